What follows belongs to an exercise in optimizing a design on an open flow for small area and a short achievable clock period; a production flow would make more cautious choices.
Where RTL was checked, it was by simulation tests only, not by an equivalence proof against the original.
Order is by start time. A run may have started before the one above it ended, and the first run may already hold edits.
Some runs may be left out. An edit can pass the tests and still lose a function that they never use.
Only the layout flow was run in runs 2, 7 to 9 and 13; the RTL was not checked for function there.

File: run.sh
#!/bin/bash
# synth_recipe.tcl (not shown) runs the flow's synth.tcl, then flattens the netlist and writes it again
# the make line also repeats each setting of config.mk as NAME=value (left out here)
make -C /OpenROAD-flow-scripts/flow DESIGN_CONFIG=/design/flow/config.mk WORK_HOME=/design/flow/orfs CLKGATE_MAP_FILE= SYNTH_SCRIPT=/design/flow/synth_recipe.tcl finish
File: constraint.sdc
create_clock -name core_clock -period 12.0 [get_ports {sys_clk}]
set_input_delay 2.4000 -clock core_clock [delete_from_list [all_inputs] [get_ports {sys_clk}]]
set_output_delay 2.4000 -clock core_clock [all_outputs]
set_load 0.01 [all_outputs]
File: design.v
`default_nettype none
package frame_gen_pkg;
	typedef logic [47:0] mac_addr_t;
	typedef logic [31:0] ip_addr_t;
	typedef logic [15:0] udp_port_t;
	typedef logic [2:0]  cfg_addr_t;
	typedef logic [31:0] cfg_word_t;
	typedef enum logic [1:0] {
		KIND_UDP  = 2'd0,
		KIND_ARP  = 2'd1,
		KIND_ICMP = 2'd2
	} frame_kind_t;
	typedef struct packed {
		logic      enable;
		mac_addr_t local_mac;
		ip_addr_t  local_ip;
		mac_addr_t peer_mac;
		ip_addr_t  peer_ip;
		udp_port_t src_port;
		udp_port_t dst_port;
	} frame_cfg_t;
	typedef struct packed {
		logic [7:0] data;
		logic       last;
	} stream_beat_t;
	localparam cfg_addr_t REG_CTRL         = 3'd0;  
	localparam cfg_addr_t REG_LOCAL_MAC_HI = 3'd1;
	localparam cfg_addr_t REG_LOCAL_MAC_LO = 3'd2;
	localparam cfg_addr_t REG_LOCAL_IP     = 3'd3;
	localparam cfg_addr_t REG_PEER_MAC_HI  = 3'd4;
	localparam cfg_addr_t REG_PEER_MAC_LO  = 3'd5;
	localparam cfg_addr_t REG_PEER_IP      = 3'd6;
	localparam cfg_addr_t REG_PORTS        = 3'd7;  
	localparam mac_addr_t DEF_LOCAL_MAC = 48'h0024_7EDF_CA5E;
	localparam ip_addr_t  DEF_LOCAL_IP  = {8'd192, 8'd168, 8'd0, 8'd119};
	localparam mac_addr_t DEF_PEER_MAC  = 48'h00D0_0800_0002;
	localparam ip_addr_t  DEF_PEER_IP   = {8'd192, 8'd168, 8'd0, 8'd110};
	localparam udp_port_t DEF_PORT      = 16'd8080;
	localparam logic [15:0] ETH_TYPE_IPV4  = 16'h0800;
	localparam logic [15:0] ETH_TYPE_ARP   = 16'h0806;
	localparam logic [15:0] ARP_OP_REQUEST = 16'h0001;
	localparam logic [7:0]  IP_PROTO_UDP   = 8'd17;
	localparam logic [7:0]  IP_PROTO_ICMP  = 8'd1;
	localparam logic [7:0]  IP_TTL         = 8'h80;
	localparam logic [31:0]  UDP_FLAG_WORD = 32'hE1EC_0C0D;
	localparam logic [127:0] UDP_PAYLOAD   = 128'h1234_5611_1134_5678_1234_5678_AABB_CCDD;
	localparam logic [15:0]  ICMP_ID       = 16'h0001;
	localparam logic [15:0]  ICMP_SEQ      = 16'h0005;
	localparam logic [255:0] ICMP_PAYLOAD  =
		256'h6162_6364_6566_6768_696a_6b6c_6d6e_6f70_7172_7374_7576_7761_6263_6465_6667_6869;
	localparam int ETH_HDR_BYTES   = 14;
	localparam int IP_HDR_BYTES    = 20;
	localparam int ARP_BYTES       = 42;
	localparam int ICMP_BYTES      = 74;
	localparam int UDP_BYTES       = 62;
	localparam int MIN_FRAME_BYTES = 60;
	localparam int FCS_BYTES       = 4;
	localparam int MAX_BODY_BYTES  = ICMP_BYTES;
	localparam int BYTE_IDX_W      = $clog2(MAX_BODY_BYTES);
	localparam int FRAMES_PER_KIND   = 5;
	localparam int FRAME_CNT_W       = $clog2(FRAMES_PER_KIND);
	localparam int GAP_CYCLES        = 16;
	localparam int GAP_CNT_W         = $clog2(GAP_CYCLES);
	localparam logic [31:0] CRC_POLY = 32'hEDB8_8320;
	function automatic int padded_len(input int n);
		int r;
		if (n < MIN_FRAME_BYTES)
			r = MIN_FRAME_BYTES;
		else
			r = n;
		padded_len = r;
	endfunction
endpackage
`default_nettype wire
`timescale 1ns/1ps
`default_nettype none
module frame_cfg_regs (
	input  logic       sys_clk,
	input  logic       sys_rst,
	input  logic       cfg_we,
	input  frame_gen_pkg::cfg_addr_t  cfg_addr,
	input  frame_gen_pkg::cfg_word_t  cfg_wdata,
	output frame_gen_pkg::frame_cfg_t cfg
);
	always_ff @(posedge sys_clk) begin
		if (sys_rst) begin
			cfg.enable    <= 1'b0;
			cfg.local_mac <= frame_gen_pkg::DEF_LOCAL_MAC;
			cfg.local_ip  <= frame_gen_pkg::DEF_LOCAL_IP;
			cfg.peer_mac  <= frame_gen_pkg::DEF_PEER_MAC;
			cfg.peer_ip   <= frame_gen_pkg::DEF_PEER_IP;
			cfg.src_port  <= frame_gen_pkg::DEF_PORT;
			cfg.dst_port  <= frame_gen_pkg::DEF_PORT;
		end else if (cfg_we) begin
			case (cfg_addr)
				frame_gen_pkg::REG_CTRL:         cfg.enable <= cfg_wdata[0];
				frame_gen_pkg::REG_LOCAL_MAC_HI: cfg.local_mac[47:32] <= cfg_wdata[15:0];
				frame_gen_pkg::REG_LOCAL_MAC_LO: cfg.local_mac[31:0] <= cfg_wdata;
				frame_gen_pkg::REG_LOCAL_IP:     cfg.local_ip <= cfg_wdata;
				frame_gen_pkg::REG_PEER_MAC_HI:  cfg.peer_mac[47:32] <= cfg_wdata[15:0];
				frame_gen_pkg::REG_PEER_MAC_LO:  cfg.peer_mac[31:0] <= cfg_wdata;
				frame_gen_pkg::REG_PEER_IP:      cfg.peer_ip <= cfg_wdata;
				frame_gen_pkg::REG_PORTS: begin
					cfg.src_port <= cfg_wdata[31:16];
					cfg.dst_port <= cfg_wdata[15:0];
				end
				default: ;
			endcase
		end
	end
endmodule
`default_nettype wire
`timescale 1ns/1ps
`default_nettype none
module frame_scheduler (
	input  logic        sys_clk,
	input  logic        sys_rst,
	input  frame_gen_pkg::frame_cfg_t  cfg,
	input  logic        frame_done,
	output logic        frame_start,
	output frame_gen_pkg::frame_kind_t frame_kind
);
	logic                   busy;  
	logic [frame_gen_pkg::GAP_CNT_W-1:0]   gap_cnt;
	logic [frame_gen_pkg::FRAME_CNT_W-1:0] frame_cnt;
	logic                   gap_done;
	frame_gen_pkg::frame_kind_t            next_kind;
	assign gap_done = !busy && cfg.enable && (gap_cnt == frame_gen_pkg::GAP_CNT_W'(frame_gen_pkg::GAP_CYCLES - 1));
	always_ff @(posedge sys_clk) begin
		if (sys_rst) begin
			busy        <= 1'b0;
			gap_cnt     <= '0;
			frame_start <= 1'b0;
		end else begin
			frame_start <= gap_done;
			if (gap_done)
				busy <= 1'b1;
			else if (frame_done)
				busy <= 1'b0;
			if (busy || !cfg.enable || gap_done)
				gap_cnt <= '0;
			else
				gap_cnt <= gap_cnt + 1'b1;
		end
	end
	always_comb begin
		case (frame_kind)
			frame_gen_pkg::KIND_UDP: next_kind = frame_gen_pkg::KIND_ARP;
			frame_gen_pkg::KIND_ARP: next_kind = frame_gen_pkg::KIND_ICMP;
			default:  next_kind = frame_gen_pkg::KIND_UDP;
		endcase
	end
	always_ff @(posedge sys_clk) begin
		if (sys_rst) begin
			frame_kind <= frame_gen_pkg::KIND_UDP;
			frame_cnt  <= '0;
		end else if (frame_done) begin
			if (frame_cnt == frame_gen_pkg::FRAME_CNT_W'(frame_gen_pkg::FRAMES_PER_KIND - 1)) begin
				frame_cnt  <= '0;
				frame_kind <= next_kind;
			end else begin
				frame_cnt <= frame_cnt + 1'b1;
			end
		end
	end
endmodule
`default_nettype wire
`timescale 1ns/1ps
`default_nettype none
module frame_builder (
	input  logic         sys_clk,
	input  logic         sys_rst,
	input  frame_gen_pkg::frame_cfg_t   cfg,
	input  logic         frame_start,
	input  frame_gen_pkg::frame_kind_t  frame_kind,
	output frame_gen_pkg::stream_beat_t body_beat,
	output logic         body_valid,
	input  logic         body_ready
);
	frame_gen_pkg::frame_cfg_t                     cur_cfg;
	frame_gen_pkg::frame_kind_t                    cur_kind;
	logic                           active;
	logic [frame_gen_pkg::BYTE_IDX_W-1:0]          byte_idx;
	logic [frame_gen_pkg::BYTE_IDX_W-1:0]          last_idx;
	logic [15:0]                    ip_len;
	logic [7:0]                     ip_proto;
	logic [15:0]                    ip_csum;
	logic [0:frame_gen_pkg::IP_HDR_BYTES-1][7:0]   ip_hdr;
	logic [0:frame_gen_pkg::MAX_BODY_BYTES-1][7:0] image;  
	function automatic logic [15:0] fold_sum(input logic [31:0] sum);
		logic [31:0] s;
		s = sum[15:0] + sum[31:16];
		s = s[15:0] + s[31:16];
		fold_sum = ~s[15:0];
	endfunction
	function automatic logic [15:0] ip_checksum(input logic [15:0] len, input logic [7:0] proto,
			input frame_gen_pkg::ip_addr_t src, input frame_gen_pkg::ip_addr_t dst);
		logic [31:0] sum;
		sum = 32'h4500 + len + 32'h4000 + {frame_gen_pkg::IP_TTL, proto}
			+ src[31:16] + src[15:0] + dst[31:16] + dst[15:0];
		ip_checksum = fold_sum(sum);
	endfunction
	function automatic logic [15:0] icmp_checksum(input logic [15:0] id, input logic [15:0] seq,
			input logic [255:0] payload);
		logic [31:0] sum;
		sum = 32'h0800 + id + seq;
		for (int i = 0; i < 16; i++)
			sum = sum + payload[i*16 +: 16];
		icmp_checksum = fold_sum(sum);
	endfunction
	assign ip_csum = ip_checksum(ip_len, ip_proto, cur_cfg.local_ip, cur_cfg.peer_ip);
	assign ip_hdr = {8'h45, 8'h00, ip_len, 16'h0000, 16'h4000, frame_gen_pkg::IP_TTL, ip_proto, ip_csum,
		cur_cfg.local_ip, cur_cfg.peer_ip};
	always_comb begin
		ip_proto = frame_gen_pkg::IP_PROTO_UDP;
		ip_len   = 16'(frame_gen_pkg::UDP_BYTES - frame_gen_pkg::ETH_HDR_BYTES);
		last_idx = frame_gen_pkg::BYTE_IDX_W'(frame_gen_pkg::padded_len(frame_gen_pkg::UDP_BYTES) - 1);
		if (cur_kind == frame_gen_pkg::KIND_ICMP) begin
			ip_proto = frame_gen_pkg::IP_PROTO_ICMP;
			ip_len   = 16'(frame_gen_pkg::ICMP_BYTES - frame_gen_pkg::ETH_HDR_BYTES);
			last_idx = frame_gen_pkg::BYTE_IDX_W'(frame_gen_pkg::padded_len(frame_gen_pkg::ICMP_BYTES) - 1);
		end else if (cur_kind == frame_gen_pkg::KIND_ARP) begin
			last_idx = frame_gen_pkg::BYTE_IDX_W'(frame_gen_pkg::padded_len(frame_gen_pkg::ARP_BYTES) - 1);
		end
	end
	always_comb begin
		case (cur_kind)
			frame_gen_pkg::KIND_ARP: image = {48'hFFFF_FFFF_FFFF, cur_cfg.local_mac, frame_gen_pkg::ETH_TYPE_ARP,
				16'h0001, frame_gen_pkg::ETH_TYPE_IPV4, 8'd6, 8'd4, frame_gen_pkg::ARP_OP_REQUEST,
				cur_cfg.local_mac, cur_cfg.local_ip, 48'h0, cur_cfg.peer_ip,
				{((frame_gen_pkg::MAX_BODY_BYTES - frame_gen_pkg::ARP_BYTES) * 8){1'b0}}};
			frame_gen_pkg::KIND_ICMP: image = {cur_cfg.peer_mac, cur_cfg.local_mac, frame_gen_pkg::ETH_TYPE_IPV4, ip_hdr,
				8'h08, 8'h00, icmp_checksum(frame_gen_pkg::ICMP_ID, frame_gen_pkg::ICMP_SEQ, frame_gen_pkg::ICMP_PAYLOAD),
				frame_gen_pkg::ICMP_ID, frame_gen_pkg::ICMP_SEQ, frame_gen_pkg::ICMP_PAYLOAD};
			default: image = {cur_cfg.peer_mac, cur_cfg.local_mac, frame_gen_pkg::ETH_TYPE_IPV4, ip_hdr,
				cur_cfg.src_port, cur_cfg.dst_port,
				16'(frame_gen_pkg::UDP_BYTES - frame_gen_pkg::ETH_HDR_BYTES - frame_gen_pkg::IP_HDR_BYTES), 16'h0000,
				frame_gen_pkg::UDP_FLAG_WORD, frame_gen_pkg::UDP_PAYLOAD, {((frame_gen_pkg::MAX_BODY_BYTES - frame_gen_pkg::UDP_BYTES) * 8){1'b0}}};
		endcase
	end
	always_ff @(posedge sys_clk) begin
		if (sys_rst) begin
			active   <= 1'b0;
			byte_idx <= '0;
			cur_kind <= frame_gen_pkg::KIND_UDP;
		end else if (frame_start) begin
			active   <= 1'b1;
			byte_idx <= '0;
			cur_kind <= frame_kind;
		end else if (active && body_ready) begin
			if (byte_idx == last_idx) begin
				active   <= 1'b0;
				byte_idx <= '0;
			end else begin
				byte_idx <= byte_idx + 1'b1;
			end
		end
	end
	always_ff @(posedge sys_clk) begin
		if (frame_start)
			cur_cfg <= cfg;  
	end
	assign body_valid     = active;
	assign body_beat.data = image[byte_idx];
	assign body_beat.last = (byte_idx == last_idx);
endmodule
`default_nettype wire
`timescale 1ns/1ps
`default_nettype none
module fcs_append (
	input  logic         sys_clk,
	input  logic         sys_rst,
	input  frame_gen_pkg::stream_beat_t body_beat,
	input  logic         body_valid,
	output logic         body_ready,
	output frame_gen_pkg::stream_beat_t tx_beat,
	output logic         tx_valid,
	input  logic         tx_ready,
	output logic         frame_done
);
	logic                          fcs_phase;
	logic [$clog2(frame_gen_pkg::FCS_BYTES)-1:0]  fcs_idx;
	logic [31:0]                   crc;
	logic [31:0]                   fcs;
	logic                          body_xfer;
	logic                          fcs_xfer;
	function automatic logic [31:0] crc_byte(input logic [31:0] c, input logic [7:0] d);
		logic [31:0] r;
		r = c ^ {24'h0, d};
		for (int b = 0; b < 8; b++)
			r = r[0] ? ((r >> 1) ^ frame_gen_pkg::CRC_POLY) : (r >> 1);
		crc_byte = r;
	endfunction
	assign fcs        = ~crc;
	assign body_ready = !fcs_phase && tx_ready;
	assign body_xfer  = body_valid && body_ready;
	assign fcs_xfer   = fcs_phase && tx_ready;
	always_comb begin
		if (fcs_phase) begin
			tx_valid     = 1'b1;
			tx_beat.data = fcs[fcs_idx*8 +: 8];  
			tx_beat.last = (fcs_idx == $bits(fcs_idx)'(frame_gen_pkg::FCS_BYTES - 1));
		end else begin
			tx_valid     = body_valid;
			tx_beat.data = body_beat.data;
			tx_beat.last = 1'b0;
		end
	end
	always_ff @(posedge sys_clk) begin
		if (sys_rst) begin
			fcs_phase  <= 1'b0;
			fcs_idx    <= '0;
			crc        <= '1;
			frame_done <= 1'b0;
		end else begin
			frame_done <= 1'b0;
			if (body_xfer) begin
				crc <= crc_byte(crc, body_beat.data);
				if (body_beat.last) begin
					fcs_phase <= 1'b1;
					fcs_idx   <= '0;
				end
			end else if (fcs_xfer) begin
				if (tx_beat.last) begin
					fcs_phase  <= 1'b0;
					crc        <= '1;
					frame_done <= 1'b1;
				end else begin
					fcs_idx <= fcs_idx + 1'b1;
				end
			end
		end
	end
endmodule
`default_nettype wire
`timescale 1ns/1ps
`default_nettype none
module frame_gen_top (
	input  logic         sys_clk,
	input  logic         sys_rst,
	input  logic         cfg_we,
	input  frame_gen_pkg::cfg_addr_t    cfg_addr,
	input  frame_gen_pkg::cfg_word_t    cfg_wdata,
	output frame_gen_pkg::stream_beat_t tx_beat,
	output logic         tx_valid,
	input  logic         tx_ready
);
	frame_gen_pkg::frame_cfg_t   cfg;
	logic         frame_start;
	frame_gen_pkg::frame_kind_t  frame_kind;
	frame_gen_pkg::stream_beat_t body_beat;
	logic         body_valid;
	logic         body_ready;
	logic         frame_done;
	frame_cfg_regs u_cfg_regs (
		.sys_clk   (sys_clk),
		.sys_rst   (sys_rst),
		.cfg_we    (cfg_we),
		.cfg_addr  (cfg_addr),
		.cfg_wdata (cfg_wdata),
		.cfg       (cfg)
	);
	frame_scheduler u_scheduler (
		.sys_clk     (sys_clk),
		.sys_rst     (sys_rst),
		.cfg         (cfg),
		.frame_done  (frame_done),
		.frame_start (frame_start),
		.frame_kind  (frame_kind)
	);
	frame_builder u_builder (
		.sys_clk     (sys_clk),
		.sys_rst     (sys_rst),
		.cfg         (cfg),
		.frame_start (frame_start),
		.frame_kind  (frame_kind),
		.body_beat   (body_beat),
		.body_valid  (body_valid),
		.body_ready  (body_ready)
	);
	fcs_append u_fcs (
		.sys_clk    (sys_clk),
		.sys_rst    (sys_rst),
		.body_beat  (body_beat),
		.body_valid (body_valid),
		.body_ready (body_ready),
		.tx_beat    (tx_beat),
		.tx_valid   (tx_valid),
		.tx_ready   (tx_ready),
		.frame_done (frame_done)
	);
endmodule
`default_nettype wire
File: config.mk
export PLATFORM = sky130hd
export DESIGN_NAME = frame_gen_top
export DESIGN_NICKNAME = frame_gen_top
export VERILOG_FILES = /design/flow/design.v
export SDC_FILE = /design/flow/constraint.sdc
export NUM_CORES = 4
export LEC_CHECK = 0
export CAP_MARGIN = 20
export CORE_MARGIN = 2
export CORE_UTILIZATION = 40
export SLEW_MARGIN = 20
==> summary.txt, run 1 <==
# TYPE chip_impl_metric gauge
chip_impl_metric{name="synth.distinct_cells",unit=""} 95
chip_impl_metric{name="fmax",unit="MHz"} 87.4
chip_impl_metric{name="share_of_cells_above_drive_strength_1",unit="%"} 8.06
chip_impl_metric{name="arrival",unit="ns"} 9.05
chip_impl_metric{name="synthesis.instances",unit=""} 2335
chip_impl_metric{name="place.port_buffers",unit=""} 48
chip_impl_metric{name="cts_htree_levels",unit=""} 2
chip_impl_metric{name="synth.avg_cell_area",unit="um2"} 9.67
chip_impl_metric{name="clock_path_buffers",unit=""} 3
chip_impl_metric{name="clkLatencyLatePin",unit="ns"} 0.59
chip_impl_metric{name="die_width",unit="um"} 242
chip_impl_metric{name="grt_antenna_before_repair",unit=""} 1
chip_impl_info{name="cts_root_cell",value="clkbuf_16"} 1
chip_impl_metric{name="clock_sinks",unit=""} 442
chip_impl_metric{name="yosys_register_bits",unit=""} 442
chip_impl_metric{name="finalCriticalPeriod",unit="ns"} 11.45
chip_impl_info{name="crit_path_end_kind",value="primary output"} 1
chip_impl_metric{name="nets",unit=""} 2447
chip_impl_info{name="critical-path-top-cell-by-count",value="ha_1"} 1
chip_impl_metric{name="synth_fp_nets",unit=""} 2462
chip_impl_metric{name="final_critical_path_share_of_the_clock_period",unit="%"} 95.4
chip_impl_metric{name="route.detailed.drc",unit=""} 0
chip_impl_metric{name="routed_wirelength",unit="um"} 71500
chip_impl_info{name="min-delay-path-class",value="reg -> reg"} 1
chip_impl_metric{name="globalRouteOverflowTotal",unit=""} 0
chip_impl_metric{name="synth_top_area_share",unit="%"} 25.5
chip_impl_metric{name="area_growth_syn_to_layout",unit="%"} 11.9
chip_impl_metric{name="yosys_warnings",unit=""} 4
chip_impl_metric{name="std_cell_rows",unit=""} 87
chip_impl_metric{name="dieHeight",unit="um"} 242
chip_impl_info{name="setup_repair_after_global_routing_missed_its_margin",value="no"} 1
chip_impl_info{name="crit_path_start_kind",value="flip-flop"} 1
chip_impl_metric{name="syn_area",unit="mm2"} 0.0226
chip_impl_metric{name="max-slew-margin-rel",unit="%"} 34.9
chip_impl_metric{name="fp.coreArea",unit="mm2"} 0.0561
chip_impl_metric{name="critical-path-max-stage-delay",unit="ns"} 0.52
chip_impl_info{name="synth_top_cells_by_count",value="476 x nand2_1, 250 x dfxtp_1, 235 x a21oi_1, 192 x edfxtp_1, 115 x clkbuf_1"} 1
chip_impl_metric{name="timing_worst_slew_pin_value",unit="ns"} 0.977
chip_impl_metric{name="seq_area_frac_synth",unit="%"} 47.7
chip_impl_metric{name="design.die.area",unit="mm2"} 0.0584
chip_impl_metric{name="final-max-slew-violation-count",unit=""} 0
chip_impl_metric{name="first_global_vias",unit=""} 17000
chip_impl_info{name="path_class",value="reg -> out"} 1
chip_impl_metric{name="setup_violations",unit=""} 0
chip_impl_metric{name="whs_path_depth",unit=""} 0
chip_impl_metric{name="asyncSetResetFlopFracSynth",unit="%"} 0
chip_impl_metric{name="hpwlAfterDp",unit="um"} 49900
chip_impl_metric{name="cts_buffer_count",unit=""} 46
chip_impl_metric{name="grt_max_degree",unit=""} 164
chip_impl_metric{name="totalNegativeSetupSlack",unit="ns"} 0
chip_impl_info{name="cell_types_with_the_largest_area_share_after_synthesis",value="edfxtp_1 26%, dfxtp_1 22%, nand2_1 7.9%"} 1
chip_impl_metric{name="postCtsHoldBufs",unit=""} 0
chip_impl_metric{name="drt_first_iter_violations",unit=""} 1718
chip_impl_metric{name="cp_max_fo",unit=""} 5
chip_impl_metric{name="maxCapViolations",unit=""} 0
chip_impl_metric{name="grt_pass1_wl",unit="um"} 108000
chip_impl_metric{name="io_pins",unit=""} 49
chip_impl_metric{name="initial_utilization",unit="%"} 40.3
chip_impl_info{name="tritoncts",value="done"} 1
chip_impl_info{name="slowest_stage",value="fa_1"} 1
chip_impl_metric{name="depth_of_the_worst_register_to_register_path",unit=""} 38
chip_impl_metric{name="insertedDiodeCount",unit=""} 0
chip_impl_metric{name="grt_util_all_layers",unit="%"} 24.2
chip_impl_metric{name="postCtsResizedCells",unit=""} 0
chip_impl_info{name="cell_type_with_the_largest_total_area_after_synthesis",value="edfxtp_1"} 1
chip_impl_metric{name="edff_count_synth",unit=""} 192
chip_impl_metric{name="cp_data_required_time",unit="ns"} 9.60
chip_impl_metric{name="clk_pin_slew",unit="ns"} 0.06
chip_impl_info{name="dominantRegCellSynth",value="dfxtp_1"} 1
chip_impl_info{name="most_common_cell_in_the_synthesized_netlist",value="nand2_1"} 1
chip_impl_metric{name="skew",unit="ns"} 0.0132
chip_impl_info{name="run_status",value="no timing/DRC/antenna violations"} 1
chip_impl_metric{name="gp_routability_congestion",unit=""} 1.02
chip_impl_metric{name="wire_per_inst",unit="um"} 23.0
chip_impl_metric{name="total_number_of_vias",unit=""} 17600
chip_impl_metric{name="post-cts-setup-buffers",unit=""} 0
chip_impl_metric{name="drt_first_pass_iters",unit=""} 7
chip_impl_metric{name="final-hold-violation-count",unit=""} 0
chip_impl_metric{name="vias_per_cell",unit=""} 5.67
chip_impl_metric{name="ant_nets",unit=""} 0
[metrics by stage]
stage               hold slack, ns  instances  util (%)  setup slack (ns)  cell area (um2)
floorplan                    0.408       2335         -              2.14            22600
detailed placement           0.412       3028      42.4              1.04            23800
global placement             0.411       3028      42.4              1.23            23800
CTS                          0.425       3113      45.0             0.373            25200
finish                       0.425       3113      45.1             0.554            25300
global route                 0.432       3113      45.1            0.0197            25300
[flip-flops by register name (all words and copies together) (netlist names), 2 cells and up]
register and flops:
u_builder.byte_idx 7, u_builder.cur_cfg 192, u_cfg_regs.cfg 193, u_scheduler.frame_cnt 3, u_builder.cur_kind 2, u_scheduler.gap_cnt 4, u_scheduler.frame_kind 2, u_fcs.fcs_idx 2
u_fcs.crc 32
[worst max-delay path: cells and delay by family, from the launching register on]
| family | cells | cell delay (ns) |
|---|---|---|
| AOI/OAI and AO/OA | 8 | 2.09 |
| xor gates and xnor gates | 3 | 0.48 |
| adders and majority gates | 8 | 2.57 |
| buffers and inverters | 4 | 0.69 |
| DFF | 1 | 0.39 |
| muxes | 1 | 0.13 |
| and+or+nand+nor | 8 | 2.10 |
[routing by layer]
metal / part of all wire [%] / track usage [%]
met2: 46 / 38.5
met4: 2.5 / 7.29
met1: 45 / 34.0
met3: 6.4 / 3.61
met5: 0 / 0
[cell usage in the layout, fill, tap and decap left out, types with 21 or more instances in the layout]
cell type / n
nand3_1: 38
dfxtp_1: 247
fa_1: 34
nand2b_1: 25
xnor2_1: 59
ha_1: 54
xor2_1: 39
nand3b_1: 69
clkdlybuf4s50_1: 47
mux4_2: 24
nor3_1: 25
clkbuf_16: 47
nand2_1: 475
mux2i_1: 73
nor2_1: 100
o21ai_0: 82
edfxtp_1: 192
inv_1: 93
a31oi_1: 21
a21oi_1: 234
o22ai_1: 31
buf_4: 30
[worst paths after layout]
path              slack (ns)                     end             startpoint
hold reg to reg         0.42  u_builder.cur_cfg[114]    u_cfg_regs.cfg[114]
setup / recovery        0.55              tx_beat[8]  u_builder.cur_kind[0]
hold / removal          0.42  u_builder.cur_cfg[114]    u_cfg_regs.cfg[114]
setup reg to reg        2.62           u_fcs.crc[30]  u_builder.cur_kind[0]
[area by class of cell]
type | count | area, um2
fillers | 5374 | 30800
multi-input cells | 1657 | 11000
flip-flops and latches | 442 | 10800
clock buffers | 70 | 1330
well taps | 756 | 946
repair buffers | 79 | 727
inverters | 94 | 353
clock inverters | 15 | 155
[logic make-up after synthesis]
kind of cell | synth area share [%]
AOI/OAI and AO/OA | 14.5
and+or+nand+nor | 16.9
muxes | 6.18
adders and majority gates | 6.01
DFF | 47.7
xor gates and xnor gates | 4.77
buffers and inverters | 4.01
Power of run 1 is not shown: the default activity estimate is doubtful for this run.
==> inputs of run 2 (changes only) <==
==> design.v (replaced) <==
`default_nettype none
package frame_gen_pkg;
	typedef logic [47:0] mac_addr_t;
	typedef logic [31:0] ip_addr_t;
	typedef logic [15:0] udp_port_t;
	typedef logic [2:0]  cfg_addr_t;
	typedef logic [31:0] cfg_word_t;
	typedef enum logic [1:0] {
		KIND_UDP  = 2'd0,
		KIND_ARP  = 2'd1,
		KIND_ICMP = 2'd2
	} frame_kind_t;
	typedef struct packed {
		logic      enable;
		mac_addr_t local_mac;
		ip_addr_t  local_ip;
		mac_addr_t peer_mac;
		ip_addr_t  peer_ip;
		udp_port_t src_port;
		udp_port_t dst_port;
	} frame_cfg_t;
	typedef struct packed {
		logic [7:0] data;
		logic       last;
	} stream_beat_t;
	localparam cfg_addr_t REG_CTRL         = 3'd0;  
	localparam cfg_addr_t REG_LOCAL_MAC_HI = 3'd1;
	localparam cfg_addr_t REG_LOCAL_MAC_LO = 3'd2;
	localparam cfg_addr_t REG_LOCAL_IP     = 3'd3;
	localparam cfg_addr_t REG_PEER_MAC_HI  = 3'd4;
	localparam cfg_addr_t REG_PEER_MAC_LO  = 3'd5;
	localparam cfg_addr_t REG_PEER_IP      = 3'd6;
	localparam cfg_addr_t REG_PORTS        = 3'd7;  
	localparam mac_addr_t DEF_LOCAL_MAC = 48'h0024_7EDF_CA5E;
	localparam ip_addr_t  DEF_LOCAL_IP  = {8'd192, 8'd168, 8'd0, 8'd119};
	localparam mac_addr_t DEF_PEER_MAC  = 48'h00D0_0800_0002;
	localparam ip_addr_t  DEF_PEER_IP   = {8'd192, 8'd168, 8'd0, 8'd110};
	localparam udp_port_t DEF_PORT      = 16'd8080;
	localparam logic [15:0] ETH_TYPE_IPV4  = 16'h0800;
	localparam logic [15:0] ETH_TYPE_ARP   = 16'h0806;
	localparam logic [15:0] ARP_OP_REQUEST = 16'h0001;
	localparam logic [7:0]  IP_PROTO_UDP   = 8'd17;
	localparam logic [7:0]  IP_PROTO_ICMP  = 8'd1;
	localparam logic [7:0]  IP_TTL         = 8'h80;
	localparam logic [31:0]  UDP_FLAG_WORD = 32'hE1EC_0C0D;
	localparam logic [127:0] UDP_PAYLOAD   = 128'h1234_5611_1134_5678_1234_5678_AABB_CCDD;
	localparam logic [15:0]  ICMP_ID       = 16'h0001;
	localparam logic [15:0]  ICMP_SEQ      = 16'h0005;
	localparam logic [255:0] ICMP_PAYLOAD  =
		256'h6162_6364_6566_6768_696a_6b6c_6d6e_6f70_7172_7374_7576_7761_6263_6465_6667_6869;
	localparam int ETH_HDR_BYTES   = 14;
	localparam int IP_HDR_BYTES    = 20;
	localparam int ARP_BYTES       = 42;
	localparam int ICMP_BYTES      = 74;
	localparam int UDP_BYTES       = 62;
	localparam int MIN_FRAME_BYTES = 60;
	localparam int FCS_BYTES       = 4;
	localparam int MAX_BODY_BYTES  = ICMP_BYTES;
	localparam int BYTE_IDX_W      = $clog2(MAX_BODY_BYTES);
	localparam int FRAMES_PER_KIND   = 5;
	localparam int FRAME_CNT_W       = $clog2(FRAMES_PER_KIND);
	localparam int GAP_CYCLES        = 16;
	localparam int GAP_CNT_W         = $clog2(GAP_CYCLES);
	localparam logic [31:0] CRC_POLY = 32'hEDB8_8320;
	function automatic int padded_len(input int n);
		int r;
		if (n < MIN_FRAME_BYTES)
			r = MIN_FRAME_BYTES;
		else
			r = n;
		padded_len = r;
	endfunction
endpackage
`default_nettype wire
`timescale 1ns/1ps
`default_nettype none
module frame_cfg_regs (
	input  logic       sys_clk,
	input  logic       sys_rst,
	input  logic       cfg_we,
	input  frame_gen_pkg::cfg_addr_t  cfg_addr,
	input  frame_gen_pkg::cfg_word_t  cfg_wdata,
	output frame_gen_pkg::frame_cfg_t cfg
);
	always_ff @(posedge sys_clk) begin
		if (sys_rst) begin
			cfg.enable    <= 1'b0;
			cfg.local_mac <= frame_gen_pkg::DEF_LOCAL_MAC;
			cfg.local_ip  <= frame_gen_pkg::DEF_LOCAL_IP;
			cfg.peer_mac  <= frame_gen_pkg::DEF_PEER_MAC;
			cfg.peer_ip   <= frame_gen_pkg::DEF_PEER_IP;
			cfg.src_port  <= frame_gen_pkg::DEF_PORT;
			cfg.dst_port  <= frame_gen_pkg::DEF_PORT;
		end else if (cfg_we) begin
			case (cfg_addr)
				frame_gen_pkg::REG_CTRL:         cfg.enable <= cfg_wdata[0];
				frame_gen_pkg::REG_LOCAL_MAC_HI: cfg.local_mac[47:32] <= cfg_wdata[15:0];
				frame_gen_pkg::REG_LOCAL_MAC_LO: cfg.local_mac[31:0] <= cfg_wdata;
				frame_gen_pkg::REG_LOCAL_IP:     cfg.local_ip <= cfg_wdata;
				frame_gen_pkg::REG_PEER_MAC_HI:  cfg.peer_mac[47:32] <= cfg_wdata[15:0];
				frame_gen_pkg::REG_PEER_MAC_LO:  cfg.peer_mac[31:0] <= cfg_wdata;
				frame_gen_pkg::REG_PEER_IP:      cfg.peer_ip <= cfg_wdata;
				frame_gen_pkg::REG_PORTS: begin
					cfg.src_port <= cfg_wdata[31:16];
					cfg.dst_port <= cfg_wdata[15:0];
				end
				default: ;
			endcase
		end
	end
endmodule
`default_nettype wire
`timescale 1ns/1ps
`default_nettype none
module frame_gen_top (
	input  logic         sys_clk,
	input  logic         sys_rst,
	input  logic         cfg_we,
	input  frame_gen_pkg::cfg_addr_t    cfg_addr,
	input  frame_gen_pkg::cfg_word_t    cfg_wdata,
	output frame_gen_pkg::stream_beat_t tx_beat,
	output logic         tx_valid,
	input  logic         tx_ready
);
	frame_gen_pkg::frame_cfg_t  cfg;
	frame_cfg_regs u_cfg_regs (
		.sys_clk   (sys_clk),
		.sys_rst   (sys_rst),
		.cfg_we    (cfg_we),
		.cfg_addr  (cfg_addr),
		.cfg_wdata (cfg_wdata),
		.cfg       (cfg)
	);
	logic       frame_start;
	logic       frame_done;
	logic       valid;      
	logic       busy;       
	logic       gap_done;
	logic [3:0] gap_cnt;
	logic [2:0] frame_cnt;
	frame_gen_pkg::frame_kind_t frame_kind;
	frame_gen_pkg::frame_kind_t next_kind;
	assign busy     = frame_start || valid || frame_done;
	assign gap_done = !busy && cfg.enable && (gap_cnt == 4'd15);
	always_ff @(posedge sys_clk) begin
		if (sys_rst) begin
			gap_cnt     <= '0;
			frame_start <= 1'b0;
		end else begin
			frame_start <= gap_done;
			if (busy || !cfg.enable || gap_done)
				gap_cnt <= '0;
			else
				gap_cnt <= gap_cnt + 1'b1;
		end
	end
	always_comb begin
		case (frame_kind)
			frame_gen_pkg::KIND_UDP: next_kind = frame_gen_pkg::KIND_ARP;
			frame_gen_pkg::KIND_ARP: next_kind = frame_gen_pkg::KIND_ICMP;
			default:  next_kind = frame_gen_pkg::KIND_UDP;
		endcase
	end
	always_ff @(posedge sys_clk) begin
		if (sys_rst) begin
			frame_kind <= frame_gen_pkg::KIND_UDP;
			frame_cnt  <= '0;
		end else if (frame_done) begin
			if (frame_cnt == 3'd4) begin
				frame_cnt  <= '0;
				frame_kind <= next_kind;
			end else begin
				frame_cnt <= frame_cnt + 1'b1;
			end
		end
	end
	frame_gen_pkg::mac_addr_t s_local_mac;
	frame_gen_pkg::ip_addr_t  s_local_ip;
	frame_gen_pkg::mac_addr_t s_peer_mac;
	frame_gen_pkg::ip_addr_t  s_peer_ip;
	frame_gen_pkg::udp_port_t s_src_port;
	frame_gen_pkg::udp_port_t s_dst_port;
	always_ff @(posedge sys_clk) begin
		if (frame_start) begin
			s_local_mac <= cfg.local_mac;
			s_local_ip  <= cfg.local_ip;
			s_peer_mac  <= cfg.peer_mac;
			s_peer_ip   <= cfg.peer_ip;
			s_src_port  <= cfg.src_port;
			s_dst_port  <= cfg.dst_port;
		end
	end
	logic [18:0] csum_sum;
	logic [16:0] csum_f1;
	logic [16:0] csum_f2;
	logic [15:0] ip_csum;
	always_comb begin
		csum_sum = 19'(s_local_ip[31:16]) + 19'(s_local_ip[15:0]) + 19'(s_peer_ip[31:16]) + 19'(s_peer_ip[15:0])
			+ ((frame_kind == frame_gen_pkg::KIND_ICMP) ? 19'h1053D : 19'h10541);
		csum_f1  = 17'(csum_sum[15:0]) + 17'(csum_sum[18:16]);
		csum_f2  = 17'(csum_f1[15:0]) + 17'(csum_f1[16]);
	end
	always_ff @(posedge sys_clk)
		ip_csum <= ~csum_f2[15:0];
	logic [6:0] nidx;
	logic [6:0] last_idx;
	logic [7:0] nxt_byte;
	always_comb begin
		case (frame_kind)
			frame_gen_pkg::KIND_ARP:  last_idx = 7'd59;
			frame_gen_pkg::KIND_ICMP: last_idx = 7'd73;
			default:                  last_idx = 7'd61;
		endcase
	end
	always_comb begin
		nxt_byte = 8'h00;
		case (frame_kind)
			frame_gen_pkg::KIND_ARP: begin
				case (nidx)
					7'd1: nxt_byte = 8'hFF;
					7'd2: nxt_byte = 8'hFF;
					7'd3: nxt_byte = 8'hFF;
					7'd4: nxt_byte = 8'hFF;
					7'd5: nxt_byte = 8'hFF;
					7'd6: nxt_byte = s_local_mac[47:40];
					7'd7: nxt_byte = s_local_mac[39:32];
					7'd8: nxt_byte = s_local_mac[31:24];
					7'd9: nxt_byte = s_local_mac[23:16];
					7'd10: nxt_byte = s_local_mac[15:8];
					7'd11: nxt_byte = s_local_mac[7:0];
					7'd12: nxt_byte = 8'h08;
					7'd13: nxt_byte = 8'h06;
					7'd15: nxt_byte = 8'h01;
					7'd16: nxt_byte = 8'h08;
					7'd18: nxt_byte = 8'h06;
					7'd19: nxt_byte = 8'h04;
					7'd21: nxt_byte = 8'h01;
					7'd22: nxt_byte = s_local_mac[47:40];
					7'd23: nxt_byte = s_local_mac[39:32];
					7'd24: nxt_byte = s_local_mac[31:24];
					7'd25: nxt_byte = s_local_mac[23:16];
					7'd26: nxt_byte = s_local_mac[15:8];
					7'd27: nxt_byte = s_local_mac[7:0];
					7'd28: nxt_byte = s_local_ip[31:24];
					7'd29: nxt_byte = s_local_ip[23:16];
					7'd30: nxt_byte = s_local_ip[15:8];
					7'd31: nxt_byte = s_local_ip[7:0];
					7'd38: nxt_byte = s_peer_ip[31:24];
					7'd39: nxt_byte = s_peer_ip[23:16];
					7'd40: nxt_byte = s_peer_ip[15:8];
					7'd41: nxt_byte = s_peer_ip[7:0];
					default: nxt_byte = 8'h00;
				endcase
			end
			frame_gen_pkg::KIND_ICMP: begin
				case (nidx)
					7'd1: nxt_byte = s_peer_mac[39:32];
					7'd2: nxt_byte = s_peer_mac[31:24];
					7'd3: nxt_byte = s_peer_mac[23:16];
					7'd4: nxt_byte = s_peer_mac[15:8];
					7'd5: nxt_byte = s_peer_mac[7:0];
					7'd6: nxt_byte = s_local_mac[47:40];
					7'd7: nxt_byte = s_local_mac[39:32];
					7'd8: nxt_byte = s_local_mac[31:24];
					7'd9: nxt_byte = s_local_mac[23:16];
					7'd10: nxt_byte = s_local_mac[15:8];
					7'd11: nxt_byte = s_local_mac[7:0];
					7'd12: nxt_byte = 8'h08;
					7'd14: nxt_byte = 8'h45;
					7'd17: nxt_byte = 8'h3C;
					7'd20: nxt_byte = 8'h40;
					7'd22: nxt_byte = 8'h80;
					7'd23: nxt_byte = 8'h01;
					7'd24: nxt_byte = ip_csum[15:8];
					7'd25: nxt_byte = ip_csum[7:0];
					7'd26: nxt_byte = s_local_ip[31:24];
					7'd27: nxt_byte = s_local_ip[23:16];
					7'd28: nxt_byte = s_local_ip[15:8];
					7'd29: nxt_byte = s_local_ip[7:0];
					7'd30: nxt_byte = s_peer_ip[31:24];
					7'd31: nxt_byte = s_peer_ip[23:16];
					7'd32: nxt_byte = s_peer_ip[15:8];
					7'd33: nxt_byte = s_peer_ip[7:0];
					7'd34: nxt_byte = 8'h08;
					7'd36: nxt_byte = 8'h4D;
					7'd37: nxt_byte = 8'h56;
					7'd39: nxt_byte = 8'h01;
					7'd41: nxt_byte = 8'h05;
					7'd42: nxt_byte = 8'h61;
					7'd43: nxt_byte = 8'h62;
					7'd44: nxt_byte = 8'h63;
					7'd45: nxt_byte = 8'h64;
					7'd46: nxt_byte = 8'h65;
					7'd47: nxt_byte = 8'h66;
					7'd48: nxt_byte = 8'h67;
					7'd49: nxt_byte = 8'h68;
					7'd50: nxt_byte = 8'h69;
					7'd51: nxt_byte = 8'h6A;
					7'd52: nxt_byte = 8'h6B;
					7'd53: nxt_byte = 8'h6C;
					7'd54: nxt_byte = 8'h6D;
					7'd55: nxt_byte = 8'h6E;
					7'd56: nxt_byte = 8'h6F;
					7'd57: nxt_byte = 8'h70;
					7'd58: nxt_byte = 8'h71;
					7'd59: nxt_byte = 8'h72;
					7'd60: nxt_byte = 8'h73;
					7'd61: nxt_byte = 8'h74;
					7'd62: nxt_byte = 8'h75;
					7'd63: nxt_byte = 8'h76;
					7'd64: nxt_byte = 8'h77;
					7'd65: nxt_byte = 8'h61;
					7'd66: nxt_byte = 8'h62;
					7'd67: nxt_byte = 8'h63;
					7'd68: nxt_byte = 8'h64;
					7'd69: nxt_byte = 8'h65;
					7'd70: nxt_byte = 8'h66;
					7'd71: nxt_byte = 8'h67;
					7'd72: nxt_byte = 8'h68;
					7'd73: nxt_byte = 8'h69;
					default: nxt_byte = 8'h00;
				endcase
			end
			default: begin
				case (nidx)
					7'd1: nxt_byte = s_peer_mac[39:32];
					7'd2: nxt_byte = s_peer_mac[31:24];
					7'd3: nxt_byte = s_peer_mac[23:16];
					7'd4: nxt_byte = s_peer_mac[15:8];
					7'd5: nxt_byte = s_peer_mac[7:0];
					7'd6: nxt_byte = s_local_mac[47:40];
					7'd7: nxt_byte = s_local_mac[39:32];
					7'd8: nxt_byte = s_local_mac[31:24];
					7'd9: nxt_byte = s_local_mac[23:16];
					7'd10: nxt_byte = s_local_mac[15:8];
					7'd11: nxt_byte = s_local_mac[7:0];
					7'd12: nxt_byte = 8'h08;
					7'd14: nxt_byte = 8'h45;
					7'd17: nxt_byte = 8'h30;
					7'd20: nxt_byte = 8'h40;
					7'd22: nxt_byte = 8'h80;
					7'd23: nxt_byte = 8'h11;
					7'd24: nxt_byte = ip_csum[15:8];
					7'd25: nxt_byte = ip_csum[7:0];
					7'd26: nxt_byte = s_local_ip[31:24];
					7'd27: nxt_byte = s_local_ip[23:16];
					7'd28: nxt_byte = s_local_ip[15:8];
					7'd29: nxt_byte = s_local_ip[7:0];
					7'd30: nxt_byte = s_peer_ip[31:24];
					7'd31: nxt_byte = s_peer_ip[23:16];
					7'd32: nxt_byte = s_peer_ip[15:8];
					7'd33: nxt_byte = s_peer_ip[7:0];
					7'd34: nxt_byte = s_src_port[15:8];
					7'd35: nxt_byte = s_src_port[7:0];
					7'd36: nxt_byte = s_dst_port[15:8];
					7'd37: nxt_byte = s_dst_port[7:0];
					7'd39: nxt_byte = 8'h1C;
					7'd42: nxt_byte = 8'hE1;
					7'd43: nxt_byte = 8'hEC;
					7'd44: nxt_byte = 8'h0C;
					7'd45: nxt_byte = 8'h0D;
					7'd46: nxt_byte = 8'h12;
					7'd47: nxt_byte = 8'h34;
					7'd48: nxt_byte = 8'h56;
					7'd49: nxt_byte = 8'h11;
					7'd50: nxt_byte = 8'h11;
					7'd51: nxt_byte = 8'h34;
					7'd52: nxt_byte = 8'h56;
					7'd53: nxt_byte = 8'h78;
					7'd54: nxt_byte = 8'h12;
					7'd55: nxt_byte = 8'h34;
					7'd56: nxt_byte = 8'h56;
					7'd57: nxt_byte = 8'h78;
					7'd58: nxt_byte = 8'hAA;
					7'd59: nxt_byte = 8'hBB;
					7'd60: nxt_byte = 8'hCC;
					7'd61: nxt_byte = 8'hDD;
					default: nxt_byte = 8'h00;
				endcase
			end
		endcase
	end
	function automatic logic [31:0] crc_tab(input logic [7:0] x);
		logic [31:0] r;
		r = {24'h0, x};
		for (int b = 0; b < 8; b++)
			r = r[0] ? ((r >> 1) ^ frame_gen_pkg::CRC_POLY) : (r >> 1);
		crc_tab = r;
	endfunction
	logic [7:0]  out_data;
	logic        out_last;
	logic        fcs;        
	logic        is_last;    
	logic [1:0]  fcs_cnt;
	logic [31:0] crc;
	logic [7:0]  crc_x;
	logic [31:0] crc_next;
	logic        xfer;
	assign xfer     = valid && tx_ready;
	assign crc_x    = fcs ? 8'h00 : (crc[7:0] ^ out_data);
	assign crc_next = (crc >> 8) ^ crc_tab(crc_x);
	always_ff @(posedge sys_clk) begin
		if (sys_rst) begin
			valid      <= 1'b0;
			out_last   <= 1'b0;
			frame_done <= 1'b0;
		end else begin
			frame_done <= xfer && out_last;
			if (frame_start) begin
				valid    <= 1'b1;
				out_last <= 1'b0;
			end else if (xfer) begin
				if (out_last)
					valid <= 1'b0;
				out_last <= fcs && (fcs_cnt == 2'd2);
			end
		end
	end
	always_ff @(posedge sys_clk) begin
		if (frame_start) begin
			fcs      <= 1'b0;
			is_last  <= 1'b0;
			nidx     <= 7'd1;
			crc      <= '1;
			out_data <= (frame_kind == frame_gen_pkg::KIND_ARP) ? 8'hFF : cfg.peer_mac[47:40];
		end else if (xfer) begin
			crc <= crc_next;
			if (fcs || is_last) begin
				fcs      <= 1'b1;
				fcs_cnt  <= is_last ? 2'd0 : fcs_cnt + 1'b1;
				is_last  <= 1'b0;
				out_data <= ~crc_next[7:0];
			end else begin
				nidx     <= nidx + 1'b1;
				is_last  <= (nidx == last_idx);
				out_data <= nxt_byte;
			end
		end
	end
	assign tx_valid     = valid;
	assign tx_beat.data = out_data;
	assign tx_beat.last = out_last;
endmodule
`default_nettype wire
==> run 2 against run 1 <==
Cell area decreased by 2.2%. Area after synthesis decreased by 3.7%. Synthesized cell count decreased by 4.4%. Non-clock buffer count increased by 9. Largest cell class is now registers. Sequential share of layout area increased by 2.3 points. Register-to-register slack improved by 1.1 ns.
==> summary.txt, run 2 <==
# TYPE chip_impl_metric gauge
chip_impl_info{name="run_status",value="no timing/DRC/antenna violations"} 1
chip_impl_metric{name="yosys_warnings",unit=""} 2
chip_impl_metric{name="place.port_buffers",unit=""} 48
chip_impl_metric{name="crit_buf_inv",unit=""} 6
chip_impl_metric{name="synthesis.instances",unit=""} 2233
chip_impl_metric{name="cp_data_required_time",unit="ns"} 12.43
chip_impl_metric{name="final.hold.worst_slack",unit="ns"} 0.424
chip_impl_info{name="hold_start",value="u_cfg_regs.cfg[169]"} 1
chip_impl_info{name="largest-register",value="u_cfg_regs.cfg"} 1
chip_impl_metric{name="first_global_vias",unit=""} 16600
chip_impl_metric{name="finish.cell_count_without_fillers",unit=""} 2979
chip_impl_info{name="path_delay_family",value="adder cells"} 1
chip_impl_metric{name="nets",unit=""} 2365
chip_impl_metric{name="cp_max_fo",unit=""} 8
chip_impl_info{name="cts_root_cell",value="clkbuf_16"} 1
chip_impl_metric{name="synthMuxAreaShare",unit="%"} 0.374
chip_impl_metric{name="routed_wirelength",unit="um"} 79500
chip_impl_metric{name="grt_pass1_wl",unit="um"} 115000
chip_impl_metric{name="seq_area_frac_synth",unit="%"} 51.0
chip_impl_metric{name="cts_buffer_count",unit=""} 50
chip_impl_metric{name="drt_first_iter_violations",unit=""} 2139
chip_impl_metric{name="yosys.area_share.simple",unit="%"} 19.0
chip_impl_metric{name="placed_cells",unit=""} 2885
chip_impl_metric{name="asyncSetResetFlopFracSynth",unit="%"} 0
chip_impl_metric{name="initial_utilization",unit="%"} 40.4
chip_impl_info{name="cell_types_with_the_largest_area_share_after_synthesis",value="edfxtp_1 27%, dfxtp_1 24%, nand2_1 7.6%"} 1
chip_impl_metric{name="final_critical_path_share_of_the_clock_period",unit="%"} 68.9
chip_impl_metric{name="yosys.area_share.adder",unit="%"} 6.03
chip_impl_info{name="most-common-layout-cells",value="439 x nand2_1, 262 x dfxtp_1, 194 x edfxtp_1"} 1
chip_impl_info{name="layout_commonest_cell",value="nand2_1"} 1
chip_impl_info{name="crit_path_end_kind",value="flip-flop"} 1
chip_impl_metric{name="total_number_of_vias",unit=""} 17700
chip_impl_info{name="min-delay-path-class",value="reg -> reg"} 1
chip_impl_info{name="critical_path.startpoint",value="frame_kind[0]"} 1
chip_impl_metric{name="clock_sinks",unit=""} 457
chip_impl_metric{name="arrival",unit="ns"} 8.70
chip_impl_metric{name="design.die.area",unit="mm2"} 0.0562
chip_impl_metric{name="post-cts-setup-buffers",unit=""} 0
chip_impl_info{name="most_common_cell_in_the_synthesized_netlist",value="nand2_1"} 1
chip_impl_metric{name="hpwlAfterDp",unit="um"} 56600
chip_impl_metric{name="die_width",unit="um"} 237
chip_impl_metric{name="seqCellArea",unit="mm2"} 0.0111
chip_impl_metric{name="totalNegativeSetupSlack",unit="ns"} 0
chip_impl_metric{name="globalRouteOverflowTotal",unit=""} 0
chip_impl_metric{name="io_pins",unit=""} 49
chip_impl_info{name="dominantRegCellSynth",value="dfxtp_1"} 1
chip_impl_metric{name="setup_violations",unit=""} 0
chip_impl_metric{name="vias_per_cell",unit=""} 5.94
chip_impl_info{name="crit_path_start_kind",value="flip-flop"} 1
chip_impl_metric{name="max-slew-margin-rel",unit="%"} 22.4
chip_impl_metric{name="share_of_cells_above_drive_strength_1",unit="%"} 7.27
chip_impl_metric{name="clkLatencyLatePin",unit="ns"} 0.64
chip_impl_metric{name="ant_nets",unit=""} 0
chip_impl_metric{name="grt_max_degree",unit=""} 158
chip_impl_metric{name="finalCriticalPeriod",unit="ns"} 8.27
chip_impl_metric{name="gp_routability_congestion",unit=""} 1.00
chip_impl_metric{name="yosys_register_bits",unit=""} 457
chip_impl_metric{name="grt_util_all_layers",unit="%"} 28.0
chip_impl_metric{name="compound_cell_area_share_of_the_yosys_netlist",unit="%"} 15.0
chip_impl_metric{name="area_growth_syn_to_layout",unit="%"} 13.6
chip_impl_metric{name="grt_antenna_before_repair",unit=""} 0
chip_impl_metric{name="final_core_util",unit="%"} 45.9
chip_impl_info{name="reg2reg_from",value="frame_kind[0]"} 1
chip_impl_metric{name="edff_count_synth",unit=""} 194
chip_impl_metric{name="largest_register_ffs",unit=""} 193
chip_impl_metric{name="timing_worst_slew_pin_value",unit="ns"} 1.16
chip_impl_metric{name="synth_xor_area_share",unit="%"} 4.79
chip_impl_metric{name="insertedDiodeCount",unit=""} 0
chip_impl_metric{name="cts_htree_levels",unit=""} 2
chip_impl_metric{name="area_of_the_multi_input_gates",unit="mm2"} 0.00989
chip_impl_info{name="tritoncts",value="done"} 1
chip_impl_metric{name="path_depth",unit=""} 35
chip_impl_metric{name="route.detailed.drc",unit=""} 0
chip_impl_metric{name="synth_fp_nets",unit=""} 2357
chip_impl_metric{name="dieHeight",unit="um"} 237
chip_impl_info{name="synth_top_cells_by_count",value="440 x nand2_1, 263 x dfxtp_1, 194 x edfxtp_1, 174 x a21oi_1, 123 x nor2_1"} 1
chip_impl_metric{name="clock_path_buffers",unit=""} 3
chip_impl_metric{name="fmax",unit="MHz"} 121
chip_impl_metric{name="drt_first_pass_iters",unit=""} 8
chip_impl_metric{name="synth.avg_cell_area",unit="um2"} 9.74
chip_impl_metric{name="depth_of_the_worst_register_to_register_path",unit=""} 35
chip_impl_metric{name="skew",unit="ns"} 0.0760
chip_impl_metric{name="synth_top_area_share",unit="%"} 26.8
chip_impl_info{name="largestRegisters",value="u_cfg_regs.cfg (193), s_local_mac (48), s_peer_mac (40)"} 1
chip_impl_info{name="cell_type_with_the_largest_total_area_after_synthesis",value="edfxtp_1"} 1
chip_impl_metric{name="final-hold-violation-count",unit=""} 0
chip_impl_info{name="main_combinational_cell_family_by_area_after_synthesis",value="simple AND/OR/NAND/NOR gates"} 1
chip_impl_metric{name="ff2ff_setup_slack",unit="ns"} 3.73
chip_impl_metric{name="n_fill_cell",unit=""} 5069
chip_impl_metric{name="synth.distinct_cells",unit=""} 83
chip_impl_info{name="slowest_stage",value="fa_1"} 1
chip_impl_metric{name="wire_per_inst",unit="um"} 26.7
chip_impl_metric{name="postCtsHoldBufs",unit=""} 0
chip_impl_info{name="setup_repair_after_global_routing_missed_its_margin",value="no"} 1
chip_impl_metric{name="maxCapViolations",unit=""} 0
chip_impl_metric{name="critical-path-max-stage-delay",unit="ns"} 0.51
chip_impl_metric{name="syn_area",unit="mm2"} 0.0217
chip_impl_metric{name="std_cell_rows",unit=""} 85
chip_impl_info{name="worstSetupEndpoint",value="ip_csum[11]"} 1
chip_impl_info{name="critical-path-top-cell-by-count",value="inv_1"} 1
chip_impl_info{name="critical_path.reg2reg.endpoint",value="ip_csum[11]"} 1
chip_impl_metric{name="fp.coreArea",unit="mm2"} 0.0538
chip_impl_metric{name="final-max-slew-violation-count",unit=""} 0
chip_impl_metric{name="clk_pin_slew",unit="ns"} 0.06
chip_impl_info{name="path_class",value="reg -> reg"} 1
chip_impl_metric{name="postCtsResizedCells",unit=""} 0
## run 2: area by class of cell
type                    instances  share of cell area, %
flip-flops and latches        457                   44.9
multi-input cells            1561                   40.0
clock buffers                  71                   5.92
well taps                     696                   3.53
repair buffers                 88                   3.22
inverters                      83                   1.26
clock inverters                23                   1.13
## run 2: worst min-delay path by stage
| stage | cells past startpoint | slack (ns) | end |
|---|---|---|---|
| 2_1_floorplan | 0 | 0.41 | s_dst_port[0] |
| 3_3_place_gp | 0 | 0.41 | s_local_mac[44] |
| 3_5_place_dp | 0 | 0.41 | s_local_mac[25] |
| 4_1_cts | 0 | 0.43 | s_local_mac[25] |
| 5_1_grt | 0 | 0.43 | s_src_port[10] |
| 6_report | 0 | 0.42 | s_local_mac[25] |
## run 2: routing by layer
layer / wire length (um) / global-route usage [%] / vias up
li1: - / - / 7955
met1: 35600 / 40.3 / 8728
met2: 33700 / 41.1 / 821
met3: 6470 / 5.09 / 178
met4: 3800 / 12.5 / 0
met5: 0 / 0 / -
## run 2: stage by stage
step / setup WS, ns / instance area, um2
2_1_floorplan: 4.57 / 21700
3_3_place_gp: 3.99 / 23000
3_5_place_dp: 3.78 / 23000
4_1_cts: 3.71 / 24700
5_1_grt: 2.96 / 24700
6_report: 3.73 / 24700
## run 2: cell families (layout without fill, tap and decap cells)
family,Yosys count,count (layout)
XOR/XNOR,119,119
AO/OA/AOI/OAI,484,484
adder cells (fa/ha/maj),85,85
AND/OR/NAND/NOR,865,865
buffers and inverters,215,265
multiplexers,8,8
flip-flops,457,457
Power of run 2 is not shown: the default activity estimate is doubtful for this run.
==> inputs of run 3 (changes only) <==
==> design.v (replaced) <==
`default_nettype none
package frame_gen_pkg;
	typedef logic [47:0] mac_addr_t;
	typedef logic [31:0] ip_addr_t;
	typedef logic [15:0] udp_port_t;
	typedef logic [2:0]  cfg_addr_t;
	typedef logic [31:0] cfg_word_t;
	typedef enum logic [1:0] {
		KIND_UDP  = 2'd0,
		KIND_ARP  = 2'd1,
		KIND_ICMP = 2'd2
	} frame_kind_t;
	typedef struct packed {
		logic      enable;
		mac_addr_t local_mac;
		ip_addr_t  local_ip;
		mac_addr_t peer_mac;
		ip_addr_t  peer_ip;
		udp_port_t src_port;
		udp_port_t dst_port;
	} frame_cfg_t;
	typedef struct packed {
		logic [7:0] data;
		logic       last;
	} stream_beat_t;
	localparam cfg_addr_t REG_CTRL         = 3'd0;  
	localparam cfg_addr_t REG_LOCAL_MAC_HI = 3'd1;
	localparam cfg_addr_t REG_LOCAL_MAC_LO = 3'd2;
	localparam cfg_addr_t REG_LOCAL_IP     = 3'd3;
	localparam cfg_addr_t REG_PEER_MAC_HI  = 3'd4;
	localparam cfg_addr_t REG_PEER_MAC_LO  = 3'd5;
	localparam cfg_addr_t REG_PEER_IP      = 3'd6;
	localparam cfg_addr_t REG_PORTS        = 3'd7;  
	localparam mac_addr_t DEF_LOCAL_MAC = 48'h0024_7EDF_CA5E;
	localparam ip_addr_t  DEF_LOCAL_IP  = {8'd192, 8'd168, 8'd0, 8'd119};
	localparam mac_addr_t DEF_PEER_MAC  = 48'h00D0_0800_0002;
	localparam ip_addr_t  DEF_PEER_IP   = {8'd192, 8'd168, 8'd0, 8'd110};
	localparam udp_port_t DEF_PORT      = 16'd8080;
	localparam logic [15:0] ETH_TYPE_IPV4  = 16'h0800;
	localparam logic [15:0] ETH_TYPE_ARP   = 16'h0806;
	localparam logic [15:0] ARP_OP_REQUEST = 16'h0001;
	localparam logic [7:0]  IP_PROTO_UDP   = 8'd17;
	localparam logic [7:0]  IP_PROTO_ICMP  = 8'd1;
	localparam logic [7:0]  IP_TTL         = 8'h80;
	localparam logic [31:0]  UDP_FLAG_WORD = 32'hE1EC_0C0D;
	localparam logic [127:0] UDP_PAYLOAD   = 128'h1234_5611_1134_5678_1234_5678_AABB_CCDD;
	localparam logic [15:0]  ICMP_ID       = 16'h0001;
	localparam logic [15:0]  ICMP_SEQ      = 16'h0005;
	localparam logic [255:0] ICMP_PAYLOAD  =
		256'h6162_6364_6566_6768_696a_6b6c_6d6e_6f70_7172_7374_7576_7761_6263_6465_6667_6869;
	localparam int ETH_HDR_BYTES   = 14;
	localparam int IP_HDR_BYTES    = 20;
	localparam int ARP_BYTES       = 42;
	localparam int ICMP_BYTES      = 74;
	localparam int UDP_BYTES       = 62;
	localparam int MIN_FRAME_BYTES = 60;
	localparam int FCS_BYTES       = 4;
	localparam int MAX_BODY_BYTES  = ICMP_BYTES;
	localparam int BYTE_IDX_W      = $clog2(MAX_BODY_BYTES);
	localparam int FRAMES_PER_KIND   = 5;
	localparam int FRAME_CNT_W       = $clog2(FRAMES_PER_KIND);
	localparam int GAP_CYCLES        = 16;
	localparam int GAP_CNT_W         = $clog2(GAP_CYCLES);
	localparam logic [31:0] CRC_POLY = 32'hEDB8_8320;
	function automatic int padded_len(input int n);
		int r;
		if (n < MIN_FRAME_BYTES)
			r = MIN_FRAME_BYTES;
		else
			r = n;
		padded_len = r;
	endfunction
endpackage
`default_nettype wire
`timescale 1ns/1ps
`default_nettype none
module frame_cfg_regs (
	input  logic       sys_clk,
	input  logic       sys_rst,
	input  logic       cfg_we,
	input  frame_gen_pkg::cfg_addr_t  cfg_addr,
	input  frame_gen_pkg::cfg_word_t  cfg_wdata,
	output frame_gen_pkg::frame_cfg_t cfg
);
	logic [7:0]  we;
	logic [31:0] d_zero;  
	logic [31:0] d_one;   
	always_comb
		for (int a = 0; a < 8; a++)
			we[a] = sys_rst || (cfg_we && cfg_addr == 3'(a));
	assign d_zero = sys_rst ? 32'h0 : cfg_wdata;
	assign d_one  = sys_rst ? 32'hFFFF_FFFF : cfg_wdata;
	function automatic logic [31:0] pick(input logic [31:0] def);
		pick = (def & d_one) | (~def & d_zero);
	endfunction
	always_ff @(posedge sys_clk) begin
		if (we[frame_gen_pkg::REG_CTRL])         cfg.enable             <= d_zero[0];
		if (we[frame_gen_pkg::REG_LOCAL_MAC_HI]) cfg.local_mac[47:32]   <= 16'(pick(32'(frame_gen_pkg::DEF_LOCAL_MAC[47:32])));
		if (we[frame_gen_pkg::REG_LOCAL_MAC_LO]) cfg.local_mac[31:0]    <= pick(frame_gen_pkg::DEF_LOCAL_MAC[31:0]);
		if (we[frame_gen_pkg::REG_LOCAL_IP])     cfg.local_ip           <= pick(frame_gen_pkg::DEF_LOCAL_IP);
		if (we[frame_gen_pkg::REG_PEER_MAC_HI])  cfg.peer_mac[47:32]    <= 16'(pick(32'(frame_gen_pkg::DEF_PEER_MAC[47:32])));
		if (we[frame_gen_pkg::REG_PEER_MAC_LO])  cfg.peer_mac[31:0]     <= pick(frame_gen_pkg::DEF_PEER_MAC[31:0]);
		if (we[frame_gen_pkg::REG_PEER_IP])      cfg.peer_ip            <= pick(frame_gen_pkg::DEF_PEER_IP);
		if (we[frame_gen_pkg::REG_PORTS]) begin
			cfg.src_port <= 16'(pick({frame_gen_pkg::DEF_PORT, 16'h0}) >> 16);
			cfg.dst_port <= 16'(pick({16'h0, frame_gen_pkg::DEF_PORT}));
		end
	end
endmodule
`default_nettype wire
`timescale 1ns/1ps
`default_nettype none
module frame_gen_top (
	input  logic         sys_clk,
	input  logic         sys_rst,
	input  logic         cfg_we,
	input  frame_gen_pkg::cfg_addr_t    cfg_addr,
	input  frame_gen_pkg::cfg_word_t    cfg_wdata,
	output frame_gen_pkg::stream_beat_t tx_beat,
	output logic         tx_valid,
	input  logic         tx_ready
);
	frame_gen_pkg::frame_cfg_t  cfg;
	frame_cfg_regs u_cfg_regs (
		.sys_clk   (sys_clk),
		.sys_rst   (sys_rst),
		.cfg_we    (cfg_we),
		.cfg_addr  (cfg_addr),
		.cfg_wdata (cfg_wdata),
		.cfg       (cfg)
	);
	logic       frame_start;
	logic       frame_done;
	logic       valid;      
	logic       busy;       
	logic       gap_done;
	logic [3:0] gap_cnt;
	logic [2:0] frame_cnt;
	frame_gen_pkg::frame_kind_t frame_kind;
	frame_gen_pkg::frame_kind_t next_kind;
	assign busy     = frame_start || valid || frame_done;
	assign gap_done = !busy && cfg.enable && (gap_cnt == 4'd15);
	always_ff @(posedge sys_clk) begin
		if (sys_rst) begin
			gap_cnt     <= '0;
			frame_start <= 1'b0;
		end else begin
			frame_start <= gap_done;
			if (busy || !cfg.enable || gap_done)
				gap_cnt <= '0;
			else
				gap_cnt <= gap_cnt + 1'b1;
		end
	end
	always_comb begin
		case (frame_kind)
			frame_gen_pkg::KIND_UDP: next_kind = frame_gen_pkg::KIND_ARP;
			frame_gen_pkg::KIND_ARP: next_kind = frame_gen_pkg::KIND_ICMP;
			default:  next_kind = frame_gen_pkg::KIND_UDP;
		endcase
	end
	always_ff @(posedge sys_clk) begin
		if (sys_rst) begin
			frame_kind <= frame_gen_pkg::KIND_UDP;
			frame_cnt  <= '0;
		end else if (frame_done) begin
			if (frame_cnt == 3'd4) begin
				frame_cnt  <= '0;
				frame_kind <= next_kind;
			end else begin
				frame_cnt <= frame_cnt + 1'b1;
			end
		end
	end
	frame_gen_pkg::mac_addr_t s_local_mac;
	frame_gen_pkg::ip_addr_t  s_local_ip;
	frame_gen_pkg::mac_addr_t s_peer_mac;
	frame_gen_pkg::ip_addr_t  s_peer_ip;
	frame_gen_pkg::udp_port_t s_src_port;
	frame_gen_pkg::udp_port_t s_dst_port;
	always_ff @(posedge sys_clk) begin
		if (frame_start) begin
			s_local_mac <= cfg.local_mac;
			s_local_ip  <= cfg.local_ip;
			s_peer_mac  <= cfg.peer_mac;
			s_peer_ip   <= cfg.peer_ip;
			s_src_port  <= cfg.src_port;
			s_dst_port  <= cfg.dst_port;
		end
	end
	logic [4:0]  cs_cnt;
	logic [15:0] cs_acc;
	logic        cs_c;
	logic [3:0]  cs_nib;
	logic [4:0]  cs_sum;
	logic [63:0] cs_words;
	logic [15:0] ip_csum;
	assign cs_words = {s_peer_ip, s_local_ip};
	assign cs_nib   = cs_cnt[4] ? 4'h0 : cs_words[cs_cnt[3:0]*4 +: 4];
	assign cs_sum   = 5'(cs_acc[3:0]) + 5'(cs_nib) + 5'(cs_c);
	always_ff @(posedge sys_clk) begin
		if (frame_start) begin
			cs_cnt <= '0;
			cs_c   <= 1'b0;
			cs_acc <= (frame_kind == frame_gen_pkg::KIND_ICMP) ? 16'h053E : 16'h0542;
		end else if (cs_cnt != 5'd20) begin
			cs_cnt <= cs_cnt + 1'b1;
			cs_c   <= cs_sum[4];
			cs_acc <= {cs_sum[3:0], cs_acc[15:4]};
		end
	end
	assign ip_csum = ~{cs_acc[15:1], cs_acc[0] | cs_c};
	logic [6:0] nidx;
	logic [6:0] last_idx;
	logic [7:0] nxt_byte;
	always_comb begin
		case (frame_kind)
			frame_gen_pkg::KIND_ARP:  last_idx = 7'd59;
			frame_gen_pkg::KIND_ICMP: last_idx = 7'd73;
			default:                  last_idx = 7'd61;
		endcase
	end
	logic [24:0] nsel;
	logic [7:0] nconst;
	logic [74:0] at;  
	logic k_udp, k_arp, k_icmp;
	assign k_arp  = (frame_kind == frame_gen_pkg::KIND_ARP);
	assign k_icmp = (frame_kind == frame_gen_pkg::KIND_ICMP);
	assign k_udp  = !k_arp && !k_icmp;
	always_comb
		for (int i = 0; i < 75; i++)
			at[i] = (nidx == 7'(i));
	assign nsel[0] = (k_udp && at[1]) | (k_icmp && at[1]);  
	assign nsel[1] = (k_udp && at[2]) | (k_icmp && at[2]);  
	assign nsel[2] = (k_udp && at[3]) | (k_icmp && at[3]);  
	assign nsel[3] = (k_udp && at[4]) | (k_icmp && at[4]);  
	assign nsel[4] = (k_udp && at[5]) | (k_icmp && at[5]);  
	assign nsel[5] = (k_udp && at[6]) | (k_arp && at[6]) | (k_arp && at[22]) | (k_icmp && at[6]);  
	assign nsel[6] = (k_udp && at[7]) | (k_arp && at[7]) | (k_arp && at[23]) | (k_icmp && at[7]);  
	assign nsel[7] = (k_udp && at[8]) | (k_arp && at[8]) | (k_arp && at[24]) | (k_icmp && at[8]);  
	assign nsel[8] = (k_udp && at[9]) | (k_arp && at[9]) | (k_arp && at[25]) | (k_icmp && at[9]);  
	assign nsel[9] = (k_udp && at[10]) | (k_arp && at[10]) | (k_arp && at[26]) | (k_icmp && at[10]);  
	assign nsel[10] = (k_udp && at[11]) | (k_arp && at[11]) | (k_arp && at[27]) | (k_icmp && at[11]);  
	assign nsel[11] = (k_udp && at[26]) | (k_arp && at[28]) | (k_icmp && at[26]);  
	assign nsel[12] = (k_udp && at[27]) | (k_arp && at[29]) | (k_icmp && at[27]);  
	assign nsel[13] = (k_udp && at[28]) | (k_arp && at[30]) | (k_icmp && at[28]);  
	assign nsel[14] = (k_udp && at[29]) | (k_arp && at[31]) | (k_icmp && at[29]);  
	assign nsel[15] = (k_udp && at[30]) | (k_arp && at[38]) | (k_icmp && at[30]);  
	assign nsel[16] = (k_udp && at[31]) | (k_arp && at[39]) | (k_icmp && at[31]);  
	assign nsel[17] = (k_udp && at[32]) | (k_arp && at[40]) | (k_icmp && at[32]);  
	assign nsel[18] = (k_udp && at[33]) | (k_arp && at[41]) | (k_icmp && at[33]);  
	assign nsel[19] = (k_udp && at[34]);  
	assign nsel[20] = (k_udp && at[35]);  
	assign nsel[21] = (k_udp && at[36]);  
	assign nsel[22] = (k_udp && at[37]);  
	assign nsel[23] = (k_udp && at[24]) | (k_icmp && at[24]);  
	assign nsel[24] = (k_udp && at[25]) | (k_icmp && at[25]);  
	assign nconst[0] = (k_udp && at[14]) | (k_udp && at[23]) | (k_udp && at[42]) | (k_udp && at[45]) | (k_udp && at[49]) | (k_udp && at[50]) | (k_udp && at[59]) | (k_udp && at[61]) | (k_arp && at[1]) | (k_arp && at[2]) | (k_arp && at[3]) | (k_arp && at[4]) | (k_arp && at[5]) | (k_arp && at[15]) | (k_arp && at[21]) | (k_icmp && at[14]) | (k_icmp && at[23]) | (k_icmp && at[36]) | (k_icmp && at[39]) | (k_icmp && at[41]) | (k_icmp && at[42]) | (k_icmp && at[44]) | (k_icmp && at[46]) | (k_icmp && at[48]) | (k_icmp && at[50]) | (k_icmp && at[52]) | (k_icmp && at[54]) | (k_icmp && at[56]) | (k_icmp && at[58]) | (k_icmp && at[60]) | (k_icmp && at[62]) | (k_icmp && at[64]) | (k_icmp && at[65]) | (k_icmp && at[67]) | (k_icmp && at[69]) | (k_icmp && at[71]) | (k_icmp && at[73]);
	assign nconst[1] = (k_udp && at[46]) | (k_udp && at[48]) | (k_udp && at[52]) | (k_udp && at[54]) | (k_udp && at[56]) | (k_udp && at[58]) | (k_udp && at[59]) | (k_arp && at[1]) | (k_arp && at[2]) | (k_arp && at[3]) | (k_arp && at[4]) | (k_arp && at[5]) | (k_arp && at[13]) | (k_arp && at[18]) | (k_icmp && at[37]) | (k_icmp && at[43]) | (k_icmp && at[44]) | (k_icmp && at[47]) | (k_icmp && at[48]) | (k_icmp && at[51]) | (k_icmp && at[52]) | (k_icmp && at[55]) | (k_icmp && at[56]) | (k_icmp && at[59]) | (k_icmp && at[60]) | (k_icmp && at[63]) | (k_icmp && at[64]) | (k_icmp && at[66]) | (k_icmp && at[67]) | (k_icmp && at[70]) | (k_icmp && at[71]);
	assign nconst[2] = (k_udp && at[14]) | (k_udp && at[39]) | (k_udp && at[43]) | (k_udp && at[44]) | (k_udp && at[45]) | (k_udp && at[47]) | (k_udp && at[48]) | (k_udp && at[51]) | (k_udp && at[52]) | (k_udp && at[55]) | (k_udp && at[56]) | (k_udp && at[60]) | (k_udp && at[61]) | (k_arp && at[1]) | (k_arp && at[2]) | (k_arp && at[3]) | (k_arp && at[4]) | (k_arp && at[5]) | (k_arp && at[13]) | (k_arp && at[18]) | (k_arp && at[19]) | (k_icmp && at[14]) | (k_icmp && at[17]) | (k_icmp && at[36]) | (k_icmp && at[37]) | (k_icmp && at[41]) | (k_icmp && at[45]) | (k_icmp && at[46]) | (k_icmp && at[47]) | (k_icmp && at[48]) | (k_icmp && at[53]) | (k_icmp && at[54]) | (k_icmp && at[55]) | (k_icmp && at[56]) | (k_icmp && at[61]) | (k_icmp && at[62]) | (k_icmp && at[63]) | (k_icmp && at[64]) | (k_icmp && at[68]) | (k_icmp && at[69]) | (k_icmp && at[70]) | (k_icmp && at[71]);
	assign nconst[3] = (k_udp && at[12]) | (k_udp && at[39]) | (k_udp && at[43]) | (k_udp && at[44]) | (k_udp && at[45]) | (k_udp && at[53]) | (k_udp && at[57]) | (k_udp && at[58]) | (k_udp && at[59]) | (k_udp && at[60]) | (k_udp && at[61]) | (k_arp && at[1]) | (k_arp && at[2]) | (k_arp && at[3]) | (k_arp && at[4]) | (k_arp && at[5]) | (k_arp && at[12]) | (k_arp && at[16]) | (k_icmp && at[12]) | (k_icmp && at[17]) | (k_icmp && at[34]) | (k_icmp && at[36]) | (k_icmp && at[49]) | (k_icmp && at[50]) | (k_icmp && at[51]) | (k_icmp && at[52]) | (k_icmp && at[53]) | (k_icmp && at[54]) | (k_icmp && at[55]) | (k_icmp && at[56]) | (k_icmp && at[72]) | (k_icmp && at[73]);
	assign nconst[4] = (k_udp && at[17]) | (k_udp && at[23]) | (k_udp && at[39]) | (k_udp && at[46]) | (k_udp && at[47]) | (k_udp && at[48]) | (k_udp && at[49]) | (k_udp && at[50]) | (k_udp && at[51]) | (k_udp && at[52]) | (k_udp && at[53]) | (k_udp && at[54]) | (k_udp && at[55]) | (k_udp && at[56]) | (k_udp && at[57]) | (k_udp && at[59]) | (k_udp && at[61]) | (k_arp && at[1]) | (k_arp && at[2]) | (k_arp && at[3]) | (k_arp && at[4]) | (k_arp && at[5]) | (k_icmp && at[17]) | (k_icmp && at[37]) | (k_icmp && at[57]) | (k_icmp && at[58]) | (k_icmp && at[59]) | (k_icmp && at[60]) | (k_icmp && at[61]) | (k_icmp && at[62]) | (k_icmp && at[63]) | (k_icmp && at[64]);
	assign nconst[5] = (k_udp && at[17]) | (k_udp && at[42]) | (k_udp && at[43]) | (k_udp && at[47]) | (k_udp && at[51]) | (k_udp && at[53]) | (k_udp && at[55]) | (k_udp && at[57]) | (k_udp && at[58]) | (k_udp && at[59]) | (k_arp && at[1]) | (k_arp && at[2]) | (k_arp && at[3]) | (k_arp && at[4]) | (k_arp && at[5]) | (k_icmp && at[17]) | (k_icmp && at[42]) | (k_icmp && at[43]) | (k_icmp && at[44]) | (k_icmp && at[45]) | (k_icmp && at[46]) | (k_icmp && at[47]) | (k_icmp && at[48]) | (k_icmp && at[49]) | (k_icmp && at[50]) | (k_icmp && at[51]) | (k_icmp && at[52]) | (k_icmp && at[53]) | (k_icmp && at[54]) | (k_icmp && at[55]) | (k_icmp && at[56]) | (k_icmp && at[57]) | (k_icmp && at[58]) | (k_icmp && at[59]) | (k_icmp && at[60]) | (k_icmp && at[61]) | (k_icmp && at[62]) | (k_icmp && at[63]) | (k_icmp && at[64]) | (k_icmp && at[65]) | (k_icmp && at[66]) | (k_icmp && at[67]) | (k_icmp && at[68]) | (k_icmp && at[69]) | (k_icmp && at[70]) | (k_icmp && at[71]) | (k_icmp && at[72]) | (k_icmp && at[73]);
	assign nconst[6] = (k_udp && at[14]) | (k_udp && at[20]) | (k_udp && at[42]) | (k_udp && at[43]) | (k_udp && at[48]) | (k_udp && at[52]) | (k_udp && at[53]) | (k_udp && at[56]) | (k_udp && at[57]) | (k_udp && at[60]) | (k_udp && at[61]) | (k_arp && at[1]) | (k_arp && at[2]) | (k_arp && at[3]) | (k_arp && at[4]) | (k_arp && at[5]) | (k_icmp && at[14]) | (k_icmp && at[20]) | (k_icmp && at[36]) | (k_icmp && at[37]) | (k_icmp && at[42]) | (k_icmp && at[43]) | (k_icmp && at[44]) | (k_icmp && at[45]) | (k_icmp && at[46]) | (k_icmp && at[47]) | (k_icmp && at[48]) | (k_icmp && at[49]) | (k_icmp && at[50]) | (k_icmp && at[51]) | (k_icmp && at[52]) | (k_icmp && at[53]) | (k_icmp && at[54]) | (k_icmp && at[55]) | (k_icmp && at[56]) | (k_icmp && at[57]) | (k_icmp && at[58]) | (k_icmp && at[59]) | (k_icmp && at[60]) | (k_icmp && at[61]) | (k_icmp && at[62]) | (k_icmp && at[63]) | (k_icmp && at[64]) | (k_icmp && at[65]) | (k_icmp && at[66]) | (k_icmp && at[67]) | (k_icmp && at[68]) | (k_icmp && at[69]) | (k_icmp && at[70]) | (k_icmp && at[71]) | (k_icmp && at[72]) | (k_icmp && at[73]);
	assign nconst[7] = (k_udp && at[22]) | (k_udp && at[42]) | (k_udp && at[43]) | (k_udp && at[58]) | (k_udp && at[59]) | (k_udp && at[60]) | (k_udp && at[61]) | (k_arp && at[1]) | (k_arp && at[2]) | (k_arp && at[3]) | (k_arp && at[4]) | (k_arp && at[5]) | (k_icmp && at[22]);
	always_comb begin
		nxt_byte = nconst;
		nxt_byte = nxt_byte | ({8{nsel[0]}} & s_peer_mac[39:32]);
		nxt_byte = nxt_byte | ({8{nsel[1]}} & s_peer_mac[31:24]);
		nxt_byte = nxt_byte | ({8{nsel[2]}} & s_peer_mac[23:16]);
		nxt_byte = nxt_byte | ({8{nsel[3]}} & s_peer_mac[15:8]);
		nxt_byte = nxt_byte | ({8{nsel[4]}} & s_peer_mac[7:0]);
		nxt_byte = nxt_byte | ({8{nsel[5]}} & s_local_mac[47:40]);
		nxt_byte = nxt_byte | ({8{nsel[6]}} & s_local_mac[39:32]);
		nxt_byte = nxt_byte | ({8{nsel[7]}} & s_local_mac[31:24]);
		nxt_byte = nxt_byte | ({8{nsel[8]}} & s_local_mac[23:16]);
		nxt_byte = nxt_byte | ({8{nsel[9]}} & s_local_mac[15:8]);
		nxt_byte = nxt_byte | ({8{nsel[10]}} & s_local_mac[7:0]);
		nxt_byte = nxt_byte | ({8{nsel[11]}} & s_local_ip[31:24]);
		nxt_byte = nxt_byte | ({8{nsel[12]}} & s_local_ip[23:16]);
		nxt_byte = nxt_byte | ({8{nsel[13]}} & s_local_ip[15:8]);
		nxt_byte = nxt_byte | ({8{nsel[14]}} & s_local_ip[7:0]);
		nxt_byte = nxt_byte | ({8{nsel[15]}} & s_peer_ip[31:24]);
		nxt_byte = nxt_byte | ({8{nsel[16]}} & s_peer_ip[23:16]);
		nxt_byte = nxt_byte | ({8{nsel[17]}} & s_peer_ip[15:8]);
		nxt_byte = nxt_byte | ({8{nsel[18]}} & s_peer_ip[7:0]);
		nxt_byte = nxt_byte | ({8{nsel[19]}} & s_src_port[15:8]);
		nxt_byte = nxt_byte | ({8{nsel[20]}} & s_src_port[7:0]);
		nxt_byte = nxt_byte | ({8{nsel[21]}} & s_dst_port[15:8]);
		nxt_byte = nxt_byte | ({8{nsel[22]}} & s_dst_port[7:0]);
		nxt_byte = nxt_byte | ({8{nsel[23]}} & ip_csum[15:8]);
		nxt_byte = nxt_byte | ({8{nsel[24]}} & ip_csum[7:0]);
	end
	function automatic logic [31:0] crc_tab(input logic [7:0] x);
		logic [31:0] r;
		r = {24'h0, x};
		for (int b = 0; b < 8; b++)
			r = r[0] ? ((r >> 1) ^ frame_gen_pkg::CRC_POLY) : (r >> 1);
		crc_tab = r;
	endfunction
	logic [7:0]  out_data;
	logic        out_last;
	logic        fcs;        
	logic        is_last;    
	logic [1:0]  fcs_cnt;
	logic [31:0] crc;
	logic [7:0]  crc_x;
	logic [31:0] crc_next;
	logic        xfer;
	assign xfer     = valid && tx_ready;
	assign crc_x    = fcs ? 8'h00 : (crc[7:0] ^ out_data);
	assign crc_next = (crc >> 8) ^ crc_tab(crc_x);
	always_ff @(posedge sys_clk) begin
		if (sys_rst) begin
			valid      <= 1'b0;
			out_last   <= 1'b0;
			frame_done <= 1'b0;
		end else begin
			frame_done <= xfer && out_last;
			if (frame_start) begin
				valid    <= 1'b1;
				out_last <= 1'b0;
			end else if (xfer) begin
				if (out_last)
					valid <= 1'b0;
				out_last <= fcs && (fcs_cnt == 2'd2);
			end
		end
	end
	always_ff @(posedge sys_clk) begin
		if (frame_start) begin
			fcs      <= 1'b0;
			is_last  <= 1'b0;
			nidx     <= 7'd1;
			crc      <= '1;
			out_data <= (frame_kind == frame_gen_pkg::KIND_ARP) ? 8'hFF : cfg.peer_mac[47:40];
		end else if (xfer) begin
			crc <= crc_next;
			if (fcs || is_last) begin
				fcs      <= 1'b1;
				fcs_cnt  <= is_last ? 2'd0 : fcs_cnt + 1'b1;
				is_last  <= 1'b0;
				out_data <= ~crc_next[7:0];
			end else begin
				nidx     <= nidx + 1'b1;
				is_last  <= (nidx == last_idx);
				out_data <= nxt_byte;
			end
		end
	end
	assign tx_valid     = valid;
	assign tx_beat.data = out_data;
	assign tx_beat.last = out_last;
endmodule
`default_nettype wire
==> run 3 against run 2 <==
Critical endpoint is now tx_valid. Die area fell by 10%. Clock-buffer cell count shrank 17. Sequential share of layout area is 15 points higher.
==> summary.txt, run 3 <==
# TYPE chip_impl_metric gauge
chip_impl_metric{name="use_met2",unit="%"} 34.3
chip_impl_metric{name="largest_register_ffs",unit=""} 193
chip_impl_info{name="cts_root_cell",value="clkbuf_16"} 1
chip_impl_metric{name="clkLatencyLatePin",unit="ns"} 0.60
chip_impl_metric{name="ant_nets",unit=""} 0
chip_impl_info{name="setup_repair_after_global_routing_missed_its_margin",value="no"} 1
chip_impl_metric{name="synth_fp_nets",unit=""} 1404
chip_impl_metric{name="dieHeight",unit="um"} 225
chip_impl_metric{name="clock_sinks",unit=""} 463
chip_impl_info{name="run_status",value="no timing/DRC/antenna violations"} 1
chip_impl_metric{name="drt_first_iter_violations",unit=""} 1658
chip_impl_metric{name="hpwlAfterDp",unit="um"} 37700
chip_impl_info{name="crit_chain",value="clkdlybuf4s50_1"} 1
chip_impl_metric{name="place.port_buffers",unit=""} 48
chip_impl_info{name="critical_path.startpoint",value="valid"} 1
chip_impl_metric{name="place_area",unit="mm2"} 0.0206
chip_impl_info{name="hold_start",value="u_cfg_regs.cfg[70]"} 1
chip_impl_metric{name="initial_utilization",unit="%"} 40.7
chip_impl_metric{name="total_number_of_vias",unit=""} 12200
chip_impl_metric{name="grt_max_degree",unit=""} 176
chip_impl_metric{name="final_critical_path_share_of_the_clock_period",unit="%"} 33.5
chip_impl_metric{name="setup_violations",unit=""} 0
chip_impl_metric{name="yosys_register_bits",unit=""} 463
chip_impl_metric{name="maxCapViolations",unit=""} 0
chip_impl_metric{name="vias_per_cell",unit=""} 5.99
chip_impl_info{name="path_class",value="reg -> out"} 1
chip_impl_metric{name="design.die.area",unit="mm2"} 0.0506
chip_impl_info{name="dominantRegCellSynth",value="edfxtp_1"} 1
chip_impl_info{name="slowest_stage",value="clkdlybuf4s50_1"} 1
chip_impl_metric{name="postCtsResizedCells",unit=""} 0
chip_impl_metric{name="gp_routability_congestion",unit=""} 0.963
chip_impl_info{name="cell_type_with_the_largest_total_area_after_synthesis",value="edfxtp_1"} 1
chip_impl_metric{name="first_global_vias",unit=""} 12100
chip_impl_metric{name="final-max-slew-violation-count",unit=""} 0
chip_impl_metric{name="grt.met3_usage",unit="%"} 5.45
chip_impl_metric{name="critical-path-max-stage-delay",unit="ns"} 0.59
chip_impl_metric{name="syn_area",unit="mm2"} 0.0195
chip_impl_metric{name="cp_max_fo",unit=""} 6
chip_impl_info{name="largest-register",value="u_cfg_regs.cfg"} 1
chip_impl_metric{name="synth.distinct_cells",unit=""} 93
chip_impl_metric{name="insertedDiodeCount",unit=""} 0
chip_impl_metric{name="design_area",unit="mm2"} 0.0221
chip_impl_metric{name="synth.avg_cell_area",unit="um2"} 14.5
chip_impl_metric{name="nets",unit=""} 1445
chip_impl_metric{name="route.detailed.drc",unit=""} 0
chip_impl_metric{name="cts_htree_levels",unit=""} 2
chip_impl_info{name="synth_top_cells_by_count",value="403 x edfxtp_1, 85 x nor2_1, 60 x dfxtp_1, 55 x xnor2_1, 52 x nand2_1"} 1
chip_impl_info{name="grt_most_used_layer",value="met2"} 1
chip_impl_info{name="tritoncts",value="done"} 1
chip_impl_metric{name="grt_pass1_wl",unit="um"} 81800
chip_impl_info{name="crit_path_start_kind",value="flip-flop"} 1
chip_impl_metric{name="asyncSetResetFlopFracSynth",unit="%"} 0
chip_impl_metric{name="totalNegativeSetupSlack",unit="ns"} 0
chip_impl_metric{name="wire_per_inst",unit="um"} 27.4
chip_impl_metric{name="clk_pin_slew",unit="ns"} 0.06
chip_impl_metric{name="drt_first_pass_iters",unit=""} 6
chip_impl_metric{name="skew",unit="ns"} 0.0319
chip_impl_metric{name="max-slew-margin-rel",unit="%"} 28.0
chip_impl_info{name="cell_types_with_the_largest_area_share_after_synthesis",value="edfxtp_1 62%, dfxtp_1 6.2%, xnor2_1 2.5%"} 1
chip_impl_metric{name="cts_buffer_count",unit=""} 49
chip_impl_metric{name="routed_wirelength",unit="um"} 55900
chip_impl_metric{name="met1_track_demand_over_resource_in_global_routing",unit="%"} 30.5
chip_impl_metric{name="area_growth_syn_to_layout",unit="%"} 13.3
chip_impl_info{name="min-delay-path-class",value="reg -> reg"} 1
chip_impl_info{name="most_common_cell_in_the_synthesized_netlist",value="edfxtp_1"} 1
chip_impl_metric{name="clock_path_buffers",unit=""} 3
chip_impl_metric{name="post-cts-setup-buffers",unit=""} 0
chip_impl_info{name="path_delay_family",value="buffers and inverters"} 1
chip_impl_metric{name="globalRouteOverflowTotal",unit=""} 0
chip_impl_info{name="crit_path_end_kind",value="primary output"} 1
chip_impl_info{name="reg2reg_from",value="nidx[1]"} 1
chip_impl_metric{name="grt_util_all_layers",unit="%"} 22.3
chip_impl_metric{name="edff_count_synth",unit=""} 403
chip_impl_info{name="largestRegisters",value="u_cfg_regs.cfg (193), s_local_mac (48), s_peer_mac (40)"} 1
chip_impl_metric{name="finalCriticalPeriod",unit="ns"} 4.02
chip_impl_metric{name="final-hold-violation-count",unit=""} 0
chip_impl_metric{name="fp.coreArea",unit="mm2"} 0.0479
chip_impl_metric{name="yosys_warnings",unit=""} 2
chip_impl_metric{name="postCtsHoldBufs",unit=""} 0
chip_impl_metric{name="std_cell_rows",unit=""} 80
chip_impl_metric{name="cp_data_required_time",unit="ns"} 9.60
chip_impl_metric{name="grt_antenna_before_repair",unit=""} 2
chip_impl_info{name="most-common-layout-cells",value="403 x edfxtp_1, 85 x nor2_1, 58 x dfxtp_1"} 1
chip_impl_metric{name="crit_buf_inv",unit=""} 1
chip_impl_info{name="layout_commonest_cell",value="edfxtp_1"} 1
chip_impl_metric{name="share_of_cells_above_drive_strength_1",unit="%"} 13.6
chip_impl_metric{name="io_pins",unit=""} 49
chip_impl_metric{name="arrival",unit="ns"} 1.62
chip_impl_metric{name="synthesis.instances",unit=""} 1347
chip_impl_metric{name="die_width",unit="um"} 225
chip_impl_metric{name="timing_worst_slew_pin_value",unit="ns"} 1.08
chip_impl_metric{name="fmax",unit="MHz"} 249
chip_impl_metric{name="seq_area_frac_synth",unit="%"} 68.2
chip_impl_metric{name="synth_top_area_share",unit="%"} 62.0
==> run 3: cell count changes after synthesis, moves of 29 or more <==
cell      change
dfxtp_1     -203
edfxtp_1    +209
a22oi_1      -76
or2_2        +29
nor2_1       -38
a21oi_1     -138
fa_1         -31
nand2_1     -388
nor2b_1      +33
ha_1         -36
nand3b_1     -64
inv_1        -59
clkbuf_1     -79
==> run 3: routing by layer <==
layer,share of wire (%),wire length (um)
met1,41,22900
met2,45,25200
met3,9.5,5330
met4,4.3,2400
met5,0.023,13
==> run 3: kinds of logic after synthesis <==
family / share of synthesized area [%]
AOI/OAI and AO/OA: 10.2
buffers and inverters: 2.53
DFF: 68.2
and+or+nand+nor: 11.2
adders and majority gates: 1.23
xor gates and xnor gates: 3.79
muxes: 2.86
==> run 3: path summary, 6_finish.rpt <==
check / to / slack [ns] / cells after the start
worst max-delay path: tx_valid / 7.98 / 1
worst min-delay path: s_peer_mac[6] / 0.41 / 0
worst max register to register: out_data[5] / 8.09 / 8
worst min register to register: s_peer_mac[6] / 0.41 / 0
==> run 3: area by class of cell <==
class | count | area [um2]
fillers | 4169 | 25800
flip-flops and latches | 463 | 13300
multi-input cells | 779 | 5730
clock buffers | 54 | 1240
well taps | 615 | 769
repair buffers | 71 | 661
clock inverters | 34 | 292
inverters | 24 | 90.1
==> run 3: stage by stage <==
stage	setup WS, ns	cells	util [%]	hold WS (ns)
6_report	7.98	2040	46.1	0.412
5_1_grt	7.91	2040	46.1	0.419
3_5_place_dp	7.43	1952	42.9	0.405
4_1_cts	7.94	2040	46.1	0.415
3_3_place_gp	7.49	1952	42.9	0.401
2_1_floorplan	6.33	1347	-	0.400
Power of run 3 is not shown: the default activity estimate is doubtful for this run.
==> inputs of run 4 (changes only) <==
==> flow/run.sh (new file) <==
#!/bin/bash
# Own layout flow: the standard layout (standard.sh, unchanged synthesis),
# with repair_timing asked for a larger setup margin so that it optimises the
# paths below the 12 ns constraint as well. Full output of the ORFS run goes to
# standard.log here; ORFS also keeps each step's log under orfs/logs/.
set -euo pipefail
MARGIN=$(cat flow/margin.txt)
bash standard.sh SETUP_SLACK_MARGIN="$MARGIN" finish > standard.log 2>&1
==> flow/margin.txt (new file) <==
7.5
==> standard.sh (new file) <==
#!/bin/bash
# synth_recipe.tcl (not shown) runs the flow's synth.tcl, then flattens the netlist and writes it again
# the make line also repeats each setting of config.mk as NAME=value (left out here)
make -C /OpenROAD-flow-scripts/flow DESIGN_CONFIG=/design/flow/config.mk WORK_HOME=/design/flow/orfs CLKGATE_MAP_FILE= SYNTH_SCRIPT=/design/flow/synth_recipe.tcl "${@:-finish}"
removed: run.sh
==> run 4 against run 3 <==
Final cell count barely moved. Routed wire length grew 0.62%. Hold slack better by 0.0020 ns. Clock-buffer cell count unchanged. Core utilization grew 0.18 points. Global-route usage shrank 0.17 points. Non-clock buffer count decreased by 2. Fmax decreased by 4.8%. Highest routed layer unchanged.
==> summary.txt, run 4 <==
# TYPE chip_impl_metric gauge
chip_impl_info{name="run_status",value="no timing/DRC/antenna violations"} 1
chip_impl_metric{name="syn_area",unit="mm2"} 0.0195
chip_impl_info{name="most-common-layout-cells",value="403 x edfxtp_1, 85 x nor2_1, 58 x dfxtp_1"} 1
chip_impl_metric{name="asyncSetResetFlopFracSynth",unit="%"} 0
chip_impl_metric{name="timing_worst_slew_pin_value",unit="ns"} 1.13
chip_impl_metric{name="maxCapViolations",unit=""} 0
chip_impl_metric{name="postCtsHoldBufs",unit=""} 0
chip_impl_metric{name="final_core_util",unit="%"} 46.3
chip_impl_metric{name="final_critical_path_share_of_the_clock_period",unit="%"} 35.2
chip_impl_metric{name="vias_per_cell",unit=""} 6.00
chip_impl_metric{name="fmax",unit="MHz"} 237
chip_impl_info{name="tritoncts",value="done"} 1
chip_impl_metric{name="route.detailed.drc",unit=""} 0
chip_impl_metric{name="place.port_buffers",unit=""} 48
chip_impl_info{name="crit_chain",value="inv_1, ha_1, nor4bb_2, a32oi_1, nor2b_1, a222oi_1, a31oi_1"} 1
chip_impl_metric{name="std_cell_rows",unit=""} 80
chip_impl_metric{name="ff2ff_setup_slack",unit="ns"} 7.78
chip_impl_metric{name="synth_top_area_share",unit="%"} 62.0
chip_impl_metric{name="totalNegativeSetupSlack",unit="ns"} 0
chip_impl_metric{name="drt_first_iter_violations",unit=""} 1753
chip_impl_metric{name="cts_htree_levels",unit=""} 2
chip_impl_metric{name="yosys_warnings",unit=""} 2
chip_impl_info{name="path_delay_family",value="simple AND/OR/NAND/NOR gates"} 1
chip_impl_metric{name="post-cts-setup-buffers",unit=""} 0
chip_impl_metric{name="clk_pin_slew",unit="ns"} 0.06
chip_impl_metric{name="seq_area_frac_synth",unit="%"} 68.2
chip_impl_info{name="largestRegisters",value="u_cfg_regs.cfg (193), s_local_mac (48), s_peer_mac (40)"} 1
chip_impl_info{name="reg2reg_from",value="frame_kind[1]"} 1
chip_impl_metric{name="arrival",unit="ns"} 4.54
chip_impl_metric{name="edff_count_synth",unit=""} 403
chip_impl_metric{name="postCtsResizedCells",unit=""} 0
chip_impl_metric{name="cp_data_required_time",unit="ns"} 12.32
chip_impl_metric{name="grt_max_degree",unit=""} 174
chip_impl_info{name="synth_top_cells_by_count",value="403 x edfxtp_1, 85 x nor2_1, 60 x dfxtp_1, 55 x xnor2_1, 52 x nand2_1"} 1
chip_impl_metric{name="critical-path-max-stage-delay",unit="ns"} 1.08
chip_impl_metric{name="grt_antenna_before_repair",unit=""} 1
chip_impl_metric{name="design.die.area",unit="mm2"} 0.0506
chip_impl_metric{name="fp.coreArea",unit="mm2"} 0.0479
chip_impl_metric{name="dieHeight",unit="um"} 225
chip_impl_metric{name="setup_violations",unit=""} 0
chip_impl_metric{name="synth.avg_cell_area",unit="um2"} 14.5
chip_impl_metric{name="initial_utilization",unit="%"} 40.7
chip_impl_metric{name="hpwlAfterDp",unit="um"} 37100
chip_impl_metric{name="largest_register_ffs",unit=""} 193
chip_impl_metric{name="grt_pass1_wl",unit="um"} 80900
chip_impl_metric{name="die_width",unit="um"} 225
chip_impl_metric{name="skew",unit="ns"} 0.0165
chip_impl_info{name="dominantRegCellSynth",value="edfxtp_1"} 1
chip_impl_info{name="layout_commonest_cell",value="edfxtp_1"} 1
chip_impl_info{name="min-delay-path-class",value="reg -> reg"} 1
chip_impl_metric{name="synthesis.instances",unit=""} 1347
chip_impl_metric{name="crit_buf_inv",unit=""} 1
chip_impl_metric{name="synth_fp_nets",unit=""} 1404
chip_impl_info{name="cell_types_with_the_largest_area_share_after_synthesis",value="edfxtp_1 62%, dfxtp_1 6.2%, xnor2_1 2.5%"} 1
chip_impl_metric{name="final-hold-violation-count",unit=""} 0
chip_impl_metric{name="cts_buffer_count",unit=""} 47
chip_impl_metric{name="depth_of_the_worst_register_to_register_path",unit=""} 7
chip_impl_info{name="crit_path_end_kind",value="flip-flop"} 1
chip_impl_info{name="hold_start",value="u_cfg_regs.cfg[62]"} 1
chip_impl_metric{name="clock_sinks",unit=""} 463
chip_impl_info{name="crit_path_start_kind",value="flip-flop"} 1
chip_impl_metric{name="n_fill_cell",unit=""} 4127
chip_impl_info{name="largest-register",value="u_cfg_regs.cfg"} 1
chip_impl_metric{name="share_of_cells_above_drive_strength_1",unit="%"} 13.5
chip_impl_metric{name="gp_routability_congestion",unit=""} 0.967
chip_impl_metric{name="finalCriticalPeriod",unit="ns"} 4.22
chip_impl_metric{name="max-slew-margin-rel",unit="%"} 23.7
chip_impl_metric{name="clock_path_buffers",unit=""} 3
chip_impl_metric{name="clkLatencyLatePin",unit="ns"} 0.60
chip_impl_metric{name="cp_max_fo",unit=""} 10
chip_impl_metric{name="routed_wirelength",unit="um"} 56200
chip_impl_metric{name="first_global_vias",unit=""} 12000
chip_impl_info{name="worstHoldEndpoint",value="s_peer_ip[30]"} 1
chip_impl_metric{name="nets",unit=""} 1441
chip_impl_metric{name="wire_per_inst",unit="um"} 27.6
chip_impl_metric{name="ant_nets",unit=""} 0
chip_impl_metric{name="grt_util_all_layers",unit="%"} 22.2
chip_impl_info{name="cell_type_with_the_largest_total_area_after_synthesis",value="edfxtp_1"} 1
chip_impl_info{name="critical_path.reg2reg.endpoint",value="out_data[1]"} 1
chip_impl_info{name="slowest_stage",value="nor4bb_2"} 1
chip_impl_info{name="path_class",value="reg -> reg"} 1
chip_impl_metric{name="io_pins",unit=""} 49
chip_impl_metric{name="final-max-slew-violation-count",unit=""} 0
chip_impl_metric{name="insertedDiodeCount",unit=""} 0
chip_impl_info{name="setup_repair_after_global_routing_missed_its_margin",value="no"} 1
chip_impl_metric{name="globalRouteOverflowTotal",unit=""} 0
chip_impl_metric{name="drt_first_pass_iters",unit=""} 6
chip_impl_metric{name="whs_path_depth",unit=""} 0
chip_impl_metric{name="area_growth_syn_to_layout",unit="%"} 13.7
chip_impl_metric{name="yosys_register_bits",unit=""} 463
chip_impl_info{name="most_common_cell_in_the_synthesized_netlist",value="edfxtp_1"} 1
chip_impl_metric{name="synth.distinct_cells",unit=""} 93
chip_impl_info{name="cts_root_cell",value="clkbuf_16"} 1
chip_impl_metric{name="total_number_of_vias",unit=""} 12200
run 4: cell counts after synthesis:
No cell type changed its count.
run 4: worst max-delay path by stage:
stage	from	endpoint	cells after the start
6_report	frame_kind[1]	out_data[1]	7
2_1_floorplan	sys_rst	u_cfg_regs.cfg[0]	2
5_1_grt	frame_kind[1]	out_data[1]	7
3_5_place_dp	sys_rst	u_cfg_regs.cfg[164]	3
4_1_cts	sys_rst	u_cfg_regs.cfg[152]	3
3_3_place_gp	sys_rst	u_cfg_regs.cfg[164]	3
run 4: cell families (layout without fill, tap and decap cells):
kind of cell,Yosys count,after routing,synth area share [%]
flip-flops,463,463,68.2
AND/OR/NAND/NOR,381,381,11.2
AO/OA/AOI/OAI,269,269,10.2
buffers and inverters,105,181,2.53
XOR/XNOR,81,81,3.79
multiplexers,30,30,2.86
adder cells (fa/ha/maj),18,18,1.23
run 4: worst register-to-register path: cells and delay by family, from the launching register on:
kind / cells / cell delay, ns
flops: 1 / 0.33
buf+inv: 1 / 0.08
simple gates: 2 / 1.93
compound gates: 3 / 1.06
fa+ha+maj: 1 / 0.57
run 4: through the flow:
step | area [um2] | setup WS (ns) | std cells | hold WS [ns]
after floorplan | 19500 | 8.19 | 1347 | 0.400
after global placement | 20500 | 7.39 | 1950 | 0.401
after detailed placement | 20500 | 7.28 | 1950 | 0.405
after CTS | 22200 | 7.90 | 2038 | 0.416
after global routing | 22200 | 7.77 | 2038 | 0.421
final | 22200 | 7.78 | 2038 | 0.414
run 4: per-layer routing:
metal / GRT usage (%) / share of wire, % / up-vias
met5: 0 / 0.023 / -
met4: 7.14 / 3.2 / 2
met3: 5.79 / 10 / 127
met2: 34.5 / 45 / 705
met1: 30.4 / 41 / 6098
li1: - / - / 5291
run 4: area by class of cell:
| type | count | area [um2] | share of cell area, % |
|---|---|---|---|
| sequential | 463 | 13300 | 60.0 |
| tap | 615 | 769 | 3.47 |
| multi-input combinational | 779 | 5750 | 25.9 |
| inverter | 24 | 90.1 | 0.406 |
| clock inverter | 34 | 400 | 1.80 |
| timing repair buffer | 69 | 646 | 2.91 |
| clock buffer | 54 | 1220 | 5.52 |
Power of run 4 is not shown: the default activity estimate is doubtful for this run.
==> inputs of run 5 (changes only) <==
==> flow/margin.txt (replaced) <==
8.5
==> run 5 against run 4 <==
Via count grew 2.0%. Hold slack lost 0.019 ns. Register-to-register slack gained 0.72 ns. Area after synthesis is the same. Non-clock buffer count grew 29. Die area is the same. Global-route usage grew 1.4 points. First-iteration DRC count shrank 2.1%. Clock skew grew 0.036 ns. Cell area grew 1.9%. Clock-buffer cell count shrank 1. Sequential cell count is the same. Critical endpoint is now tx_beat[8].
==> summary.txt, run 5 <==
# TYPE chip_impl_metric gauge
chip_impl_metric{name="setup_violations",unit=""} 0
chip_impl_metric{name="yosys_warnings",unit=""} 2
chip_impl_info{name="path_class",value="reg -> out"} 1
chip_impl_metric{name="die_width",unit="um"} 225
chip_impl_metric{name="final.hold.worst_slack",unit="ns"} 0.395
chip_impl_metric{name="initial_utilization",unit="%"} 40.7
chip_impl_metric{name="drt_first_pass_iters",unit=""} 8
chip_impl_metric{name="clkLatencyLatePin",unit="ns"} 0.61
chip_impl_metric{name="grt_antenna_before_repair",unit=""} 3
chip_impl_metric{name="clock_sinks",unit=""} 463
chip_impl_metric{name="asyncSetResetFlopFracSynth",unit="%"} 0
chip_impl_metric{name="grt_util_all_layers",unit="%"} 23.6
chip_impl_metric{name="io_pins",unit=""} 49
chip_impl_metric{name="cts_htree_levels",unit=""} 2
chip_impl_info{name="routed.top_layer",value="met5"} 1
chip_impl_metric{name="setup_slack",unit="ns"} 8.40
chip_impl_metric{name="synth.distinct_cells",unit=""} 93
chip_impl_metric{name="dieHeight",unit="um"} 225
chip_impl_metric{name="routed_wirelength",unit="um"} 59000
chip_impl_metric{name="met1_length",unit="um"} 23500
chip_impl_metric{name="clk_pin_slew",unit="ns"} 0.06
chip_impl_metric{name="largest_register_ffs",unit=""} 193
chip_impl_metric{name="yosys.area_share.adder",unit="%"} 1.23
chip_impl_metric{name="seq_area_frac_synth",unit="%"} 68.2
chip_impl_info{name="path_delay_family",value="flip-flops"} 1
chip_impl_metric{name="yosys_register_bits",unit=""} 463
chip_impl_metric{name="met2_length",unit="um"} 27100
chip_impl_metric{name="std_cell_rows",unit=""} 80
chip_impl_metric{name="cts_buffer_count",unit=""} 47
chip_impl_metric{name="globalRouteOverflowTotal",unit=""} 0
chip_impl_info{name="most-common-layout-cells",value="403 x edfxtp_1, 84 x nor2_1, 55 x xnor2_1, 55 x dfxtp_1, 49 x nand2_1"} 1
chip_impl_metric{name="grt_pass1_wl",unit="um"} 85300
chip_impl_metric{name="synth_fp_nets",unit=""} 1404
chip_impl_metric{name="final-hold-violation-count",unit=""} 0
chip_impl_info{name="cts_root_cell",value="clkbuf_16"} 1
chip_impl_metric{name="max-slew-margin-rel",unit="%"} 31.1
chip_impl_metric{name="nets",unit=""} 1475
chip_impl_metric{name="final-max-slew-violation-count",unit=""} 0
chip_impl_info{name="most_common_cell_in_the_synthesized_netlist",value="edfxtp_1"} 1
chip_impl_metric{name="drt_first_iter_violations",unit=""} 1717
chip_impl_metric{name="critical-path-max-stage-delay",unit="ns"} 0.43
chip_impl_metric{name="area_growth_syn_to_layout",unit="%"} 15.9
chip_impl_metric{name="timing_worst_slew_pin_value",unit="ns"} 1.03
chip_impl_info{name="crit_path_start_kind",value="flip-flop"} 1
chip_impl_metric{name="synth.avg_cell_area",unit="um2"} 14.5
chip_impl_info{name="slowest_stage",value="edfxtp_1"} 1
chip_impl_metric{name="synth_xor_area_share",unit="%"} 3.79
chip_impl_metric{name="crit_buf_inv",unit=""} 1
chip_impl_metric{name="edff_count_synth",unit=""} 403
chip_impl_metric{name="fp.coreArea",unit="mm2"} 0.0479
chip_impl_metric{name="ant_nets",unit=""} 0
chip_impl_metric{name="compound_cell_area_share_of_the_yosys_netlist",unit="%"} 10.2
chip_impl_metric{name="wire_per_inst",unit="um"} 28.5
chip_impl_metric{name="design.die.area",unit="mm2"} 0.0506
chip_impl_metric{name="synth_top_area_share",unit="%"} 62.0
chip_impl_info{name="crit_chain",value="buf_2"} 1
chip_impl_metric{name="arrival",unit="ns"} 1.20
chip_impl_metric{name="skew",unit="ns"} 0.0530
chip_impl_info{name="main_combinational_cell_family_by_area_after_synthesis",value="simple AND/OR/NAND/NOR gates"} 1
chip_impl_metric{name="gp_routability_congestion",unit=""} 0.949
chip_impl_metric{name="first_global_vias",unit=""} 12300
chip_impl_info{name="tritoncts",value="done"} 1
chip_impl_metric{name="grt_max_degree",unit=""} 87
chip_impl_metric{name="final_critical_path_share_of_the_clock_period",unit="%"} 30.0
chip_impl_metric{name="synthMuxAreaShare",unit="%"} 2.86
chip_impl_info{name="setup_repair_after_global_routing_missed_its_margin",value="yes"} 1
chip_impl_metric{name="cp_data_required_time",unit="ns"} 9.60
chip_impl_metric{name="finalCriticalPeriod",unit="ns"} 3.60
chip_impl_info{name="largestRegisters",value="u_cfg_regs.cfg (193), s_local_mac (48), s_peer_mac (40)"} 1
chip_impl_metric{name="pre_cts_slack",unit="ns"} 7.30
chip_impl_info{name="crit_path_end_kind",value="primary output"} 1
chip_impl_metric{name="clock_path_buffers",unit=""} 3
chip_impl_metric{name="cp_max_fo",unit=""} 2
chip_impl_info{name="cell_type_with_the_largest_total_area_after_synthesis",value="edfxtp_1"} 1
chip_impl_info{name="min-delay-path-class",value="reg -> reg"} 1
chip_impl_metric{name="fmax",unit="MHz"} 278
chip_impl_info{name="cell_types_with_the_largest_area_share_after_synthesis",value="edfxtp_1 62%, dfxtp_1 6.2%, xnor2_1 2.5%"} 1
chip_impl_metric{name="syn_area",unit="mm2"} 0.0195
chip_impl_metric{name="totalNegativeSetupSlack",unit="ns"} 0
chip_impl_info{name="largest-register",value="u_cfg_regs.cfg"} 1
chip_impl_metric{name="total_number_of_vias",unit=""} 12500
chip_impl_metric{name="maxCapViolations",unit=""} 0
chip_impl_metric{name="yosys.area_share.simple",unit="%"} 11.2
chip_impl_metric{name="route.detailed.drc",unit=""} 0
chip_impl_metric{name="place.port_buffers",unit=""} 48
chip_impl_info{name="run_status",value="no timing/DRC/antenna violations"} 1
chip_impl_metric{name="hpwlAfterDp",unit="um"} 37500
chip_impl_metric{name="insertedDiodeCount",unit=""} 0
chip_impl_info{name="synth_top_cells_by_count",value="403 x edfxtp_1, 85 x nor2_1, 60 x dfxtp_1, 55 x xnor2_1, 52 x nand2_1"} 1
chip_impl_metric{name="vias_per_cell",unit=""} 6.03
chip_impl_info{name="layout_commonest_cell",value="edfxtp_1"} 1
chip_impl_metric{name="dr_wl_met3",unit="um"} 5800
chip_impl_info{name="dominantRegCellSynth",value="edfxtp_1"} 1
chip_impl_metric{name="share_of_cells_above_drive_strength_1",unit="%"} 17.5
chip_impl_metric{name="synthesis.instances",unit=""} 1347
[run 5: cell counts after synthesis]
Identical to the previous run, type by type.
[run 5: per-stage QoR]
stage / area (um2) / cells / utilization [%]
finish: 22600 / 2069 / 47.2
global route: 22600 / 2069 / 47.2
CTS: 22500 / 2055 / 46.9
detailed placement: 20500 / 1950 / 42.9
global placement: 20500 / 1950 / 42.9
floorplan: 19500 / 1347 / -
[run 5: what timing repair did]
action                     4_1_cts  5_1_grt
gates cloned                     6        0
gates resized for setup         85        9
setup endpoints to repair      210       60
pin swaps                        7        1
setup buffers                   14       14
hold buffers                     0        0
[run 5: path summary, 6_finish.rpt]
check	from	endpoint	slack [ns]	depth (start not counted)
setup / recovery	out_data[7]	tx_beat[8]	8.40	1
hold / removal	u_cfg_regs.cfg[45]	s_peer_ip[13]	0.40	0
setup reg to reg	nidx[2]	out_data[1]	8.50	7
hold reg to reg	u_cfg_regs.cfg[45]	s_peer_ip[13]	0.40	0
[run 5: layout make-up]
type | instances | area [um2]
inverter | 24 | 90.1
sequential | 463 | 13300
timing repair buffer | 98 | 898
fill | 4157 | 25300
tap | 615 | 769
clock inverter | 32 | 360
clock buffer | 53 | 1200
multi-input combinational | 784 | 5980
[run 5: cell families after synthesis]
family                   Yosys count
AO/OA/AOI/OAI                    269
XOR/XNOR                          81
adder cells (fa/ha/maj)           18
buffers and inverters            105
flip-flops                       463
multiplexers                      30
AND/OR/NAND/NOR                  381
[run 5: routing by layer]
layer	global-route usage [%]	vias to the layer above
met4	9.40	6
met3	6.06	198
met5	0	-
met1	31.3	6199
met2	37.0	707
li1	-	5361
Power of run 5 is not shown: the default activity estimate is doubtful for this run.
==> inputs of run 6 (changes only) <==
==> flow/run.sh (replaced) <==
#!/bin/bash
# Own layout flow: the standard layout (standard.sh, unchanged synthesis),
# with repair_timing asked for a larger setup margin so that it optimises the
# paths below the 12 ns constraint as well, and a flatter clock tree without
# dummy loads. Full output of the ORFS run goes to standard.log here; ORFS also
# keeps each step's log under orfs/logs/.
set -euo pipefail
MARGIN=$(cat flow/margin.txt)
CTS="-sink_clustering_enable -repair_clock_nets -dont_use_dummy_load $(cat flow/cts.txt)"
bash standard.sh SETUP_SLACK_MARGIN="$MARGIN" "CTS_ARGS=$CTS" finish > standard.log 2>&1
==> flow/cts.txt (new file) <==
-sink_clustering_size 30 -sink_clustering_max_diameter 100
--- a/config.mk
+++ b/config.mk
@@ -8,4 +8,4 @@
 export CAP_MARGIN = 20
 export CORE_MARGIN = 2
-export CORE_UTILIZATION = 40
+export CORE_UTILIZATION = 60
 export SLEW_MARGIN = 20
==> run 6 against run 5 <==
First-iteration DRC count up 7.4%. Sequential share of layout area up 3.3 points. Die area fell by 33%. Fmax up 1.6%. Largest cell class unchanged.
==> summary.txt, run 6 <==
# TYPE chip_impl_metric gauge
chip_impl_metric{name="setup_violations",unit=""} 0
chip_impl_metric{name="total_number_of_vias",unit=""} 12300
chip_impl_metric{name="n_fill_cell",unit=""} 2322
chip_impl_info{name="path_delay_family",value="flip-flops"} 1
chip_impl_metric{name="design.die.area",unit="mm2"} 0.0340
chip_impl_metric{name="place.port_buffers",unit=""} 48
chip_impl_metric{name="totalNegativeSetupSlack",unit="ns"} 0
chip_impl_metric{name="synth.avg_cell_area",unit="um2"} 14.5
chip_impl_metric{name="synth_fp_nets",unit=""} 1404
chip_impl_info{name="largestRegisters",value="u_cfg_regs.cfg (193), s_local_mac (48), s_peer_mac (40)"} 1
chip_impl_metric{name="insertedDiodeCount",unit=""} 0
chip_impl_metric{name="clkLatencyLatePin",unit="ns"} 0.57
chip_impl_metric{name="drt_first_pass_iters",unit=""} 7
chip_impl_metric{name="nets",unit=""} 1448
chip_impl_metric{name="gp_routability_congestion",unit=""} 0.996
chip_impl_metric{name="path_depth",unit=""} 1
chip_impl_info{name="min-delay-path-class",value="reg -> reg"} 1
chip_impl_metric{name="yosys_warnings",unit=""} 2
chip_impl_info{name="run_status",value="no timing/DRC/antenna violations"} 1
chip_impl_info{name="setup_repair_after_global_routing_missed_its_margin",value="yes"} 1
chip_impl_metric{name="final-hold-violation-count",unit=""} 0
chip_impl_metric{name="max-slew-margin-rel",unit="%"} 32.0
chip_impl_metric{name="seq_area_frac_synth",unit="%"} 68.2
chip_impl_metric{name="asyncSetResetFlopFracSynth",unit="%"} 0
chip_impl_metric{name="area_growth_syn_to_layout",unit="%"} 9.79
chip_impl_metric{name="cts_buffer_count",unit=""} 20
chip_impl_info{name="reg2reg_from",value="nidx[1]"} 1
chip_impl_info{name="most-common-layout-cells",value="403 x edfxtp_1, 83 x nor2_1, 56 x dfxtp_1"} 1
chip_impl_metric{name="vias_per_cell",unit=""} 6.70
chip_impl_info{name="slowest_stage",value="edfxtp_1"} 1
chip_impl_metric{name="clk_pin_slew",unit="ns"} 0.10
chip_impl_metric{name="whs_path_depth",unit=""} 0
chip_impl_metric{name="grt_pass1_wl",unit="um"} 79800
chip_impl_metric{name="route.detailed.drc",unit=""} 0
chip_impl_info{name="critical_path.reg2reg.endpoint",value="out_data[1]"} 1
chip_impl_metric{name="postCtsHoldBufs",unit=""} 0
chip_impl_metric{name="io_pins",unit=""} 49
chip_impl_metric{name="clock_path_buffers",unit=""} 3
chip_impl_metric{name="globalRouteOverflowTotal",unit=""} 0
chip_impl_metric{name="fmax",unit="MHz"} 282
chip_impl_metric{name="dieHeight",unit="um"} 184
chip_impl_info{name="tritoncts",value="done"} 1
chip_impl_info{name="cell_types_with_the_largest_area_share_after_synthesis",value="edfxtp_1 62%, dfxtp_1 6.2%, xnor2_1 2.5%"} 1
chip_impl_metric{name="maxCapViolations",unit=""} 0
chip_impl_metric{name="yosys_register_bits",unit=""} 463
chip_impl_info{name="cts_root_cell",value="clkbuf_16"} 1
chip_impl_metric{name="initial_utilization",unit="%"} 60.4
chip_impl_metric{name="grt_antenna_before_repair",unit=""} 2
chip_impl_metric{name="depth_of_the_worst_register_to_register_path",unit=""} 8
chip_impl_metric{name="largest_register_ffs",unit=""} 193
chip_impl_metric{name="edff_count_synth",unit=""} 403
chip_impl_info{name="crit_path_start_kind",value="flip-flop"} 1
chip_impl_info{name="most_common_cell_in_the_synthesized_netlist",value="edfxtp_1"} 1
chip_impl_metric{name="skew",unit="ns"} 0.0886
chip_impl_metric{name="first_global_vias",unit=""} 11400
chip_impl_metric{name="syn_area",unit="mm2"} 0.0195
chip_impl_metric{name="std_cell_rows",unit=""} 66
chip_impl_metric{name="cp_data_required_time",unit="ns"} 9.60
chip_impl_metric{name="final_critical_path_share_of_the_clock_period",unit="%"} 29.5
chip_impl_metric{name="cp_max_fo",unit=""} 2
chip_impl_metric{name="ant_nets",unit=""} 0
chip_impl_metric{name="placed_cells",unit=""} 1780
chip_impl_info{name="largest-register",value="u_cfg_regs.cfg"} 1
chip_impl_metric{name="wire_per_inst",unit="um"} 30.5
chip_impl_info{name="layout_commonest_cell",value="edfxtp_1"} 1
chip_impl_info{name="synth_top_cells_by_count",value="403 x edfxtp_1, 85 x nor2_1, 60 x dfxtp_1, 55 x xnor2_1, 52 x nand2_1"} 1
chip_impl_info{name="path_class",value="reg -> out"} 1
chip_impl_metric{name="grt_max_degree",unit=""} 83
chip_impl_info{name="crit_path_end_kind",value="primary output"} 1
chip_impl_metric{name="synth_top_area_share",unit="%"} 62.0
chip_impl_metric{name="synth.distinct_cells",unit=""} 93
chip_impl_metric{name="finish.cell_count_without_fillers",unit=""} 1831
chip_impl_metric{name="hpwlAfterDp",unit="um"} 37300
chip_impl_metric{name="drt_first_iter_violations",unit=""} 1844
chip_impl_info{name="dominantRegCellSynth",value="edfxtp_1"} 1
chip_impl_metric{name="synthesis.instances",unit=""} 1347
chip_impl_info{name="worstHoldEndpoint",value="s_local_ip[24]"} 1
chip_impl_metric{name="fp.coreArea",unit="mm2"} 0.0323
chip_impl_metric{name="ff2ff_setup_slack",unit="ns"} 8.55
chip_impl_info{name="hold_start",value="u_cfg_regs.cfg[136]"} 1
chip_impl_metric{name="final-max-slew-violation-count",unit=""} 0
chip_impl_metric{name="share_of_cells_above_drive_strength_1",unit="%"} 14.7
chip_impl_metric{name="finalCriticalPeriod",unit="ns"} 3.54
chip_impl_metric{name="crit_buf_inv",unit=""} 1
chip_impl_metric{name="arrival",unit="ns"} 1.14
chip_impl_info{name="cell_type_with_the_largest_total_area_after_synthesis",value="edfxtp_1"} 1
chip_impl_metric{name="clock_sinks",unit=""} 463
chip_impl_metric{name="timing_worst_slew_pin_value",unit="ns"} 1.02
chip_impl_metric{name="die_width",unit="um"} 184
chip_impl_metric{name="routed_wirelength",unit="um"} 55900
chip_impl_metric{name="critical-path-max-stage-delay",unit="ns"} 0.46
chip_impl_metric{name="cts_htree_levels",unit=""} 1
chip_impl_info{name="crit_chain",value="buf_2"} 1
chip_impl_metric{name="grt_util_all_layers",unit="%"} 33.4
[run 6: layout make-up]
| type | count | area, um2 | area share [%] |
|---|---|---|---|
| well taps | 442 | 553 | 2.58 |
| repair buffers | 98 | 992 | 4.63 |
| flip-flops and latches | 463 | 13300 | 62.2 |
| inverters | 24 | 90.1 | 0.421 |
| clock buffers | 20 | 500 | 2.34 |
| multi-input cells | 784 | 5970 | 27.9 |
[run 6: how the worst max path moves through the flow]
stage / startpoint / end / slack [ns]
2_1_floorplan: cfg_we / u_cfg_regs.cfg[144] / 8.44
3_3_place_gp: sys_rst / u_cfg_regs.cfg[144] / 7.32
3_5_place_dp: sys_rst / u_cfg_regs.cfg[152] / 7.28
4_1_cts: sys_rst / u_cfg_regs.cfg[17] / 8.27
5_1_grt: out_data[6] / tx_beat[7] / 8.41
6_report: out_data[6] / tx_beat[7] / 8.46
[run 6: worst register-to-register path: stages (launching register included)]
cell and delay (ns):
dfxtp_1 0.47, inv_1 0.14, ha_4 0.34, nand3b_1 0.56
o221a_2 0.33, a21boi_1 0.43, a21boi_1 0.55, and4_1 0.28
a31oi_1 0.14
[run 6: metal layers]
| metal | routed length, um | GRT usage [%] | up-vias | part of all wire (%) |
|---|---|---|---|---|
| li1 | - | - | 5256 | - |
| met1 | 22600 | 48.7 | 6032 | 40 |
| met2 | 24400 | 49.3 | 802 | 44 |
| met3 | 6260 | 6.78 | 176 | 11 |
| met4 | 2760 | 14.0 | 2 | 4.9 |
| met5 | 9 | 0 | - | 0.016 |
[run 6: cell families (layout without fill, tap and decap cells)]
logic type / count (synthesis) / in the layout / synth area share [%]
and+or+nand+nor: 381 / 381 / 11.2
muxes: 30 / 30 / 2.86
adders and majority gates: 18 / 18 / 1.23
AOI/OAI and AO/OA: 269 / 274 / 10.2
xor gates and xnor gates: 81 / 81 / 3.79
buffers and inverters: 105 / 142 / 2.53
DFF: 463 / 463 / 68.2
[run 6: metrics by stage]
step	instance area [um2]	utilization [%]	hold WS [ns]	worst slack (ns)
after global placement	20300	63.0	0.400	7.32
after floorplan	19500	-	0.400	8.44
after global routing	21400	66.3	0.381	8.41
final	21400	66.3	0.375	8.46
after CTS	21300	65.9	0.379	8.27
after detailed placement	20400	63.0	0.405	7.28
[run 6: repair_timing]
| action | in CTS | in global routing |
|---|---|---|
| pin swaps | 5 | 1 |
| endpoints found under the setup margin | 213 | 169 |
| gates resized for setup | 71 | 18 |
| setup buffers | 16 | 8 |
| cloned | 6 | 1 |
Power of run 6 is not shown: the default activity estimate is doubtful for this run.
==> inputs of run 7 (changes only) <==
==> design.v (replaced) <==
`default_nettype none
package frame_gen_pkg;
	typedef logic [47:0] mac_addr_t;
	typedef logic [31:0] ip_addr_t;
	typedef logic [15:0] udp_port_t;
	typedef logic [2:0]  cfg_addr_t;
	typedef logic [31:0] cfg_word_t;
	typedef enum logic [1:0] {
		KIND_UDP  = 2'd0,
		KIND_ARP  = 2'd1,
		KIND_ICMP = 2'd2
	} frame_kind_t;
	typedef struct packed {
		logic      enable;
		mac_addr_t local_mac;
		ip_addr_t  local_ip;
		mac_addr_t peer_mac;
		ip_addr_t  peer_ip;
		udp_port_t src_port;
		udp_port_t dst_port;
	} frame_cfg_t;
	typedef struct packed {
		logic [7:0] data;
		logic       last;
	} stream_beat_t;
	localparam cfg_addr_t REG_CTRL         = 3'd0;  
	localparam cfg_addr_t REG_LOCAL_MAC_HI = 3'd1;
	localparam cfg_addr_t REG_LOCAL_MAC_LO = 3'd2;
	localparam cfg_addr_t REG_LOCAL_IP     = 3'd3;
	localparam cfg_addr_t REG_PEER_MAC_HI  = 3'd4;
	localparam cfg_addr_t REG_PEER_MAC_LO  = 3'd5;
	localparam cfg_addr_t REG_PEER_IP      = 3'd6;
	localparam cfg_addr_t REG_PORTS        = 3'd7;  
	localparam mac_addr_t DEF_LOCAL_MAC = 48'h0024_7EDF_CA5E;
	localparam ip_addr_t  DEF_LOCAL_IP  = {8'd192, 8'd168, 8'd0, 8'd119};
	localparam mac_addr_t DEF_PEER_MAC  = 48'h00D0_0800_0002;
	localparam ip_addr_t  DEF_PEER_IP   = {8'd192, 8'd168, 8'd0, 8'd110};
	localparam udp_port_t DEF_PORT      = 16'd8080;
	localparam logic [15:0] ETH_TYPE_IPV4  = 16'h0800;
	localparam logic [15:0] ETH_TYPE_ARP   = 16'h0806;
	localparam logic [15:0] ARP_OP_REQUEST = 16'h0001;
	localparam logic [7:0]  IP_PROTO_UDP   = 8'd17;
	localparam logic [7:0]  IP_PROTO_ICMP  = 8'd1;
	localparam logic [7:0]  IP_TTL         = 8'h80;
	localparam logic [31:0]  UDP_FLAG_WORD = 32'hE1EC_0C0D;
	localparam logic [127:0] UDP_PAYLOAD   = 128'h1234_5611_1134_5678_1234_5678_AABB_CCDD;
	localparam logic [15:0]  ICMP_ID       = 16'h0001;
	localparam logic [15:0]  ICMP_SEQ      = 16'h0005;
	localparam logic [255:0] ICMP_PAYLOAD  =
		256'h6162_6364_6566_6768_696a_6b6c_6d6e_6f70_7172_7374_7576_7761_6263_6465_6667_6869;
	localparam int ETH_HDR_BYTES   = 14;
	localparam int IP_HDR_BYTES    = 20;
	localparam int ARP_BYTES       = 42;
	localparam int ICMP_BYTES      = 74;
	localparam int UDP_BYTES       = 62;
	localparam int MIN_FRAME_BYTES = 60;
	localparam int FCS_BYTES       = 4;
	localparam int MAX_BODY_BYTES  = ICMP_BYTES;
	localparam int BYTE_IDX_W      = $clog2(MAX_BODY_BYTES);
	localparam int FRAMES_PER_KIND   = 5;
	localparam int FRAME_CNT_W       = $clog2(FRAMES_PER_KIND);
	localparam int GAP_CYCLES        = 16;
	localparam int GAP_CNT_W         = $clog2(GAP_CYCLES);
	localparam logic [31:0] CRC_POLY = 32'hEDB8_8320;
	function automatic int padded_len(input int n);
		int r;
		if (n < MIN_FRAME_BYTES)
			r = MIN_FRAME_BYTES;
		else
			r = n;
		padded_len = r;
	endfunction
endpackage
`default_nettype wire
`timescale 1ns/1ps
`default_nettype none
module frame_cfg_regs (
	input  logic       sys_clk,
	input  logic       sys_rst,
	input  logic       cfg_we,
	input  frame_gen_pkg::cfg_addr_t  cfg_addr,
	input  frame_gen_pkg::cfg_word_t  cfg_wdata,
	output frame_gen_pkg::frame_cfg_t cfg
);
	logic [7:0]  we;
	logic [31:0] d_zero;  
	logic [31:0] d_one;   
	always_comb
		for (int a = 0; a < 8; a++)
			we[a] = sys_rst || (cfg_we && cfg_addr == 3'(a));
	assign d_zero = sys_rst ? 32'h0 : cfg_wdata;
	assign d_one  = sys_rst ? 32'hFFFF_FFFF : cfg_wdata;
	function automatic logic [31:0] pick(input logic [31:0] def);
		pick = (def & d_one) | (~def & d_zero);
	endfunction
	always_ff @(posedge sys_clk) begin
		if (we[frame_gen_pkg::REG_CTRL])         cfg.enable             <= d_zero[0];
		if (we[frame_gen_pkg::REG_LOCAL_MAC_HI]) cfg.local_mac[47:32]   <= 16'(pick(32'(frame_gen_pkg::DEF_LOCAL_MAC[47:32])));
		if (we[frame_gen_pkg::REG_LOCAL_MAC_LO]) cfg.local_mac[31:0]    <= pick(frame_gen_pkg::DEF_LOCAL_MAC[31:0]);
		if (we[frame_gen_pkg::REG_LOCAL_IP])     cfg.local_ip           <= pick(frame_gen_pkg::DEF_LOCAL_IP);
		if (we[frame_gen_pkg::REG_PEER_MAC_HI])  cfg.peer_mac[47:32]    <= 16'(pick(32'(frame_gen_pkg::DEF_PEER_MAC[47:32])));
		if (we[frame_gen_pkg::REG_PEER_MAC_LO])  cfg.peer_mac[31:0]     <= pick(frame_gen_pkg::DEF_PEER_MAC[31:0]);
		if (we[frame_gen_pkg::REG_PEER_IP])      cfg.peer_ip            <= pick(frame_gen_pkg::DEF_PEER_IP);
		if (we[frame_gen_pkg::REG_PORTS]) begin
			cfg.src_port <= 16'(pick({frame_gen_pkg::DEF_PORT, 16'h0}) >> 16);
			cfg.dst_port <= 16'(pick({16'h0, frame_gen_pkg::DEF_PORT}));
		end
	end
endmodule
`default_nettype wire
`timescale 1ns/1ps
`default_nettype none
module frame_byte_dec (
	input  frame_gen_pkg::frame_kind_t kind,
	input  logic [6:0]  idx,
	output logic [24:0] sel,
	output logic [7:0]  cbyte
);
	logic [7:0] lo;   
	logic [9:0] hi;   
	logic k_udp, k_arp, k_icmp, k_ip;
	assign k_arp  = (kind == frame_gen_pkg::KIND_ARP);
	assign k_icmp = (kind == frame_gen_pkg::KIND_ICMP);
	assign k_udp  = !k_arp && !k_icmp;
	assign k_ip   = !k_arp;
	always_comb begin
		for (int i = 0; i < 8; i++)
			lo[i] = (idx[2:0] == 3'(i));
		for (int i = 0; i < 10; i++)
			hi[i] = (idx[6:3] == 4'(i));
	end
	assign sel[0] = (k_ip && hi[0] && lo[1]);  
	assign sel[1] = (k_ip && hi[0] && lo[2]);  
	assign sel[2] = (k_ip && hi[0] && lo[3]);  
	assign sel[3] = (k_ip && hi[0] && lo[4]);  
	assign sel[4] = (k_ip && hi[0] && lo[5]);  
	assign sel[5] = (k_arp && hi[2] && lo[6]) || (hi[0] && lo[6]);  
	assign sel[6] = (k_arp && hi[2] && lo[7]) || (hi[0] && lo[7]);  
	assign sel[7] = (k_arp && hi[3] && lo[0]) || (hi[1] && lo[0]);  
	assign sel[8] = (k_arp && hi[3] && lo[1]) || (hi[1] && lo[1]);  
	assign sel[9] = (k_arp && hi[3] && lo[2]) || (hi[1] && lo[2]);  
	assign sel[10] = (k_arp && hi[3] && lo[3]) || (hi[1] && lo[3]);  
	assign sel[11] = (k_arp && hi[3] && lo[4]) || (k_ip && hi[3] && lo[2]);  
	assign sel[12] = (k_arp && hi[3] && lo[5]) || (k_ip && hi[3] && lo[3]);  
	assign sel[13] = (k_arp && hi[3] && lo[6]) || (k_ip && hi[3] && lo[4]);  
	assign sel[14] = (k_arp && hi[3] && lo[7]) || (k_ip && hi[3] && lo[5]);  
	assign sel[15] = (k_arp && hi[4] && lo[6]) || (k_ip && hi[3] && lo[6]);  
	assign sel[16] = (k_arp && hi[4] && lo[7]) || (k_ip && hi[3] && lo[7]);  
	assign sel[17] = (k_arp && hi[5] && lo[0]) || (k_ip && hi[4] && lo[0]);  
	assign sel[18] = (k_arp && hi[5] && lo[1]) || (k_ip && hi[4] && lo[1]);  
	assign sel[19] = (k_udp && hi[4] && lo[2]);  
	assign sel[20] = (k_udp && hi[4] && lo[3]);  
	assign sel[21] = (k_udp && hi[4] && lo[4]);  
	assign sel[22] = (k_udp && hi[4] && lo[5]);  
	assign sel[23] = (k_ip && hi[3] && lo[0]);  
	assign sel[24] = (k_ip && hi[3] && lo[1]);  
	assign cbyte[0] = (k_arp && hi[0] && (lo[1] || lo[2] || lo[3] || lo[4] || lo[5])) || (k_arp && hi[1] && lo[7]) || (k_arp && hi[2] && lo[5]) || (k_icmp && hi[4] && (lo[4] || lo[7])) || (k_icmp && hi[5] && (lo[1] || lo[4] || lo[6])) || (k_icmp && hi[6] && (lo[0] || lo[4] || lo[6])) || (k_icmp && hi[7] && (lo[0] || lo[2] || lo[4] || lo[6])) || (k_icmp && hi[8] && (lo[0] || lo[1] || lo[3] || lo[5] || lo[7])) || (k_icmp && hi[9] && lo[1]) || (k_udp && hi[5] && lo[5]) || (k_udp && hi[6] && lo[1]) || (k_udp && hi[7] && (lo[3] || lo[5])) || (k_ip && hi[1] && lo[6]) || (k_ip && hi[2] && lo[7]) || (k_ip && hi[5] && lo[2]) || (k_ip && hi[6] && lo[2]);
	assign cbyte[1] = (k_arp && hi[0] && (lo[1] || lo[2] || lo[3] || lo[4] || lo[5])) || (k_arp && hi[1] && lo[5]) || (k_arp && hi[2] && lo[2]) || (k_icmp && hi[4] && lo[5]) || (k_icmp && hi[5] && (lo[3] || lo[4] || lo[7])) || (k_icmp && hi[6] && (lo[3] || lo[7])) || (k_icmp && hi[7] && (lo[4] || lo[7])) || (k_icmp && hi[8] && (lo[0] || lo[2] || lo[3] || lo[6] || lo[7])) || (k_udp && hi[5] && lo[6]) || (k_udp && hi[6] && lo[6]) || (k_udp && hi[7] && lo[2]) || (k_ip && hi[6] && (lo[0] || lo[4])) || (k_ip && hi[7] && (lo[0] || lo[3]));
	assign cbyte[2] = (k_arp && hi[0] && (lo[1] || lo[2] || lo[3] || lo[4] || lo[5])) || (k_arp && hi[1] && lo[5]) || (k_arp && hi[2] && (lo[2] || lo[3])) || (k_icmp && hi[2] && lo[1]) || (k_icmp && hi[4] && (lo[4] || lo[5])) || (k_icmp && hi[5] && (lo[1] || lo[6])) || (k_icmp && hi[6] && (lo[5] || lo[6])) || (k_icmp && hi[7] && (lo[6] || lo[7])) || (k_icmp && hi[8] && (lo[0] || lo[4] || lo[5] || lo[6] || lo[7])) || (k_udp && hi[4] && lo[7]) || (k_udp && hi[5] && (lo[3] || lo[4])) || (k_udp && hi[6] && (lo[3] || lo[4])) || (k_udp && hi[7] && lo[4]) || (k_ip && hi[1] && lo[6]) || (k_ip && hi[5] && (lo[5] || lo[7])) || (k_ip && hi[6] && (lo[0] || lo[7])) || (k_ip && hi[7] && (lo[0] || lo[5]));
	assign cbyte[3] = (k_arp && hi[0] && (lo[1] || lo[2] || lo[3] || lo[4] || lo[5])) || (k_arp && hi[2] && lo[0]) || (k_icmp && hi[2] && lo[1]) || (k_icmp && hi[4] && (lo[2] || lo[4])) || (k_icmp && hi[6] && (lo[1] || lo[2] || lo[3] || lo[4] || lo[6] || lo[7])) || (k_icmp && hi[7] && lo[0]) || (k_icmp && hi[9] && (lo[0] || lo[1])) || (k_udp && hi[4] && lo[7]) || (k_udp && hi[5] && (lo[3] || lo[4] || lo[5])) || (k_udp && hi[7] && (lo[1] || lo[2] || lo[3] || lo[4] || lo[5])) || (hi[1] && lo[4]) || (k_ip && hi[6] && lo[5]);
	assign cbyte[4] = (k_arp && hi[0] && (lo[1] || lo[2] || lo[3] || lo[4] || lo[5])) || (k_icmp && hi[4] && lo[5]) || (k_icmp && hi[7] && (lo[2] || lo[4] || lo[6] || lo[7])) || (k_icmp && hi[8] && lo[0]) || (k_udp && hi[2] && lo[7]) || (k_udp && hi[4] && lo[7]) || (k_udp && hi[5] && (lo[6] || lo[7])) || (k_udp && hi[6]) || (k_udp && hi[7] && lo[0]) || (k_ip && hi[2] && lo[1]) || (k_ip && hi[7] && (lo[1] || lo[3] || lo[5]));
	assign cbyte[5] = (k_arp && hi[0] && (lo[1] || lo[2] || lo[3] || lo[4] || lo[5])) || (k_icmp && hi[5] && (lo[4] || lo[5] || lo[6])) || (k_icmp && hi[6] && (lo[0] || lo[1] || lo[2] || lo[4] || lo[6])) || (k_icmp && hi[7] && (lo[0] || lo[4] || lo[5] || lo[6] || lo[7])) || (k_icmp && hi[8]) || (k_icmp && hi[9] && (lo[0] || lo[1])) || (k_ip && hi[2] && lo[1]) || (k_ip && hi[5] && (lo[2] || lo[3] || lo[7])) || (k_ip && hi[6] && (lo[3] || lo[5] || lo[7])) || (k_ip && hi[7] && (lo[1] || lo[2] || lo[3]));
	assign cbyte[6] = (k_arp && hi[0] && (lo[1] || lo[2] || lo[3] || lo[4] || lo[5])) || (k_icmp && hi[4] && (lo[4] || lo[5])) || (k_icmp && hi[5] && (lo[4] || lo[5] || lo[6] || lo[7])) || (k_icmp && hi[6] && (lo[1] || lo[2] || lo[3] || lo[6] || lo[7])) || (k_icmp && hi[7] && (lo[2] || lo[3] || lo[6] || lo[7])) || (k_icmp && hi[8]) || (k_icmp && hi[9] && (lo[0] || lo[1])) || (k_ip && hi[1] && lo[6]) || (k_ip && hi[2] && lo[4]) || (k_ip && hi[5] && (lo[2] || lo[3])) || (k_ip && hi[6] && (lo[0] || lo[4] || lo[5])) || (k_ip && hi[7] && (lo[0] || lo[1] || lo[4] || lo[5]));
	assign cbyte[7] = (k_arp && hi[0] && (lo[1] || lo[2] || lo[3] || lo[4] || lo[5])) || (k_udp && hi[5] && (lo[2] || lo[3])) || (k_udp && hi[7] && (lo[2] || lo[3] || lo[4] || lo[5])) || (k_ip && hi[2] && lo[6]);
endmodule
module frame_byte_sel (
	input  logic [24:0] sel,
	input  logic [7:0]  cbyte,
	input  frame_gen_pkg::mac_addr_t peer_mac,
	input  frame_gen_pkg::mac_addr_t local_mac,
	input  frame_gen_pkg::ip_addr_t  local_ip,
	input  frame_gen_pkg::ip_addr_t  peer_ip,
	input  frame_gen_pkg::udp_port_t src_port,
	input  frame_gen_pkg::udp_port_t dst_port,
	input  logic [15:0] ip_csum,
	output logic [7:0]  byte_out
);
	always_comb begin
		byte_out = cbyte;
		byte_out = byte_out | ({8{sel[0]}} & peer_mac[39:32]);
		byte_out = byte_out | ({8{sel[1]}} & peer_mac[31:24]);
		byte_out = byte_out | ({8{sel[2]}} & peer_mac[23:16]);
		byte_out = byte_out | ({8{sel[3]}} & peer_mac[15:8]);
		byte_out = byte_out | ({8{sel[4]}} & peer_mac[7:0]);
		byte_out = byte_out | ({8{sel[5]}} & local_mac[47:40]);
		byte_out = byte_out | ({8{sel[6]}} & local_mac[39:32]);
		byte_out = byte_out | ({8{sel[7]}} & local_mac[31:24]);
		byte_out = byte_out | ({8{sel[8]}} & local_mac[23:16]);
		byte_out = byte_out | ({8{sel[9]}} & local_mac[15:8]);
		byte_out = byte_out | ({8{sel[10]}} & local_mac[7:0]);
		byte_out = byte_out | ({8{sel[11]}} & local_ip[31:24]);
		byte_out = byte_out | ({8{sel[12]}} & local_ip[23:16]);
		byte_out = byte_out | ({8{sel[13]}} & local_ip[15:8]);
		byte_out = byte_out | ({8{sel[14]}} & local_ip[7:0]);
		byte_out = byte_out | ({8{sel[15]}} & peer_ip[31:24]);
		byte_out = byte_out | ({8{sel[16]}} & peer_ip[23:16]);
		byte_out = byte_out | ({8{sel[17]}} & peer_ip[15:8]);
		byte_out = byte_out | ({8{sel[18]}} & peer_ip[7:0]);
		byte_out = byte_out | ({8{sel[19]}} & src_port[15:8]);
		byte_out = byte_out | ({8{sel[20]}} & src_port[7:0]);
		byte_out = byte_out | ({8{sel[21]}} & dst_port[15:8]);
		byte_out = byte_out | ({8{sel[22]}} & dst_port[7:0]);
		byte_out = byte_out | ({8{sel[23]}} & ip_csum[15:8]);
		byte_out = byte_out | ({8{sel[24]}} & ip_csum[7:0]);
	end
endmodule
`default_nettype wire
`timescale 1ns/1ps
`default_nettype none
module frame_gen_top (
	input  logic         sys_clk,
	input  logic         sys_rst,
	input  logic         cfg_we,
	input  frame_gen_pkg::cfg_addr_t    cfg_addr,
	input  frame_gen_pkg::cfg_word_t    cfg_wdata,
	output frame_gen_pkg::stream_beat_t tx_beat,
	output logic         tx_valid,
	input  logic         tx_ready
);
	frame_gen_pkg::frame_cfg_t  cfg;
	frame_cfg_regs u_cfg_regs (
		.sys_clk   (sys_clk),
		.sys_rst   (sys_rst),
		.cfg_we    (cfg_we),
		.cfg_addr  (cfg_addr),
		.cfg_wdata (cfg_wdata),
		.cfg       (cfg)
	);
	logic       frame_start;
	logic       frame_done;
	logic       valid;      
	logic       busy;       
	logic       gap_done;
	logic [4:0] cnt;
	logic [2:0] frame_cnt;
	frame_gen_pkg::frame_kind_t frame_kind;
	frame_gen_pkg::frame_kind_t next_kind;
	assign busy     = frame_start || valid || frame_done;
	assign gap_done = !busy && cfg.enable && (cnt == 5'd15);
	always_ff @(posedge sys_clk) begin
		if (sys_rst) begin
			cnt         <= '0;
			frame_start <= 1'b0;
		end else begin
			frame_start <= gap_done;
			if (busy) begin
				if (frame_done)
					cnt <= '0;
				else if (!frame_start && cnt != 5'd20)
					cnt <= cnt + 1'b1;
			end else if (!cfg.enable || gap_done) begin
				cnt <= '0;
			end else begin
				cnt <= cnt + 1'b1;
			end
		end
	end
	always_comb begin
		case (frame_kind)
			frame_gen_pkg::KIND_UDP: next_kind = frame_gen_pkg::KIND_ARP;
			frame_gen_pkg::KIND_ARP: next_kind = frame_gen_pkg::KIND_ICMP;
			default:  next_kind = frame_gen_pkg::KIND_UDP;
		endcase
	end
	always_ff @(posedge sys_clk) begin
		if (sys_rst) begin
			frame_kind <= frame_gen_pkg::KIND_UDP;
			frame_cnt  <= '0;
		end else if (frame_done) begin
			if (frame_cnt == 3'd4) begin
				frame_cnt  <= '0;
				frame_kind <= next_kind;
			end else begin
				frame_cnt <= frame_cnt + 1'b1;
			end
		end
	end
	frame_gen_pkg::mac_addr_t s_local_mac;
	frame_gen_pkg::ip_addr_t  s_local_ip;
	frame_gen_pkg::mac_addr_t s_peer_mac;
	frame_gen_pkg::ip_addr_t  s_peer_ip;
	frame_gen_pkg::udp_port_t s_src_port;
	frame_gen_pkg::udp_port_t s_dst_port;
	always_ff @(posedge sys_clk) begin
		if (frame_start) begin
			s_local_mac <= cfg.local_mac;
			s_local_ip  <= cfg.local_ip;
			s_peer_mac  <= cfg.peer_mac;
			s_peer_ip   <= cfg.peer_ip;
			s_src_port  <= cfg.src_port;
			s_dst_port  <= cfg.dst_port;
		end
	end
	logic [15:0] cs_acc;
	logic        cs_c;
	logic [3:0]  cs_nib;
	logic [4:0]  cs_sum;
	logic [63:0] cs_words;
	logic [15:0] ip_csum;
	assign cs_words = {s_peer_ip, s_local_ip};
	assign cs_nib   = cnt[4] ? 4'h0 : cs_words[cnt[3:0]*4 +: 4];
	assign cs_sum   = 5'(cs_acc[3:0]) + 5'(cs_nib) + 5'(cs_c);
	always_ff @(posedge sys_clk) begin
		if (frame_start) begin
			cs_c   <= 1'b0;
			cs_acc <= (frame_kind == frame_gen_pkg::KIND_ICMP) ? 16'h053E : 16'h0542;
		end else if (cnt != 5'd20) begin
			cs_c   <= cs_sum[4];
			cs_acc <= {cs_sum[3:0], cs_acc[15:4]};
		end
	end
	assign ip_csum = ~{cs_acc[15:1], cs_acc[0] | cs_c};
	logic [6:0]  nidx;
	logic [6:0]  last_idx;
	logic [24:0] nsel;
	logic [7:0]  nconst;
	logic [7:0]  nxt_byte;
	always_comb begin
		case (frame_kind)
			frame_gen_pkg::KIND_ARP:  last_idx = 7'd59;
			frame_gen_pkg::KIND_ICMP: last_idx = 7'd73;
			default:                  last_idx = 7'd61;
		endcase
	end
	frame_byte_dec u_byte_dec (
		.kind  (frame_kind),
		.idx   (nidx),
		.sel   (nsel),
		.cbyte (nconst)
	);
	frame_byte_sel u_byte_sel (
		.sel       (nsel),
		.cbyte     (nconst),
		.peer_mac  (s_peer_mac),
		.local_mac (s_local_mac),
		.local_ip  (s_local_ip),
		.peer_ip   (s_peer_ip),
		.src_port  (s_src_port),
		.dst_port  (s_dst_port),
		.ip_csum   (ip_csum),
		.byte_out  (nxt_byte)
	);
	function automatic logic [31:0] crc_tab(input logic [7:0] x);
		logic [31:0] r;
		r = {24'h0, x};
		for (int b = 0; b < 8; b++)
			r = r[0] ? ((r >> 1) ^ frame_gen_pkg::CRC_POLY) : (r >> 1);
		crc_tab = r;
	endfunction
	logic [7:0]  out_data;
	logic        out_last;
	logic        fcs;        
	logic        is_last;    
	logic [1:0]  fcs_cnt;
	logic [31:0] crc;
	logic [7:0]  crc_x;
	logic [31:0] crc_next;
	logic        xfer;
	assign xfer     = valid && tx_ready;
	assign crc_x    = fcs ? 8'h00 : (crc[7:0] ^ out_data);
	assign crc_next = (crc >> 8) ^ crc_tab(crc_x);
	always_ff @(posedge sys_clk) begin
		if (sys_rst) begin
			valid      <= 1'b0;
			out_last   <= 1'b0;
			frame_done <= 1'b0;
		end else begin
			frame_done <= xfer && out_last;
			if (frame_start) begin
				valid    <= 1'b1;
				out_last <= 1'b0;
			end else if (xfer) begin
				if (out_last)
					valid <= 1'b0;
				out_last <= fcs && (fcs_cnt == 2'd2);
			end
		end
	end
	always_ff @(posedge sys_clk) begin
		if (frame_start) begin
			fcs      <= 1'b0;
			is_last  <= 1'b0;
			nidx     <= 7'd1;
			crc      <= '1;
			out_data <= (frame_kind == frame_gen_pkg::KIND_ARP) ? 8'hFF : cfg.peer_mac[47:40];
		end else if (xfer) begin
			crc <= crc_next;
			if (fcs || is_last) begin
				fcs      <= 1'b1;
				fcs_cnt  <= is_last ? 2'd0 : fcs_cnt + 1'b1;
				is_last  <= 1'b0;
				out_data <= ~crc_next[7:0];
			end else begin
				nidx     <= nidx + 1'b1;
				is_last  <= (nidx == last_idx);
				out_data <= nxt_byte;
			end
		end
	end
	assign tx_valid     = valid;
	assign tx_beat.data = out_data;
	assign tx_beat.last = out_last;
endmodule
`default_nettype wire
==> run 7 against run 6 <==
Via count up 3.3%. Setup slack worse by 0.048 ns. Routed wire length up 0.64%. Critical path depth up 9. Clock-buffer cell count down 1. Critical path type is now reg -> reg. Highest routed layer unchanged.
==> summary.txt, run 7 <==
# TYPE chip_impl_metric gauge
chip_impl_metric{name="largest_register_ffs",unit=""} 193
chip_impl_info{name="setup_repair_after_global_routing_missed_its_margin",value="yes"} 1
chip_impl_metric{name="seq_area_frac_synth",unit="%"} 67.6
chip_impl_metric{name="drt_first_iter_violations",unit=""} 2147
chip_impl_metric{name="synthMuxAreaShare",unit="%"} 2.57
chip_impl_metric{name="clock_path_buffers",unit=""} 3
chip_impl_info{name="path_class",value="reg -> reg"} 1
chip_impl_info{name="synth_top_cells_by_count",value="403 x edfxtp_1, 101 x nor2_1, 65 x nand2_1, 56 x dfxtp_1"} 1
chip_impl_metric{name="area_growth_syn_to_layout",unit="%"} 9.31
chip_impl_metric{name="grt_antenna_before_repair",unit=""} 2
chip_impl_metric{name="synth.avg_cell_area",unit="um2"} 14.0
chip_impl_metric{name="synth.distinct_cells",unit=""} 86
chip_impl_info{name="cell_type_with_the_largest_total_area_after_synthesis",value="edfxtp_1"} 1
chip_impl_metric{name="cts_buffer_count",unit=""} 19
chip_impl_metric{name="edff_count_synth",unit=""} 403
chip_impl_metric{name="final-hold-violation-count",unit=""} 0
chip_impl_metric{name="fmax",unit="MHz"} 278
chip_impl_metric{name="ff2ff_setup_slack",unit="ns"} 8.41
chip_impl_info{name="min-delay-path-class",value="reg -> reg"} 1
chip_impl_metric{name="gp_routability_congestion",unit=""} 1.00
chip_impl_metric{name="insertedDiodeCount",unit=""} 0
chip_impl_metric{name="cts_htree_levels",unit=""} 1
chip_impl_metric{name="final_critical_path_share_of_the_clock_period",unit="%"} 29.9
chip_impl_metric{name="depth_of_the_worst_register_to_register_path",unit=""} 10
chip_impl_info{name="critical_path.reg2reg.endpoint",value="out_data[6]"} 1
chip_impl_metric{name="vias_per_cell",unit=""} 6.79
chip_impl_metric{name="yosys.area_share.adder",unit="%"} 1.36
chip_impl_metric{name="design.die.area",unit="mm2"} 0.0340
chip_impl_info{name="hold_start",value="u_cfg_regs.cfg[46]"} 1
chip_impl_info{name="layout_commonest_cell",value="edfxtp_1"} 1
chip_impl_metric{name="place.port_buffers",unit=""} 48
chip_impl_info{name="largestRegisters",value="u_cfg_regs.cfg (193), s_local_mac (48), s_peer_mac (40)"} 1
chip_impl_metric{name="syn_area",unit="mm2"} 0.0196
chip_impl_info{name="largest-register",value="u_cfg_regs.cfg"} 1
chip_impl_metric{name="grt_max_degree",unit=""} 89
chip_impl_metric{name="crit_buf_inv",unit=""} 3
chip_impl_metric{name="synth_xor_area_share",unit="%"} 3.97
chip_impl_metric{name="routed_wirelength",unit="um"} 56300
chip_impl_info{name="worstHoldEndpoint",value="s_peer_ip[14]"} 1
chip_impl_metric{name="critical-path-max-stage-delay",unit="ns"} 0.45
chip_impl_metric{name="yosys_register_bits",unit=""} 459
chip_impl_metric{name="synth_top_area_share",unit="%"} 61.9
chip_impl_info{name="critical-path-top-cell-by-count",value="inv_1"} 1
chip_impl_metric{name="grt_pass1_wl",unit="um"} 81300
chip_impl_metric{name="maxCapViolations",unit=""} 0
chip_impl_metric{name="first_global_vias",unit=""} 11900
chip_impl_info{name="tritoncts",value="done"} 1
chip_impl_metric{name="final-max-slew-violation-count",unit=""} 0
chip_impl_metric{name="route.detailed.drc",unit=""} 0
chip_impl_metric{name="total_number_of_vias",unit=""} 12700
chip_impl_info{name="reg2reg_from",value="nidx[0]"} 1
chip_impl_metric{name="yosys.area_share.simple",unit="%"} 10.4
chip_impl_info{name="dominantRegCellSynth",value="edfxtp_1"} 1
chip_impl_metric{name="nets",unit=""} 1484
chip_impl_metric{name="drt_first_pass_iters",unit=""} 6
chip_impl_metric{name="ant_nets",unit=""} 0
chip_impl_metric{name="globalRouteOverflowTotal",unit=""} 0
chip_impl_info{name="slowest_stage",value="dfxtp_2"} 1
chip_impl_metric{name="postCtsHoldBufs",unit=""} 0
chip_impl_metric{name="clk_pin_slew",unit="ns"} 0.11
chip_impl_metric{name="fp.coreArea",unit="mm2"} 0.0323
chip_impl_metric{name="whs_path_depth",unit=""} 0
chip_impl_info{name="most_common_cell_in_the_synthesized_netlist",value="edfxtp_1"} 1
chip_impl_info{name="cts_root_cell",value="clkbuf_16"} 1
chip_impl_info{name="run_status",value="no timing/DRC/antenna violations"} 1
chip_impl_metric{name="asyncSetResetFlopFracSynth",unit="%"} 0
chip_impl_metric{name="synthesis.instances",unit=""} 1396
chip_impl_metric{name="max-slew-margin-rel",unit="%"} 19.7
chip_impl_info{name="main_combinational_cell_family_by_area_after_synthesis",value="compound AO/OA/AOI/OAI gates"} 1
chip_impl_metric{name="clkLatencyLatePin",unit="ns"} 0.56
chip_impl_metric{name="arrival",unit="ns"} 3.90
chip_impl_metric{name="clock_sinks",unit=""} 459
chip_impl_metric{name="io_pins",unit=""} 49
chip_impl_metric{name="yosys_warnings",unit=""} 4
chip_impl_metric{name="synth_fp_nets",unit=""} 1455
chip_impl_metric{name="std_cell_rows",unit=""} 66
chip_impl_metric{name="grt_util_all_layers",unit="%"} 33.6
chip_impl_info{name="crit_path_start_kind",value="flip-flop"} 1
chip_impl_metric{name="timing_worst_slew_pin_value",unit="ns"} 1.20
chip_impl_metric{name="wire_per_inst",unit="um"} 30.2
chip_impl_metric{name="path_depth",unit=""} 10
chip_impl_metric{name="die_width",unit="um"} 185
chip_impl_info{name="cell_types_with_the_largest_area_share_after_synthesis",value="edfxtp_1 62%, dfxtp_1 5.7%, mux4_2 2.3%"} 1
chip_impl_metric{name="totalNegativeSetupSlack",unit="ns"} 0
chip_impl_metric{name="cp_data_required_time",unit="ns"} 12.31
chip_impl_metric{name="setup_violations",unit=""} 0
chip_impl_metric{name="compound_cell_area_share_of_the_yosys_netlist",unit="%"} 11.4
chip_impl_info{name="crit_chain",value="inv_1, ha_1, buf_4, inv_1, nand2_1, a31oi_1, or3b_1, a2111oi_0, nand4_1, o221a_2"} 1
chip_impl_metric{name="finalCriticalPeriod",unit="ns"} 3.59
chip_impl_metric{name="share_of_cells_above_drive_strength_1",unit="%"} 13.7
chip_impl_metric{name="skew",unit="ns"} 0.0321
chip_impl_info{name="crit_path_end_kind",value="flip-flop"} 1
chip_impl_metric{name="dieHeight",unit="um"} 185
chip_impl_metric{name="hpwlAfterDp",unit="um"} 37300
chip_impl_metric{name="cp_max_fo",unit=""} 22
chip_impl_info{name="most-common-layout-cells",value="403 x edfxtp_1, 99 x nor2_1, 64 x nand2_1"} 1
chip_impl_info{name="path_delay_family",value="compound AO/OA/AOI/OAI gates"} 1
chip_impl_metric{name="initial_utilization",unit="%"} 60.6
## run 7: cell types whose count changed in the layout (fill, tap and decap cells not counted), moves of 7 or more
| cell | before | now |
|---|---|---|
| a211oi_1 | 2 | 11 |
| nand2_1 | 50 | 64 |
| and4_1 | 7 | 0 |
| a21oi_1 | 36 | 54 |
| buf_12 | 10 | 3 |
| a31oi_1 | 16 | 8 |
| o21ai_0 | 30 | 37 |
| buf_4 | 35 | 43 |
| nor2_1 | 83 | 99 |
| inv_1 | 22 | 29 |
## run 7: what timing repair did
action                     4_1_cts  5_1_grt
setup buffers                   17        3
pin swaps                        8        3
resized for setup               79        8
setup endpoints to repair      187       17
cloned                           7        0
## run 7: cell families (layout without fill, tap and decap cells)
logic type	after synthesis	after routing
AO/OA/AOI/OAI	302	307
XOR/XNOR	81	81
adder cells (fa/ha/maj)	20	20
buffers and inverters	124	146
flip-flops	459	459
multiplexers	25	25
AND/OR/NAND/NOR	385	385
## run 7: stage by stage
stage | util [%] | cells | hold WS (ns) | cell area, um2 | worst slack, ns
6_report | 66.2 | 1865 | 0.397 | 21400 | 8.41
3_3_place_gp | 63.2 | 1818 | 0.400 | 20400 | 7.42
3_5_place_dp | 63.2 | 1818 | 0.405 | 20400 | 7.32
5_1_grt | 66.2 | 1865 | 0.400 | 21400 | 8.40
4_1_cts | 65.9 | 1861 | 0.397 | 21300 | 8.43
2_1_floorplan | - | 1396 | 0.400 | 19600 | 8.37
## run 7: worst max path at each step
stage                           start                   to  slack (ns)
after floorplan               sys_rst  u_cfg_regs.cfg[144]        8.37
after global placement         cfg_we   u_cfg_regs.cfg[73]        7.42
after detailed placement       cfg_we   u_cfg_regs.cfg[85]        7.32
after CTS                 out_data[1]           tx_beat[2]        8.43
after global routing      out_data[5]           tx_beat[6]        8.40
final                         nidx[0]          out_data[6]        8.41
## run 7: layer usage
layer / wire length (um) / share of wire [%] / vias to the layer above / global-route usage, %
li1: - / - / 5382 / -
met1: 22300 / 40 / 6234 / 48.8
met2: 25200 / 45 / 898 / 50.9
met3: 6690 / 12 / 156 / 7.92
met4: 2100 / 3.7 / 2 / 10.5
met5: 9 / 0.016 / - / 0
## run 7: cell type report
class / instances / area [um2]
inverters: 30 / 113
fillers: 2350 / 10900
multi-input cells: 818 / 6080
clock buffers: 19 / 475
well taps: 442 / 553
repair buffers: 97 / 913
flip-flops and latches: 459 / 13200
## run 7: worst reg2reg max path, stage by stage, from the launching register on
cell and delay, ns:
dfxtp_2 0.45, inv_1 0.17, ha_1 0.23, buf_4 0.24
inv_1 0.37, nand2_1 0.13, a31oi_1 0.41, or3b_1 0.42
a2111oi_0 0.40, nand4_1 0.32, o221a_2 0.23
Power of run 7 is not shown: the default activity estimate is doubtful for this run.
==> inputs of run 8 (changes only) <==
--- a/config.mk
+++ b/config.mk
@@ -10,2 +10,3 @@
 export CORE_UTILIZATION = 60
 export SLEW_MARGIN = 20
+export SYNTH_HIERARCHICAL = 1
==> run 8 against run 7 <==
Critical path depth decreased by 9. Synthesized cell count increased by 0.50%. Area after synthesis increased by 0.67%. Via count decreased by 3.5%. Clock skew decreased by 0.0015 ns. Routed wire length decreased by 9.7%. Core utilization decreased by 0.29 points. Sequential share of layout area about the same. Register-to-register slack improved by 0.23 ns. Die area increased by 0.66%. Cell area about the same. Non-clock buffer count increased by 4.
==> summary.txt, run 8 <==
# TYPE chip_impl_metric gauge
chip_impl_info{name="run_status",value="no timing/DRC/antenna violations"} 1
chip_impl_metric{name="syn_area",unit="mm2"} 0.0197
chip_impl_metric{name="gp_routability_congestion",unit=""} 0.880
chip_impl_info{name="largestRegisters",value="u_cfg_regs.cfg (193), s_local_mac (48), s_peer_mac (40)"} 1
chip_impl_metric{name="total_number_of_vias",unit=""} 12200
chip_impl_metric{name="clk_pin_slew",unit="ns"} 0.11
chip_impl_metric{name="largest_register_ffs",unit=""} 193
chip_impl_metric{name="dieHeight",unit="um"} 185
chip_impl_metric{name="yosys_warnings",unit=""} 10
chip_impl_metric{name="insertedDiodeCount",unit=""} 0
chip_impl_metric{name="cts_buffer_count",unit=""} 19
chip_impl_metric{name="finish.cell_count_without_fillers",unit=""} 1873
chip_impl_metric{name="final-max-slew-violation-count",unit=""} 0
chip_impl_metric{name="max-slew-margin-rel",unit="%"} 23.0
chip_impl_metric{name="skew",unit="ns"} 0.0305
chip_impl_metric{name="initial_utilization",unit="%"} 60.6
chip_impl_info{name="min-delay-path-class",value="reg -> reg"} 1
chip_impl_metric{name="setup_violations",unit=""} 0
chip_impl_metric{name="vias_per_cell",unit=""} 6.53
chip_impl_metric{name="postCtsHoldBufs",unit=""} 0
chip_impl_info{name="setup_repair_after_global_routing_missed_its_margin",value="yes"} 1
chip_impl_metric{name="clkLatencyLatePin",unit="ns"} 0.54
chip_impl_metric{name="clock_path_buffers",unit=""} 3
chip_impl_metric{name="hpwlAfterDp",unit="um"} 31900
chip_impl_metric{name="pre_cts_slack",unit="ns"} 7.18
chip_impl_metric{name="finalCriticalPeriod",unit="ns"} 3.54
chip_impl_metric{name="route.detailed.drc",unit=""} 0
chip_impl_metric{name="wire_per_inst",unit="um"} 27.2
chip_impl_metric{name="arrival",unit="ns"} 1.14
chip_impl_metric{name="timing_worst_slew_pin_value",unit="ns"} 1.15
chip_impl_info{name="largest-register",value="u_cfg_regs.cfg"} 1
chip_impl_info{name="tritoncts",value="done"} 1
chip_impl_info{name="critical_path.reg2reg.endpoint",value="out_data[0]"} 1
chip_impl_metric{name="synth_fp_nets",unit=""} 1459
chip_impl_info{name="path_delay_family",value="flip-flops"} 1
chip_impl_metric{name="first_global_vias",unit=""} 11500
chip_impl_metric{name="grt_util_all_layers",unit="%"} 30.2
chip_impl_metric{name="drt_first_iter_violations",unit=""} 1568
chip_impl_metric{name="cts_htree_levels",unit=""} 1
chip_impl_metric{name="crit_buf_inv",unit=""} 1
chip_impl_metric{name="place.port_buffers",unit=""} 48
chip_impl_metric{name="critical-path-max-stage-delay",unit="ns"} 0.45
chip_impl_metric{name="nets",unit=""} 1489
chip_impl_metric{name="maxCapViolations",unit=""} 0
chip_impl_metric{name="routed_wirelength",unit="um"} 50900
chip_impl_metric{name="grt_antenna_before_repair",unit=""} 0
chip_impl_metric{name="grt_pass1_wl",unit="um"} 74000
chip_impl_metric{name="area_growth_syn_to_layout",unit="%"} 8.65
chip_impl_info{name="reg2reg_from",value="frame_kind[0]"} 1
chip_impl_metric{name="totalNegativeSetupSlack",unit="ns"} 0
chip_impl_info{name="hold_start",value="u_cfg_regs.cfg[84]"} 1
chip_impl_metric{name="ant_nets",unit=""} 0
chip_impl_info{name="crit_path_start_kind",value="flip-flop"} 1
chip_impl_metric{name="io_pins",unit=""} 49
chip_impl_info{name="crit_path_end_kind",value="primary output"} 1
chip_impl_metric{name="placed_cells",unit=""} 1828
chip_impl_metric{name="die_width",unit="um"} 185
chip_impl_metric{name="globalRouteOverflowTotal",unit=""} 0
chip_impl_metric{name="clock_sinks",unit=""} 459
chip_impl_info{name="most-common-layout-cells",value="403 x edfxtp_1, 78 x nor2_1, 67 x nand2_1"} 1
chip_impl_metric{name="drt_first_pass_iters",unit=""} 6
chip_impl_metric{name="cp_data_required_time",unit="ns"} 9.60
chip_impl_metric{name="design_area",unit="mm2"} 0.0214
chip_impl_metric{name="whs_path_depth",unit=""} 0
chip_impl_metric{name="synth.avg_cell_area",unit="um2"} 14.0
chip_impl_info{name="worstHoldEndpoint",value="s_peer_mac[20]"} 1
chip_impl_metric{name="design.die.area",unit="mm2"} 0.0343
chip_impl_metric{name="std_cell_rows",unit=""} 66
chip_impl_metric{name="final-hold-violation-count",unit=""} 0
chip_impl_metric{name="fp.coreArea",unit="mm2"} 0.0325
chip_impl_metric{name="cp_max_fo",unit=""} 2
chip_impl_info{name="crit_chain",value="buf_2"} 1
chip_impl_metric{name="place_area",unit="mm2"} 0.0205
chip_impl_metric{name="synthesis.instances",unit=""} 1403
chip_impl_metric{name="grt_max_degree",unit=""} 196
chip_impl_info{name="cts_root_cell",value="clkbuf_16"} 1
chip_impl_metric{name="fmax",unit="MHz"} 282
chip_impl_metric{name="setup_slack",unit="ns"} 8.46
chip_impl_info{name="path_class",value="reg -> out"} 1
chip_impl_metric{name="ff2ff_setup_slack",unit="ns"} 8.64
chip_impl_metric{name="depth_of_the_worst_register_to_register_path",unit=""} 13
chip_impl_metric{name="share_of_cells_above_drive_strength_1",unit="%"} 13.0
chip_impl_metric{name="final_critical_path_share_of_the_clock_period",unit="%"} 29.5
chip_impl_info{name="slowest_stage",value="edfxtp_1"} 1
chip_impl_info{name="layout_commonest_cell",value="edfxtp_1"} 1
-- run 8: timing repair --
action	in CTS	in global routing
cloned	6	0
pin swaps	3	2
setup endpoints to repair	232	18
setup buffers	12	8
resized for setup	72	12
-- run 8: how the worst max path moves through the flow --
stage                 from                   to  cells after the start
3_5_place_dp       sys_rst   u_cfg_regs.cfg[50]                      3
6_report       out_data[6]           tx_beat[7]                      1
4_1_cts        out_data[6]           tx_beat[7]                      1
5_1_grt        out_data[6]           tx_beat[7]                      1
3_3_place_gp       sys_rst   u_cfg_regs.cfg[50]                      3
2_1_floorplan       cfg_we  u_cfg_regs.cfg[144]                      2
-- run 8: per-stage QoR --
step                      hold WS, ns  util (%)
final                           0.417      65.9
after global routing            0.428      65.9
after CTS                       0.422      65.5
after detailed placement        0.405      63.3
after global placement          0.401      63.3
after floorplan                 0.400         -
-- run 8: area by class of cell --
type	count	area, um2
Tap cell	442	553
Fill cell	2349	11100
Timing Repair Buffer	101	872
Clock buffer	19	475
Sequential cell	459	13200
Inverter	40	150
Multi-Input combinational cell	812	6100
-- run 8: per-layer routing --
metal  up-vias  track usage (%)  share of wire [%]
met5         -                0                  0
met4         0             12.6                4.6
met3       118             5.76                9.7
met2       671             46.9                 46
met1      6014             42.4                 40
li1       5425                -                  -
Power of run 8 is not shown: the default activity estimate is doubtful for this run.
==> inputs of run 9 (changes only) <==
--- a/design.v
+++ b/design.v
@@ -75,4 +75,22 @@
 `timescale 1ns/1ps
 `default_nettype none
+module frame_cfg_wr (
+	input  logic       sys_rst,
+	input  logic       cfg_we,
+	input  frame_gen_pkg::cfg_addr_t  cfg_addr,
+	input  frame_gen_pkg::cfg_word_t  cfg_wdata,
+	output logic [7:0]  we0,
+	output logic [7:0]  we1,
+	output logic [7:0]  hold,
+	output logic [31:0] d_one
+);
+	always_comb
+		for (int a = 0; a < 8; a++) begin
+			we0[a]  = !sys_rst && cfg_we && (cfg_addr == 3'(a));
+			we1[a]  = sys_rst || (cfg_we && (cfg_addr == 3'(a)));
+			hold[a] = !we1[a];
+		end
+	assign d_one = sys_rst ? 32'hFFFF_FFFF : cfg_wdata;
+endmodule
 module frame_cfg_regs (
 	input  logic       sys_clk,
@@ -83,29 +101,47 @@
 	output frame_gen_pkg::frame_cfg_t cfg
 );
-	logic [7:0]  we;
-	logic [31:0] d_zero;  
-	logic [31:0] d_one;   
-	always_comb
-		for (int a = 0; a < 8; a++)
-			we[a] = sys_rst || (cfg_we && cfg_addr == 3'(a));
-	assign d_zero = sys_rst ? 32'h0 : cfg_wdata;
-	assign d_one  = sys_rst ? 32'hFFFF_FFFF : cfg_wdata;
-	function automatic logic [31:0] pick(input logic [31:0] def);
-		pick = (def & d_one) | (~def & d_zero);
+	logic [7:0]  we0;
+	logic [7:0]  we1;
+	logic [7:0]  hold;
+	logic [31:0] d_one;
+	frame_cfg_wr u_wr (
+		.sys_rst   (sys_rst),
+		.cfg_we    (cfg_we),
+		.cfg_addr  (cfg_addr),
+		.cfg_wdata (cfg_wdata),
+		.we0       (we0),
+		.we1       (we1),
+		.hold      (hold),
+		.d_one     (d_one)
+	);
+	function automatic logic [31:0] upd(input int a, input logic [31:0] def, input logic [31:0] q);
+		upd = ({32{we0[a]}} & ~def & cfg_wdata) | ({32{we1[a]}} & def & d_one) | ({32{hold[a]}} & q);
 	endfunction
 	always_ff @(posedge sys_clk) begin
-		if (we[frame_gen_pkg::REG_CTRL])         cfg.enable             <= d_zero[0];
-		if (we[frame_gen_pkg::REG_LOCAL_MAC_HI]) cfg.local_mac[47:32]   <= 16'(pick(32'(frame_gen_pkg::DEF_LOCAL_MAC[47:32])));
-		if (we[frame_gen_pkg::REG_LOCAL_MAC_LO]) cfg.local_mac[31:0]    <= pick(frame_gen_pkg::DEF_LOCAL_MAC[31:0]);
-		if (we[frame_gen_pkg::REG_LOCAL_IP])     cfg.local_ip           <= pick(frame_gen_pkg::DEF_LOCAL_IP);
-		if (we[frame_gen_pkg::REG_PEER_MAC_HI])  cfg.peer_mac[47:32]    <= 16'(pick(32'(frame_gen_pkg::DEF_PEER_MAC[47:32])));
-		if (we[frame_gen_pkg::REG_PEER_MAC_LO])  cfg.peer_mac[31:0]     <= pick(frame_gen_pkg::DEF_PEER_MAC[31:0]);
-		if (we[frame_gen_pkg::REG_PEER_IP])      cfg.peer_ip            <= pick(frame_gen_pkg::DEF_PEER_IP);
-		if (we[frame_gen_pkg::REG_PORTS]) begin
-			cfg.src_port <= 16'(pick({frame_gen_pkg::DEF_PORT, 16'h0}) >> 16);
-			cfg.dst_port <= 16'(pick({16'h0, frame_gen_pkg::DEF_PORT}));
-		end
+		cfg.enable           <= 1'(upd(frame_gen_pkg::REG_CTRL, 32'h0, 32'(cfg.enable)));
+		cfg.local_mac[47:32] <= 16'(upd(frame_gen_pkg::REG_LOCAL_MAC_HI, 32'(frame_gen_pkg::DEF_LOCAL_MAC[47:32]),
+			32'(cfg.local_mac[47:32])));
+		cfg.local_mac[31:0]  <= upd(frame_gen_pkg::REG_LOCAL_MAC_LO, frame_gen_pkg::DEF_LOCAL_MAC[31:0], cfg.local_mac[31:0]);
+		cfg.local_ip         <= upd(frame_gen_pkg::REG_LOCAL_IP, frame_gen_pkg::DEF_LOCAL_IP, cfg.local_ip);
+		cfg.peer_mac[47:32]  <= 16'(upd(frame_gen_pkg::REG_PEER_MAC_HI, 32'(frame_gen_pkg::DEF_PEER_MAC[47:32]),
+			32'(cfg.peer_mac[47:32])));
+		cfg.peer_mac[31:0]   <= upd(frame_gen_pkg::REG_PEER_MAC_LO, frame_gen_pkg::DEF_PEER_MAC[31:0], cfg.peer_mac[31:0]);
+		cfg.peer_ip          <= upd(frame_gen_pkg::REG_PEER_IP, frame_gen_pkg::DEF_PEER_IP, cfg.peer_ip);
+		{cfg.src_port, cfg.dst_port} <= upd(frame_gen_pkg::REG_PORTS,
+			{frame_gen_pkg::DEF_PORT, frame_gen_pkg::DEF_PORT}, {cfg.src_port, cfg.dst_port});
 	end
 endmodule
+module frame_reg #(
+	parameter int W = 8
+) (
+	input  logic         sys_clk,
+	input  logic         load,
+	input  logic         keep,
+	input  logic [W-1:0] d,
+	output logic [W-1:0] q
+);
+	always_ff @(posedge sys_clk)
+		q <= ({W{load}} & d) | ({W{keep}} & q);
+endmodule
 `default_nettype wire
 `timescale 1ns/1ps
@@ -278,18 +314,16 @@
 	frame_gen_pkg::mac_addr_t s_local_mac;
 	frame_gen_pkg::ip_addr_t  s_local_ip;
-	frame_gen_pkg::mac_addr_t s_peer_mac;
+	logic [39:0]              s_peer_mac;  
 	frame_gen_pkg::ip_addr_t  s_peer_ip;
 	frame_gen_pkg::udp_port_t s_src_port;
 	frame_gen_pkg::udp_port_t s_dst_port;
-	always_ff @(posedge sys_clk) begin
-		if (frame_start) begin
-			s_local_mac <= cfg.local_mac;
-			s_local_ip  <= cfg.local_ip;
-			s_peer_mac  <= cfg.peer_mac;
-			s_peer_ip   <= cfg.peer_ip;
-			s_src_port  <= cfg.src_port;
-			s_dst_port  <= cfg.dst_port;
-		end
-	end
+	logic                     snap_keep;
+	assign snap_keep = !frame_start;
+	frame_reg #(.W(48)) u_s_local_mac (.sys_clk(sys_clk), .load(frame_start), .keep(snap_keep), .d(cfg.local_mac),       .q(s_local_mac));
+	frame_reg #(.W(32)) u_s_local_ip  (.sys_clk(sys_clk), .load(frame_start), .keep(snap_keep), .d(cfg.local_ip),        .q(s_local_ip));
+	frame_reg #(.W(40)) u_s_peer_mac  (.sys_clk(sys_clk), .load(frame_start), .keep(snap_keep), .d(cfg.peer_mac[39:0]),  .q(s_peer_mac));
+	frame_reg #(.W(32)) u_s_peer_ip   (.sys_clk(sys_clk), .load(frame_start), .keep(snap_keep), .d(cfg.peer_ip),         .q(s_peer_ip));
+	frame_reg #(.W(16)) u_s_src_port  (.sys_clk(sys_clk), .load(frame_start), .keep(snap_keep), .d(cfg.src_port),        .q(s_src_port));
+	frame_reg #(.W(16)) u_s_dst_port  (.sys_clk(sys_clk), .load(frame_start), .keep(snap_keep), .d(cfg.dst_port),        .q(s_dst_port));
 	logic [15:0] cs_acc;
 	logic        cs_c;
@@ -332,5 +366,5 @@
 		.sel       (nsel),
 		.cbyte     (nconst),
-		.peer_mac  (s_peer_mac),
+		.peer_mac  ({8'h00, s_peer_mac}),
 		.local_mac (s_local_mac),
 		.local_ip  (s_local_ip),
@@ -383,5 +417,4 @@
 			nidx     <= 7'd1;
 			crc      <= '1;
-			out_data <= (frame_kind == frame_gen_pkg::KIND_ARP) ? 8'hFF : cfg.peer_mac[47:40];
 		end else if (xfer) begin
 			crc <= crc_next;
@@ -390,12 +423,18 @@
 				fcs_cnt  <= is_last ? 2'd0 : fcs_cnt + 1'b1;
 				is_last  <= 1'b0;
-				out_data <= ~crc_next[7:0];
 			end else begin
 				nidx     <= nidx + 1'b1;
 				is_last  <= (nidx == last_idx);
-				out_data <= nxt_byte;
 			end
 		end
 	end
+	logic [7:0] out_d;
+	logic       out_load;
+	logic       out_keep;
+	assign out_load = frame_start || xfer;
+	assign out_keep = !out_load;
+	assign out_d    = frame_start ? ((frame_kind == frame_gen_pkg::KIND_ARP) ? 8'hFF : cfg.peer_mac[47:40])
+		: (fcs || is_last) ? ~crc_next[7:0] : nxt_byte;
+	frame_reg #(.W(8)) u_out_data (.sys_clk(sys_clk), .load(out_load), .keep(out_keep), .d(out_d), .q(out_data));
 	assign tx_valid     = valid;
 	assign tx_beat.data = out_data;
==> run 9 against run 8 <==
Via count rose by 30%. Critical endpoint is now u_cfg_regs.cfg[135]. Still clean. Cell area fell by 1.5%. Setup slack improved by 0.050 ns.
==> summary.txt, run 9 <==
# TYPE chip_impl_metric gauge
chip_impl_metric{name="route.detailed.drc",unit=""} 0
chip_impl_metric{name="syn_area",unit="mm2"} 0.0196
chip_impl_metric{name="clock_sinks",unit=""} 459
chip_impl_metric{name="arrival",unit="ns"} 3.97
chip_impl_metric{name="final_core_util",unit="%"} 65.1
chip_impl_metric{name="grt_pass1_wl",unit="um"} 95700
chip_impl_metric{name="die_width",unit="um"} 185
chip_impl_info{name="crit_path_end_kind",value="flip-flop"} 1
chip_impl_metric{name="critical-path-max-stage-delay",unit="ns"} 0.46
chip_impl_metric{name="synth.avg_cell_area",unit="um2"} 10.7
chip_impl_metric{name="finish.cell_count_without_fillers",unit=""} 2255
chip_impl_metric{name="wire_per_inst",unit="um"} 28.7
chip_impl_metric{name="cp_max_fo",unit=""} 55
chip_impl_info{name="cts_root_cell",value="clkbuf_16"} 1
chip_impl_info{name="largest-register",value="u_cfg_regs.cfg"} 1
chip_impl_metric{name="cts_htree_levels",unit=""} 1
chip_impl_info{name="critical_path.startpoint",value="sys_rst"} 1
chip_impl_metric{name="dieHeight",unit="um"} 185
chip_impl_metric{name="totalNegativeSetupSlack",unit="ns"} 0
chip_impl_metric{name="largest_register_ffs",unit=""} 193
chip_impl_metric{name="io_pins",unit=""} 49
chip_impl_metric{name="n_fill_cell",unit=""} 2601
chip_impl_metric{name="routed_wirelength",unit="um"} 64800
chip_impl_metric{name="clk_pin_slew",unit="ns"} 0.11
chip_impl_metric{name="finalCriticalPeriod",unit="ns"} 3.49
chip_impl_metric{name="synthesis.instances",unit=""} 1832
chip_impl_info{name="crit_path_start_kind",value="input pin"} 1
chip_impl_metric{name="depth_of_the_worst_register_to_register_path",unit=""} 12
chip_impl_metric{name="fmax",unit="MHz"} 286
chip_impl_metric{name="cp_data_required_time",unit="ns"} 12.48
chip_impl_metric{name="crit_buf_inv",unit=""} 2
chip_impl_metric{name="nets",unit=""} 1870
chip_impl_metric{name="drt_first_iter_violations",unit=""} 2072
chip_impl_metric{name="clkLatencyLatePin",unit="ns"} 0.57
chip_impl_metric{name="share_of_cells_above_drive_strength_1",unit="%"} 15.7
chip_impl_metric{name="cts_buffer_count",unit=""} 19
chip_impl_info{name="layout_commonest_cell",value="dfxtp_1"} 1
chip_impl_info{name="setup_repair_after_global_routing_missed_its_margin",value="yes"} 1
chip_impl_info{name="most-common-layout-cells",value="426 x dfxtp_1, 399 x a22o_1, 88 x nor2_1"} 1
chip_impl_metric{name="area_growth_syn_to_layout",unit="%"} 7.36
chip_impl_metric{name="final_critical_path_share_of_the_clock_period",unit="%"} 29.1
chip_impl_metric{name="fp.coreArea",unit="mm2"} 0.0324
chip_impl_info{name="path_delay_family",value="buffers and inverters"} 1
chip_impl_metric{name="timing_worst_slew_pin_value",unit="ns"} 1.28
chip_impl_info{name="largestRegisters",value="u_cfg_regs.cfg (193), u_s_local_mac.q (48), u_s_peer_mac.q (40)"} 1
chip_impl_metric{name="placed_cells",unit=""} 2192
chip_impl_info{name="critical_path.reg2reg.endpoint",value="u_out_data.q[6]"} 1
chip_impl_info{name="tritoncts",value="done"} 1
chip_impl_metric{name="std_cell_rows",unit=""} 66
chip_impl_metric{name="grt_antenna_before_repair",unit=""} 1
chip_impl_metric{name="setup_violations",unit=""} 0
chip_impl_metric{name="grt_max_degree",unit=""} 190
chip_impl_metric{name="place.port_buffers",unit=""} 48
chip_impl_metric{name="synth_fp_nets",unit=""} 1888
chip_impl_metric{name="final-hold-violation-count",unit=""} 0
chip_impl_metric{name="grt_util_all_layers",unit="%"} 37.5
chip_impl_metric{name="drt_first_pass_iters",unit=""} 7
chip_impl_info{name="worstSetupEndpoint",value="u_cfg_regs.cfg[135]"} 1
chip_impl_metric{name="final-max-slew-violation-count",unit=""} 0
chip_impl_metric{name="first_global_vias",unit=""} 14600
chip_impl_metric{name="ant_nets",unit=""} 0
chip_impl_metric{name="maxCapViolations",unit=""} 0
chip_impl_metric{name="max-slew-margin-rel",unit="%"} 14.1
chip_impl_metric{name="globalRouteOverflowTotal",unit=""} 0
chip_impl_info{name="crit_chain",value="buf_2, buf_6, a31o_2, a22o_1"} 1
chip_impl_info{name="min-delay-path-class",value="reg -> reg"} 1
chip_impl_metric{name="total_number_of_vias",unit=""} 15900
chip_impl_metric{name="clock_path_buffers",unit=""} 3
chip_impl_info{name="run_status",value="no timing/DRC/antenna violations"} 1
chip_impl_metric{name="design.die.area",unit="mm2"} 0.0342
chip_impl_info{name="path_class",value="in -> reg"} 1
chip_impl_metric{name="skew",unit="ns"} 0.0764
chip_impl_metric{name="vias_per_cell",unit=""} 7.06
chip_impl_metric{name="gp_routability_congestion",unit=""} 0.940
chip_impl_metric{name="yosys_warnings",unit=""} 16
chip_impl_info{name="reg2reg_from",value="nidx[0]"} 1
chip_impl_metric{name="ff2ff_setup_slack",unit="ns"} 8.55
chip_impl_metric{name="hpwlAfterDp",unit="um"} 41100
chip_impl_metric{name="path_depth",unit=""} 4
chip_impl_metric{name="initial_utilization",unit="%"} 60.6
chip_impl_info{name="slowest_stage",value="buf_6"} 1
## run 9: layout make-up
type | instances | area [um2] | share of cell area, %
well taps | 442 | 553 | 2.63
repair buffers | 127 | 1160 | 5.53
flip-flops and latches | 459 | 9400 | 44.6
inverters | 36 | 144 | 0.683
clock buffers | 19 | 475 | 2.26
diodes | 1 | 2.50 | 0.0119
multi-input cells | 1171 | 9320 | 44.3
## run 9: worst min-delay path by stage
stage | start | to | slack [ns] | depth (start not counted)
finish | u_s_local_mac.q[39] | u_s_local_mac.q[39] | 0.47 | 1
global route | u_cfg_regs.cfg[13] | u_s_dst_port.q[13] | 0.49 | 1
CTS | u_cfg_regs.cfg[13] | u_s_dst_port.q[13] | 0.46 | 1
detailed placement | u_s_dst_port.q[2] | u_s_dst_port.q[2] | 0.46 | 1
global placement | u_s_peer_mac.q[18] | u_s_peer_mac.q[18] | 0.45 | 1
floorplan | u_cfg_regs.cfg[108] | u_cfg_regs.cfg[108] | 0.44 | 1
## run 9: per-stage QoR
step / worst slack [ns] / cell area (um2) / hold slack [ns]
after floorplan: 8.49 / 19600 / 0.437
after global placement: 7.06 / 19900 / 0.452
after detailed placement: 6.98 / 19900 / 0.455
after CTS: 8.50 / 20900 / 0.461
after global routing: 8.45 / 21100 / 0.494
final: 8.51 / 21100 / 0.474
## run 9: timing repair
item                       CTS  global route
setup buffers               33             6
pin swaps                   10             6
cloned                       4             0
setup endpoints to repair  216           117
resized for setup          113            33
hold buffers                 0             0
## run 9: layer usage
layer	GRT usage [%]	part of all wire, %
met3	6.96	10
met5	0	0
met2	57.5	44
met1	51.2	40
met4	18.1	5.5
## run 9: worst register-to-register path: cells and delay by family (launching register included)
family          cells  cell delay (ns)
flops               1             0.34
buf+inv             1             0.29
compound gates      4             0.66
simple gates        7             2.12
Power of run 9 is not shown: the default activity estimate is doubtful for this run.
==> inputs of run 10 (changes only) <==
--- a/design.v
+++ b/design.v
@@ -244,4 +244,21 @@
 `timescale 1ns/1ps
 `default_nettype none
+module fcs_crc_step (
+	input  logic [31:0] cinv,
+	input  logic [7:0]  x,
+	output logic [31:0] cinv_next
+);
+	function automatic logic [31:0] crc_tab(input logic [7:0] v);
+		logic [31:0] r;
+		r = {24'h0, v};
+		for (int b = 0; b < 8; b++)
+			r = r[0] ? ((r >> 1) ^ frame_gen_pkg::CRC_POLY) : (r >> 1);
+		crc_tab = r;
+	endfunction
+	assign cinv_next = {8'hFF, cinv[31:8]} ^ crc_tab(x);
+endmodule
+`default_nettype wire
+`timescale 1ns/1ps
+`default_nettype none
 module frame_gen_top (
 	input  logic         sys_clk,
@@ -375,11 +392,4 @@
 		.byte_out  (nxt_byte)
 	);
-	function automatic logic [31:0] crc_tab(input logic [7:0] x);
-		logic [31:0] r;
-		r = {24'h0, x};
-		for (int b = 0; b < 8; b++)
-			r = r[0] ? ((r >> 1) ^ frame_gen_pkg::CRC_POLY) : (r >> 1);
-		crc_tab = r;
-	endfunction
 	logic [7:0]  out_data;
 	logic        out_last;
@@ -387,11 +397,14 @@
 	logic        is_last;    
 	logic [1:0]  fcs_cnt;
-	logic [31:0] crc;
+	logic [31:0] cinv;
 	logic [7:0]  crc_x;
-	logic [31:0] crc_next;
+	logic [31:0] cinv_next;
 	logic        xfer;
+	logic        crc_keep;
 	assign xfer     = valid && tx_ready;
-	assign crc_x    = fcs ? 8'h00 : (crc[7:0] ^ out_data);
-	assign crc_next = (crc >> 8) ^ crc_tab(crc_x);
+	assign crc_x    = fcs ? 8'h00 : (~cinv[7:0] ^ out_data);
+	assign crc_keep = !xfer && !frame_start;
+	fcs_crc_step u_crc_step (.cinv(cinv), .x(crc_x), .cinv_next(cinv_next));
+	frame_reg #(.W(32)) u_crc (.sys_clk(sys_clk), .load(xfer), .keep(crc_keep), .d(cinv_next), .q(cinv));
 	always_ff @(posedge sys_clk) begin
 		if (sys_rst) begin
@@ -416,7 +429,5 @@
 			is_last  <= 1'b0;
 			nidx     <= 7'd1;
-			crc      <= '1;
 		end else if (xfer) begin
-			crc <= crc_next;
 			if (fcs || is_last) begin
 				fcs      <= 1'b1;
@@ -435,5 +446,5 @@
 	assign out_keep = !out_load;
 	assign out_d    = frame_start ? ((frame_kind == frame_gen_pkg::KIND_ARP) ? 8'hFF : cfg.peer_mac[47:40])
-		: (fcs || is_last) ? ~crc_next[7:0] : nxt_byte;
+		: (fcs || is_last) ? cinv_next[7:0] : nxt_byte;
 	frame_reg #(.W(8)) u_out_data (.sys_clk(sys_clk), .load(out_load), .keep(out_keep), .d(out_d), .q(out_data));
 	assign tx_valid     = valid;
==> run 10 against run 9 <==
Still clean. Via count is 2.6% lower. Register-to-register slack lost 0.04 ns. Clock-buffer cell count is the same. Highest routed layer is now met5. Die area grew 0.40%. Synthesized cell count down 3.7%. Fmax shrank 0.33%. Area after synthesis up 0.41%. Clock skew shrank 0.0017 ns.
==> summary.txt, run 10 <==
# TYPE chip_impl_metric gauge
chip_impl_info{name="run_status",value="no timing/DRC/antenna violations"} 1
chip_impl_info{name="most-common-layout-cells",value="430 x a22o_1, 426 x dfxtp_1, 78 x nor2_1"} 1
chip_impl_metric{name="clkLatencyLatePin",unit="ns"} 0.56
chip_impl_metric{name="clock_sinks",unit=""} 459
chip_impl_metric{name="drt_first_iter_violations",unit=""} 2129
chip_impl_metric{name="clk_pin_slew",unit="ns"} 0.12
chip_impl_info{name="largestRegisters",value="u_cfg_regs.cfg (193), u_s_local_mac.q (48), u_s_peer_mac.q (40)"} 1
chip_impl_metric{name="grt_util_all_layers",unit="%"} 37.3
chip_impl_metric{name="n_fill_cell",unit=""} 2638
chip_impl_metric{name="ff2ff_setup_slack",unit="ns"} 8.51
chip_impl_metric{name="final-hold-violation-count",unit=""} 0
chip_impl_info{name="tritoncts",value="done"} 1
chip_impl_metric{name="hpwlAfterDp",unit="um"} 40500
chip_impl_metric{name="finalCriticalPeriod",unit="ns"} 3.51
chip_impl_metric{name="place.port_buffers",unit=""} 48
chip_impl_metric{name="die_width",unit="um"} 185
chip_impl_metric{name="fp.coreArea",unit="mm2"} 0.0325
chip_impl_info{name="min-delay-path-class",value="reg -> reg"} 1
chip_impl_metric{name="cts_buffer_count",unit=""} 19
chip_impl_metric{name="io_pins",unit=""} 49
chip_impl_metric{name="pre_cts_slack",unit="ns"} 6.99
chip_impl_metric{name="grt_pass1_wl",unit="um"} 94300
chip_impl_metric{name="skew",unit="ns"} 0.0747
chip_impl_metric{name="final_critical_path_share_of_the_clock_period",unit="%"} 29.2
chip_impl_info{name="largest-register",value="u_cfg_regs.cfg"} 1
chip_impl_metric{name="whs_path_depth",unit=""} 1
chip_impl_info{name="path_class",value="in -> reg"} 1
chip_impl_metric{name="grt_max_degree",unit=""} 93
chip_impl_metric{name="globalRouteOverflowTotal",unit=""} 0
chip_impl_metric{name="area_of_the_multi_input_gates",unit="mm2"} 0.00930
chip_impl_metric{name="clock_path_buffers",unit=""} 3
chip_impl_metric{name="vias_per_cell",unit=""} 7.10
chip_impl_metric{name="synth.avg_cell_area",unit="um2"} 11.2
chip_impl_metric{name="yosys_warnings",unit=""} 17
chip_impl_metric{name="routed_wirelength",unit="um"} 64300
chip_impl_info{name="crit_path_end_kind",value="flip-flop"} 1
chip_impl_info{name="layout_commonest_cell",value="a22o_1"} 1
chip_impl_metric{name="timing_worst_slew_pin_value",unit="ns"} 1.10
chip_impl_metric{name="setup_violations",unit=""} 0
chip_impl_metric{name="route.detailed.drc",unit=""} 0
chip_impl_metric{name="cts_htree_levels",unit=""} 1
chip_impl_metric{name="area_growth_syn_to_layout",unit="%"} 6.26
chip_impl_info{name="crit_path_start_kind",value="input pin"} 1
chip_impl_metric{name="ant_nets",unit=""} 0
chip_impl_metric{name="maxCapViolations",unit=""} 0
chip_impl_metric{name="initial_utilization",unit="%"} 60.7
chip_impl_info{name="setup_repair_after_global_routing_missed_its_margin",value="no"} 1
chip_impl_metric{name="total_number_of_vias",unit=""} 15500
chip_impl_metric{name="wire_per_inst",unit="um"} 29.5
chip_impl_metric{name="design.die.area",unit="mm2"} 0.0343
chip_impl_metric{name="grt_antenna_before_repair",unit=""} 2
chip_impl_metric{name="fmax",unit="MHz"} 285
chip_impl_metric{name="synthesis.instances",unit=""} 1765
chip_impl_metric{name="gp_routability_congestion",unit=""} 0.911
chip_impl_metric{name="first_global_vias",unit=""} 14200
chip_impl_metric{name="seqCellArea",unit="mm2"} 0.00940
chip_impl_metric{name="drt_first_pass_iters",unit=""} 6
chip_impl_metric{name="cp_max_fo",unit=""} 13
chip_impl_metric{name="largest_register_ffs",unit=""} 193
chip_impl_metric{name="std_cell_rows",unit=""} 66
chip_impl_metric{name="arrival",unit="ns"} 3.94
chip_impl_metric{name="depth_of_the_worst_register_to_register_path",unit=""} 12
chip_impl_metric{name="totalNegativeSetupSlack",unit="ns"} 0
chip_impl_info{name="cts_root_cell",value="clkbuf_16"} 1
chip_impl_metric{name="cp_data_required_time",unit="ns"} 12.44
chip_impl_metric{name="final-max-slew-violation-count",unit=""} 0
chip_impl_metric{name="dieHeight",unit="um"} 185
chip_impl_metric{name="synth_fp_nets",unit=""} 1821
chip_impl_metric{name="syn_area",unit="mm2"} 0.0197
chip_impl_metric{name="max-slew-margin-rel",unit="%"} 25.9
chip_impl_metric{name="insertedDiodeCount",unit=""} 0
chip_impl_metric{name="share_of_cells_above_drive_strength_1",unit="%"} 14.9
chip_impl_metric{name="setup_slack",unit="ns"} 8.49
chip_impl_metric{name="nets",unit=""} 1797
==> run 10: cell count changes in the layout (fill, tap and decap cells not counted), sizes merged, moves of 8 or more <==
cell,previous run,this run
o21ai,36,27
xnor2,54,32
a22o,411,444
nand2,68,42
xnor3,2,11
nor3,31,18
nor2,106,90
o211ai,10,0
nand3,42,34
a21oi,58,47
mux2i,6,18
buf,91,80
==> run 10: final timing paths <==
path / start / endpoint
setup / recovery: cfg_addr[0] / u_cfg_regs.cfg[6]
hold / removal: u_cfg_regs.cfg[123] / u_s_local_ip.q[11]
setup reg to reg: nidx[2] / u_out_data.q[2]
hold reg to reg: u_cfg_regs.cfg[123] / u_s_local_ip.q[11]
==> run 10: layout make-up <==
| class | count | area share [%] |
|---|---|---|
| clock buffer | 19 | 2.27 |
| inverter | 36 | 0.711 |
| multi-input combinational | 1107 | 44.4 |
| sequential | 459 | 44.9 |
| tap | 442 | 2.64 |
| timing repair buffer | 117 | 5.04 |
| timing repair inverter | 1 | 0.0359 |
==> run 10: what timing repair did <==
item,CTS,global route
hold endpoints to repair,0,0
setup buffers,26,6
setup endpoints to repair,245,27
pin swaps,9,3
resized for setup,103,21
gates cloned,7,0
hold buffers,0,0
==> run 10: metal layers <==
| metal | share of wire (%) | GRT usage, % | vias up |
|---|---|---|---|
| met1 | 41 | 51.9 | 7731 |
| li1 | - | - | 6676 |
| met2 | 44 | 56.6 | 891 |
| met4 | 5.5 | 17.1 | 2 |
| met5 | 0.020 | 0 | - |
| met3 | 9.5 | 6.47 | 194 |
==> run 10: stage by stage <==
step / instance area, um2 / hold WS [ns] / util [%] / cells
floorplan: 19700 / 0.439 / - / 1765
global route: 20900 / 0.495 / 64.5 / 2181
CTS: 20800 / 0.461 / 64.1 / 2175
detailed placement: 19900 / 0.455 / 61.3 / 2123
global placement: 19900 / 0.452 / 61.3 / 2123
finish: 20900 / 0.466 / 64.5 / 2181
==> run 10: worst max-delay path: stages <==
cell	delay (ns)
clkdlybuf4s18_2	0.48
nand2_1	0.39
nor2_4	0.20
buf_4	0.28
a22o_2	0.19
Power of run 10 is not shown: the default activity estimate is doubtful for this run.
==> inputs of run 11 (changes only) <==
==> flow/run.sh (replaced) <==
#!/bin/bash
# Own layout flow: the standard layout (standard.sh, unchanged synthesis),
# with repair_timing asked for a larger setup margin so that it optimises the
# paths below the 12 ns constraint as well, and a flatter clock tree without
# dummy loads. flow/extra.txt holds further make variables, one per line.
# Full output of the ORFS run goes to standard.log here; ORFS also keeps each
# step's log under orfs/logs/.
set -euo pipefail
MARGIN=$(cat flow/margin.txt)
CTS="-sink_clustering_enable -repair_clock_nets -dont_use_dummy_load $(cat flow/cts.txt)"
EXTRA=()
if [[ -f flow/extra.txt ]]; then
	while IFS= read -r line; do
		[[ -n "$line" ]] && EXTRA+=("$line")
	done < flow/extra.txt
fi
bash standard.sh SETUP_SLACK_MARGIN="$MARGIN" "CTS_ARGS=$CTS" "${EXTRA[@]}" finish > standard.log 2>&1
==> flow/extra.txt (new file) <==
BUFFER_PORTS_ARGS=-buffer_cell sky130_fd_sc_hd__buf_1
==> flow/margin.txt (replaced) <==
9.0
==> run 11 against run 10 <==
Area after synthesis unchanged. First-iteration DRC count up 17%. Non-clock buffer count up 83. Hold slack better by 0.0072 ns. Sequential share of layout area down 3.7 points. Fmax up 3.0%. Setup slack better by 0.10 ns. Die area unchanged. Register-to-register slack better by 0.20 ns. Clock-buffer cell count unchanged. Sequential cell count unchanged.
==> summary.txt, run 11 <==
# TYPE chip_impl_metric gauge
chip_impl_metric{name="fp.coreArea",unit="mm2"} 0.0325
chip_impl_metric{name="finalCriticalPeriod",unit="ns"} 3.40
chip_impl_info{name="layout_commonest_cell",value="a22o_1"} 1
chip_impl_info{name="path_class",value="reg -> out"} 1
chip_impl_metric{name="setup_violations",unit=""} 0
chip_impl_metric{name="route.detailed.drc",unit=""} 0
chip_impl_info{name="most-common-layout-cells",value="430 x a22o_1, 420 x dfxtp_1, 65 x nor2_1, 65 x buf_4, 53 x a22oi_1"} 1
chip_impl_metric{name="fmax",unit="MHz"} 294
chip_impl_metric{name="totalNegativeSetupSlack",unit="ns"} 0
chip_impl_metric{name="wire_per_inst",unit="um"} 31.9
chip_impl_metric{name="maxCapViolations",unit=""} 0
chip_impl_metric{name="final_critical_path_share_of_the_clock_period",unit="%"} 28.3
chip_impl_metric{name="place.port_buffers",unit=""} 48
chip_impl_info{name="crit_path_end_kind",value="primary output"} 1
chip_impl_metric{name="design_area",unit="mm2"} 0.0228
chip_impl_info{name="setup_repair_after_global_routing_missed_its_margin",value="yes"} 1
chip_impl_metric{name="vias_per_cell",unit=""} 7.24
chip_impl_info{name="crit_path_start_kind",value="flip-flop"} 1
chip_impl_metric{name="nets",unit=""} 1878
chip_impl_metric{name="synth_fp_nets",unit=""} 1821
chip_impl_info{name="critical_path.reg2reg.endpoint",value="u_out_data.q[6]"} 1
chip_impl_metric{name="clkLatencyLatePin",unit="ns"} 0.58
chip_impl_metric{name="synthesis.instances",unit=""} 1765
chip_impl_metric{name="io_pins",unit=""} 49
chip_impl_info{name="run_status",value="no timing/DRC/antenna violations"} 1
chip_impl_metric{name="ant_nets",unit=""} 0
chip_impl_metric{name="share_of_cells_above_drive_strength_1",unit="%"} 22.7
chip_impl_metric{name="skew",unit="ns"} 0.0787
chip_impl_metric{name="grt_antenna_before_repair",unit=""} 2
chip_impl_metric{name="std_cell_rows",unit=""} 66
chip_impl_metric{name="depth_of_the_worst_register_to_register_path",unit=""} 13
chip_impl_metric{name="clock_path_buffers",unit=""} 3
chip_impl_metric{name="timing_worst_slew_pin_value",unit="ns"} 1.11
chip_impl_metric{name="final-max-slew-violation-count",unit=""} 0
chip_impl_info{name="cts_root_cell",value="clkbuf_16"} 1
chip_impl_metric{name="final-hold-violation-count",unit=""} 0
chip_impl_metric{name="final_core_util",unit="%"} 70.4
chip_impl_metric{name="dieHeight",unit="um"} 185
chip_impl_metric{name="clock_sinks",unit=""} 459
chip_impl_metric{name="place_area",unit="mm2"} 0.0197
chip_impl_metric{name="die_width",unit="um"} 185
chip_impl_metric{name="largest_register_ffs",unit=""} 193
chip_impl_metric{name="max-slew-margin-rel",unit="%"} 26.2
chip_impl_info{name="largestRegisters",value="u_cfg_regs.cfg (193), u_s_local_mac.q (48), u_s_peer_mac.q (40)"} 1
chip_impl_metric{name="clk_pin_slew",unit="ns"} 0.12
chip_impl_info{name="path_delay_family",value="flip-flops"} 1
chip_impl_metric{name="synth.avg_cell_area",unit="um2"} 11.2
chip_impl_metric{name="crit_buf_inv",unit=""} 1
chip_impl_metric{name="critical-path-max-stage-delay",unit="ns"} 0.37
chip_impl_metric{name="hpwlAfterDp",unit="um"} 39800
chip_impl_info{name="reg2reg_from",value="frame_kind[1]"} 1
chip_impl_info{name="crit_chain",value="buf_6"} 1
chip_impl_info{name="critical_path.startpoint",value="u_out_data.q[2]"} 1
chip_impl_metric{name="postCtsHoldBufs",unit=""} 0
chip_impl_metric{name="grt_util_all_layers",unit="%"} 39.7
chip_impl_metric{name="first_global_vias",unit=""} 14900
chip_impl_metric{name="n_fill_cell",unit=""} 2368
chip_impl_info{name="largest-register",value="u_cfg_regs.cfg"} 1
chip_impl_metric{name="globalRouteOverflowTotal",unit=""} 0
chip_impl_metric{name="drt_first_iter_violations",unit=""} 2497
chip_impl_metric{name="total_number_of_vias",unit=""} 16400
chip_impl_metric{name="cts_htree_levels",unit=""} 1
chip_impl_metric{name="cts_buffer_count",unit=""} 19
chip_impl_metric{name="initial_utilization",unit="%"} 60.7
chip_impl_metric{name="grt_pass1_wl",unit="um"} 100000
chip_impl_metric{name="path_depth",unit=""} 1
chip_impl_metric{name="gp_routability_congestion",unit=""} 0.935
chip_impl_metric{name="routed_wirelength",unit="um"} 72300
chip_impl_info{name="slowest_stage",value="dfxtp_2"} 1
chip_impl_info{name="worstSetupEndpoint",value="tx_beat[3]"} 1
chip_impl_metric{name="syn_area",unit="mm2"} 0.0197
chip_impl_info{name="min-delay-path-class",value="reg -> reg"} 1
chip_impl_metric{name="ff2ff_setup_slack",unit="ns"} 8.71
chip_impl_metric{name="design.die.area",unit="mm2"} 0.0343
chip_impl_metric{name="arrival",unit="ns"} 1.00
chip_impl_metric{name="cp_max_fo",unit=""} 2
chip_impl_metric{name="cp_data_required_time",unit="ns"} 9.60
chip_impl_metric{name="drt_first_pass_iters",unit=""} 6
chip_impl_metric{name="yosys_warnings",unit=""} 17
chip_impl_metric{name="grt_max_degree",unit=""} 110
chip_impl_metric{name="area_growth_syn_to_layout",unit="%"} 16.0
chip_impl_info{name="tritoncts",value="done"} 1
-- run 11: routing by layer --
layer	vias to the layer above	global-route usage [%]	part of all wire, %
met4	0	20.0	7.3
met5	-	0	0
li1	6842	-	-
met3	307	7.86	11
met2	1174	61.9	44
met1	8065	52.6	38
-- run 11: layout make-up --
class,instances,area (um2),area share (%)
flip-flops and latches,459,9420,41.2
multi-input cells,1106,9840,43.1
diodes,2,5.00,0.0219
repair buffers,200,2400,10.5
clock buffers,19,475,2.08
well taps,442,553,2.42
inverters,36,158,0.690
-- run 11: worst min-delay path by stage --
| stage | start | endpoint | slack, ns | depth (start not counted) |
|---|---|---|---|---|
| 2_1_floorplan | u_s_peer_mac.q[14] | u_s_peer_mac.q[14] | 0.44 | 1 |
| 5_1_grt | u_cfg_regs.cfg[32] | u_s_peer_ip.q[0] | 0.50 | 1 |
| 4_1_cts | u_cfg_regs.cfg[32] | u_s_peer_ip.q[0] | 0.47 | 1 |
| 3_5_place_dp | u_cfg_regs.cfg[36] | u_cfg_regs.cfg[36] | 0.46 | 1 |
| 3_3_place_gp | u_cfg_regs.cfg[115] | u_cfg_regs.cfg[115] | 0.45 | 1 |
| 6_report | u_cfg_regs.cfg[32] | u_s_peer_ip.q[0] | 0.47 | 1 |
-- run 11: through the flow --
step,hold slack (ns),instances,worst slack (ns)
global placement,0.453,2118,7.28
CTS,0.470,2226,8.58
finish,0.473,2264,8.60
detailed placement,0.455,2118,7.24
global route,0.495,2262,8.57
floorplan,0.439,1765,8.58
-- run 11: repair_timing --
item | in CTS | in global routing
gates resized for setup | 242 | 92
endpoints found under the setup margin | 224 | 213
gates cloned | 21 | 11
pin swaps | 51 | 100
setup buffers | 68 | 25
Power of run 11 is not shown: the default activity estimate is doubtful for this run.
==> inputs of run 12 (changes only) <==
==> flow/margin.txt (replaced) <==
8.5
--- a/config.mk
+++ b/config.mk
@@ -8,5 +8,5 @@
 export CAP_MARGIN = 20
 export CORE_MARGIN = 2
-export CORE_UTILIZATION = 60
+export CORE_UTILIZATION = 70
 export SLEW_MARGIN = 20
 export SYNTH_HIERARCHICAL = 1
removed: flow/extra.txt
==> run 12 against run 11 <==
Register-to-register slack worse by 0.16 ns. Cell area shrank 8.0%. Global-route usage rose by 2.3 points. Sequential cell count did not move.
==> summary.txt, run 12 <==
# TYPE chip_impl_metric gauge
chip_impl_metric{name="route.detailed.drc",unit=""} 0
chip_impl_metric{name="drt_first_pass_iters",unit=""} 6
chip_impl_metric{name="fp.coreArea",unit="mm2"} 0.0278
chip_impl_metric{name="vias_per_cell",unit=""} 7.47
chip_impl_info{name="setup_repair_after_global_routing_missed_its_margin",value="no"} 1
chip_impl_metric{name="finalCriticalPeriod",unit="ns"} 3.53
chip_impl_metric{name="globalRouteOverflowTotal",unit=""} 0
chip_impl_metric{name="gp_routability_congestion",unit=""} 0.936
chip_impl_metric{name="yosys_warnings",unit=""} 17
chip_impl_metric{name="place_area",unit="mm2"} 0.0197
chip_impl_info{name="tritoncts",value="done"} 1
chip_impl_metric{name="synth_fp_nets",unit=""} 1821
chip_impl_info{name="crit_path_end_kind",value="flip-flop"} 1
chip_impl_metric{name="arrival",unit="ns"} 4.02
chip_impl_info{name="cts_root_cell",value="clkbuf_16"} 1
chip_impl_metric{name="total_number_of_vias",unit=""} 15800
chip_impl_metric{name="cp_max_fo",unit=""} 12
chip_impl_metric{name="design.die.area",unit="mm2"} 0.0295
chip_impl_info{name="min-delay-path-class",value="reg -> reg"} 1
chip_impl_metric{name="grt_pass1_wl",unit="um"} 92400
chip_impl_metric{name="grt_util_all_layers",unit="%"} 42.0
chip_impl_info{name="most-common-layout-cells",value="430 x a22o_1, 426 x dfxtp_1, 74 x nor2_1"} 1
chip_impl_metric{name="drt_first_iter_violations",unit=""} 2584
chip_impl_metric{name="critical-path-max-stage-delay",unit="ns"} 0.48
chip_impl_metric{name="initial_utilization",unit="%"} 70.9
chip_impl_metric{name="totalNegativeSetupSlack",unit="ns"} 0
chip_impl_metric{name="routed_wirelength",unit="um"} 63400
chip_impl_metric{name="hpwlAfterDp",unit="um"} 39400
chip_impl_info{name="path_class",value="in -> reg"} 1
chip_impl_metric{name="grt_antenna_before_repair",unit=""} 1
chip_impl_metric{name="synth.avg_cell_area",unit="um2"} 11.2
chip_impl_info{name="critical_path.startpoint",value="cfg_addr[1]"} 1
chip_impl_metric{name="place.port_buffers",unit=""} 48
chip_impl_metric{name="setup_violations",unit=""} 0
chip_impl_info{name="run_status",value="no timing/DRC/antenna violations"} 1
chip_impl_metric{name="wire_per_inst",unit="um"} 29.9
chip_impl_info{name="largestRegisters",value="u_cfg_regs.cfg (193), u_s_local_mac.q (48), u_s_peer_mac.q (40)"} 1
chip_impl_metric{name="dieHeight",unit="um"} 172
chip_impl_metric{name="final-max-slew-violation-count",unit=""} 0
chip_impl_info{name="reg2reg_from",value="nidx[0]"} 1
chip_impl_info{name="largest-register",value="u_cfg_regs.cfg"} 1
chip_impl_metric{name="depth_of_the_worst_register_to_register_path",unit=""} 12
chip_impl_info{name="layout_commonest_cell",value="a22o_1"} 1
chip_impl_metric{name="share_of_cells_above_drive_strength_1",unit="%"} 15.3
chip_impl_info{name="crit_chain",value="clkdlybuf4s15_2, nand2b_1, nor2_4, a22o_1"} 1
chip_impl_metric{name="io_pins",unit=""} 49
chip_impl_metric{name="skew",unit="ns"} 0.0500
chip_impl_metric{name="grt_max_degree",unit=""} 115
chip_impl_metric{name="clock_sinks",unit=""} 459
chip_impl_metric{name="synthesis.instances",unit=""} 1765
chip_impl_metric{name="max-slew-margin-rel",unit="%"} 18.9
chip_impl_metric{name="ant_nets",unit=""} 0
chip_impl_metric{name="first_global_vias",unit=""} 14600
chip_impl_metric{name="clkLatencyLatePin",unit="ns"} 0.57
chip_impl_metric{name="largest_register_ffs",unit=""} 193
chip_impl_metric{name="die_width",unit="um"} 172
chip_impl_info{name="critical_path.reg2reg.endpoint",value="u_out_data.q[2]"} 1
chip_impl_metric{name="final-hold-violation-count",unit=""} 0
chip_impl_info{name="worstSetupEndpoint",value="u_cfg_regs.cfg[152]"} 1
chip_impl_info{name="slowest_stage",value="clkdlybuf4s15_2"} 1
chip_impl_metric{name="nets",unit=""} 1801
chip_impl_metric{name="fmax",unit="MHz"} 283
chip_impl_metric{name="final_critical_path_share_of_the_clock_period",unit="%"} 29.4
chip_impl_metric{name="std_cell_rows",unit=""} 61
chip_impl_metric{name="cp_data_required_time",unit="ns"} 12.48
chip_impl_metric{name="cts_htree_levels",unit=""} 1
chip_impl_info{name="crit_path_start_kind",value="input pin"} 1
chip_impl_metric{name="clock_path_buffers",unit=""} 3
chip_impl_metric{name="syn_area",unit="mm2"} 0.0197
chip_impl_metric{name="area_growth_syn_to_layout",unit="%"} 6.67
chip_impl_metric{name="timing_worst_slew_pin_value",unit="ns"} 1.21
chip_impl_metric{name="clk_pin_slew",unit="ns"} 0.12
chip_impl_metric{name="design_area",unit="mm2"} 0.0210
chip_impl_metric{name="ff2ff_setup_slack",unit="ns"} 8.55
chip_impl_metric{name="cts_buffer_count",unit=""} 19
chip_impl_metric{name="final.hold.worst_slack",unit="ns"} 0.469
chip_impl_metric{name="maxCapViolations",unit=""} 0
==> run 12: changes by cell type in the layout (fill, tap and decap cells not counted), sizes merged, moves of 2 or more <==
cell,change
a31oi,+3
clkbuf,-7
clkinvlp,+3
clkdlybuf4s50,+33
a21o,-3
buf,-104
clkdlybuf4s15,+2
bufbuf,-3
inv,-3
==> run 12: worst min-delay path by stage <==
stage / from / end / cells after the start
6_report: u_cfg_regs.cfg[171] / u_s_local_mac.q[27] / 1
5_1_grt: u_cfg_regs.cfg[43] / u_cfg_regs.cfg[43] / 1
4_1_cts: u_cfg_regs.cfg[171] / u_s_local_mac.q[27] / 1
3_5_place_dp: u_s_local_mac.q[2] / u_s_local_mac.q[2] / 1
3_3_place_gp: u_s_local_mac.q[0] / u_s_local_mac.q[0] / 1
2_1_floorplan: u_s_peer_mac.q[14] / u_s_peer_mac.q[14] / 1
==> run 12: cell type report <==
type                    count  area (um2)
flip-flops and latches    459        9400
multi-input cells        1107        9320
fillers                  1916        6770
repair buffers            121        1190
clock buffers              19         475
well taps                 378         473
inverters                  36         149
repair inverters            1        7.51
diodes                      1        2.50
==> run 12: repair_timing <==
item,CTS,global route
cloned,7,0
hold buffers,0,0
pin swaps,11,6
setup endpoints to repair,243,122
setup buffers,27,18
resized for setup,98,41
==> run 12: worst max-delay path: cells and delay by family <==
family                 cells  cell delay (ns)
AND/OR/NAND/NOR            2             0.92
AO/OA/AOI/OAI              1             0.21
buffers and inverters      1             0.48
==> run 12: stage by stage <==
step                      std cells  util [%]  worst slack (ns)
after global routing           2121      75.6              8.49
after global placement         2050      70.9              7.12
after CTS                      2103      74.7              8.50
after floorplan                1765         -              8.49
final                          2122      75.6              8.47
after detailed placement       2050      70.9              7.05
==> run 12: metal layers <==
layer	vias to the layer above	share of wire (%)	global-route usage [%]
li1	6662	-	-
met1	7685	38	57.0
met2	1232	42	60.9
met3	270	13	10.4
met4	0	6.8	24.4
met5	-	0	0
Power of run 12 is not shown: the default activity estimate is doubtful for this run.
==> inputs of run 13 (changes only) <==
--- a/design.v
+++ b/design.v
@@ -191,12 +191,43 @@
 	assign sel[23] = (k_ip && hi[3] && lo[0]);  
 	assign sel[24] = (k_ip && hi[3] && lo[1]);  
-	assign cbyte[0] = (k_arp && hi[0] && (lo[1] || lo[2] || lo[3] || lo[4] || lo[5])) || (k_arp && hi[1] && lo[7]) || (k_arp && hi[2] && lo[5]) || (k_icmp && hi[4] && (lo[4] || lo[7])) || (k_icmp && hi[5] && (lo[1] || lo[4] || lo[6])) || (k_icmp && hi[6] && (lo[0] || lo[4] || lo[6])) || (k_icmp && hi[7] && (lo[0] || lo[2] || lo[4] || lo[6])) || (k_icmp && hi[8] && (lo[0] || lo[1] || lo[3] || lo[5] || lo[7])) || (k_icmp && hi[9] && lo[1]) || (k_udp && hi[5] && lo[5]) || (k_udp && hi[6] && lo[1]) || (k_udp && hi[7] && (lo[3] || lo[5])) || (k_ip && hi[1] && lo[6]) || (k_ip && hi[2] && lo[7]) || (k_ip && hi[5] && lo[2]) || (k_ip && hi[6] && lo[2]);
-	assign cbyte[1] = (k_arp && hi[0] && (lo[1] || lo[2] || lo[3] || lo[4] || lo[5])) || (k_arp && hi[1] && lo[5]) || (k_arp && hi[2] && lo[2]) || (k_icmp && hi[4] && lo[5]) || (k_icmp && hi[5] && (lo[3] || lo[4] || lo[7])) || (k_icmp && hi[6] && (lo[3] || lo[7])) || (k_icmp && hi[7] && (lo[4] || lo[7])) || (k_icmp && hi[8] && (lo[0] || lo[2] || lo[3] || lo[6] || lo[7])) || (k_udp && hi[5] && lo[6]) || (k_udp && hi[6] && lo[6]) || (k_udp && hi[7] && lo[2]) || (k_ip && hi[6] && (lo[0] || lo[4])) || (k_ip && hi[7] && (lo[0] || lo[3]));
-	assign cbyte[2] = (k_arp && hi[0] && (lo[1] || lo[2] || lo[3] || lo[4] || lo[5])) || (k_arp && hi[1] && lo[5]) || (k_arp && hi[2] && (lo[2] || lo[3])) || (k_icmp && hi[2] && lo[1]) || (k_icmp && hi[4] && (lo[4] || lo[5])) || (k_icmp && hi[5] && (lo[1] || lo[6])) || (k_icmp && hi[6] && (lo[5] || lo[6])) || (k_icmp && hi[7] && (lo[6] || lo[7])) || (k_icmp && hi[8] && (lo[0] || lo[4] || lo[5] || lo[6] || lo[7])) || (k_udp && hi[4] && lo[7]) || (k_udp && hi[5] && (lo[3] || lo[4])) || (k_udp && hi[6] && (lo[3] || lo[4])) || (k_udp && hi[7] && lo[4]) || (k_ip && hi[1] && lo[6]) || (k_ip && hi[5] && (lo[5] || lo[7])) || (k_ip && hi[6] && (lo[0] || lo[7])) || (k_ip && hi[7] && (lo[0] || lo[5]));
-	assign cbyte[3] = (k_arp && hi[0] && (lo[1] || lo[2] || lo[3] || lo[4] || lo[5])) || (k_arp && hi[2] && lo[0]) || (k_icmp && hi[2] && lo[1]) || (k_icmp && hi[4] && (lo[2] || lo[4])) || (k_icmp && hi[6] && (lo[1] || lo[2] || lo[3] || lo[4] || lo[6] || lo[7])) || (k_icmp && hi[7] && lo[0]) || (k_icmp && hi[9] && (lo[0] || lo[1])) || (k_udp && hi[4] && lo[7]) || (k_udp && hi[5] && (lo[3] || lo[4] || lo[5])) || (k_udp && hi[7] && (lo[1] || lo[2] || lo[3] || lo[4] || lo[5])) || (hi[1] && lo[4]) || (k_ip && hi[6] && lo[5]);
-	assign cbyte[4] = (k_arp && hi[0] && (lo[1] || lo[2] || lo[3] || lo[4] || lo[5])) || (k_icmp && hi[4] && lo[5]) || (k_icmp && hi[7] && (lo[2] || lo[4] || lo[6] || lo[7])) || (k_icmp && hi[8] && lo[0]) || (k_udp && hi[2] && lo[7]) || (k_udp && hi[4] && lo[7]) || (k_udp && hi[5] && (lo[6] || lo[7])) || (k_udp && hi[6]) || (k_udp && hi[7] && lo[0]) || (k_ip && hi[2] && lo[1]) || (k_ip && hi[7] && (lo[1] || lo[3] || lo[5]));
-	assign cbyte[5] = (k_arp && hi[0] && (lo[1] || lo[2] || lo[3] || lo[4] || lo[5])) || (k_icmp && hi[5] && (lo[4] || lo[5] || lo[6])) || (k_icmp && hi[6] && (lo[0] || lo[1] || lo[2] || lo[4] || lo[6])) || (k_icmp && hi[7] && (lo[0] || lo[4] || lo[5] || lo[6] || lo[7])) || (k_icmp && hi[8]) || (k_icmp && hi[9] && (lo[0] || lo[1])) || (k_ip && hi[2] && lo[1]) || (k_ip && hi[5] && (lo[2] || lo[3] || lo[7])) || (k_ip && hi[6] && (lo[3] || lo[5] || lo[7])) || (k_ip && hi[7] && (lo[1] || lo[2] || lo[3]));
-	assign cbyte[6] = (k_arp && hi[0] && (lo[1] || lo[2] || lo[3] || lo[4] || lo[5])) || (k_icmp && hi[4] && (lo[4] || lo[5])) || (k_icmp && hi[5] && (lo[4] || lo[5] || lo[6] || lo[7])) || (k_icmp && hi[6] && (lo[1] || lo[2] || lo[3] || lo[6] || lo[7])) || (k_icmp && hi[7] && (lo[2] || lo[3] || lo[6] || lo[7])) || (k_icmp && hi[8]) || (k_icmp && hi[9] && (lo[0] || lo[1])) || (k_ip && hi[1] && lo[6]) || (k_ip && hi[2] && lo[4]) || (k_ip && hi[5] && (lo[2] || lo[3])) || (k_ip && hi[6] && (lo[0] || lo[4] || lo[5])) || (k_ip && hi[7] && (lo[0] || lo[1] || lo[4] || lo[5]));
-	assign cbyte[7] = (k_arp && hi[0] && (lo[1] || lo[2] || lo[3] || lo[4] || lo[5])) || (k_udp && hi[5] && (lo[2] || lo[3])) || (k_udp && hi[7] && (lo[2] || lo[3] || lo[4] || lo[5])) || (k_ip && hi[2] && lo[6]);
+	logic [7:0] hdr;   
+	logic [7:0] udp_pay;
+	logic [7:0] icmp_pay;
+	logic       in_pay;
+	assign hdr[0] = (k_arp && hi[0] && (lo[1] || lo[2] || lo[3] || lo[4] || lo[5])) || (k_arp && hi[1] && lo[7]) || (k_arp && hi[2] && lo[5]) || (k_icmp && hi[4] && (lo[4] || lo[7])) || (k_icmp && hi[5] && lo[1]) || (k_ip && hi[1] && lo[6]) || (k_ip && hi[2] && lo[7]);
+	assign hdr[1] = (k_arp && hi[0] && (lo[1] || lo[2] || lo[3] || lo[4] || lo[5])) || (k_arp && hi[1] && lo[5]) || (k_arp && hi[2] && lo[2]) || (k_icmp && hi[4] && lo[5]);
+	assign hdr[2] = (k_arp && hi[0] && (lo[1] || lo[2] || lo[3] || lo[4] || lo[5])) || (k_arp && hi[1] && lo[5]) || (k_arp && hi[2] && (lo[2] || lo[3])) || (k_icmp && hi[2] && lo[1]) || (k_icmp && hi[4] && (lo[4] || lo[5])) || (k_icmp && hi[5] && lo[1]) || (k_udp && hi[4] && lo[7]) || (k_ip && hi[1] && lo[6]);
+	assign hdr[3] = (k_arp && hi[0] && (lo[1] || lo[2] || lo[3] || lo[4] || lo[5])) || (k_arp && hi[2] && lo[0]) || (k_icmp && hi[2] && lo[1]) || (k_icmp && hi[4] && (lo[2] || lo[4])) || (k_udp && hi[4] && lo[7]) || (hi[1] && lo[4]);
+	assign hdr[4] = (k_arp && hi[0] && (lo[1] || lo[2] || lo[3] || lo[4] || lo[5])) || (k_icmp && hi[4] && lo[5]) || (k_udp && hi[2] && lo[7]) || (k_udp && hi[4] && lo[7]) || (k_ip && hi[2] && lo[1]);
+	assign hdr[5] = (k_arp && hi[0] && (lo[1] || lo[2] || lo[3] || lo[4] || lo[5])) || (k_ip && hi[2] && lo[1]);
+	assign hdr[6] = (k_arp && hi[0] && (lo[1] || lo[2] || lo[3] || lo[4] || lo[5])) || (k_icmp && hi[4] && (lo[4] || lo[5])) || (k_ip && hi[1] && lo[6]) || (k_ip && hi[2] && lo[4]);
+	assign hdr[7] = (k_arp && hi[0] && (lo[1] || lo[2] || lo[3] || lo[4] || lo[5])) || (k_ip && hi[2] && lo[6]);
+	assign in_pay = (hi[5] && !lo[0] && !lo[1]) || hi[6] || hi[7] || hi[8] || hi[9];
+	assign icmp_pay = {3'b011, (idx[6] && idx[5:0] != 6'd0) ? idx[4:0] : idx[4:0] + 5'd23};
+	always_comb
+		case (idx[4:0])
+			5'd10: udp_pay = 8'hE1;
+			5'd11: udp_pay = 8'hEC;
+			5'd12: udp_pay = 8'h0C;
+			5'd13: udp_pay = 8'h0D;
+			5'd14: udp_pay = 8'h12;
+			5'd15: udp_pay = 8'h34;
+			5'd16: udp_pay = 8'h56;
+			5'd17: udp_pay = 8'h11;
+			5'd18: udp_pay = 8'h11;
+			5'd19: udp_pay = 8'h34;
+			5'd20: udp_pay = 8'h56;
+			5'd21: udp_pay = 8'h78;
+			5'd22: udp_pay = 8'h12;
+			5'd23: udp_pay = 8'h34;
+			5'd24: udp_pay = 8'h56;
+			5'd25: udp_pay = 8'h78;
+			5'd26: udp_pay = 8'hAA;
+			5'd27: udp_pay = 8'hBB;
+			5'd28: udp_pay = 8'hCC;
+			5'd29: udp_pay = 8'hDD;
+			default: udp_pay = 8'h00;
+		endcase
+	assign cbyte = in_pay ? (k_icmp ? icmp_pay : k_udp ? udp_pay : 8'h00) : hdr;
 endmodule
 module frame_byte_sel (
--- a/config.mk
+++ b/config.mk
@@ -8,5 +8,5 @@
 export CAP_MARGIN = 20
 export CORE_MARGIN = 2
-export CORE_UTILIZATION = 70
+export CORE_UTILIZATION = 60
 export SLEW_MARGIN = 20
 export SYNTH_HIERARCHICAL = 1
==> run 13 against run 12 <==
Routed wire length rose by 0.12%. Still clean. First-iteration DRC count fell by 33%. Critical path type unchanged. Via count fell by 3.9%.
==> summary.txt, run 13 <==
# TYPE chip_impl_metric gauge
chip_impl_metric{name="share_of_cells_above_drive_strength_1",unit="%"} 15.5
chip_impl_metric{name="io_pins",unit=""} 49
chip_impl_metric{name="design.die.area",unit="mm2"} 0.0344
chip_impl_metric{name="std_cell_rows",unit=""} 66
chip_impl_metric{name="dieHeight",unit="um"} 186
chip_impl_metric{name="total_number_of_vias",unit=""} 15200
chip_impl_metric{name="first_global_vias",unit=""} 13900
chip_impl_metric{name="design_area",unit="mm2"} 0.0209
chip_impl_metric{name="grt_util_all_layers",unit="%"} 36.2
chip_impl_metric{name="place_area",unit="mm2"} 0.0199
chip_impl_metric{name="grt.met3_usage",unit="%"} 6.28
chip_impl_metric{name="syn_area",unit="mm2"} 0.0198
chip_impl_metric{name="yosys_warnings",unit=""} 17
chip_impl_metric{name="maxCapViolations",unit=""} 0
chip_impl_info{name="grt_most_used_layer",value="met2"} 1
chip_impl_metric{name="wire_per_inst",unit="um"} 29.3
chip_impl_metric{name="globalRouteOverflowTotal",unit=""} 0
chip_impl_metric{name="n_fill_cell",unit=""} 2659
chip_impl_info{name="most-common-layout-cells",value="428 x a22o_1, 428 x dfxtp_1, 76 x nor2_1"} 1
chip_impl_metric{name="clk_pin_slew",unit="ns"} 0.12
chip_impl_info{name="tritoncts",value="done"} 1
chip_impl_metric{name="clkLatencyLatePin",unit="ns"} 0.53
chip_impl_metric{name="routed_wirelength",unit="um"} 63500
chip_impl_metric{name="met1_track_demand_over_resource_in_global_routing",unit="%"} 51.3
chip_impl_metric{name="cts_htree_levels",unit=""} 1
chip_impl_info{name="largest-register",value="u_cfg_regs.cfg"} 1
chip_impl_metric{name="die_width",unit="um"} 186
chip_impl_metric{name="use_met2",unit="%"} 55.2
chip_impl_metric{name="grt_pass1_wl",unit="um"} 92300
chip_impl_metric{name="timing_worst_slew_pin_value",unit="ns"} 1.26
chip_impl_metric{name="placed_cells",unit=""} 2115
chip_impl_info{name="setup_repair_after_global_routing_missed_its_margin",value="yes"} 1
chip_impl_info{name="run_status",value="no timing/DRC/antenna violations"} 1
chip_impl_metric{name="cts_buffer_count",unit=""} 19
chip_impl_metric{name="area_growth_syn_to_layout",unit="%"} 5.69
chip_impl_metric{name="final-hold-violation-count",unit=""} 0
chip_impl_metric{name="arrival",unit="ns"} 3.99
chip_impl_metric{name="initial_utilization",unit="%"} 60.8
chip_impl_info{name="crit_path_start_kind",value="input pin"} 1
chip_impl_metric{name="hpwlAfterDp",unit="um"} 41000
chip_impl_metric{name="ant_nets",unit=""} 0
chip_impl_info{name="cts_root_cell",value="clkbuf_16"} 1
chip_impl_info{name="largestRegisters",value="u_cfg_regs.cfg (193), u_s_local_mac.q (48), u_s_peer_mac.q (40)"} 1
chip_impl_metric{name="nets",unit=""} 1796
chip_impl_metric{name="grt_max_degree",unit=""} 103
chip_impl_metric{name="grt_antenna_before_repair",unit=""} 3
chip_impl_metric{name="fp.coreArea",unit="mm2"} 0.0325
chip_impl_info{name="min-delay-path-class",value="reg -> reg"} 1
chip_impl_metric{name="cp_data_required_time",unit="ns"} 12.48
chip_impl_metric{name="area_of_the_multi_input_gates",unit="mm2"} 0.00930
chip_impl_metric{name="vias_per_cell",unit=""} 7.02
chip_impl_metric{name="seqCellArea",unit="mm2"} 0.00939
chip_impl_metric{name="synth.avg_cell_area",unit="um2"} 11.3
chip_impl_metric{name="finalCriticalPeriod",unit="ns"} 3.51
chip_impl_metric{name="clock_sinks",unit=""} 459
chip_impl_metric{name="synthesis.instances",unit=""} 1753
chip_impl_metric{name="drt_first_pass_iters",unit=""} 6
chip_impl_metric{name="totalNegativeSetupSlack",unit="ns"} 0
chip_impl_metric{name="synth_fp_nets",unit=""} 1820
chip_impl_info{name="crit_path_end_kind",value="flip-flop"} 1
chip_impl_metric{name="gp_routability_congestion",unit=""} 0.970
chip_impl_metric{name="final_critical_path_share_of_the_clock_period",unit="%"} 29.2
chip_impl_metric{name="setup_violations",unit=""} 0
chip_impl_metric{name="clock_path_buffers",unit=""} 3
chip_impl_info{name="path_class",value="in -> reg"} 1
chip_impl_metric{name="route.detailed.drc",unit=""} 0
chip_impl_metric{name="max-slew-margin-rel",unit="%"} 15.8
chip_impl_metric{name="final-max-slew-violation-count",unit=""} 0
chip_impl_metric{name="cp_max_fo",unit=""} 16
chip_impl_metric{name="skew",unit="ns"} 0.0517
chip_impl_metric{name="place.port_buffers",unit=""} 48
chip_impl_metric{name="largest_register_ffs",unit=""} 193
chip_impl_metric{name="drt_first_iter_violations",unit=""} 1738
chip_impl_metric{name="finish.cell_count_without_fillers",unit=""} 2170
chip_impl_metric{name="fmax",unit="MHz"} 285
-- run 13: area by class of cell --
class,instances,share of cell area (%)
Antenna cell,1,0.0120
Timing Repair Buffer,114,4.85
Timing Repair inverter,1,0.0359
Multi-Input combinational cell,1094,44.5
Tap cell,442,2.64
Inverter,40,0.808
Clock buffer,19,2.27
Sequential cell,459,44.9
-- run 13: repair_timing --
| action | in CTS | in global routing |
|---|---|---|
| gates resized for setup | 93 | 25 |
| setup buffers | 22 | 5 |
| endpoints found under the setup margin | 245 | 62 |
| hold buffers | 0 | 0 |
| pin swaps | 9 | 3 |
| cloned | 6 | 1 |
-- run 13: worst max-delay path, stage by stage --
cell	delay (ns)
clkdlybuf4s15_2	0.31
nor2b_4	0.24
buf_4	0.17
a21oi_4	0.61
a22o_1	0.23
-- run 13: metrics by stage --
step / setup slack [ns] / hold WS [ns] / utilization, %
finish: 8.49 / 0.479 / 64.3
global route: 8.37 / 0.495 / 64.3
CTS: 8.39 / 0.485 / 63.8
detailed placement: 7.00 / 0.455 / 61.2
global placement: 7.07 / 0.452 / 61.2
floorplan: 8.49 / 0.436 / -
-- run 13: path summary, 6_finish.rpt --
kind	end	start	depth (start not counted)	slack (ns)
min reg2reg	u_s_local_mac.q[11]	u_cfg_regs.cfg[155]	1	0.48
min	u_s_local_mac.q[11]	u_cfg_regs.cfg[155]	1	0.48
max reg2reg	u_out_data.q[2]	nidx[1]	13	8.50
max	u_cfg_regs.cfg[153]	cfg_we	5	8.49
-- run 13: metal layers --
metal  share of wire (%)  wire (um)
met5               0.017         11
met4                 4.7       3010
met3                 9.8       6240
met2                  43      27400
met1                  42      26800
Power of run 13 is not shown: the default activity estimate is doubtful for this run.
==> inputs of run 14 (changes only) <==
==> design.v: back to that of run 10 <==
==> run 14 against run 13 <==
Routed wire length up 1.2%. Cell area barely moved. Core utilization is 0.22 points higher. Global-route usage increased by 1.1 points. Sequential cell count stayed put. Highest routed layer unchanged.
==> summary.txt, run 14 <==
# TYPE chip_impl_metric gauge
chip_impl_info{name="min-delay-path-class",value="reg -> reg"} 1
chip_impl_metric{name="dieHeight",unit="um"} 185
chip_impl_metric{name="grt_antenna_before_repair",unit=""} 2
chip_impl_metric{name="clkLatencyLatePin",unit="ns"} 0.56
chip_impl_info{name="tritoncts",value="done"} 1
chip_impl_metric{name="final_critical_path_share_of_the_clock_period",unit="%"} 29.2
chip_impl_metric{name="totalNegativeSetupSlack",unit="ns"} 0
chip_impl_metric{name="clock_path_buffers",unit=""} 3
chip_impl_metric{name="hpwlAfterDp",unit="um"} 40500
chip_impl_metric{name="gp_routability_congestion",unit=""} 0.911
chip_impl_metric{name="drt_first_iter_violations",unit=""} 2129
chip_impl_metric{name="share_of_cells_above_drive_strength_1",unit="%"} 14.9
chip_impl_metric{name="total_number_of_vias",unit=""} 15500
chip_impl_metric{name="final-hold-violation-count",unit=""} 0
chip_impl_metric{name="skew",unit="ns"} 0.0747
chip_impl_info{name="layout_commonest_cell",value="a22o_1"} 1
chip_impl_metric{name="synth_fp_nets",unit=""} 1821
chip_impl_metric{name="nets",unit=""} 1797
chip_impl_metric{name="timing_worst_slew_pin_value",unit="ns"} 1.10
chip_impl_metric{name="syn_area",unit="mm2"} 0.0197
chip_impl_metric{name="insertedDiodeCount",unit=""} 0
chip_impl_metric{name="arrival",unit="ns"} 3.94
chip_impl_metric{name="std_cell_rows",unit=""} 66
chip_impl_metric{name="first_global_vias",unit=""} 14200
chip_impl_info{name="cts_root_cell",value="clkbuf_16"} 1
chip_impl_info{name="most-common-layout-cells",value="430 x a22o_1, 426 x dfxtp_1, 78 x nor2_1"} 1
chip_impl_metric{name="initial_utilization",unit="%"} 60.7
chip_impl_metric{name="setup_violations",unit=""} 0
chip_impl_metric{name="die_width",unit="um"} 185
chip_impl_info{name="path_class",value="in -> reg"} 1
chip_impl_metric{name="largest_register_ffs",unit=""} 193
chip_impl_metric{name="finalCriticalPeriod",unit="ns"} 3.51
chip_impl_metric{name="cp_data_required_time",unit="ns"} 12.44
chip_impl_metric{name="globalRouteOverflowTotal",unit=""} 0
chip_impl_metric{name="design.die.area",unit="mm2"} 0.0343
chip_impl_info{name="largestRegisters",value="u_cfg_regs.cfg (193), u_s_local_mac.q (48), u_s_peer_mac.q (40)"} 1
chip_impl_metric{name="cts_htree_levels",unit=""} 1
chip_impl_metric{name="grt_max_degree",unit=""} 93
chip_impl_metric{name="cp_max_fo",unit=""} 13
chip_impl_info{name="setup_repair_after_global_routing_missed_its_margin",value="no"} 1
chip_impl_info{name="run_status",value="no timing/DRC/antenna violations"} 1
chip_impl_metric{name="clock_sinks",unit=""} 459
chip_impl_metric{name="drt_first_pass_iters",unit=""} 6
chip_impl_metric{name="clk_pin_slew",unit="ns"} 0.12
chip_impl_metric{name="ant_nets",unit=""} 0
chip_impl_metric{name="route.detailed.drc",unit=""} 0
chip_impl_metric{name="yosys_warnings",unit=""} 17
chip_impl_metric{name="routed_wirelength",unit="um"} 64300
chip_impl_metric{name="max-slew-margin-rel",unit="%"} 25.9
chip_impl_metric{name="grt_pass1_wl",unit="um"} 94300
chip_impl_metric{name="synthesis.instances",unit=""} 1765
chip_impl_metric{name="maxCapViolations",unit=""} 0
chip_impl_info{name="largest-register",value="u_cfg_regs.cfg"} 1
chip_impl_info{name="crit_path_end_kind",value="flip-flop"} 1
chip_impl_metric{name="vias_per_cell",unit=""} 7.10
chip_impl_metric{name="place.port_buffers",unit=""} 48
chip_impl_metric{name="cts_buffer_count",unit=""} 19
chip_impl_metric{name="final-max-slew-violation-count",unit=""} 0
chip_impl_metric{name="grt_util_all_layers",unit="%"} 37.3
chip_impl_metric{name="wire_per_inst",unit="um"} 29.5
chip_impl_metric{name="io_pins",unit=""} 49
chip_impl_metric{name="fmax",unit="MHz"} 285
chip_impl_info{name="crit_path_start_kind",value="input pin"} 1
chip_impl_metric{name="fp.coreArea",unit="mm2"} 0.0325
chip_impl_metric{name="synth.avg_cell_area",unit="um2"} 11.2
chip_impl_metric{name="area_growth_syn_to_layout",unit="%"} 6.26
chip_impl_metric{name="postCtsHoldBufs",unit=""} 0
==> run 14: repair_timing <==
item,in CTS,in global routing
pin swaps,9,3
cloned,7,0
setup buffers,26,6
resized for setup,103,21
endpoints found under the setup margin,245,27
==> run 14: worst paths after layout <==
kind	slack [ns]	from	depth (start not counted)	to
hold / removal	0.47	u_cfg_regs.cfg[123]	1	u_s_local_ip.q[11]
setup / recovery	8.49	cfg_addr[0]	5	u_cfg_regs.cfg[6]
hold reg to reg	0.47	u_cfg_regs.cfg[123]	1	u_s_local_ip.q[11]
setup reg to reg	8.51	nidx[2]	12	u_out_data.q[2]
==> run 14: worst max-delay path: stages <==
cell and delay (ns):
clkdlybuf4s18_2 0.48, nand2_1 0.39, nor2_4 0.20, buf_4 0.28, a22o_2 0.19
==> run 14: final cells by class <==
class	count	area, um2
Multi-Input combinational cell	1107	9300
Sequential cell	459	9400
Tap cell	442	553
Fill cell	2638	11500
Clock buffer	19	475
Timing Repair inverter	1	7.51
Timing Repair Buffer	117	1050
Inverter	36	149
==> run 14: routing by layer <==
metal  global-route usage (%)  up-vias  wire (um)
met5                        0        -         13
met2                     56.6      891      28000
met4                     17.1        2       3510
met3                     6.47      194       6090
li1                         -     6676          -
met1                     51.9     7731      26700
==> run 14: per-stage QoR <==
stage	cell area (um2)	util (%)	setup WS [ns]	instances	hold slack (ns)
final	20900	64.5	8.49	2181	0.466
after global routing	20900	64.5	8.50	2181	0.495
after CTS	20800	64.1	8.51	2175	0.461
after detailed placement	19900	61.3	6.99	2123	0.455
after global placement	19900	61.3	7.03	2123	0.452
after floorplan	19700	-	8.49	1765	0.439
Power of run 14 is not shown: the default activity estimate is doubtful for this run.
==> inputs of run 15 (changes only) <==
==> flow/cts.txt (replaced) <==
-sink_clustering_size 24 -sink_clustering_max_diameter 80
==> run 15 against run 14 <==
Clock-buffer cell count grew 4. Sequential share of layout area down 0.14 points. Via count decreased by 0.83%. Cell area up 0.27%. Setup slack lost 0.097 ns. Critical path type is now reg -> reg. Largest cell class unchanged. Routed wire length down 0.14%. Highest routed layer is now met4. Die area stayed put.
==> summary.txt, run 15 <==
# TYPE chip_impl_metric gauge
chip_impl_metric{name="grt_antenna_before_repair",unit=""} 0
chip_impl_metric{name="drt_first_pass_iters",unit=""} 5
chip_impl_metric{name="grt_max_degree",unit=""} 93
chip_impl_metric{name="cp_max_fo",unit=""} 7
chip_impl_metric{name="finish.cell_count_without_fillers",unit=""} 2183
chip_impl_info{name="path_class",value="reg -> reg"} 1
chip_impl_info{name="layout_commonest_cell",value="a22o_1"} 1
chip_impl_metric{name="fp.coreArea",unit="mm2"} 0.0325
chip_impl_info{name="crit_path_end_kind",value="flip-flop"} 1
chip_impl_metric{name="clkLatencyLatePin",unit="ns"} 0.58
chip_impl_info{name="critical-path-top-cell-by-count",value="a21oi_1"} 1
chip_impl_metric{name="place_area",unit="mm2"} 0.0199
chip_impl_metric{name="depth_of_the_worst_register_to_register_path",unit=""} 13
chip_impl_metric{name="hpwlAfterDp",unit="um"} 40500
chip_impl_metric{name="clk_pin_slew",unit="ns"} 0.10
chip_impl_info{name="tritoncts",value="done"} 1
chip_impl_metric{name="fmax",unit="MHz"} 278
chip_impl_metric{name="design.die.area",unit="mm2"} 0.0343
chip_impl_info{name="cts_root_cell",value="clkbuf_16"} 1
chip_impl_metric{name="design_area",unit="mm2"} 0.0210
chip_impl_info{name="crit_path_start_kind",value="flip-flop"} 1
chip_impl_metric{name="yosys_warnings",unit=""} 17
chip_impl_info{name="largestRegisters",value="u_cfg_regs.cfg (193), u_s_local_mac.q (48), u_s_peer_mac.q (40)"} 1
chip_impl_metric{name="area_growth_syn_to_layout",unit="%"} 6.55
chip_impl_info{name="most-common-layout-cells",value="430 x a22o_1, 428 x dfxtp_1, 77 x nor2_1"} 1
chip_impl_metric{name="place.port_buffers",unit=""} 48
chip_impl_metric{name="grt_pass1_wl",unit="um"} 94000
chip_impl_info{name="setup_repair_after_global_routing_missed_its_margin",value="yes"} 1
chip_impl_metric{name="globalRouteOverflowTotal",unit=""} 0
chip_impl_metric{name="arrival",unit="ns"} 4.03
chip_impl_metric{name="finalCriticalPeriod",unit="ns"} 3.60
chip_impl_metric{name="synth.avg_cell_area",unit="um2"} 11.2
chip_impl_metric{name="synthesis.instances",unit=""} 1765
chip_impl_metric{name="final-hold-violation-count",unit=""} 0
chip_impl_metric{name="cts_htree_levels",unit=""} 1
chip_impl_metric{name="die_width",unit="um"} 185
chip_impl_metric{name="maxCapViolations",unit=""} 0
chip_impl_metric{name="wire_per_inst",unit="um"} 29.4
chip_impl_metric{name="n_fill_cell",unit=""} 2637
chip_impl_metric{name="share_of_cells_above_drive_strength_1",unit="%"} 14.8
chip_impl_metric{name="dieHeight",unit="um"} 185
chip_impl_metric{name="nets",unit=""} 1799
chip_impl_metric{name="placed_cells",unit=""} 2123
chip_impl_metric{name="std_cell_rows",unit=""} 66
chip_impl_metric{name="grt_util_all_layers",unit="%"} 37.1
chip_impl_info{name="path_delay_family",value="simple AND/OR/NAND/NOR gates"} 1
chip_impl_info{name="run_status",value="no timing/DRC/antenna violations"} 1
chip_impl_metric{name="setup_violations",unit=""} 0
chip_impl_metric{name="clock_path_buffers",unit=""} 3
chip_impl_metric{name="timing_worst_slew_pin_value",unit="ns"} 1.15
chip_impl_metric{name="final_critical_path_share_of_the_clock_period",unit="%"} 30.0
chip_impl_metric{name="cp_data_required_time",unit="ns"} 12.42
chip_impl_metric{name="syn_area",unit="mm2"} 0.0197
chip_impl_metric{name="first_global_vias",unit=""} 14200
chip_impl_metric{name="io_pins",unit=""} 49
chip_impl_metric{name="drt_first_iter_violations",unit=""} 2108
chip_impl_metric{name="skew",unit="ns"} 0.0769
chip_impl_metric{name="crit_buf_inv",unit=""} 1
chip_impl_metric{name="clock_sinks",unit=""} 459
chip_impl_metric{name="vias_per_cell",unit=""} 7.04
chip_impl_metric{name="cts_buffer_count",unit=""} 23
chip_impl_info{name="min-delay-path-class",value="reg -> reg"} 1
chip_impl_metric{name="final-max-slew-violation-count",unit=""} 0
chip_impl_metric{name="ant_nets",unit=""} 0
chip_impl_metric{name="routed_wirelength",unit="um"} 64200
chip_impl_metric{name="whs_path_depth",unit=""} 1
chip_impl_metric{name="initial_utilization",unit="%"} 60.7
chip_impl_metric{name="synth_fp_nets",unit=""} 1821
chip_impl_info{name="crit_chain",value="inv_1, ha_1, and3b_1, nand3_1, a21oi_1, or4_1, or3_1, a21oi_1, nand3_1, or3_4, mux2i_1, a21oi_1, a22o_1"} 1
chip_impl_metric{name="postCtsHoldBufs",unit=""} 0
chip_impl_metric{name="totalNegativeSetupSlack",unit="ns"} 0
chip_impl_metric{name="total_number_of_vias",unit=""} 15400
chip_impl_metric{name="gp_routability_congestion",unit=""} 0.911
chip_impl_metric{name="max-slew-margin-rel",unit="%"} 23.1
chip_impl_metric{name="critical-path-max-stage-delay",unit="ns"} 0.52
chip_impl_info{name="largest-register",value="u_cfg_regs.cfg"} 1
chip_impl_metric{name="insertedDiodeCount",unit=""} 0
chip_impl_metric{name="route.detailed.drc",unit=""} 0
chip_impl_metric{name="largest_register_ffs",unit=""} 193
chip_impl_metric{name="seqCellArea",unit="mm2"} 0.00939
chip_impl_info{name="slowest_stage",value="or4_1"} 1
chip_impl_metric{name="area_of_the_multi_input_gates",unit="mm2"} 0.00928
chip_impl_metric{name="path_depth",unit=""} 13
run 15: cell count changes in the layout (fill, tap and decap cells not counted), sizes merged:
cell,change
clkbuf,+6
buf,-2
clkdlybuf4s15,-1
dlygate4sd2,-1
dlymetal6s2s,+1
nor2b,-1
run 15: what timing repair did:
action,CTS,global route
endpoints found under the setup margin,244,101
gates resized for setup,77,41
setup buffers,25,6
cloned,5,1
pin swaps,9,3
run 15: metrics by stage:
step / utilization (%) / setup WS (ns) / hold slack [ns]
floorplan: - / 8.49 / 0.439
global placement: 61.3 / 7.03 / 0.452
detailed placement: 61.3 / 6.99 / 0.455
CTS: 64.4 / 8.30 / 0.451
global route: 64.7 / 8.27 / 0.475
finish: 64.7 / 8.40 / 0.448
run 15: cell type report:
cell class | instances | area share (%)
Timing Repair inverter | 1 | 0.0358
Clock buffer | 23 | 2.74
Timing Repair Buffer | 116 | 4.90
Sequential cell | 459 | 44.7
Tap cell | 442 | 2.64
Inverter | 36 | 0.709
Multi-Input combinational cell | 1106 | 44.2
run 15: final timing paths:
kind | from | end | slack [ns]
worst max-delay path | frame_kind[0] | u_out_data.q[6] | 8.40
worst min-delay path | u_cfg_regs.cfg[93] | u_s_peer_mac.q[29] | 0.45
worst max register to register | frame_kind[0] | u_out_data.q[6] | 8.40
worst min register to register | u_cfg_regs.cfg[93] | u_s_peer_mac.q[29] | 0.45
run 15: layer usage:
layer  GRT usage (%)  share of wire (%)  wire length, um  vias to the layer above
li1                -                  -                -                     6677
met1            51.3                 41            26200                     7649
met2            57.4                 44            28300                      863
met3            6.33                9.9             6340                      177
met4            16.2                5.1             3290                        0
met5               0                  0                0                        -
run 15: worst reg2reg max path: stages, from the launching register on:
cell	delay [ns]
dfxtp_2	0.40
inv_1	0.06
ha_1	0.27
and3b_1	0.32
nand3_1	0.13
a21oi_1	0.11
or4_1	0.52
or3_1	0.44
a21oi_1	0.20
nand3_1	0.15
or3_4	0.42
mux2i_1	0.15
a21oi_1	0.10
a22o_1	0.26
Power of run 15 is not shown: the default activity estimate is doubtful for this run.
==> inputs of run 16 (changes only) <==
==> flow/cts.txt (replaced) <==
-sink_clustering_size 30 -sink_clustering_max_diameter 100
==> flow/extra.txt (new file) <==
BUFFER_PORTS_ARGS=-buffer_cell sky130_fd_sc_hd__buf_2
==> run 16 against run 15 <==
Area after synthesis unchanged. Clock skew down 0.0018 ns. Final cell count down 1.2%. Cell area down 2.2%. Clock-buffer cell count down 4. Core utilization down 1.4 points. Non-clock buffer count down 21. Critical endpoint is now u_cfg_regs.cfg[159].
==> summary.txt, run 16 <==
# TYPE chip_impl_metric gauge
chip_impl_info{name="run_status",value="no timing/DRC/antenna violations"} 1
chip_impl_metric{name="initial_utilization",unit="%"} 60.7
chip_impl_metric{name="placed_cells",unit=""} 2120
chip_impl_metric{name="max-slew-margin-rel",unit="%"} 13.8
chip_impl_metric{name="clkLatencyLatePin",unit="ns"} 0.56
chip_impl_metric{name="grt_max_degree",unit=""} 212
chip_impl_metric{name="fmax",unit="MHz"} 273
chip_impl_metric{name="whs_path_depth",unit=""} 1
chip_impl_metric{name="wire_per_inst",unit="um"} 29.4
chip_impl_metric{name="drt_first_pass_iters",unit=""} 6
chip_impl_metric{name="place.port_buffers",unit=""} 48
chip_impl_metric{name="vias_per_cell",unit=""} 7.01
chip_impl_metric{name="largest_register_ffs",unit=""} 193
chip_impl_metric{name="clk_pin_slew",unit="ns"} 0.11
chip_impl_metric{name="synth.avg_cell_area",unit="um2"} 11.2
chip_impl_metric{name="grt_pass1_wl",unit="um"} 92300
chip_impl_info{name="tritoncts",value="done"} 1
chip_impl_metric{name="ant_nets",unit=""} 0
chip_impl_metric{name="clock_sinks",unit=""} 459
chip_impl_metric{name="syn_area",unit="mm2"} 0.0197
chip_impl_metric{name="final-hold-violation-count",unit=""} 0
chip_impl_metric{name="timing_worst_slew_pin_value",unit="ns"} 1.29
chip_impl_metric{name="hpwlAfterDp",unit="um"} 40900
chip_impl_info{name="most-common-layout-cells",value="430 x a22o_1, 427 x dfxtp_1, 77 x nor2_1"} 1
chip_impl_metric{name="depth_of_the_worst_register_to_register_path",unit=""} 9
chip_impl_metric{name="fp.coreArea",unit="mm2"} 0.0325
chip_impl_metric{name="setup_violations",unit=""} 0
chip_impl_info{name="largestRegisters",value="u_cfg_regs.cfg (193), u_s_local_mac.q (48), u_s_peer_mac.q (40)"} 1
chip_impl_metric{name="ff2ff_setup_slack",unit="ns"} 8.58
chip_impl_metric{name="cts_buffer_count",unit=""} 19
chip_impl_metric{name="routed_wirelength",unit="um"} 63300
chip_impl_info{name="reg2reg_from",value="cnt[2]"} 1
chip_impl_metric{name="synthesis.instances",unit=""} 1765
chip_impl_metric{name="std_cell_rows",unit=""} 66
chip_impl_metric{name="drt_first_iter_violations",unit=""} 1777
chip_impl_metric{name="final_critical_path_share_of_the_clock_period",unit="%"} 30.5
chip_impl_metric{name="first_global_vias",unit=""} 14000
chip_impl_metric{name="share_of_cells_above_drive_strength_1",unit="%"} 15.6
chip_impl_info{name="hold_start",value="u_cfg_regs.cfg[128]"} 1
chip_impl_info{name="min-delay-path-class",value="reg -> reg"} 1
chip_impl_info{name="setup_repair_after_global_routing_missed_its_margin",value="yes"} 1
chip_impl_metric{name="n_fill_cell",unit=""} 2630
chip_impl_metric{name="route.detailed.drc",unit=""} 0
chip_impl_info{name="crit_path_end_kind",value="flip-flop"} 1
chip_impl_info{name="crit_path_start_kind",value="input pin"} 1
chip_impl_info{name="critical_path.startpoint",value="cfg_addr[0]"} 1
chip_impl_metric{name="cp_data_required_time",unit="ns"} 12.47
chip_impl_metric{name="globalRouteOverflowTotal",unit=""} 0
chip_impl_info{name="layout_commonest_cell",value="a22o_1"} 1
chip_impl_metric{name="final-max-slew-violation-count",unit=""} 0
chip_impl_metric{name="cts_htree_levels",unit=""} 1
chip_impl_metric{name="die_width",unit="um"} 185
chip_impl_metric{name="dieHeight",unit="um"} 185
chip_impl_metric{name="grt_util_all_layers",unit="%"} 36.4
chip_impl_info{name="cts_root_cell",value="clkbuf_16"} 1
chip_impl_metric{name="nets",unit=""} 1771
chip_impl_metric{name="gp_routability_congestion",unit=""} 0.962
chip_impl_metric{name="clock_path_buffers",unit=""} 3
chip_impl_metric{name="arrival",unit="ns"} 4.13
chip_impl_metric{name="io_pins",unit=""} 49
chip_impl_metric{name="skew",unit="ns"} 0.0751
chip_impl_info{name="critical_path.reg2reg.endpoint",value="cs_c"} 1
chip_impl_metric{name="totalNegativeSetupSlack",unit="ns"} 0
chip_impl_info{name="largest-register",value="u_cfg_regs.cfg"} 1
chip_impl_metric{name="grt_antenna_before_repair",unit=""} 1
chip_impl_metric{name="area_growth_syn_to_layout",unit="%"} 4.16
chip_impl_metric{name="cp_max_fo",unit=""} 32
chip_impl_info{name="worstHoldEndpoint",value="u_cfg_regs.cfg[128]"} 1
chip_impl_metric{name="finish.cell_count_without_fillers",unit=""} 2156
chip_impl_metric{name="design.die.area",unit="mm2"} 0.0343
chip_impl_metric{name="synth_fp_nets",unit=""} 1821
chip_impl_metric{name="yosys_warnings",unit=""} 17
chip_impl_metric{name="total_number_of_vias",unit=""} 15100
chip_impl_metric{name="maxCapViolations",unit=""} 0
chip_impl_metric{name="finalCriticalPeriod",unit="ns"} 3.66
chip_impl_info{name="path_class",value="in -> reg"} 1
## run 16: cell count changes in the layout (fill, tap and decap cells not counted), sizes merged, moves of 2 or more
cell / change
clkdlybuf4s50: -32
clkbuf: -5
clkinvlp: -2
buf: +16
clkdlybuf4s15: -2
a21oi: -2
## run 16: repair_timing
action,in CTS,in global routing
pin swaps,7,5
endpoints found under the setup margin,174,106
hold buffers,0,0
resized for setup,27,39
setup buffers,7,5
cloned,2,1
## run 16: how the worst max path moves through the flow
stage	end	slack, ns
after floorplan	u_cfg_regs.cfg[10]	8.49
after CTS	u_out_data.q[6]	8.44
after global placement	u_cfg_regs.cfg[129]	7.44
final	u_cfg_regs.cfg[159]	8.34
after detailed placement	u_cfg_regs.cfg[120]	7.41
after global routing	u_cfg_regs.cfg[159]	8.32
## run 16: area by class of cell
class | count | area (um2) | area share [%]
Antenna cell | 1 | 2.50 | 0.0122
Multi-Input combinational cell | 1104 | 9250 | 45.1
Clock buffer | 19 | 475 | 2.32
Tap cell | 442 | 553 | 2.70
Sequential cell | 459 | 9390 | 45.8
Timing Repair Buffer | 95 | 698 | 3.40
Inverter | 36 | 145 | 0.707
## run 16: worst max-delay path, stage by stage
cell	delay (ns)
buf_2	0.30
nor2b_1	0.19
a21oi_4	0.96
a22o_1	0.26
## run 16: layer usage
metal  GRT usage, %  vias up  wire length, um
met1           49.8     7405            25700
met4           18.3        2             3780
met5           1.19        -               49
met2           55.2      881            27400
met3           6.63      196             6420
li1               -     6622                -
## run 16: stage by stage
step | hold WS, ns | utilization [%] | area [um2] | worst slack (ns)
4_1_cts | 0.484 | 62.5 | 20300 | 8.44
3_5_place_dp | 0.456 | 60.5 | 19600 | 7.41
3_3_place_gp | 0.452 | 60.5 | 19600 | 7.44
5_1_grt | 0.493 | 63.2 | 20500 | 8.32
2_1_floorplan | 0.439 | - | 19700 | 8.49
6_report | 0.482 | 63.2 | 20500 | 8.34
Power of run 16 is not shown: the default activity estimate is doubtful for this run.
==> inputs of run 17 (changes only) <==
==> flow/cts.txt (replaced) <==
-sink_clustering_size 35 -sink_clustering_max_diameter 60
removed: flow/extra.txt
==> run 17 against run 16 <==
Critical path depth grew 8. Clock skew grew 0.013 ns. Still clean. Critical endpoint is now u_out_data.q[7]. Global-route usage rose by 0.68 points. Highest routed layer is now met4. Clock-buffer cell count rose by 12. Cell area up 3.1%. Register-to-register slack lost 0.11 ns.
==> summary.txt, run 17 <==
# TYPE chip_impl_metric gauge
chip_impl_info{name="run_status",value="no timing/DRC/antenna violations"} 1
chip_impl_metric{name="grt_max_degree",unit=""} 93
chip_impl_info{name="path_delay_family",value="simple AND/OR/NAND/NOR gates"} 1
chip_impl_metric{name="place.port_buffers",unit=""} 48
chip_impl_metric{name="largest_register_ffs",unit=""} 193
chip_impl_info{name="layout_commonest_cell",value="a22o_1"} 1
chip_impl_metric{name="crit_buf_inv",unit=""} 2
chip_impl_metric{name="dieHeight",unit="um"} 185
chip_impl_info{name="cts_root_cell",value="clkbuf_16"} 1
chip_impl_metric{name="syn_area",unit="mm2"} 0.0197
chip_impl_metric{name="totalNegativeSetupSlack",unit="ns"} 0
chip_impl_metric{name="final-hold-violation-count",unit=""} 0
chip_impl_metric{name="placed_cells",unit=""} 2123
chip_impl_metric{name="drt_first_iter_violations",unit=""} 1948
chip_impl_metric{name="skew",unit="ns"} 0.0878
chip_impl_metric{name="final_core_util",unit="%"} 65.2
chip_impl_metric{name="initial_utilization",unit="%"} 60.7
chip_impl_metric{name="fmax",unit="MHz"} 283
chip_impl_metric{name="cp_data_required_time",unit="ns"} 12.48
chip_impl_metric{name="grt_antenna_before_repair",unit=""} 0
chip_impl_info{name="most-common-layout-cells",value="430 x a22o_1, 426 x dfxtp_1, 78 x nor2_1"} 1
chip_impl_info{name="path_class",value="reg -> reg"} 1
chip_impl_metric{name="route.detailed.drc",unit=""} 0
chip_impl_metric{name="clk_pin_slew",unit="ns"} 0.09
chip_impl_metric{name="place_area",unit="mm2"} 0.0199
chip_impl_metric{name="clkLatencyLatePin",unit="ns"} 0.61
chip_impl_metric{name="first_global_vias",unit=""} 14300
chip_impl_metric{name="grt_util_all_layers",unit="%"} 37.1
chip_impl_metric{name="n_fill_cell",unit=""} 2615
chip_impl_metric{name="yosys_warnings",unit=""} 17
chip_impl_metric{name="vias_per_cell",unit=""} 7.07
chip_impl_metric{name="std_cell_rows",unit=""} 66
chip_impl_metric{name="clock_path_buffers",unit=""} 3
chip_impl_info{name="tritoncts",value="done"} 1
chip_impl_metric{name="final-max-slew-violation-count",unit=""} 0
chip_impl_metric{name="fp.coreArea",unit="mm2"} 0.0325
chip_impl_metric{name="synth.avg_cell_area",unit="um2"} 11.2
chip_impl_metric{name="cts_buffer_count",unit=""} 31
chip_impl_metric{name="drt_first_pass_iters",unit=""} 5
chip_impl_info{name="slowest_stage",value="nor2_1"} 1
chip_impl_metric{name="routed_wirelength",unit="um"} 64200
chip_impl_metric{name="share_of_cells_above_drive_strength_1",unit="%"} 15.1
chip_impl_metric{name="gp_routability_congestion",unit=""} 0.911
chip_impl_metric{name="wire_per_inst",unit="um"} 29.4
chip_impl_metric{name="area_of_the_multi_input_gates",unit="mm2"} 0.00929
chip_impl_info{name="largestRegisters",value="u_cfg_regs.cfg (193), u_s_local_mac.q (48), u_s_peer_mac.q (40)"} 1
chip_impl_metric{name="grt_pass1_wl",unit="um"} 94000
chip_impl_info{name="crit_path_end_kind",value="flip-flop"} 1
chip_impl_metric{name="cts_htree_levels",unit=""} 1
chip_impl_metric{name="grt.met3_usage",unit="%"} 6.33
chip_impl_metric{name="insertedDiodeCount",unit=""} 0
chip_impl_metric{name="maxCapViolations",unit=""} 0
chip_impl_metric{name="globalRouteOverflowTotal",unit=""} 0
chip_impl_metric{name="synth_fp_nets",unit=""} 1821
chip_impl_metric{name="critical-path-max-stage-delay",unit="ns"} 0.58
chip_impl_metric{name="clock_sinks",unit=""} 459
chip_impl_info{name="crit_chain",value="inv_1, ha_2, nand3b_1, or2_2, nor2_1, buf_4, a221oi_2, nand4_1, or3_1, mux2i_1, a21oi_1, a22o_1"} 1
chip_impl_metric{name="setup_violations",unit=""} 0
chip_impl_metric{name="design.die.area",unit="mm2"} 0.0343
chip_impl_metric{name="design_area",unit="mm2"} 0.0212
chip_impl_info{name="largest-register",value="u_cfg_regs.cfg"} 1
chip_impl_metric{name="ant_nets",unit=""} 0
chip_impl_metric{name="finalCriticalPeriod",unit="ns"} 3.53
chip_impl_metric{name="total_number_of_vias",unit=""} 15400
chip_impl_metric{name="die_width",unit="um"} 185
chip_impl_metric{name="arrival",unit="ns"} 4.01
chip_impl_metric{name="timing_worst_slew_pin_value",unit="ns"} 1.15
chip_impl_info{name="grt_most_used_layer",value="met2"} 1
chip_impl_metric{name="seqCellArea",unit="mm2"} 0.00939
chip_impl_metric{name="met1_track_demand_over_resource_in_global_routing",unit="%"} 51.3
chip_impl_metric{name="cp_max_fo",unit=""} 8
chip_impl_metric{name="postCtsHoldBufs",unit=""} 0
chip_impl_info{name="setup_repair_after_global_routing_missed_its_margin",value="yes"} 1
chip_impl_metric{name="finish.cell_count_without_fillers",unit=""} 2184
chip_impl_metric{name="nets",unit=""} 1800
chip_impl_metric{name="area_growth_syn_to_layout",unit="%"} 7.41
chip_impl_metric{name="final_critical_path_share_of_the_clock_period",unit="%"} 29.4
chip_impl_metric{name="synthesis.instances",unit=""} 1765
chip_impl_info{name="crit_path_start_kind",value="flip-flop"} 1
chip_impl_metric{name="hpwlAfterDp",unit="um"} 40500
chip_impl_info{name="min-delay-path-class",value="reg -> reg"} 1
chip_impl_metric{name="use_met2",unit="%"} 56.4
chip_impl_metric{name="io_pins",unit=""} 49
chip_impl_metric{name="max-slew-margin-rel",unit="%"} 23.0
==> run 17: repair_timing <==
action | CTS | global route
setup buffers | 21 | 3
resized for setup | 81 | 46
setup endpoints to repair | 244 | 78
gates cloned | 5 | 1
pin swaps | 9 | 2
==> run 17: through the flow <==
step	setup WS [ns]	hold slack [ns]
6_report	8.47	0.469
5_1_grt	8.47	0.482
4_1_cts	8.32	0.461
3_5_place_dp	6.99	0.455
3_3_place_gp	7.03	0.452
2_1_floorplan	8.49	0.439
==> run 17: layout make-up <==
type / count / area share, %
Clock buffer: 31 / 3.67
Inverter: 36 / 0.704
Multi-Input combinational cell: 1106 / 43.9
Sequential cell: 459 / 44.4
Tap cell: 442 / 2.61
Timing Repair Buffer: 109 / 4.65
Timing Repair inverter: 1 / 0.0355
==> run 17: worst paths after layout <==
kind,start,endpoint,slack [ns],cells after the start
setup / recovery,frame_kind[0],u_out_data.q[7],8.47,12
hold / removal,u_cfg_regs.cfg[189],u_s_local_mac.q[45],0.47,1
setup reg to reg,frame_kind[0],u_out_data.q[7],8.47,12
hold reg to reg,u_cfg_regs.cfg[189],u_s_local_mac.q[45],0.47,1
==> run 17: layer usage <==
| metal | vias to the layer above | wire length (um) |
|---|---|---|
| met3 | 203 | 5980 |
| met5 | - | 0 |
| met1 | 7667 | 26600 |
| li1 | 6671 | - |
| met2 | 899 | 28000 |
| met4 | 0 | 3690 |
Power of run 17 is not shown: the default activity estimate is doubtful for this run.
==> inputs of run 18 (changes only) <==
==> flow/cts.txt (replaced) <==
-sink_clustering_size 30 -sink_clustering_max_diameter 100
==> flow/margin.txt (replaced) <==
8.7
==> run 18 against run 17 <==
Global-route usage rose by 0.53 points. Highest routed layer is now met5. Critical path depth down 11. Synthesized cell count stayed put. Die area unchanged. Sequential share of layout area fell by 0.87 points. Still clean on timing, DRC and antenna. Routed wire length grew 2.4%.
==> summary.txt, run 18 <==
# TYPE chip_impl_metric gauge
chip_impl_metric{name="final-hold-violation-count",unit=""} 0
chip_impl_metric{name="finish.cell_count_without_fillers",unit=""} 2208
chip_impl_info{name="path_class",value="reg -> out"} 1
chip_impl_metric{name="met1_track_demand_over_resource_in_global_routing",unit="%"} 53.3
chip_impl_info{name="largest-register",value="u_cfg_regs.cfg"} 1
chip_impl_metric{name="placed_cells",unit=""} 2116
chip_impl_metric{name="grt_util_all_layers",unit="%"} 37.6
chip_impl_metric{name="synth.avg_cell_area",unit="um2"} 11.2
chip_impl_metric{name="place.port_buffers",unit=""} 48
chip_impl_info{name="run_status",value="no timing/DRC/antenna violations"} 1
chip_impl_metric{name="nets",unit=""} 1824
chip_impl_metric{name="initial_utilization",unit="%"} 60.7
chip_impl_info{name="crit_chain",value="buf_6"} 1
chip_impl_metric{name="wire_per_inst",unit="um"} 29.8
chip_impl_metric{name="clock_sinks",unit=""} 459
chip_impl_metric{name="final_critical_path_share_of_the_clock_period",unit="%"} 28.4
chip_impl_metric{name="route.detailed.drc",unit=""} 0
chip_impl_info{name="tritoncts",value="done"} 1
chip_impl_metric{name="grt.met3_usage",unit="%"} 6.41
chip_impl_metric{name="gp_routability_congestion",unit=""} 0.977
chip_impl_info{name="setup_repair_after_global_routing_missed_its_margin",value="yes"} 1
chip_impl_metric{name="cts_buffer_count",unit=""} 19
chip_impl_info{name="grt_most_used_layer",value="met2"} 1
chip_impl_metric{name="n_fill_cell",unit=""} 2531
chip_impl_metric{name="timing_worst_slew_pin_value",unit="ns"} 1.22
chip_impl_metric{name="finalCriticalPeriod",unit="ns"} 3.40
chip_impl_info{name="crit_path_start_kind",value="flip-flop"} 1
chip_impl_info{name="largestRegisters",value="u_cfg_regs.cfg (193), u_s_local_mac.q (48), u_s_peer_mac.q (40)"} 1
chip_impl_metric{name="max-slew-margin-rel",unit="%"} 18.6
chip_impl_metric{name="drt_first_pass_iters",unit=""} 6
chip_impl_metric{name="fmax",unit="MHz"} 294
chip_impl_info{name="most-common-layout-cells",value="430 x a22o_1, 425 x dfxtp_1, 70 x nor2_1"} 1
chip_impl_metric{name="clock_path_buffers",unit=""} 3
chip_impl_metric{name="grt_max_degree",unit=""} 123
chip_impl_metric{name="routed_wirelength",unit="um"} 65700
chip_impl_metric{name="synth_fp_nets",unit=""} 1821
chip_impl_metric{name="globalRouteOverflowTotal",unit=""} 0
chip_impl_metric{name="grt_pass1_wl",unit="um"} 95200
chip_impl_info{name="crit_path_end_kind",value="primary output"} 1
chip_impl_metric{name="insertedDiodeCount",unit=""} 0
chip_impl_metric{name="ant_nets",unit=""} 0
chip_impl_metric{name="skew",unit="ns"} 0.0593
chip_impl_metric{name="io_pins",unit=""} 49
chip_impl_metric{name="grt_antenna_before_repair",unit=""} 1
chip_impl_metric{name="cp_data_required_time",unit="ns"} 9.60
chip_impl_info{name="layout_commonest_cell",value="a22o_1"} 1
chip_impl_metric{name="cp_max_fo",unit=""} 2
chip_impl_metric{name="use_met2",unit="%"} 57.3
chip_impl_metric{name="area_growth_syn_to_layout",unit="%"} 9.65
chip_impl_metric{name="share_of_cells_above_drive_strength_1",unit="%"} 18.4
chip_impl_metric{name="maxCapViolations",unit=""} 0
chip_impl_metric{name="postCtsHoldBufs",unit=""} 0
chip_impl_metric{name="syn_area",unit="mm2"} 0.0197
chip_impl_metric{name="vias_per_cell",unit=""} 7.07
chip_impl_metric{name="setup_violations",unit=""} 0
chip_impl_metric{name="final-max-slew-violation-count",unit=""} 0
chip_impl_metric{name="synthesis.instances",unit=""} 1765
chip_impl_metric{name="critical-path-max-stage-delay",unit="ns"} 0.37
chip_impl_metric{name="total_number_of_vias",unit=""} 15600
chip_impl_metric{name="drt_first_iter_violations",unit=""} 2065
chip_impl_info{name="min-delay-path-class",value="reg -> reg"} 1
chip_impl_metric{name="first_global_vias",unit=""} 14300
chip_impl_info{name="slowest_stage",value="dfxtp_2"} 1
chip_impl_metric{name="clkLatencyLatePin",unit="ns"} 0.54
chip_impl_metric{name="clk_pin_slew",unit="ns"} 0.11
chip_impl_metric{name="dieHeight",unit="um"} 185
chip_impl_metric{name="die_width",unit="um"} 185
chip_impl_metric{name="std_cell_rows",unit=""} 66
chip_impl_metric{name="arrival",unit="ns"} 1.00
chip_impl_metric{name="cts_htree_levels",unit=""} 1
chip_impl_metric{name="largest_register_ffs",unit=""} 193
chip_impl_metric{name="hpwlAfterDp",unit="um"} 41100
chip_impl_metric{name="totalNegativeSetupSlack",unit="ns"} 0
chip_impl_info{name="path_delay_family",value="flip-flops"} 1
chip_impl_metric{name="design.die.area",unit="mm2"} 0.0343
chip_impl_metric{name="crit_buf_inv",unit=""} 1
chip_impl_info{name="cts_root_cell",value="clkbuf_16"} 1
chip_impl_metric{name="yosys_warnings",unit=""} 17
chip_impl_metric{name="fp.coreArea",unit="mm2"} 0.0325
-- run 18: routing by layer --
layer | share of wire, % | vias up
li1 | - | 6725
met1 | 41 | 7670
met2 | 44 | 1031
met3 | 10 | 183
met4 | 4.9 | 2
met5 | 0.081 | -
-- run 18: repair_timing --
item,4_1_cts,5_1_grt
pin swaps,24,22
gates cloned,7,2
setup buffers,51,13
endpoints found under the setup margin,249,63
gates resized for setup,161,51
-- run 18: path summary, 6_finish.rpt --
path,from,endpoint,slack (ns),cells past startpoint
setup / recovery,u_out_data.q[3],tx_beat[4],8.60,1
hold reg to reg,u_cfg_regs.cfg[12],u_cfg_regs.cfg[12],0.48,1
hold / removal,u_cfg_regs.cfg[12],u_cfg_regs.cfg[12],0.48,1
setup reg to reg,frame_kind[1],u_out_data.q[6],8.70,13
-- run 18: cell type report --
class	instances	area (um2)	share of cell area, %
Clock buffer	19	475	2.20
Tap cell	442	553	2.56
Multi-Input combinational cell	1107	9530	44.1
Sequential cell	459	9400	43.5
Timing Repair Buffer	144	1490	6.88
Timing Repair inverter	1	7.51	0.0348
Inverter	36	145	0.672
-- run 18: stage by stage --
| step | setup slack [ns] | utilization [%] | hold slack (ns) | area, um2 |
|---|---|---|---|---|
| final | 8.60 | 66.5 | 0.481 | 21600 |
| after global routing | 8.58 | 66.5 | 0.496 | 21600 |
| after CTS | 8.59 | 65.4 | 0.485 | 21200 |
| after detailed placement | 6.95 | 61.3 | 0.455 | 19900 |
| after global placement | 7.04 | 61.2 | 0.452 | 19900 |
| after floorplan | 8.58 | - | 0.439 | 19900 |
Power of run 18 is not shown: the default activity estimate is doubtful for this run.
==> inputs of run 19 (changes only) <==
--- a/design.v
+++ b/design.v
@@ -144,4 +144,18 @@
 		q <= ({W{load}} & d) | ({W{keep}} & q);
 endmodule
+module frame_reg2 #(
+	parameter int W = 8
+) (
+	input  logic         sys_clk,
+	input  logic         load_a,
+	input  logic [W-1:0] d_a,
+	input  logic         load_b,
+	input  logic [W-1:0] d_b,
+	input  logic         keep,
+	output logic [W-1:0] q
+);
+	always_ff @(posedge sys_clk)
+		q <= ({W{load_a}} & d_a) | ({W{load_b}} & d_b) | ({W{keep}} & q);
+endmodule
 `default_nettype wire
 `timescale 1ns/1ps
@@ -272,4 +286,9 @@
 );
 	frame_gen_pkg::frame_cfg_t  cfg;
+	logic [6:0] nidx;      
+	logic       fcs;       
+	logic       is_last;   
+	logic       xfer;      
+	logic       body_adv;  
 	frame_cfg_regs u_cfg_regs (
 		.sys_clk   (sys_clk),
@@ -285,26 +304,20 @@
 	logic       busy;       
 	logic       gap_done;
-	logic [4:0] cnt;
+	logic [3:0] gap_cnt;
 	logic [2:0] frame_cnt;
 	frame_gen_pkg::frame_kind_t frame_kind;
 	frame_gen_pkg::frame_kind_t next_kind;
 	assign busy     = frame_start || valid || frame_done;
-	assign gap_done = !busy && cfg.enable && (cnt == 5'd15);
+	assign gap_done = !busy && cfg.enable && (gap_cnt == 4'd15);
 	always_ff @(posedge sys_clk) begin
 		if (sys_rst) begin
-			cnt         <= '0;
+			gap_cnt     <= '0;
 			frame_start <= 1'b0;
 		end else begin
 			frame_start <= gap_done;
-			if (busy) begin
-				if (frame_done)
-					cnt <= '0;
-				else if (!frame_start && cnt != 5'd20)
-					cnt <= cnt + 1'b1;
-			end else if (!cfg.enable || gap_done) begin
-				cnt <= '0;
-			end else begin
-				cnt <= cnt + 1'b1;
-			end
+			if (busy || !cfg.enable || gap_done)
+				gap_cnt <= '0;
+			else
+				gap_cnt <= gap_cnt + 1'b1;
 		end
 	end
@@ -339,5 +352,7 @@
 	frame_reg #(.W(48)) u_s_local_mac (.sys_clk(sys_clk), .load(frame_start), .keep(snap_keep), .d(cfg.local_mac),       .q(s_local_mac));
 	frame_reg #(.W(32)) u_s_local_ip  (.sys_clk(sys_clk), .load(frame_start), .keep(snap_keep), .d(cfg.local_ip),        .q(s_local_ip));
-	frame_reg #(.W(40)) u_s_peer_mac  (.sys_clk(sys_clk), .load(frame_start), .keep(snap_keep), .d(cfg.peer_mac[39:0]),  .q(s_peer_mac));
+	frame_reg2 #(.W(16)) u_s_peer_mac_hi (.sys_clk(sys_clk), .load_a(frame_start), .d_a(cfg.peer_mac[39:24]),
+		.load_b(cs_run), .d_b(cs_d), .keep(pm_keep), .q(s_peer_mac[39:24]));
+	frame_reg #(.W(24)) u_s_peer_mac_lo (.sys_clk(sys_clk), .load(frame_start), .keep(snap_keep), .d(cfg.peer_mac[23:0]),  .q(s_peer_mac[23:0]));
 	frame_reg #(.W(32)) u_s_peer_ip   (.sys_clk(sys_clk), .load(frame_start), .keep(snap_keep), .d(cfg.peer_ip),         .q(s_peer_ip));
 	frame_reg #(.W(16)) u_s_src_port  (.sys_clk(sys_clk), .load(frame_start), .keep(snap_keep), .d(cfg.src_port),        .q(s_src_port));
@@ -349,18 +364,26 @@
 	logic [63:0] cs_words;
 	logic [15:0] ip_csum;
+	logic [15:0] cs_d;
+	logic        cs_init;
+	logic        cs_step;
+	logic        cs_run;
+	logic        pm_keep;
+	assign cs_acc   = s_peer_mac[39:24];
+	assign cs_init  = body_adv && (nidx == 7'd2);
+	assign cs_step  = body_adv && (nidx >= 7'd3) && (nidx <= 7'd22);
+	assign cs_run   = cs_init || cs_step;
+	assign pm_keep  = !frame_start && !cs_run;
 	assign cs_words = {s_peer_ip, s_local_ip};
-	assign cs_nib   = cnt[4] ? 4'h0 : cs_words[cnt[3:0]*4 +: 4];
+	assign cs_nib   = (nidx >= 7'd19) ? 4'h0 : cs_words[nidx[3:0]*4 +: 4];
 	assign cs_sum   = 5'(cs_acc[3:0]) + 5'(cs_nib) + 5'(cs_c);
+	assign cs_d     = cs_init ? ((frame_kind == frame_gen_pkg::KIND_ICMP) ? 16'h53E0 : 16'h5420)
+		: {cs_sum[3:0], cs_acc[15:4]};
 	always_ff @(posedge sys_clk) begin
-		if (frame_start) begin
-			cs_c   <= 1'b0;
-			cs_acc <= (frame_kind == frame_gen_pkg::KIND_ICMP) ? 16'h053E : 16'h0542;
-		end else if (cnt != 5'd20) begin
-			cs_c   <= cs_sum[4];
-			cs_acc <= {cs_sum[3:0], cs_acc[15:4]};
-		end
+		if (cs_init)
+			cs_c <= 1'b0;
+		else if (cs_step)
+			cs_c <= cs_sum[4];
 	end
-	assign ip_csum = ~{cs_acc[15:1], cs_acc[0] | cs_c};
-	logic [6:0]  nidx;
+	assign ip_csum = ~{cs_acc[3:1], cs_acc[0] | cs_c, cs_acc[15:4]};
 	logic [6:0]  last_idx;
 	logic [24:0] nsel;
@@ -394,13 +417,11 @@
 	logic [7:0]  out_data;
 	logic        out_last;
-	logic        fcs;        
-	logic        is_last;    
 	logic [1:0]  fcs_cnt;
 	logic [31:0] cinv;
 	logic [7:0]  crc_x;
 	logic [31:0] cinv_next;
-	logic        xfer;
 	logic        crc_keep;
 	assign xfer     = valid && tx_ready;
+	assign body_adv = xfer && !fcs && !is_last;
 	assign crc_x    = fcs ? 8'h00 : (~cinv[7:0] ^ out_data);
 	assign crc_keep = !xfer && !frame_start;
==> run 19 against run 18 <==
Sequential cell count down 17. Clock-buffer cell count unchanged. Highest routed layer unchanged. First-iteration DRC count is 5.9% higher. Critical endpoint is now tx_beat[3]. Global-route usage increased by 0.43 points. Final cell count down 1.5%. Routed wire length increased by 0.91%. Synthesized cell count is 0.11% lower.
==> summary.txt, run 19 <==
# TYPE chip_impl_metric gauge
chip_impl_info{name="crit_path_start_kind",value="flip-flop"} 1
chip_impl_info{name="crit_path_end_kind",value="primary output"} 1
chip_impl_metric{name="final_critical_path_share_of_the_clock_period",unit="%"} 28.6
chip_impl_info{name="path_delay_family",value="flip-flops"} 1
chip_impl_metric{name="skew",unit="ns"} 0.0812
chip_impl_metric{name="depth_of_the_worst_register_to_register_path",unit=""} 12
chip_impl_info{name="most-common-layout-cells",value="421 x dfxtp_1, 409 x a22o_1, 84 x buf_4"} 1
chip_impl_metric{name="first_global_vias",unit=""} 14400
chip_impl_metric{name="final-hold-violation-count",unit=""} 0
chip_impl_info{name="run_status",value="no timing/DRC/antenna violations"} 1
chip_impl_metric{name="die_width",unit="um"} 183
chip_impl_metric{name="largest_register_ffs",unit=""} 193
chip_impl_metric{name="cts_buffer_count",unit=""} 19
chip_impl_metric{name="design.die.area",unit="mm2"} 0.0335
chip_impl_metric{name="finalCriticalPeriod",unit="ns"} 3.43
chip_impl_metric{name="maxCapViolations",unit=""} 0
chip_impl_metric{name="timing_worst_slew_pin_value",unit="ns"} 1.17
chip_impl_metric{name="hpwlAfterDp",unit="um"} 41000
chip_impl_metric{name="totalNegativeSetupSlack",unit="ns"} 0
chip_impl_metric{name="share_of_cells_above_drive_strength_1",unit="%"} 18.2
chip_impl_metric{name="total_number_of_vias",unit=""} 15700
chip_impl_metric{name="synthesis.instances",unit=""} 1763
chip_impl_metric{name="grt_util_all_layers",unit="%"} 38.0
chip_impl_metric{name="grt_pass1_wl",unit="um"} 95600
chip_impl_metric{name="insertedDiodeCount",unit=""} 0
chip_impl_metric{name="grt_max_degree",unit=""} 95
chip_impl_metric{name="final-max-slew-violation-count",unit=""} 0
chip_impl_info{name="min-delay-path-class",value="reg -> reg"} 1
chip_impl_metric{name="cp_data_required_time",unit="ns"} 9.60
chip_impl_metric{name="cp_max_fo",unit=""} 2
chip_impl_metric{name="whs_path_depth",unit=""} 1
chip_impl_metric{name="cts_htree_levels",unit=""} 1
chip_impl_info{name="hold_start",value="u_cfg_regs.cfg[81]"} 1
chip_impl_info{name="setup_repair_after_global_routing_missed_its_margin",value="yes"} 1
chip_impl_info{name="worstHoldEndpoint",value="u_s_peer_mac_lo.q[17]"} 1
chip_impl_metric{name="final_core_util",unit="%"} 67.1
chip_impl_metric{name="arrival",unit="ns"} 1.03
chip_impl_metric{name="syn_area",unit="mm2"} 0.0193
chip_impl_metric{name="globalRouteOverflowTotal",unit=""} 0
chip_impl_metric{name="dieHeight",unit="um"} 183
chip_impl_metric{name="routed_wirelength",unit="um"} 66400
chip_impl_metric{name="route.detailed.drc",unit=""} 0
chip_impl_metric{name="synth_fp_nets",unit=""} 1818
chip_impl_info{name="cts_root_cell",value="clkbuf_16"} 1
chip_impl_metric{name="critical-path-max-stage-delay",unit="ns"} 0.38
chip_impl_info{name="tritoncts",value="done"} 1
chip_impl_metric{name="setup_violations",unit=""} 0
chip_impl_metric{name="postCtsHoldBufs",unit=""} 0
chip_impl_metric{name="gp_routability_congestion",unit=""} 0.959
chip_impl_metric{name="n_fill_cell",unit=""} 2454
chip_impl_metric{name="vias_per_cell",unit=""} 7.22
chip_impl_metric{name="fp.coreArea",unit="mm2"} 0.0316
chip_impl_metric{name="std_cell_rows",unit=""} 65
chip_impl_metric{name="max-slew-margin-rel",unit="%"} 21.9
chip_impl_metric{name="crit_buf_inv",unit=""} 1
chip_impl_info{name="path_class",value="reg -> out"} 1
chip_impl_info{name="largestRegisters",value="u_cfg_regs.cfg (193), u_s_local_mac.q (48)"} 1
chip_impl_metric{name="drt_first_pass_iters",unit=""} 8
chip_impl_metric{name="clk_pin_slew",unit="ns"} 0.12
chip_impl_metric{name="fmax",unit="MHz"} 292
chip_impl_metric{name="path_depth",unit=""} 1
chip_impl_metric{name="clkLatencyLatePin",unit="ns"} 0.57
chip_impl_metric{name="wire_per_inst",unit="um"} 30.5
chip_impl_metric{name="yosys_warnings",unit=""} 18
chip_impl_metric{name="ant_nets",unit=""} 0
chip_impl_metric{name="io_pins",unit=""} 49
chip_impl_metric{name="design_area",unit="mm2"} 0.0212
chip_impl_metric{name="nets",unit=""} 1829
chip_impl_metric{name="place.port_buffers",unit=""} 48
chip_impl_metric{name="place_area",unit="mm2"} 0.0195
chip_impl_info{name="reg2reg_from",value="nidx[1]"} 1
chip_impl_info{name="slowest_stage",value="dfxtp_2"} 1
chip_impl_metric{name="drt_first_iter_violations",unit=""} 2186
chip_impl_metric{name="ff2ff_setup_slack",unit="ns"} 8.67
chip_impl_metric{name="grt_antenna_before_repair",unit=""} 1
chip_impl_metric{name="area_growth_syn_to_layout",unit="%"} 10.0
chip_impl_info{name="crit_chain",value="buf_6"} 1
chip_impl_metric{name="initial_utilization",unit="%"} 61.0
chip_impl_metric{name="clock_sinks",unit=""} 442
chip_impl_metric{name="synth.avg_cell_area",unit="um2"} 10.9
chip_impl_info{name="largest-register",value="u_cfg_regs.cfg"} 1
chip_impl_metric{name="clock_path_buffers",unit=""} 3
chip_impl_info{name="layout_commonest_cell",value="dfxtp_1"} 1
chip_impl_info{name="critical_path.reg2reg.endpoint",value="u_out_data.q[0]"} 1
-- run 19: through the flow --
| stage | worst slack, ns | std cells | hold WS, ns |
|---|---|---|---|
| floorplan | 8.35 | 1763 | 0.439 |
| global placement | 6.96 | 2076 | 0.453 |
| detailed placement | 6.89 | 2076 | 0.454 |
| CTS | 8.57 | 2142 | 0.450 |
| global route | 8.55 | 2174 | 0.460 |
| finish | 8.57 | 2174 | 0.445 |
-- run 19: cell type report --
class                           instances  area [um2]  share of cell area (%)
Clock buffer                           19         475                    2.24
Inverter                               49         194                   0.916
Multi-Input combinational cell       1103        9440                    44.6
Sequential cell                       442        8910                    42.1
Tap cell                              402         503                    2.37
Timing Repair Buffer                  158        1660                    7.82
Timing Repair inverter                  1        5.00                  0.0236
-- run 19: how the worst max path moves through the flow --
stage | startpoint | end | slack [ns]
floorplan | tx_ready | u_s_peer_mac_hi.q[10] | 8.35
global placement | cfg_we | u_cfg_regs.cfg[170] | 6.96
detailed placement | cfg_we | u_cfg_regs.cfg[172] | 6.89
CTS | u_out_data.q[2] | tx_beat[3] | 8.57
global route | u_out_data.q[2] | tx_beat[3] | 8.55
finish | u_out_data.q[2] | tx_beat[3] | 8.57
-- run 19: routing by layer --
metal | vias up | share of wire (%) | routed length, um | GRT usage [%]
li1 | 6740 | - | - | -
met1 | 7724 | 40 | 26300 | 52.4
met2 | 1009 | 43 | 28700 | 57.7
met3 | 217 | 11 | 7280 | 7.21
met4 | 2 | 6.1 | 4050 | 18.4
met5 | - | 0.020 | 13 | 0
-- run 19: repair_timing --
item / in CTS / in global routing
gates resized for setup: 151 / 46
setup buffers: 41 / 27
setup endpoints to repair: 271 / 104
gates cloned: 6 / 5
pin swaps: 13 / 12
hold endpoints to repair: 0 / 0
Power of run 19 is not shown: the default activity estimate is doubtful for this run.
==> inputs of run 20 (changes only) <==
==> flow/margin.txt (replaced) <==
8.5
==> run 20 against run 19 <==
Cell area is 2.4% lower. Clock skew grew 0.016 ns. Setup slack got worse by 0.14 ns. Sequential cell count stayed put. Register-to-register slack lost 0.13 ns. Critical path type is now in -> reg.
==> summary.txt, run 20 <==
# TYPE chip_impl_metric gauge
chip_impl_metric{name="arrival",unit="ns"} 4.04
chip_impl_metric{name="share_of_cells_above_drive_strength_1",unit="%"} 15.6
chip_impl_metric{name="synth.avg_cell_area",unit="um2"} 10.9
chip_impl_metric{name="clock_path_buffers",unit=""} 3
chip_impl_metric{name="postCtsHoldBufs",unit=""} 0
chip_impl_metric{name="drt_first_iter_violations",unit=""} 2422
chip_impl_info{name="reg2reg_from",value="nidx[0]"} 1
chip_impl_metric{name="design.die.area",unit="mm2"} 0.0335
chip_impl_metric{name="final_critical_path_share_of_the_clock_period",unit="%"} 29.7
chip_impl_metric{name="ant_nets",unit=""} 0
chip_impl_metric{name="std_cell_rows",unit=""} 65
chip_impl_metric{name="largest_register_ffs",unit=""} 193
chip_impl_metric{name="max-slew-margin-rel",unit="%"} 19.3
chip_impl_metric{name="whs_path_depth",unit=""} 1
chip_impl_metric{name="maxCapViolations",unit=""} 0
chip_impl_metric{name="setup_violations",unit=""} 0
chip_impl_info{name="most-common-layout-cells",value="421 x dfxtp_1, 409 x a22o_1, 77 x nor2_1"} 1
chip_impl_metric{name="dieHeight",unit="um"} 183
chip_impl_metric{name="final-max-slew-violation-count",unit=""} 0
chip_impl_metric{name="route.detailed.drc",unit=""} 0
chip_impl_metric{name="synthesis.instances",unit=""} 1763
chip_impl_info{name="largestRegisters",value="u_cfg_regs.cfg (193), u_s_local_mac.q (48)"} 1
chip_impl_metric{name="area_growth_syn_to_layout",unit="%"} 7.34
chip_impl_metric{name="totalNegativeSetupSlack",unit="ns"} 0
chip_impl_info{name="worstHoldEndpoint",value="u_s_local_ip.q[16]"} 1
chip_impl_metric{name="finalCriticalPeriod",unit="ns"} 3.57
chip_impl_metric{name="grt_pass1_wl",unit="um"} 94500
chip_impl_metric{name="cp_data_required_time",unit="ns"} 12.47
chip_impl_info{name="tritoncts",value="done"} 1
chip_impl_metric{name="skew",unit="ns"} 0.0973
chip_impl_metric{name="total_number_of_vias",unit=""} 15600
chip_impl_metric{name="initial_utilization",unit="%"} 61.0
chip_impl_metric{name="hpwlAfterDp",unit="um"} 40600
chip_impl_info{name="path_class",value="in -> reg"} 1
chip_impl_metric{name="cp_max_fo",unit=""} 58
chip_impl_metric{name="final_core_util",unit="%"} 65.5
chip_impl_metric{name="timing_worst_slew_pin_value",unit="ns"} 1.21
chip_impl_info{name="hold_start",value="u_cfg_regs.cfg[128]"} 1
chip_impl_metric{name="cts_buffer_count",unit=""} 19
chip_impl_metric{name="syn_area",unit="mm2"} 0.0193
chip_impl_metric{name="cts_htree_levels",unit=""} 1
chip_impl_metric{name="nets",unit=""} 1793
chip_impl_metric{name="clock_sinks",unit=""} 442
chip_impl_metric{name="gp_routability_congestion",unit=""} 0.972
chip_impl_metric{name="clk_pin_slew",unit="ns"} 0.11
chip_impl_metric{name="wire_per_inst",unit="um"} 30.0
chip_impl_metric{name="grt_antenna_before_repair",unit=""} 2
chip_impl_metric{name="drt_first_pass_iters",unit=""} 6
chip_impl_info{name="largest-register",value="u_cfg_regs.cfg"} 1
chip_impl_metric{name="synth_fp_nets",unit=""} 1818
chip_impl_metric{name="n_fill_cell",unit=""} 2555
chip_impl_info{name="cts_root_cell",value="clkbuf_16"} 1
chip_impl_info{name="min-delay-path-class",value="reg -> reg"} 1
chip_impl_metric{name="setup_slack",unit="ns"} 8.43
chip_impl_metric{name="pre_cts_slack",unit="ns"} 6.97
chip_impl_info{name="critical_path.reg2reg.endpoint",value="u_out_data.q[0]"} 1
chip_impl_metric{name="fmax",unit="MHz"} 280
chip_impl_metric{name="depth_of_the_worst_register_to_register_path",unit=""} 11
chip_impl_info{name="crit_path_end_kind",value="flip-flop"} 1
chip_impl_metric{name="clkLatencyLatePin",unit="ns"} 0.56
chip_impl_metric{name="vias_per_cell",unit=""} 7.27
chip_impl_metric{name="yosys_warnings",unit=""} 18
chip_impl_metric{name="first_global_vias",unit=""} 14400
chip_impl_metric{name="place.port_buffers",unit=""} 48
chip_impl_metric{name="ff2ff_setup_slack",unit="ns"} 8.54
chip_impl_metric{name="globalRouteOverflowTotal",unit=""} 0
chip_impl_metric{name="grt_util_all_layers",unit="%"} 37.4
chip_impl_metric{name="io_pins",unit=""} 49
chip_impl_metric{name="fp.coreArea",unit="mm2"} 0.0316
chip_impl_metric{name="final-hold-violation-count",unit=""} 0
chip_impl_info{name="setup_repair_after_global_routing_missed_its_margin",value="yes"} 1
chip_impl_metric{name="grt_max_degree",unit=""} 106
chip_impl_metric{name="die_width",unit="um"} 183
chip_impl_info{name="run_status",value="no timing/DRC/antenna violations"} 1
chip_impl_info{name="layout_commonest_cell",value="dfxtp_1"} 1
chip_impl_info{name="crit_path_start_kind",value="input pin"} 1
chip_impl_metric{name="routed_wirelength",unit="um"} 64100
## run 20: how the worst max path moves through the flow
stage	start	end	slack (ns)	cells past startpoint
2_1_floorplan	tx_ready	u_s_peer_mac_hi.q[10]	8.35	7
3_3_place_gp	cfg_we	u_cfg_regs.cfg[158]	7.09	4
3_5_place_dp	cfg_we	u_cfg_regs.cfg[162]	6.97	4
4_1_cts	nidx[1]	u_out_data.q[2]	8.47	12
5_1_grt	sys_rst	u_cfg_regs.cfg[111]	8.38	7
6_report	sys_rst	u_cfg_regs.cfg[109]	8.43	7
## run 20: area by class of cell
| cell class | instances | area, um2 | share of cell area, % |
|---|---|---|---|
| multi-input combinational | 1105 | 9350 | 45.2 |
| sequential | 442 | 8900 | 43.1 |
| timing repair buffer | 121 | 1230 | 5.97 |
| tap | 402 | 503 | 2.43 |
| clock buffer | 19 | 475 | 2.30 |
| inverter | 49 | 196 | 0.950 |
| antenna | 1 | 2.50 | 0.0121 |
## run 20: critical path, cell delays in order
cell,delay [ns]
buf_2,0.10
clkbuf_8,0.28
nand3b_1,0.41
buf_4,0.22
nor3_1,0.13
buf_4,0.25
a22o_1,0.16
## run 20: layer usage
layer | global-route usage, % | wire, um | vias to the layer above
met3 | 7.23 | 7110 | 221
li1 | - | - | 6659
met5 | 0 | 0 | -
met2 | 57.4 | 27900 | 1036
met1 | 51.6 | 25400 | 7635
met4 | 16.4 | 3670 | 0
## run 20: repair_timing
item	in CTS	in global routing
endpoints found under the setup margin	266	124
cloned	5	1
setup buffers	30	8
resized for setup	105	37
pin swaps	10	2
## run 20: per-stage QoR
stage	hold WS, ns	area [um2]	std cells
after floorplan	0.439	19300	1763
final	0.465	20700	2139
after global placement	0.452	19400	2074
after CTS	0.471	20500	2129
after detailed placement	0.454	19400	2075
after global routing	0.482	20700	2138
Power of run 20 is not shown: the default activity estimate is doubtful for this run.
==> inputs of run 21 (changes only) <==
==> flow/margin.txt (replaced) <==
8.7
--- a/config.mk
+++ b/config.mk
@@ -11,2 +11,3 @@
 export SLEW_MARGIN = 20
 export SYNTH_HIERARCHICAL = 1
+export TNS_END_PERCENT = 20
==> run 21 against run 20 <==
Die area did not move. Sequential cell count did not move. Non-clock buffer count rose by 59. Hold slack improved by 0.010 ns. Clock-buffer cell count did not move. Routed wire length rose by 3.3%. Area after synthesis did not move. First-iteration DRC count fell by 14%. Clock skew fell by 0.020 ns. Largest cell class unchanged.
==> summary.txt, run 21 <==
# TYPE chip_impl_metric gauge
chip_impl_metric{name="n_fill_cell",unit=""} 2464
chip_impl_metric{name="dieHeight",unit="um"} 183
chip_impl_metric{name="clock_sinks",unit=""} 442
chip_impl_metric{name="design.die.area",unit="mm2"} 0.0335
chip_impl_info{name="largestRegisters",value="u_cfg_regs.cfg (193), u_s_local_mac.q (48)"} 1
chip_impl_metric{name="totalNegativeSetupSlack",unit="ns"} 0
chip_impl_metric{name="ant_nets",unit=""} 0
chip_impl_metric{name="crit_buf_inv",unit=""} 1
chip_impl_info{name="slowest_stage",value="dfxtp_2"} 1
chip_impl_metric{name="ff2ff_setup_slack",unit="ns"} 8.69
chip_impl_info{name="setup_repair_after_global_routing_missed_its_margin",value="yes"} 1
chip_impl_info{name="cts_root_cell",value="clkbuf_16"} 1
chip_impl_metric{name="grt_max_degree",unit=""} 116
chip_impl_metric{name="initial_utilization",unit="%"} 61.0
chip_impl_info{name="crit_path_start_kind",value="flip-flop"} 1
chip_impl_info{name="hold_start",value="u_cfg_regs.cfg[49]"} 1
chip_impl_metric{name="fmax",unit="MHz"} 294
chip_impl_info{name="layout_commonest_cell",value="dfxtp_1"} 1
chip_impl_info{name="path_delay_family",value="flip-flops"} 1
chip_impl_metric{name="arrival",unit="ns"} 1.00
chip_impl_metric{name="setup_violations",unit=""} 0
chip_impl_metric{name="cts_buffer_count",unit=""} 19
chip_impl_metric{name="critical-path-max-stage-delay",unit="ns"} 0.36
chip_impl_metric{name="io_pins",unit=""} 49
chip_impl_metric{name="final_critical_path_share_of_the_clock_period",unit="%"} 28.3
chip_impl_metric{name="nets",unit=""} 1849
chip_impl_metric{name="place.port_buffers",unit=""} 48
chip_impl_metric{name="vias_per_cell",unit=""} 7.16
chip_impl_metric{name="clkLatencyLatePin",unit="ns"} 0.56
chip_impl_metric{name="grt_util_all_layers",unit="%"} 37.6
chip_impl_metric{name="final-hold-violation-count",unit=""} 0
chip_impl_metric{name="route.detailed.drc",unit=""} 0
chip_impl_metric{name="total_number_of_vias",unit=""} 15700
chip_impl_metric{name="final-max-slew-violation-count",unit=""} 0
chip_impl_metric{name="clock_path_buffers",unit=""} 3
chip_impl_metric{name="fp.coreArea",unit="mm2"} 0.0316
chip_impl_info{name="run_status",value="no timing/DRC/antenna violations"} 1
chip_impl_metric{name="first_global_vias",unit=""} 14600
chip_impl_metric{name="synth_fp_nets",unit=""} 1818
chip_impl_info{name="critical_path.reg2reg.endpoint",value="u_out_data.q[0]"} 1
chip_impl_info{name="min-delay-path-class",value="reg -> reg"} 1
chip_impl_metric{name="clk_pin_slew",unit="ns"} 0.11
chip_impl_metric{name="cp_max_fo",unit=""} 3
chip_impl_info{name="largest-register",value="u_cfg_regs.cfg"} 1
chip_impl_metric{name="die_width",unit="um"} 183
chip_impl_metric{name="depth_of_the_worst_register_to_register_path",unit=""} 13
chip_impl_metric{name="whs_path_depth",unit=""} 1
chip_impl_metric{name="hpwlAfterDp",unit="um"} 40400
chip_impl_info{name="path_class",value="reg -> out"} 1
chip_impl_metric{name="globalRouteOverflowTotal",unit=""} 0
chip_impl_metric{name="grt_pass1_wl",unit="um"} 94900
chip_impl_metric{name="maxCapViolations",unit=""} 0
chip_impl_metric{name="wire_per_inst",unit="um"} 30.2
chip_impl_metric{name="gp_routability_congestion",unit=""} 0.973
chip_impl_metric{name="cp_data_required_time",unit="ns"} 9.60
chip_impl_info{name="crit_chain",value="buf_6"} 1
chip_impl_info{name="most-common-layout-cells",value="420 x dfxtp_1, 409 x a22o_1, 102 x buf_4"} 1
chip_impl_metric{name="synthesis.instances",unit=""} 1763
chip_impl_metric{name="drt_first_iter_violations",unit=""} 2072
chip_impl_metric{name="synth.avg_cell_area",unit="um2"} 10.9
chip_impl_metric{name="grt_antenna_before_repair",unit=""} 2
chip_impl_metric{name="routed_wirelength",unit="um"} 66200
chip_impl_metric{name="finalCriticalPeriod",unit="ns"} 3.40
chip_impl_metric{name="timing_worst_slew_pin_value",unit="ns"} 1.13
chip_impl_metric{name="max-slew-margin-rel",unit="%"} 24.2
chip_impl_metric{name="share_of_cells_above_drive_strength_1",unit="%"} 19.5
chip_impl_info{name="tritoncts",value="done"} 1
chip_impl_metric{name="area_growth_syn_to_layout",unit="%"} 11.1
chip_impl_metric{name="drt_first_pass_iters",unit=""} 7
chip_impl_metric{name="std_cell_rows",unit=""} 65
chip_impl_info{name="crit_path_end_kind",value="primary output"} 1
chip_impl_metric{name="syn_area",unit="mm2"} 0.0193
chip_impl_info{name="worstHoldEndpoint",value="u_cfg_regs.cfg[49]"} 1
chip_impl_metric{name="skew",unit="ns"} 0.0769
chip_impl_metric{name="cts_htree_levels",unit=""} 1
chip_impl_info{name="reg2reg_from",value="nidx[2]"} 1
chip_impl_metric{name="yosys_warnings",unit=""} 18
chip_impl_metric{name="largest_register_ffs",unit=""} 193
==> run 21: area by class of cell <==
class | count | area (um2) | area share (%)
antenna | 1 | 2.50 | 0.0117
clock buffer | 19 | 475 | 2.22
inverter | 49 | 199 | 0.930
multi-input combinational | 1102 | 9460 | 44.2
sequential | 442 | 8920 | 41.7
tap | 402 | 503 | 2.35
timing repair buffer | 180 | 1850 | 8.62
==> run 21: worst max-delay path by stage <==
stage	slack, ns	depth (start not counted)	to	from
detailed placement	6.86	4	u_cfg_regs.cfg[169]	cfg_we
floorplan	8.35	7	u_s_peer_mac_hi.q[10]	tx_ready
global route	8.57	1	tx_beat[0]	out_last
global placement	6.95	4	u_cfg_regs.cfg[160]	cfg_we
CTS	8.57	8	u_s_peer_mac_hi.q[6]	tx_ready
finish	8.60	1	tx_beat[0]	out_last
==> run 21: per-stage QoR <==
stage,std cells,cell area (um2),worst slack [ns],hold slack [ns],util (%)
global placement,2083,19500,6.95,0.453,61.9
CTS,2143,20600,8.57,0.477,65.3
finish,2195,21400,8.60,0.476,67.8
floorplan,1763,19400,8.35,0.439,-
detailed placement,2083,19500,6.86,0.456,61.9
global route,2194,21400,8.57,0.490,67.8
==> run 21: metal layers <==
layer	routed length, um	share of wire [%]	track usage [%]
met2	29200	44	57.6
met4	3320	5.0	16.0
met3	7620	12	7.76
met1	26100	39	51.6
met5	12	0.018	0.296
==> run 21: what timing repair did <==
action / 4_1_cts / 5_1_grt
setup buffers: 38 / 44
hold buffers: 0 / 0
endpoints found under the setup margin: 276 / 212
gates cloned: 3 / 7
resized for setup: 137 / 74
pin swaps: 6 / 18
Power of run 21 is not shown: the default activity estimate is doubtful for this run.
==> inputs of run 22 (changes only) <==
==> flow/margin.txt (replaced) <==
9.3
--- a/config.mk
+++ b/config.mk
@@ -11,3 +11,3 @@
 export SLEW_MARGIN = 20
 export SYNTH_HIERARCHICAL = 1
-export TNS_END_PERCENT = 20
+export TNS_END_PERCENT = 0
==> run 22 against run 21 <==
Non-clock buffer count fell by 54. Via count is 0.88% lower. Critical path depth rose by 6. Clock skew decreased by 0.0021 ns. Register-to-register slack got worse by 0.06 ns. Fmax down 1.2%. First-iteration DRC count grew 3.4%. Global-route usage down 0.44 points. Core utilization down 2.2 points. Sequential share of layout area up 1.4 points.
==> summary.txt, run 22 <==
# TYPE chip_impl_metric gauge
chip_impl_info{name="cts_root_cell",value="clkbuf_16"} 1
chip_impl_metric{name="die_width",unit="um"} 183
chip_impl_metric{name="ant_nets",unit=""} 0
chip_impl_metric{name="gp_routability_congestion",unit=""} 0.958
chip_impl_metric{name="cts_htree_levels",unit=""} 1
chip_impl_metric{name="wire_per_inst",unit="um"} 30.1
chip_impl_metric{name="postCtsHoldBufs",unit=""} 0
chip_impl_metric{name="dieHeight",unit="um"} 183
chip_impl_info{name="run_status",value="no timing/DRC/antenna violations"} 1
chip_impl_metric{name="final_critical_path_share_of_the_clock_period",unit="%"} 28.7
chip_impl_metric{name="cp_max_fo",unit=""} 57
chip_impl_metric{name="maxCapViolations",unit=""} 0
chip_impl_info{name="tritoncts",value="done"} 1
chip_impl_metric{name="arrival",unit="ns"} 3.92
chip_impl_metric{name="std_cell_rows",unit=""} 65
chip_impl_info{name="setup_repair_after_global_routing_missed_its_margin",value="yes"} 1
chip_impl_metric{name="area_growth_syn_to_layout",unit="%"} 7.47
chip_impl_info{name="largest-register",value="u_cfg_regs.cfg"} 1
chip_impl_metric{name="setup_violations",unit=""} 0
chip_impl_metric{name="n_fill_cell",unit=""} 2521
chip_impl_info{name="largestRegisters",value="u_cfg_regs.cfg (193), u_s_local_mac.q (48)"} 1
chip_impl_metric{name="grt.met3_usage",unit="%"} 6.87
chip_impl_metric{name="finalCriticalPeriod",unit="ns"} 3.44
chip_impl_metric{name="final.hold.worst_slack",unit="ns"} 0.471
chip_impl_info{name="path_class",value="in -> reg"} 1
chip_impl_metric{name="nets",unit=""} 1798
chip_impl_metric{name="synth.avg_cell_area",unit="um2"} 10.9
chip_impl_info{name="most-common-layout-cells",value="420 x dfxtp_1, 409 x a22o_1, 75 x nor2_1"} 1
chip_impl_metric{name="totalNegativeSetupSlack",unit="ns"} 0
chip_impl_metric{name="fmax",unit="MHz"} 291
chip_impl_metric{name="clock_path_buffers",unit=""} 3
chip_impl_metric{name="vias_per_cell",unit=""} 7.27
chip_impl_metric{name="synthesis.instances",unit=""} 1763
chip_impl_info{name="layout_commonest_cell",value="dfxtp_1"} 1
chip_impl_metric{name="place_area",unit="mm2"} 0.0194
chip_impl_metric{name="clkLatencyLatePin",unit="ns"} 0.55
chip_impl_metric{name="skew",unit="ns"} 0.0748
chip_impl_metric{name="design_area",unit="mm2"} 0.0207
chip_impl_info{name="crit_path_start_kind",value="input pin"} 1
chip_impl_metric{name="drt_first_iter_violations",unit=""} 2142
chip_impl_metric{name="grt_util_all_layers",unit="%"} 37.1
chip_impl_metric{name="grt_antenna_before_repair",unit=""} 1
chip_impl_metric{name="design.die.area",unit="mm2"} 0.0335
chip_impl_metric{name="drt_first_pass_iters",unit=""} 7
chip_impl_metric{name="route.detailed.drc",unit=""} 0
chip_impl_metric{name="met1_track_demand_over_resource_in_global_routing",unit="%"} 51.1
chip_impl_metric{name="grt_pass1_wl",unit="um"} 94000
chip_impl_info{name="crit_path_end_kind",value="flip-flop"} 1
chip_impl_metric{name="first_global_vias",unit=""} 14300
chip_impl_metric{name="synth_fp_nets",unit=""} 1818
chip_impl_metric{name="max-slew-margin-rel",unit="%"} 22.2
chip_impl_metric{name="final-max-slew-violation-count",unit=""} 0
chip_impl_metric{name="total_number_of_vias",unit=""} 15600
chip_impl_metric{name="cts_buffer_count",unit=""} 19
chip_impl_metric{name="clock_sinks",unit=""} 442
chip_impl_metric{name="largest_register_ffs",unit=""} 193
chip_impl_info{name="min-delay-path-class",value="reg -> reg"} 1
chip_impl_metric{name="yosys_warnings",unit=""} 18
chip_impl_metric{name="use_met2",unit="%"} 58.4
chip_impl_metric{name="fp.coreArea",unit="mm2"} 0.0316
chip_impl_metric{name="final-hold-violation-count",unit=""} 0
chip_impl_metric{name="syn_area",unit="mm2"} 0.0193
chip_impl_metric{name="initial_utilization",unit="%"} 61.0
chip_impl_metric{name="timing_worst_slew_pin_value",unit="ns"} 1.16
chip_impl_info{name="grt_most_used_layer",value="met2"} 1
chip_impl_metric{name="routed_wirelength",unit="um"} 64400
chip_impl_metric{name="io_pins",unit=""} 49
chip_impl_metric{name="clk_pin_slew",unit="ns"} 0.11
chip_impl_metric{name="hpwlAfterDp",unit="um"} 40900
chip_impl_metric{name="insertedDiodeCount",unit=""} 0
chip_impl_metric{name="grt_max_degree",unit=""} 116
chip_impl_metric{name="place.port_buffers",unit=""} 48
chip_impl_metric{name="share_of_cells_above_drive_strength_1",unit="%"} 16.2
chip_impl_metric{name="cp_data_required_time",unit="ns"} 12.48
chip_impl_metric{name="globalRouteOverflowTotal",unit=""} 0
## run 22: cell types whose count changed in the layout (fill, tap and decap cells not counted), sizes merged, moves of 2 or more
cell	change
clkdlybuf4s50	+2
dlygate4sd2	-3
buf	-52
clkbuf	-5
clkdlybuf4s15	+4
## run 22: final cells by class
| class | instances | area [um2] | area share (%) |
|---|---|---|---|
| clock buffers | 19 | 475 | 2.30 |
| inverters | 49 | 196 | 0.949 |
| multi-input cells | 1104 | 9350 | 45.2 |
| flip-flops and latches | 442 | 8910 | 43.0 |
| well taps | 402 | 503 | 2.43 |
| repair buffers | 126 | 1260 | 6.08 |
| repair inverters | 1 | 7.51 | 0.0363 |
## run 22: path summary, 6_finish.rpt
path / startpoint / to / slack [ns] / cells after the start
worst max-delay path: sys_rst / u_cfg_regs.cfg[13] / 8.56 / 7
worst min-delay path: u_cfg_regs.cfg[12] / u_s_dst_port.q[12] / 0.47 / 1
worst max register to register: nidx[3] / u_out_data.q[5] / 8.63 / 12
worst min register to register: u_cfg_regs.cfg[12] / u_s_dst_port.q[12] / 0.47 / 1
## run 22: worst max-delay path, stage by stage
cell and delay [ns]:
buf_2 0.11, buf_12 0.17, nand3b_1 0.24, buf_4 0.19, nor2_4 0.20, buf_4 0.31
a22o_2 0.19
## run 22: timing repair
| item | CTS | global route |
|---|---|---|
| pin swaps | 5 | 2 |
| setup endpoints to repair | 365 | 358 |
| setup buffers | 36 | 3 |
| cloned | 4 | 2 |
| resized for setup | 126 | 33 |
## run 22: through the flow
stage | utilization (%) | cells | worst slack, ns
CTS | 64.9 | 2137 | 8.58
floorplan | - | 1763 | 8.35
global route | 65.6 | 2143 | 8.57
global placement | 61.5 | 2078 | 6.97
finish | 65.6 | 2143 | 8.56
detailed placement | 61.5 | 2078 | 6.92
## run 22: metal layers
layer	share of wire, %	vias to the layer above
li1	-	6688
met4	4.7	2
met2	45	939
met1	40	7774
met5	0.099	-
met3	9.8	182
Power of run 22 is not shown: the default activity estimate is doubtful for this run.
==> inputs of run 23 (changes only) <==
==> flow/margin.txt (replaced) <==
9.0
==> run 23 against run 22 <==
Critical path type unchanged. Critical path depth did not move. Clock skew unchanged. Clock-buffer cell count is the same.
==> summary.txt, run 23 <==
# TYPE chip_impl_metric gauge
chip_impl_metric{name="fp.coreArea",unit="mm2"} 0.0316
chip_impl_info{name="tritoncts",value="done"} 1
chip_impl_metric{name="clkLatencyLatePin",unit="ns"} 0.55
chip_impl_metric{name="arrival",unit="ns"} 3.92
chip_impl_metric{name="design.die.area",unit="mm2"} 0.0335
chip_impl_metric{name="place.port_buffers",unit=""} 48
chip_impl_metric{name="initial_utilization",unit="%"} 61.0
chip_impl_metric{name="total_number_of_vias",unit=""} 15600
chip_impl_metric{name="io_pins",unit=""} 49
chip_impl_metric{name="maxCapViolations",unit=""} 0
chip_impl_info{name="path_class",value="in -> reg"} 1
chip_impl_metric{name="final_critical_path_share_of_the_clock_period",unit="%"} 28.7
chip_impl_metric{name="std_cell_rows",unit=""} 65
chip_impl_info{name="crit_chain",value="buf_2, buf_12, nand3b_1, buf_4, nor2_4, buf_4, a22o_2"} 1
chip_impl_info{name="slowest_stage",value="buf_4"} 1
chip_impl_metric{name="grt_pass1_wl",unit="um"} 94000
chip_impl_metric{name="totalNegativeSetupSlack",unit="ns"} 0
chip_impl_metric{name="cp_max_fo",unit=""} 57
chip_impl_metric{name="wire_per_inst",unit="um"} 30.1
chip_impl_metric{name="final-hold-violation-count",unit=""} 0
chip_impl_metric{name="gp_routability_congestion",unit=""} 0.958
chip_impl_metric{name="die_width",unit="um"} 183
chip_impl_metric{name="timing_worst_slew_pin_value",unit="ns"} 1.16
chip_impl_metric{name="grt_max_degree",unit=""} 116
chip_impl_metric{name="grt_util_all_layers",unit="%"} 37.1
chip_impl_metric{name="cts_htree_levels",unit=""} 1
chip_impl_metric{name="setup_violations",unit=""} 0
chip_impl_info{name="run_status",value="no timing/DRC/antenna violations"} 1
chip_impl_metric{name="fmax",unit="MHz"} 291
chip_impl_info{name="min-delay-path-class",value="reg -> reg"} 1
chip_impl_metric{name="placed_cells",unit=""} 2078
chip_impl_metric{name="ff2ff_setup_slack",unit="ns"} 8.63
chip_impl_metric{name="dieHeight",unit="um"} 183
chip_impl_metric{name="max-slew-margin-rel",unit="%"} 22.2
chip_impl_info{name="critical-path-top-cell-by-count",value="buf_4"} 1
chip_impl_metric{name="vias_per_cell",unit=""} 7.27
chip_impl_metric{name="yosys_warnings",unit=""} 18
chip_impl_metric{name="finish.cell_count_without_fillers",unit=""} 2143
chip_impl_info{name="setup_repair_after_global_routing_missed_its_margin",value="yes"} 1
chip_impl_info{name="crit_path_end_kind",value="flip-flop"} 1
chip_impl_info{name="largest-register",value="u_cfg_regs.cfg"} 1
chip_impl_info{name="layout_commonest_cell",value="dfxtp_1"} 1
chip_impl_metric{name="cts_buffer_count",unit=""} 19
chip_impl_metric{name="first_global_vias",unit=""} 14300
chip_impl_metric{name="insertedDiodeCount",unit=""} 0
chip_impl_metric{name="clock_path_buffers",unit=""} 3
chip_impl_metric{name="largest_register_ffs",unit=""} 193
chip_impl_metric{name="grt_antenna_before_repair",unit=""} 1
chip_impl_metric{name="ant_nets",unit=""} 0
chip_impl_metric{name="globalRouteOverflowTotal",unit=""} 0
chip_impl_metric{name="clock_sinks",unit=""} 442
chip_impl_metric{name="syn_area",unit="mm2"} 0.0193
chip_impl_metric{name="synth.avg_cell_area",unit="um2"} 10.9
chip_impl_metric{name="drt_first_iter_violations",unit=""} 2142
chip_impl_info{name="largestRegisters",value="u_cfg_regs.cfg (193), u_s_local_mac.q (48)"} 1
chip_impl_info{name="most-common-layout-cells",value="420 x dfxtp_1, 409 x a22o_1, 75 x nor2_1"} 1
chip_impl_metric{name="nets",unit=""} 1798
chip_impl_metric{name="finalCriticalPeriod",unit="ns"} 3.44
chip_impl_info{name="cts_root_cell",value="clkbuf_16"} 1
chip_impl_metric{name="critical-path-max-stage-delay",unit="ns"} 0.31
chip_impl_metric{name="area_growth_syn_to_layout",unit="%"} 7.47
chip_impl_metric{name="synthesis.instances",unit=""} 1763
chip_impl_metric{name="routed_wirelength",unit="um"} 64400
chip_impl_metric{name="clk_pin_slew",unit="ns"} 0.11
chip_impl_info{name="crit_path_start_kind",value="input pin"} 1
chip_impl_metric{name="drt_first_pass_iters",unit=""} 7
chip_impl_metric{name="synth_fp_nets",unit=""} 1818
chip_impl_metric{name="skew",unit="ns"} 0.0748
chip_impl_metric{name="final-max-slew-violation-count",unit=""} 0
chip_impl_metric{name="hpwlAfterDp",unit="um"} 40900
chip_impl_metric{name="cp_data_required_time",unit="ns"} 12.48
chip_impl_metric{name="route.detailed.drc",unit=""} 0
chip_impl_metric{name="share_of_cells_above_drive_strength_1",unit="%"} 16.2
## run 23: metrics by stage
stage,worst slack [ns],hold slack (ns),cell area [um2],util [%]
finish,8.56,0.471,20700,65.6
global route,8.57,0.494,20700,65.6
CTS,8.58,0.469,20500,64.9
detailed placement,6.92,0.453,19400,61.5
global placement,6.97,0.452,19400,61.5
floorplan,8.35,0.439,19300,-
## run 23: critical path, delay by kind of cell
kind / cells / cell delay [ns]
buffers and inverters: 4 / 0.78
AND/OR/NAND/NOR: 2 / 0.44
AO/OA/AOI/OAI: 1 / 0.19
## run 23: area by class of cell
cell class / count / area (um2)
Timing Repair Buffer: 126 / 1260
Tap cell: 402 / 503
Multi-Input combinational cell: 1104 / 9350
Inverter: 49 / 196
Fill cell: 2521 / 10900
Timing Repair inverter: 1 / 7.51
Sequential cell: 442 / 8910
Clock buffer: 19 / 475
## run 23: final timing paths
| path | endpoint | from | cells after the start |
|---|---|---|---|
| min | u_s_dst_port.q[12] | u_cfg_regs.cfg[12] | 1 |
| min reg2reg | u_s_dst_port.q[12] | u_cfg_regs.cfg[12] | 1 |
| max reg2reg | u_out_data.q[5] | nidx[3] | 12 |
| max | u_cfg_regs.cfg[13] | sys_rst | 7 |
## run 23: what timing repair did
action | in CTS | in global routing
setup buffers | 36 | 3
hold buffers | 0 | 0
setup endpoints to repair | 277 | 277
gates cloned | 4 | 2
pin swaps | 5 | 2
resized for setup | 126 | 33
## run 23: metal layers
layer	GRT usage (%)	part of all wire (%)	vias to the layer above	routed length [um]
li1	-	-	6688	-
met1	51.1	40	7774	25900
met2	58.4	45	939	29100
met4	13.7	4.7	2	3060
met5	1.48	0.099	-	64
met3	6.87	9.8	182	6280
Power of run 23 is not shown: the default activity estimate is doubtful for this run.
==> inputs of run 24 (changes only) <==
==> flow/margin.txt (replaced) <==
8.7
==> run 24 against run 23 <==
Final cell count about the same. Synthesized cell count unchanged. First-iteration DRC count decreased by 9.7%. Register-to-register slack got worse by 0.06 ns. Hold slack improved by 0.0051 ns. Clock-buffer cell count unchanged. Routed wire length decreased by 0.32%. Setup slack got worse by 0.011 ns. Global-route usage unchanged. Non-clock buffer count decreased by 1. Largest cell class unchanged.
==> summary.txt, run 24 <==
# TYPE chip_impl_metric gauge
chip_impl_info{name="crit_path_start_kind",value="input pin"} 1
chip_impl_info{name="reg2reg_from",value="nidx[3]"} 1
chip_impl_metric{name="die_width",unit="um"} 183
chip_impl_metric{name="globalRouteOverflowTotal",unit=""} 0
chip_impl_info{name="critical_path.reg2reg.endpoint",value="u_out_data.q[5]"} 1
chip_impl_metric{name="routed_wirelength",unit="um"} 64200
chip_impl_info{name="critical_path.startpoint",value="cfg_wdata[12]"} 1
chip_impl_metric{name="drt_first_iter_violations",unit=""} 1935
chip_impl_info{name="worstSetupEndpoint",value="u_cfg_regs.cfg[12]"} 1
chip_impl_info{name="tritoncts",value="done"} 1
chip_impl_metric{name="finalCriticalPeriod",unit="ns"} 3.45
chip_impl_metric{name="grt_util_all_layers",unit="%"} 37.1
chip_impl_info{name="run_status",value="no timing/DRC/antenna violations"} 1
chip_impl_metric{name="arrival",unit="ns"} 3.87
chip_impl_metric{name="design.die.area",unit="mm2"} 0.0335
chip_impl_metric{name="grt_max_degree",unit=""} 116
chip_impl_metric{name="gp_routability_congestion",unit=""} 0.958
chip_impl_metric{name="area_growth_syn_to_layout",unit="%"} 7.24
chip_impl_metric{name="setup_violations",unit=""} 0
chip_impl_metric{name="first_global_vias",unit=""} 14300
chip_impl_metric{name="cts_buffer_count",unit=""} 19
chip_impl_info{name="cts_root_cell",value="clkbuf_16"} 1
chip_impl_metric{name="yosys_warnings",unit=""} 18
chip_impl_metric{name="dieHeight",unit="um"} 183
chip_impl_metric{name="total_number_of_vias",unit=""} 15500
chip_impl_metric{name="depth_of_the_worst_register_to_register_path",unit=""} 12
chip_impl_metric{name="max-slew-margin-rel",unit="%"} 19.1
chip_impl_info{name="slowest_stage",value="clkdlybuf4s50_1"} 1
chip_impl_metric{name="cp_max_fo",unit=""} 7
chip_impl_info{name="setup_repair_after_global_routing_missed_its_margin",value="yes"} 1
chip_impl_metric{name="place.port_buffers",unit=""} 48
chip_impl_metric{name="io_pins",unit=""} 49
chip_impl_metric{name="clock_path_buffers",unit=""} 3
chip_impl_metric{name="synth_fp_nets",unit=""} 1818
chip_impl_metric{name="fmax",unit="MHz"} 290
chip_impl_metric{name="cp_data_required_time",unit="ns"} 12.42
chip_impl_metric{name="std_cell_rows",unit=""} 65
chip_impl_metric{name="timing_worst_slew_pin_value",unit="ns"} 1.21
chip_impl_info{name="path_delay_family",value="buffers and inverters"} 1
chip_impl_info{name="largest-register",value="u_cfg_regs.cfg"} 1
chip_impl_metric{name="grt_pass1_wl",unit="um"} 94000
chip_impl_info{name="crit_path_end_kind",value="flip-flop"} 1
chip_impl_info{name="largestRegisters",value="u_cfg_regs.cfg (193), u_s_local_mac.q (48)"} 1
chip_impl_info{name="most-common-layout-cells",value="420 x dfxtp_1, 409 x a22o_1, 75 x nor2_1"} 1
chip_impl_metric{name="initial_utilization",unit="%"} 61.0
chip_impl_metric{name="share_of_cells_above_drive_strength_1",unit="%"} 15.9
chip_impl_metric{name="synth.avg_cell_area",unit="um2"} 10.9
chip_impl_metric{name="crit_buf_inv",unit=""} 1
chip_impl_metric{name="vias_per_cell",unit=""} 7.24
chip_impl_metric{name="path_depth",unit=""} 3
chip_impl_metric{name="clk_pin_slew",unit="ns"} 0.11
chip_impl_info{name="path_class",value="in -> reg"} 1
chip_impl_metric{name="ant_nets",unit=""} 0
chip_impl_metric{name="clock_sinks",unit=""} 442
chip_impl_metric{name="totalNegativeSetupSlack",unit="ns"} 0
chip_impl_info{name="layout_commonest_cell",value="dfxtp_1"} 1
chip_impl_metric{name="fp.coreArea",unit="mm2"} 0.0316
chip_impl_metric{name="maxCapViolations",unit=""} 0
chip_impl_metric{name="wire_per_inst",unit="um"} 30.0
chip_impl_info{name="min-delay-path-class",value="reg -> reg"} 1
chip_impl_metric{name="synthesis.instances",unit=""} 1763
chip_impl_metric{name="largest_register_ffs",unit=""} 193
chip_impl_info{name="crit_chain",value="clkdlybuf4s50_1, or2_2, a22o_1"} 1
chip_impl_metric{name="grt_antenna_before_repair",unit=""} 1
chip_impl_metric{name="critical-path-max-stage-delay",unit="ns"} 0.77
chip_impl_metric{name="drt_first_pass_iters",unit=""} 7
chip_impl_metric{name="route.detailed.drc",unit=""} 0
chip_impl_metric{name="syn_area",unit="mm2"} 0.0193
chip_impl_metric{name="skew",unit="ns"} 0.0767
chip_impl_metric{name="clkLatencyLatePin",unit="ns"} 0.55
chip_impl_metric{name="final-max-slew-violation-count",unit=""} 0
chip_impl_metric{name="cts_htree_levels",unit=""} 1
chip_impl_metric{name="hpwlAfterDp",unit="um"} 40900
chip_impl_metric{name="final_critical_path_share_of_the_clock_period",unit="%"} 28.8
chip_impl_metric{name="final-hold-violation-count",unit=""} 0
chip_impl_metric{name="ff2ff_setup_slack",unit="ns"} 8.57
chip_impl_metric{name="nets",unit=""} 1796
run 24: timing repair:
action	4_1_cts	5_1_grt
gates cloned	4	1
setup endpoints to repair	276	218
setup buffers	36	2
resized for setup	126	24
pin swaps	5	2
hold buffers	0	0
run 24: per-layer routing:
layer	track usage (%)	wire length (um)
met5	1.48	70
met4	13.7	3040
met3	6.87	6460
met2	58.4	28700
met1	51.1	25900
run 24: worst reg2reg max path: stages (launching register included):
cell and delay [ns]:
dfxtp_4 0.42, buf_12 0.21, nand2_2 0.27, nor2_1 0.21
nand3_1 0.11, nor2_1 0.93, a22o_1 0.35, a221oi_2 0.08
nand4_1 0.11, or3_1 0.23, mux2i_1 0.10, a21oi_1 0.20
a22o_1 0.15
run 24: worst min path at each step:
stage                   startpoint            endpoint  slack (ns)  depth (start not counted)
6_report       u_cfg_regs.cfg[140]  u_s_local_ip.q[28]        0.48                          1
4_1_cts         u_cfg_regs.cfg[12]  u_s_dst_port.q[12]        0.47                          1
5_1_grt         u_cfg_regs.cfg[29]  u_cfg_regs.cfg[29]        0.49                          1
3_3_place_gp    u_cfg_regs.cfg[61]  u_cfg_regs.cfg[61]        0.45                          1
2_1_floorplan   u_cfg_regs.cfg[95]  u_cfg_regs.cfg[95]        0.44                          1
3_5_place_dp    u_s_local_mac.q[5]  u_s_local_mac.q[5]        0.45                          1
run 24: layout make-up:
cell class	instances	area, um2
fillers	2531	10900
multi-input cells	1104	9330
flip-flops and latches	442	8910
repair buffers	125	1230
well taps	402	503
clock buffers	19	475
inverters	49	196
diodes	1	2.50
run 24: stage by stage:
step	util (%)	cells	setup slack [ns]	hold slack, ns	area, um2
after floorplan	-	1763	8.35	0.439	19300
after global placement	61.5	2078	6.97	0.452	19400
after detailed placement	61.5	2078	6.92	0.453	19400
after CTS	64.9	2137	8.58	0.469	20500
after global routing	65.4	2141	8.53	0.494	20600
final	65.4	2142	8.55	0.476	20600
Power of run 24 is not shown: the default activity estimate is doubtful for this run.
==> inputs of run 25 (changes only) <==
==> flow/extra.txt (new file) <==
BUFFER_PORTS_ARGS=-buffer_cell sky130_fd_sc_hd__buf_1
==> run 25 against run 24 <==
Clock skew shrank 0.065 ns. Core utilization decreased by 1.1 points. Sequential cell count stayed put. Routed wire length decreased by 2.7%. Cell area is 1.6% lower. Critical path depth rose by 4. Global-route usage shrank 1.3 points. Synthesized cell count unchanged. Still clean on timing, DRC and antenna. Non-clock buffer count is 5 lower. Register-to-register slack better by 0.02 ns. Sequential share of layout area rose by 0.73 points.
==> summary.txt, run 25 <==
# TYPE chip_impl_metric gauge
chip_impl_metric{name="finalCriticalPeriod",unit="ns"} 3.47
chip_impl_info{name="crit_path_end_kind",value="flip-flop"} 1
chip_impl_metric{name="share_of_cells_above_drive_strength_1",unit="%"} 15.8
chip_impl_info{name="cts_root_cell",value="clkbuf_16"} 1
chip_impl_metric{name="largest_register_ffs",unit=""} 193
chip_impl_metric{name="io_pins",unit=""} 49
chip_impl_metric{name="skew",unit="ns"} 0.0114
chip_impl_metric{name="fmax",unit="MHz"} 288
chip_impl_info{name="setup_repair_after_global_routing_missed_its_margin",value="yes"} 1
chip_impl_metric{name="initial_utilization",unit="%"} 61.0
chip_impl_metric{name="gp_routability_congestion",unit=""} 0.984
chip_impl_metric{name="setup_violations",unit=""} 0
chip_impl_metric{name="place.port_buffers",unit=""} 48
chip_impl_metric{name="hpwlAfterDp",unit="um"} 40700
chip_impl_metric{name="cts_buffer_count",unit=""} 18
chip_impl_metric{name="cp_max_fo",unit=""} 57
chip_impl_metric{name="yosys_warnings",unit=""} 18
chip_impl_metric{name="arrival",unit="ns"} 3.90
chip_impl_metric{name="clk_pin_slew",unit="ns"} 0.11
chip_impl_metric{name="clkLatencyLatePin",unit="ns"} 0.53
chip_impl_info{name="run_status",value="no timing/DRC/antenna violations"} 1
chip_impl_info{name="largest-register",value="u_cfg_regs.cfg"} 1
chip_impl_metric{name="area_growth_syn_to_layout",unit="%"} 5.47
chip_impl_metric{name="ant_nets",unit=""} 0
chip_impl_metric{name="drt_first_iter_violations",unit=""} 2129
chip_impl_metric{name="cp_data_required_time",unit="ns"} 12.43
chip_impl_metric{name="totalNegativeSetupSlack",unit="ns"} 0
chip_impl_metric{name="final_critical_path_share_of_the_clock_period",unit="%"} 28.9
chip_impl_metric{name="timing_worst_slew_pin_value",unit="ns"} 1.16
chip_impl_metric{name="grt_max_degree",unit=""} 97
chip_impl_metric{name="grt_util_all_layers",unit="%"} 35.9
chip_impl_metric{name="max-slew-margin-rel",unit="%"} 22.7
chip_impl_info{name="path_class",value="in -> reg"} 1
chip_impl_metric{name="clock_sinks",unit=""} 442
chip_impl_metric{name="final-hold-violation-count",unit=""} 0
chip_impl_metric{name="syn_area",unit="mm2"} 0.0193
chip_impl_info{name="most-common-layout-cells",value="420 x dfxtp_1, 409 x a22o_1, 78 x nor2_1"} 1
chip_impl_info{name="critical_path.startpoint",value="sys_rst"} 1
chip_impl_info{name="largestRegisters",value="u_cfg_regs.cfg (193), u_s_local_mac.q (48)"} 1
chip_impl_info{name="tritoncts",value="done"} 1
chip_impl_info{name="reg2reg_from",value="nidx[4]"} 1
chip_impl_metric{name="ff2ff_setup_slack",unit="ns"} 8.59
chip_impl_metric{name="die_width",unit="um"} 183
chip_impl_info{name="hold_start",value="u_cfg_regs.cfg[136]"} 1
chip_impl_metric{name="globalRouteOverflowTotal",unit=""} 0
chip_impl_metric{name="final-max-slew-violation-count",unit=""} 0
chip_impl_metric{name="design.die.area",unit="mm2"} 0.0335
chip_impl_metric{name="clock_path_buffers",unit=""} 3
chip_impl_info{name="min-delay-path-class",value="reg -> reg"} 1
chip_impl_info{name="layout_commonest_cell",value="dfxtp_1"} 1
chip_impl_metric{name="cts_htree_levels",unit=""} 1
chip_impl_metric{name="drt_first_pass_iters",unit=""} 6
chip_impl_metric{name="synth.avg_cell_area",unit="um2"} 10.9
chip_impl_metric{name="fp.coreArea",unit="mm2"} 0.0316
chip_impl_metric{name="n_fill_cell",unit=""} 2556
chip_impl_metric{name="vias_per_cell",unit=""} 7.14
chip_impl_metric{name="first_global_vias",unit=""} 13700
chip_impl_metric{name="maxCapViolations",unit=""} 0
chip_impl_metric{name="grt_antenna_before_repair",unit=""} 3
chip_impl_metric{name="wire_per_inst",unit="um"} 29.3
chip_impl_metric{name="synth_fp_nets",unit=""} 1818
chip_impl_metric{name="routed_wirelength",unit="um"} 62500
chip_impl_metric{name="total_number_of_vias",unit=""} 15200
chip_impl_metric{name="route.detailed.drc",unit=""} 0
chip_impl_info{name="crit_path_start_kind",value="input pin"} 1
chip_impl_metric{name="dieHeight",unit="um"} 183
chip_impl_metric{name="synthesis.instances",unit=""} 1763
chip_impl_metric{name="nets",unit=""} 1788
chip_impl_metric{name="std_cell_rows",unit=""} 65
chip_impl_metric{name="grt_pass1_wl",unit="um"} 91300
[run 25: cell type report]
class / instances / area (um2) / area share (%)
diodes: 1 / 2.50 / 0.0123
clock buffers: 18 / 450 / 2.22
multi-input cells: 1102 / 9330 / 45.9
flip-flops and latches: 442 / 8910 / 43.9
repair buffers: 120 / 916 / 4.51
inverters: 49 / 198 / 0.973
well taps: 402 / 503 / 2.48
[run 25: layer usage]
layer  track usage [%]  part of all wire (%)  routed length [um]  up-vias
met4              10.5                   3.3                2070        0
met1              51.9                    42               26200     7587
li1                  -                     -                   -     6653
met2              55.1                    45               27900      847
met3              6.25                    10                6360      149
met5                 0                     0                   0        -
[run 25: per-stage QoR]
stage	setup WS [ns]	instance area [um2]	hold WS [ns]	util, %	instances
6_report	8.53	20300	0.483	64.4	2134
5_1_grt	8.54	20300	0.496	64.4	2133
4_1_cts	8.43	19800	0.485	62.8	2105
3_5_place_dp	7.30	19200	0.453	60.7	2079
3_3_place_gp	7.37	19100	0.453	60.6	2076
2_1_floorplan	8.35	19300	0.439	-	1763
[run 25: worst max-delay path, stage by stage]
cell      delay, ns
clkbuf_2       0.09
buf_8          0.34
nand3b_1       0.21
buf_4          0.16
nor2_2         0.04
buf_4          0.24
a22o_1         0.27
[run 25: timing repair]
item / CTS / global route
resized for setup: 40 / 86
pin swaps: 2 / 2
setup buffers: 7 / 26
hold buffers: 0 / 0
gates cloned: 1 / 2
endpoints found under the setup margin: 263 / 255
[run 25: worst paths after layout]
| path | to | cells past startpoint |
|---|---|---|
| worst max-delay path | u_cfg_regs.cfg[45] | 7 |
| worst min-delay path | u_cfg_regs.cfg[136] | 1 |
| worst max register to register | u_out_data.q[1] | 11 |
| worst min register to register | u_cfg_regs.cfg[136] | 1 |
Power of run 25 is not shown: the default activity estimate is doubtful for this run.
==> inputs of run 26 (changes only) <==
==> flow/extra.txt (replaced) <==
BUFFER_PORTS_ARGS=-buffer_cell sky130_fd_sc_hd__buf_2
--- a/config.mk
+++ b/config.mk
@@ -11,3 +11,3 @@
 export SLEW_MARGIN = 20
 export SYNTH_HIERARCHICAL = 1
-export TNS_END_PERCENT = 0
+export TNS_END_PERCENT = 5
==> run 26 against run 25 <==
Still clean on timing, DRC and antenna. First-iteration DRC count down 0.56%. Synthesized cell count is the same. Clock skew rose by 0.084 ns. Fmax down 0.60%. Clock-buffer cell count grew 1. Critical endpoint is now u_cfg_regs.cfg[37].
==> summary.txt, run 26 <==
# TYPE chip_impl_metric gauge
chip_impl_metric{name="grt_antenna_before_repair",unit=""} 2
chip_impl_metric{name="design.die.area",unit="mm2"} 0.0335
chip_impl_metric{name="largest_register_ffs",unit=""} 193
chip_impl_metric{name="ant_nets",unit=""} 0
chip_impl_metric{name="globalRouteOverflowTotal",unit=""} 0
chip_impl_metric{name="max-slew-margin-rel",unit="%"} 20.0
chip_impl_metric{name="n_fill_cell",unit=""} 2526
chip_impl_metric{name="finalCriticalPeriod",unit="ns"} 3.49
chip_impl_metric{name="routed_wirelength",unit="um"} 63600
chip_impl_metric{name="design_area",unit="mm2"} 0.0204
chip_impl_metric{name="critical-path-max-stage-delay",unit="ns"} 0.83
chip_impl_metric{name="grt_max_degree",unit=""} 98
chip_impl_metric{name="cts_buffer_count",unit=""} 19
chip_impl_metric{name="first_global_vias",unit=""} 13900
chip_impl_metric{name="route.detailed.drc",unit=""} 0
chip_impl_metric{name="clk_pin_slew",unit="ns"} 0.11
chip_impl_info{name="path_class",value="in -> reg"} 1
chip_impl_metric{name="share_of_cells_above_drive_strength_1",unit="%"} 17.6
chip_impl_info{name="largestRegisters",value="u_cfg_regs.cfg (193), u_s_local_mac.q (48)"} 1
chip_impl_metric{name="cp_max_fo",unit=""} 11
chip_impl_info{name="crit_chain",value="buf_2, nand2b_1, o21bai_2, a22o_1"} 1
chip_impl_metric{name="final.hold.worst_slack",unit="ns"} 0.475
chip_impl_metric{name="wire_per_inst",unit="um"} 29.9
chip_impl_metric{name="drt_first_iter_violations",unit=""} 2117
chip_impl_metric{name="hpwlAfterDp",unit="um"} 40600
chip_impl_metric{name="clock_sinks",unit=""} 442
chip_impl_info{name="setup_repair_after_global_routing_missed_its_margin",value="yes"} 1
chip_impl_metric{name="maxCapViolations",unit=""} 0
chip_impl_info{name="min-delay-path-class",value="reg -> reg"} 1
chip_impl_info{name="tritoncts",value="done"} 1
chip_impl_metric{name="io_pins",unit=""} 49
chip_impl_metric{name="dieHeight",unit="um"} 183
chip_impl_info{name="crit_path_end_kind",value="flip-flop"} 1
chip_impl_metric{name="synthesis.instances",unit=""} 1763
chip_impl_metric{name="grt_pass1_wl",unit="um"} 93000
chip_impl_info{name="most-common-layout-cells",value="420 x dfxtp_1, 409 x a22o_1, 75 x nor2_1"} 1
chip_impl_metric{name="fmax",unit="MHz"} 287
chip_impl_metric{name="die_width",unit="um"} 183
chip_impl_metric{name="place_area",unit="mm2"} 0.0192
chip_impl_metric{name="totalNegativeSetupSlack",unit="ns"} 0
chip_impl_metric{name="cts_htree_levels",unit=""} 1
chip_impl_metric{name="gp_routability_congestion",unit=""} 0.972
chip_impl_metric{name="synth.avg_cell_area",unit="um2"} 10.9
chip_impl_info{name="cts_root_cell",value="clkbuf_16"} 1
chip_impl_metric{name="total_number_of_vias",unit=""} 15300
chip_impl_metric{name="synth_fp_nets",unit=""} 1818
chip_impl_metric{name="final-max-slew-violation-count",unit=""} 0
chip_impl_metric{name="std_cell_rows",unit=""} 65
chip_impl_metric{name="fp.coreArea",unit="mm2"} 0.0316
chip_impl_metric{name="timing_worst_slew_pin_value",unit="ns"} 1.20
chip_impl_metric{name="initial_utilization",unit="%"} 61.0
chip_impl_metric{name="skew",unit="ns"} 0.0952
chip_impl_info{name="crit_path_start_kind",value="input pin"} 1
chip_impl_metric{name="final_critical_path_share_of_the_clock_period",unit="%"} 29.1
chip_impl_info{name="slowest_stage",value="o21bai_2"} 1
chip_impl_metric{name="final_core_util",unit="%"} 64.6
chip_impl_metric{name="drt_first_pass_iters",unit=""} 8
chip_impl_metric{name="syn_area",unit="mm2"} 0.0193
chip_impl_metric{name="clkLatencyLatePin",unit="ns"} 0.56
chip_impl_metric{name="nets",unit=""} 1781
chip_impl_metric{name="postCtsHoldBufs",unit=""} 0
chip_impl_metric{name="place.port_buffers",unit=""} 48
chip_impl_metric{name="cp_data_required_time",unit="ns"} 12.48
chip_impl_metric{name="arrival",unit="ns"} 3.96
chip_impl_metric{name="area_growth_syn_to_layout",unit="%"} 5.89
chip_impl_info{name="largest-register",value="u_cfg_regs.cfg"} 1
chip_impl_metric{name="setup_violations",unit=""} 0
chip_impl_info{name="layout_commonest_cell",value="dfxtp_1"} 1
chip_impl_metric{name="final-hold-violation-count",unit=""} 0
chip_impl_metric{name="vias_per_cell",unit=""} 7.19
chip_impl_metric{name="clock_path_buffers",unit=""} 3
chip_impl_info{name="run_status",value="no timing/DRC/antenna violations"} 1
chip_impl_metric{name="grt_util_all_layers",unit="%"} 36.8
chip_impl_metric{name="yosys_warnings",unit=""} 18
run 26: worst paths after layout:
check / slack (ns) / to / cells after the start / startpoint
max: 8.51 / u_cfg_regs.cfg[37] / 4 / cfg_addr[0]
min reg2reg: 0.48 / u_s_peer_ip.q[28] / 1 / u_cfg_regs.cfg[60]
max reg2reg: 8.65 / u_s_peer_mac_hi.q[13] / 10 / nidx[1]
min: 0.48 / u_s_peer_ip.q[28] / 1 / u_cfg_regs.cfg[60]
run 26: worst max-delay path: cells and delay by family:
| family | cells | cell delay, ns |
|---|---|---|
| AO/OA/AOI/OAI | 2 | 1.09 |
| AND/OR/NAND/NOR | 1 | 0.27 |
| buffers and inverters | 1 | 0.19 |
run 26: final cells by class:
type | count | area [um2] | area share, %
repair buffers | 111 | 923 | 4.53
diodes | 2 | 5.00 | 0.0245
inverters | 49 | 200 | 0.982
well taps | 402 | 503 | 2.47
flip-flops and latches | 442 | 8920 | 43.7
clock buffers | 19 | 475 | 2.33
multi-input cells | 1103 | 9360 | 45.9
run 26: per-layer routing:
layer / global-route usage (%) / vias to the layer above / routed length (um) / part of all wire (%)
li1: - / 6632 / - / -
met1: 52.2 / 7609 / 26600 / 42
met2: 57.2 / 898 / 28300 / 45
met3: 5.98 / 156 / 6190 / 9.7
met4: 12.4 / 2 / 2470 / 3.9
met5: 0 / - / 7 / 0.011
run 26: what timing repair did:
item                       4_1_cts  5_1_grt
cloned                           3        3
setup buffers                   12       17
setup endpoints to repair      205      200
pin swaps                        2        5
gates resized for setup         48       61
run 26: stage by stage:
step,setup WS (ns),std cells
2_1_floorplan,8.35,1763
3_3_place_gp,7.57,2072
3_5_place_dp,7.48,2072
4_1_cts,8.53,2106
5_1_grt,8.55,2126
6_report,8.51,2128
Power of run 26 is not shown: the default activity estimate is doubtful for this run.
==> inputs of run 27 (changes only) <==
--- a/config.mk
+++ b/config.mk
@@ -8,6 +8,6 @@
 export CAP_MARGIN = 20
 export CORE_MARGIN = 2
-export CORE_UTILIZATION = 60
+export CORE_UTILIZATION = 55
 export SLEW_MARGIN = 20
 export SYNTH_HIERARCHICAL = 1
-export TNS_END_PERCENT = 5
+export TNS_END_PERCENT = 0
==> run 27 against run 26 <==
Routed wire length is 2.9% higher. Core utilization is 5.3 points lower. Global-route usage is 2.2 points lower. Synthesized cell count is the same. Critical path type unchanged.
==> summary.txt, run 27 <==
# TYPE chip_impl_metric gauge
chip_impl_metric{name="fmax",unit="MHz"} 290
chip_impl_metric{name="largest_register_ffs",unit=""} 193
chip_impl_metric{name="synth.avg_cell_area",unit="um2"} 10.9
chip_impl_metric{name="routed_wirelength",unit="um"} 65400
chip_impl_metric{name="place_area",unit="mm2"} 0.0193
chip_impl_metric{name="vias_per_cell",unit=""} 6.89
chip_impl_metric{name="arrival",unit="ns"} 3.92
chip_impl_metric{name="clkLatencyLatePin",unit="ns"} 0.54
chip_impl_metric{name="area_growth_syn_to_layout",unit="%"} 6.48
chip_impl_metric{name="max-slew-margin-rel",unit="%"} 20.5
chip_impl_metric{name="yosys_warnings",unit=""} 18
chip_impl_info{name="largest-register",value="u_cfg_regs.cfg"} 1
chip_impl_metric{name="grt_pass1_wl",unit="um"} 93600
chip_impl_metric{name="cp_max_fo",unit=""} 11
chip_impl_metric{name="seqCellArea",unit="mm2"} 0.00890
chip_impl_metric{name="finish.cell_count_without_fillers",unit=""} 2196
chip_impl_metric{name="finalCriticalPeriod",unit="ns"} 3.45
chip_impl_metric{name="clk_pin_slew",unit="ns"} 0.11
chip_impl_metric{name="final_critical_path_share_of_the_clock_period",unit="%"} 28.8
chip_impl_info{name="path_class",value="in -> reg"} 1
chip_impl_metric{name="synth_fp_nets",unit=""} 1818
chip_impl_info{name="cts_root_cell",value="clkbuf_16"} 1
chip_impl_metric{name="crit_buf_inv",unit=""} 1
chip_impl_info{name="tritoncts",value="done"} 1
chip_impl_metric{name="timing_worst_slew_pin_value",unit="ns"} 1.19
chip_impl_metric{name="syn_area",unit="mm2"} 0.0193
chip_impl_metric{name="place.port_buffers",unit=""} 48
chip_impl_metric{name="clock_path_buffers",unit=""} 3
chip_impl_metric{name="critical-path-max-stage-delay",unit="ns"} 0.77
chip_impl_metric{name="share_of_cells_above_drive_strength_1",unit="%"} 17.9
chip_impl_metric{name="cts_buffer_count",unit=""} 19
chip_impl_metric{name="drt_first_iter_violations",unit=""} 1735
chip_impl_metric{name="initial_utilization",unit="%"} 55.7
chip_impl_metric{name="pre_cts_slack",unit="ns"} 7.43
chip_impl_metric{name="grt_util_all_layers",unit="%"} 34.6
chip_impl_metric{name="dieHeight",unit="um"} 191
chip_impl_metric{name="first_global_vias",unit=""} 13700
chip_impl_metric{name="wire_per_inst",unit="um"} 29.8
chip_impl_metric{name="setup_slack",unit="ns"} 8.55
chip_impl_metric{name="clock_sinks",unit=""} 442
chip_impl_metric{name="hpwlAfterDp",unit="um"} 42200
chip_impl_metric{name="total_number_of_vias",unit=""} 15100
chip_impl_info{name="crit_path_end_kind",value="flip-flop"} 1
chip_impl_info{name="setup_repair_after_global_routing_missed_its_margin",value="yes"} 1
chip_impl_metric{name="io_pins",unit=""} 49
chip_impl_metric{name="drt_first_pass_iters",unit=""} 6
chip_impl_metric{name="totalNegativeSetupSlack",unit="ns"} 0
chip_impl_metric{name="skew",unit="ns"} 0.0705
chip_impl_metric{name="die_width",unit="um"} 191
chip_impl_metric{name="design.die.area",unit="mm2"} 0.0365
chip_impl_metric{name="fp.coreArea",unit="mm2"} 0.0345
chip_impl_metric{name="gp_routability_congestion",unit=""} 0.922
chip_impl_metric{name="placed_cells",unit=""} 2131
chip_impl_metric{name="design_area",unit="mm2"} 0.0205
chip_impl_info{name="crit_chain",value="buf_2, nand2b_1, o21bai_2, a22o_1"} 1
chip_impl_metric{name="ant_nets",unit=""} 0
chip_impl_metric{name="cp_data_required_time",unit="ns"} 12.47
chip_impl_metric{name="grt_max_degree",unit=""} 105
chip_impl_info{name="largestRegisters",value="u_cfg_regs.cfg (193), u_s_local_mac.q (48)"} 1
chip_impl_metric{name="maxCapViolations",unit=""} 0
chip_impl_metric{name="ff2ff_setup_slack",unit="ns"} 8.58
chip_impl_info{name="run_status",value="no timing/DRC/antenna violations"} 1
chip_impl_metric{name="final-hold-violation-count",unit=""} 0
chip_impl_info{name="slowest_stage",value="o21bai_2"} 1
chip_impl_metric{name="grt_antenna_before_repair",unit=""} 2
chip_impl_metric{name="cts_htree_levels",unit=""} 1
chip_impl_info{name="layout_commonest_cell",value="dfxtp_1"} 1
chip_impl_metric{name="n_fill_cell",unit=""} 3037
chip_impl_info{name="min-delay-path-class",value="reg -> reg"} 1
chip_impl_info{name="path_delay_family",value="compound AO/OA/AOI/OAI gates"} 1
chip_impl_metric{name="synthesis.instances",unit=""} 1763
chip_impl_metric{name="postCtsHoldBufs",unit=""} 0
chip_impl_info{name="crit_path_start_kind",value="input pin"} 1
chip_impl_metric{name="std_cell_rows",unit=""} 68
chip_impl_metric{name="route.detailed.drc",unit=""} 0
chip_impl_metric{name="nets",unit=""} 1796
chip_impl_metric{name="globalRouteOverflowTotal",unit=""} 0
chip_impl_info{name="most-common-layout-cells",value="421 x dfxtp_1, 409 x a22o_1, 78 x nor2_1"} 1
chip_impl_metric{name="area_of_the_multi_input_gates",unit="mm2"} 0.00932
chip_impl_metric{name="setup_violations",unit=""} 0
chip_impl_metric{name="final-max-slew-violation-count",unit=""} 0
[run 27: routing by layer]
metal,share of wire (%),track usage [%],vias to the layer above
met1,42,48.8,7527
met2,44,52.5,771
met5,0.015,0,-
met3,9.4,6.65,154
li1,-,-,6675
met4,4.6,13.1,2
[run 27: per-stage QoR]
stage / utilization (%) / hold WS (ns)
floorplan: - / 0.439
global placement: 55.7 / 0.452
detailed placement: 55.7 / 0.454
CTS: 57.7 / 0.478
global route: 59.3 / 0.497
finish: 59.4 / 0.482
[run 27: repair_timing]
item / in CTS / in global routing
pin swaps: 2 / 3
cloned: 1 / 3
setup endpoints to repair: 230 / 259
resized for setup: 41 / 62
setup buffers: 6 / 34
[run 27: cell type report]
cell class / instances / share of cell area, %
multi-input cells: 1102 / 45.5
diodes: 2 / 0.0244
clock buffers: 19 / 2.32
well taps: 455 / 2.78
flip-flops and latches: 442 / 43.4
repair buffers: 127 / 5.03
inverters: 49 / 0.964
[run 27: final timing paths]
path / end / depth (start not counted) / start
max: u_cfg_regs.cfg[37] / 4 / cfg_addr[0]
max reg2reg: u_out_data.q[0] / 10 / nidx[3]
min: u_cfg_regs.cfg[60] / 1 / u_cfg_regs.cfg[60]
min reg2reg: u_cfg_regs.cfg[60] / 1 / u_cfg_regs.cfg[60]
Power of run 27 is not shown: the default activity estimate is doubtful for this run.
==> inputs of run 28 (changes only) <==
--- a/config.mk
+++ b/config.mk
@@ -8,5 +8,5 @@
 export CAP_MARGIN = 20
 export CORE_MARGIN = 2
-export CORE_UTILIZATION = 55
+export CORE_UTILIZATION = 60
 export SLEW_MARGIN = 20
 export SYNTH_HIERARCHICAL = 1
==> run 28 against run 27 <==
Synthesized cell count is the same. Routed wire length shrank 4.1%. Final cell count shrank 3.4%. Still clean. Hold slack gained 0.0015 ns. Clock skew shrank 0.032 ns. Register-to-register slack is essentially flat. Clock-buffer cell count shrank 1. Sequential cell count is the same. Setup slack lost 0.012 ns.
==> summary.txt, run 28 <==
# TYPE chip_impl_metric gauge
chip_impl_metric{name="vias_per_cell",unit=""} 7.16
chip_impl_metric{name="std_cell_rows",unit=""} 65
chip_impl_metric{name="ff2ff_setup_slack",unit="ns"} 8.57
chip_impl_info{name="critical_path.startpoint",value="cfg_addr[1]"} 1
chip_impl_metric{name="skew",unit="ns"} 0.0388
chip_impl_info{name="largest-register",value="u_cfg_regs.cfg"} 1
chip_impl_info{name="most-common-layout-cells",value="421 x dfxtp_1, 409 x a22o_1, 76 x nor2_1"} 1
chip_impl_metric{name="clk_pin_slew",unit="ns"} 0.11
chip_impl_metric{name="grt_util_all_layers",unit="%"} 36.1
chip_impl_metric{name="place.port_buffers",unit=""} 48
chip_impl_metric{name="finalCriticalPeriod",unit="ns"} 3.46
chip_impl_metric{name="grt_max_degree",unit=""} 109
chip_impl_metric{name="fmax",unit="MHz"} 289
chip_impl_metric{name="ant_nets",unit=""} 0
chip_impl_info{name="critical_path.reg2reg.endpoint",value="u_out_data.q[1]"} 1
chip_impl_metric{name="largest_register_ffs",unit=""} 193
chip_impl_metric{name="io_pins",unit=""} 49
chip_impl_info{name="cts_root_cell",value="clkbuf_16"} 1
chip_impl_metric{name="initial_utilization",unit="%"} 61.0
chip_impl_info{name="crit_path_end_kind",value="flip-flop"} 1
chip_impl_metric{name="drt_first_iter_violations",unit=""} 2134
chip_impl_metric{name="final_critical_path_share_of_the_clock_period",unit="%"} 28.9
chip_impl_metric{name="arrival",unit="ns"} 3.94
chip_impl_metric{name="globalRouteOverflowTotal",unit=""} 0
chip_impl_info{name="setup_repair_after_global_routing_missed_its_margin",value="yes"} 1
chip_impl_metric{name="synth.avg_cell_area",unit="um2"} 10.9
chip_impl_metric{name="clock_sinks",unit=""} 442
chip_impl_metric{name="grt_antenna_before_repair",unit=""} 2
chip_impl_metric{name="cts_htree_levels",unit=""} 1
chip_impl_info{name="largestRegisters",value="u_cfg_regs.cfg (193), u_s_local_mac.q (48)"} 1
chip_impl_metric{name="clock_path_buffers",unit=""} 3
chip_impl_metric{name="synthesis.instances",unit=""} 1763
chip_impl_metric{name="wire_per_inst",unit="um"} 29.6
chip_impl_metric{name="routed_wirelength",unit="um"} 62700
chip_impl_metric{name="setup_violations",unit=""} 0
chip_impl_metric{name="final-max-slew-violation-count",unit=""} 0
chip_impl_metric{name="first_global_vias",unit=""} 13800
chip_impl_info{name="path_class",value="in -> reg"} 1
chip_impl_metric{name="final-hold-violation-count",unit=""} 0
chip_impl_metric{name="max-slew-margin-rel",unit="%"} 18.9
chip_impl_info{name="reg2reg_from",value="nidx[3]"} 1
chip_impl_metric{name="hpwlAfterDp",unit="um"} 40100
chip_impl_metric{name="dieHeight",unit="um"} 183
chip_impl_metric{name="yosys_warnings",unit=""} 18
chip_impl_metric{name="share_of_cells_above_drive_strength_1",unit="%"} 16.5
chip_impl_metric{name="cts_buffer_count",unit=""} 18
chip_impl_metric{name="total_number_of_vias",unit=""} 15200
chip_impl_metric{name="postCtsHoldBufs",unit=""} 0
chip_impl_metric{name="cp_max_fo",unit=""} 25
chip_impl_metric{name="clkLatencyLatePin",unit="ns"} 0.55
chip_impl_metric{name="drt_first_pass_iters",unit=""} 10
chip_impl_metric{name="timing_worst_slew_pin_value",unit="ns"} 1.21
chip_impl_metric{name="grt_pass1_wl",unit="um"} 91800
chip_impl_metric{name="gp_routability_congestion",unit=""} 0.954
chip_impl_info{name="crit_path_start_kind",value="input pin"} 1
chip_impl_metric{name="area_growth_syn_to_layout",unit="%"} 4.78
chip_impl_metric{name="depth_of_the_worst_register_to_register_path",unit=""} 11
chip_impl_info{name="tritoncts",value="done"} 1
chip_impl_info{name="layout_commonest_cell",value="dfxtp_1"} 1
chip_impl_metric{name="die_width",unit="um"} 183
chip_impl_info{name="min-delay-path-class",value="reg -> reg"} 1
chip_impl_info{name="worstSetupEndpoint",value="u_cfg_regs.cfg[81]"} 1
chip_impl_metric{name="design.die.area",unit="mm2"} 0.0335
chip_impl_metric{name="nets",unit=""} 1775
chip_impl_metric{name="maxCapViolations",unit=""} 0
chip_impl_metric{name="cp_data_required_time",unit="ns"} 12.48
chip_impl_metric{name="fp.coreArea",unit="mm2"} 0.0316
chip_impl_metric{name="syn_area",unit="mm2"} 0.0193
chip_impl_metric{name="route.detailed.drc",unit=""} 0
chip_impl_metric{name="totalNegativeSetupSlack",unit="ns"} 0
chip_impl_info{name="run_status",value="no timing/DRC/antenna violations"} 1
chip_impl_metric{name="synth_fp_nets",unit=""} 1818
-- run 28: critical path, cell delays in order --
cell     delay [ns]
buf_2          0.32
nor2b_1        0.18
a31oi_4        0.45
buf_6          0.37
a22o_1         0.19
-- run 28: worst min-delay path by stage --
| stage | start | endpoint | slack (ns) | cells after the start |
|---|---|---|---|---|
| floorplan | u_cfg_regs.cfg[95] | u_cfg_regs.cfg[95] | 0.44 | 1 |
| global placement | u_s_dst_port.q[4] | u_s_dst_port.q[4] | 0.45 | 1 |
| detailed placement | u_cfg_regs.cfg[61] | u_cfg_regs.cfg[61] | 0.45 | 1 |
| CTS | u_s_local_mac.q[1] | u_s_local_mac.q[1] | 0.48 | 1 |
| global route | u_s_local_mac.q[24] | u_s_local_mac.q[24] | 0.50 | 1 |
| finish | u_cfg_regs.cfg[141] | u_cfg_regs.cfg[141] | 0.48 | 1 |
-- run 28: layout make-up --
cell class | count | area [um2]
Multi-Input combinational cell | 1103 | 9290
Timing Repair Buffer | 106 | 836
Tap cell | 402 | 503
Inverter | 49 | 194
Sequential cell | 442 | 8900
Fill cell | 2553 | 11400
Clock buffer | 18 | 450
Antenna cell | 1 | 2.50
-- run 28: timing repair --
action / in CTS / in global routing
pin swaps: 2 / 2
gates resized for setup: 32 / 57
setup endpoints to repair: 226 / 215
setup buffers: 8 / 15
gates cloned: 2 / 2
-- run 28: layer usage --
| layer | vias up | GRT usage, % | share of wire [%] |
|---|---|---|---|
| met4 | 2 | 11.9 | 4.1 |
| met3 | 141 | 4.79 | 9.9 |
| li1 | 6634 | - | - |
| met1 | 7511 | 51.6 | 41 |
| met5 | - | 0 | 0.021 |
| met2 | 896 | 56.8 | 45 |
-- run 28: per-stage QoR --
step	utilization (%)	instances	hold slack, ns	setup WS [ns]	instance area (um2)
after floorplan	-	1763	0.439	8.35	19300
after global placement	60.7	2074	0.452	7.46	19200
after detailed placement	60.7	2074	0.454	7.41	19200
after CTS	62.8	2102	0.484	8.48	19800
after global routing	63.9	2120	0.496	8.51	20200
final	63.9	2121	0.483	8.54	20200
Power of run 28 is not shown: the default activity estimate is doubtful for this run.
==> inputs of run 29 (changes only) <==
==> flow/margin.txt (replaced) <==
8.5
==> run 29 against run 28 <==
Core utilization shrank 1.2 points. Sequential cell count stayed put. Routed wire length fell by 2.4%. Via count decreased by 1.5%. Fmax fell by 6.7%. Final cell count fell by 1.1%. Largest cell class unchanged. Synthesized cell count unchanged. Clock skew fell by 0.0029 ns. First-iteration DRC count decreased by 8.9%. Die area stayed put. Register-to-register slack worse by 0.17 ns.
==> summary.txt, run 29 <==
# TYPE chip_impl_metric gauge
chip_impl_info{name="run_status",value="no timing/DRC/antenna violations"} 1
chip_impl_metric{name="dieHeight",unit="um"} 183
chip_impl_metric{name="grt_antenna_before_repair",unit=""} 2
chip_impl_metric{name="clkLatencyLatePin",unit="ns"} 0.55
chip_impl_info{name="slowest_stage",value="buf_4"} 1
chip_impl_metric{name="arrival",unit="ns"} 4.18
chip_impl_metric{name="depth_of_the_worst_register_to_register_path",unit=""} 13
chip_impl_info{name="path_class",value="in -> reg"} 1
chip_impl_metric{name="route.detailed.drc",unit=""} 0
chip_impl_metric{name="design_area",unit="mm2"} 0.0198
chip_impl_metric{name="ant_nets",unit=""} 0
chip_impl_info{name="largestRegisters",value="u_cfg_regs.cfg (193), u_s_local_mac.q (48)"} 1
chip_impl_metric{name="clock_sinks",unit=""} 442
chip_impl_metric{name="globalRouteOverflowTotal",unit=""} 0
chip_impl_metric{name="die_width",unit="um"} 183
chip_impl_info{name="critical_path.reg2reg.endpoint",value="u_out_data.q[6]"} 1
chip_impl_metric{name="totalNegativeSetupSlack",unit="ns"} 0
chip_impl_metric{name="synth_fp_nets",unit=""} 1818
chip_impl_info{name="reg2reg_from",value="nidx[3]"} 1
chip_impl_metric{name="final-max-slew-violation-count",unit=""} 0
chip_impl_info{name="crit_chain",value="buf_2, buf_4, nand3b_1, nor2_2, buf_4, a22o_1"} 1
chip_impl_metric{name="placed_cells",unit=""} 2074
chip_impl_info{name="tritoncts",value="done"} 1
chip_impl_metric{name="setup_violations",unit=""} 0
chip_impl_info{name="most-common-layout-cells",value="432 x dfxtp_1, 409 x a22o_1, 80 x nor2_1"} 1
chip_impl_metric{name="grt_max_degree",unit=""} 109
chip_impl_metric{name="insertedDiodeCount",unit=""} 0
chip_impl_metric{name="fp.coreArea",unit="mm2"} 0.0316
chip_impl_metric{name="io_pins",unit=""} 49
chip_impl_info{name="worstSetupEndpoint",value="u_cfg_regs.cfg[66]"} 1
chip_impl_metric{name="clock_path_buffers",unit=""} 3
chip_impl_metric{name="gp_routability_congestion",unit=""} 0.954
chip_impl_metric{name="largest_register_ffs",unit=""} 193
chip_impl_metric{name="total_number_of_vias",unit=""} 15000
chip_impl_metric{name="finish.cell_count_without_fillers",unit=""} 2098
chip_impl_metric{name="n_fill_cell",unit=""} 2590
chip_impl_metric{name="fmax",unit="MHz"} 269
chip_impl_metric{name="cp_max_fo",unit=""} 56
chip_impl_info{name="crit_path_end_kind",value="flip-flop"} 1
chip_impl_info{name="crit_path_start_kind",value="input pin"} 1
chip_impl_metric{name="cp_data_required_time",unit="ns"} 12.47
chip_impl_metric{name="final-hold-violation-count",unit=""} 0
chip_impl_metric{name="first_global_vias",unit=""} 13700
chip_impl_metric{name="cts_buffer_count",unit=""} 18
chip_impl_metric{name="design.die.area",unit="mm2"} 0.0335
chip_impl_info{name="largest-register",value="u_cfg_regs.cfg"} 1
chip_impl_info{name="min-delay-path-class",value="reg -> reg"} 1
chip_impl_metric{name="syn_area",unit="mm2"} 0.0193
chip_impl_metric{name="clk_pin_slew",unit="ns"} 0.11
chip_impl_metric{name="vias_per_cell",unit=""} 7.13
chip_impl_metric{name="postCtsHoldBufs",unit=""} 0
chip_impl_metric{name="max-slew-margin-rel",unit="%"} 15.8
chip_impl_metric{name="drt_first_iter_violations",unit=""} 1945
chip_impl_info{name="setup_repair_after_global_routing_missed_its_margin",value="yes"} 1
chip_impl_metric{name="wire_per_inst",unit="um"} 29.2
chip_impl_metric{name="timing_worst_slew_pin_value",unit="ns"} 1.26
chip_impl_metric{name="place_area",unit="mm2"} 0.0192
chip_impl_metric{name="finalCriticalPeriod",unit="ns"} 3.71
chip_impl_metric{name="skew",unit="ns"} 0.0359
chip_impl_metric{name="share_of_cells_above_drive_strength_1",unit="%"} 13.9
chip_impl_metric{name="cts_htree_levels",unit=""} 1
chip_impl_metric{name="critical-path-max-stage-delay",unit="ns"} 0.46
chip_impl_info{name="layout_commonest_cell",value="dfxtp_1"} 1
chip_impl_metric{name="synthesis.instances",unit=""} 1763
chip_impl_metric{name="hpwlAfterDp",unit="um"} 40100
chip_impl_metric{name="grt_pass1_wl",unit="um"} 90700
chip_impl_metric{name="initial_utilization",unit="%"} 61.0
chip_impl_metric{name="maxCapViolations",unit=""} 0
chip_impl_metric{name="final_critical_path_share_of_the_clock_period",unit="%"} 30.9
chip_impl_metric{name="area_growth_syn_to_layout",unit="%"} 2.77
chip_impl_metric{name="drt_first_pass_iters",unit=""} 7
chip_impl_metric{name="yosys_warnings",unit=""} 18
chip_impl_metric{name="ff2ff_setup_slack",unit="ns"} 8.40
chip_impl_metric{name="nets",unit=""} 1753
chip_impl_info{name="cts_root_cell",value="clkbuf_16"} 1
chip_impl_metric{name="synth.avg_cell_area",unit="um2"} 10.9
chip_impl_metric{name="routed_wirelength",unit="um"} 61200
chip_impl_info{name="critical_path.startpoint",value="sys_rst"} 1
chip_impl_info{name="critical-path-top-cell-by-count",value="buf_4"} 1
chip_impl_metric{name="std_cell_rows",unit=""} 65
chip_impl_metric{name="place.port_buffers",unit=""} 48
chip_impl_metric{name="grt_util_all_layers",unit="%"} 35.6
[run 29: how the worst min path moves through the flow]
| stage | depth (start not counted) | slack (ns) | startpoint | to |
|---|---|---|---|---|
| 6_report | 1 | 0.48 | u_cfg_regs.cfg[45] | u_cfg_regs.cfg[45] |
| 3_3_place_gp | 1 | 0.45 | u_s_dst_port.q[4] | u_s_dst_port.q[4] |
| 5_1_grt | 1 | 0.50 | u_s_local_mac.q[24] | u_s_local_mac.q[24] |
| 4_1_cts | 1 | 0.48 | u_s_local_mac.q[1] | u_s_local_mac.q[1] |
| 3_5_place_dp | 1 | 0.45 | u_cfg_regs.cfg[61] | u_cfg_regs.cfg[61] |
| 2_1_floorplan | 1 | 0.44 | u_cfg_regs.cfg[95] | u_cfg_regs.cfg[95] |
[run 29: worst max-delay path: cells and delay by family]
family | cells | cell delay, ns
buf+inv | 3 | 0.86
compound gates | 1 | 0.24
simple gates | 2 | 0.58
[run 29: area by class of cell]
type | instances | area (um2) | share of cell area, %
sequential | 442 | 8880 | 44.9
clock buffer | 18 | 450 | 2.28
timing repair buffer | 86 | 592 | 2.99
inverter | 49 | 193 | 0.974
multi-input combinational | 1101 | 9170 | 46.3
tap | 402 | 503 | 2.54
[run 29: what timing repair did]
item                                    CTS  global route
endpoints found under the setup margin  189           161
pin swaps                                 0             0
setup buffers                             2             0
gates resized for setup                  15            10
[run 29: layer usage]
layer	global-route usage (%)	share of wire, %	vias to the layer above	routed length (um)
met3	4.69	8.6	125	5260
met4	10.7	3.5	4	2110
met5	0	0.049	-	30
met2	56.1	45	785	27600
li1	-	-	6576	-
met1	51.3	43	7463	26200
[run 29: stage by stage]
| stage | hold WS [ns] | setup slack [ns] | util (%) |
|---|---|---|---|
| after global placement | 0.452 | 7.46 | 60.7 |
| after floorplan | 0.439 | 8.35 | - |
| after detailed placement | 0.454 | 7.41 | 60.7 |
| final | 0.484 | 8.29 | 62.7 |
| after global routing | 0.496 | 8.30 | 62.7 |
| after CTS | 0.484 | 8.34 | 62.4 |
Power of run 29 is not shown: the default activity estimate is doubtful for this run.
==> inputs of run 30 (changes only) <==
==> flow/margin.txt (replaced) <==
8.8
==> run 30 against run 29 <==
Sequential share of layout area decreased by 0.85 points. Fmax rose by 7.1%. Synthesized cell count unchanged. Via count grew 1.3%. Core utilization grew 1.4 points. Register-to-register slack improved by 0.25 ns. Sequential cell count is the same. Cell area is 2.2% higher. Clock-buffer cell count is the same. Critical path depth shrank 1. Largest cell class unchanged. Highest routed layer unchanged.
==> summary.txt, run 30 <==
# TYPE chip_impl_metric gauge
chip_impl_info{name="run_status",value="no timing/DRC/antenna violations"} 1
chip_impl_info{name="largest-register",value="u_cfg_regs.cfg"} 1
chip_impl_metric{name="drt_first_iter_violations",unit=""} 2059
chip_impl_info{name="slowest_stage",value="a31oi_4"} 1
chip_impl_metric{name="grt_max_degree",unit=""} 109
chip_impl_info{name="crit_path_end_kind",value="flip-flop"} 1
chip_impl_metric{name="synth_fp_nets",unit=""} 1818
chip_impl_info{name="crit_path_start_kind",value="input pin"} 1
chip_impl_metric{name="fmax",unit="MHz"} 288
chip_impl_metric{name="io_pins",unit=""} 49
chip_impl_metric{name="die_width",unit="um"} 183
chip_impl_info{name="path_class",value="in -> reg"} 1
chip_impl_metric{name="clock_sinks",unit=""} 442
chip_impl_metric{name="maxCapViolations",unit=""} 0
chip_impl_metric{name="design.die.area",unit="mm2"} 0.0335
chip_impl_metric{name="yosys_warnings",unit=""} 18
chip_impl_info{name="largestRegisters",value="u_cfg_regs.cfg (193), u_s_local_mac.q (48)"} 1
chip_impl_info{name="most-common-layout-cells",value="421 x dfxtp_1, 409 x a22o_1, 76 x nor2_1"} 1
chip_impl_metric{name="path_depth",unit=""} 5
chip_impl_metric{name="cp_max_fo",unit=""} 25
chip_impl_metric{name="hpwlAfterDp",unit="um"} 40100
chip_impl_metric{name="max-slew-margin-rel",unit="%"} 17.7
chip_impl_metric{name="grt_util_all_layers",unit="%"} 36.5
chip_impl_metric{name="wire_per_inst",unit="um"} 29.7
chip_impl_metric{name="clk_pin_slew",unit="ns"} 0.11
chip_impl_info{name="critical_path.startpoint",value="cfg_addr[1]"} 1
chip_impl_metric{name="vias_per_cell",unit=""} 7.13
chip_impl_metric{name="final-max-slew-violation-count",unit=""} 0
chip_impl_metric{name="setup_violations",unit=""} 0
chip_impl_metric{name="dieHeight",unit="um"} 183
chip_impl_metric{name="gp_routability_congestion",unit=""} 0.954
chip_impl_info{name="critical_path.reg2reg.endpoint",value="u_out_data.q[1]"} 1
chip_impl_metric{name="skew",unit="ns"} 0.0349
chip_impl_metric{name="cp_data_required_time",unit="ns"} 12.48
chip_impl_metric{name="arrival",unit="ns"} 3.95
chip_impl_info{name="crit_chain",value="buf_2, nor2b_1, a31oi_4, buf_6, a22o_1"} 1
chip_impl_metric{name="grt_antenna_before_repair",unit=""} 2
chip_impl_metric{name="nets",unit=""} 1778
chip_impl_metric{name="routed_wirelength",unit="um"} 63000
chip_impl_info{name="reg2reg_from",value="nidx[3]"} 1
chip_impl_metric{name="timing_worst_slew_pin_value",unit="ns"} 1.22
chip_impl_metric{name="crit_buf_inv",unit=""} 2
chip_impl_metric{name="ant_nets",unit=""} 0
chip_impl_metric{name="n_fill_cell",unit=""} 2541
chip_impl_metric{name="syn_area",unit="mm2"} 0.0193
chip_impl_metric{name="globalRouteOverflowTotal",unit=""} 0
chip_impl_metric{name="clock_path_buffers",unit=""} 3
chip_impl_metric{name="clkLatencyLatePin",unit="ns"} 0.55
chip_impl_metric{name="initial_utilization",unit="%"} 61.0
chip_impl_metric{name="seqCellArea",unit="mm2"} 0.00890
chip_impl_metric{name="place.port_buffers",unit=""} 48
chip_impl_metric{name="synth.avg_cell_area",unit="um2"} 10.9
chip_impl_info{name="tritoncts",value="done"} 1
chip_impl_metric{name="ff2ff_setup_slack",unit="ns"} 8.65
chip_impl_metric{name="total_number_of_vias",unit=""} 15100
chip_impl_metric{name="cts_htree_levels",unit=""} 1
chip_impl_metric{name="critical-path-max-stage-delay",unit="ns"} 0.46
chip_impl_metric{name="final_core_util",unit="%"} 64.1
chip_impl_metric{name="area_growth_syn_to_layout",unit="%"} 5.04
chip_impl_info{name="setup_repair_after_global_routing_missed_its_margin",value="yes"} 1
chip_impl_metric{name="std_cell_rows",unit=""} 65
chip_impl_metric{name="fp.coreArea",unit="mm2"} 0.0316
chip_impl_metric{name="synthesis.instances",unit=""} 1763
chip_impl_metric{name="cts_buffer_count",unit=""} 18
chip_impl_metric{name="whs_path_depth",unit=""} 1
chip_impl_metric{name="totalNegativeSetupSlack",unit="ns"} 0
chip_impl_info{name="layout_commonest_cell",value="dfxtp_1"} 1
chip_impl_metric{name="largest_register_ffs",unit=""} 193
chip_impl_info{name="path_delay_family",value="buffers and inverters"} 1
chip_impl_metric{name="insertedDiodeCount",unit=""} 0
chip_impl_info{name="min-delay-path-class",value="reg -> reg"} 1
chip_impl_metric{name="share_of_cells_above_drive_strength_1",unit="%"} 16.7
chip_impl_metric{name="drt_first_pass_iters",unit=""} 7
chip_impl_metric{name="finalCriticalPeriod",unit="ns"} 3.47
chip_impl_metric{name="route.detailed.drc",unit=""} 0
chip_impl_metric{name="postCtsHoldBufs",unit=""} 0
chip_impl_metric{name="depth_of_the_worst_register_to_register_path",unit=""} 11
chip_impl_metric{name="first_global_vias",unit=""} 13900
chip_impl_info{name="worstSetupEndpoint",value="u_cfg_regs.cfg[83]"} 1
chip_impl_metric{name="grt_pass1_wl",unit="um"} 92900
chip_impl_info{name="cts_root_cell",value="clkbuf_16"} 1
chip_impl_metric{name="area_of_the_multi_input_gates",unit="mm2"} 0.00930
chip_impl_metric{name="final-hold-violation-count",unit=""} 0
chip_impl_metric{name="final_critical_path_share_of_the_clock_period",unit="%"} 28.9
run 30: cell types whose count changed in the layout (fill, tap and decap cells not counted), moves of 5 or more:
cell | previous run | this run
buf_6 | 2 | 9
dfxtp_1 | 432 | 421
dfxtp_2 | 7 | 14
buf_2 | 48 | 43
buf_12 | 1 | 6
buf_4 | 31 | 47
run 30: worst register-to-register path: cells and delay by family (launching register included):
family          cells  cell delay (ns)
mux                 1             0.10
compound gates      4             0.71
simple gates        5             1.98
flops               1             0.34
buf+inv             1             0.19
run 30: what timing repair did:
action	CTS	global route
resized for setup	65	27
pin swaps	2	2
endpoints found under the setup margin	262	256
cloned	3	1
setup buffers	18	8
run 30: metrics by stage:
stage          worst slack, ns  hold slack, ns  cells  instance area [um2]
6_report                  8.53           0.480   2123                20200
5_1_grt                   8.54           0.496   2123                20200
4_1_cts                   8.58           0.484   2113                20000
3_5_place_dp              7.41           0.454   2074                19200
3_3_place_gp              7.46           0.452   2074                19200
2_1_floorplan             8.35           0.439   1763                19300
run 30: layout make-up:
cell class | count | area share, %
Clock buffer | 18 | 2.23
Inverter | 49 | 0.959
Sequential cell | 442 | 44.0
Tap cell | 402 | 2.49
Timing Repair Buffer | 109 | 4.34
Multi-Input combinational cell | 1103 | 46.0
run 30: worst min path at each step:
stage / start / end / slack (ns)
finish: u_cfg_regs.cfg[122] / u_cfg_regs.cfg[122] / 0.48
global route: u_s_local_mac.q[24] / u_s_local_mac.q[24] / 0.50
CTS: u_s_local_mac.q[1] / u_s_local_mac.q[1] / 0.48
detailed placement: u_cfg_regs.cfg[61] / u_cfg_regs.cfg[61] / 0.45
global placement: u_s_dst_port.q[4] / u_s_dst_port.q[4] / 0.45
floorplan: u_cfg_regs.cfg[95] / u_cfg_regs.cfg[95] / 0.44
run 30: routing by layer:
| layer | GRT usage [%] | vias to the layer above | share of wire (%) |
|---|---|---|---|
| met2 | 57.6 | 898 | 45 |
| met4 | 11.9 | 4 | 3.9 |
| met3 | 4.90 | 143 | 9.9 |
| met1 | 52.1 | 7475 | 41 |
| met5 | 0 | - | 0.040 |
| li1 | - | 6621 | - |
Power of run 30 is not shown: the default activity estimate is doubtful for this run.
==> inputs of run 31 (changes only) <==
==> flow/cts.txt (replaced) <==
-sink_clustering_size 27 -sink_clustering_max_diameter 100
==> flow/margin.txt (replaced) <==
8.7
==> run 31 against run 30 <==
Still clean on timing, DRC and antenna. Clock-buffer cell count up 2. Clock skew is 0.0077 ns higher. Final cell count decreased by 0.14%. Global-route usage fell by 0.36 points. Non-clock buffer count fell by 5. Register-to-register slack barely moved. Area after synthesis is the same. Synthesized cell count did not move. First-iteration DRC count rose by 1.7%. Fmax hardly changed. Cell area about the same.
==> summary.txt, run 31 <==
# TYPE chip_impl_metric gauge
chip_impl_metric{name="die_width",unit="um"} 183
chip_impl_metric{name="globalRouteOverflowTotal",unit=""} 0
chip_impl_metric{name="area_growth_syn_to_layout",unit="%"} 5.11
chip_impl_info{name="min-delay-path-class",value="reg -> reg"} 1
chip_impl_metric{name="final-max-slew-violation-count",unit=""} 0
chip_impl_metric{name="cp_data_required_time",unit="ns"} 12.44
chip_impl_metric{name="maxCapViolations",unit=""} 0
chip_impl_metric{name="io_pins",unit=""} 49
chip_impl_metric{name="depth_of_the_worst_register_to_register_path",unit=""} 11
chip_impl_info{name="run_status",value="no timing/DRC/antenna violations"} 1
chip_impl_metric{name="ant_nets",unit=""} 0
chip_impl_metric{name="cts_buffer_count",unit=""} 20
chip_impl_metric{name="final-hold-violation-count",unit=""} 0
chip_impl_metric{name="fp.coreArea",unit="mm2"} 0.0316
chip_impl_metric{name="initial_utilization",unit="%"} 61.0
chip_impl_metric{name="largest_register_ffs",unit=""} 193
chip_impl_metric{name="share_of_cells_above_drive_strength_1",unit="%"} 16.6
chip_impl_metric{name="route.detailed.drc",unit=""} 0
chip_impl_info{name="cts_root_cell",value="clkbuf_16"} 1
chip_impl_metric{name="gp_routability_congestion",unit=""} 0.954
chip_impl_metric{name="grt_util_all_layers",unit="%"} 36.2
chip_impl_metric{name="arrival",unit="ns"} 3.90
chip_impl_metric{name="n_fill_cell",unit=""} 2554
chip_impl_metric{name="final_critical_path_share_of_the_clock_period",unit="%"} 28.9
chip_impl_metric{name="dieHeight",unit="um"} 183
chip_impl_metric{name="drt_first_pass_iters",unit=""} 8
chip_impl_metric{name="grt_max_degree",unit=""} 109
chip_impl_metric{name="insertedDiodeCount",unit=""} 0
chip_impl_metric{name="hpwlAfterDp",unit="um"} 40100
chip_impl_metric{name="drt_first_iter_violations",unit=""} 2094
chip_impl_metric{name="wire_per_inst",unit="um"} 29.6
chip_impl_metric{name="totalNegativeSetupSlack",unit="ns"} 0
chip_impl_info{name="largest-register",value="u_cfg_regs.cfg"} 1
chip_impl_metric{name="skew",unit="ns"} 0.0426
chip_impl_metric{name="finalCriticalPeriod",unit="ns"} 3.46
chip_impl_info{name="largestRegisters",value="u_cfg_regs.cfg (193), u_s_local_mac.q (48)"} 1
chip_impl_metric{name="synth.avg_cell_area",unit="um2"} 10.9
chip_impl_metric{name="total_number_of_vias",unit=""} 15200
chip_impl_info{name="crit_path_end_kind",value="flip-flop"} 1
chip_impl_metric{name="clk_pin_slew",unit="ns"} 0.10
chip_impl_metric{name="routed_wirelength",unit="um"} 62900
chip_impl_info{name="crit_path_start_kind",value="input pin"} 1
chip_impl_metric{name="synth_fp_nets",unit=""} 1818
chip_impl_metric{name="design.die.area",unit="mm2"} 0.0335
chip_impl_metric{name="setup_violations",unit=""} 0
chip_impl_metric{name="nets",unit=""} 1775
chip_impl_metric{name="postCtsHoldBufs",unit=""} 0
chip_impl_metric{name="grt_pass1_wl",unit="um"} 92000
chip_impl_metric{name="yosys_warnings",unit=""} 18
chip_impl_info{name="most-common-layout-cells",value="421 x dfxtp_1, 409 x a22o_1, 76 x nor2_1"} 1
chip_impl_metric{name="timing_worst_slew_pin_value",unit="ns"} 1.19
chip_impl_metric{name="clock_path_buffers",unit=""} 3
chip_impl_info{name="path_class",value="in -> reg"} 1
chip_impl_info{name="layout_commonest_cell",value="dfxtp_1"} 1
chip_impl_metric{name="std_cell_rows",unit=""} 65
chip_impl_metric{name="synthesis.instances",unit=""} 1763
chip_impl_metric{name="fmax",unit="MHz"} 289
chip_impl_info{name="tritoncts",value="done"} 1
chip_impl_metric{name="syn_area",unit="mm2"} 0.0193
chip_impl_info{name="setup_repair_after_global_routing_missed_its_margin",value="yes"} 1
chip_impl_metric{name="clkLatencyLatePin",unit="ns"} 0.55
chip_impl_metric{name="place.port_buffers",unit=""} 48
chip_impl_metric{name="first_global_vias",unit=""} 13800
chip_impl_metric{name="cts_htree_levels",unit=""} 1
chip_impl_metric{name="grt_antenna_before_repair",unit=""} 2
chip_impl_metric{name="cp_max_fo",unit=""} 25
chip_impl_metric{name="max-slew-margin-rel",unit="%"} 19.8
chip_impl_metric{name="whs_path_depth",unit=""} 1
chip_impl_metric{name="vias_per_cell",unit=""} 7.16
chip_impl_metric{name="clock_sinks",unit=""} 442
## run 31: worst max-delay path, cell delays in order
cell	delay, ns
buf_2	0.31
nor2b_1	0.39
a31oi_4	0.25
buf_6	0.29
a22o_1	0.22
## run 31: final cells by class
| cell class | instances | area, um2 | share of cell area [%] |
|---|---|---|---|
| timing repair buffer | 104 | 826 | 4.08 |
| clock buffer | 20 | 500 | 2.47 |
| multi-input combinational | 1103 | 9310 | 46.0 |
| inverter | 49 | 194 | 0.958 |
| tap | 402 | 503 | 2.49 |
| sequential | 442 | 8910 | 44.0 |
## run 31: metrics by stage
step           worst slack [ns]  utilization (%)  hold WS, ns  instances  area, um2
5_1_grt                    8.54             64.1        0.466       2120      20200
3_5_place_dp               7.41             60.7        0.454       2074      19200
3_3_place_gp               7.46             60.7        0.452       2074      19200
6_report                   8.54             64.1        0.459       2120      20200
2_1_floorplan              8.35                -        0.439       1763      19300
4_1_cts                    8.49             62.9        0.456       2101      19900
## run 31: path summary, 6_finish.rpt
path                                    startpoint            endpoint  slack [ns]
worst max-delay path                   cfg_addr[0]  u_cfg_regs.cfg[76]        8.54
worst min-delay path            u_cfg_regs.cfg[57]   u_s_peer_ip.q[25]        0.46
worst max register to register             nidx[3]     u_out_data.q[1]        8.64
worst min register to register  u_cfg_regs.cfg[57]   u_s_peer_ip.q[25]        0.46
## run 31: timing repair
action,4_1_cts,5_1_grt
cloned,2,2
setup buffers,5,16
resized for setup,39,58
pin swaps,2,2
setup endpoints to repair,226,215
## run 31: per-layer routing
layer	part of all wire (%)	vias up	global-route usage, %
met5	0.046	-	0
li1	-	6633	-
met4	4.0	4	12.0
met3	9.4	138	4.33
met2	45	870	56.8
met1	42	7530	52.0
Power of run 31 is not shown: the default activity estimate is doubtful for this run.

[separate check: timing with driven ports]
In the flow no input, the clock included, has a driving cell. The finished layouts below were timed again as built, in two steps. Step 1, drivers: a clkbuf_16 drives sys_clk and a buf_2 each remaining input, both assumed. Step 2 times the ports against the registers' clock, not the clock port: input delays grow and output delays shrink by t, the midpoint of the rising clock arrivals with the driver on. Slacks: ideal / step 1 / step 2; pairs: ideal / step 1.
run	shift t [ns]	setup WS [ns]	latest minus earliest clock arrival (ns)	worst slew at a driven data input, ns
run 1	0.639	0.554 / 0.495 / 1.134	0.015 / 0.015	0.05
run 2	0.666	3.729 / 3.729 / 3.729	0.077 / 0.077	0.04
run 3	0.643	7.980 / 7.921 / 7.438	0.033 / 0.033	0.04
run 4	0.647	7.776 / 7.776 / 7.398	0.017 / 0.017	0.04
run 5	0.645	8.400 / 8.341 / 7.903	0.054 / 0.055	0.05
run 6	0.583	8.457 / 8.401 / 7.989	0.093 / 0.093	0.05
run 7	0.600	8.409 / 8.372 / 7.926	0.032 / 0.032	0.04
run 8	0.573	8.457 / 8.406 / 8.038	0.032 / 0.032	0.04
run 9	0.590	8.507 / 8.484 / 7.920	0.080 / 0.079	0.10
run 10	0.582	8.495 / 8.467 / 7.885	0.075 / 0.074	0.08
run 11	0.591	8.598 / 8.543 / 8.198	0.079 / 0.078	0.09
run 12	0.586	8.466 / 8.435 / 7.849	0.092 / 0.092	0.10
run 13	0.584	8.491 / 8.498 / 7.945	0.097 / 0.097	0.07
run 14	0.582	8.495 / 8.467 / 7.885	0.075 / 0.074	0.08
run 15	0.600	8.398 / 8.398 / 7.944	0.084 / 0.084	0.08
run 16	0.580	8.338 / 8.357 / 7.777	0.076 / 0.076	0.07
run 17	0.627	8.469 / 8.469 / 7.873	0.089 / 0.089	0.09
run 18	0.578	8.597 / 8.540 / 8.156	0.079 / 0.080	0.05
run 19	0.579	8.570 / 8.518 / 8.015	0.082 / 0.081	0.06
run 20	0.573	8.434 / 8.466 / 7.893	0.098 / 0.097	0.04
run 21	0.579	8.602 / 8.547 / 8.079	0.079 / 0.078	0.07
run 22	0.573	8.561 / 8.538 / 8.025	0.079 / 0.079	0.04
run 23	0.573	8.561 / 8.538 / 8.025	0.079 / 0.079	0.04
run 24	0.570	8.550 / 8.536 / 8.012	0.080 / 0.080	0.04
run 25	0.583	8.533 / 8.536 / 7.981	0.014 / 0.013	0.08
run 26	0.573	8.512 / 8.521 / 7.975	0.097 / 0.098	0.06
run 27	0.576	8.549 / 8.517 / 8.013	0.105 / 0.106	0.04
run 28	0.588	8.537 / 8.505 / 7.981	0.040 / 0.040	0.05
run 29	0.593	8.286 / 8.324 / 7.731	0.036 / 0.036	0.05
run 30	0.595	8.533 / 8.511 / 7.973	0.036 / 0.035	0.05
run 31	0.583	8.536 / 8.506 / 7.983	0.047 / 0.046	0.05
After both steps setup and hold are still met in every run listed. For run 12, which loses most, drivers alone change the setup slack by -0.031 ns; drivers and shift together by -0.617 ns.
